Background: an optimization exercise with open tools, aiming at small area and a short achievable clock period. Do not read the settings as production practice.
At most, simulation tests tie the RTL to the original design; equivalence was not proved.
Order is by start time. A run may have started before the one above it ended, and the first run may already hold edits.
Not every run is shown, and edits may drop behaviour that the tests do not exercise.
No functional check of the RTL was part of runs 3 to 15, 17, 25 to 38, 41 and 44.
Power and IR drop assume default switching activity.

==> design/flow/run.sh <==
#!/bin/bash
# synth_recipe.tcl (not shown) runs the flow's synth.tcl, then flattens the netlist and writes it again
# the make line also repeats each setting of config.mk as NAME=value (left out here)
make -C /OpenROAD-flow-scripts/flow DESIGN_CONFIG=/design/flow/config.mk WORK_HOME=/design/flow/orfs CLKGATE_MAP_FILE= SYNTH_SCRIPT=/design/flow/synth_recipe.tcl finish
==> design/flow/config.mk <==
export PLATFORM = sky130hd
export DESIGN_NAME = jpeg_fb_writer
export DESIGN_NICKNAME = jpeg_fb_writer
export VERILOG_FILES = /design/flow/design.v
export SDC_FILE = /design/flow/constraint.sdc
export NUM_CORES = 4
export LEC_CHECK = 0
export CAP_MARGIN = 20
export CORE_MARGIN = 2
export CORE_UTILIZATION = 40
export SLEW_MARGIN = 20
==> design/flow/constraint.sdc <==
create_clock -name core_clock -period 9.0 [get_ports {clk}]
set_input_delay 1.8000 -clock core_clock [delete_from_list [all_inputs] [get_ports {clk}]]
set_output_delay 1.8000 -clock core_clock [all_outputs]
set_load 0.01 [all_outputs]
==> design/flow/design.v <==
module jpeg_fb_writer #(
  parameter int unsigned       ADDR_W    = 32,
  parameter logic [ADDR_W-1:0] BASE_ADDR = 32'h0010_0000,
  parameter int unsigned       PIX_FMT   = 0
) (
  input  logic              clk,
  input  logic              reset,
  input  logic              in_valid_i,
  input  logic [15:0]       in_width_i,
  input  logic [15:0]       in_height_i,
  input  logic [15:0]       in_x_i,
  input  logic [15:0]       in_y_i,
  input  logic [7:0]        in_r_i,
  input  logic [7:0]        in_g_i,
  input  logic [7:0]        in_b_i,
  output logic              in_accept_o,
  output logic              wr_valid_o,
  output logic [ADDR_W-1:0] wr_addr_o,
  output logic [31:0]       wr_data_o,
  output logic [3:0]        wr_strb_o,
  input  logic              wr_ready_i,
  output logic              frame_done_o,
  output logic              busy_o,
  output logic [15:0]       crop_count_o,
  output logic              geom_err_o
);
  typedef enum logic [1:0] {ST_IDLE, ST_ACTIVE, ST_DONE} state_t;
  state_t            state_q, state_d;
  logic              s1_valid_q, s1_valid_d;
  logic [15:0]       s1_x_q, s1_x_d;
  logic [7:0]        s1_r_q, s1_r_d, s1_g_q, s1_g_d, s1_b_q, s1_b_d;
  logic [31:0]       s1_prod_q, s1_prod_d;
  logic              s1_crop_q, s1_crop_d;
  logic              wr_valid_q, wr_valid_d;
  logic [ADDR_W-1:0] wr_addr_q, wr_addr_d;
  logic [31:0]       wr_data_q, wr_data_d;
  logic [3:0]        wr_strb_q, wr_strb_d;
  logic [15:0]       w_q, w_d, h_q, h_d;
  logic [31:0]       target_q, target_d, wcnt_q, wcnt_d;
  logic [15:0]       crop_cnt_q, crop_cnt_d;
  logic              start_pend_q, start_pend_d;
  logic              frame_done_q, frame_done_d;
  logic              busy_q, busy_d;
  logic              geom_err_q, geom_err_d;
  logic              en, accept, hs, use_latched, in_bounds, start_ok;
  logic [15:0]       w_used, h_used;
  logic [ADDR_W-1:0] lin_idx, out_addr;
  logic [31:0]       out_data;
  logic [3:0]        out_strb;
  logic [15:0]       pix565;
  assign en     = !wr_valid_q | wr_ready_i;
  assign accept = en & in_valid_i;
  assign hs     = wr_valid_q & wr_ready_i;
  assign use_latched = (state_q == ST_ACTIVE) | start_pend_q;
  assign w_used      = use_latched ? w_q : in_width_i;
  assign h_used      = use_latched ? h_q : in_height_i;
  assign in_bounds   = (in_x_i < w_used) & (in_y_i < h_used);
  assign start_ok    = accept & in_bounds & !use_latched;
  always_comb begin
    lin_idx = ADDR_W'(s1_prod_q) + ADDR_W'(s1_x_q);
    pix565  = {s1_r_q[7:3], s1_g_q[7:2], s1_b_q[7:3]};
    if (PIX_FMT == 1) begin
      out_addr = BASE_ADDR + (lin_idx << 1);
      out_strb = out_addr[1] ? 4'b1100 : 4'b0011;
      out_data = out_addr[1] ? {pix565, 16'h0000} : {16'h0000, pix565};
    end else begin
      out_addr = BASE_ADDR + (lin_idx << 2);
      out_strb = 4'hF;
      out_data = {8'h00, s1_r_q, s1_g_q, s1_b_q};
    end
  end
  always_comb begin
    state_d      = state_q;
    s1_valid_d   = s1_valid_q;
    s1_x_d       = s1_x_q;
    s1_r_d       = s1_r_q;
    s1_g_d       = s1_g_q;
    s1_b_d       = s1_b_q;
    s1_prod_d    = s1_prod_q;
    s1_crop_d    = s1_crop_q;
    wr_valid_d   = wr_valid_q;
    wr_addr_d    = wr_addr_q;
    wr_data_d    = wr_data_q;
    wr_strb_d    = wr_strb_q;
    w_d          = w_q;
    h_d          = h_q;
    target_d     = target_q;
    wcnt_d       = wcnt_q;
    crop_cnt_d   = crop_cnt_q;
    start_pend_d = start_pend_q;
    frame_done_d = 1'b0;
    geom_err_d   = geom_err_q;
    if (en) begin
      s1_valid_d = in_valid_i;
      if (in_valid_i) begin
        s1_x_d    = in_x_i;
        s1_r_d    = in_r_i;
        s1_g_d    = in_g_i;
        s1_b_d    = in_b_i;
        s1_prod_d = 32'(in_y_i) * 32'(w_used);
        s1_crop_d = !in_bounds;
      end
      wr_valid_d = s1_valid_q & !s1_crop_q;
      if (s1_valid_q & !s1_crop_q) begin
        wr_addr_d = out_addr;
        wr_data_d = out_data;
        wr_strb_d = out_strb;
      end
      if (s1_valid_q & s1_crop_q & (crop_cnt_q != 16'hFFFF)) begin
        crop_cnt_d = crop_cnt_q + 16'd1;
      end
    end
    case (state_q)
      ST_IDLE: begin
        if (start_pend_q) begin
          state_d      = ST_ACTIVE;
          start_pend_d = 1'b0;
        end else if (start_ok) begin
          state_d    = ST_ACTIVE;
          w_d        = in_width_i;
          h_d        = in_height_i;
          target_d   = 32'(in_width_i) * 32'(in_height_i);
          wcnt_d     = 32'd0;
          crop_cnt_d = 16'd0;
        end
      end
      ST_ACTIVE: begin
        if (accept & ((in_width_i != w_q) | (in_height_i != h_q))) begin
          geom_err_d = 1'b1;
        end
        if (hs) begin
          wcnt_d = wcnt_q + 32'd1;
        end
        if (wcnt_d == target_q) begin
          state_d      = ST_DONE;
          frame_done_d = 1'b1;
        end
      end
      ST_DONE: begin
        state_d = ST_IDLE;
        if (start_ok) begin
          start_pend_d = 1'b1;
          w_d          = in_width_i;
          h_d          = in_height_i;
          target_d     = 32'(in_width_i) * 32'(in_height_i);
          wcnt_d       = 32'd0;
          crop_cnt_d   = 16'd0;
        end
      end
      default: state_d = ST_IDLE;
    endcase
    busy_d = (state_d != ST_IDLE) | s1_valid_d | wr_valid_d | start_pend_d;
  end
  always_ff @(posedge clk) begin
    if (!reset) begin
      state_q      <= ST_IDLE;
      s1_valid_q   <= 1'b0;
      s1_x_q       <= '0;
      s1_r_q       <= '0;
      s1_g_q       <= '0;
      s1_b_q       <= '0;
      s1_prod_q    <= '0;
      s1_crop_q    <= 1'b0;
      wr_valid_q   <= 1'b0;
      wr_addr_q    <= '0;
      wr_data_q    <= '0;
      wr_strb_q    <= '0;
      w_q          <= '0;
      h_q          <= '0;
      target_q     <= '0;
      wcnt_q       <= '0;
      crop_cnt_q   <= '0;
      start_pend_q <= 1'b0;
      frame_done_q <= 1'b0;
      busy_q       <= 1'b0;
      geom_err_q   <= 1'b0;
    end else begin
      state_q      <= state_d;
      s1_valid_q   <= s1_valid_d;
      s1_x_q       <= s1_x_d;
      s1_r_q       <= s1_r_d;
      s1_g_q       <= s1_g_d;
      s1_b_q       <= s1_b_d;
      s1_prod_q    <= s1_prod_d;
      s1_crop_q    <= s1_crop_d;
      wr_valid_q   <= wr_valid_d;
      wr_addr_q    <= wr_addr_d;
      wr_data_q    <= wr_data_d;
      wr_strb_q    <= wr_strb_d;
      w_q          <= w_d;
      h_q          <= h_d;
      target_q     <= target_d;
      wcnt_q       <= wcnt_d;
      crop_cnt_q   <= crop_cnt_d;
      start_pend_q <= start_pend_d;
      frame_done_q <= frame_done_d;
      busy_q       <= busy_d;
      geom_err_q   <= geom_err_d;
    end
  end
  assign in_accept_o = en;
  assign wr_valid_o  = wr_valid_q;
  assign wr_addr_o   = wr_addr_q;
  assign wr_data_o   = wr_data_q;
  assign wr_strb_o   = wr_strb_q;
  assign frame_done_o   = frame_done_q;
  assign busy_o         = busy_q;
  assign crop_count_o   = crop_cnt_q;
  assign geom_err_o     = geom_err_q;
endmodule
==> results of run 1 <==
state kept, by name, indices dropped and copies added, names as in the netlist, 2 cells and up:
| register | cells |
|---|---|
| s1_x_q | 16 |
| state_q | 2 |
| s1_prod_q | 30 |
| wr_addr_q | 30 |
| wcnt_q | 32 |
| target_q | 32 |
| s1_g_q | 8 |
| s1_b_q | 8 |
| crop_cnt_q | 16 |
| wr_data_q | 24 |
| s1_r_q | 8 |
| h_q | 16 |
| w_q | 16 |
layer usage:
| metal | track usage | vias up |
|---|---|---|
| met5 | 0 | - |
| li1 | - | 11330 |
| met4 | 0.05548 | 4 |
| met1 | 0.2867 | 11690 |
| met3 | 0.02688 | 99 |
| met2 | 0.3693 | 463 |
logic make-up after synthesis:
group,after synthesis,synth area share
other,1,0.0001275
flip-flops,246,0.1674
adder cells (fa/ha/maj),634,0.3686
XOR/XNOR,169,0.05056
AND/OR/NAND/NOR,1214,0.1949
buffers and inverters,698,0.09198
AO/OA/AOI/OAI,455,0.09360
multiplexers,95,0.03287
how the worst max path moves through the flow:
stage	end	slack [ns]	cells past startpoint
final	s1_prod_q[27]	0.65	24
after CTS	s1_prod_q[27]	0.68	24
after global routing	s1_prod_q[27]	0.37	24
after floorplan	s1_prod_q[27]	0.82	23
after global placement	s1_prod_q[27]	0.04	24
after detailed placement	s1_prod_q[27]	0.06	24
stage by stage:
step | hold WS (ns) | cell area, µm² | setup slack (ns) | std cells
global placement | 0.4382 | 32370 | 0.04358 | 4557
CTS | 0.4504 | 33500 | 0.6752 | 4608
detailed placement | 0.4410 | 32370 | 0.05551 | 4557
global route | 0.4682 | 33510 | 0.3746 | 4608
finish | 0.4478 | 33510 | 0.6509 | 4608
floorplan | 0.4321 | 29460 | 0.8198 | 3521
critical path: stages:
cell,delay [ns]
clkdlybuf4s50_1,0.48
mux2i_2,0.54
nor2b_1,0.15
fa_1,0.57
inv_1,0.05
fa_1,0.47
fa_1,0.50
fa_1,0.54
inv_1,0.05
fa_1,0.49
inv_1,0.05
fa_1,0.47
inv_1,0.04
ha_1,0.34
and3_1,0.20
and3_1,0.17
a2111oi_0,0.45
buf_4,0.19
o41a_1,0.20
o21ai_0,0.16
a21oi_1,0.28
o21ai_0,0.13
and4_1,0.23
o31a_1,0.29
final cells by class:
class,count,area (µm²)
flip-flops and latches,246,4925
multi-input cells,2577,21870
repair buffers,275,2497
inverters,500,1882
well taps,959,1200
clock inverters,14,326.6
fillers,7254,39330
clock buffers,37,804.5
cells in the mapped netlist, types with 5 or more instances:
| cell type | count | share of area |
|---|---|---|
| nand2_1 | 566 | 0.072 |
| inv_1 | 500 | 0.064 |
| fa_1 | 388 | 0.26 |
| dfxtp_1 | 246 | 0.17 |
| ha_1 | 246 | 0.10 |
| a21oi_1 | 213 | 0.036 |
| and2_1 | 200 | 0.043 |
| nor2_1 | 177 | 0.023 |
| clkbuf_1 | 157 | 0.020 |
| xnor2_1 | 123 | 0.037 |
| mux2i_1 | 82 | 0.028 |
| o21ai_0 | 66 | 0.011 |
| nor2b_1 | 55 | 0.012 |
| nand3_1 | 48 | 0.0082 |
| xor2_1 | 45 | 0.013 |
| a21o_1 | 40 | 0.010 |
| nor3_1 | 34 | 0.0058 |
| nand4_1 | 33 | 0.0070 |
| and3_1 | 24 | 0.0051 |
| buf_4 | 19 | 0.0048 |
| nand2b_1 | 18 | 0.0038 |
| o21a_1 | 17 | 0.0043 |
| o21bai_1 | 16 | 0.0041 |
| a31oi_1 | 15 | 0.0032 |
| buf_1 | 15 | 0.0019 |
| a211oi_1 | 13 | 0.0033 |
| mux2_2 | 13 | 0.0050 |
| or3_1 | 13 | 0.0028 |
| nor4_1 | 11 | 0.0023 |
| o21ai_1 | 10 | 0.0017 |
| o211ai_1 | 7 | 0.0018 |
| a2111oi_0 | 6 | 0.0018 |
| buf_2 | 6 | 0.0010 |
| o31ai_1 | 6 | 0.0015 |
| or4_1 | 6 | 0.0015 |
| and4_1 | 5 | 0.0015 |
==> summary.txt, run 1 <==
Status
  – Status: timing/DRC/antenna clean

Drt
  – Metal3 WL: 3.548 mm
  – WL met1: 35.38 mm
  – WL final: 80.61 mm
  – Initial drt markers: 1486
  – Uppermost layer routed: met5
  – 1st-pass router iterations: 5
  – Number of routed nets with antenna violations: 0
  – Drc violations: 0
  – Met2 wire len: 39.78 mm
  – Via count: 23580
  – Number of vias per cell: 5.117
  – WL/cell: 17.49 µm

Synthesis
  – Distinct cell type count after synthesis: 82
  – Seq/Total Area, Yosys: 0.1674
  – Post-Syn Instances: 3512
  – #FFs+latches synth: 246
  – Post-synth ARST share: 0
  – Mapped cell area: 29420 µm²
  – Number of enable flip-flop cells after synthesis: 0
  – Main synth FF type: dfxtp_1
  – Yosys warning total: 1
  – Syn Area/Cell: 8.378 µm²

Timing
  – RSZ-0062 raised after global routing: no
  – Setup violations, final: 0
  – Pins over their slew limit: 0
  – Final Skew: 0.05348 ns
  – Max Fclk: 119.8 MHz
  – Final Cycle Share: 0.9277
  – Setup TNS: 0 ns
  – Worst slew margin: 0.2730
  – Min cycle time layout: 8.349 ns
  – Worst Tran Pin Value: 1.081 ns
  – Hold Fails Final Rpt: 0

Hold path
  – HP Start: s1_b_q[2]
  – Worst hold path type: flop to flop
  – WHS Endpoint: wr_data_q[2]
  – Hold path depth: 2

Clock network
  – Num CTS Buffers: 28
  – Clock-pin slew on the worst setup and hold paths: 0.06 ns
  – Hold buffers post-CTS: 0
  – Clock Latency Late Sink: 0.60 ns
  – Longest Clk Path Bufs: 3
  – Clock root cell: clkbuf_16
  – Setup Fix Bufs, Post-CTS: 0
  – CTS Sinks: 246
  – PostCTS Resize Cnt: 0
  – H-tree level count: 1
  – CTS tree: done

Critical path
  – Reg2reg end: s1_prod_q[27]
  – R2r worst-path depth: 25
  – WP data required: 9.49 ns
  – Worst reg2reg path startpoint: state_q[0]
  – Crit path DAT: 8.84 ns
  – Crit. End Element: flop
  – CP startpoint: in_width_i[4]
  – Worst reg-to-reg setup slack: 1.19 ns
  – Crit Path Class: primary input to flop
  – Crit start category: primary input
  – CP max FO: 8

Final layout
  – Commonest non-fill, non-tap cell in the layout: nand2_1
  – Most frequent cells in the layout: nand2_1, inv_1, fa_1
  – Utilization after layout: 0.4600
  – Share of layout cells above drive strength 1: 0.05399
  – ANT cells: 0
  – Syn-to-layout area delta: 13.88%
  – Final nets: 4354

Die
  – Die Span X: 275.2 µm
  – Core Rows: 99
  – Core area: 72830 µm²
  – I/O pin count: 181
  – Initial Util: 0.4040
  – DIE AREA: 75740 µm²
  – Die height: 275.2 µm

Job
  – Number of max-cap violations: 0

Global route
  – First-pass GRT wire length: 129.5 mm
  – Vias in the first global route: 23610
  – Initial antenna violation count: 3
  – Largest net degree at the start of global routing: 96
  – Grt total ovfl: 0
  – GRT Util Overall: 0.2151

Place
  – Buffers on Ports: 170
  – RD Place Congestion: 0.8665
  – Post-DP HPWL: 64.74 mm
Power of run 1 is not shown: the default activity estimate is doubtful for this run.
==> run 2: changes to the inputs <==
==> design/flow/design.v (replaced) <==
module jpeg_fb_writer #(
  parameter int unsigned       ADDR_W    = 32,
  parameter logic [ADDR_W-1:0] BASE_ADDR = 32'h0010_0000,
  parameter int unsigned       PIX_FMT   = 0
) (
  input  logic              clk,
  input  logic              reset,
  input  logic              in_valid_i,
  input  logic [15:0]       in_width_i,
  input  logic [15:0]       in_height_i,
  input  logic [15:0]       in_x_i,
  input  logic [15:0]       in_y_i,
  input  logic [7:0]        in_r_i,
  input  logic [7:0]        in_g_i,
  input  logic [7:0]        in_b_i,
  output logic              in_accept_o,
  output logic              wr_valid_o,
  output logic [ADDR_W-1:0] wr_addr_o,
  output logic [31:0]       wr_data_o,
  output logic [3:0]        wr_strb_o,
  input  logic              wr_ready_i,
  output logic              frame_done_o,
  output logic              busy_o,
  output logic [15:0]       crop_count_o,
  output logic              geom_err_o
);
  logic        active_q, start_pend_q, frame_done_q, busy_q, geom_err_q;
  logic        s1_valid_q, s1_crop_q, wr_valid_q, strb_q;
  logic [15:0] s1_x_q, s1_y_q;
  logic [23:0] s1_rgb_q;
  logic [29:0] wr_word_q;
  logic [23:0] wr_rgb_q;
  logic [15:0] w_q, h_q, col_q, row_q, crop_cnt_q;
  logic        en, accept, hs, use_latched, in_bounds, start_ok, wr_load;
  logic        idle, start_now, count, last, frame_end;
  logic        active_d, start_pend_d, wr_valid_d, s1_valid_d;
  logic [15:0] w_used, h_used;
  logic [29:0] lin_idx;
  assign en          = !wr_valid_q | wr_ready_i;
  assign accept      = en & in_valid_i;
  assign hs          = wr_valid_q & wr_ready_i;
  assign idle        = !active_q & !frame_done_q;
  assign use_latched = active_q | start_pend_q;
  assign w_used      = use_latched ? w_q : in_width_i;
  assign h_used      = use_latched ? h_q : in_height_i;
  assign in_bounds   = (in_x_i < w_used) & (in_y_i < h_used);
  assign start_ok    = accept & in_bounds & !use_latched;
  assign lin_idx     = 30'(s1_y_q) * 30'(w_q) + 30'(s1_x_q) + 30'(BASE_ADDR >> 2);
  assign wr_load     = en & s1_valid_q & !s1_crop_q;
  assign s1_valid_d  = en ? in_valid_i : s1_valid_q;
  assign wr_valid_d  = en ? (s1_valid_q & !s1_crop_q) : wr_valid_q;
  assign start_now   = start_ok & !start_pend_q;
  assign count       = active_q & hs;
  assign last        = (col_q == 16'd1) & (row_q == 16'd1);
  assign frame_end   = count & last;
  assign active_d     = (idle & (start_pend_q | start_ok)) | (active_q & !frame_end);
  assign start_pend_d = idle ? 1'b0 : (frame_done_q ? start_ok : start_pend_q);
  always_ff @(posedge clk) begin
    if (en) begin
      s1_x_q    <= in_x_i;
      s1_y_q    <= in_y_i;
      s1_rgb_q  <= {in_r_i, in_g_i, in_b_i};
      s1_crop_q <= !in_bounds;
    end
    if (start_now) begin
      w_q <= in_width_i;
      h_q <= in_height_i;
    end
    if (start_now | (count & (col_q == 16'd1))) col_q <= w_used;
    else if (count) col_q <= col_q - 16'd1;
    if (start_now) row_q <= in_height_i;
    else if (count & (col_q == 16'd1)) row_q <= row_q - 16'd1;
  end
  always_ff @(posedge clk) begin
    if (!reset) begin
      active_q     <= 1'b0;
      start_pend_q <= 1'b0;
      frame_done_q <= 1'b0;
      busy_q       <= 1'b0;
      geom_err_q   <= 1'b0;
      s1_valid_q   <= 1'b0;
      wr_valid_q   <= 1'b0;
      strb_q       <= 1'b0;
      wr_word_q    <= '0;
      wr_rgb_q     <= '0;
      crop_cnt_q   <= '0;
    end else begin
      active_q     <= active_d;
      start_pend_q <= start_pend_d;
      frame_done_q <= frame_end;
      busy_q       <= active_d | frame_end | s1_valid_d | wr_valid_d | start_pend_d;
      if (active_q & accept & ((in_width_i != w_q) | (in_height_i != h_q)))
        geom_err_q <= 1'b1;
      s1_valid_q   <= s1_valid_d;
      wr_valid_q   <= wr_valid_d;
      if (wr_load) begin
        strb_q    <= 1'b1;
        wr_word_q <= lin_idx;
        wr_rgb_q  <= s1_rgb_q;
      end
      if (start_now)
        crop_cnt_q <= 16'd0;
      else if (en & s1_valid_q & s1_crop_q & (crop_cnt_q != 16'hFFFF))
        crop_cnt_q <= crop_cnt_q + 16'd1;
    end
  end
  assign in_accept_o  = en;
  assign wr_valid_o   = wr_valid_q;
  assign wr_addr_o    = {wr_word_q, 2'b00};
  assign wr_data_o    = {8'h00, wr_rgb_q};
  assign wr_strb_o    = {4{strb_q}};
  assign frame_done_o = frame_done_q;
  assign busy_o       = busy_q;
  assign crop_count_o = crop_cnt_q;
  assign geom_err_o   = geom_err_q;
endmodule
==> run 2 against run 1 <==
Sequential share of layout area rose by 11 points. Critical path type is now flop to flop. Area after synthesis down 40%. Worst hold slack better by 0.0064 ns.
==> summary.txt, run 2 <==
Status
  – Status: timing/DRC/antenna clean

Synthesis
  – #FFs+latches synth: 199
  – Yosys warning total: 1
  – Mapped cell area: 17730 µm²
  – Number of enable flip-flop cells after synthesis: 121
  – Post-synth top area share: 0.2360
  – Main synth FF type: edfxtp_1
  – Most common cell in the synthesized netlist: inv_1
  – Distinct cell type count after synthesis: 60
  – Synth area leaders: fa_1, edfxtp_1, ha_1
  – Synth cell count leaders: inv_1, nand2_1, fa_1
  – Post-synth ARST share: 0
  – Post-synth top area cell: fa_1
  – Post-Syn Instances: 1826
  – Seq/Total Area, Yosys: 0.2930
  – Syn Area/Cell: 9.711 µm²

Final layout
  – Share of layout cells above drive strength 1: 0.02717
  – Syn-to-layout area delta: 15.54%
  – Biggest regs: wr_word_q (30), s1_rgb_q (24), wr_rgb_q (24)
  – Final nets: 2371
  – Reg with most FFs: wr_word_q
  – Commonest non-fill, non-tap cell in the layout: inv_1
  – Max FFs per register: 30
  – Most frequent cells in the layout: inv_1, nand2_1, fa_1

Timing
  – Max Fclk: 154.0 MHz
  – Worst Tran Pin Value: 0.9712 ns
  – RSZ-0062 raised after global routing: no
  – Hold Fails Final Rpt: 0
  – Setup TNS: 0 ns
  – Setup violations, final: 0
  – Pins over their slew limit: 0
  – Worst slew margin: 0.3525
  – Min cycle time layout: 6.492 ns
  – Final Cycle Share: 0.7213
  – Final Skew: 0.01475 ns

Clock network
  – Longest Clk Path Bufs: 2
  – CTS Sinks: 199
  – Clock-pin slew on the worst setup and hold paths: 0.08 ns
  – PostCTS Resize Cnt: 0
  – Setup Fix Bufs, Post-CTS: 0
  – Clock root cell: clkbuf_16
  – CTS tree: done
  – Clock Latency Late Sink: 0.48 ns
  – Num CTS Buffers: 17
  – Hold buffers post-CTS: 0
  – H-tree level count: 4

Drt
  – WL/cell: 18.52 µm
  – Initial drt markers: 649
  – Number of vias per cell: 5.021
  – Drc violations: 0
  – Via count: 12790
  – Number of routed nets with antenna violations: 0
  – 1st-pass router iterations: 4
  – WL final: 47.16 mm

Job
  – Number of max-cap violations: 0

Critical path
  – Crit. End Element: flop
  – CP max FO: 16
  – Crit Path Class: flop to flop
  – Crit start category: flop
  – Crit path DAT: 6.90 ns
  – WP data required: 9.40 ns

Die
  – Core Rows: 77
  – Core area: 44030 µm²
  – I/O pin count: 181
  – Die Span X: 214.5 µm
  – Die height: 214.5 µm
  – Initial Util: 0.4027
  – DIE AREA: 46030 µm²

Global route
  – Most crowded layer after global routing: met2
  – Met1 Use GR: 0.2584
  – GRT Util Overall: 0.2130
  – Vias in the first global route: 13530
  – Initial antenna violation count: 4
  – Met2 GRT Util: 0.3761
  – Grt total ovfl: 0
  – Largest net degree at the start of global routing: 68
  – M3 GR Usage: 0.03745
  – First-pass GRT wire length: 75.30 mm

Place
  – RD Place Congestion: 0.8696
  – Post-DP HPWL: 37.59 mm
  – Buffers on Ports: 170

Hold path
  – Worst hold path type: flop to flop
[run 2: cell types whose count changed after synthesis, moves of 114 or more]
cell	delta
nand2_1	-305
inv_1	-201
nor2_1	-114
dfxtp_1	-168
fa_1	-179
ha_1	-114
edfxtp_1	+121
a21oi_1	-143
[run 2: worst max-delay path: stages, from the launching register on]
cell,delay (ns)
edfxtp_1,0.76
nand2_1,0.18
fa_1,0.54
fa_1,0.61
fa_1,0.46
fa_1,0.54
inv_1,0.05
fa_1,0.47
inv_1,0.05
fa_1,0.48
inv_1,0.06
ha_1,0.34
o21a_1,0.15
a21oi_1,0.22
nor4b_1,0.35
o21a_1,0.23
a21oi_1,0.14
o41a_1,0.39
a211o_1,0.31
o211ai_1,0.09
[run 2: metal layers]
layer	part of all wire	wire length [µm]
met1	0.42	19680
met2	0.50	23670
met3	0.047	2208
met4	0.034	1599
met5	0.00028	13
[run 2: final cells by class]
type	count	area, µm²
timing repair buffer	178	1762
tap	592	740.7
fill	4156	23540
antenna	4	10.01
sequential	199	5195
clock inverter	15	196.4
inverter	299	1122
clock buffer	17	425.4
multi-input combinational	1243	11040
[run 2: final timing paths]
path | to | depth (start not counted) | slack, ns | start
min reg2reg | wr_rgb_q[10] | 2 | 0.45 | wr_rgb_q[10]
min | wr_rgb_q[10] | 2 | 0.45 | wr_rgb_q[10]
max reg2reg | wr_word_q[26] | 19 | 2.51 | s1_y_q[10]
max | wr_word_q[26] | 19 | 2.51 | s1_y_q[10]
[run 2: stage by stage]
stage               hold WS (ns)  worst slack (ns)  std cells  area (µm²)  utilization
floorplan                 0.4713             2.708       1835       17770            -
global placement          0.4407             2.658       2511       19860       0.4510
detailed placement        0.4470             2.546       2511       19860       0.4510
CTS                       0.4559             2.530       2543       20480       0.4651
global route              0.4757             2.186       2543       20480       0.4651
finish                    0.4542             2.508       2547       20490       0.4653
[run 2: kinds of logic after synthesis]
group,count (synthesis),synth area share
buf+inv,393,0.08750
fa+ha+maj,341,0.3291
simple gates,571,0.1544
flops,199,0.2930
xor+xnor,94,0.04643
compound gates,178,0.06174
other cells,1,0.0002115
mux,49,0.02766
Power of run 2 is not shown: the default activity estimate is doubtful for this run.
==> run 3: too many edits to list; what changed since run 2 <==
design/flow/design.v: 116 -> 604 lines; modules unchanged: 0
  jpeg_fb_writer: edited, 116 -> 596 lines, shown in part
  jfw_fa: new, 4 lines
  jfw_ha: new, 4 lines
==> module jpeg_fb_writer, changes in run 3, first 38 of 522 lines <==
@@ -26,11 +26,11 @@
 );
   logic        active_q, start_pend_q, frame_done_q, busy_q, geom_err_q;
   logic        s1_valid_q, s1_crop_q, wr_valid_q, strb_q;
-  logic [15:0] s1_x_q, s1_y_q;
+  logic [15:0] s1_x_q, s1_yn_q;
   logic [23:0] s1_rgb_q;
   logic [29:0] wr_word_q;
   logic [23:0] wr_rgb_q;
-  logic [15:0] w_q, h_q, col_q, row_q, crop_cnt_q;
+  logic [15:0] wn_q, w_q, h_q, col_q, row_q, crop_cnt_q;
   logic        en, accept, hs, use_latched, in_bounds, start_ok, wr_load;
   logic        idle, start_now, count, last, frame_end;
   logic        active_d, start_pend_d, wr_valid_d, s1_valid_d;
@@ -41,11 +41,491 @@
   assign hs          = wr_valid_q & wr_ready_i;
   assign idle        = !active_q & !frame_done_q;
   assign use_latched = active_q | start_pend_q;
+  assign w_q         = ~wn_q;
   assign w_used      = use_latched ? w_q : in_width_i;
   assign h_used      = use_latched ? h_q : in_height_i;
   assign in_bounds   = (in_x_i < w_used) & (in_y_i < h_used);
   assign start_ok    = accept & in_bounds & !use_latched;
-  assign lin_idx     = 30'(s1_y_q) * 30'(w_q) + 30'(s1_x_q) + 30'(BASE_ADDR >> 2);
+  wire [15:0] yn = s1_yn_q;
+  wire [15:0] wn = wn_q;
+  wire [15:0] x = s1_x_q;
+  wire ms0, mc0;
+  jfw_ha u_ms0 (.a(x[12]), .b(~(yn[0] | wn[12])), .s(ms0), .co(mc0));
+  wire ms1, mc1;
+  jfw_fa u_ms1 (.a(x[13]), .b(~(yn[0] | wn[13])), .c(~(yn[10] | wn[3])), .s(ms1), .co(mc1));
+  wire ms2, mc2;
+  jfw_ha u_ms2 (.a(~(yn[11] | wn[2])), .b(~(yn[12] | wn[1])), .s(ms2), .co(mc2));
+  wire ms3, mc3;
+  jfw_fa u_ms3 (.a(x[14]), .b(~(yn[0] | wn[14])), .c(~(yn[10] | wn[4])), .s(ms3), .co(mc3));
+  wire ms4, mc4;
+  jfw_fa u_ms4 (.a(~(yn[11] | wn[3])), .b(~(yn[12] | wn[2])), .c(~(yn[13] | wn[1])), .s(ms4), .co(mc4));
+  wire ms5, mc5;
==> module jfw_fa as of run 3 <==
module jfw_fa (input logic a, b, c, output logic s, co);
  assign s  = a ^ b ^ c;
  assign co = (a & b) | (c & (a ^ b));
endmodule
==> module jfw_ha as of run 3 <==
module jfw_ha (input logic a, b, output logic s, co);
  assign s  = a ^ b;
  assign co = a & b;
endmodule
--- a/design/flow/config.mk
+++ b/design/flow/config.mk
@@ -5,7 +5,10 @@
 export SDC_FILE = /design/flow/constraint.sdc
 export NUM_CORES = 4
 export LEC_CHECK = 0
+export ABC_CLOCK_PERIOD_IN_PS = 4500
 export CAP_MARGIN = 20
 export CORE_MARGIN = 2
 export CORE_UTILIZATION = 40
+export SETUP_SLACK_MARGIN = 4.5
 export SLEW_MARGIN = 20
+export SYNTH_HIERARCHICAL = 1
==> run 3 against run 2 <==
Still clean on timing, DRC and antenna. Setup slack improved by 0.83 ns. Synthesized cell count shrank 12%. Final area grew 2.9%. Clock skew rose by 0.0033 ns. Flip-flop and latch count did not move. Area after synthesis is 7.6% lower. First-iteration DRC count is 60% higher. Sequential share of layout area down 0.70 points. Routed wire length is 5.8% higher. Non-clock buffer count increased by 143.
==> summary.txt, run 3 <==
Die
  – I/O pin count: 181
  – Initial Util: 0.4030
  – Core area: 40650 µm²
  – Core Rows: 74
  – DIE AREA: 42590 µm²
  – Die height: 206.4 µm
  – Die Span X: 206.4 µm

Critical path
  – Worst reg-to-reg setup slack: 3.34 ns
  – Crit path DAT: 6.05 ns
  – CP bufs+invs: 2
  – CP startpoint: wn_q[3]
  – Worst path slowest cell: fa_2
  – Setup crit end: wr_word_q[23]
  – Crit Path Class: flop to flop
  – Worst path depth: 18
  – Crit-path leading delay family: adder cells
  – CP max FO: 6
  – WP data required: 9.39 ns
  – Crit. End Element: flop
  – Max incr delay on CP: 0.56 ns
  – Reg2reg end: wr_word_q[23]
  – Worst reg2reg path startpoint: wn_q[3]
  – Crit start category: flop
  – CP cell instances: buf_12 -> nor2_4 -> fa_1 -> fa_2 -> fa_1 -> fa_2 -> fa_1 -> fa_2 -> ha_4 -> nand4_1 -> or3_4 -> a2111o_1 -> nand3_2 -> buf_4 -> a21oi_2 -> nand2b_4 -> a211o_1 -> o211ai_1
  – R2r worst-path depth: 18

Synthesis
  – Post-synth top area cell: fa_1
  – Most common cell in the synthesized netlist: nor2_1
  – Yosys warning total: 7
  – Synth area leaders: fa_1, edfxtp_1, dfxtp_1
  – Distinct cell type count after synthesis: 66
  – Post-synth ARST share: 0
  – Synth cell count leaders: nor2_1, fa_1, nand2_1
  – Mapped cell area: 16380 µm²
  – Main synth FF type: edfxtp_1
  – Syn Area/Cell: 10.22 µm²
  – Seq/Total Area, Yosys: 0.3171
  – #FFs+latches synth: 199
  – Post-Syn Instances: 1603
  – Number of enable flip-flop cells after synthesis: 121
  – Post-synth top area share: 0.2579

Timing
  – Tightest hold margin: 0.4494 ns
  – Pins over their slew limit: 0
  – Setup violations, final: 0
  – Worst slew margin: 0.3323
  – Final Cycle Share: 0.6293
  – Max Fclk: 176.6 MHz
  – Setup TNS: 0 ns
  – Final Skew: 0.01804 ns
  – RSZ-0062 raised after global routing: yes
  – Worst Tran Pin Value: 1.002 ns
  – Hold Fails Final Rpt: 0
  – Min cycle time layout: 5.664 ns

Drt
  – Drc violations: 0
  – WL met1: 20.81 mm
  – Number of vias per cell: 5.441
  – WL/cell: 20.94 µm
  – Initial drt markers: 1039
  – Uppermost layer routed: met5
  – 1st-pass router iterations: 5
  – Metal3 WL: 3.217 mm
  – Number of routed nets with antenna violations: 0
  – Via count: 12970
  – WL final: 49.89 mm
  – Met2 wire len: 24.51 mm

Clock network
  – H-tree level count: 4
  – CTS tree: done
  – Clock Latency Late Sink: 0.47 ns
  – CTS Sinks: 199
  – Num CTS Buffers: 17
  – Hold buffers post-CTS: 0
  – Clock root cell: clkbuf_16
  – Clock-pin slew on the worst setup and hold paths: 0.09 ns
  – Longest Clk Path Bufs: 2

Status
  – Status: timing/DRC/antenna clean

Place
  – Post-DP HPWL: 35.70 mm
  – Buffers on Ports: 170
  – RD Place Congestion: 0.8469
  – Post-DP Area: 18510 µm²

Global route
  – Grt total ovfl: 0
  – Initial antenna violation count: 1
  – GRT Util Overall: 0.2409
  – Vias in the first global route: 13560
  – First-pass GRT wire length: 76.99 mm
  – Largest net degree at the start of global routing: 48

Hold path
  – HP Start: wr_word_q[10]
  – Worst hold path type: flop to flop

Job
  – Number of max-cap violations: 0

Final layout
  – Commonest non-fill, non-tap cell in the layout: nor2_1
  – Final nets: 2232
  – ANT cells: 0
  – Max FFs per register: 30
  – Share of layout cells above drive strength 1: 0.1626
  – Syn-to-layout area delta: 28.64%
  – Fin area: 21070 µm²
  – Biggest regs: wr_word_q (30), s1_rgb_q (24), wr_rgb_q (24)
  – Most frequent cells in the layout: nor2_1, fa_1, clkdlybuf4s50_1
  – Reg with most FFs: wr_word_q
  – Fillers: 3547
[run 3: final cells by class]
class,count,area [µm²],area share
Tap cell,532,665.6,0.03159
Timing Repair Buffer,321,3251,0.1543
Clock buffer,17,425.4,0.02019
Multi-Input combinational cell,1247,11150,0.5289
Clock inverter,15,187.7,0.008906
Inverter,51,195.2,0.009263
Timing Repair inverter,1,7.507,0.0003563
Sequential cell,199,5195,0.2465
[run 3: through the flow]
step	setup slack (ns)	cells	util
floorplan	3.780	1612	-
global placement	2.755	2204	0.4555
detailed placement	2.694	2204	0.4555
CTS	3.439	2367	0.5118
global route	3.212	2383	0.5184
finish	3.336	2383	0.5184
[run 3: worst reg2reg max path, stage by stage (launching register included)]
cell and delay [ns]:
edfxtp_1 0.45, buf_12 0.17, nor2_4 0.10, fa_1 0.45
fa_2 0.56, fa_1 0.44, fa_2 0.36, fa_1 0.52
fa_2 0.47, ha_4 0.29, nand4_1 0.19, or3_4 0.44
a2111o_1 0.34, nand3_2 0.14, buf_4 0.13, a21oi_2 0.05
nand2b_4 0.14, a211o_1 0.25, o211ai_1 0.08
[run 3: worst min path at each step]
| stage | end | slack, ns | cells past startpoint |
|---|---|---|---|
| after floorplan | wr_rgb_q[0] | 0.47 | 2 |
| after global placement | wr_word_q[10] | 0.44 | 2 |
| after detailed placement | wr_word_q[10] | 0.44 | 2 |
| after CTS | wr_word_q[10] | 0.45 | 2 |
| after global routing | wr_word_q[10] | 0.47 | 2 |
| final | wr_word_q[10] | 0.45 | 2 |
[run 3: kinds of logic after synthesis]
family | count (synthesis) | share of synthesized area
buffers and inverters | 168 | 0.04384
adder cells (fa/ha/maj) | 302 | 0.3274
other | 2 | 0.0004585
multiplexers | 40 | 0.02498
AO/OA/AOI/OAI | 203 | 0.07707
AND/OR/NAND/NOR | 596 | 0.1594
flip-flops | 199 | 0.3171
XOR/XNOR | 93 | 0.04973
[run 3: routing by layer]
| metal | up-vias | track usage |
|---|---|---|
| met3 | 101 | 0.04541 |
| met4 | 2 | 0.07602 |
| met1 | 6556 | 0.3161 |
| li1 | 5844 | - |
| met2 | 463 | 0.4028 |
| met5 | - | 0 |
[run 3: what timing repair did]
item	CTS	global route
pin swaps	53	36
resized for setup	78	35
setup buffers	128	16
endpoints found under the setup margin	135	100
gates cloned	3	0
[run 3: Yosys stat by module (local to each module, per instance)]
module,flip-flops and latches,times used,area [µm²]
jfw_fa,0,210,20.02
jfw_ha,0,27,12.51
jpeg_fb_writer,199,1,11840
Power of run 3 is not shown: the default activity estimate is doubtful for this run.
==> run 4: changes to the inputs <==
==> design/flow/config.mk (replaced) <==
export PLATFORM = sky130hd
export DESIGN_NAME = jpeg_fb_writer
export DESIGN_NICKNAME = jpeg_fb_writer
export VERILOG_FILES = /design/flow/design.v
export SDC_FILE = /design/flow/constraint.sdc
export NUM_CORES = 4
export LEC_CHECK = 0
export CAP_MARGIN = 20
export CORE_MARGIN = 2
export CORE_UTILIZATION = 40
export SLEW_MARGIN = 20
export SYNTH_HIERARCHICAL = 1
==> run 4 against run 3 <==
Worst hold slack better by 0.0035 ns. Synthesized cell count unchanged. Critical path depth down 2. Area after synthesis unchanged. Register-to-register slack worse by 0.71 ns. Sequential share of layout area up 2.8 points. Critical path type unchanged. Maximum frequency down 11%. Die area unchanged. Setup slack worse by 0.71 ns. Core utilization down 5.2 points. Still clean on timing, DRC and antenna. Final area down 10%.
==> summary.txt, run 4 <==
Timing
  – RSZ-0062 raised after global routing: no
  – Max Fclk: 156.8 MHz
  – Final Cycle Share: 0.7085
  – Final Skew: 0.01638 ns
  – Pins over their slew limit: 0
  – Setup TNS: 0 ns
  – Hold Fails Final Rpt: 0
  – Worst slew margin: 0.3496
  – Min cycle time layout: 6.376 ns
  – Worst Tran Pin Value: 0.9756 ns
  – Setup violations, final: 0

Clock network
  – Longest Clk Path Bufs: 2
  – Num CTS Buffers: 17
  – PostCTS Resize Cnt: 0
  – Clock Latency Late Sink: 0.47 ns
  – Clock root cell: clkbuf_16
  – H-tree level count: 4
  – CTS tree: done
  – CTS Sinks: 199
  – Setup Fix Bufs, Post-CTS: 0
  – Hold buffers post-CTS: 0
  – Clock-pin slew on the worst setup and hold paths: 0.08 ns

Critical path
  – Max incr delay on CP: 0.91 ns
  – CP cell instances: nor2_1 -> fa_1 -> fa_1 -> fa_1 -> fa_1 -> fa_1 -> fa_1 -> ha_1 -> nand4_1 -> or3_1 -> a2111o_1 -> nand3_1 -> nand2_1 -> a211oi_1 -> o211ai_1 -> a31oi_1
  – WP data required: 9.40 ns
  – CP bufs+invs: 0
  – Worst reg2reg path startpoint: wn_q[14]
  – Setup crit end: wr_word_q[29]
  – CP startpoint: wn_q[14]
  – CP max FO: 18
  – Crit-path leading delay family: adder cells
  – Crit start category: flop
  – Cell repeated most along the worst path: fa_1
  – Crit Path Class: flop to flop
  – Reg2reg end: wr_word_q[29]
  – Worst path slowest cell: edfxtp_1
  – R2r worst-path depth: 16
  – Worst reg-to-reg setup slack: 2.62 ns
  – Crit path DAT: 6.77 ns
  – Worst path depth: 16
  – Crit. End Element: flop

Die
  – Initial Util: 0.4030
  – Core Rows: 74
  – Core area: 40650 µm²
  – Die height: 206.4 µm
  – Die Span X: 206.4 µm
  – DIE AREA: 42590 µm²
  – I/O pin count: 181

Synthesis
  – Synth area leaders: fa_1, edfxtp_1, dfxtp_1
  – Post-synth top area cell: fa_1
  – Post-synth top area share: 0.2579
  – Number of enable flip-flop cells after synthesis: 121
  – Distinct cell type count after synthesis: 66
  – Seq/Total Area, Yosys: 0.3171
  – Synth cell count leaders: nor2_1, fa_1, nand2_1
  – Post-synth ARST share: 0
  – Yosys warning total: 7
  – Most common cell in the synthesized netlist: nor2_1
  – Syn Area/Cell: 10.22 µm²
  – Main synth FF type: edfxtp_1
  – Mapped cell area: 16380 µm²
  – #FFs+latches synth: 199
  – Post-Syn Instances: 1603

Global route
  – First-pass GRT wire length: 71.63 mm
  – Initial antenna violation count: 2
  – Grt total ovfl: 0
  – Vias in the first global route: 12550
  – Largest net degree at the start of global routing: 50
  – GRT Util Overall: 0.2231

Final layout
  – Most frequent cells in the layout: nor2_1, fa_1, clkdlybuf4s50_1
  – Biggest regs: wr_word_q (30), s1_rgb_q (24), wr_rgb_q (24)
  – ANT cells: 0
  – Max FFs per register: 30
  – Reg with most FFs: wr_word_q
  – Commonest non-fill, non-tap cell in the layout: nor2_1
  – Final nets: 2087
  – Syn-to-layout area delta: 15.66%
  – Share of layout cells above drive strength 1: 0.03517

Drt
  – Via count: 12180
  – 1st-pass router iterations: 5
  – WL/cell: 20.23 µm
  – Number of vias per cell: 5.443
  – WL final: 45.29 mm
  – Initial drt markers: 799
  – Number of routed nets with antenna violations: 0
  – Drc violations: 0

Place
  – Buffers on Ports: 170
  – Post-DP HPWL: 34.25 mm
  – RD Place Congestion: 0.8708

Job
  – Number of max-cap violations: 0

Hold path
  – Hold path depth: 2
  – Worst hold path type: flop to flop

Status
  – Status: timing/DRC/antenna clean
==> run 4: cells by family after synthesis <==
| kind of cell | Yosys count | share of synthesized area |
|---|---|---|
| buffers and inverters | 168 | 0.04384 |
| other | 2 | 0.0004585 |
| AO/OA/AOI/OAI | 203 | 0.07707 |
| flip-flops | 199 | 0.3171 |
| AND/OR/NAND/NOR | 596 | 0.1594 |
| adder cells (fa/ha/maj) | 302 | 0.3274 |
| multiplexers | 40 | 0.02498 |
| XOR/XNOR | 93 | 0.04973 |
==> run 4: stage by stage <==
step	worst slack [ns]	cell area, µm²	utilization	cells	hold slack, ns
4_1_cts	2.657	18950	0.4661	2238	0.4547
5_1_grt	2.293	18950	0.4661	2238	0.4806
6_report	2.624	18950	0.4661	2238	0.4529
2_1_floorplan	3.386	16410	-	1612	0.4713
3_3_place_gp	2.764	18350	0.4513	2206	0.4400
3_5_place_dp	2.688	18350	0.4513	2206	0.4453
==> run 4: worst min path at each step <==
stage | startpoint | to | slack, ns
after floorplan | s1_rgb_q[0] | wr_rgb_q[0] | 0.47
after global placement | wr_rgb_q[7] | wr_rgb_q[7] | 0.44
after detailed placement | wr_word_q[8] | wr_word_q[8] | 0.45
after CTS | wr_word_q[8] | wr_word_q[8] | 0.45
after global routing | wr_rgb_q[16] | wr_rgb_q[16] | 0.48
final | wr_word_q[8] | wr_word_q[8] | 0.45
==> run 4: final cells by class <==
| class | instances | area (µm²) |
|---|---|---|
| Clock buffer | 18 | 450.4 |
| Multi-Input combinational cell | 1245 | 10520 |
| Fill cell | 3771 | 21700 |
| Inverter | 51 | 191.4 |
| Sequential cell | 199 | 5195 |
| Timing Repair Buffer | 179 | 1769 |
| Tap cell | 532 | 665.6 |
| Clock inverter | 14 | 150.1 |
==> run 4: per-module statistics from Yosys, one instance, submodules excluded <==
module	area [µm²]	cells
jpeg_fb_writer	11840	1366
jfw_fa	20.02	1
jfw_ha	12.51	1
==> run 4: layer usage <==
metal | vias to the layer above | global-route usage | share of wire
li1 | 5556 | - | -
met1 | 6053 | 0.3106 | 0.45
met2 | 498 | 0.3526 | 0.45
met3 | 71 | 0.04037 | 0.069
met4 | 4 | 0.07219 | 0.027
met5 | - | 0 | 0.00057
==> run 4: worst reg2reg max path, delay by kind of cell (launching register included) <==
kind,cells,cell delay [ns]
and+or+nand+nor,5,1.08
AOI/OAI and AO/OA,4,1.11
DFF,1,0.91
adders and majority gates,7,3.20
Power of run 4 is not shown: the default activity estimate is doubtful for this run.
==> run 5: changes to the inputs <==
--- a/design/flow/design.v
+++ b/design/flow/design.v
@@ -24,31 +24,35 @@
   output logic [15:0]       crop_count_o,
   output logic              geom_err_o
 );
+  localparam int L = 6;   
   logic        active_q, start_pend_q, frame_done_q, busy_q, geom_err_q;
   logic        s1_valid_q, s1_crop_q, wr_valid_q, strb_q;
   logic [15:0] s1_x_q, s1_yn_q;
   logic [23:0] s1_rgb_q;
-  logic [29:0] wr_word_q;
+  logic [L-1:0]  wr_lo_q;
+  logic          wr_c_q;
+  logic [29:L]   wr_a_q, wr_b_q;
   logic [23:0] wr_rgb_q;
   logic [15:0] wn_q, w_q, h_q, col_q, row_q, crop_cnt_q;
   logic        en, accept, hs, use_latched, in_bounds, start_ok, wr_load;
-  logic        idle, start_now, count, last, frame_end;
+  logic        idle, count, col_last, last, frame_end;
   logic        active_d, start_pend_d, wr_valid_d, s1_valid_d;
-  logic [15:0] w_used, h_used;
-  logic [29:0] lin_idx;
+  logic        in_fresh, in_latched;
+  logic [L:0]  lo_sum;
+  logic [29:L] hi_sum;
   assign en          = !wr_valid_q | wr_ready_i;
   assign accept      = en & in_valid_i;
   assign hs          = wr_valid_q & wr_ready_i;
   assign idle        = !active_q & !frame_done_q;
   assign use_latched = active_q | start_pend_q;
   assign w_q         = ~wn_q;
-  assign w_used      = use_latched ? w_q : in_width_i;
-  assign h_used      = use_latched ? h_q : in_height_i;
-  assign in_bounds   = (in_x_i < w_used) & (in_y_i < h_used);
-  assign start_ok    = accept & in_bounds & !use_latched;
+  assign in_fresh    = (in_x_i < in_width_i) & (in_y_i < in_height_i);
+  assign in_latched  = (in_x_i < w_q) & (in_y_i < h_q);
+  assign in_bounds   = use_latched ? in_latched : in_fresh;
+  assign start_ok    = accept & in_fresh & !use_latched;
   wire [15:0] yn = s1_yn_q;
   wire [15:0] wn = wn_q;
-  wire [15:0] x = s1_x_q;
+  wire [15:0] x  = s1_x_q;
   wire ms0, mc0;
   jfw_ha u_ms0 (.a(x[12]), .b(~(yn[0] | wn[12])), .s(ms0), .co(mc0));
   wire ms1, mc1;
@@ -525,16 +529,16 @@
   jfw_fa u_ms236 (.a(mc179), .b(ms207), .c(mc206), .s(ms236), .co(mc236));
   wire [29:0] mra = {mc235, mc234, mc233, mc232, mc231, mc230, mc229, mc228, mc227, mc226, mc225, mc224, mc223, mc222, mc221, mc220, mc219, mc218, mc217, mc216, mc215, mc214, mc213, mc212, mc211, mc210, mc209, mc208, ms208, x[0]};
   wire [29:0] mrb = {ms236, ms235, ms234, ms233, ms232, ms231, ms230, ms229, ms228, ms227, ms226, ms225, ms224, ms223, ms222, ms221, ms220, ms219, ms218, ms217, ms216, ms215, ms214, ms213, ms212, ms211, ms210, ms209, ~(yn[1] | wn[0]), ~(yn[0] | wn[0])};
-  assign lin_idx     = mra + mrb;
+  assign lo_sum      = {1'b0, mra[L-1:0]} + {1'b0, mrb[L-1:0]};
   assign wr_load     = en & s1_valid_q & !s1_crop_q;
   assign s1_valid_d  = en ? in_valid_i : s1_valid_q;
   assign wr_valid_d  = en ? (s1_valid_q & !s1_crop_q) : wr_valid_q;
-  assign start_now   = start_ok & !start_pend_q;
   assign count       = active_q & hs;
-  assign last        = (col_q == 16'd1) & (row_q == 16'd1);
+  assign col_last    = col_q == 16'd1;
+  assign last        = col_last & (row_q == 16'd1);
   assign frame_end   = count & last;
   assign active_d     = (idle & (start_pend_q | start_ok)) | (active_q & !frame_end);
-  assign start_pend_d = idle ? 1'b0 : (frame_done_q ? start_ok : start_pend_q);
+  assign start_pend_d = frame_done_q & start_ok;
   always_ff @(posedge clk) begin
     if (en) begin
       s1_x_q    <= in_x_i;
@@ -542,14 +546,22 @@
       s1_rgb_q  <= {in_r_i, in_g_i, in_b_i};
       s1_crop_q <= !in_bounds;
     end
-    if (start_now) begin
-      wn_q <= ~in_width_i;
-      h_q <= in_height_i;
+    if (wr_load) begin
+      wr_lo_q  <= lo_sum[L-1:0];
+      wr_c_q   <= lo_sum[L];
+      wr_a_q   <= mra[29:L];
+      wr_b_q   <= mrb[29:L];
+      wr_rgb_q <= s1_rgb_q;
+    end
+    if (start_ok) begin
+      wn_q  <= ~in_width_i;
+      h_q   <= in_height_i;
+      col_q <= in_width_i;
+      row_q <= in_height_i;
+    end else if (count) begin
+      col_q <= col_last ? w_q : col_q - 16'd1;
+      if (col_last) row_q <= row_q - 16'd1;
     end
-    if (start_now | (count & (col_q == 16'd1))) col_q <= w_used;
-    else if (count) col_q <= col_q - 16'd1;
-    if (start_now) row_q <= in_height_i;
-    else if (count & (col_q == 16'd1)) row_q <= row_q - 16'd1;
   end
   always_ff @(posedge clk) begin
     if (!reset) begin
@@ -561,8 +573,6 @@
       s1_valid_q   <= 1'b0;
       wr_valid_q   <= 1'b0;
       strb_q       <= 1'b0;
-      wr_word_q    <= '0;
-      wr_rgb_q     <= '0;
       crop_cnt_q   <= '0;
     end else begin
       active_q     <= active_d;
@@ -573,27 +583,27 @@
         geom_err_q <= 1'b1;
       s1_valid_q   <= s1_valid_d;
       wr_valid_q   <= wr_valid_d;
-      if (wr_load) begin
-        strb_q    <= 1'b1;
-        wr_word_q <= lin_idx;
-        wr_rgb_q  <= s1_rgb_q;
-      end
-      if (start_now)
+      if (wr_load) strb_q <= 1'b1;
+      if (start_ok)
         crop_cnt_q <= 16'd0;
       else if (en & s1_valid_q & s1_crop_q & (crop_cnt_q != 16'hFFFF))
         crop_cnt_q <= crop_cnt_q + 16'd1;
     end
   end
+  jfw_cpa_hi u_hi (.a(wr_a_q), .b(wr_b_q), .ci(wr_c_q), .s(hi_sum));
   assign in_accept_o  = en;
   assign wr_valid_o   = wr_valid_q;
-  assign wr_addr_o    = {wr_word_q, 2'b00};
-  assign wr_data_o    = {8'h00, wr_rgb_q};
+  assign wr_addr_o    = strb_q ? {hi_sum, wr_lo_q, 2'b00} : 32'd0;
+  assign wr_data_o    = strb_q ? {8'h00, wr_rgb_q} : 32'd0;
   assign wr_strb_o    = {4{strb_q}};
   assign frame_done_o = frame_done_q;
   assign busy_o       = busy_q;
   assign crop_count_o = crop_cnt_q;
   assign geom_err_o   = geom_err_q;
 endmodule
+module jfw_cpa_hi (input logic [29:6] a, b, input logic ci, output logic [29:6] s);
+  assign s = a + b + {{(29-6){1'b0}}, ci};
+endmodule
 module jfw_fa (input logic a, b, c, output logic s, co);
   assign s  = a ^ b ^ c;
   assign co = (a & b) | (c & (a ^ b));
==> run 5 against run 4 <==
Still clean. Worst hold slack worse by 0.036 ns. Global-route usage down 2.0 points. Flip-flop and latch count up 25. Routed wire length up 3.5%. Core utilization up 0.48 points. First-iteration DRC count up 31%. Via count up 1.3%.
==> summary.txt, run 5 <==
Status
  – Status: timing/DRC/antenna clean

Timing
  – Pins over their slew limit: 0
  – RSZ-0062 raised after global routing: no
  – Worst slew margin: 0.2587
  – Setup TNS: 0 ns
  – Setup violations, final: 0
  – Worst Tran Pin Value: 1.112 ns
  – Final Cycle Share: 0.6424
  – Max Fclk: 173.0 MHz
  – Final Skew: 0.01543 ns
  – Min cycle time layout: 5.781 ns
  – Hold Fails Final Rpt: 0

Place
  – RD Place Congestion: 0.8968
  – Post-DP Area: 20010 µm²
  – Buffers on Ports: 170
  – Post-DP HPWL: 34.53 mm

Global route
  – First-pass GRT wire length: 73.59 mm
  – GRT Util Overall: 0.2029
  – Vias in the first global route: 12880
  – Grt total ovfl: 0
  – Initial antenna violation count: 0
  – Largest net degree at the start of global routing: 63

Final layout
  – Register area: 6487 µm²
  – Most frequent cells in the layout: nor2_1, fa_1, edfxtp_1
  – Commonest non-fill, non-tap cell in the layout: nor2_1
  – Final nets: 2122
  – Multi-input logic area: 10690 µm²
  – Share of layout cells above drive strength 1: 0.04898
  – Fin area: 20870 µm²
  – Syn-to-layout area delta: 16.10%
  – ANT cells: 0
  – Fillers: 4082

Synthesis
  – Distinct cell type count after synthesis: 69
  – Combinational family with the most area after synthesis: adder cells
  – Post-synth top area share: 0.3341
  – Main synth FF type: edfxtp_1
  – Post-synth ARST share: 0
  – Synth area leaders: edfxtp_1, fa_1, ha_1
  – Post-synthesis compound-gate area fraction: 0.05631
  – Most common cell in the synthesized netlist: nor2_1
  – #FFs+latches synth: 224
  – Adder-cell share of the synthesized area: 0.3207
  – Yosys warning total: 7
  – Xor-xnor portion of the synthesized cell area: 0.04726
  – Post-synth top area cell: edfxtp_1
  – Seq/Total Area, Yosys: 0.3608
  – Mapped cell area: 17980 µm²
  – Post-synthesis simple-gate area fraction: 0.1451
  – Post-Syn Instances: 1583
  – Number of enable flip-flop cells after synthesis: 200
  – Proportion of synthesized area in mux cells: 0.02206
  – Synth cell count leaders: nor2_1, fa_1, edfxtp_1
  – Syn Area/Cell: 11.36 µm²

Clock network
  – Clock-pin slew on the worst setup and hold paths: 0.06 ns
  – Num CTS Buffers: 27
  – Setup Fix Bufs, Post-CTS: 0
  – CTS Sinks: 224
  – Hold buffers post-CTS: 0
  – Clock Latency Late Sink: 0.57 ns
  – PostCTS Resize Cnt: 0
  – CTS tree: done
  – Clock root cell: clkbuf_16
  – Longest Clk Path Bufs: 3
  – H-tree level count: 1

Die
  – DIE AREA: 46650 µm²
  – Initial Util: 0.4056
  – Core area: 44320 µm²
  – Die Span X: 216.0 µm
  – Core Rows: 77
  – Die height: 216.0 µm
  – I/O pin count: 181

Job
  – Number of max-cap violations: 0

Power
  – VDD IR-drop max: 0.1547 mV
  – Pwr Density: 217.9 nW/µm²
  – P_leak: 0.008351 µW

Critical path
  – Crit path DAT: 3.98 ns
  – Crit. End Element: output port
  – CP max FO: 3
  – Crit start category: flop
  – Crit Path Class: flop to output port
  – WP data required: 7.20 ns

Hold path
  – Worst hold path type: flop to flop

Drt
  – WL final: 46.87 mm
  – Number of routed nets with antenna violations: 0
  – 1st-pass router iterations: 6
  – Via count: 12350
  – Number of vias per cell: 5.351
  – Drc violations: 0
  – WL/cell: 20.32 µm
  – Initial drt markers: 1043
## run 5: worst max-delay path, cell delays in order (launching register included)
cell             delay [ns]
edfxtp_1               0.39
fa_1                   0.48
fa_1                   0.42
a21o_1                 0.23
a311o_1                0.40
a21oi_2                0.20
o31ai_2                0.14
a41oi_1                0.33
xnor2_1                0.15
and2_1                 0.14
clkdlybuf4s50_1        0.53
## run 5: layout make-up
| cell class | instances | share of cell area |
|---|---|---|
| Clock buffer | 33 | 0.03345 |
| Clock inverter | 14 | 0.007973 |
| Inverter | 80 | 0.01439 |
| Multi-Input combinational cell | 1183 | 0.5124 |
| Sequential cell | 224 | 0.3108 |
| Tap cell | 592 | 0.03549 |
| Timing Repair Buffer | 181 | 0.08549 |
## run 5: final timing paths
path                start       endpoint  slack [ns]  cells after the start
max             wr_a_q[6]  wr_addr_o[30]        3.22                     10
min          s1_rgb_q[18]   wr_rgb_q[18]        0.42                      0
max reg2reg       wn_q[4]     wr_b_q[16]        4.64                      7
min reg2reg  s1_rgb_q[18]   wr_rgb_q[18]        0.42                      0
## run 5: per-layer routing
layer	track usage	wire length, µm	up-vias
li1	-	-	5595
met1	0.2803	20550	6158
met2	0.3323	21770	498
met3	0.03481	3287	94
met4	0.05274	1264	0
met5	0	0	-
## run 5: cell families after synthesis
kind of cell | count (synthesis)
flops | 224
buf+inv | 185
xor+xnor | 97
compound gates | 151
other cells | 2
mux | 38
fa+ha+maj | 333
simple gates | 553
## run 5: modules after synthesis (local to each module, per instance)
| module | flops+latches | cells inside | copies in the design | cell area, µm² |
|---|---|---|---|---|
| jfw_cpa_hi | 0 | 194 | 1 | 1383 |
| jfw_fa | 0 | 1 | 210 | 20.02 |
| jfw_ha | 0 | 1 | 27 | 12.51 |
| jpeg_fb_writer | 224 | 1152 | 1 | 12050 |
## run 5: power breakdown
group	leakage (µW)	switching (µW)	internal (µW)	total (µW)
Sequential	0.00212	123	1400	1530
Combinational	0.00582	1040	889	1930
Clock	0.000411	451	638	1090
Total	0.00835	1620	2930	4550
## run 5: per-stage QoR
| step | hold WS (ns) | std cells | total power [µW] | worst slack, ns | utilization |
|---|---|---|---|---|---|
| 4_1_cts | 0.4184 | 2307 | 4600 | 3.196 | 0.4709 |
| 6_report | 0.4173 | 2307 | 4549 | 3.219 | 0.4709 |
| 5_1_grt | 0.4172 | 2307 | 4917 | 3.040 | 0.4709 |
| 3_5_place_dp | 0.4045 | 2260 | 3496 | 3.139 | 0.4514 |
| 3_3_place_gp | 0.4008 | 2260 | 3427 | 3.175 | 0.4514 |
| 2_1_floorplan | 0.4003 | 1592 | 2914 | 1.144 | - |
==> run 6: changes to the inputs <==
--- a/design/flow/design.v
+++ b/design/flow/design.v
@@ -24,7 +24,7 @@
   output logic [15:0]       crop_count_o,
   output logic              geom_err_o
 );
-  localparam int L = 6;   
+  localparam int L = 8;   
   logic        active_q, start_pend_q, frame_done_q, busy_q, geom_err_q;
   logic        s1_valid_q, s1_crop_q, wr_valid_q, strb_q;
   logic [15:0] s1_x_q, s1_yn_q;
@@ -601,8 +601,8 @@
   assign crop_count_o = crop_cnt_q;
   assign geom_err_o   = geom_err_q;
 endmodule
-module jfw_cpa_hi (input logic [29:6] a, b, input logic ci, output logic [29:6] s);
-  assign s = a + b + {{(29-6){1'b0}}, ci};
+module jfw_cpa_hi (input logic [29:8] a, b, input logic ci, output logic [29:8] s);
+  assign s = a + b + {{(29-8){1'b0}}, ci};
 endmodule
 module jfw_fa (input logic a, b, c, output logic s, co);
   assign s  = a ^ b ^ c;
==> run 6 against run 5 <==
Still clean. Global-route usage decreased by 0.79 points. Total power decreased by 13%. Sequential share of layout area increased by 0.22 points. Worst hold slack got worse by 0.0046 ns. Core utilization decreased by 0.35 points.
==> summary.txt, run 6 <==
Synthesis
  – Main synth FF type: edfxtp_1
  – Number of enable flip-flop cells after synthesis: 198
  – Post-synth ARST share: 0
  – Synth area leaders: edfxtp_1, fa_1, ha_1
  – Syn Area/Cell: 11.36 µm²
  – Mapped cell area: 17680 µm²
  – Synth cell count leaders: nor2_1, fa_1, edfxtp_1
  – Seq/Total Area, Yosys: 0.3635
  – Post-synth top area share: 0.3363
  – Post-Syn Instances: 1556
  – Most common cell in the synthesized netlist: nor2_1
  – Distinct cell type count after synthesis: 66
  – #FFs+latches synth: 222
  – Post-synth top area cell: edfxtp_1
  – Yosys warning total: 7

Critical path
  – Worst path slowest cell: clkdlybuf4s50_1
  – WP data required: 7.20 ns
  – Crit. End Element: output port
  – Cell repeated most along the worst path: a21oi_1
  – R2r worst-path depth: 7
  – Crit start category: flop
  – Max incr delay on CP: 0.54 ns
  – CP max FO: 4
  – Crit Path Class: flop to output port
  – CP cell instances: inv_1 -> fa_1 -> fa_1 -> nand2b_1 -> a21oi_1 -> o21ai_1 -> a21oi_1 -> a21oi_1 -> xnor2_1 -> and2_1 -> clkdlybuf4s50_1
  – Crit path DAT: 3.81 ns

Final layout
  – Register area: 6427 µm²
  – Share of layout cells above drive strength 1: 0.03737
  – Final cell count without fillers: 2278
  – Syn-to-layout area delta: 16.16%
  – ANT cells: 0
  – Biggest regs: s1_rgb_q (24), wr_rgb_q (24)
  – Commonest non-fill, non-tap cell in the layout: nor2_1
  – Most frequent cells in the layout: nor2_1, fa_1, edfxtp_1
  – Multi-input logic area: 10520 µm²
  – Fillers: 4064
  – Final nets: 2093

Drt
  – Number of vias per cell: 5.198
  – WL final: 44.31 mm
  – 1st-pass router iterations: 5
  – Via count: 11840
  – Initial drt markers: 664
  – Number of routed nets with antenna violations: 0
  – Drc violations: 0
  – WL/cell: 19.45 µm

Hold path
  – Hold path depth: 0
  – Worst hold path type: flop to flop

Timing
  – Min cycle time layout: 5.610 ns
  – Final Cycle Share: 0.6234
  – Setup violations, final: 0
  – Final Skew: 0.03212 ns
  – Hold Fails Final Rpt: 0
  – Tightest hold margin: 0.4128 ns
  – Setup TNS: 0 ns
  – Pins over their slew limit: 0
  – RSZ-0062 raised after global routing: no
  – Max Fclk: 178.2 MHz
  – Worst Tran Pin Value: 1.025 ns
  – Worst slew margin: 0.3165

Power
  – P_int: 2613 µW
  – P_leak: 0.008190 µW
  – Pwr Density: 191.6 nW/µm²
  – Seq pwr share: 0.364
  – Clk pwr share: 0.251
  – P_sw: 1323 µW
  – VDD IR-drop max: 0.1489 mV
  – Switch share: 0.3361
  – Combinational share of power: 0.385

Job
  – Number of max-cap violations: 0

Die
  – I/O pin count: 181
  – Initial Util: 0.4024
  – Core area: 43930 µm²
  – Core Rows: 77
  – Die height: 214.2 µm
  – Die Span X: 214.2 µm
  – DIE AREA: 45900 µm²

Place
  – Buffers on Ports: 170
  – Dpl cells: 2233
  – RD Place Congestion: 0.8688
  – Post-DP HPWL: 33.40 mm

Global route
  – Grt total ovfl: 0
  – First-pass GRT wire length: 70.51 mm
  – Vias in the first global route: 12800
  – Initial antenna violation count: 1
  – Largest net degree at the start of global routing: 68
  – GRT Util Overall: 0.1951

Clock network
  – Num CTS Buffers: 25
  – Clock root cell: clkbuf_16
  – Clock-pin slew on the worst setup and hold paths: 0.06 ns
  – Setup Fix Bufs, Post-CTS: 0
  – Clock Latency Late Sink: 0.54 ns
  – CTS tree: done
  – Hold buffers post-CTS: 0
  – H-tree level count: 1
  – CTS Sinks: 222
  – Longest Clk Path Bufs: 3
  – PostCTS Resize Cnt: 0

Status
  – Status: timing/DRC/antenna clean
-- run 6: cell count changes in the layout (fill, tap and decap cells not counted), moves of 7 or more --
cell      before  now
mux2i_1       25   32
mux2_2        13    4
nand2b_1       5   13
a21o_1        20   13
nor2_1       302  286
nand2_1       43   53
-- run 6: metal layers --
metal	GRT usage	part of all wire
met1	0.2592	0.44
met2	0.3293	0.48
met3	0.03362	0.062
met4	0.05579	0.022
met5	0	0.00029
-- run 6: final cells by class --
| class | count | area share |
|---|---|---|
| well taps | 592 | 0.03607 |
| clock buffers | 30 | 0.03138 |
| flip-flops and latches | 222 | 0.3130 |
| repair buffers | 178 | 0.08579 |
| multi-input cells | 1159 | 0.5122 |
| inverters | 82 | 0.01499 |
| clock inverters | 15 | 0.006641 |
-- run 6: worst paths after layout --
kind | startpoint | to | slack, ns
worst max-delay path | wr_a_q[8] | wr_addr_o[24] | 3.39
worst min-delay path | s1_rgb_q[23] | wr_rgb_q[23] | 0.41
worst max register to register | wn_q[4] | wr_b_q[16] | 4.64
worst min register to register | s1_rgb_q[23] | wr_rgb_q[23] | 0.41
-- run 6: critical path: cells and delay by family, from the launching register on --
kind / cells / cell delay [ns]
compound gates: 4 / 1.01
fa+ha+maj: 2 / 0.88
buf+inv: 2 / 0.59
simple gates: 2 / 0.33
flops: 1 / 0.32
xor+xnor: 1 / 0.14
-- run 6: cell families after synthesis --
kind of cell / count (synthesis) / synth area share
compound gates: 150 / 0.05634
xor+xnor: 95 / 0.04706
fa+ha+maj: 333 / 0.3261
buf+inv: 184 / 0.04437
flops: 222 / 0.3635
mux: 36 / 0.02067
other cells: 2 / 0.0004248
simple gates: 534 / 0.1415
-- run 6: power groups by stage --
stage / Sequential [µW] / Clock (µW) / Combinational (µW)
floorplan: 1380 / 0 / 1140
global placement: 1450 / 0 / 1480
detailed placement: 1450 / 0 / 1530
CTS: 1430 / 1020 / 1530
global route: 1440 / 1060 / 1750
finish: 1430 / 989 / 1510
-- run 6: Yosys stat by module (local to each module, per instance) --
module / flip-flops and latches / cells / area, µm²
jfw_cpa_hi: 0 / 165 / 1196
jfw_fa: 0 / 1 / 20.02
jfw_ha: 0 / 1 / 12.51
jpeg_fb_writer: 222 / 1154 / 11940
-- run 6: stage by stage --
stage / util / area [µm²] / total power, µW / setup slack [ns]
floorplan: - / 17710 / 2526 / 1.295
global placement: 0.4497 / 19760 / 2929 / 3.164
detailed placement: 0.4497 / 19760 / 2980 / 3.107
CTS: 0.4674 / 20540 / 3986 / 3.294
global route: 0.4674 / 20540 / 4253 / 3.101
finish: 0.4674 / 20540 / 3936 / 3.390
==> run 7: changes to the inputs <==
--- a/design/flow/design.v
+++ b/design/flow/design.v
@@ -46,8 +46,13 @@
   assign idle        = !active_q & !frame_done_q;
   assign use_latched = active_q | start_pend_q;
   assign w_q         = ~wn_q;
-  assign in_fresh    = (in_x_i < in_width_i) & (in_y_i < in_height_i);
-  assign in_latched  = (in_x_i < w_q) & (in_y_i < h_q);
+  logic        x_lt_in, y_lt_in, x_lt_q, y_lt_q;
+  jfw_lt16 u_xi (.a(in_x_i), .b(in_width_i),  .lt(x_lt_in));
+  jfw_lt16 u_yi (.a(in_y_i), .b(in_height_i), .lt(y_lt_in));
+  jfw_lt16 u_xq (.a(in_x_i), .b(w_q),         .lt(x_lt_q));
+  jfw_lt16 u_yq (.a(in_y_i), .b(h_q),         .lt(y_lt_q));
+  assign in_fresh    = x_lt_in & y_lt_in;
+  assign in_latched  = x_lt_q & y_lt_q;
   assign in_bounds   = use_latched ? in_latched : in_fresh;
   assign start_ok    = accept & in_fresh & !use_latched;
   wire [15:0] yn = s1_yn_q;
@@ -591,7 +596,7 @@
     end
   end
   jfw_cpa_hi u_hi (.a(wr_a_q), .b(wr_b_q), .ci(wr_c_q), .s(hi_sum));
-  assign in_accept_o  = en;
+  jfw_accept u_acc (.wr_valid(wr_valid_q), .wr_ready(wr_ready_i), .accept(in_accept_o));
   assign wr_valid_o   = wr_valid_q;
   assign wr_addr_o    = strb_q ? {hi_sum, wr_lo_q, 2'b00} : 32'd0;
   assign wr_data_o    = strb_q ? {8'h00, wr_rgb_q} : 32'd0;
@@ -602,7 +607,15 @@
   assign geom_err_o   = geom_err_q;
 endmodule
 module jfw_cpa_hi (input logic [29:8] a, b, input logic ci, output logic [29:8] s);
-  assign s = a + b + {{(29-8){1'b0}}, ci};
+  logic [30-8:0] t;
+  assign t = {a, 1'b1} + {b, ci};
+  assign s = t[30-8:1];
+endmodule
+module jfw_lt16 (input logic [15:0] a, b, output logic lt);
+  assign lt = a < b;
+endmodule
+module jfw_accept (input logic wr_valid, wr_ready, output logic accept);
+  assign accept = !wr_valid | wr_ready;
 endmodule
 module jfw_fa (input logic a, b, c, output logic s, co);
   assign s  = a ^ b ^ c;
--- a/design/flow/config.mk
+++ b/design/flow/config.mk
@@ -8,5 +8,6 @@
 export CAP_MARGIN = 20
 export CORE_MARGIN = 2
 export CORE_UTILIZATION = 40
+export SETUP_SLACK_MARGIN = 4.6
 export SLEW_MARGIN = 20
 export SYNTH_HIERARCHICAL = 1
==> run 7 against run 6 <==
Still clean. Die area rose by 1.9%. Area after synthesis rose by 2.0%. Flip-flop and latch count did not move. Routed wire length rose by 8.0%. Combinational power rose by 15%. Clock skew fell by 0.017 ns. Maximum frequency rose by 23%. Clock power rose by 7%. Core utilization rose by 2.0 points. Synthesized cell count rose by 5.6%. Setup slack improved by 1.0 ns. Largest power group unchanged. Highest routed layer unchanged.
==> summary.txt, run 7 <==
Synthesis
  – Number of enable flip-flop cells after synthesis: 198
  – Post-synth top area cell: edfxtp_1
  – Syn Area/Cell: 10.97 µm²
  – Seq/Total Area, Yosys: 0.3564
  – Synth cell count leaders: nor2_1, fa_1, edfxtp_1
  – Yosys warning total: 7
  – Post-synth top area share: 0.3298
  – #FFs+latches synth: 222
  – Most common cell in the synthesized netlist: nor2_1
  – Mapped cell area: 18030 µm²
  – Post-Syn Instances: 1643
  – Distinct cell type count after synthesis: 80
  – Synth area leaders: edfxtp_1, fa_1, ha_1
  – Post-synth ARST share: 0
  – Main synth FF type: edfxtp_1

Critical path
  – CP max FO: 5
  – CP cell instances: ha_4 -> a21oi_4 -> nand2b_2 -> nand3b_4 -> buf_4 -> a311oi_4 -> buf_4 -> o21ai_2 -> xnor2_1 -> and2_1 -> buf_2
  – Crit Path Class: flop to output port
  – WP data required: 7.20 ns
  – Crit path DAT: 2.77 ns
  – Crit start category: flop
  – CP bufs+invs: 3
  – Worst path slowest cell: edfxtp_1
  – Max incr delay on CP: 0.41 ns
  – Crit. End Element: output port
  – Cell repeated most along the worst path: buf_4
  – Crit-path leading delay family: compound AO/OA/AOI/OAI gates

Clock network
  – CTS tree: done
  – CTS Sinks: 222
  – Hold buffers post-CTS: 0
  – Clock Latency Late Sink: 0.56 ns
  – H-tree level count: 1
  – Clock root cell: clkbuf_16
  – Num CTS Buffers: 26
  – Longest Clk Path Bufs: 3
  – Clock-pin slew on the worst setup and hold paths: 0.06 ns

Die
  – Die height: 216.3 µm
  – Initial Util: 0.4068
  – DIE AREA: 46790 µm²
  – Core area: 44320 µm²
  – I/O pin count: 181
  – Core Rows: 77
  – Die Span X: 216.3 µm

Final layout
  – Final nets: 2210
  – Utilization after layout: 0.4874
  – Final cell count without fillers: 2398
  – Fillers: 3995
  – Multi-input logic area: 11050 µm²
  – Commonest non-fill, non-tap cell in the layout: nor2_1
  – Biggest regs: s1_rgb_q (24), wr_rgb_q (24)
  – Register area: 6430 µm²
  – Share of layout cells above drive strength 1: 0.1025
  – Most frequent cells in the layout: nor2_1, fa_1, edfxtp_1
  – Syn-to-layout area delta: 19.81%

Place
  – Buffers on Ports: 170
  – Dpl ws: 3.314 ns
  – RD Place Congestion: 0.8560
  – Dpl cells: 2323
  – Post-DP HPWL: 34.36 mm

Global route
  – Grt total ovfl: 0
  – First-pass GRT wire length: 76.07 mm
  – GRT Util Overall: 0.2074
  – Vias in the first global route: 13690
  – Initial antenna violation count: 6
  – Largest net degree at the start of global routing: 62

Timing
  – Setup violations, final: 0
  – Worst Tran Pin Value: 1.134 ns
  – Worst slew margin: 0.2439
  – Pins over their slew limit: 0
  – Hold Fails Final Rpt: 0
  – Max Fclk: 218.7 MHz
  – Final Skew: 0.01557 ns
  – Final Cycle Share: 0.5081
  – RSZ-0062 raised after global routing: yes
  – Setup TNS: 0 ns
  – Min cycle time layout: 4.573 ns
  – Worst path setup slack after routing: 4.427 ns

Hold path
  – Worst hold path type: flop to flop

Power
  – P_leak: 0.008893 µW
  – Pwr Total: 4229 µW
  – Pwr Density: 195.8 nW/µm²
  – VDD IR-drop max: 0.1462 mV

Drt
  – Number of vias per cell: 5.306
  – WL/cell: 19.97 µm
  – Via count: 12720
  – Initial drt markers: 759
  – WL final: 47.88 mm
  – Drc violations: 0
  – Number of routed nets with antenna violations: 0
  – 1st-pass router iterations: 5

Status
  – Status: timing/DRC/antenna clean

Job
  – Number of max-cap violations: 0
## run 7: changes by cell type in the layout (fill, tap and decap cells not counted), moves of 15 or more
cell	before	now
clkdlybuf4s50_1	170	147
inv_1	82	126
nor2_1	286	311
buf_4	8	35
mux2i_1	32	4
nor3b_1	16	1
## run 7: path summary, 6_finish.rpt
path,slack [ns],cells after the start,start,end
max reg2reg,4.81,7,wn_q[14],wr_b_q[18]
min,0.42,0,s1_rgb_q[3],wr_rgb_q[3]
min reg2reg,0.42,0,s1_rgb_q[3],wr_rgb_q[3]
max,4.43,11,wr_a_q[11],wr_addr_o[31]
## run 7: worst reg2reg max path, delay by kind of cell (launching register included)
family / cells / cell delay (ns)
simple gates: 1 / 0.17
fa+ha+maj: 6 / 2.84
flops: 1 / 0.93
## run 7: power breakdown
| part | leakage (µW) | internal [µW] | switching, µW |
|---|---|---|---|
| Sequential | 0.00209 | 1340 | 96.6 |
| Combinational | 0.00638 | 817 | 914 |
| Clock | 0.000425 | 614 | 450 |
| Total | 0.00889 | 2770 | 1460 |
## run 7: logic make-up after synthesis
logic type	count (synthesis)	share of synthesized area
and+or+nand+nor	566	0.1487
muxes	5	0.002845
DFF	222	0.3564
xor gates and xnor gates	90	0.04372
buffers and inverters	236	0.05399
other	2	0.0004166
AOI/OAI and AO/OA	189	0.07454
adders and majority gates	333	0.3194
## run 7: metrics by stage
step,instance area (µm²),hold slack [ns]
global route,21600,0.4228
global placement,20150,0.4004
finish,21600,0.4170
CTS,21430,0.4190
detailed placement,20150,0.4045
floorplan,18070,0.4003
## run 7: per-layer routing
metal  up-vias  routed length, µm  global-route usage
li1       5806                  -                   -
met1      6342              19970              0.2724
met2       471              22260              0.3408
met3        95               4109             0.04646
met4        10               1482             0.06826
met5         -                 56                   0
## run 7: cell type report
cell class,count,area share
well taps,592,0.03429
repair inverters,1,0.0002896
flip-flops and latches,222,0.2977
diodes,1,0.0001158
repair buffers,211,0.09372
clock inverters,12,0.004808
clock buffers,36,0.03470
inverters,129,0.02276
multi-input cells,1194,0.5116
## run 7: what timing repair did
action                                 in CTS  in global routing
endpoints found under the hold margin       0                  0
setup buffers                              17                  7
gates cloned                                2                  0
pin swaps                                  28                 13
resized for setup                         118                 27
setup endpoints to repair                 127                 96
## run 7: Yosys stat by module, one instance, submodules excluded
module	flip-flops and latches	area, µm²	cells inside
jfw_fa	0	20.02	1
jfw_accept	0	6.256	1
jfw_ha	0	12.51	1
jpeg_fb_writer	222	10720	1024
jfw_lt16	0	375.4	52
jfw_cpa_hi	0	1257	173
==> run 8: changes to the inputs <==
==> design/flow/flow/run.sh (new file) <==
#!/bin/bash
# Own layout flow: the standard flow, with plain buf_1 cells as the port buffers
# (instead of the delay-cell buffer the resizer picks by default). Every port still gets
# its own buffer. The full make output goes to std_flow.log in the work folder.
set -euo pipefail
export BUFFER_PORTS_ARGS="-buffer_cell sky130_fd_sc_hd__buf_1"
bash standard.sh finish > std_flow.log 2>&1
==> design/flow/standard.sh (new file) <==
#!/bin/bash
# synth_recipe.tcl (not shown) runs the flow's synth.tcl, then flattens the netlist and writes it again
# the make line also repeats each setting of config.mk as NAME=value (left out here)
make -C /OpenROAD-flow-scripts/flow DESIGN_CONFIG=/design/flow/config.mk WORK_HOME=/design/flow/orfs CLKGATE_MAP_FILE= SYNTH_SCRIPT=/design/flow/synth_recipe.tcl "${@:-finish}"
removed: design/flow/run.sh
==> run 8 against run 7 <==
Still clean. Non-clock buffer count down 10. Flip-flop and latch count unchanged. Sequential power about the same. Maximum frequency up 1.6%. Critical path type unchanged. Highest routed layer is now met4.
==> summary.txt, run 8 <==
Global route
  – Met2 GRT Util: 0.3401
  – Vias in the first global route: 13420
  – Met1 Use GR: 0.2749
  – Largest net degree at the start of global routing: 62
  – GRT Util Overall: 0.2027
  – Initial antenna violation count: 2
  – Grt total ovfl: 0
  – Most crowded layer after global routing: met2
  – First-pass GRT wire length: 74.48 mm
  – M3 GR Usage: 0.03158

Clock network
  – Longest Clk Path Bufs: 3
  – Num CTS Buffers: 25
  – H-tree level count: 1
  – CTS tree: done
  – CTS Sinks: 222
  – Clock Latency Late Sink: 0.56 ns
  – Clock-pin slew on the worst setup and hold paths: 0.06 ns
  – Clock root cell: clkbuf_16

Critical path
  – WP data required: 7.20 ns
  – CP max FO: 5
  – Crit start category: flop
  – Crit path DAT: 2.70 ns
  – Crit. End Element: output port
  – R2r worst-path depth: 7
  – Crit Path Class: flop to output port

Synthesis
  – #FFs+latches synth: 222
  – Yosys warning total: 7
  – Synth cell count leaders: nor2_1, fa_1, edfxtp_1
  – Most common cell in the synthesized netlist: nor2_1
  – Number of enable flip-flop cells after synthesis: 198
  – Post-Syn Instances: 1643
  – Mapped cell area: 18030 µm²
  – Post-synth top area share: 0.3298
  – Post-synth top area cell: edfxtp_1
  – Synth area leaders: edfxtp_1, fa_1, ha_1
  – Seq/Total Area, Yosys: 0.3564
  – Distinct cell type count after synthesis: 80
  – Post-synth ARST share: 0
  – Main synth FF type: edfxtp_1
  – Syn Area/Cell: 10.97 µm²

Final layout
  – Most frequent cells in the layout: nor2_1, fa_1, edfxtp_1
  – Fillers: 4107
  – Commonest non-fill, non-tap cell in the layout: nor2_1
  – Fin area: 20380 µm²
  – Biggest regs: s1_rgb_q (24), wr_rgb_q (24)
  – Share of layout cells above drive strength 1: 0.09096
  – Syn-to-layout area delta: 13.02%
  – Final nets: 2198

Drt
  – WL/cell: 19.61 µm
  – 1st-pass router iterations: 5
  – Via count: 12630
  – WL final: 46.82 mm
  – Number of routed nets with antenna violations: 0
  – Number of vias per cell: 5.293
  – Drc violations: 0
  – Initial drt markers: 921

Place
  – RD Place Congestion: 0.8393
  – Post-DP Area: 19070 µm²
  – Post-DP HPWL: 34.10 mm
  – Buffers on Ports: 170

Power
  – Seq pwr share: 0.356
  – P_int: 2626 µW
  – P_sw: 1408 µW
  – Switch share: 0.3490
  – P_leak: 0.008348 µW
  – Combinational share of power: 0.404
  – Pwr Density: 198.0 nW/µm²
  – VDD IR-drop max: 0.1396 mV
  – Clk pwr share: 0.241

Timing
  – Worst slew margin: 0.2836
  – Min cycle time layout: 4.503 ns
  – Setup TNS: 0 ns
  – Final Skew: 0.04127 ns
  – Max Fclk: 222.1 MHz
  – Setup violations, final: 0
  – Worst Tran Pin Value: 1.075 ns
  – RSZ-0062 raised after global routing: yes
  – Pins over their slew limit: 0
  – Hold Fails Final Rpt: 0
  – Final Cycle Share: 0.5003

Status
  – Status: timing/DRC/antenna clean

Die
  – I/O pin count: 181
  – Die Span X: 216.3 µm
  – Core area: 44320 µm²
  – Initial Util: 0.4068
  – Die height: 216.3 µm
  – DIE AREA: 46790 µm²
  – Core Rows: 77

Hold path
  – Hold path depth: 0
  – Worst hold path type: flop to flop

Job
  – Number of max-cap violations: 0
==> run 8: power by group through the flow <==
stage	Sequential [µW]	Combinational (µW)	Clock [µW]
floorplan	1390	1170	0
global placement	1450	1490	0
detailed placement	1450	1530	0
CTS	1430	1600	1000
global route	1450	1870	1040
finish	1430	1630	971
==> run 8: worst paths after layout <==
| kind | start | endpoint | slack [ns] |
|---|---|---|---|
| max | wr_b_q[9] | wr_addr_o[23] | 4.50 |
| min | s1_rgb_q[8] | wr_rgb_q[8] | 0.42 |
| max reg2reg | wn_q[14] | wr_b_q[18] | 4.74 |
| min reg2reg | s1_rgb_q[8] | wr_rgb_q[8] | 0.42 |
==> run 8: Yosys stat by module, one instance, submodules excluded <==
module	cells inside	cell area, µm²
jfw_accept	1	6.256
jfw_ha	1	12.51
jfw_cpa_hi	173	1257
jpeg_fb_writer	1024	10720
jfw_fa	1	20.02
jfw_lt16	52	375.4
==> run 8: cells by family (layout without fill, tap and decap cells) <==
group | Yosys count | count (layout) | share of synthesized area
muxes | 5 | 5 | 0.002845
AOI/OAI and AO/OA | 189 | 189 | 0.07454
adders and majority gates | 333 | 333 | 0.3194
xor gates and xnor gates | 90 | 90 | 0.04372
other | 2 | 14 | 0.0004166
buffers and inverters | 236 | 376 | 0.05399
and+or+nand+nor | 566 | 566 | 0.1487
DFF | 222 | 222 | 0.3564
==> run 8: layer usage <==
metal / wire length (µm) / share of wire
met1: 20750 / 0.44
met2: 22200 / 0.47
met3: 2910 / 0.062
met4: 953 / 0.020
met5: 0 / 0
==> run 8: layout make-up <==
cell class / instances / area, µm² / share of cell area
Antenna cell: 3 / 7.507 / 0.0003684
Clock buffer: 35 / 694.4 / 0.03408
Clock inverter: 11 / 68.82 / 0.003377
Inverter: 129 / 496.7 / 0.02438
Multi-Input combinational cell: 1194 / 10970 / 0.5386
Sequential cell: 222 / 6427 / 0.3154
Tap cell: 592 / 740.7 / 0.03635
Timing Repair Buffer: 201 / 965.9 / 0.04741
==> run 8: what timing repair did <==
item | 4_1_cts | 5_1_grt
setup buffers | 10 | 7
setup endpoints to repair | 73 | 66
resized for setup | 59 | 31
hold buffers | 0 | 0
pin swaps | 17 | 13
cloned | 0 | 1
==> run 8: worst max-delay path: stages (launching register included) <==
cell and delay (ns):
edfxtp_1 0.42, ha_4 0.26, nor2b_4 0.13, o2111ai_2 0.20, nand3b_4 0.17, a311oi_4 0.41, o21ai_1 0.12, xor2_1 0.15
and2_1 0.15, clkbuf_2 0.12
==> run 8: through the flow <==
stage	hold slack [ns]	setup slack, ns	total power [µW]	util	instances
CTS	0.4172	4.430	4038	0.4545	2376
global placement	0.4004	3.530	2934	0.4304	2320
finish	0.4167	4.497	4034	0.4598	2387
floorplan	0.4003	4.636	2554	-	1652
detailed placement	0.4045	3.409	2981	0.4304	2320
global route	0.4187	4.399	4356	0.4597	2385
==> run 9: changes to the inputs <==
--- a/design/flow/design.v
+++ b/design/flow/design.v
@@ -37,7 +37,7 @@
   logic        en, accept, hs, use_latched, in_bounds, start_ok, wr_load;
   logic        idle, count, col_last, last, frame_end;
   logic        active_d, start_pend_d, wr_valid_d, s1_valid_d;
-  logic        in_fresh, in_latched;
+  logic [15:0] w_used, h_used;
   logic [L:0]  lo_sum;
   logic [29:L] hi_sum;
   assign en          = !wr_valid_q | wr_ready_i;
@@ -46,15 +46,10 @@
   assign idle        = !active_q & !frame_done_q;
   assign use_latched = active_q | start_pend_q;
   assign w_q         = ~wn_q;
-  logic        x_lt_in, y_lt_in, x_lt_q, y_lt_q;
-  jfw_lt16 u_xi (.a(in_x_i), .b(in_width_i),  .lt(x_lt_in));
-  jfw_lt16 u_yi (.a(in_y_i), .b(in_height_i), .lt(y_lt_in));
-  jfw_lt16 u_xq (.a(in_x_i), .b(w_q),         .lt(x_lt_q));
-  jfw_lt16 u_yq (.a(in_y_i), .b(h_q),         .lt(y_lt_q));
-  assign in_fresh    = x_lt_in & y_lt_in;
-  assign in_latched  = x_lt_q & y_lt_q;
-  assign in_bounds   = use_latched ? in_latched : in_fresh;
-  assign start_ok    = accept & in_fresh & !use_latched;
+  assign w_used      = use_latched ? w_q : in_width_i;
+  assign h_used      = use_latched ? h_q : in_height_i;
+  assign in_bounds   = (in_x_i < w_used) & (in_y_i < h_used);
+  assign start_ok    = accept & in_bounds & !use_latched;
   wire [15:0] yn = s1_yn_q;
   wire [15:0] wn = wn_q;
   wire [15:0] x  = s1_x_q;
@@ -561,10 +556,10 @@
     if (start_ok) begin
       wn_q  <= ~in_width_i;
       h_q   <= in_height_i;
-      col_q <= in_width_i;
+      col_q <= w_used;
       row_q <= in_height_i;
     end else if (count) begin
-      col_q <= col_last ? w_q : col_q - 16'd1;
+      col_q <= col_last ? w_used : col_q - 16'd1;
       if (col_last) row_q <= row_q - 16'd1;
     end
   end
@@ -611,9 +606,6 @@
   assign t = {a, 1'b1} + {b, ci};
   assign s = t[30-8:1];
 endmodule
-module jfw_lt16 (input logic [15:0] a, b, output logic lt);
-  assign lt = a < b;
-endmodule
 module jfw_accept (input logic wr_valid, wr_ready, output logic accept);
   assign accept = !wr_valid | wr_ready;
 endmodule
==> run 9 against run 8 <==
Critical path depth grew 1. Total power grew 29%. Still clean. Cell count shrank 9.5%. Highest routed layer is now met5. Worst hold slack lost 0.0069 ns.
==> summary.txt, run 9 <==
Timing
  – Worst path setup slack after routing: 4.370 ns
  – Worst Tran Pin Value: 0.9592 ns
  – Min cycle time layout: 4.630 ns
  – Setup violations, final: 0
  – Hold Fails Final Rpt: 0
  – Pins over their slew limit: 0
  – RSZ-0062 raised after global routing: yes
  – Final Skew: 0.02379 ns
  – Setup TNS: 0 ns
  – Final Cycle Share: 0.5145
  – Max Fclk: 216.0 MHz
  – Worst slew margin: 0.3605

Global route
  – Grt total ovfl: 0
  – M3 GR Usage: 0.04133
  – Vias in the first global route: 12210
  – GRT Util Overall: 0.1955
  – Met2 GRT Util: 0.3237
  – Initial antenna violation count: 3
  – Met1 Use GR: 0.2640
  – Largest net degree at the start of global routing: 65
  – First-pass GRT wire length: 67.46 mm
  – Most crowded layer after global routing: met2

Drt
  – Drc violations: 0
  – Via count: 11370
  – Number of vias per cell: 5.263
  – Initial drt markers: 703
  – WL/cell: 19.52 µm
  – Number of routed nets with antenna violations: 0
  – 1st-pass router iterations: 7
  – WL final: 42.16 mm

Synthesis
  – Syn Area/Cell: 11.66 µm²
  – Most common cell in the synthesized netlist: nor2_1
  – Post-synthesis compound-gate area fraction: 0.05017
  – Mapped cell area: 17080 µm²
  – Distinct cell type count after synthesis: 60
  – Combinational family with the most area after synthesis: adder cells
  – Adder-cell share of the synthesized area: 0.3151
  – Seq/Total Area, Yosys: 0.3762
  – Post-synth ARST share: 0
  – Yosys warning total: 7
  – Synth area leaders: edfxtp_1, fa_1, ha_1
  – Post-synth top area cell: edfxtp_1
  – Xor-xnor portion of the synthesized cell area: 0.05127
  – Post-synthesis simple-gate area fraction: 0.1369
  – Post-synth top area share: 0.3481
  – Main synth FF type: edfxtp_1
  – Synth cell count leaders: nor2_1, fa_1, edfxtp_1
  – Number of enable flip-flop cells after synthesis: 198
  – #FFs+latches synth: 222
  – Proportion of synthesized area in mux cells: 0.03106
  – Post-Syn Instances: 1465

Clock network
  – Hold buffers post-CTS: 0
  – Clock root cell: clkbuf_16
  – Clock-pin slew on the worst setup and hold paths: 0.06 ns
  – Longest Clk Path Bufs: 3
  – CTS tree: done
  – H-tree level count: 1
  – Clock Latency Late Sink: 0.57 ns
  – Num CTS Buffers: 27
  – CTS Sinks: 222

Critical path
  – R2r worst-path depth: 7
  – Crit path DAT: 2.83 ns
  – Crit start category: flop
  – Crit Path Class: flop to output port
  – CP max FO: 3
  – WP data required: 7.20 ns
  – Crit. End Element: output port

Die
  – Core area: 42040 µm²
  – Core Rows: 75
  – DIE AREA: 44380 µm²
  – Initial Util: 0.4063
  – Die height: 210.7 µm
  – I/O pin count: 181
  – Die Span X: 210.7 µm

Power
  – Pwr Density: 268.0 nW/µm²
  – VDD IR-drop max: 0.1694 mV
  – P_leak: 0.007915 µW

Hold path
  – Hold path depth: 0
  – Worst hold path type: flop to flop

Place
  – Post-DP HPWL: 31.38 mm
  – Dpl ws: 3.820 ns
  – Buffers on Ports: 170
  – Dpl cells: 2093
  – RD Place Congestion: 0.8572

Final layout
  – Share of layout cells above drive strength 1: 0.09198
  – Final nets: 1994
  – Biggest regs: s1_rgb_q (24), wr_rgb_q (24)
  – Most frequent cells in the layout: nor2_1, fa_1, edfxtp_1
  – Syn-to-layout area delta: 13.56%
  – Final cell count without fillers: 2160
  – Commonest non-fill, non-tap cell in the layout: nor2_1

Status
  – Status: timing/DRC/antenna clean

Job
  – Number of max-cap violations: 0
## run 9: cell types whose count changed after synthesis, moves of 8 or more
| cell | previous run | this run |
|---|---|---|
| a21oi_1 | 47 | 36 |
| inv_1 | 127 | 51 |
| a311oi_2 | 9 | 0 |
| and3_1 | 11 | 24 |
| nand4_1 | 29 | 19 |
| mux2_4 | 0 | 8 |
| nor2_1 | 316 | 285 |
| nor3_1 | 22 | 14 |
| xnor2_1 | 47 | 56 |
| mux2i_1 | 4 | 32 |
| ha_1 | 121 | 91 |
## run 9: per-layer routing
layer  routed length (µm)  part of all wire  vias up
li1                     -                 -     5185
met1                18570              0.44     5698
met2                19730              0.47      398
met3                 2904             0.069       82
met4                  940             0.022        4
met5                   25           0.00059        -
## run 9: final timing paths
path                             startpoint  slack [ns]       endpoint
worst max-delay path              wr_a_q[8]        4.37  wr_addr_o[28]
worst min-delay path            s1_rgb_q[6]        0.41    wr_rgb_q[6]
worst max register to register     wn_q[13]        4.84     wr_b_q[15]
worst min register to register  s1_rgb_q[6]        0.41    wr_rgb_q[6]
## run 9: layout make-up
cell class                 count  area (µm²)
fill                        3911       22640
multi-input combinational   1100       10260
sequential                   222        6427
timing repair buffer         196       890.9
clock buffer                  35       735.7
tap                          539       674.4
clock inverter                15       203.9
inverter                      51       195.2
timing repair inverter         1       7.507
antenna                        1       2.502
## run 9: Yosys stat by module, one instance, submodules excluded
module / copies in the design / cells / flip-flops and latches
jfw_accept: 1 / 1 / 0
jfw_cpa_hi: 1 / 149 / 0
jfw_fa: 210 / 1 / 0
jfw_ha: 27 / 1 / 0
jpeg_fb_writer: 1 / 1078 / 222
## run 9: what timing repair did
item | in CTS | in global routing
pin swaps | 23 | 11
setup buffers | 7 | 8
endpoints found under the setup margin | 79 | 80
hold endpoints to repair | 0 | 0
gates cloned | 1 | 0
gates resized for setup | 46 | 14
## run 9: cells by family (layout without fill, tap and decap cells)
kind of cell	Yosys count	in the layout
AND/OR/NAND/NOR	510	510
adder cells (fa/ha/maj)	303	303
flip-flops	222	222
buffers and inverters	152	298
AO/OA/AOI/OAI	128	128
XOR/XNOR	100	100
multiplexers	48	48
other	2	12
## run 9: worst max-delay path, cell delays in order, from the launching register on
cell	delay [ns]
edfxtp_1	0.39
ha_1	0.31
a21o_1	0.21
a21oi_4	0.18
o21ai_4	0.10
a31oi_4	0.24
o21ai_4	0.10
a2111oi_4	0.33
xnor2_1	0.16
and2_1	0.13
buf_2	0.13
## run 9: where the power goes
group	switching [µW]	internal [µW]
sequential	137	1460
combinational	1330	1130
clock	442	696
## run 9: stage by stage
step,area [µm²],utilization,power (µW),hold slack [ns]
floorplan,17170,-,3273,0.4003
global placement,18070,0.4299,3868,0.4002
detailed placement,18070,0.4299,3920,0.4045
CTS,19260,0.4582,5189,0.4116
global route,19400,0.4614,5666,0.4230
finish,19400,0.4614,5199,0.4098
==> run 10: changes to the inputs <==
--- a/design/flow/design.v
+++ b/design/flow/design.v
@@ -590,7 +590,9 @@
         crop_cnt_q <= crop_cnt_q + 16'd1;
     end
   end
-  jfw_cpa_hi u_hi (.a(wr_a_q), .b(wr_b_q), .ci(wr_c_q), .s(hi_sum));
+  logic [30-8:0] hi_t;
+  assign hi_t   = {wr_a_q, 1'b1} + {wr_b_q, wr_c_q};
+  assign hi_sum = hi_t[30-8:1];
   jfw_accept u_acc (.wr_valid(wr_valid_q), .wr_ready(wr_ready_i), .accept(in_accept_o));
   assign wr_valid_o   = wr_valid_q;
   assign wr_addr_o    = strb_q ? {hi_sum, wr_lo_q, 2'b00} : 32'd0;
@@ -601,11 +603,6 @@
   assign crop_count_o = crop_cnt_q;
   assign geom_err_o   = geom_err_q;
 endmodule
-module jfw_cpa_hi (input logic [29:8] a, b, input logic ci, output logic [29:8] s);
-  logic [30-8:0] t;
-  assign t = {a, 1'b1} + {b, ci};
-  assign s = t[30-8:1];
-endmodule
 module jfw_accept (input logic wr_valid, wr_ready, output logic accept);
   assign accept = !wr_valid | wr_ready;
 endmodule
==> run 10 against run 9 <==
Total power fell by 4.7%. Register-to-register slack got worse by 0.15 ns. Maximum frequency fell by 5.2%. Core utilization grew 0.050 points. Critical path depth down 1. Highest routed layer unchanged. Routed wire length hardly changed. Still clean on timing, DRC and antenna. Largest power group unchanged. Clock skew is 0.024 ns higher. Global-route usage is 0.28 points lower. Worst hold slack better by 0.0073 ns. Clock power is 4% lower. Setup slack got worse by 0.25 ns.
==> summary.txt, run 10 <==
Global route
  – Grt total ovfl: 0
  – GRT Util Overall: 0.1928
  – Initial antenna violation count: 1
  – Largest net degree at the start of global routing: 79
  – First-pass GRT wire length: 65.66 mm
  – Vias in the first global route: 11800

Final layout
  – Commonest non-fill, non-tap cell in the layout: nor2_1
  – Utilization after layout: 0.4619
  – ANT cells: 0
  – Syn-to-layout area delta: 14.47%
  – Biggest regs: s1_rgb_q (24), wr_rgb_q (24)
  – Fillers: 3859
  – Fin area: 19290 µm²
  – Share of layout cells above drive strength 1: 0.07872
  – Most frequent cells in the layout: nor2_1, fa_1, edfxtp_1
  – Final nets: 2001

Critical path
  – Worst path depth: 9
  – WP data required: 7.20 ns
  – Crit-path leading delay family: simple AND/OR/NAND/NOR gates
  – CP cell instances: ha_1 -> o21a_1 -> nor2_1 -> or3_1 -> o21bai_4 -> o311a_4 -> xor2_1 -> and2_1 -> clkbuf_2
  – Worst reg2reg path startpoint: wn_q[5]
  – CP max FO: 6
  – Reg2reg end: wr_b_q[17]
  – Max incr delay on CP: 0.43 ns
  – Crit. End Element: output port
  – Crit start category: flop
  – Crit Path Class: flop to output port
  – Worst path slowest cell: nor2_1
  – CP startpoint: wr_a_q[13]
  – Setup crit end: wr_addr_o[27]
  – R2r worst-path depth: 7
  – CP bufs+invs: 1
  – Worst reg-to-reg setup slack: 4.69 ns
  – Crit path DAT: 3.08 ns

Power
  – Pwr Total: 4955 µW
  – VDD IR-drop max: 0.1460 mV
  – Pwr Density: 256.9 nW/µm²
  – P_leak: 0.007719 µW

Synthesis
  – Synth area leaders: edfxtp_1, fa_1, ha_1
  – Post-synth top area cell: edfxtp_1
  – Yosys warning total: 7
  – Synth cell count leaders: nor2_1, fa_1, edfxtp_1
  – Number of enable flip-flop cells after synthesis: 198
  – Post-Syn Instances: 1461
  – Mapped cell area: 16850 µm²
  – Most common cell in the synthesized netlist: nor2_1
  – #FFs+latches synth: 222
  – Main synth FF type: edfxtp_1
  – Seq/Total Area, Yosys: 0.3813
  – Distinct cell type count after synthesis: 63
  – Syn Area/Cell: 11.53 µm²
  – Post-synth ARST share: 0
  – Post-synth top area share: 0.3528

Timing
  – Hold Fails Final Rpt: 0
  – Setup violations, final: 0
  – Worst slew margin: 0.3015
  – Final Cycle Share: 0.5425
  – RSZ-0062 raised after global routing: yes
  – Setup TNS: 0 ns
  – Final Skew: 0.04786 ns
  – Worst Tran Pin Value: 1.048 ns
  – Min cycle time layout: 4.882 ns
  – Pins over their slew limit: 0
  – Max Fclk: 204.8 MHz

Clock network
  – Num CTS Buffers: 28
  – Longest Clk Path Bufs: 3
  – Clock-pin slew on the worst setup and hold paths: 0.05 ns
  – CTS Sinks: 222
  – Hold buffers post-CTS: 0
  – CTS tree: done
  – Clock root cell: clkbuf_16
  – H-tree level count: 1
  – Clock Latency Late Sink: 0.59 ns

Die
  – Core Rows: 75
  – I/O pin count: 181
  – Die Span X: 209.3 µm
  – Core area: 41760 µm²
  – Die height: 209.3 µm
  – Initial Util: 0.4035
  – DIE AREA: 43790 µm²

Place
  – Post-DP Area: 17860 µm²
  – Post-DP HPWL: 30.80 mm
  – Buffers on Ports: 170
  – RD Place Congestion: 0.8498

Drt
  – Initial drt markers: 806
  – WL/cell: 19.48 µm
  – Number of vias per cell: 5.312
  – Number of routed nets with antenna violations: 0
  – 1st-pass router iterations: 6
  – Drc violations: 0
  – Via count: 11500
  – WL final: 42.17 mm

Job
  – Number of max-cap violations: 0

Status
  – Status: timing/DRC/antenna clean

Hold path
  – Worst hold path type: flop to flop
==> run 10: how the worst min path moves through the flow <==
stage                 start            to  slack (ns)  cells after the start
6_report       s1_rgb_q[11]  wr_rgb_q[11]        0.42                      0
5_1_grt        s1_rgb_q[12]  wr_rgb_q[12]        0.42                      0
4_1_cts         s1_rgb_q[0]   wr_rgb_q[0]        0.42                      0
3_5_place_dp    s1_rgb_q[0]   wr_rgb_q[0]        0.40                      0
3_3_place_gp    s1_rgb_q[1]   wr_rgb_q[1]        0.40                      0
2_1_floorplan   s1_rgb_q[0]   wr_rgb_q[0]        0.40                      0
==> run 10: Yosys stat by module (local to each module, per instance) <==
module,flip-flops and latches,cells inside,cell area [µm²]
jfw_accept,0,1,6.256
jfw_fa,0,1,20.02
jfw_ha,0,1,12.51
jpeg_fb_writer,222,1223,12300
==> run 10: cell type report <==
| type | instances | area (µm²) | share of cell area |
|---|---|---|---|
| clock buffers | 35 | 747.0 | 0.03872 |
| clock inverters | 15 | 161.4 | 0.008367 |
| inverters | 57 | 214.0 | 0.01109 |
| multi-input cells | 1096 | 10090 | 0.5233 |
| flip-flops and latches | 222 | 6427 | 0.3332 |
| well taps | 539 | 674.4 | 0.03496 |
| repair buffers | 201 | 970.9 | 0.05033 |
==> run 10: report_power, final <==
group | switching, µW | internal (µW)
Sequential | 137 | 1450
Combinational | 1220 | 1050
Clock | 450 | 647
==> run 10: what timing repair did <==
item,CTS,global route
gates cloned,0,1
setup buffers,9,14
gates resized for setup,48,33
pin swaps,16,21
endpoints found under the setup margin,68,33
==> run 10: per-stage QoR <==
step / cells / hold WS [ns] / setup slack [ns]
2_1_floorplan: 1470 / 0.4003 / 4.619
3_3_place_gp: 2091 / 0.4004 / 3.778
3_5_place_dp: 2091 / 0.4045 / 3.690
4_1_cts: 2150 / 0.4181 / 4.076
5_1_grt: 2165 / 0.4212 / 4.005
6_report: 2165 / 0.4170 / 4.118
==> run 10: cells by family (layout without fill, tap and decap cells) <==
kind of cell / Yosys count / in the layout / share of synthesized area
fa+ha+maj: 303 / 303 / 0.3194
other cells: 2 / 11 / 0.0004457
compound gates: 153 / 153 / 0.06007
simple gates: 500 / 501 / 0.1319
xor+xnor: 92 / 92 / 0.04782
mux: 36 / 36 / 0.02146
buf+inv: 153 / 308 / 0.03750
flops: 222 / 222 / 0.3813
==> run 10: per-layer routing <==
metal / track usage / wire (µm)
met1: 0.2553 / 17850
met3: 0.03501 / 3082
met4: 0.05961 / 1325
met5: 0 / 11
met2: 0.3238 / 19900
==> run 11: changes to the inputs <==
--- a/design/flow/design.v
+++ b/design/flow/design.v
@@ -24,7 +24,7 @@
   output logic [15:0]       crop_count_o,
   output logic              geom_err_o
 );
-  localparam int L = 8;   
+  localparam int L = 14;   
   logic        active_q, start_pend_q, frame_done_q, busy_q, geom_err_q;
   logic        s1_valid_q, s1_crop_q, wr_valid_q, strb_q;
   logic [15:0] s1_x_q, s1_yn_q;
@@ -590,12 +590,10 @@
         crop_cnt_q <= crop_cnt_q + 16'd1;
     end
   end
-  logic [30-8:0] hi_t;
-  assign hi_t   = {wr_a_q, 1'b1} + {wr_b_q, wr_c_q};
-  assign hi_sum = hi_t[30-8:1];
+  jfw_cpa_hi u_hi (.a(wr_a_q), .b(wr_b_q), .ci(wr_c_q), .en(strb_q), .s(hi_sum));
   jfw_accept u_acc (.wr_valid(wr_valid_q), .wr_ready(wr_ready_i), .accept(in_accept_o));
   assign wr_valid_o   = wr_valid_q;
-  assign wr_addr_o    = strb_q ? {hi_sum, wr_lo_q, 2'b00} : 32'd0;
+  assign wr_addr_o    = {hi_sum, strb_q ? wr_lo_q : {L{1'b0}}, 2'b00};
   assign wr_data_o    = strb_q ? {8'h00, wr_rgb_q} : 32'd0;
   assign wr_strb_o    = {4{strb_q}};
   assign frame_done_o = frame_done_q;
@@ -603,6 +601,11 @@
   assign crop_count_o = crop_cnt_q;
   assign geom_err_o   = geom_err_q;
 endmodule
+module jfw_cpa_hi (input logic [29:14] a, b, input logic ci, en, output logic [29:14] s);
+  logic [30-14:0] t;
+  assign t = {a & {(30-14){en}}, 1'b1} + {b & {(30-14){en}}, ci & en};
+  assign s = t[30-14:1];
+endmodule
 module jfw_accept (input logic wr_valid, wr_ready, output logic accept);
   assign accept = !wr_valid | wr_ready;
 endmodule
==> run 11 against run 10 <==
Clock-buffer cell count did not move. Critical path depth rose by 1. Critical path type unchanged. Still clean. Clock skew shrank 0.022 ns. Highest routed layer unchanged. Die area fell by 0.39%. Combinational power grew 12%.
==> summary.txt, run 11 <==
Clock network
  – Num CTS Buffers: 26
  – Clock Latency Late Sink: 0.56 ns
  – Clock root cell: clkbuf_16
  – Longest Clk Path Bufs: 3
  – Hold buffers post-CTS: 0
  – CTS Sinks: 216
  – CTS tree: done
  – Clock-pin slew on the worst setup and hold paths: 0.06 ns
  – H-tree level count: 1

Synthesis
  – Post-synth ARST share: 0
  – Number of enable flip-flop cells after synthesis: 192
  – Yosys warning total: 7
  – Post-Syn Instances: 1480
  – Syn Area/Cell: 11.34 µm²
  – Post-synth top area cell: edfxtp_1
  – Synth area leaders: edfxtp_1, fa_1, ha_1
  – Post-synth top area share: 0.3435
  – Distinct cell type count after synthesis: 58
  – Mapped cell area: 16780 µm²
  – Seq/Total Area, Yosys: 0.3721
  – #FFs+latches synth: 216
  – Most common cell in the synthesized netlist: nor2_1
  – Main synth FF type: edfxtp_1
  – Synth cell count leaders: nor2_1, fa_1, edfxtp_1

Drt
  – Number of routed nets with antenna violations: 0
  – WL/cell: 19.46 µm
  – 1st-pass router iterations: 5
  – Via count: 11830
  – WL final: 43.83 mm
  – Number of vias per cell: 5.251
  – Initial drt markers: 787
  – Drc violations: 0

Timing
  – RSZ-0062 raised after global routing: yes
  – Min cycle time layout: 4.558 ns
  – Worst slew margin: 0.3016
  – Max Fclk: 219.4 MHz
  – Worst Tran Pin Value: 1.048 ns
  – Tightest hold margin: 0.4128 ns
  – Setup violations, final: 0
  – Final Skew: 0.02621 ns
  – Hold Fails Final Rpt: 0
  – Pins over their slew limit: 0
  – Final Cycle Share: 0.5065
  – Setup TNS: 0 ns

Critical path
  – Max incr delay on CP: 0.47 ns
  – Crit. End Element: output port
  – Crit start category: flop
  – CP cell instances: buf_12 -> clkbuf_16 -> and2_1 -> ha_4 -> a21oi_4 -> o21ai_2 -> a221o_1 -> a31oi_2 -> xor2_1 -> buf_2
  – CP startpoint: strb_q
  – Worst reg-to-reg setup slack: 4.73 ns
  – Reg2reg end: wr_lo_q[13]
  – CP bufs+invs: 3
  – Worst reg2reg path startpoint: s1_yn_q[1]
  – R2r worst-path depth: 13
  – Crit-path leading delay family: compound AO/OA/AOI/OAI gates
  – Crit Path Class: flop to output port
  – WP data required: 7.20 ns
  – Setup crit end: wr_addr_o[31]
  – Crit path DAT: 2.76 ns
  – Worst path slowest cell: dfxtp_4
  – Worst path depth: 10
  – CP max FO: 8

Global route
  – Vias in the first global route: 12520
  – GRT Util Overall: 0.2045
  – First-pass GRT wire length: 69.73 mm
  – Largest net degree at the start of global routing: 73
  – Initial antenna violation count: 4
  – Grt total ovfl: 0

Place
  – RD Place Congestion: 0.8438
  – Post-DP HPWL: 31.11 mm
  – Buffers on Ports: 170
  – Post-DP Area: 17770 µm²
  – Dpl cells: 2107

Power
  – VDD IR-drop max: 0.1877 mV
  – P_leak: 0.008158 µW
  – P_int: 3220 µW
  – Clk pwr share: 0.201
  – P_sw: 1889 µW
  – Pwr Total: 5109 µW
  – Pwr Density: 255.3 nW/µm²
  – Switch share: 0.3697
  – Seq pwr share: 0.300
  – Combinational share of power: 0.498

Job
  – Number of max-cap violations: 0

Final layout
  – Most frequent cells in the layout: nor2_1, fa_1, edfxtp_1
  – ANT cells: 0
  – Syn-to-layout area delta: 19.26%
  – Share of layout cells above drive strength 1: 0.1366
  – Final nets: 2088
  – Final cell count without fillers: 2252
  – Commonest non-fill, non-tap cell in the layout: nor2_1
  – Fin area: 20020 µm²
  – Biggest regs: s1_rgb_q (24), wr_rgb_q (24)

Die
  – Die Span X: 208.8 µm
  – DIE AREA: 43610 µm²
  – Initial Util: 0.4028
  – Die height: 208.8 µm
  – Core Rows: 75
  – I/O pin count: 181
  – Core area: 41670 µm²

Hold path
  – Worst hold path type: flop to flop

Status
  – Status: timing/DRC/antenna clean
==> run 11: through the flow <==
stage	worst slack [ns]	util
after floorplan	4.579	-
after global placement	3.820	0.4266
after global routing	4.362	0.4804
after CTS	4.372	0.4729
after detailed placement	3.797	0.4266
final	4.442	0.4804
==> run 11: modules after synthesis, one instance, submodules excluded <==
module / cells inside / flip-flops and latches
jfw_ha: 1 / 0
jpeg_fb_writer: 1100 / 216
jfw_cpa_hi: 142 / 0
jfw_accept: 1 / 0
jfw_fa: 1 / 0
==> run 11: logic make-up (layout without fill, tap and decap cells) <==
group                    count (synthesis)  in the layout  share of synthesized area
AND/OR/NAND/NOR                        540            540                     0.1458
adder cells (fa/ha/maj)                303            303                     0.3207
flip-flops                             216            216                     0.3721
buffers and inverters                  147            371                    0.03735
AO/OA/AOI/OAI                          141            141                    0.05256
XOR/XNOR                                96             96                    0.05010
multiplexers                            35             35                    0.02087
other                                    2             11                  0.0004475
==> run 11: cell type report <==
| type | instances | area [µm²] |
|---|---|---|
| flip-flops and latches | 216 | 6250 |
| multi-input cells | 1126 | 10370 |
| repair buffers | 275 | 1705 |
| clock buffers | 35 | 684.4 |
| fillers | 3789 | 21650 |
| inverters | 48 | 180.2 |
| clock inverters | 13 | 151.4 |
| well taps | 539 | 674.4 |
==> run 11: repair_timing <==
action	CTS	global route
setup buffers	78	13
gates cloned	5	1
pin swaps	18	11
resized for setup	70	36
endpoints found under the setup margin	50	78
==> run 11: worst min-delay path by stage <==
stage / start / to / slack [ns] / cells past startpoint
6_report: s1_rgb_q[11] / wr_rgb_q[11] / 0.41 / 0
5_1_grt: s1_rgb_q[17] / wr_rgb_q[17] / 0.42 / 0
4_1_cts: s1_rgb_q[11] / wr_rgb_q[11] / 0.42 / 0
3_5_place_dp: s1_rgb_q[17] / wr_rgb_q[17] / 0.40 / 0
3_3_place_gp: s1_rgb_q[19] / wr_rgb_q[19] / 0.40 / 0
2_1_floorplan: s1_rgb_q[0] / wr_rgb_q[0] / 0.40 / 0
==> run 11: layer usage <==
layer  vias up  part of all wire  global-route usage
met5         -            0.0012                   0
met4         8             0.031             0.06034
met3        99             0.071             0.04028
met2       427              0.48              0.3483
met1      5913              0.42              0.2652
li1       5378                 -                   -
==> run 11: power by group through the flow <==
stage          logic [µW]  clock network [µW]  registers (µW)
3_3_place_gp         2260                   0            1590
2_1_floorplan        1820                   0            1500
5_1_grt              2930                1090            1550
6_report             2540                1030            1540
3_5_place_dp         2330                   0            1600
4_1_cts              2480                1060            1540
==> run 11: worst register-to-register path, cell delays in order, from the launching register on <==
cell	delay [ns]
edfxtp_1	0.48
nor2_1	0.18
fa_1	0.44
fa_1	0.51
fa_2	0.37
fa_1	0.51
fa_1	0.42
ha_1	0.33
o21a_1	0.12
nor2_1	0.13
a31oi_2	0.07
a21o_1	0.20
a21oi_2	0.15
xnor2_1	0.10
==> run 12: changes to the inputs <==
--- a/design/flow/design.v
+++ b/design/flow/design.v
@@ -24,7 +24,7 @@
   output logic [15:0]       crop_count_o,
   output logic              geom_err_o
 );
-  localparam int L = 14;   
+  localparam int L = 12;   
   logic        active_q, start_pend_q, frame_done_q, busy_q, geom_err_q;
   logic        s1_valid_q, s1_crop_q, wr_valid_q, strb_q;
   logic [15:0] s1_x_q, s1_yn_q;
@@ -601,10 +601,10 @@
   assign crop_count_o = crop_cnt_q;
   assign geom_err_o   = geom_err_q;
 endmodule
-module jfw_cpa_hi (input logic [29:14] a, b, input logic ci, en, output logic [29:14] s);
-  logic [30-14:0] t;
-  assign t = {a & {(30-14){en}}, 1'b1} + {b & {(30-14){en}}, ci & en};
-  assign s = t[30-14:1];
+module jfw_cpa_hi (input logic [29:12] a, b, input logic ci, en, output logic [29:12] s);
+  logic [30-12:0] t;
+  assign t = {a & {(30-12){en}}, 1'b1} + {b & {(30-12){en}}, ci & en};
+  assign s = t[30-12:1];
 endmodule
 module jfw_accept (input logic wr_valid, wr_ready, output logic accept);
   assign accept = !wr_valid | wr_ready;
==> run 12 against run 11 <==
Global-route usage is 0.36 points lower. Clock skew decreased by 0.012 ns. Sequential share of layout area up 0.53 points. Critical endpoint is now wr_addr_o[30]. Via count is 0.64% lower. Area after synthesis increased by 1.3%. Still clean on timing, DRC and antenna. Maximum frequency decreased by 5.1%.
==> summary.txt, run 12 <==
Critical path
  – CP bufs+invs: 3
  – Crit. End Element: output port
  – Crit Path Class: flop to output port
  – CP max FO: 5
  – R2r worst-path depth: 10
  – Worst reg-to-reg setup slack: 4.77 ns
  – WP data required: 7.20 ns
  – Max incr delay on CP: 0.46 ns
  – Reg2reg end: wr_c_q
  – Crit start category: flop
  – Crit path DAT: 3.00 ns
  – Worst reg2reg path startpoint: wn_q[0]
  – Crit-path leading delay family: simple AND/OR/NAND/NOR gates
  – CP cell instances: buf_16 -> buf_12 -> and2_4 -> ha_4 -> a21oi_2 -> o21ai_2 -> a31o_2 -> a21o_1 -> nor4bb_1 -> or4_1 -> buf_2
  – Worst path slowest cell: dfxtp_4

Hold path
  – Hold path depth: 0
  – WHS Endpoint: wr_rgb_q[2]
  – Worst hold path type: flop to flop
  – HP Start: s1_rgb_q[2]

Timing
  – Setup TNS: 0 ns
  – Final Cycle Share: 0.5338
  – Worst slew margin: 0.3869
  – Max Fclk: 208.2 MHz
  – Hold Fails Final Rpt: 0
  – Setup violations, final: 0
  – Final Skew: 0.01417 ns
  – RSZ-0062 raised after global routing: yes
  – Worst Tran Pin Value: 0.9196 ns
  – Pins over their slew limit: 0
  – Worst path setup slack after routing: 4.196 ns
  – Min cycle time layout: 4.804 ns

Drt
  – Initial drt markers: 693
  – Number of routed nets with antenna violations: 0
  – Number of vias per cell: 5.280
  – Drc violations: 0
  – WL final: 43.89 mm
  – WL/cell: 19.73 µm
  – Via count: 11750
  – 1st-pass router iterations: 5

Synthesis
  – Seq/Total Area, Yosys: 0.3708
  – Post-synthesis compound-gate area fraction: 0.04495
  – Mapped cell area: 17010 µm²
  – Proportion of synthesized area in mux cells: 0.03053
  – Post-synth ARST share: 0
  – Post-synth top area share: 0.3426
  – Post-synthesis simple-gate area fraction: 0.1494
  – Syn Area/Cell: 11.40 µm²
  – Distinct cell type count after synthesis: 62
  – Combinational family with the most area after synthesis: adder cells
  – Adder-cell share of the synthesized area: 0.3165
  – Xor-xnor portion of the synthesized cell area: 0.04893
  – Number of enable flip-flop cells after synthesis: 194
  – #FFs+latches synth: 218
  – Yosys warning total: 7
  – Most common cell in the synthesized netlist: nor2_1
  – Post-synth top area cell: edfxtp_1
  – Synth cell count leaders: nor2_1, fa_1, edfxtp_1
  – Synth area leaders: edfxtp_1, fa_1, nor2_1
  – Main synth FF type: edfxtp_1
  – Post-Syn Instances: 1492

Final layout
  – Final nets: 2062
  – Share of layout cells above drive strength 1: 0.1164
  – Most frequent cells in the layout: nor2_1, fa_1, edfxtp_1
  – Commonest non-fill, non-tap cell in the layout: nor2_1
  – Syn-to-layout area delta: 16.83%
  – Final cell count without fillers: 2225
  – Biggest regs: s1_rgb_q (24), wr_rgb_q (24)
  – Fillers: 3805

Die
  – Core Rows: 75
  – Core area: 41950 µm²
  – Die height: 210.2 µm
  – DIE AREA: 44180 µm²
  – I/O pin count: 181
  – Initial Util: 0.4054
  – Die Span X: 210.2 µm

Place
  – Dpl ws: 3.982 ns
  – Dpl cells: 2120
  – Buffers on Ports: 170
  – Post-DP HPWL: 31.36 mm
  – RD Place Congestion: 0.8383

Clock network
  – Clock Latency Late Sink: 0.55 ns
  – Clock-pin slew on the worst setup and hold paths: 0.06 ns
  – H-tree level count: 1
  – Clock root cell: clkbuf_16
  – CTS tree: done
  – Longest Clk Path Bufs: 3
  – Num CTS Buffers: 24
  – CTS Sinks: 218

Global route
  – Grt total ovfl: 0
  – GRT Util Overall: 0.2009
  – Vias in the first global route: 12540
  – First-pass GRT wire length: 69.36 mm
  – Largest net degree at the start of global routing: 68
  – Initial antenna violation count: 4

Job
  – Number of max-cap violations: 0

Power
  – Pwr Total: 4593 µW
  – P_leak: 0.007880 µW
  – VDD IR-drop max: 0.1366 mV
  – Pwr Density: 231.2 nW/µm²

Status
  – Status: timing/DRC/antenna clean
-- run 12: changes by cell type in the layout (fill, tap and decap cells not counted), moves of 6 or more --
cell     previous run  this run
a21o_1             19         5
nand2_1            67        57
nor2_1            297       304
and2_1             54        48
mux2_1              0        15
buf_4              88        52
o21ai_1             2        25
buf_12             11         5
o21ai_0            43        10
-- run 12: Yosys stat by module, one instance, submodules excluded --
| module | area (µm²) | cells inside |
|---|---|---|
| jfw_accept | 6.256 | 1 |
| jfw_cpa_hi | 1146 | 171 |
| jfw_fa | 20.02 | 1 |
| jfw_ha | 12.51 | 1 |
| jpeg_fb_writer | 11310 | 1083 |
-- run 12: timing repair --
item	CTS	global route
gates resized for setup	86	30
setup buffers	41	10
pin swaps	26	29
hold buffers	0	0
cloned	5	4
endpoints found under the setup margin	32	86
-- run 12: power by group --
part / total [µW] / internal (µW) / switching, µW
Sequential: 1520 / 1420 / 99.1
Combinational: 2110 / 968 / 1140
Clock: 962 / 547 / 415
Total: 4590 / 2940 / 1650
-- run 12: layer usage --
metal / vias to the layer above / share of wire / global-route usage
met5: - / 0.00066 / 0
met4: 4 / 0.021 / 0.05258
met3: 74 / 0.077 / 0.04440
met2: 419 / 0.47 / 0.3348
met1: 5918 / 0.43 / 0.2666
li1: 5334 / - / -
-- run 12: through the flow --
| step | utilization | hold WS [ns] | instance area (µm²) |
|---|---|---|---|
| 3_5_place_dp | 0.4283 | 0.4054 | 17970 |
| 5_1_grt | 0.4736 | 0.4235 | 19870 |
| 3_3_place_gp | 0.4283 | 0.4011 | 17970 |
| 4_1_cts | 0.4667 | 0.4192 | 19580 |
| 2_1_floorplan | - | 0.4003 | 17060 |
| 6_report | 0.4736 | 0.4182 | 19870 |
-- run 12: final cells by class --
class / instances / area, µm² / share of cell area
diodes: 2 / 5.005 / 0.0002519
clock buffers: 34 / 668.1 / 0.03363
well taps: 539 / 674.4 / 0.03394
clock inverters: 9 / 92.59 / 0.004660
flip-flops and latches: 218 / 6310 / 0.3176
inverters: 51 / 191.4 / 0.009635
multi-input cells: 1137 / 10600 / 0.5334
repair buffers: 235 / 1329 / 0.06688
-- run 12: how the worst max path moves through the flow --
stage	from	end	depth (start not counted)
finish	strb_q	wr_addr_o[30]	11
global route	strb_q	wr_addr_o[30]	10
CTS	strb_q	wr_addr_o[30]	11
detailed placement	in_width_i[15]	row_q[5]	10
global placement	in_width_i[5]	row_q[14]	10
floorplan	strb_q	wr_addr_o[30]	10
-- run 12: cells by family after synthesis --
| family | after synthesis |
|---|---|
| AND/OR/NAND/NOR | 553 |
| AO/OA/AOI/OAI | 122 |
| XOR/XNOR | 95 |
| buffers and inverters | 149 |
| flip-flops | 218 |
| adder cells (fa/ha/maj) | 303 |
| other | 2 |
| multiplexers | 50 |
-- run 12: worst reg2reg max path: cells and delay by family (launching register included) --
family	cells	cell delay, ns
AND/OR/NAND/NOR	2	0.27
adder cells (fa/ha/maj)	6	2.65
AO/OA/AOI/OAI	2	0.17
flip-flops	1	0.87
==> run 13: changes to the inputs <==
--- a/design/flow/design.v
+++ b/design/flow/design.v
@@ -24,7 +24,7 @@
   output logic [15:0]       crop_count_o,
   output logic              geom_err_o
 );
-  localparam int L = 12;   
+  localparam int L = 8;   
   logic        active_q, start_pend_q, frame_done_q, busy_q, geom_err_q;
   logic        s1_valid_q, s1_crop_q, wr_valid_q, strb_q;
   logic [15:0] s1_x_q, s1_yn_q;
@@ -590,10 +590,10 @@
         crop_cnt_q <= crop_cnt_q + 16'd1;
     end
   end
-  jfw_cpa_hi u_hi (.a(wr_a_q), .b(wr_b_q), .ci(wr_c_q), .en(strb_q), .s(hi_sum));
+  jfw_cpa_hi u_hi (.a(wr_a_q), .b(wr_b_q), .ci(wr_c_q), .s(hi_sum));
   jfw_accept u_acc (.wr_valid(wr_valid_q), .wr_ready(wr_ready_i), .accept(in_accept_o));
   assign wr_valid_o   = wr_valid_q;
-  assign wr_addr_o    = {hi_sum, strb_q ? wr_lo_q : {L{1'b0}}, 2'b00};
+  assign wr_addr_o    = strb_q ? {hi_sum, wr_lo_q, 2'b00} : 32'd0;
   assign wr_data_o    = strb_q ? {8'h00, wr_rgb_q} : 32'd0;
   assign wr_strb_o    = {4{strb_q}};
   assign frame_done_o = frame_done_q;
@@ -601,10 +601,10 @@
   assign crop_count_o = crop_cnt_q;
   assign geom_err_o   = geom_err_q;
 endmodule
-module jfw_cpa_hi (input logic [29:12] a, b, input logic ci, en, output logic [29:12] s);
-  logic [30-12:0] t;
-  assign t = {a & {(30-12){en}}, 1'b1} + {b & {(30-12){en}}, ci & en};
-  assign s = t[30-12:1];
+module jfw_cpa_hi (input logic [29:8] a, b, input logic ci, output logic [29:8] s);
+  logic [30-8:0] t;
+  assign t = {a, 1'b1} + {b, ci};
+  assign s = t[30-8:1];
 endmodule
 module jfw_accept (input logic wr_valid, wr_ready, output logic accept);
   assign accept = !wr_valid | wr_ready;
--- a/design/flow/config.mk
+++ b/design/flow/config.mk
@@ -8,6 +8,6 @@
 export CAP_MARGIN = 20
 export CORE_MARGIN = 2
 export CORE_UTILIZATION = 40
-export SETUP_SLACK_MARGIN = 4.6
+export SETUP_SLACK_MARGIN = 4.3
 export SLEW_MARGIN = 20
 export SYNTH_HIERARCHICAL = 1
==> run 13 against run 12 <==
Still clean. Global-route usage is 0.59 points lower. Worst hold slack worse by 0.00097 ns. Non-clock buffer count is 49 lower. Synthesized cell count is 1.8% lower. Clock power is 9% higher. Sequential share of layout area is 2.0 points higher. Clock-buffer cell count is 3 lower. Core utilization is 2.0 points lower. Critical path depth is 1 lower. Cell count is 3.5% lower. Largest cell class unchanged.
==> summary.txt, run 13 <==
Status
  – Status: timing/DRC/antenna clean

Timing
  – Tightest hold margin: 0.4172 ns
  – Worst slew margin: 0.3620
  – Min cycle time layout: 4.607 ns
  – RSZ-0062 raised after global routing: yes
  – Setup violations, final: 0
  – Worst Tran Pin Value: 0.9570 ns
  – Final Cycle Share: 0.5119
  – Setup TNS: 0 ns
  – Final Skew: 0.01592 ns
  – Max Fclk: 217.0 MHz
  – Pins over their slew limit: 0
  – Hold Fails Final Rpt: 0

Critical path
  – Crit start category: flop
  – Worst reg2reg path startpoint: wn_q[4]
  – Cell repeated most along the worst path: o21ai_4
  – WP data required: 7.20 ns
  – Worst reg-to-reg setup slack: 4.67 ns
  – Crit. End Element: output port
  – Reg2reg end: wr_b_q[16]
  – R2r worst-path depth: 7
  – CP cell instances: ha_1 -> a21o_1 -> a21oi_4 -> o21ai_4 -> a31oi_4 -> o21ai_4 -> a2111oi_4 -> xnor2_1 -> and2_1 -> buf_2
  – Worst path slowest cell: edfxtp_1
  – Crit Path Class: flop to output port
  – CP max FO: 3
  – Max incr delay on CP: 0.39 ns
  – Crit path DAT: 2.81 ns

Clock network
  – Hold buffers post-CTS: 0
  – CTS tree: done
  – Longest Clk Path Bufs: 3
  – CTS Sinks: 222
  – Num CTS Buffers: 26
  – Clock Latency Late Sink: 0.56 ns
  – Clock-pin slew on the worst setup and hold paths: 0.06 ns
  – H-tree level count: 1
  – Clock root cell: clkbuf_16

Drt
  – Initial drt markers: 639
  – Via count: 11280
  – Drc violations: 0
  – 1st-pass router iterations: 5
  – Number of vias per cell: 5.254
  – WL/cell: 19.74 µm
  – Number of routed nets with antenna violations: 0
  – WL final: 42.38 mm

Hold path
  – WHS Endpoint: wr_rgb_q[0]
  – Hold path depth: 0
  – HP Start: s1_rgb_q[0]
  – Worst hold path type: flop to flop

Synthesis
  – Yosys warning total: 7
  – Number of enable flip-flop cells after synthesis: 198
  – Syn Area/Cell: 11.66 µm²
  – Synth area leaders: edfxtp_1, fa_1, ha_1
  – Post-Syn Instances: 1465
  – Most common cell in the synthesized netlist: nor2_1
  – Post-synth top area cell: edfxtp_1
  – Main synth FF type: edfxtp_1
  – Mapped cell area: 17080 µm²
  – Post-synth top area share: 0.3481
  – Seq/Total Area, Yosys: 0.3762
  – Distinct cell type count after synthesis: 60
  – #FFs+latches synth: 222
  – Post-synth ARST share: 0
  – Synth cell count leaders: nor2_1, fa_1, edfxtp_1

Die
  – Initial Util: 0.4063
  – DIE AREA: 44380 µm²
  – Core area: 42040 µm²
  – I/O pin count: 181
  – Die Span X: 210.7 µm
  – Core Rows: 75
  – Die height: 210.7 µm

Global route
  – Largest net degree at the start of global routing: 65
  – Vias in the first global route: 12050
  – Grt total ovfl: 0
  – Initial antenna violation count: 6
  – First-pass GRT wire length: 67.08 mm
  – GRT Util Overall: 0.1951

Place
  – RD Place Congestion: 0.9157
  – Buffers on Ports: 170
  – Post-DP HPWL: 31.63 mm
  – Dpl cells: 2092

Power
  – VDD IR-drop max: 0.1571 mV
  – P_leak: 0.007753 µW
  – Pwr Density: 263.1 nW/µm²
  – Pwr Total: 5016 µW

Final layout
  – Final cell count without fillers: 2147
  – Most frequent cells in the layout: nor2_1, fa_1, edfxtp_1
  – Biggest regs: s1_rgb_q (24), wr_rgb_q (24)
  – Commonest non-fill, non-tap cell in the layout: nor2_1
  – Syn-to-layout area delta: 11.59%
  – Share of layout cells above drive strength 1: 0.06729
  – Final nets: 1982

Job
  – Number of max-cap violations: 0
run 13: cell types whose count changed after synthesis, sizes merged, moves of 5 or more:
cell / delta
and3: +14
buf: +5
xor2: -7
nor2: -21
nand2: -7
xnor2: +12
nor3: -10
a211oi: -5
and2: -12
a21o: +10
nor2b: -5
run 13: cells by family (layout without fill, tap and decap cells):
| group | after synthesis | count (layout) | synth area share |
|---|---|---|---|
| buffers and inverters | 152 | 283 | 0.03889 |
| other | 2 | 14 | 0.0004396 |
| AO/OA/AOI/OAI | 128 | 128 | 0.05017 |
| AND/OR/NAND/NOR | 510 | 510 | 0.1369 |
| adder cells (fa/ha/maj) | 303 | 303 | 0.3151 |
| XOR/XNOR | 100 | 100 | 0.05127 |
| multiplexers | 48 | 48 | 0.03106 |
| flip-flops | 222 | 222 | 0.3762 |
run 13: worst max-delay path: cells and delay by family, from the launching register on:
family | cells | cell delay, ns
adders and majority gates | 1 | 0.30
buffers and inverters | 1 | 0.13
AOI/OAI and AO/OA | 6 | 1.14
DFF | 1 | 0.39
and+or+nand+nor | 1 | 0.14
xor gates and xnor gates | 1 | 0.16
run 13: layout make-up:
| cell class | instances | area [µm²] |
|---|---|---|
| clock inverter | 15 | 180.2 |
| fill | 3933 | 22980 |
| antenna | 3 | 7.507 |
| tap | 539 | 674.4 |
| timing repair buffer | 186 | 762.0 |
| multi-input combinational | 1100 | 10150 |
| clock buffer | 31 | 669.4 |
| sequential | 222 | 6427 |
| inverter | 51 | 191.4 |
run 13: worst max path at each step:
| stage | slack, ns | startpoint | endpoint |
|---|---|---|---|
| detailed placement | 3.85 | in_width_i[14] | col_q[9] |
| global placement | 3.95 | in_width_i[14] | col_q[12] |
| global route | 4.21 | wr_a_q[8] | wr_addr_o[18] |
| finish | 4.39 | wr_a_q[8] | wr_addr_o[28] |
| CTS | 4.26 | wr_a_q[8] | wr_addr_o[25] |
| floorplan | 4.31 | wr_ready_i | wr_a_q[10] |
run 13: what timing repair did:
action                                  4_1_cts  5_1_grt
pin swaps                                     4       12
gates resized for setup                      12       13
setup buffers                                 1        5
endpoints found under the setup margin        5       24
gates cloned                                  0        0
run 13: report_power, final:
group	total, µW	switching (µW)	internal (µW)
combinational	2360	1290	1070
clock	1050	428	618
sequential	1610	147	1460
total	5020	1870	3150
run 13: layer usage:
metal	share of wire	vias up	global-route usage
met5	0.00080	-	0
met4	0.018	6	0.04444
met3	0.073	60	0.03747
met2	0.48	375	0.3287
met1	0.43	5691	0.2622
li1	-	5148	-
run 13: Yosys stat by module (local to each module, per instance):
module	flops+latches	times used	cells
jfw_accept	0	1	1
jfw_fa	0	210	1
jfw_cpa_hi	0	1	149
jfw_ha	0	27	1
jpeg_fb_writer	222	1	1078
run 13: through the flow:
stage	area, µm²	utilization	setup WS, ns
floorplan	17150	-	4.311
CTS	18970	0.4512	4.258
finish	19060	0.4535	4.393
global route	19060	0.4533	4.211
detailed placement	18050	0.4295	3.853
global placement	18050	0.4295	3.947
==> run 14: changes to the inputs <==
--- a/design/flow/config.mk
+++ b/design/flow/config.mk
@@ -8,6 +8,7 @@
 export CAP_MARGIN = 20
 export CORE_MARGIN = 2
 export CORE_UTILIZATION = 40
-export SETUP_SLACK_MARGIN = 4.3
+export CTS_BUF_LIST = sky130_fd_sc_hd__clkbuf_4 sky130_fd_sc_hd__clkbuf_8
+export SETUP_SLACK_MARGIN = 4.6
 export SLEW_MARGIN = 20
 export SYNTH_HIERARCHICAL = 1
==> run 14 against run 13 <==
Register-to-register slack gained 0.15 ns. Sequential share of layout area shrank 0.38 points. Die area stayed put. Flip-flop and latch count is the same. Global-route usage rose by 0.35 points. Area after synthesis unchanged. Cell count is 1.6% higher. Maximum frequency decreased by 0.24%. First-iteration DRC count increased by 5.8%. Clock power fell by 9.9%. Critical endpoint unchanged. Largest cell class unchanged. Largest power group unchanged.
==> summary.txt, run 14 <==
Status
  – Status: timing/DRC/antenna clean

Timing
  – Max Fclk: 216.5 MHz
  – Min cycle time layout: 4.618 ns
  – RSZ-0062 raised after global routing: yes
  – Final Cycle Share: 0.5132
  – Pins over their slew limit: 0
  – Hold Fails Final Rpt: 0
  – Tightest hold margin: 0.4147 ns
  – Worst slew margin: 0.3533
  – Worst Tran Pin Value: 0.9701 ns
  – Final Skew: 0.04002 ns
  – Setup violations, final: 0
  – Setup TNS: 0 ns

Synthesis
  – Post-synth top area cell: edfxtp_1
  – Post-synthesis compound-gate area fraction: 0.05017
  – Most common cell in the synthesized netlist: nor2_1
  – Adder-cell share of the synthesized area: 0.3151
  – Post-synthesis simple-gate area fraction: 0.1369
  – Mapped cell area: 17080 µm²
  – Post-Syn Instances: 1465
  – Combinational family with the most area after synthesis: adder cells
  – Main synth FF type: edfxtp_1
  – #FFs+latches synth: 222
  – Seq/Total Area, Yosys: 0.3762
  – Syn Area/Cell: 11.66 µm²
  – Synth cell count leaders: nor2_1, fa_1, edfxtp_1
  – Yosys warning total: 7
  – Proportion of synthesized area in mux cells: 0.03106
  – Xor-xnor portion of the synthesized cell area: 0.05127
  – Post-synth ARST share: 0
  – Distinct cell type count after synthesis: 60
  – Synth area leaders: edfxtp_1, fa_1, ha_1
  – Number of enable flip-flop cells after synthesis: 198
  – Post-synth top area share: 0.3481

Drt
  – Number of routed nets with antenna violations: 0
  – 1st-pass router iterations: 5
  – WL/cell: 19.50 µm
  – WL final: 42.55 mm
  – Number of vias per cell: 5.260
  – Initial drt markers: 676
  – Drc violations: 0
  – Via count: 11480

Die
  – Die height: 210.7 µm
  – Die Span X: 210.7 µm
  – I/O pin count: 181
  – Initial Util: 0.4063
  – Core area: 42040 µm²
  – DIE AREA: 44380 µm²
  – Core Rows: 75

Clock network
  – Num CTS Buffers: 41
  – Clock-pin slew on the worst setup and hold paths: 0.05 ns
  – CTS tree: done
  – H-tree level count: 2
  – Hold buffers post-CTS: 0
  – Longest Clk Path Bufs: 3
  – CTS Sinks: 222
  – Clock Latency Late Sink: 0.60 ns
  – Clock root cell: clkbuf_8

Final layout
  – Syn-to-layout area delta: 12.87%
  – Commonest non-fill, non-tap cell in the layout: nor2_1
  – Most frequent cells in the layout: nor2_1, fa_1, edfxtp_1
  – Share of layout cells above drive strength 1: 0.1049
  – Final nets: 2009
  – Biggest regs: s1_rgb_q (24), wr_rgb_q (24)

Power
  – VDD IR-drop max: 0.1252 mV
  – P_leak: 0.007898 µW
  – Pwr Density: 261.4 nW/µm²

Critical path
  – CP max FO: 3
  – Crit start category: flop
  – Worst path slowest cell: edfxtp_1
  – CP bufs+invs: 1
  – Cell repeated most along the worst path: o21ai_4
  – CP cell instances: ha_1 -> a21o_1 -> a21oi_4 -> o21ai_4 -> a31oi_4 -> o21ai_4 -> a2111oi_4 -> xnor2_1 -> and2_1 -> buf_2
  – Max incr delay on CP: 0.39 ns
  – WP data required: 7.20 ns
  – Crit path DAT: 2.82 ns
  – Crit. End Element: output port
  – Crit Path Class: flop to output port
  – Crit-path leading delay family: compound AO/OA/AOI/OAI gates

Job
  – Number of max-cap violations: 0

Global route
  – Initial antenna violation count: 3
  – GRT Util Overall: 0.1985
  – Grt total ovfl: 0
  – First-pass GRT wire length: 67.94 mm
  – Largest net degree at the start of global routing: 65
  – Vias in the first global route: 12410

Hold path
  – Worst hold path type: flop to flop

Place
  – Buffers on Ports: 170
  – Post-DP HPWL: 31.38 mm
  – RD Place Congestion: 0.8572
==> run 14: stage by stage <==
| stage | util | std cells | instance area [µm²] | power, µW | setup slack, ns |
|---|---|---|---|---|---|
| final | 0.4586 | 2182 | 19280 | 5040 | 4.382 |
| after global routing | 0.4585 | 2179 | 19270 | 5505 | 4.206 |
| after CTS | 0.4547 | 2170 | 19120 | 5024 | 4.303 |
| after detailed placement | 0.4299 | 2093 | 18070 | 3920 | 3.820 |
| after global placement | 0.4299 | 2093 | 18070 | 3868 | 3.835 |
| after floorplan | - | 1474 | 17170 | 3273 | 4.339 |
==> run 14: power by group <==
part	leakage, µW	total [µW]	internal, µW	switching [µW]
sequential	0.00209	1600	1460	137
combinational	0.00539	2490	1150	1340
clock	0.000416	946	520	426
total	0.00790	5040	3130	1910
==> run 14: metal layers <==
metal	GRT usage	routed length, µm	up-vias
met2	0.3286	20050	380
met1	0.2606	18430	5800
li1	-	-	5212
met5	0	0	-
met3	0.04520	2999	86
met4	0.06144	1068	0
==> run 14: path summary, 6_finish.rpt <==
check | cells after the start | slack (ns) | startpoint | to
max | 10 | 4.38 | wr_a_q[8] | wr_addr_o[28]
max reg2reg | 7 | 4.82 | wn_q[14] | wr_b_q[15]
min reg2reg | 0 | 0.41 | s1_rgb_q[12] | wr_rgb_q[12]
min | 0 | 0.41 | s1_rgb_q[12] | wr_rgb_q[12]
==> run 14: logic make-up after synthesis <==
group	Yosys count
xor+xnor	100
fa+ha+maj	303
compound gates	128
buf+inv	152
simple gates	510
flops	222
mux	48
other cells	2
==> run 14: area by class of cell <==
type | count | area [µm²]
Clock buffer | 54 | 680.7
Inverter | 51 | 195.2
Tap cell | 539 | 674.4
Timing Repair Buffer | 197 | 907.1
Antenna cell | 3 | 7.507
Fill cell | 3946 | 22760
Clock inverter | 15 | 105.1
Multi-Input combinational cell | 1100 | 10280
Timing Repair inverter | 1 | 7.507
Sequential cell | 222 | 6427
==> run 14: what timing repair did <==
action / in CTS / in global routing
pin swaps: 23 / 10
setup buffers: 7 / 9
gates cloned: 1 / 0
endpoints found under the setup margin: 79 / 81
resized for setup: 48 / 19
hold endpoints to repair: 0 / 0
==> run 14: per-module statistics from Yosys (local to each module, per instance) <==
module          copies in the design  flip-flops and latches
jfw_cpa_hi                         1                       0
jfw_accept                         1                       0
jpeg_fb_writer                     1                     222
jfw_ha                            27                       0
jfw_fa                           210                       0
## Run 15: large edit since run 14, in outline
design/flow/design.v: 619 -> 590 lines; modules unchanged: 3
  jpeg_fb_writer: edited, 603 -> 574 lines, shown in part
  jfw_cpa_hi: edited, 5 -> 5 lines
==> module jpeg_fb_writer, changes in run 15, first 44 of 839 lines <==
@@ -24,10 +24,14 @@
   output logic [15:0]       crop_count_o,
   output logic              geom_err_o
 );
-  localparam int L = 8;   
-  logic        active_q, start_pend_q, frame_done_q, busy_q, geom_err_q;
+  localparam int L = 12;   
+  logic        active_q, start_pend_q, frame_done_q, geom_err_q;
   logic        s1_valid_q, s1_crop_q, wr_valid_q, strb_q;
-  logic [15:0] s1_x_q, s1_yn_q;
+  logic [15:0] s1_x_q;
+  logic [7:0]  s1_one_q, s1_two_q, s1_neg_q;   
+  logic        s1_y15_q;
+  logic [7:0]  enc_one, enc_two, enc_neg;
+  logic [16:0] y_ext;
   logic [23:0] s1_rgb_q;
   logic [L-1:0]  wr_lo_q;
   logic          wr_c_q;
@@ -50,485 +54,451 @@
   assign h_used      = use_latched ? h_q : in_height_i;
   assign in_bounds   = (in_x_i < w_used) & (in_y_i < h_used);
   assign start_ok    = accept & in_bounds & !use_latched;
-  wire [15:0] yn = s1_yn_q;
-  wire [15:0] wn = wn_q;
-  wire [15:0] x  = s1_x_q;
+  assign y_ext = {in_y_i, 1'b0};
+  always_comb begin
+    for (int i = 0; i < 8; i++) begin
+      enc_one[i] = y_ext[2*i+1] ^ y_ext[2*i];
+      enc_two[i] = (y_ext[2*i+2] & !y_ext[2*i+1] & !y_ext[2*i]) | (!y_ext[2*i+2] & y_ext[2*i+1] & y_ext[2*i]);
+      enc_neg[i] = y_ext[2*i+2] & !(y_ext[2*i+1] & y_ext[2*i]);
+    end
+  end
+  wire [15:0] w    = w_q;
+  wire [15:0] x    = s1_x_q;
+  wire [7:0]  bone = s1_one_q;
+  wire [7:0]  btwo = s1_two_q;
+  wire [7:0]  bneg = s1_neg_q;
+  wire        by15 = s1_y15_q;
+  wire pp0_0 = ((bone[0] & w[0])) ^ bneg[0];
+  wire pp0_1 = ((bone[0] & w[1]) | (btwo[0] & w[0])) ^ bneg[0];
+  wire pp0_2 = ((bone[0] & w[2]) | (btwo[0] & w[1])) ^ bneg[0];
+  wire pp0_3 = ((bone[0] & w[3]) | (btwo[0] & w[2])) ^ bneg[0];
+  wire pp0_4 = ((bone[0] & w[4]) | (btwo[0] & w[3])) ^ bneg[0];
==> module jfw_cpa_hi as of run 15 <==
module jfw_cpa_hi (input logic [29:12] a, b, input logic ci, output logic [29:12] s);
  logic [30-12:0] t;
  assign t = {a, 1'b1} + {b, ci};
  assign s = t[30-12:1];
endmodule
--- a/design/flow/config.mk
+++ b/design/flow/config.mk
@@ -9,6 +9,6 @@
 export CORE_MARGIN = 2
 export CORE_UTILIZATION = 40
 export CTS_BUF_LIST = sky130_fd_sc_hd__clkbuf_4 sky130_fd_sc_hd__clkbuf_8
-export SETUP_SLACK_MARGIN = 4.6
+export SETUP_SLACK_MARGIN = 4.3
 export SLEW_MARGIN = 20
 export SYNTH_HIERARCHICAL = 1
==> run 15 against run 14 <==
Largest cell class unchanged. Flip-flop and latch count increased by 4. Routed wire length increased by 2.9%. Still clean. Combinational power increased by 18%. Critical endpoint is now wr_addr_o[30].
==> summary.txt, run 15 <==
Die
  – Initial Util: 0.4060
  – I/O pin count: 181
  – DIE AREA: 43090 µm²
  – Die Span X: 207.6 µm
  – Core area: 40830 µm²
  – Die height: 207.6 µm
  – Core Rows: 74

Synthesis
  – Main synth FF type: edfxtp_1
  – Mapped cell area: 16580 µm²
  – #FFs+latches synth: 226
  – Post-synth top area share: 0.3677
  – Yosys warning total: 7
  – Synth cell count leaders: edfxtp_1, xnor2_1, fa_1
  – Post-Syn Instances: 1451
  – Number of enable flip-flop cells after synthesis: 203
  – Synth area leaders: edfxtp_1, fa_1, xnor2_1
  – Most common cell in the synthesized netlist: edfxtp_1
  – Distinct cell type count after synthesis: 57
  – Syn Area/Cell: 11.42 µm²
  – Post-synth ARST share: 0
  – Seq/Total Area, Yosys: 0.3955
  – Post-synth top area cell: edfxtp_1

Clock network
  – Hold buffers post-CTS: 0
  – CTS Sinks: 226
  – Clock root cell: clkbuf_8
  – Num CTS Buffers: 42
  – H-tree level count: 2
  – CTS tree: done
  – Longest Clk Path Bufs: 3
  – Clock-pin slew on the worst setup and hold paths: 0.06 ns
  – Clock Latency Late Sink: 0.61 ns

Critical path
  – WP data required: 7.20 ns
  – Crit start category: flop
  – Max incr delay on CP: 0.39 ns
  – CP cell instances: ha_1 -> a21oi_2 -> nor2_1 -> o21a_1 -> a311o_1 -> a221oi_2 -> xnor2_1 -> and2_1 -> buf_6
  – Crit Path Class: flop to output port
  – CP max FO: 3
  – Crit path DAT: 2.82 ns
  – Crit. End Element: output port
  – Worst path slowest cell: edfxtp_1

Timing
  – Worst slew margin: 0.2472
  – Final Cycle Share: 0.5136
  – Worst Tran Pin Value: 1.129 ns
  – Min cycle time layout: 4.622 ns
  – Pins over their slew limit: 0
  – Final Skew: 0.04926 ns
  – Hold Fails Final Rpt: 0
  – Setup violations, final: 0
  – Max Fclk: 216.3 MHz
  – Setup TNS: 0 ns
  – RSZ-0062 raised after global routing: yes

Drt
  – Via count: 11740
  – 1st-pass router iterations: 5
  – WL/cell: 20.26 µm
  – WL final: 43.80 mm
  – Number of routed nets with antenna violations: 0
  – Number of vias per cell: 5.429
  – Initial drt markers: 764
  – Drc violations: 0

Power
  – Clk pwr share: 0.185
  – Seq pwr share: 0.299
  – Pwr Density: 305.1 nW/µm²
  – P_sw: 2189 µW
  – Switch share: 0.3844
  – P_int: 3504 µW
  – Combinational share of power: 0.516
  – P_leak: 0.006753 µW
  – VDD IR-drop max: 0.1690 mV

Final layout
  – Register area: 6560 µm²
  – Utilization after layout: 0.4569
  – Most frequent cells in the layout: edfxtp_1, xnor2_1, buf_1
  – Multi-input logic area: 9584 µm²
  – Final nets: 1911
  – Fillers: 3831
  – Syn-to-layout area delta: 12.54%
  – Share of layout cells above drive strength 1: 0.07191
  – Commonest non-fill, non-tap cell in the layout: edfxtp_1
  – Fin area: 18660 µm²
  – Biggest regs: s1_rgb_q (24), wr_rgb_q (24)

Hold path
  – Worst hold path type: flop to flop

Place
  – Post-DP Area: 17580 µm²
  – Buffers on Ports: 170
  – Post-DP HPWL: 31.34 mm
  – RD Place Congestion: 0.8915

Global route
  – Largest net degree at the start of global routing: 72
  – Initial antenna violation count: 2
  – Vias in the first global route: 11910
  – Grt total ovfl: 0
  – GRT Util Overall: 0.2017
  – First-pass GRT wire length: 68.05 mm

Status
  – Status: timing/DRC/antenna clean

Job
  – Number of max-cap violations: 0
-- run 15: cell types whose count changed in the layout (fill, tap and decap cells not counted), sizes merged, moves of 8 or more --
cell    before  now
nand2       55   63
nor3        14   24
o22ai        0  121
xor2        44   53
buf        195  178
nand2b       8   16
xnor2       56  179
mux2        16    1
inv         51   61
fa         212  127
nor2b        5   29
nor2       285   72
o21ai       37   49
and3        24    6
-- run 15: cell families (layout without fill, tap and decap cells) --
kind of cell    after synthesis  in the layout  synth area share
other cells                   2             20         0.0004530
simple gates                328            328            0.1028
mux                          34             34           0.02061
xor+xnor                    232            232            0.1226
flops                       226            226            0.3955
compound gates              255            255           0.09548
fa+ha+maj                   220            220            0.2236
buf+inv                     154            315           0.03902
-- run 15: per-stage QoR --
stage / hold WS, ns / setup slack, ns / cells / total power (µW)
floorplan: 0.4003 / 4.520 / 1466 / 3824
global placement: 0.4007 / 3.747 / 2082 / 4477
detailed placement: 0.4045 / 3.691 / 2082 / 4562
CTS: 0.4040 / 4.309 / 2157 / 5695
global route: 0.4212 / 4.276 / 2159 / 6197
finish: 0.4055 / 4.378 / 2162 / 5693
-- run 15: final timing paths --
path / from / slack, ns / end / cells after the start
worst max-delay path: wr_b_q[12] / 4.38 / wr_addr_o[30] / 9
worst min-delay path: s1_rgb_q[0] / 0.41 / wr_rgb_q[0] / 0
worst max register to register: wn_q[6] / 4.61 / wr_c_q / 12
worst min register to register: s1_rgb_q[0] / 0.41 / wr_rgb_q[0] / 0
-- run 15: worst max-delay path: cells and delay by family, from the launching register on --
family          cells  cell delay (ns)
fa+ha+maj           1             0.32
buf+inv             1             0.11
flops               1             0.39
simple gates        2             0.24
compound gates      4             1.03
xor+xnor            1             0.15
-- run 15: cell type report --
class                      count  share of cell area
multi-input combinational   1086              0.5137
sequential                   226              0.3516
timing repair buffer         181             0.03923
clock buffer                  56             0.03662
tap                          532             0.03568
inverter                      62             0.01268
clock inverter                16             0.01006
antenna                        3           0.0004024
-- run 15: repair_timing --
action                     in CTS  in global routing
setup buffers                   3                  2
gates resized for setup         8                 19
gates cloned                    0                  0
pin swaps                       5                  9
setup endpoints to repair       5                 47
-- run 15: modules after synthesis, one instance, submodules excluded --
module | cell area, µm² | flops+latches
jfw_fa | 20.02 | 0
jfw_accept | 6.256 | 0
jfw_ha | 12.51 | 0
jfw_cpa_hi | 818.3 | 0
jpeg_fb_writer | 12970 | 226
-- run 15: metal layers --
layer	wire, µm	track usage	part of all wire	up-vias
li1	-	-	-	5408
met2	20050	0.3211	0.46	478
met4	1058	0.06749	0.024	0
met3	3418	0.04735	0.078	81
met5	0	0	0	-
met1	19280	0.2714	0.44	5770
-- run 15: power groups by stage --
stage | clock, µW | sequential, µW | combinational (µW)
5_1_grt | 1130 | 1720 | 3350
2_1_floorplan | 0 | 1620 | 2210
4_1_cts | 1090 | 1690 | 2910
3_5_place_dp | 0 | 1710 | 2860
3_3_place_gp | 0 | 1700 | 2780
6_report | 1060 | 1700 | 2940
==> run 16: changes to the inputs <==
--- a/design/flow/design.v
+++ b/design/flow/design.v
@@ -24,7 +24,7 @@
   output logic [15:0]       crop_count_o,
   output logic              geom_err_o
 );
-  localparam int L = 12;   
+  localparam int L = 14;   
   logic        active_q, start_pend_q, frame_done_q, geom_err_q;
   logic        s1_valid_q, s1_crop_q, wr_valid_q, strb_q;
   logic [15:0] s1_x_q;
@@ -572,10 +572,10 @@
   assign crop_count_o = crop_cnt_q;
   assign geom_err_o   = geom_err_q;
 endmodule
-module jfw_cpa_hi (input logic [29:12] a, b, input logic ci, output logic [29:12] s);
-  logic [30-12:0] t;
+module jfw_cpa_hi (input logic [29:14] a, b, input logic ci, output logic [29:14] s);
+  logic [30-14:0] t;
   assign t = {a, 1'b1} + {b, ci};
-  assign s = t[30-12:1];
+  assign s = t[30-14:1];
 endmodule
 module jfw_accept (input logic wr_valid, wr_ready, output logic accept);
   assign accept = !wr_valid | wr_ready;
==> run 16 against run 15 <==
Still clean on timing, DRC and antenna. Die area about the same. Area after synthesis about the same. Via count about the same. Critical endpoint is now col_q[15]. Flip-flop and latch count decreased by 2. Sequential power about the same. Critical path depth increased by 1.
==> summary.txt, run 16 <==
Clock network
  – Clock Latency Late Sink: 0.61 ns
  – H-tree level count: 2
  – Longest Clk Path Bufs: 3
  – Clock-pin slew on the worst setup and hold paths: 0.06 ns
  – CTS Sinks: 224
  – Clock root cell: clkbuf_8
  – CTS tree: done
  – Num CTS Buffers: 41

Critical path
  – CP max FO: 16
  – CP bufs+invs: 1
  – Crit path DAT: 4.86 ns
  – Cell repeated most along the worst path: o211ai_1
  – Max incr delay on CP: 0.88 ns
  – WP data required: 9.31 ns
  – Crit start category: primary input
  – Worst path slowest cell: nand2b_1
  – CP cell instances: buf_1 -> o21ai_0 -> ha_1 -> nor4_1 -> o211ai_1 -> a31oi_1 -> o211ai_1 -> nor4b_4 -> nand2b_1 -> mux2i_1
  – Crit Path Class: primary input to flop
  – Crit-path leading delay family: simple AND/OR/NAND/NOR gates
  – Crit. End Element: flop

Die
  – Die Span X: 207.6 µm
  – I/O pin count: 181
  – Initial Util: 0.4060
  – Die height: 207.6 µm
  – DIE AREA: 43090 µm²
  – Core area: 40830 µm²
  – Core Rows: 74

Global route
  – Vias in the first global route: 11830
  – Largest net degree at the start of global routing: 68
  – Initial antenna violation count: 2
  – Grt total ovfl: 0
  – GRT Util Overall: 0.1968
  – First-pass GRT wire length: 66.71 mm

Synthesis
  – Synth area leaders: edfxtp_1, fa_1, xnor2_1
  – Seq/Total Area, Yosys: 0.3918
  – Number of enable flip-flop cells after synthesis: 201
  – Post-Syn Instances: 1446
  – Post-synth ARST share: 0
  – Post-synth top area cell: edfxtp_1
  – Yosys warning total: 7
  – Post-synth top area share: 0.3641
  – Mapped cell area: 16580 µm²
  – Syn Area/Cell: 11.47 µm²
  – Main synth FF type: edfxtp_1
  – Most common cell in the synthesized netlist: edfxtp_1
  – #FFs+latches synth: 224
  – Synth cell count leaders: edfxtp_1, xnor2_1, fa_1
  – Distinct cell type count after synthesis: 61

Final layout
  – Syn-to-layout area delta: 11.06%
  – Share of layout cells above drive strength 1: 0.06296
  – Fillers: 3847
  – Biggest regs: s1_rgb_q (24), wr_rgb_q (24)
  – Final nets: 1902
  – Commonest non-fill, non-tap cell in the layout: edfxtp_1
  – Most frequent cells in the layout: edfxtp_1, xnor2_1, buf_1
  – ANT cells: 0

Drt
  – Via count: 11740
  – Number of vias per cell: 5.455
  – 1st-pass router iterations: 5
  – WL/cell: 19.82 µm
  – WL final: 42.65 mm
  – Initial drt markers: 653
  – Number of routed nets with antenna violations: 0
  – Drc violations: 0

Timing
  – RSZ-0062 raised after global routing: yes
  – Setup TNS: 0 ns
  – Final Cycle Share: 0.5059
  – Setup violations, final: 0
  – Max Fclk: 219.6 MHz
  – Worst Tran Pin Value: 1.099 ns
  – Worst path setup slack after routing: 4.447 ns
  – Pins over their slew limit: 0
  – Hold Fails Final Rpt: 0
  – Final Skew: 0.02803 ns
  – Worst slew margin: 0.2672
  – Min cycle time layout: 4.553 ns

Power
  – Pwr Total: 5690 µW
  – VDD IR-drop max: 0.2090 mV
  – Pwr Density: 309.0 nW/µm²
  – P_leak: 0.006534 µW

Place
  – Buffers on Ports: 170
  – Post-DP HPWL: 31.01 mm
  – RD Place Congestion: 0.8647
  – Dpl ws: 3.688 ns

Status
  – Status: timing/DRC/antenna clean

Job
  – Number of max-cap violations: 0

Hold path
  – Worst hold path type: flop to flop
[run 16: cell count changes after synthesis, moves of 5 or more]
cell	before	now
nor3_1	23	15
a21oi_1	34	39
o21ai_0	46	53
nand3_1	17	25
nor2_1	71	61
xnor2_1	179	174
inv_1	55	46
nor4_1	8	14
[run 16: metal layers]
layer	share of wire	global-route usage
met3	0.076	0.04297
met1	0.43	0.2638
met4	0.025	0.06379
met2	0.47	0.3176
met5	0.00061	0.005562
[run 16: per-module statistics from Yosys (local to each module, per instance)]
module | area (µm²) | cells inside
jfw_fa | 20.02 | 1
jfw_cpa_hi | 788.3 | 105
jfw_ha | 12.51 | 1
jfw_accept | 6.256 | 1
jpeg_fb_writer | 13010 | 1193
[run 16: cells by family (layout without fill, tap and decap cells)]
family,count (synthesis),after routing,synth area share
simple gates,317,317,0.1014
compound gates,272,272,0.1021
xor+xnor,231,231,0.1220
flops,224,224,0.3918
fa+ha+maj,220,220,0.2235
buf+inv,145,304,0.03736
mux,35,35,0.02121
other cells,2,17,0.0004530
[run 16: worst reg2reg max path, stage by stage (launching register included)]
cell and delay (ns):
edfxtp_1 0.95, o22ai_1 0.24, xnor2_1 0.25, fa_1 0.50
fa_1 0.52, fa_1 0.41, ha_1 0.35, a21o_1 0.20
a221oi_1 0.44, o21a_1 0.25, o21ai_0 0.11
[run 16: power by group]
| part | switching (µW) | leakage, µW | total, µW | internal [µW] |
|---|---|---|---|---|
| clock | 441 | 0.000411 | 943 | 502 |
| sequential | 135 | 0.00213 | 1680 | 1550 |
| combinational | 1650 | 0.00399 | 3060 | 1410 |
[run 16: path summary, 6_finish.rpt]
path / startpoint / to / slack (ns) / cells after the start
setup / recovery: in_width_i[2] / col_q[15] / 4.45 / 10
hold / removal: s1_rgb_q[22] / wr_rgb_q[22] / 0.41 / 0
setup reg to reg: wn_q[6] / wr_c_q / 4.51 / 10
hold reg to reg: s1_rgb_q[22] / wr_rgb_q[22] / 0.41 / 0
[run 16: repair_timing]
| action | in CTS | in global routing |
|---|---|---|
| hold buffers | 0 | 0 |
| setup endpoints to repair | 4 | 36 |
| setup buffers | 1 | 0 |
| resized for setup | 2 | 7 |
| gates cloned | 0 | 0 |
| pin swaps | 1 | 3 |
[run 16: stage by stage]
stage | area [µm²] | utilization | hold slack [ns] | cells
after global placement | 17590 | 0.4308 | 0.4002 | 2078
after global routing | 18410 | 0.4509 | 0.4238 | 2152
after detailed placement | 17590 | 0.4308 | 0.4057 | 2078
final | 18410 | 0.4509 | 0.4122 | 2152
after CTS | 18390 | 0.4503 | 0.4151 | 2152
after floorplan | 16660 | - | 0.4003 | 1461
[run 16: area by class of cell]
class | count | area [µm²] | area share
multi-input cells | 1092 | 9562 | 0.5193
flip-flops and latches | 224 | 6497 | 0.3529
repair buffers | 178 | 706.9 | 0.03840
well taps | 532 | 665.6 | 0.03615
clock buffers | 52 | 646.9 | 0.03513
inverters | 53 | 202.7 | 0.01101
clock inverters | 21 | 130.1 | 0.007068
==> run 17: changes to the inputs <==
--- a/design/flow/design.v
+++ b/design/flow/design.v
@@ -529,12 +529,11 @@
     if (start_ok) begin
       wn_q  <= ~in_width_i;
       h_q   <= in_height_i;
-      col_q <= w_used;
-      row_q <= in_height_i;
-    end else if (count) begin
-      col_q <= col_last ? w_used : col_q - 16'd1;
-      if (col_last) row_q <= row_q - 16'd1;
     end
+    if (start_ok | count)
+      col_q <= (!count | col_last) ? w_used : col_q - 16'd1;
+    if (start_ok | (count & col_last))
+      row_q <= count ? row_q - 16'd1 : in_height_i;
   end
   always_ff @(posedge clk) begin
     if (!reset) begin
@@ -561,10 +560,10 @@
         crop_cnt_q <= crop_cnt_q + 16'd1;
     end
   end
-  jfw_cpa_hi u_hi (.a(wr_a_q), .b(wr_b_q), .ci(wr_c_q), .s(hi_sum));
+  jfw_cpa_hi u_hi (.a(wr_a_q), .b(wr_b_q), .ci(wr_c_q), .en(strb_q), .s(hi_sum));
   jfw_accept u_acc (.wr_valid(wr_valid_q), .wr_ready(wr_ready_i), .accept(in_accept_o));
   assign wr_valid_o   = wr_valid_q;
-  assign wr_addr_o    = strb_q ? {hi_sum, wr_lo_q, 2'b00} : 32'd0;
+  assign wr_addr_o    = {hi_sum, strb_q ? wr_lo_q : {L{1'b0}}, 2'b00};
   assign wr_data_o    = strb_q ? {8'h00, wr_rgb_q} : 32'd0;
   assign wr_strb_o    = {4{strb_q}};
   assign frame_done_o = frame_done_q;
@@ -572,9 +571,9 @@
   assign crop_count_o = crop_cnt_q;
   assign geom_err_o   = geom_err_q;
 endmodule
-module jfw_cpa_hi (input logic [29:14] a, b, input logic ci, output logic [29:14] s);
+module jfw_cpa_hi (input logic [29:14] a, b, input logic ci, en, output logic [29:14] s);
   logic [30-14:0] t;
-  assign t = {a, 1'b1} + {b, ci};
+  assign t = {a & {(30-14){en}}, 1'b1} + {b & {(30-14){en}}, ci & en};
   assign s = t[30-14:1];
 endmodule
 module jfw_accept (input logic wr_valid, wr_ready, output logic accept);
==> run 17 against run 16 <==
Via count is 1.2% higher. Largest power group unchanged. Global-route usage rose by 0.84 points. Clock skew grew 0.0018 ns. Setup slack worse by 0.076 ns. Largest cell class unchanged. Critical endpoint is now wr_addr_o[29]. Critical path type is now flop to output port.
==> summary.txt, run 17 <==
Global route
  – First-pass GRT wire length: 69.12 mm
  – GRT Util Overall: 0.2052
  – Largest net degree at the start of global routing: 71
  – Grt total ovfl: 0
  – Vias in the first global route: 12030
  – Initial antenna violation count: 0

Critical path
  – CP max FO: 6
  – Crit start category: flop
  – Crit Path Class: flop to output port
  – Crit path DAT: 2.83 ns
  – Crit. End Element: output port
  – WP data required: 7.20 ns

Timing
  – Final Skew: 0.02982 ns
  – Setup violations, final: 0
  – Setup TNS: 0 ns
  – Hold Fails Final Rpt: 0
  – RSZ-0062 raised after global routing: yes
  – Final Cycle Share: 0.5144
  – Worst Tran Pin Value: 1.044 ns
  – Max Fclk: 216.0 MHz
  – Worst slew margin: 0.3039
  – Min cycle time layout: 4.629 ns
  – Pins over their slew limit: 0

Die
  – Die height: 208.7 µm
  – I/O pin count: 181
  – DIE AREA: 43550 µm²
  – Initial Util: 0.4076
  – Die Span X: 208.7 µm
  – Core Rows: 74
  – Core area: 41110 µm²

Power
  – Pwr Total: 5434 µW
  – Pwr Density: 287.2 nW/µm²
  – VDD IR-drop max: 0.1919 mV
  – P_leak: 0.006889 µW

Drt
  – WL/cell: 20.31 µm
  – Number of vias per cell: 5.399
  – Drc violations: 0
  – Initial drt markers: 838
  – WL final: 44.67 mm
  – 1st-pass router iterations: 5
  – Number of routed nets with antenna violations: 0
  – Via count: 11880

Final layout
  – Most frequent cells in the layout: edfxtp_1, buf_1, xnor2_1
  – ANT cells: 0
  – Syn-to-layout area delta: 12.91%
  – Commonest non-fill, non-tap cell in the layout: edfxtp_1
  – Final nets: 1952
  – Share of layout cells above drive strength 1: 0.09173
  – Biggest regs: s1_rgb_q (24), wr_rgb_q (24)

Clock network
  – Clock-pin slew on the worst setup and hold paths: 0.06 ns
  – H-tree level count: 2
  – Clock Latency Late Sink: 0.60 ns
  – CTS tree: done
  – Num CTS Buffers: 42
  – Longest Clk Path Bufs: 3
  – CTS Sinks: 224
  – Clock root cell: clkbuf_8

Synthesis
  – Main synth FF type: edfxtp_1
  – #FFs+latches synth: 224
  – Most common cell in the synthesized netlist: edfxtp_1
  – Number of enable flip-flop cells after synthesis: 201
  – Synth area leaders: edfxtp_1, fa_1, xnor2_1
  – Synth cell count leaders: edfxtp_1, xnor2_1, fa_1
  – Post-synth ARST share: 0
  – Post-synth top area share: 0.3602
  – Post-Syn Instances: 1475
  – Distinct cell type count after synthesis: 68
  – Mapped cell area: 16760 µm²
  – Syn Area/Cell: 11.36 µm²
  – Post-synth top area cell: edfxtp_1
  – Yosys warning total: 7
  – Seq/Total Area, Yosys: 0.3877

Hold path
  – Worst hold path type: flop to flop

Place
  – Buffers on Ports: 170
  – Post-DP HPWL: 31.92 mm
  – RD Place Congestion: 0.8927

Status
  – Status: timing/DRC/antenna clean

Job
  – Number of max-cap violations: 0
==> run 17: changes by cell type after synthesis, sizes merged, moves of 5 or more <==
| cell | delta |
|---|---|
| mux2i | -5 |
| xor2 | +9 |
| nand2 | +15 |
| xnor2 | -9 |
| o211ai | -5 |
| and2 | +16 |
| nor4 | -8 |
==> run 17: cell type report <==
class	count	area, µm²
timing repair buffer	200	958.4
multi-input combinational	1118	9767
sequential	224	6500
fill	3905	22190
inverter	54	206.4
tap	532	665.6
clock inverter	18	155.1
clock buffer	54	668.1
==> run 17: kinds of logic (layout without fill, tap and decap cells) <==
family	after synthesis	after routing	synth area share
xor+xnor	231	231	0.1207
other cells	2	17	0.0004482
compound gates	273	273	0.1027
flops	224	224	0.3877
buf+inv	148	326	0.03756
simple gates	348	348	0.1124
mux	29	29	0.01732
fa+ha+maj	220	220	0.2212
==> run 17: power by group <==
group,internal [µW],total (µW),switching [µW]
logic,1270,2820,1550
clock network,568,998,430
registers,1520,1620,90.8
==> run 17: repair_timing <==
action | 4_1_cts | 5_1_grt
endpoints found under the setup margin | 10 | 9
pin swaps | 2 | 0
setup buffers | 8 | 11
resized for setup | 12 | 11
hold buffers | 0 | 0
==> run 17: worst paths after layout <==
path	startpoint	endpoint	slack, ns	cells after the start
setup / recovery	strb_q	wr_addr_o[29]	4.37	9
hold / removal	s1_rgb_q[21]	wr_rgb_q[21]	0.41	0
setup reg to reg	wn_q[10]	wr_lo_q[12]	4.65	10
hold reg to reg	s1_rgb_q[21]	wr_rgb_q[21]	0.41	0
==> run 17: through the flow <==
| step | area, µm² | hold slack (ns) | instances | setup slack (ns) | utilization |
|---|---|---|---|---|---|
| final | 18920 | 0.4147 | 2200 | 4.371 | 0.4603 |
| after global routing | 18920 | 0.4273 | 2200 | 4.231 | 0.4603 |
| after CTS | 18760 | 0.4143 | 2189 | 4.324 | 0.4564 |
| after detailed placement | 17800 | 0.4045 | 2109 | 4.004 | 0.4331 |
| after global placement | 17800 | 0.4007 | 2109 | 4.025 | 0.4331 |
| after floorplan | 16840 | 0.4003 | 1490 | 4.269 | - |
==> run 17: metal layers <==
metal	vias up	wire, µm	share of wire	track usage
met4	0	1095	0.025	0.06256
li1	5533	-	-	-
met1	5827	19530	0.44	0.2801
met2	444	20730	0.46	0.3310
met3	73	3310	0.074	0.04043
met5	-	0	0	0
==> run 17: Yosys stat by module, one instance, submodules excluded <==
module / cells inside / flip-flops and latches / area, µm² / copies in the design
jfw_accept: 1 / 0 / 6.256 / 1
jfw_cpa_hi: 142 / 0 / 982.2 / 1
jfw_fa: 1 / 0 / 20.02 / 125
jfw_ha: 1 / 0 / 12.51 / 22
jpeg_fb_writer: 1185 / 224 / 12990 / 1
==> run 17: critical path: stages (launching register included) <==
cell and delay (ns):
dfxtp_4 0.37, buf_6 0.14, and2_1 0.17, fa_2 0.42, nand3_2 0.10, a21oi_2 0.08, or4_4 0.49, a21oi_2 0.18
xnor2_1 0.14, buf_2 0.15
==> run 18: changes to the inputs <==
--- a/design/flow/design.v
+++ b/design/flow/design.v
@@ -529,11 +529,12 @@
     if (start_ok) begin
       wn_q  <= ~in_width_i;
       h_q   <= in_height_i;
+      col_q <= w_used;
+      row_q <= in_height_i;
+    end else if (count) begin
+      col_q <= col_last ? w_used : col_q - 16'd1;
+      if (col_last) row_q <= row_q - 16'd1;
     end
-    if (start_ok | count)
-      col_q <= (!count | col_last) ? w_used : col_q - 16'd1;
-    if (start_ok | (count & col_last))
-      row_q <= count ? row_q - 16'd1 : in_height_i;
   end
   always_ff @(posedge clk) begin
     if (!reset) begin
@@ -560,10 +561,10 @@
         crop_cnt_q <= crop_cnt_q + 16'd1;
     end
   end
-  jfw_cpa_hi u_hi (.a(wr_a_q), .b(wr_b_q), .ci(wr_c_q), .en(strb_q), .s(hi_sum));
+  jfw_cpa_hi u_hi (.a(wr_a_q), .b(wr_b_q), .ci(wr_c_q), .s(hi_sum));
   jfw_accept u_acc (.wr_valid(wr_valid_q), .wr_ready(wr_ready_i), .accept(in_accept_o));
   assign wr_valid_o   = wr_valid_q;
-  assign wr_addr_o    = {hi_sum, strb_q ? wr_lo_q : {L{1'b0}}, 2'b00};
+  assign wr_addr_o    = strb_q ? {hi_sum, wr_lo_q, 2'b00} : 32'd0;
   assign wr_data_o    = strb_q ? {8'h00, wr_rgb_q} : 32'd0;
   assign wr_strb_o    = {4{strb_q}};
   assign frame_done_o = frame_done_q;
@@ -571,9 +572,9 @@
   assign crop_count_o = crop_cnt_q;
   assign geom_err_o   = geom_err_q;
 endmodule
-module jfw_cpa_hi (input logic [29:14] a, b, input logic ci, en, output logic [29:14] s);
+module jfw_cpa_hi (input logic [29:14] a, b, input logic ci, output logic [29:14] s);
   logic [30-14:0] t;
-  assign t = {a & {(30-14){en}}, 1'b1} + {b & {(30-14){en}}, ci & en};
+  assign t = {a, 1'b1} + {b, ci};
   assign s = t[30-14:1];
 endmodule
 module jfw_accept (input logic wr_valid, wr_ready, output logic accept);
--- a/design/flow/config.mk
+++ b/design/flow/config.mk
@@ -9,6 +9,6 @@
 export CORE_MARGIN = 2
 export CORE_UTILIZATION = 40
 export CTS_BUF_LIST = sky130_fd_sc_hd__clkbuf_4 sky130_fd_sc_hd__clkbuf_8
-export SETUP_SLACK_MARGIN = 4.3
+export SETUP_SLACK_MARGIN = 5.0
 export SLEW_MARGIN = 20
 export SYNTH_HIERARCHICAL = 1
==> run 18 against run 17 <==
Core utilization up 2.6 points. Via count up 3.2%. Still clean on timing, DRC and antenna. Clock skew up 0.0051 ns. Critical path type unchanged. Register-to-register slack better by 0.39 ns. Cell count up 2.2%. Largest cell class unchanged. Sequential power up 2%.
==> summary.txt, run 18 <==
Timing
  – Final Skew: 0.03497 ns
  – Worst path setup slack after routing: 4.576 ns
  – Hold Fails Final Rpt: 0
  – RSZ-0062 raised after global routing: yes
  – Final Cycle Share: 0.4915
  – Setup violations, final: 0
  – Worst Tran Pin Value: 0.9450 ns
  – Min cycle time layout: 4.424 ns
  – Max Fclk: 226.0 MHz
  – Worst slew margin: 0.3700
  – Setup TNS: 0 ns
  – Pins over their slew limit: 0

Synthesis
  – Mapped cell area: 16580 µm²
  – Post-synth top area cell: edfxtp_1
  – Post-synth top area share: 0.3641
  – Yosys warning total: 7
  – Post-Syn Instances: 1446
  – Syn Area/Cell: 11.47 µm²
  – Distinct cell type count after synthesis: 61
  – Main synth FF type: edfxtp_1
  – Most common cell in the synthesized netlist: edfxtp_1
  – #FFs+latches synth: 224
  – Seq/Total Area, Yosys: 0.3918
  – Synth cell count leaders: edfxtp_1, xnor2_1, fa_1
  – Post-synth ARST share: 0
  – Number of enable flip-flop cells after synthesis: 201
  – Synth area leaders: edfxtp_1, fa_1, xnor2_1

Drt
  – Initial drt markers: 917
  – Number of routed nets with antenna violations: 0
  – Via count: 12260
  – WL/cell: 20.03 µm
  – Drc violations: 0
  – WL final: 45.05 mm
  – Number of vias per cell: 5.450
  – 1st-pass router iterations: 5

Die
  – DIE AREA: 43090 µm²
  – Initial Util: 0.4060
  – Core area: 40830 µm²
  – Die height: 207.6 µm
  – Core Rows: 74
  – Die Span X: 207.6 µm
  – I/O pin count: 181

Critical path
  – CP bufs+invs: 2
  – Reg2reg end: wr_c_q
  – Crit Path Class: flop to output port
  – Worst path depth: 9
  – Worst path slowest cell: edfxtp_1
  – Worst reg-to-reg setup slack: 5.04 ns
  – CP startpoint: wr_b_q[14]
  – R2r worst-path depth: 12
  – Crit path DAT: 2.62 ns
  – Crit-path leading delay family: compound AO/OA/AOI/OAI gates
  – CP cell instances: ha_4 -> a211oi_4 -> nor3_4 -> o211ai_2 -> buf_6 -> o311ai_4 -> xor2_1 -> and2_1 -> buf_2
  – Crit. End Element: output port
  – Crit start category: flop
  – Setup crit end: wr_addr_o[30]
  – CP max FO: 3
  – WP data required: 7.20 ns
  – Max incr delay on CP: 0.46 ns
  – Worst reg2reg path startpoint: s1_one_q[0]

Final layout
  – Most frequent cells in the layout: edfxtp_1, xnor2_1, buf_1
  – Final nets: 1998
  – Syn-to-layout area delta: 19.87%
  – ANT cells: 0
  – Share of layout cells above drive strength 1: 0.1573
  – Commonest non-fill, non-tap cell in the layout: edfxtp_1
  – Biggest regs: s1_rgb_q (24), wr_rgb_q (24)

Place
  – Post-DP HPWL: 30.56 mm
  – RD Place Congestion: 0.8672
  – Buffers on Ports: 170
  – Dpl ws: 3.812 ns

Power
  – Pwr Density: 320.4 nW/µm²
  – VDD IR-drop max: 0.2146 mV
  – P_leak: 0.007189 µW

Status
  – Status: timing/DRC/antenna clean

Clock network
  – Clock root cell: clkbuf_8
  – Clock-pin slew on the worst setup and hold paths: 0.06 ns
  – Num CTS Buffers: 42
  – CTS tree: done
  – Clock Latency Late Sink: 0.62 ns
  – H-tree level count: 2
  – CTS Sinks: 224
  – Longest Clk Path Bufs: 3

Job
  – Number of max-cap violations: 0

Hold path
  – Worst hold path type: flop to flop

Global route
  – Largest net degree at the start of global routing: 72
  – Grt total ovfl: 0
  – Initial antenna violation count: 0
  – Vias in the first global route: 12180
  – GRT Util Overall: 0.2051
  – First-pass GRT wire length: 69.25 mm
==> run 18: cell count changes after synthesis, moves of 4 or more <==
cell,delta
xnor2_1,+9
and2_1,-16
nor2_1,+10
nor4_1,+8
nor2_2,-10
nor4b_1,-4
mux2i_1,+5
xor2_1,-9
nand3_1,+4
nand2_1,-15
o21ai_1,-4
==> run 18: how the worst min path moves through the flow <==
stage	start	end	slack [ns]	depth (start not counted)
after floorplan	s1_rgb_q[0]	wr_rgb_q[0]	0.40	0
after global placement	s1_rgb_q[10]	wr_rgb_q[10]	0.40	0
after detailed placement	s1_rgb_q[10]	wr_rgb_q[10]	0.40	0
after CTS	s1_rgb_q[2]	wr_rgb_q[2]	0.41	0
after global routing	s1_rgb_q[16]	wr_rgb_q[16]	0.42	0
final	s1_rgb_q[2]	wr_rgb_q[2]	0.41	0
==> run 18: power by group <==
part | switching (µW) | internal [µW] | total, µW | leakage [µW]
logic | 1870 | 1750 | 3620 | 0.00457
registers | 112 | 1550 | 1660 | 0.00213
clock network | 446 | 636 | 1080 | 0.000481
total | 2430 | 3940 | 6370 | 0.00719
==> run 18: per-module statistics from Yosys (local to each module, per instance) <==
| module | cells inside | cell area (µm²) | flip-flops and latches |
|---|---|---|---|
| jpeg_fb_writer | 1193 | 13010 | 224 |
| jfw_cpa_hi | 105 | 788.3 | 0 |
| jfw_fa | 1 | 20.02 | 0 |
| jfw_ha | 1 | 12.51 | 0 |
| jfw_accept | 1 | 6.256 | 0 |
==> run 18: through the flow <==
step	total power, µW	instance area, µm²	hold WS (ns)	utilization	std cells
final	6366	19870	0.4127	0.4867	2249
after global routing	6907	19870	0.4174	0.4867	2249
after CTS	6006	19360	0.4107	0.4741	2223
after detailed placement	4743	17590	0.4045	0.4308	2075
after global placement	4677	17590	0.4002	0.4308	2075
after floorplan	4013	16700	0.4003	-	1461
==> run 18: final cells by class <==
| type | instances | area, µm² |
|---|---|---|
| clock buffer | 61 | 770.7 |
| clock inverter | 14 | 148.9 |
| fill | 3716 | 20960 |
| inverter | 53 | 256.5 |
| multi-input combinational | 1093 | 9946 |
| sequential | 224 | 6500 |
| tap | 532 | 665.6 |
| timing repair buffer | 272 | 1585 |
==> run 18: worst reg2reg max path, cell delays in order, from the launching register on <==
cell        delay, ns
edfxtp_1         0.37
clkinvlp_4       0.23
buf_6            0.19
o22ai_4          0.18
xnor2_2          0.15
fa_2             0.49
fa_2             0.54
fa_1             0.45
ha_4             0.26
a21o_1           0.21
a221oi_4         0.32
o21a_1           0.19
o21ai_0          0.10
==> run 18: logic make-up (layout without fill, tap and decap cells) <==
logic type                 count (synthesis)  count (layout)  synth area share
other                                      2              17         0.0004530
muxes                                     35              35           0.02121
DFF                                      224             224            0.3918
xor gates and xnor gates                 231             231            0.1220
adders and majority gates                220             220            0.2235
AOI/OAI and AO/OA                        272             273            0.1021
buffers and inverters                    145             400           0.03736
and+or+nand+nor                          317             317            0.1014
==> run 18: repair_timing <==
| action | in CTS | in global routing |
|---|---|---|
| hold buffers | 0 | 0 |
| gates cloned | 1 | 1 |
| setup buffers | 72 | 25 |
| gates resized for setup | 53 | 66 |
| pin swaps | 12 | 31 |
| setup endpoints to repair | 133 | 89 |
==> run 18: routing by layer <==
layer / routed length, µm / global-route usage / part of all wire
met5: 0 / 0 / 0
met4: 1326 / 0.07488 / 0.029
met3: 3348 / 0.04130 / 0.074
met2: 21000 / 0.3239 / 0.47
met1: 19370 / 0.2802 / 0.43
==> run 19: changes to the inputs <==
--- a/design/flow/config.mk
+++ b/design/flow/config.mk
@@ -9,6 +9,6 @@
 export CORE_MARGIN = 2
 export CORE_UTILIZATION = 40
 export CTS_BUF_LIST = sky130_fd_sc_hd__clkbuf_4 sky130_fd_sc_hd__clkbuf_8
-export SETUP_SLACK_MARGIN = 5.0
+export SETUP_SLACK_MARGIN = 4.6
 export SLEW_MARGIN = 20
 export SYNTH_HIERARCHICAL = 1
==> run 19 against run 18 <==
Still clean on timing, DRC and antenna. Combinational power shrank 12%. Die area unchanged. Total power down 7.3%. Non-clock buffer count shrank 65. Worst hold slack better by 0.0013 ns. Critical path depth did not move. Critical endpoint unchanged. Largest power group unchanged.
==> summary.txt, run 19 <==
Synthesis
  – Most common cell in the synthesized netlist: edfxtp_1
  – Number of enable flip-flop cells after synthesis: 201
  – Yosys warning total: 7
  – Distinct cell type count after synthesis: 61
  – Syn Area/Cell: 11.47 µm²
  – Synth cell count leaders: edfxtp_1, xnor2_1, fa_1
  – Post-synth ARST share: 0
  – Seq/Total Area, Yosys: 0.3918
  – Post-synth top area share: 0.3641
  – Mapped cell area: 16580 µm²
  – #FFs+latches synth: 224
  – Post-synth top area cell: edfxtp_1
  – Post-Syn Instances: 1446
  – Synth area leaders: edfxtp_1, fa_1, xnor2_1
  – Main synth FF type: edfxtp_1

Critical path
  – Crit path DAT: 2.73 ns
  – CP bufs+invs: 2
  – Crit. End Element: output port
  – Worst reg-to-reg setup slack: 4.80 ns
  – Max incr delay on CP: 0.43 ns
  – Worst path slowest cell: edfxtp_1
  – CP cell instances: ha_1 -> a211oi_2 -> nor3_2 -> o211ai_2 -> buf_6 -> o311ai_4 -> xor2_1 -> and2_1 -> buf_2
  – WP data required: 7.20 ns
  – Crit-path leading delay family: compound AO/OA/AOI/OAI gates
  – CP max FO: 3
  – Crit Path Class: flop to output port
  – Crit start category: flop

Power
  – P_int: 3628 µW
  – VDD IR-drop max: 0.1811 mV
  – P_leak: 0.006797 µW
  – P_sw: 2274 µW
  – Switch share: 0.3853
  – Pwr Density: 312.0 nW/µm²
  – Combinational share of power: 0.537
  – Seq pwr share: 0.282
  – Clk pwr share: 0.181

Final layout
  – Commonest non-fill, non-tap cell in the layout: edfxtp_1
  – Syn-to-layout area delta: 14.11%
  – Biggest regs: s1_rgb_q (24), wr_rgb_q (24)
  – Final nets: 1933
  – Fillers: 3803
  – Fin area: 18920 µm²
  – Share of layout cells above drive strength 1: 0.09371
  – ANT cells: 0
  – Most frequent cells in the layout: edfxtp_1, xnor2_1, buf_1

Die
  – Initial Util: 0.4060
  – I/O pin count: 181
  – Core area: 40830 µm²
  – Die Span X: 207.6 µm
  – DIE AREA: 43090 µm²
  – Core Rows: 74
  – Die height: 207.6 µm

Global route
  – First-pass GRT wire length: 66.34 mm
  – Grt total ovfl: 0
  – Largest net degree at the start of global routing: 70
  – Initial antenna violation count: 2
  – GRT Util Overall: 0.1954
  – Vias in the first global route: 11960

Timing
  – Hold Fails Final Rpt: 0
  – Max Fclk: 220.5 MHz
  – Pins over their slew limit: 0
  – Worst Tran Pin Value: 0.9807 ns
  – Final Skew: 0.03976 ns
  – Setup TNS: 0 ns
  – Final Cycle Share: 0.5038
  – Min cycle time layout: 4.534 ns
  – Worst slew margin: 0.3462
  – RSZ-0062 raised after global routing: yes
  – Setup violations, final: 0

Place
  – Post-DP Area: 17600 µm²
  – RD Place Congestion: 0.8737
  – Buffers on Ports: 170
  – Post-DP HPWL: 30.41 mm

Clock network
  – Longest Clk Path Bufs: 3
  – CTS tree: done
  – CTS Sinks: 224
  – Clock-pin slew on the worst setup and hold paths: 0.06 ns
  – Num CTS Buffers: 43
  – Hold buffers post-CTS: 0
  – Clock root cell: clkbuf_8
  – H-tree level count: 2
  – Clock Latency Late Sink: 0.63 ns

Drt
  – Drc violations: 0
  – Number of routed nets with antenna violations: 0
  – Number of vias per cell: 5.349
  – Initial drt markers: 795
  – Via count: 11690
  – 1st-pass router iterations: 5
  – WL final: 42.28 mm
  – WL/cell: 19.34 µm

Job
  – Number of max-cap violations: 0

Hold path
  – Worst hold path type: flop to flop

Status
  – Status: timing/DRC/antenna clean
-- run 19: cell counts after synthesis --
Identical to the previous run, type by type.
-- run 19: Yosys stat by module, one instance, submodules excluded --
module / flops+latches / area, µm² / cells inside / times used
jpeg_fb_writer: 224 / 13010 / 1193 / 1
jfw_cpa_hi: 0 / 788.3 / 105 / 1
jfw_fa: 0 / 20.02 / 1 / 125
jfw_ha: 0 / 12.51 / 1 / 22
jfw_accept: 0 / 6.256 / 1 / 1
-- run 19: what timing repair did --
action,CTS,global route
setup endpoints to repair,56,46
pin swaps,10,13
gates resized for setup,27,14
setup buffers,6,23
cloned,0,1
-- run 19: cell families after synthesis --
logic type,Yosys count,synth area share
AND/OR/NAND/NOR,317,0.1014
AO/OA/AOI/OAI,272,0.1021
XOR/XNOR,231,0.1220
flip-flops,224,0.3918
adder cells (fa/ha/maj),220,0.2235
buffers and inverters,145,0.03736
multiplexers,35,0.02121
other,2,0.0004530
-- run 19: final timing paths --
path / start / end / cells after the start
worst max-delay path: wr_b_q[14] / wr_addr_o[30] / 9
worst min-delay path: s1_rgb_q[0] / wr_rgb_q[0] / 0
worst max register to register: wn_q[10] / wr_c_q / 10
worst min register to register: s1_rgb_q[0] / wr_rgb_q[0] / 0
-- run 19: layout make-up --
cell class | instances | area [µm²] | area share
clock inverters | 25 | 234.0 | 0.01237
clock buffers | 53 | 666.9 | 0.03525
repair buffers | 207 | 1003 | 0.05304
inverters | 53 | 214.0 | 0.01131
multi-input cells | 1092 | 9637 | 0.5094
flip-flops and latches | 224 | 6497 | 0.3435
well taps | 532 | 665.6 | 0.03519
-- run 19: power by group through the flow --
stage / Clock, µW / Sequential (µW) / Combinational (µW)
final: 1070 / 1660 / 3170
after global routing: 1140 / 1680 / 3640
after CTS: 1110 / 1680 / 3130
after detailed placement: 0 / 1700 / 3040
after global placement: 0 / 1690 / 2970
after floorplan: 0 / 1620 / 2390
-- run 19: per-layer routing --
metal | part of all wire | up-vias | global-route usage
met3 | 0.081 | 71 | 0.04962
met5 | 0.00069 | - | 0
met4 | 0.024 | 4 | 0.06305
met2 | 0.47 | 436 | 0.3139
li1 | - | 5488 | -
met1 | 0.43 | 5694 | 0.2590
-- run 19: metrics by stage --
step	total power (µW)	std cells	hold slack (ns)	utilization	worst slack, ns
detailed placement	4741	2078	0.4059	0.4310	3.724
global placement	4666	2078	0.4006	0.4310	3.877
floorplan	4009	1461	0.4003	-	4.624
CTS	5916	2162	0.4071	0.4566	4.403
global route	6464	2186	0.4255	0.4633	4.302
finish	5902	2186	0.4140	0.4633	4.466
==> run 20: changes to the inputs <==
--- a/design/flow/design.v
+++ b/design/flow/design.v
@@ -519,13 +519,7 @@
       s1_rgb_q  <= {in_r_i, in_g_i, in_b_i};
       s1_crop_q <= !in_bounds;
     end
-    if (wr_load) begin
-      wr_lo_q  <= lo_sum[L-1:0];
-      wr_c_q   <= lo_sum[L];
-      wr_a_q   <= mra[29:L];
-      wr_b_q   <= mrb[29:L];
-      wr_rgb_q <= s1_rgb_q;
-    end
+    if (wr_load) wr_rgb_q <= s1_rgb_q;
     if (start_ok) begin
       wn_q  <= ~in_width_i;
       h_q   <= in_height_i;
@@ -545,6 +539,10 @@
       s1_valid_q   <= 1'b0;
       wr_valid_q   <= 1'b0;
       strb_q       <= 1'b0;
+      wr_lo_q      <= '0;
+      wr_c_q       <= 1'b0;
+      wr_a_q       <= '0;
+      wr_b_q       <= '0;
       crop_cnt_q   <= '0;
     end else begin
       active_q     <= active_d;
@@ -554,7 +552,13 @@
         geom_err_q <= 1'b1;
       s1_valid_q   <= s1_valid_d;
       wr_valid_q   <= wr_valid_d;
-      if (wr_load) strb_q <= 1'b1;
+      if (wr_load) begin
+        strb_q  <= 1'b1;
+        wr_lo_q <= lo_sum[L-1:0];
+        wr_c_q  <= lo_sum[L];
+        wr_a_q  <= mra[29:L];
+        wr_b_q  <= mrb[29:L];
+      end
       if (start_ok)
         crop_cnt_q <= 16'd0;
       else if (en & s1_valid_q & s1_crop_q & (crop_cnt_q != 16'hFFFF))
@@ -564,7 +568,7 @@
   jfw_cpa_hi u_hi (.a(wr_a_q), .b(wr_b_q), .ci(wr_c_q), .s(hi_sum));
   jfw_accept u_acc (.wr_valid(wr_valid_q), .wr_ready(wr_ready_i), .accept(in_accept_o));
   assign wr_valid_o   = wr_valid_q;
-  assign wr_addr_o    = strb_q ? {hi_sum, wr_lo_q, 2'b00} : 32'd0;
+  assign wr_addr_o    = {hi_sum, wr_lo_q, 2'b00};
   assign wr_data_o    = strb_q ? {8'h00, wr_rgb_q} : 32'd0;
   assign wr_strb_o    = {4{strb_q}};
   assign frame_done_o = frame_done_q;
==> run 20 against run 19 <==
Still clean. Global-route usage is 1.6 points higher. Synthesized cell count is 8.5% higher. Critical path depth decreased by 2. Critical path type unchanged. Sequential share of layout area decreased by 3.2 points. Largest power group unchanged. Total power is 3.3% lower.
==> summary.txt, run 20 <==
Timing
  – Tightest hold margin: 0.4150 ns
  – Hold Fails Final Rpt: 0
  – Min cycle time layout: 4.281 ns
  – Setup TNS: 0 ns
  – Final Cycle Share: 0.4756
  – RSZ-0062 raised after global routing: yes
  – Pins over their slew limit: 0
  – Worst slew margin: 0.3208
  – Final Skew: 0.04652 ns
  – Worst Tran Pin Value: 1.019 ns
  – Max Fclk: 233.6 MHz
  – Worst path setup slack after routing: 4.719 ns
  – Setup violations, final: 0

Final layout
  – Register area: 6028 µm²
  – Final cell count without fillers: 2341
  – Multi-input logic area: 10180 µm²
  – Share of layout cells above drive strength 1: 0.1217
  – Most frequent cells in the layout: xnor2_1, buf_1, edfxtp_1
  – Biggest regs: s1_rgb_q (24), wr_rgb_q (24)
  – Final nets: 2087
  – Syn-to-layout area delta: 15.97%
  – Fillers: 3869
  – Commonest non-fill, non-tap cell in the layout: xnor2_1

Critical path
  – Worst reg-to-reg setup slack: 4.75 ns
  – Crit start category: flop
  – Max incr delay on CP: 0.43 ns
  – Worst reg2reg path startpoint: s1_one_q[0]
  – WP data required: 7.20 ns
  – Worst path slowest cell: fa_2
  – Crit Path Class: flop to output port
  – Setup crit end: wr_addr_o[31]
  – CP startpoint: wr_a_q[14]
  – Crit. End Element: output port
  – CP max FO: 5
  – Reg2reg end: wr_c_q
  – CP cell instances: fa_2 -> a211oi_2 -> o21ai_2 -> o221ai_4 -> o21ai_1 -> xnor2_1 -> buf_2
  – R2r worst-path depth: 12
  – Crit path DAT: 2.48 ns

Clock network
  – Num CTS Buffers: 41
  – Clock-pin slew on the worst setup and hold paths: 0.06 ns
  – CTS Sinks: 224
  – Hold buffers post-CTS: 0
  – Clock Latency Late Sink: 0.61 ns
  – Longest Clk Path Bufs: 3
  – Clock root cell: clkbuf_8
  – H-tree level count: 2
  – CTS tree: done

Global route
  – GRT Util Overall: 0.2116
  – Largest net degree at the start of global routing: 78
  – Initial antenna violation count: 4
  – Vias in the first global route: 12630
  – First-pass GRT wire length: 71.90 mm
  – Grt total ovfl: 0

Power
  – Clk pwr share: 0.179
  – Switch share: 0.4195
  – Combinational share of power: 0.578
  – P_leak: 0.007117 µW
  – Seq pwr share: 0.243
  – P_int: 3315 µW
  – VDD IR-drop max: 0.2011 mV
  – Pwr Density: 295.1 nW/µm²
  – P_sw: 2395 µW

Status
  – Status: timing/DRC/antenna clean

Drt
  – Met2 wire len: 21.06 mm
  – Metal3 WL: 3.604 mm
  – Drc violations: 0
  – WL/cell: 19.81 µm
  – Number of routed nets with antenna violations: 0
  – 1st-pass router iterations: 5
  – Uppermost layer routed: met5
  – Number of vias per cell: 5.427
  – Via count: 12710
  – Initial drt markers: 905
  – WL met1: 20.70 mm
  – WL final: 46.38 mm

Die
  – I/O pin count: 181
  – Core area: 41020 µm²
  – Die Span X: 208.2 µm
  – Core Rows: 74
  – Initial Util: 0.4068
  – Die height: 208.2 µm
  – DIE AREA: 43360 µm²

Place
  – Buffers on Ports: 170
  – Dpl cells: 2185
  – Dpl ws: 3.434 ns
  – RD Place Congestion: 0.8856
  – Post-DP HPWL: 32.80 mm

Job
  – Number of max-cap violations: 0

Synthesis
  – Synth area leaders: edfxtp_1, fa_1, xnor2_1
  – Post-synth top area cell: edfxtp_1
  – #FFs+latches synth: 224
  – Seq/Total Area, Yosys: 0.3611
  – Post-synth ARST share: 0
  – Post-Syn Instances: 1569
  – Synth cell count leaders: xnor2_1, edfxtp_1, fa_1, nand2_1, o22ai_1
  – Distinct cell type count after synthesis: 73
  – Most common cell in the synthesized netlist: xnor2_1
  – Syn Area/Cell: 10.63 µm²
  – Number of enable flip-flop cells after synthesis: 154
  – Main synth FF type: edfxtp_1
  – Yosys warning total: 7
  – Post-synth top area share: 0.2771
  – Mapped cell area: 16690 µm²

Hold path
  – Worst hold path type: flop to flop
==> run 20: cell count changes after synthesis, moves of 14 or more <==
cell      delta
o21ai_0     -14
a21oi_1     +41
and2_1      -31
edfxtp_1    -47
dfxtp_1     +47
nand2_1     +67
==> run 20: modules after synthesis, one instance, submodules excluded <==
module	copies in the design	cells
jpeg_fb_writer	1	1316
jfw_cpa_hi	1	105
jfw_accept	1	1
jfw_fa	125	1
jfw_ha	22	1
==> run 20: stage by stage <==
| step | area [µm²] | power (µW) | utilization |
|---|---|---|---|
| global route | 19350 | 6219 | 0.4717 |
| detailed placement | 17620 | 4560 | 0.4297 |
| global placement | 17620 | 4510 | 0.4297 |
| finish | 19350 | 5710 | 0.4718 |
| floorplan | 16760 | 3739 | - |
| CTS | 18590 | 5635 | 0.4531 |
==> run 20: worst min path at each step <==
stage | depth (start not counted) | startpoint | end
2_1_floorplan | 0 | s1_rgb_q[0] | wr_rgb_q[0]
3_3_place_gp | 0 | s1_rgb_q[17] | wr_rgb_q[17]
3_5_place_dp | 0 | s1_rgb_q[0] | wr_rgb_q[0]
4_1_cts | 0 | s1_rgb_q[0] | wr_rgb_q[0]
5_1_grt | 0 | s1_rgb_q[1] | wr_rgb_q[1]
6_report | 0 | s1_rgb_q[1] | wr_rgb_q[1]
==> run 20: area by class of cell <==
| type | instances | share of cell area |
|---|---|---|
| diodes | 2 | 0.0002586 |
| clock buffers | 64 | 0.04035 |
| clock inverters | 11 | 0.004073 |
| inverters | 55 | 0.01287 |
| multi-input cells | 1202 | 0.5261 |
| flip-flops and latches | 224 | 0.3115 |
| well taps | 532 | 0.03440 |
| repair buffers | 251 | 0.07041 |
==> run 20: power by group through the flow <==
stage / combinational, µW / sequential, µW / clock [µW]
after detailed placement: 3120 / 1440 / 0
after global placement: 3080 / 1430 / 0
final: 3300 / 1390 / 1020
after global routing: 3720 / 1410 / 1100
after CTS: 3170 / 1410 / 1050
after floorplan: 2380 / 1360 / 0
==> run 20: critical path: cells and delay by family, from the launching register on <==
family	cells	cell delay, ns
buf+inv	1	0.16
xor+xnor	1	0.20
flops	1	0.35
compound gates	4	0.74
fa+ha+maj	1	0.43
==> run 20: repair_timing <==
item,in CTS,in global routing
pin swaps,3,10
gates cloned,3,0
resized for setup,11,30
endpoints found under the setup margin,111,123
setup buffers,3,73
==> run 20: kinds of logic after synthesis <==
family / Yosys count / synth area share
XOR/XNOR: 229 / 0.1202
buffers and inverters: 161 / 0.04132
AO/OA/AOI/OAI: 313 / 0.1168
flip-flops: 224 / 0.3611
adder cells (fa/ha/maj): 220 / 0.2221
multiplexers: 40 / 0.02445
AND/OR/NAND/NOR: 380 / 0.1136
other: 2 / 0.0004501
==> run 20: routing by layer <==
metal,vias to the layer above,global-route usage
li1,5940,-
met5,-,0
met3,79,0.04891
met1,6195,0.2921
met2,487,0.3302
met4,4,0.06624
==> run 21: changes to the inputs <==
--- a/design/flow/config.mk
+++ b/design/flow/config.mk
@@ -8,7 +8,9 @@
 export CAP_MARGIN = 20
 export CORE_MARGIN = 2
 export CORE_UTILIZATION = 40
-export CTS_BUF_LIST = sky130_fd_sc_hd__clkbuf_4 sky130_fd_sc_hd__clkbuf_8
+export CTS_BUF_LIST = sky130_fd_sc_hd__clkbuf_8 sky130_fd_sc_hd__clkbuf_16
+export CTS_CLUSTER_DIAMETER = 100
+export CTS_CLUSTER_SIZE = 24
 export SETUP_SLACK_MARGIN = 4.6
 export SLEW_MARGIN = 20
 export SYNTH_HIERARCHICAL = 1
==> run 21 against run 20 <==
Non-clock buffer count down 14. Maximum frequency is 0.18% higher. Still clean on timing, DRC and antenna. Area after synthesis did not move. Via count down 2.2%. Clock-buffer cell count is 49 lower. Clock skew fell by 0.025 ns. Register-to-register slack better by 0.03 ns. Synthesized cell count stayed put. First-iteration DRC count fell by 6.4%. Critical path depth unchanged. Cell count shrank 2.8%.
==> summary.txt, run 21 <==
Place
  – Post-DP HPWL: 32.80 mm
  – Buffers on Ports: 170
  – Dpl ws: 3.434 ns
  – Post-DP Area: 17620 µm²
  – RD Place Congestion: 0.8856

Drt
  – WL met1: 20.18 mm
  – WL final: 45.55 mm
  – Drc violations: 0
  – Uppermost layer routed: met5
  – Number of routed nets with antenna violations: 0
  – WL/cell: 20.02 µm
  – Metal3 WL: 3.531 mm
  – Initial drt markers: 847
  – 1st-pass router iterations: 5
  – Met2 wire len: 20.50 mm
  – Number of vias per cell: 5.463
  – Via count: 12430

Critical path
  – Crit-path leading delay family: compound AO/OA/AOI/OAI gates
  – Crit path DAT: 2.47 ns
  – WP data required: 7.20 ns
  – Max incr delay on CP: 0.35 ns
  – Worst path slowest cell: dfxtp_1
  – Crit start category: flop
  – CP bufs+invs: 1
  – CP max FO: 5
  – Crit Path Class: flop to output port
  – Crit. End Element: output port
  – CP cell instances: ha_1 -> a211oi_4 -> nor3_2 -> o211ai_2 -> mux2i_1 -> a311oi_1 -> clkbuf_2

Power
  – Seq pwr share: 0.259
  – Pwr Total: 5333 µW
  – Pwr Density: 284.3 nW/µm²
  – Switch share: 0.4336
  – P_int: 3021 µW
  – Clk pwr share: 0.127
  – P_sw: 2313 µW
  – P_leak: 0.006827 µW
  – VDD IR-drop max: 0.2054 mV
  – Combinational share of power: 0.614

Final layout
  – Share of layout cells above drive strength 1: 0.08094
  – Commonest non-fill, non-tap cell in the layout: xnor2_1
  – Fin area: 18760 µm²
  – Most frequent cells in the layout: xnor2_1, buf_1, edfxtp_1
  – Biggest regs: s1_rgb_q (24), wr_rgb_q (24)
  – Syn-to-layout area delta: 12.42%
  – Final nets: 2046

Timing
  – Setup violations, final: 0
  – Pins over their slew limit: 0
  – Hold Fails Final Rpt: 0
  – Max Fclk: 234.0 MHz
  – Min cycle time layout: 4.273 ns
  – Worst path setup slack after routing: 4.727 ns
  – Worst slew margin: 0.3319
  – Final Cycle Share: 0.4748
  – RSZ-0062 raised after global routing: yes
  – Setup TNS: 0 ns
  – Final Skew: 0.02143 ns
  – Worst Tran Pin Value: 1.002 ns

Clock network
  – Clock Latency Late Sink: 0.50 ns
  – H-tree level count: 1
  – Clock root cell: clkbuf_16
  – Num CTS Buffers: 14
  – Hold buffers post-CTS: 0
  – CTS Sinks: 224
  – Longest Clk Path Bufs: 3
  – CTS tree: done
  – Clock-pin slew on the worst setup and hold paths: 0.09 ns

Synthesis
  – Distinct cell type count after synthesis: 73
  – Post-synthesis simple-gate area fraction: 0.1136
  – Most common cell in the synthesized netlist: xnor2_1
  – Yosys warning total: 7
  – Xor-xnor portion of the synthesized cell area: 0.1202
  – #FFs+latches synth: 224
  – Syn Area/Cell: 10.63 µm²
  – Combinational family with the most area after synthesis: adder cells
  – Number of enable flip-flop cells after synthesis: 154
  – Post-Syn Instances: 1569
  – Seq/Total Area, Yosys: 0.3611
  – Mapped cell area: 16690 µm²
  – Post-synth top area share: 0.2771
  – Adder-cell share of the synthesized area: 0.2221
  – Post-synth ARST share: 0
  – Proportion of synthesized area in mux cells: 0.02445
  – Post-synthesis compound-gate area fraction: 0.1168
  – Synth area leaders: edfxtp_1, fa_1, xnor2_1
  – Post-synth top area cell: edfxtp_1
  – Main synth FF type: edfxtp_1
  – Synth cell count leaders: xnor2_1, edfxtp_1, fa_1, nand2_1, o22ai_1

Global route
  – Vias in the first global route: 12500
  – GRT Util Overall: 0.2076
  – Initial antenna violation count: 3
  – First-pass GRT wire length: 71.21 mm
  – Grt total ovfl: 0
  – Largest net degree at the start of global routing: 78

Die
  – DIE AREA: 43360 µm²
  – Initial Util: 0.4068
  – Core area: 41020 µm²
  – Core Rows: 74
  – Die height: 208.2 µm
  – Die Span X: 208.2 µm
  – I/O pin count: 181

Hold path
  – Worst hold path type: flop to flop

Job
  – Number of max-cap violations: 0

Status
  – Status: timing/DRC/antenna clean
[run 21: logic make-up (layout without fill, tap and decap cells)]
| kind of cell | count (synthesis) | count (layout) |
|---|---|---|
| simple gates | 380 | 383 |
| compound gates | 313 | 313 |
| xor+xnor | 229 | 229 |
| flops | 224 | 224 |
| fa+ha+maj | 220 | 220 |
| buf+inv | 161 | 316 |
| mux | 40 | 40 |
| other cells | 2 | 18 |
[run 21: final timing paths]
path	from	to	slack (ns)	depth (start not counted)
min	s1_rgb_q[0]	wr_rgb_q[0]	0.43	0
max reg2reg	wn_q[12]	wr_lo_q[13]	4.78	10
min reg2reg	s1_rgb_q[0]	wr_rgb_q[0]	0.43	0
max	wr_a_q[14]	wr_addr_o[26]	4.73	7
[run 21: what timing repair did]
item / CTS / global route
pin swaps: 5 / 4
gates cloned: 3 / 0
setup buffers: 31 / 31
setup endpoints to repair: 180 / 100
gates resized for setup: 10 / 17
[run 21: worst reg2reg max path: cells and delay by family, from the launching register on]
family                     cells  cell delay (ns)
and+or+nand+nor                1             0.07
DFF                            1             0.95
AOI/OAI and AO/OA              3             0.58
xor gates and xnor gates       1             0.22
adders and majority gates      5             2.27
[run 21: through the flow]
stage            util  cells  hold WS (ns)
6_report       0.4574   2275        0.4261
5_1_grt        0.4573   2274        0.4341
4_1_cts        0.4487   2243        0.4273
3_5_place_dp   0.4297   2185        0.4045
3_3_place_gp   0.4297   2185        0.4011
2_1_floorplan       -   1584        0.4003
[run 21: final cells by class]
cell class                      count  area [µm²]
Antenna cell                        1       2.502
Clock buffer                       15       375.4
Clock inverter                      9       67.56
Fill cell                        3859       22260
Inverter                           55       249.0
Multi-Input combinational cell   1202       10130
Sequential cell                   224        6026
Tap cell                          532       665.6
Timing Repair Buffer              237        1240
[run 21: per-layer routing]
metal,GRT usage,vias up
met2,0.3280,454
li1,-,5847
met1,0.2893,6044
met4,0.05681,4
met5,0,-
met3,0.04332,80
[run 21: power groups by stage]
stage               logic [µW]  clock network (µW)  registers (µW)
global route              3690                 734            1400
detailed placement        3120                   0            1440
CTS                       3210                 703            1390
floorplan                 2380                   0            1360
global placement          3080                   0            1430
finish                    3270                 677            1380
[run 21: per-module statistics from Yosys (local to each module, per instance)]
module	times used	cells inside	area [µm²]
jpeg_fb_writer	1	1316	13110
jfw_cpa_hi	1	105	788.3
jfw_fa	125	1	20.02
jfw_ha	22	1	12.51
jfw_accept	1	1	6.256
==> run 22: changes to the inputs <==
--- a/design/flow/config.mk
+++ b/design/flow/config.mk
@@ -8,9 +8,9 @@
 export CAP_MARGIN = 20
 export CORE_MARGIN = 2
 export CORE_UTILIZATION = 40
-export CTS_BUF_LIST = sky130_fd_sc_hd__clkbuf_8 sky130_fd_sc_hd__clkbuf_16
-export CTS_CLUSTER_DIAMETER = 100
-export CTS_CLUSTER_SIZE = 24
+export CTS_BUF_LIST = sky130_fd_sc_hd__clkbuf_4 sky130_fd_sc_hd__clkbuf_8
+export CTS_CLUSTER_DIAMETER = 80
+export CTS_CLUSTER_SIZE = 16
 export SETUP_SLACK_MARGIN = 4.6
 export SLEW_MARGIN = 20
 export SYNTH_HIERARCHICAL = 1
==> run 22 against run 21 <==
Sequential power is essentially flat. Cell count grew 0.22%. Largest power group unchanged. Largest cell class unchanged. Critical path type unchanged. Total power shrank 0.70%. Via count grew 0.22%.
==> summary.txt, run 22 <==
Status
  – Status: timing/DRC/antenna clean

Global route
  – Grt total ovfl: 0
  – Initial antenna violation count: 3
  – GRT Util Overall: 0.2084
  – First-pass GRT wire length: 71.35 mm
  – Largest net degree at the start of global routing: 78
  – Vias in the first global route: 12500

Synthesis
  – Synth cell count leaders: xnor2_1, edfxtp_1, fa_1, nand2_1, o22ai_1
  – Post-synth top area cell: edfxtp_1
  – Syn Area/Cell: 10.63 µm²
  – #FFs+latches synth: 224
  – Main synth FF type: edfxtp_1
  – Adder-cell share of the synthesized area: 0.2221
  – Proportion of synthesized area in mux cells: 0.02445
  – Post-synth top area share: 0.2771
  – Most common cell in the synthesized netlist: xnor2_1
  – Mapped cell area: 16690 µm²
  – Post-synth ARST share: 0
  – Distinct cell type count after synthesis: 73
  – Combinational family with the most area after synthesis: adder cells
  – Yosys warning total: 7
  – Post-synthesis simple-gate area fraction: 0.1136
  – Post-synthesis compound-gate area fraction: 0.1168
  – Xor-xnor portion of the synthesized cell area: 0.1202
  – Number of enable flip-flop cells after synthesis: 154
  – Synth area leaders: edfxtp_1, fa_1, xnor2_1
  – Seq/Total Area, Yosys: 0.3611
  – Post-Syn Instances: 1569

Final layout
  – Final nets: 2047
  – Syn-to-layout area delta: 12.38%
  – Biggest regs: s1_rgb_q (24), wr_rgb_q (24)
  – Fin area: 18750 µm²
  – Register area: 6028 µm²
  – Commonest non-fill, non-tap cell in the layout: xnor2_1
  – Fillers: 3874
  – Share of layout cells above drive strength 1: 0.09216
  – Multi-input logic area: 10180 µm²
  – Most frequent cells in the layout: xnor2_1, buf_1, edfxtp_1

Timing
  – Tightest hold margin: 0.4123 ns
  – Final Cycle Share: 0.4746
  – Pins over their slew limit: 0
  – Setup violations, final: 0
  – Min cycle time layout: 4.272 ns
  – Final Skew: 0.04324 ns
  – Worst Tran Pin Value: 0.9953 ns
  – Setup TNS: 0 ns
  – Max Fclk: 234.1 MHz
  – RSZ-0062 raised after global routing: yes
  – Worst slew margin: 0.3365
  – Hold Fails Final Rpt: 0

Clock network
  – Longest Clk Path Bufs: 3
  – Num CTS Buffers: 19
  – Clock Latency Late Sink: 0.57 ns
  – CTS Sinks: 224
  – Clock root cell: clkbuf_8
  – CTS tree: done
  – Clock-pin slew on the worst setup and hold paths: 0.10 ns
  – H-tree level count: 1

Power
  – VDD IR-drop max: 0.2094 mV
  – Pwr Density: 282.4 nW/µm²
  – P_leak: 0.006802 µW

Die
  – Core area: 41020 µm²
  – Die Span X: 208.2 µm
  – I/O pin count: 181
  – Initial Util: 0.4068
  – Die height: 208.2 µm
  – DIE AREA: 43360 µm²
  – Core Rows: 74

Place
  – Buffers on Ports: 170
  – RD Place Congestion: 0.8856
  – Post-DP Area: 17620 µm²
  – Post-DP HPWL: 32.80 mm

Drt
  – Number of vias per cell: 5.463
  – Initial drt markers: 913
  – Via count: 12460
  – Drc violations: 0
  – 1st-pass router iterations: 6
  – WL final: 45.77 mm
  – Number of routed nets with antenna violations: 0
  – WL/cell: 20.07 µm

Critical path
  – WP data required: 7.20 ns
  – Crit start category: flop
  – Max incr delay on CP: 0.43 ns
  – Crit path DAT: 2.47 ns
  – Crit Path Class: flop to output port
  – Worst reg-to-reg setup slack: 4.79 ns
  – CP max FO: 5
  – CP cell instances: fa_2 -> a211oi_2 -> o21ai_2 -> o221ai_4 -> o21ai_1 -> xnor2_1 -> buf_2
  – Crit. End Element: output port
  – Worst path slowest cell: fa_2

Hold path
  – Worst hold path type: flop to flop

Job
  – Number of max-cap violations: 0
-- run 22: modules after synthesis (local to each module, per instance) --
module / cells / area, µm² / times used
jpeg_fb_writer: 1316 / 13110 / 1
jfw_accept: 1 / 6.256 / 1
jfw_ha: 1 / 12.51 / 22
jfw_fa: 1 / 20.02 / 125
jfw_cpa_hi: 105 / 788.3 / 1
-- run 22: cell families after synthesis --
family	after synthesis
AO/OA/AOI/OAI	313
other	2
AND/OR/NAND/NOR	380
flip-flops	224
buffers and inverters	161
XOR/XNOR	229
multiplexers	40
adder cells (fa/ha/maj)	220
-- run 22: routing by layer --
layer | vias to the layer above | GRT usage | wire, µm
met5 | - | 0 | 26
met4 | 4 | 0.05979 | 1197
met3 | 79 | 0.04619 | 3953
met2 | 505 | 0.3285 | 20740
met1 | 6025 | 0.2884 | 19850
li1 | 5843 | - | -
-- run 22: repair_timing --
action | 4_1_cts | 5_1_grt
hold endpoints to repair | 0 | 0
resized for setup | 13 | 24
hold buffers | 0 | 0
pin swaps | 3 | 8
gates cloned | 3 | 0
setup buffers | 20 | 38
endpoints found under the setup margin | 112 | 90
-- run 22: cell type report --
cell class                 instances  share of cell area
tap                              532             0.03550
multi-input combinational       1202              0.5429
antenna                            1           0.0001334
sequential                       224              0.3215
clock buffer                      27             0.01748
clock inverter                     6            0.003670
timing repair buffer             233             0.06592
inverter                          55             0.01288
-- run 22: final timing paths --
path / to / cells after the start / startpoint
max: wr_addr_o[31] / 7 / wr_a_q[14]
max reg2reg: wr_lo_q[13] / 10 / wn_q[12]
min reg2reg: wr_rgb_q[18] / 0 / s1_rgb_q[18]
min: wr_rgb_q[18] / 0 / s1_rgb_q[18]
-- run 22: where the power goes --
group,internal [µW],total [µW],switching [µW]
logic,1450,3280,1830
clock network,270,629,359
registers,1270,1390,118
-- run 22: through the flow --
| step | std cells | worst slack (ns) | total power (µW) | util |
|---|---|---|---|---|
| 5_1_grt | 2279 | 4.546 | 5789 | 0.4571 |
| 6_report | 2280 | 4.728 | 5296 | 0.4572 |
| 3_5_place_dp | 2185 | 3.434 | 4560 | 0.4297 |
| 3_3_place_gp | 2185 | 3.548 | 4510 | 0.4297 |
| 2_1_floorplan | 1584 | 4.678 | 3739 | - |
| 4_1_cts | 2241 | 4.608 | 5243 | 0.4454 |
-- run 22: critical path, delay by kind of cell (launching register included) --
family	cells	cell delay [ns]
buffers and inverters	1	0.16
flip-flops	1	0.36
XOR/XNOR	1	0.20
adder cells (fa/ha/maj)	1	0.43
AO/OA/AOI/OAI	4	0.74
==> run 23: changes to the inputs <==
--- a/design/flow/config.mk
+++ b/design/flow/config.mk
@@ -7,10 +7,11 @@
 export LEC_CHECK = 0
 export CAP_MARGIN = 20
 export CORE_MARGIN = 2
-export CORE_UTILIZATION = 40
+export CORE_UTILIZATION = 65
 export CTS_BUF_LIST = sky130_fd_sc_hd__clkbuf_4 sky130_fd_sc_hd__clkbuf_8
 export CTS_CLUSTER_DIAMETER = 80
 export CTS_CLUSTER_SIZE = 16
+export PLACE_DENSITY = 0.75
 export SETUP_SLACK_MARGIN = 4.6
 export SLEW_MARGIN = 20
 export SYNTH_HIERARCHICAL = 1
==> run 23 against run 22 <==
Cell count down 8.2%. Clock power down 6.5%. Largest power group unchanged. Final area down 1.4%. Die area down 38%.
==> summary.txt, run 23 <==
Final layout
  – Fillers: 1841
  – ANT cells: 0
  – Final cell count without fillers: 2092
  – Syn-to-layout area delta: 10.81%
  – Most frequent cells in the layout: xnor2_1, buf_1, edfxtp_1
  – Share of layout cells above drive strength 1: 0.09932
  – Fin area: 18490 µm²
  – Biggest regs: s1_rgb_q (24), wr_rgb_q (24)
  – Commonest non-fill, non-tap cell in the layout: xnor2_1
  – Utilization after layout: 0.7342
  – Final nets: 2062

Critical path
  – Worst path slowest cell: fa_1
  – Cell repeated most along the worst path: fa_1
  – CP bufs+invs: 1
  – CP max FO: 16
  – Crit Path Class: flop to flop
  – CP cell instances: clkinvlp_4 -> o22ai_1 -> xnor2_1 -> fa_1 -> fa_1 -> fa_1 -> fa_1 -> ha_1 -> a21oi_1 -> o21ai_0 -> a2111oi_0 -> nor4_1
  – Max incr delay on CP: 0.51 ns
  – Worst reg-to-reg setup slack: 4.64 ns
  – Crit path DAT: 4.78 ns
  – Reg2reg end: wr_c_q
  – Crit start category: flop
  – WP data required: 9.41 ns
  – R2r worst-path depth: 12
  – Crit. End Element: flop
  – Crit-path leading delay family: adder cells
  – Worst reg2reg path startpoint: s1_two_q[0]

Drt
  – Via count: 12920
  – Number of routed nets with antenna violations: 0
  – WL final: 43.03 mm
  – Drc violations: 0
  – WL/cell: 20.57 µm
  – Initial drt markers: 1270
  – Number of vias per cell: 6.175
  – 1st-pass router iterations: 7

Synthesis
  – Mapped cell area: 16690 µm²
  – Post-synth top area share: 0.2771
  – Main synth FF type: edfxtp_1
  – Synth area leaders: edfxtp_1, fa_1, xnor2_1
  – Post-synth ARST share: 0
  – Synth cell count leaders: xnor2_1, edfxtp_1, fa_1, nand2_1, o22ai_1
  – Most common cell in the synthesized netlist: xnor2_1
  – #FFs+latches synth: 224
  – Number of enable flip-flop cells after synthesis: 154
  – Post-synth top area cell: edfxtp_1
  – Post-Syn Instances: 1569
  – Yosys warning total: 7
  – Syn Area/Cell: 10.63 µm²
  – Distinct cell type count after synthesis: 73
  – Seq/Total Area, Yosys: 0.3611

Die
  – Initial Util: 0.6626
  – Core Rows: 58
  – DIE AREA: 26970 µm²
  – I/O pin count: 181
  – Die height: 164.2 µm
  – Core area: 25180 µm²
  – Die Span X: 164.2 µm

Timing
  – Final Skew: 0.03270 ns
  – Worst Tran Pin Value: 0.9484 ns
  – Max Fclk: 229.2 MHz
  – Worst slew margin: 0.3678
  – Min cycle time layout: 4.363 ns
  – Pins over their slew limit: 0
  – Setup violations, final: 0
  – Hold Fails Final Rpt: 0
  – Worst path setup slack after routing: 4.637 ns
  – Setup TNS: 0 ns
  – Final Cycle Share: 0.4848
  – RSZ-0062 raised after global routing: yes

Clock network
  – Clock root cell: clkbuf_8
  – CTS Sinks: 224
  – Longest Clk Path Bufs: 3
  – CTS tree: done
  – Clock-pin slew on the worst setup and hold paths: 0.10 ns
  – Clock Latency Late Sink: 0.56 ns
  – Num CTS Buffers: 18
  – H-tree level count: 1
  – Hold buffers post-CTS: 0

Global route
  – First-pass GRT wire length: 65.63 mm
  – Grt total ovfl: 0
  – Vias in the first global route: 12260
  – Initial antenna violation count: 0
  – Largest net degree at the start of global routing: 65
  – GRT Util Overall: 0.3128

Place
  – Buffers on Ports: 170
  – RD Place Congestion: 0.9506
  – Dpl ws: 3.525 ns
  – Post-DP Area: 17390 µm²
  – Post-DP HPWL: 30.12 mm
  – Dpl cells: 1986

Hold path
  – Worst hold path type: flop to flop
  – HP Start: s1_rgb_q[16]
  – Hold path depth: 0
  – WHS Endpoint: wr_rgb_q[16]

Power
  – Pwr Density: 280.1 nW/µm²
  – VDD IR-drop max: 0.2311 mV
  – P_leak: 0.006808 µW

Status
  – Status: timing/DRC/antenna clean

Job
  – Number of max-cap violations: 0
-- run 23: cell counts after synthesis --
No cell type changed its count.
-- run 23: how the worst max path moves through the flow --
stage	from	end	slack [ns]	depth (start not counted)
final	s1_two_q[0]	wr_c_q	4.64	12
after global routing	s1_two_q[0]	wr_c_q	4.44	12
after CTS	wr_a_q[14]	wr_addr_o[27]	4.57	8
after detailed placement	in_width_i[14]	row_q[8]	3.53	11
after global placement	in_height_i[13]	row_q[12]	3.63	11
after floorplan	in_width_i[14]	row_q[0]	4.68	10
-- run 23: layout make-up --
type	instances	area, µm²	share of cell area
inverters	55	251.5	0.01360
well taps	330	412.9	0.02233
repair buffers	249	1260	0.06815
clock inverters	2	20.02	0.001083
flip-flops and latches	224	6026	0.3259
multi-input cells	1202	10170	0.5503
clock buffers	30	344.1	0.01861
-- run 23: repair_timing --
item	4_1_cts	5_1_grt
endpoints found under the setup margin	86	77
cloned	1	2
setup buffers	16	55
pin swaps	3	8
resized for setup	6	27
-- run 23: power by group --
group          total [µW]  internal (µW)  leakage [µW]  switching [µW]
registers            1390           1270       0.00208             118
logic                3210           1420       0.00453            1780
clock network         588            246      0.000197             342
total                5180           2940       0.00681            2240
-- run 23: layer usage --
| metal | global-route usage | vias to the layer above | wire length, µm |
|---|---|---|---|
| met5 | 0 | - | 0 |
| li1 | - | 5874 | - |
| met1 | 0.4382 | 6196 | 17830 |
| met3 | 0.05960 | 126 | 4128 |
| met4 | 0.1077 | 0 | 1535 |
| met2 | 0.4916 | 722 | 19530 |
-- run 23: per-module statistics from Yosys (local to each module, per instance) --
module / cells inside / area [µm²] / times used
jpeg_fb_writer: 1316 / 13110 / 1
jfw_ha: 1 / 12.51 / 22
jfw_cpa_hi: 105 / 788.3 / 1
jfw_accept: 1 / 6.256 / 1
jfw_fa: 1 / 20.02 / 125
-- run 23: per-stage QoR --
stage	power, µW	hold slack, ns
2_1_floorplan	3739	0.4003
3_3_place_gp	4363	0.4001
3_5_place_dp	4460	0.4045
4_1_cts	5073	0.4276
5_1_grt	5638	0.4390
6_report	5179	0.4252
-- run 23: cell families (layout without fill, tap and decap cells) --
kind of cell,count (synthesis),count (layout),share of synthesized area
AO/OA/AOI/OAI,313,313,0.1168
XOR/XNOR,229,229,0.1202
adder cells (fa/ha/maj),220,220,0.2221
buffers and inverters,161,336,0.04132
flip-flops,224,224,0.3611
multiplexers,40,40,0.02445
other,2,17,0.0004501
AND/OR/NAND/NOR,380,383,0.1136
-- run 23: worst register-to-register path, delay by kind of cell (launching register included) --
| kind | cells | cell delay [ns] |
|---|---|---|
| fa+ha+maj | 5 | 2.19 |
| xor+xnor | 1 | 0.19 |
| compound gates | 4 | 1.07 |
| simple gates | 1 | 0.10 |
| buf+inv | 1 | 0.30 |
| flops | 1 | 0.38 |
==> run 24: changes to the inputs <==
==> design/flow/config.mk (replaced) <==
export PLATFORM = sky130hd
export DESIGN_NAME = jpeg_fb_writer
export DESIGN_NICKNAME = jpeg_fb_writer
export VERILOG_FILES = /design/flow/design.v
export SDC_FILE = /design/flow/constraint.sdc
export NUM_CORES = 4
export LEC_CHECK = 0
export CAP_MARGIN = 5
export CORE_MARGIN = 2
export CORE_UTILIZATION = 40
export CTS_BUF_LIST = sky130_fd_sc_hd__clkbuf_4 sky130_fd_sc_hd__clkbuf_8
export CTS_CLUSTER_DIAMETER = 80
export CTS_CLUSTER_SIZE = 16
export SETUP_SLACK_MARGIN = 4.6
export SLEW_MARGIN = 5
export SYNTH_HIERARCHICAL = 1
==> run 24 against run 23 <==
Still clean on timing, DRC and antenna. Clock-buffer cell count is 3 lower. Setup slack gained 0.091 ns. Final area grew 1.4%. Clock skew up 0.011 ns. Area after synthesis did not move. Sequential share of layout area is 0.44 points lower. Global-route usage is 10 points lower. Critical path type is now flop to output port. Largest power group unchanged.
==> summary.txt, run 24 <==
Die
  – Core area: 41020 µm²
  – DIE AREA: 43360 µm²
  – Die height: 208.2 µm
  – Core Rows: 74
  – I/O pin count: 181
  – Die Span X: 208.2 µm
  – Initial Util: 0.4068

Global route
  – Met1 Use GR: 0.2884
  – Grt total ovfl: 0
  – Vias in the first global route: 12500
  – Most crowded layer after global routing: met2
  – Met2 GRT Util: 0.3285
  – First-pass GRT wire length: 71.35 mm
  – M3 GR Usage: 0.04619
  – Initial antenna violation count: 3
  – GRT Util Overall: 0.2084
  – Largest net degree at the start of global routing: 78

Final layout
  – Final nets: 2047
  – Utilization after layout: 0.4572
  – Syn-to-layout area delta: 12.38%
  – Fillers: 3874
  – Share of layout cells above drive strength 1: 0.09216
  – Final cell count without fillers: 2280
  – Biggest regs: s1_rgb_q (24), wr_rgb_q (24)
  – Most frequent cells in the layout: xnor2_1, buf_1, edfxtp_1
  – Fin area: 18750 µm²
  – Commonest non-fill, non-tap cell in the layout: xnor2_1

Power
  – Pwr Density: 282.4 nW/µm²
  – VDD IR-drop max: 0.2094 mV
  – P_leak: 0.006802 µW

Critical path
  – R2r worst-path depth: 10
  – Reg2reg end: wr_lo_q[13]
  – Crit Path Class: flop to output port
  – Crit. End Element: output port
  – Worst reg2reg path startpoint: wn_q[12]
  – Worst reg-to-reg setup slack: 4.79 ns
  – CP max FO: 5
  – Crit path DAT: 2.47 ns
  – WP data required: 7.20 ns
  – Crit start category: flop

Clock network
  – CTS tree: done
  – H-tree level count: 1
  – Longest Clk Path Bufs: 3
  – Clock root cell: clkbuf_8
  – Clock-pin slew on the worst setup and hold paths: 0.10 ns
  – Num CTS Buffers: 19
  – Clock Latency Late Sink: 0.57 ns
  – CTS Sinks: 224

Drt
  – Via count: 12460
  – Drc violations: 0
  – Number of vias per cell: 5.463
  – Initial drt markers: 913
  – WL final: 45.77 mm
  – WL/cell: 20.07 µm
  – Number of routed nets with antenna violations: 0
  – 1st-pass router iterations: 6

Synthesis
  – Number of enable flip-flop cells after synthesis: 154
  – Syn Area/Cell: 10.63 µm²
  – Post-synth top area share: 0.2771
  – Yosys warning total: 7
  – Seq/Total Area, Yosys: 0.3611
  – #FFs+latches synth: 224
  – Synth area leaders: edfxtp_1, fa_1, xnor2_1
  – Post-Syn Instances: 1569
  – Mapped cell area: 16690 µm²
  – Main synth FF type: edfxtp_1
  – Post-synth ARST share: 0
  – Most common cell in the synthesized netlist: xnor2_1
  – Synth cell count leaders: xnor2_1, edfxtp_1, fa_1, nand2_1, o22ai_1
  – Distinct cell type count after synthesis: 73
  – Post-synth top area cell: edfxtp_1

Job
  – Number of max-cap violations: 0

Timing
  – Worst Tran Pin Value: 0.9953 ns
  – Setup TNS: 0 ns
  – Worst slew margin: 0.3365
  – Pins over their slew limit: 0
  – RSZ-0062 raised after global routing: yes
  – Final Skew: 0.04324 ns
  – Setup violations, final: 0
  – Hold Fails Final Rpt: 0
  – Final Cycle Share: 0.4746
  – Max Fclk: 234.1 MHz
  – Min cycle time layout: 4.272 ns

Place
  – Dpl cells: 2185
  – RD Place Congestion: 0.8856
  – Post-DP HPWL: 32.80 mm
  – Buffers on Ports: 170
  – Post-DP Area: 17620 µm²

Hold path
  – HP Start: s1_rgb_q[18]
  – Worst hold path type: flop to flop
  – Hold path depth: 0
  – WHS Endpoint: wr_rgb_q[18]

Status
  – Status: timing/DRC/antenna clean
-- run 24: repair_timing --
| action | in CTS | in global routing |
|---|---|---|
| gates resized for setup | 13 | 24 |
| hold buffers | 0 | 0 |
| setup buffers | 20 | 38 |
| gates cloned | 3 | 0 |
| pin swaps | 3 | 8 |
| endpoints found under the setup margin | 112 | 90 |
-- run 24: worst max-delay path by stage --
| stage | end | startpoint | cells after the start | slack (ns) |
|---|---|---|---|---|
| 2_1_floorplan | row_q[0] | in_width_i[14] | 10 | 4.68 |
| 3_3_place_gp | row_q[12] | in_width_i[14] | 11 | 3.55 |
| 3_5_place_dp | row_q[5] | in_height_i[13] | 11 | 3.43 |
| 4_1_cts | wr_c_q | wn_q[9] | 11 | 4.61 |
| 5_1_grt | wr_c_q | s1_one_q[1] | 13 | 4.55 |
| 6_report | wr_addr_o[31] | wr_a_q[14] | 7 | 4.73 |
-- run 24: metal layers --
metal,up-vias,part of all wire,routed length (µm)
li1,5843,-,-
met2,505,0.45,20740
met3,79,0.086,3953
met4,4,0.026,1197
met5,-,0.00057,26
met1,6025,0.43,19850
-- run 24: cell families (layout without fill, tap and decap cells) --
family | count (synthesis) | in the layout | synth area share
AOI/OAI and AO/OA | 313 | 313 | 0.1168
xor gates and xnor gates | 229 | 229 | 0.1202
adders and majority gates | 220 | 220 | 0.2221
buffers and inverters | 161 | 321 | 0.04132
DFF | 224 | 224 | 0.3611
muxes | 40 | 40 | 0.02445
other | 2 | 18 | 0.0004501
and+or+nand+nor | 380 | 383 | 0.1136
-- run 24: area by class of cell --
class	instances	area (µm²)	area share
Antenna cell	1	2.502	0.0001334
Inverter	55	241.5	0.01288
Clock inverter	6	68.82	0.003670
Sequential cell	224	6028	0.3215
Tap cell	532	665.6	0.03550
Timing Repair Buffer	233	1236	0.06592
Multi-Input combinational cell	1202	10180	0.5429
Clock buffer	27	327.8	0.01748
-- run 24: modules after synthesis, one instance, submodules excluded --
module          area [µm²]  flops+latches  times used  cells
jpeg_fb_writer       13110            224           1   1316
jfw_cpa_hi           788.3              0           1    105
jfw_fa               20.02              0         125      1
jfw_ha               12.51              0          22      1
jfw_accept           6.256              0           1      1
-- run 24: worst max-delay path, cell delays in order (launching register included) --
cell	delay, ns
dfxtp_2	0.36
fa_2	0.43
a211oi_2	0.26
o21ai_2	0.12
o221ai_4	0.23
o21ai_1	0.13
xnor2_1	0.20
buf_2	0.16
-- run 24: stage by stage --
step | setup slack [ns] | hold slack, ns | power (µW)
after global routing | 4.546 | 0.4173 | 5789
final | 4.728 | 0.4123 | 5296
after global placement | 3.548 | 0.4011 | 4510
after CTS | 4.608 | 0.4094 | 5243
after detailed placement | 3.434 | 0.4045 | 4560
after floorplan | 4.678 | 0.4003 | 3739
-- run 24: power breakdown --
group / internal, µW / switching (µW) / leakage [µW]
clock: 270 / 359 / 0.000211
sequential: 1270 / 118 / 0.00209
combinational: 1450 / 1830 / 0.00451
total: 2990 / 2310 / 0.00680
==> run 25: changes to the inputs <==
--- a/design/flow/design.v
+++ b/design/flow/design.v
@@ -519,7 +519,6 @@
       s1_rgb_q  <= {in_r_i, in_g_i, in_b_i};
       s1_crop_q <= !in_bounds;
     end
-    if (wr_load) wr_rgb_q <= s1_rgb_q;
     if (start_ok) begin
       wn_q  <= ~in_width_i;
       h_q   <= in_height_i;
@@ -543,6 +542,7 @@
       wr_c_q       <= 1'b0;
       wr_a_q       <= '0;
       wr_b_q       <= '0;
+      wr_rgb_q     <= '0;
       crop_cnt_q   <= '0;
     end else begin
       active_q     <= active_d;
@@ -554,6 +554,7 @@
       wr_valid_q   <= wr_valid_d;
       if (wr_load) begin
         strb_q  <= 1'b1;
+        wr_rgb_q <= s1_rgb_q;
         wr_lo_q <= lo_sum[L-1:0];
         wr_c_q  <= lo_sum[L];
         wr_a_q  <= mra[29:L];
@@ -569,7 +570,7 @@
   jfw_accept u_acc (.wr_valid(wr_valid_q), .wr_ready(wr_ready_i), .accept(in_accept_o));
   assign wr_valid_o   = wr_valid_q;
   assign wr_addr_o    = {hi_sum, wr_lo_q, 2'b00};
-  assign wr_data_o    = strb_q ? {8'h00, wr_rgb_q} : 32'd0;
+  assign wr_data_o    = {8'h00, wr_rgb_q};
   assign wr_strb_o    = {4{strb_q}};
   assign frame_done_o = frame_done_q;
   assign busy_o       = active_q | frame_done_q | s1_valid_q | wr_valid_q | start_pend_q;
--- a/design/flow/config.mk
+++ b/design/flow/config.mk
@@ -5,12 +5,12 @@
 export SDC_FILE = /design/flow/constraint.sdc
 export NUM_CORES = 4
 export LEC_CHECK = 0
-export CAP_MARGIN = 5
+export CAP_MARGIN = 20
 export CORE_MARGIN = 2
 export CORE_UTILIZATION = 40
 export CTS_BUF_LIST = sky130_fd_sc_hd__clkbuf_4 sky130_fd_sc_hd__clkbuf_8
 export CTS_CLUSTER_DIAMETER = 80
 export CTS_CLUSTER_SIZE = 16
 export SETUP_SLACK_MARGIN = 4.6
-export SLEW_MARGIN = 5
+export SLEW_MARGIN = 20
 export SYNTH_HIERARCHICAL = 1
==> run 25 against run 24 <==
Still clean on timing, DRC and antenna. Non-clock buffer count is 41 higher. Sequential share of layout area is 1.9 points lower. Global-route usage is 0.15 points lower. Clock power is 7.6% higher. Critical path depth is 2 higher. Flip-flop and latch count stayed put. First-iteration DRC count is 3.7% lower. Maximum frequency is 0.62% lower. Total power is 1.2% lower. Area after synthesis hardly changed. Critical endpoint is now wr_addr_o[27].
==> summary.txt, run 25 <==
Global route
  – Largest net degree at the start of global routing: 88
  – Grt total ovfl: 0
  – Initial antenna violation count: 0
  – Vias in the first global route: 13030
  – First-pass GRT wire length: 71.97 mm
  – GRT Util Overall: 0.2069

Critical path
  – Reg2reg end: wr_c_q
  – R2r worst-path depth: 13
  – Worst path slowest cell: dfxtp_2
  – Crit-path leading delay family: compound AO/OA/AOI/OAI gates
  – WP data required: 7.20 ns
  – CP max FO: 3
  – Cell repeated most along the worst path: buf_4
  – CP cell instances: ha_4 -> buf_4 -> o211ai_1 -> o21ai_2 -> o221ai_4 -> buf_4 -> o21bai_1 -> xor2_1 -> buf_2
  – Crit path DAT: 2.50 ns
  – Worst reg2reg path startpoint: s1_one_q[1]
  – Crit Path Class: flop to output port
  – Max incr delay on CP: 0.35 ns
  – Crit start category: flop
  – Worst reg-to-reg setup slack: 4.82 ns
  – Crit. End Element: output port
  – CP bufs+invs: 3

Status
  – Status: timing/DRC/antenna clean

Timing
  – Worst slew margin: 0.3251
  – Setup violations, final: 0
  – Final Cycle Share: 0.4776
  – Max Fclk: 232.6 MHz
  – RSZ-0062 raised after global routing: yes
  – Tightest hold margin: 0.4557 ns
  – Min cycle time layout: 4.299 ns
  – Worst Tran Pin Value: 1.012 ns
  – Setup TNS: 0 ns
  – Pins over their slew limit: 0
  – Final Skew: 0.03131 ns
  – Hold Fails Final Rpt: 0

Final layout
  – Fin area: 19160 µm²
  – Syn-to-layout area delta: 14.93%
  – Commonest non-fill, non-tap cell in the layout: nand2_1
  – Final cell count without fillers: 2361
  – Fillers: 3851
  – Register area: 5801 µm²
  – ANT cells: 0
  – Share of layout cells above drive strength 1: 0.1225
  – Biggest regs: s1_rgb_q (24), wr_rgb_q (24)
  – Multi-input logic area: 10430 µm²
  – Most frequent cells in the layout: nand2_1, xnor2_1, buf_1
  – Final nets: 2128

Place
  – Post-DP HPWL: 32.14 mm
  – RD Place Congestion: 0.8913
  – Post-DP Area: 17600 µm²
  – Buffers on Ports: 170
  – Dpl cells: 2230

Synthesis
  – Seq/Total Area, Yosys: 0.3470
  – Post-synth top area share: 0.2341
  – Syn Area/Cell: 10.31 µm²
  – Post-synth top area cell: edfxtp_1
  – Distinct cell type count after synthesis: 68
  – Synth area leaders: edfxtp_1, fa_1, dfxtp_1
  – Post-synth ARST share: 0
  – Number of enable flip-flop cells after synthesis: 130
  – #FFs+latches synth: 224
  – Yosys warning total: 7
  – Synth cell count leaders: nand2_1, xnor2_1, edfxtp_1
  – Main synth FF type: edfxtp_1
  – Most common cell in the synthesized netlist: nand2_1
  – Mapped cell area: 16670 µm²
  – Post-Syn Instances: 1618

Clock network
  – Clock root cell: clkbuf_8
  – CTS tree: done
  – Hold buffers post-CTS: 0
  – Clock Latency Late Sink: 0.59 ns
  – Longest Clk Path Bufs: 3
  – Num CTS Buffers: 19
  – Clock-pin slew on the worst setup and hold paths: 0.10 ns
  – H-tree level count: 1
  – CTS Sinks: 224

Die
  – Initial Util: 0.4065
  – Core Rows: 74
  – Die Span X: 208.2 µm
  – I/O pin count: 181
  – DIE AREA: 43340 µm²
  – Die height: 208.2 µm
  – Core area: 41020 µm²

Drt
  – WL/cell: 19.18 µm
  – Number of routed nets with antenna violations: 0
  – Initial drt markers: 879
  – Number of vias per cell: 5.471
  – WL final: 45.29 mm
  – Drc violations: 0
  – Via count: 12920
  – 1st-pass router iterations: 5

Power
  – Clk pwr share: 0.129
  – Seq pwr share: 0.258
  – VDD IR-drop max: 0.2007 mV
  – Combinational share of power: 0.612
  – P_int: 2980 µW
  – Switch share: 0.4305
  – Pwr Density: 273.0 nW/µm²
  – P_leak: 0.007029 µW
  – P_sw: 2253 µW

Hold path
  – Worst hold path type: flop to flop
  – Hold path depth: 2
  – WHS Endpoint: wr_lo_q[2]
  – HP Start: wr_lo_q[2]

Job
  – Number of max-cap violations: 0
-- run 25: final cells by class --
| cell class | count | area share |
|---|---|---|
| multi-input combinational | 1244 | 0.5444 |
| sequential | 224 | 0.3027 |
| timing repair buffer | 274 | 0.08194 |
| tap | 532 | 0.03473 |
| clock buffer | 28 | 0.01750 |
| inverter | 53 | 0.01365 |
| clock inverter | 6 | 0.005092 |
-- run 25: through the flow --
step	power (µW)	setup WS, ns	utilization
CTS	5106	4.586	0.4499
floorplan	3600	4.766	-
detailed placement	4351	3.626	0.4291
global placement	4300	3.723	0.4291
finish	5233	4.701	0.4672
global route	5752	4.552	0.4672
-- run 25: power groups by stage --
stage          sequential, µW  combinational [µW]  clock [µW]
2_1_floorplan            1330                2270           0
3_3_place_gp             1390                2910           0
3_5_place_dp             1390                2960           0
4_1_cts                  1350                3050         705
5_1_grt                  1370                3650         737
6_report                 1350                3200         677
-- run 25: repair_timing --
action,CTS,global route
setup buffers,39,58
cloned,0,0
gates resized for setup,17,56
endpoints found under the setup margin,77,57
endpoints found under the hold margin,0,0
pin swaps,6,16
-- run 25: cells by family after synthesis --
group / share of synthesized area
AOI/OAI and AO/OA: 0.1237
and+or+nand+nor: 0.1157
adders and majority gates: 0.2223
muxes: 0.03122
xor gates and xnor gates: 0.1177
DFF: 0.3470
buffers and inverters: 0.04209
other: 0.0004504
-- run 25: layer usage --
| layer | routed length [µm] | track usage | part of all wire |
|---|---|---|---|
| met1 | 19960 | 0.2814 | 0.44 |
| met2 | 20870 | 0.3366 | 0.46 |
| met3 | 3129 | 0.03849 | 0.069 |
| met4 | 1328 | 0.06128 | 0.029 |
| met5 | 0 | 0 | 0 |
-- run 25: worst register-to-register path, stage by stage (launching register included) --
cell,delay (ns)
edfxtp_1,0.39
clkinvlp_4,0.27
o22ai_1,0.31
xnor2_1,0.18
ha_1,0.30
fa_1,0.44
fa_1,0.52
fa_1,0.43
ha_1,0.23
or3_1,0.37
o21ai_0,0.09
a21oi_1,0.12
a2111oi_2,0.32
nor4_1,0.09
-- run 25: worst max path at each step --
stage,startpoint,cells after the start,slack [ns],end
floorplan,in_width_i[1],9,4.77,col_q[0]
global placement,in_width_i[5],11,3.72,row_q[0]
detailed placement,in_width_i[5],11,3.63,row_q[0]
CTS,wr_c_q,8,4.59,wr_addr_o[27]
global route,wr_b_q[14],8,4.55,wr_addr_o[27]
finish,wr_a_q[16],9,4.70,wr_addr_o[27]
-- run 25: modules after synthesis (local to each module, per instance) --
| module | cells inside | area [µm²] | copies in the design | flip-flops and latches |
|---|---|---|---|---|
| jfw_accept | 1 | 6.256 | 1 | 0 |
| jfw_fa | 1 | 20.02 | 125 | 0 |
| jfw_ha | 1 | 12.51 | 22 | 0 |
| jfw_cpa_hi | 105 | 788.3 | 1 | 0 |
| jpeg_fb_writer | 1365 | 13100 | 1 | 224 |
==> run 26: changes to the inputs <==
--- a/design/flow/design.v
+++ b/design/flow/design.v
@@ -522,12 +522,11 @@
     if (start_ok) begin
       wn_q  <= ~in_width_i;
       h_q   <= in_height_i;
-      col_q <= w_used;
-      row_q <= in_height_i;
-    end else if (count) begin
-      col_q <= col_last ? w_used : col_q - 16'd1;
-      if (col_last) row_q <= row_q - 16'd1;
     end
+    if (start_ok | count)
+      col_q <= (!count | col_last) ? w_used : col_q - 16'd1;
+    if (start_ok | (count & col_last))
+      row_q <= count ? row_q - 16'd1 : in_height_i;
   end
   always_ff @(posedge clk) begin
     if (!reset) begin
==> run 26 against run 25 <==
Still clean on timing, DRC and antenna. Via count down 0.14%. Die area shrank 0.38%. Clock skew shrank 0.011 ns. Total power shrank 2.9%. Non-clock buffer count is 47 lower. Maximum frequency fell by 0.28%. Final area is 2.9% lower. First-iteration DRC count is 29% higher. Combinational power decreased by 5%. Clock power grew 5.9%. Sequential share of layout area up 0.88 points. Clock-buffer cell count down 1. Critical endpoint is now wr_addr_o[25].
==> summary.txt, run 26 <==
Clock network
  – Clock Latency Late Sink: 0.57 ns
  – CTS Sinks: 224
  – H-tree level count: 1
  – Longest Clk Path Bufs: 3
  – Hold buffers post-CTS: 0
  – Clock root cell: clkbuf_8
  – Clock-pin slew on the worst setup and hold paths: 0.10 ns
  – CTS tree: done
  – Num CTS Buffers: 20

Die
  – Initial Util: 0.4059
  – I/O pin count: 181
  – Die Span X: 207.8 µm
  – Core area: 40920 µm²
  – DIE AREA: 43170 µm²
  – Core Rows: 74
  – Die height: 207.8 µm

Final layout
  – Register area: 5794 µm²
  – Most frequent cells in the layout: nand2_1, buf_1, xnor2_1
  – Syn-to-layout area delta: 12.00%
  – Share of layout cells above drive strength 1: 0.08835
  – Commonest non-fill, non-tap cell in the layout: nand2_1
  – Fillers: 3971
  – Final nets: 2110
  – Fin area: 18600 µm²
  – Multi-input logic area: 10320 µm²
  – Biggest regs: s1_rgb_q (24), wr_rgb_q (24)

Place
  – RD Place Congestion: 0.8903
  – Post-DP HPWL: 33.09 mm
  – Buffers on Ports: 170
  – Post-DP Area: 17580 µm²
  – Dpl ws: 3.689 ns

Timing
  – Setup TNS: 0 ns
  – Max Fclk: 232.0 MHz
  – Worst slew margin: 0.3311
  – Tightest hold margin: 0.4572 ns
  – Min cycle time layout: 4.311 ns
  – Final Cycle Share: 0.4789
  – Pins over their slew limit: 0
  – Worst path setup slack after routing: 4.689 ns
  – Setup violations, final: 0
  – RSZ-0062 raised after global routing: yes
  – Final Skew: 0.02061 ns
  – Worst Tran Pin Value: 1.003 ns
  – Hold Fails Final Rpt: 0

Synthesis
  – Post-Syn Instances: 1644
  – Seq/Total Area, Yosys: 0.3483
  – Number of enable flip-flop cells after synthesis: 130
  – Post-synth ARST share: 0
  – Mapped cell area: 16610 µm²
  – Post-synth top area share: 0.2350
  – Synth cell count leaders: nand2_1, xnor2_1, edfxtp_1
  – Synth area leaders: edfxtp_1, fa_1, dfxtp_1
  – Syn Area/Cell: 10.10 µm²
  – Yosys warning total: 7
  – Post-synth top area cell: edfxtp_1
  – Main synth FF type: edfxtp_1
  – Most common cell in the synthesized netlist: nand2_1
  – Distinct cell type count after synthesis: 71
  – #FFs+latches synth: 224

Global route
  – First-pass GRT wire length: 71.97 mm
  – Grt total ovfl: 0
  – Vias in the first global route: 12580
  – Largest net degree at the start of global routing: 81
  – GRT Util Overall: 0.2084
  – Initial antenna violation count: 1

Drt
  – 1st-pass router iterations: 5
  – Via count: 12900
  – Initial drt markers: 1133
  – Number of vias per cell: 5.503
  – Drc violations: 0
  – WL final: 46.62 mm
  – Number of routed nets with antenna violations: 0
  – WL/cell: 19.89 µm

Critical path
  – Crit path DAT: 2.51 ns
  – Worst reg2reg path startpoint: wn_q[12]
  – Crit Path Class: flop to output port
  – Worst reg-to-reg setup slack: 4.74 ns
  – WP data required: 7.20 ns
  – CP max FO: 4
  – Crit start category: flop
  – R2r worst-path depth: 11
  – Reg2reg end: wr_lo_q[13]
  – Crit. End Element: output port

Hold path
  – WHS Endpoint: wr_rgb_q[22]
  – Hold path depth: 2
  – HP Start: wr_rgb_q[22]
  – Worst hold path type: flop to flop

Power
  – P_sw: 2202 µW
  – Combinational share of power: 0.597
  – VDD IR-drop max: 0.1652 mV
  – Seq pwr share: 0.261
  – P_leak: 0.006746 µW
  – Pwr Density: 273.1 nW/µm²
  – Switch share: 0.4334
  – P_int: 2878 µW
  – Clk pwr share: 0.141

Job
  – Number of max-cap violations: 0

Status
  – Status: timing/DRC/antenna clean
run 26: how the worst max path moves through the flow:
| stage | from | endpoint | slack (ns) | cells after the start |
|---|---|---|---|---|
| 2_1_floorplan | in_width_i[5] | row_q[0] | 4.68 | 8 |
| 3_3_place_gp | in_width_i[5] | row_q[6] | 3.82 | 9 |
| 3_5_place_dp | in_width_i[5] | row_q[9] | 3.69 | 9 |
| 4_1_cts | wr_a_q[26] | wr_addr_o[31] | 4.55 | 7 |
| 5_1_grt | wn_q[0] | wr_lo_q[10] | 4.51 | 12 |
| 6_report | wr_b_q[14] | wr_addr_o[25] | 4.69 | 8 |
run 26: repair_timing:
action / 4_1_cts / 5_1_grt
pin swaps: 8 / 10
setup buffers: 5 / 41
cloned: 1 / 0
setup endpoints to repair: 23 / 45
gates resized for setup: 10 / 31
run 26: final cells by class:
cell class / count / share of cell area
sequential: 224 / 0.3115
inverter: 58 / 0.01311
timing repair buffer: 227 / 0.05979
antenna: 1 / 0.0001345
clock buffer: 27 / 0.01762
tap: 532 / 0.03578
clock inverter: 8 / 0.007465
multi-input combinational: 1267 / 0.5546
run 26: power by group through the flow:
| stage | clock network [µW] | registers (µW) | logic [µW] |
|---|---|---|---|
| after floorplan | 0 | 1310 | 2200 |
| after global placement | 0 | 1360 | 2890 |
| after detailed placement | 0 | 1360 | 2920 |
| after CTS | 748 | 1340 | 2960 |
| after global routing | 780 | 1340 | 3450 |
| final | 717 | 1330 | 3040 |
run 26: layer usage:
metal | GRT usage | wire, µm | vias to the layer above
met5 | 0 | 0 | -
met4 | 0.05698 | 1075 | 0
met3 | 0.03192 | 3414 | 80
met2 | 0.3280 | 21100 | 498
met1 | 0.2986 | 21030 | 6260
li1 | - | - | 6061
run 26: Yosys stat by module (local to each module, per instance):
module | cells | flip-flops and latches | copies in the design | cell area (µm²)
jfw_accept | 1 | 0 | 1 | 6.256
jfw_ha | 1 | 0 | 22 | 12.51
jpeg_fb_writer | 1391 | 224 | 1 | 13040
jfw_fa | 1 | 0 | 125 | 20.02
jfw_cpa_hi | 105 | 0 | 1 | 788.3
run 26: cells by family (layout without fill, tap and decap cells):
group,Yosys count,after routing,synth area share
and+or+nand+nor,423,424,0.1215
muxes,19,19,0.01145
xor gates and xnor gates,223,223,0.1176
other,2,18,0.0004521
buffers and inverters,169,320,0.04308
AOI/OAI and AO/OA,364,364,0.1345
adders and majority gates,220,220,0.2231
DFF,224,224,0.3483
run 26: through the flow:
step,util,power [µW],cells
2_1_floorplan,-,3511,1659
3_3_place_gp,0.4295,4249,2261
3_5_place_dp,0.4295,4287,2261
4_1_cts,0.4428,5041,2302
5_1_grt,0.4546,5573,2344
6_report,0.4546,5081,2344
run 26: worst max-delay path, stage by stage, from the launching register on:
cell	delay, ns
dfxtp_4	0.37
fa_2	0.40
a211oi_2	0.26
o21ai_2	0.10
o221ai_2	0.22
buf_4	0.19
a21oi_2	0.06
xor2_1	0.18
buf_2	0.17
==> run 27: changes to the inputs <==
--- a/design/flow/design.v
+++ b/design/flow/design.v
@@ -576,10 +576,64 @@
   assign crop_count_o = crop_cnt_q;
   assign geom_err_o   = geom_err_q;
 endmodule
-module jfw_cpa_hi (input logic [29:14] a, b, input logic ci, output logic [29:14] s);
-  logic [30-14:0] t;
-  assign t = {a, 1'b1} + {b, ci};
-  assign s = t[30-14:1];
+module jfw_cpa_hi (input logic [15:0] a, b, input logic ci, output logic [15:0] s);
+  logic [15:0] p, g;
+  assign p = a ^ b;
+  assign g = a & b;
+  wire G1_0 = g[0] | (p[0] & ci);
+  wire G3_2 = g[2] | (p[2] & g[1]);
+  wire P3_2 = p[2] & p[1];
+  wire G5_4 = g[4] | (p[4] & g[3]);
+  wire P5_4 = p[4] & p[3];
+  wire G7_6 = g[6] | (p[6] & g[5]);
+  wire P7_6 = p[6] & p[5];
+  wire G9_8 = g[8] | (p[8] & g[7]);
+  wire P9_8 = p[8] & p[7];
+  wire G11_10 = g[10] | (p[10] & g[9]);
+  wire P11_10 = p[10] & p[9];
+  wire G13_12 = g[12] | (p[12] & g[11]);
+  wire P13_12 = p[12] & p[11];
+  wire G15_14 = g[14] | (p[14] & g[13]);
+  wire P15_14 = p[14] & p[13];
+  wire G3_0 = G3_2 | (P3_2 & G1_0);
+  wire G7_4 = G7_6 | (P7_6 & G5_4);
+  wire P7_4 = P7_6 & P5_4;
+  wire G11_8 = G11_10 | (P11_10 & G9_8);
+  wire P11_8 = P11_10 & P9_8;
+  wire G15_12 = G15_14 | (P15_14 & G13_12);
+  wire P15_12 = P15_14 & P13_12;
+  wire G7_0 = G7_4 | (P7_4 & G3_0);
+  wire G15_8 = G15_12 | (P15_12 & G11_8);
+  wire P15_8 = P15_12 & P11_8;
+  wire G15_0 = G15_8 | (P15_8 & G7_0);
+  wire G11_0 = G11_8 | (P11_8 & G7_0);
+  wire G5_0 = G5_4 | (P5_4 & G3_0);
+  wire G9_0 = G9_8 | (P9_8 & G7_0);
+  wire G13_0 = G13_12 | (P13_12 & G11_0);
+  wire G2_0 = g[1] | (p[1] & G1_0);
+  wire G4_0 = g[3] | (p[3] & G3_0);
+  wire G6_0 = g[5] | (p[5] & G5_0);
+  wire G8_0 = g[7] | (p[7] & G7_0);
+  wire G10_0 = g[9] | (p[9] & G9_0);
+  wire G12_0 = g[11] | (p[11] & G11_0);
+  wire G14_0 = g[13] | (p[13] & G13_0);
+  wire G16_0 = g[15] | (p[15] & G15_0);
+  assign s[0] = p[0] ^ ci;
+  assign s[1] = p[1] ^ G1_0;
+  assign s[2] = p[2] ^ G2_0;
+  assign s[3] = p[3] ^ G3_0;
+  assign s[4] = p[4] ^ G4_0;
+  assign s[5] = p[5] ^ G5_0;
+  assign s[6] = p[6] ^ G6_0;
+  assign s[7] = p[7] ^ G7_0;
+  assign s[8] = p[8] ^ G8_0;
+  assign s[9] = p[9] ^ G9_0;
+  assign s[10] = p[10] ^ G10_0;
+  assign s[11] = p[11] ^ G11_0;
+  assign s[12] = p[12] ^ G12_0;
+  assign s[13] = p[13] ^ G13_0;
+  assign s[14] = p[14] ^ G14_0;
+  assign s[15] = p[15] ^ G15_0;
 endmodule
 module jfw_accept (input logic wr_valid, wr_ready, output logic accept);
   assign accept = !wr_valid | wr_ready;
==> run 27 against run 26 <==
Still clean on timing, DRC and antenna. Combinational power grew 5%. Routed wire length shrank 2.4%. Setup slack lost 0.26 ns. Core utilization grew 0.99 points. First-iteration DRC count grew 1.7%. Highest routed layer unchanged.
==> summary.txt, run 27 <==
Status
  – Status: timing/DRC/antenna clean

Timing
  – Final Cycle Share: 0.5078
  – Pins over their slew limit: 0
  – Hold Fails Final Rpt: 0
  – Setup violations, final: 0
  – Setup TNS: 0 ns
  – Max Fclk: 218.8 MHz
  – Worst slew margin: 0.3201
  – Tightest hold margin: 0.4678 ns
  – RSZ-0062 raised after global routing: yes
  – Final Skew: 0.05330 ns
  – Min cycle time layout: 4.570 ns
  – Worst Tran Pin Value: 1.020 ns

Power
  – VDD IR-drop max: 0.2622 mV
  – P_leak: 0.006851 µW
  – Pwr Density: 277.4 nW/µm²

Synthesis
  – #FFs+latches synth: 224
  – Post-Syn Instances: 1640
  – Syn Area/Cell: 10.19 µm²
  – Synth area leaders: edfxtp_1, fa_1, dfxtp_1
  – Number of enable flip-flop cells after synthesis: 130
  – Seq/Total Area, Yosys: 0.3464
  – Most common cell in the synthesized netlist: nand2_1
  – Post-synth top area cell: edfxtp_1
  – Main synth FF type: edfxtp_1
  – Distinct cell type count after synthesis: 68
  – Mapped cell area: 16700 µm²
  – Post-synth top area share: 0.2337
  – Yosys warning total: 7
  – Synth cell count leaders: nand2_1, xnor2_1, fa_1
  – Post-synth ARST share: 0

Clock network
  – H-tree level count: 1
  – Num CTS Buffers: 24
  – Clock root cell: clkbuf_8
  – CTS tree: done
  – CTS Sinks: 224
  – Longest Clk Path Bufs: 3
  – Clock-pin slew on the worst setup and hold paths: 0.09 ns
  – Hold buffers post-CTS: 0
  – Clock Latency Late Sink: 0.61 ns

Final layout
  – Fin area: 19050 µm²
  – Register area: 5787 µm²
  – Fillers: 3882
  – Share of layout cells above drive strength 1: 0.1027
  – Multi-input logic area: 10520 µm²
  – Syn-to-layout area delta: 14.07%
  – Commonest non-fill, non-tap cell in the layout: nand2_1
  – Biggest regs: s1_rgb_q (24), wr_rgb_q (24)
  – Most frequent cells in the layout: nand2_1, xnor2_1, buf_1
  – Final nets: 2121

Global route
  – Vias in the first global route: 12300
  – Grt total ovfl: 0
  – GRT Util Overall: 0.2061
  – First-pass GRT wire length: 70.73 mm
  – Initial antenna violation count: 2
  – Largest net degree at the start of global routing: 87

Place
  – Post-DP HPWL: 32.58 mm
  – RD Place Congestion: 0.8725
  – Post-DP Area: 17800 µm²
  – Buffers on Ports: 170

Critical path
  – CP cell instances: fa_2 -> a211oi_4 -> o211ai_2 -> a41oi_2 -> o21ai_2 -> fa_2 -> xor2_2 -> buf_2
  – Crit path DAT: 2.77 ns
  – Max incr delay on CP: 0.42 ns
  – Worst reg2reg path startpoint: s1_two_q[0]
  – WP data required: 7.20 ns
  – CP bufs+invs: 1
  – Crit start category: flop
  – Crit. End Element: output port
  – Worst path slowest cell: fa_2
  – Crit Path Class: flop to output port
  – Reg2reg end: wr_c_q
  – R2r worst-path depth: 14
  – CP max FO: 2
  – Cell repeated most along the worst path: fa_2
  – Crit-path leading delay family: adder cells
  – Worst reg-to-reg setup slack: 4.71 ns

Drt
  – 1st-pass router iterations: 5
  – Via count: 12800
  – Initial drt markers: 1152
  – Number of routed nets with antenna violations: 0
  – WL/cell: 19.34 µm
  – Number of vias per cell: 5.437
  – Drc violations: 0
  – WL final: 45.52 mm

Hold path
  – Worst hold path type: flop to flop
  – Hold path depth: 2
  – WHS Endpoint: wr_rgb_q[20]
  – HP Start: wr_rgb_q[20]

Die
  – Initial Util: 0.4072
  – DIE AREA: 43410 µm²
  – I/O pin count: 181
  – Core area: 41020 µm²
  – Die Span X: 208.4 µm
  – Die height: 208.4 µm
  – Core Rows: 74

Job
  – Number of max-cap violations: 0
==> run 27: stage by stage <==
step	worst slack [ns]	power (µW)	cells	utilization
2_1_floorplan	4.120	3620	1655	-
3_3_place_gp	4.022	4336	2251	0.4340
3_5_place_dp	4.061	4367	2251	0.4340
4_1_cts	4.322	5203	2333	0.4583
5_1_grt	4.291	5781	2354	0.4645
6_report	4.430	5286	2354	0.4645
==> run 27: cells by family (layout without fill, tap and decap cells) <==
| group | after synthesis | after routing | share of synthesized area |
|---|---|---|---|
| AND/OR/NAND/NOR | 432 | 432 | 0.1217 |
| multiplexers | 18 | 18 | 0.01079 |
| adder cells (fa/ha/maj) | 226 | 226 | 0.2295 |
| buffers and inverters | 177 | 343 | 0.04390 |
| other | 2 | 18 | 0.0004496 |
| AO/OA/AOI/OAI | 343 | 343 | 0.1330 |
| XOR/XNOR | 218 | 218 | 0.1143 |
| flip-flops | 224 | 224 | 0.3464 |
==> run 27: worst min-delay path, cell delays in order, from the launching register on <==
cell	delay, ns
dfxtp_1	0.31
nand2_1	0.04
a21boi_0	0.06
==> run 27: repair_timing <==
action | CTS | global route
resized for setup | 22 | 28
setup buffers | 38 | 19
endpoints found under the setup margin | 12 | 30
pin swaps | 5 | 7
cloned | 0 | 1
==> run 27: area by class of cell <==
cell class,count,area share
Timing Repair Buffer,234,0.06495
Sequential cell,224,0.3037
Inverter,64,0.01510
Clock inverter,12,0.007486
Multi-Input combinational cell,1254,0.5519
Antenna cell,1,0.0001313
Tap cell,532,0.03494
Clock buffer,32,0.02147
Timing Repair inverter,1,0.0002627
==> run 27: worst max-delay path by stage <==
stage	startpoint	endpoint	slack (ns)	depth (start not counted)
2_1_floorplan	in_width_i[11]	row_q[0]	4.12	8
5_1_grt	wr_c_q	wr_addr_o[28]	4.29	8
3_5_place_dp	in_width_i[3]	col_q[13]	4.06	9
4_1_cts	wr_c_q	wr_addr_o[30]	4.32	8
3_3_place_gp	in_width_i[3]	col_q[13]	4.02	9
6_report	wr_c_q	wr_addr_o[30]	4.43	8
==> run 27: report_power, final <==
group	total, µW	leakage, µW	switching, µW	internal, µW
Clock	759	0.000282	434	325
Sequential	1340	0.00206	109	1230
Combinational	3190	0.00451	1780	1400
Total	5290	0.00685	2330	2960
==> run 27: metal layers <==
layer | up-vias | track usage | part of all wire
met2 | 548 | 0.3201 | 0.45
met1 | 6155 | 0.2983 | 0.45
met3 | 71 | 0.04045 | 0.086
met5 | - | 0 | 0
li1 | 6024 | - | -
met4 | 0 | 0.04317 | 0.018
==> run 27: Yosys stat by module (local to each module, per instance) <==
module,cells,cell area (µm²),flops+latches,times used
jfw_ha,1,12.51,0,22
jfw_cpa_hi,78,693.2,0,1
jpeg_fb_writer,1414,13230,224,1
jfw_accept,1,6.256,0,1
jfw_fa,1,20.02,0,125
==> run 28: changes to the inputs <==
--- a/design/flow/design.v
+++ b/design/flow/design.v
@@ -522,11 +522,12 @@
     if (start_ok) begin
       wn_q  <= ~in_width_i;
       h_q   <= in_height_i;
+      col_q <= w_used;
+      row_q <= in_height_i;
+    end else if (count) begin
+      col_q <= col_last ? w_used : col_q - 16'd1;
+      if (col_last) row_q <= row_q - 16'd1;
     end
-    if (start_ok | count)
-      col_q <= (!count | col_last) ? w_used : col_q - 16'd1;
-    if (start_ok | (count & col_last))
-      row_q <= count ? row_q - 16'd1 : in_height_i;
   end
   always_ff @(posedge clk) begin
     if (!reset) begin
==> run 28 against run 27 <==
Still clean on timing, DRC and antenna. Setup slack improved by 0.0068 ns. Sequential share of layout area grew 0.61 points. Register-to-register slack better by 0.05 ns. Clock power is about 20% lower. Synthesized cell count down 3.0%. Total power decreased by 3.7%. Maximum frequency is 0.15% higher. Critical path depth shrank 1. Clock-buffer cell count shrank 5. Largest power group unchanged.
==> summary.txt, run 28 <==
Status
  – Status: timing/DRC/antenna clean

Drt
  – Number of routed nets with antenna violations: 0
  – 1st-pass router iterations: 5
  – Initial drt markers: 1035
  – WL/cell: 20.40 µm
  – Via count: 12610
  – Drc violations: 0
  – Number of vias per cell: 5.467
  – WL final: 47.05 mm

Synthesis
  – Post-synth top area share: 0.2355
  – Most common cell in the synthesized netlist: nand2_1
  – Post-synth top area cell: edfxtp_1
  – Distinct cell type count after synthesis: 64
  – Synth cell count leaders: nand2_1, xnor2_1, fa_1
  – Mapped cell area: 16580 µm²
  – Yosys warning total: 7
  – Number of enable flip-flop cells after synthesis: 130
  – #FFs+latches synth: 224
  – Syn Area/Cell: 10.42 µm²
  – Main synth FF type: edfxtp_1
  – Post-Syn Instances: 1591
  – Synth area leaders: edfxtp_1, fa_1, dfxtp_1
  – Seq/Total Area, Yosys: 0.3490
  – Post-synth ARST share: 0

Critical path
  – Reg2reg end: wr_c_q
  – R2r worst-path depth: 12
  – Worst reg-to-reg setup slack: 4.76 ns
  – CP max FO: 2
  – Crit Path Class: flop to output port
  – Crit path DAT: 2.76 ns
  – Crit start category: flop
  – Crit. End Element: output port
  – Worst reg2reg path startpoint: s1_neg_q[0]
  – WP data required: 7.20 ns

Die
  – Die height: 207.6 µm
  – I/O pin count: 181
  – DIE AREA: 43090 µm²
  – Die Span X: 207.6 µm
  – Initial Util: 0.4060
  – Core Rows: 74
  – Core area: 40830 µm²

Timing
  – Worst Tran Pin Value: 0.9937 ns
  – Worst path setup slack after routing: 4.437 ns
  – Hold Fails Final Rpt: 0
  – RSZ-0062 raised after global routing: yes
  – Pins over their slew limit: 0
  – Final Skew: 0.05056 ns
  – Final Cycle Share: 0.5071
  – Setup TNS: 0 ns
  – Min cycle time layout: 4.563 ns
  – Max Fclk: 219.1 MHz
  – Worst slew margin: 0.3376
  – Setup violations, final: 0

Final layout
  – Final nets: 2080
  – Commonest non-fill, non-tap cell in the layout: nand2_1
  – Most frequent cells in the layout: nand2_1, xnor2_1, buf_1
  – Syn-to-layout area delta: 12.75%
  – Share of layout cells above drive strength 1: 0.1032
  – Fillers: 3859
  – Biggest regs: s1_rgb_q (24), wr_rgb_q (24)
  – ANT cells: 0

Clock network
  – CTS tree: done
  – Longest Clk Path Bufs: 3
  – H-tree level count: 1
  – Clock Latency Late Sink: 0.59 ns
  – Clock root cell: clkbuf_8
  – Hold buffers post-CTS: 0
  – Clock-pin slew on the worst setup and hold paths: 0.10 ns
  – CTS Sinks: 224
  – Num CTS Buffers: 19

Place
  – RD Place Congestion: 0.8625
  – Dpl ws: 3.678 ns
  – Buffers on Ports: 170
  – Post-DP HPWL: 33.20 mm

Global route
  – Largest net degree at the start of global routing: 88
  – Initial antenna violation count: 1
  – Vias in the first global route: 12740
  – GRT Util Overall: 0.2136
  – First-pass GRT wire length: 72.53 mm
  – Grt total ovfl: 0

Hold path
  – HP Start: wr_lo_q[6]
  – WHS Endpoint: wr_lo_q[6]
  – Hold path depth: 2
  – Worst hold path type: flop to flop

Job
  – Number of max-cap violations: 0

Power
  – Combinational share of power: 0.616
  – Switch share: 0.4381
  – Seq pwr share: 0.265
  – P_sw: 2230 µW
  – P_leak: 0.006832 µW
  – P_int: 2860 µW
  – Clk pwr share: 0.120
  – Pwr Density: 272.3 nW/µm²
  – VDD IR-drop max: 0.2273 mV
[run 28: cell types whose count changed after synthesis, sizes merged, moves of 12 or more]
cell    change
a21boi     -62
a21oi      +38
nor2       -26
nand2      -18
o21ai      -16
mux2i      +15
mux2       +14
nor3       +14
clkbuf     -12
[run 28: kinds of logic after synthesis]
group | synth area share
buffers and inverters | 0.04437
DFF | 0.3490
other | 0.0004530
xor gates and xnor gates | 0.1157
adders and majority gates | 0.2312
and+or+nand+nor | 0.1121
AOI/OAI and AO/OA | 0.1164
muxes | 0.03079
[run 28: metal layers]
layer / part of all wire / track usage / routed length (µm)
met1: 0.41 / 0.2705 / 19140
met2: 0.48 / 0.3590 / 22680
met5: 0 / 0.002225 / 0
met3: 0.072 / 0.04085 / 3368
met4: 0.040 / 0.08621 / 1862
[run 28: power by group through the flow]
| stage | Clock [µW] | Combinational [µW] | Sequential, µW |
|---|---|---|---|
| 6_report | 609 | 3130 | 1350 |
| 5_1_grt | 671 | 3550 | 1370 |
| 4_1_cts | 637 | 3070 | 1350 |
| 3_5_place_dp | 0 | 2980 | 1390 |
| 3_3_place_gp | 0 | 2950 | 1380 |
| 2_1_floorplan | 0 | 2250 | 1330 |
[run 28: critical path: stages (launching register included)]
cell and delay [ns]:
dfxtp_2 0.35, fa_2 0.45, a211oi_4 0.25, o211ai_2 0.15
a41oi_2 0.26, inv_1 0.09, fa_2 0.53, buf_6 0.10
[run 28: cell type report]
class / count / area [µm²] / share of cell area
multi-input cells: 1208 / 10220 / 0.5470
flip-flops and latches: 224 / 5791 / 0.3098
repair buffers: 245 / 1348 / 0.07209
well taps: 532 / 665.6 / 0.03561
clock buffers: 27 / 321.6 / 0.01720
inverters: 64 / 300.3 / 0.01606
clock inverters: 6 / 42.54 / 0.002276
[run 28: per-module statistics from Yosys (local to each module, per instance)]
module	flip-flops and latches	cells inside	times used	cell area [µm²]
jfw_ha	0	1	22	12.51
jfw_cpa_hi	0	78	1	693.2
jfw_fa	0	1	125	20.02
jfw_accept	0	1	1	6.256
jpeg_fb_writer	224	1365	1	13100
[run 28: repair_timing]
item | CTS | global route
setup endpoints to repair | 47 | 14
setup buffers | 32 | 31
gates resized for setup | 37 | 29
pin swaps | 7 | 7
[run 28: per-stage QoR]
step           power [µW]  cell area, µm²  hold WS (ns)  utilization  std cells
5_1_grt              5590           18690        0.4809       0.4578       2306
2_1_floorplan        3578           16640        0.4400            -       1606
3_5_place_dp         4367           17550        0.4468       0.4298       2210
3_3_place_gp         4332           17550        0.4414       0.4298       2210
4_1_cts              5054           18290        0.4619       0.4480       2275
6_report             5090           18690        0.4553       0.4578       2306
[run 28: how the worst max path moves through the flow]
stage                         startpoint            end  slack (ns)  cells past startpoint
after floorplan            in_width_i[1]       col_q[0]        4.77                      9
after global placement     in_width_i[5]       row_q[0]        3.75                     11
final                         wr_a_q[14]  wr_addr_o[27]        4.44                      7
after detailed placement  in_width_i[11]       row_q[0]        3.68                     11
after CTS                         wr_c_q  wr_addr_o[29]        4.34                      7
after global routing          wr_a_q[14]  wr_addr_o[26]        4.32                      9
==> run 29: changes to the inputs <==
==> design/flow/design.v (replaced) <==
module jpeg_fb_writer #(
  parameter int unsigned       ADDR_W    = 32,
  parameter logic [ADDR_W-1:0] BASE_ADDR = 32'h0010_0000,
  parameter int unsigned       PIX_FMT   = 0
) (
  input  logic              clk,
  input  logic              reset,
  input  logic              in_valid_i,
  input  logic [15:0]       in_width_i,
  input  logic [15:0]       in_height_i,
  input  logic [15:0]       in_x_i,
  input  logic [15:0]       in_y_i,
  input  logic [7:0]        in_r_i,
  input  logic [7:0]        in_g_i,
  input  logic [7:0]        in_b_i,
  output logic              in_accept_o,
  output logic              wr_valid_o,
  output logic [ADDR_W-1:0] wr_addr_o,
  output logic [31:0]       wr_data_o,
  output logic [3:0]        wr_strb_o,
  input  logic              wr_ready_i,
  output logic              frame_done_o,
  output logic              busy_o,
  output logic [15:0]       crop_count_o,
  output logic              geom_err_o
);
  localparam int L = 14;   
  logic        active_q, start_pend_q, frame_done_q, geom_err_q;
  logic        s1_valid_q, s1_crop_q, wr_valid_q, strb_q;
  logic [16:0] s1_z_q;                         
  logic [7:0]  s1_one_q, s1_two_q;             
  logic [6:0]  s1_neg_q;
  logic [7:0]  enc_one, enc_two, enc_neg;
  logic [16:0] b_ext;
  logic [16:0] z_d;
  logic [23:0] s1_rgb_q;
  logic [L-1:0]  wr_lo_q;
  logic          wr_c_q;
  logic [29:L]   wr_a_q, wr_b_q;
  logic [23:0] wr_rgb_q;
  logic [15:0] wn_q, w_q, h_q, col_q, row_q, crop_cnt_q;
  logic        en, accept, hs, use_latched, in_bounds, start_ok, wr_load;
  logic        idle, count, col_last, last, frame_end;
  logic        active_d, start_pend_d, wr_valid_d, s1_valid_d;
  logic [15:0] w_used, h_used;
  logic [L:0]  lo_sum;
  logic [29:L] hi_sum;
  assign en          = !wr_valid_q | wr_ready_i;
  assign accept      = en & in_valid_i;
  assign hs          = wr_valid_q & wr_ready_i;
  assign idle        = !active_q & !frame_done_q;
  assign use_latched = active_q | start_pend_q;
  assign w_q         = ~wn_q;
  assign w_used      = use_latched ? w_q : in_width_i;
  assign h_used      = use_latched ? h_q : in_height_i;
  assign in_bounds   = (in_x_i < w_used) & (in_y_i < h_used);
  assign start_ok    = accept & in_bounds & !use_latched;
  assign z_d = {1'b0, in_x_i} + (in_y_i[0] ? {1'b0, w_used} : 17'd0);
  assign b_ext = {1'b0, in_y_i[15:1], 1'b0};
  always_comb begin
    for (int j = 0; j < 8; j++) begin
      enc_one[j] = b_ext[2*j+1] ^ b_ext[2*j];
      enc_two[j] = (b_ext[2*j+2] & !b_ext[2*j+1] & !b_ext[2*j]) | (!b_ext[2*j+2] & b_ext[2*j+1] & b_ext[2*j]);
      enc_neg[j] = b_ext[2*j+2] & !(b_ext[2*j+1] & b_ext[2*j]);
    end
  end
  wire [15:0] w    = w_q;
  wire [16:0] z    = s1_z_q;
  wire [7:0]  bone = s1_one_q;
  wire [7:0]  btwo = s1_two_q;
  wire [6:0]  bneg = s1_neg_q;
  wire pp0_0 = ((bone[0] & w[0])) ^ bneg[0];
  wire pp0_1 = ((bone[0] & w[1]) | (btwo[0] & w[0])) ^ bneg[0];
  wire pp0_2 = ((bone[0] & w[2]) | (btwo[0] & w[1])) ^ bneg[0];
  wire pp0_3 = ((bone[0] & w[3]) | (btwo[0] & w[2])) ^ bneg[0];
  wire pp0_4 = ((bone[0] & w[4]) | (btwo[0] & w[3])) ^ bneg[0];
  wire pp0_5 = ((bone[0] & w[5]) | (btwo[0] & w[4])) ^ bneg[0];
  wire pp0_6 = ((bone[0] & w[6]) | (btwo[0] & w[5])) ^ bneg[0];
  wire pp0_7 = ((bone[0] & w[7]) | (btwo[0] & w[6])) ^ bneg[0];
  wire pp0_8 = ((bone[0] & w[8]) | (btwo[0] & w[7])) ^ bneg[0];
  wire pp0_9 = ((bone[0] & w[9]) | (btwo[0] & w[8])) ^ bneg[0];
  wire pp0_10 = ((bone[0] & w[10]) | (btwo[0] & w[9])) ^ bneg[0];
  wire pp0_11 = ((bone[0] & w[11]) | (btwo[0] & w[10])) ^ bneg[0];
  wire pp0_12 = ((bone[0] & w[12]) | (btwo[0] & w[11])) ^ bneg[0];
  wire pp0_13 = ((bone[0] & w[13]) | (btwo[0] & w[12])) ^ bneg[0];
  wire pp0_14 = ((bone[0] & w[14]) | (btwo[0] & w[13])) ^ bneg[0];
  wire pp0_15 = ((bone[0] & w[15]) | (btwo[0] & w[14])) ^ bneg[0];
  wire pp0_16 = ((btwo[0] & w[15])) ^ bneg[0];
  wire pp1_0 = ((bone[1] & w[0])) ^ bneg[1];
  wire pp1_1 = ((bone[1] & w[1]) | (btwo[1] & w[0])) ^ bneg[1];
  wire pp1_2 = ((bone[1] & w[2]) | (btwo[1] & w[1])) ^ bneg[1];
  wire pp1_3 = ((bone[1] & w[3]) | (btwo[1] & w[2])) ^ bneg[1];
  wire pp1_4 = ((bone[1] & w[4]) | (btwo[1] & w[3])) ^ bneg[1];
  wire pp1_5 = ((bone[1] & w[5]) | (btwo[1] & w[4])) ^ bneg[1];
  wire pp1_6 = ((bone[1] & w[6]) | (btwo[1] & w[5])) ^ bneg[1];
  wire pp1_7 = ((bone[1] & w[7]) | (btwo[1] & w[6])) ^ bneg[1];
  wire pp1_8 = ((bone[1] & w[8]) | (btwo[1] & w[7])) ^ bneg[1];
  wire pp1_9 = ((bone[1] & w[9]) | (btwo[1] & w[8])) ^ bneg[1];
  wire pp1_10 = ((bone[1] & w[10]) | (btwo[1] & w[9])) ^ bneg[1];
  wire pp1_11 = ((bone[1] & w[11]) | (btwo[1] & w[10])) ^ bneg[1];
  wire pp1_12 = ((bone[1] & w[12]) | (btwo[1] & w[11])) ^ bneg[1];
  wire pp1_13 = ((bone[1] & w[13]) | (btwo[1] & w[12])) ^ bneg[1];
  wire pp1_14 = ((bone[1] & w[14]) | (btwo[1] & w[13])) ^ bneg[1];
  wire pp1_15 = ((bone[1] & w[15]) | (btwo[1] & w[14])) ^ bneg[1];
  wire pp1_16 = ((btwo[1] & w[15])) ^ bneg[1];
  wire pp2_0 = ((bone[2] & w[0])) ^ bneg[2];
  wire pp2_1 = ((bone[2] & w[1]) | (btwo[2] & w[0])) ^ bneg[2];
  wire pp2_2 = ((bone[2] & w[2]) | (btwo[2] & w[1])) ^ bneg[2];
  wire pp2_3 = ((bone[2] & w[3]) | (btwo[2] & w[2])) ^ bneg[2];
  wire pp2_4 = ((bone[2] & w[4]) | (btwo[2] & w[3])) ^ bneg[2];
  wire pp2_5 = ((bone[2] & w[5]) | (btwo[2] & w[4])) ^ bneg[2];
  wire pp2_6 = ((bone[2] & w[6]) | (btwo[2] & w[5])) ^ bneg[2];
  wire pp2_7 = ((bone[2] & w[7]) | (btwo[2] & w[6])) ^ bneg[2];
  wire pp2_8 = ((bone[2] & w[8]) | (btwo[2] & w[7])) ^ bneg[2];
  wire pp2_9 = ((bone[2] & w[9]) | (btwo[2] & w[8])) ^ bneg[2];
  wire pp2_10 = ((bone[2] & w[10]) | (btwo[2] & w[9])) ^ bneg[2];
  wire pp2_11 = ((bone[2] & w[11]) | (btwo[2] & w[10])) ^ bneg[2];
  wire pp2_12 = ((bone[2] & w[12]) | (btwo[2] & w[11])) ^ bneg[2];
  wire pp2_13 = ((bone[2] & w[13]) | (btwo[2] & w[12])) ^ bneg[2];
  wire pp2_14 = ((bone[2] & w[14]) | (btwo[2] & w[13])) ^ bneg[2];
  wire pp2_15 = ((bone[2] & w[15]) | (btwo[2] & w[14])) ^ bneg[2];
  wire pp2_16 = ((btwo[2] & w[15])) ^ bneg[2];
  wire pp3_0 = ((bone[3] & w[0])) ^ bneg[3];
  wire pp3_1 = ((bone[3] & w[1]) | (btwo[3] & w[0])) ^ bneg[3];
  wire pp3_2 = ((bone[3] & w[2]) | (btwo[3] & w[1])) ^ bneg[3];
  wire pp3_3 = ((bone[3] & w[3]) | (btwo[3] & w[2])) ^ bneg[3];
  wire pp3_4 = ((bone[3] & w[4]) | (btwo[3] & w[3])) ^ bneg[3];
  wire pp3_5 = ((bone[3] & w[5]) | (btwo[3] & w[4])) ^ bneg[3];
  wire pp3_6 = ((bone[3] & w[6]) | (btwo[3] & w[5])) ^ bneg[3];
  wire pp3_7 = ((bone[3] & w[7]) | (btwo[3] & w[6])) ^ bneg[3];
  wire pp3_8 = ((bone[3] & w[8]) | (btwo[3] & w[7])) ^ bneg[3];
  wire pp3_9 = ((bone[3] & w[9]) | (btwo[3] & w[8])) ^ bneg[3];
  wire pp3_10 = ((bone[3] & w[10]) | (btwo[3] & w[9])) ^ bneg[3];
  wire pp3_11 = ((bone[3] & w[11]) | (btwo[3] & w[10])) ^ bneg[3];
  wire pp3_12 = ((bone[3] & w[12]) | (btwo[3] & w[11])) ^ bneg[3];
  wire pp3_13 = ((bone[3] & w[13]) | (btwo[3] & w[12])) ^ bneg[3];
  wire pp3_14 = ((bone[3] & w[14]) | (btwo[3] & w[13])) ^ bneg[3];
  wire pp3_15 = ((bone[3] & w[15]) | (btwo[3] & w[14])) ^ bneg[3];
  wire pp3_16 = ((btwo[3] & w[15])) ^ bneg[3];
  wire pp4_0 = ((bone[4] & w[0])) ^ bneg[4];
  wire pp4_1 = ((bone[4] & w[1]) | (btwo[4] & w[0])) ^ bneg[4];
  wire pp4_2 = ((bone[4] & w[2]) | (btwo[4] & w[1])) ^ bneg[4];
  wire pp4_3 = ((bone[4] & w[3]) | (btwo[4] & w[2])) ^ bneg[4];
  wire pp4_4 = ((bone[4] & w[4]) | (btwo[4] & w[3])) ^ bneg[4];
  wire pp4_5 = ((bone[4] & w[5]) | (btwo[4] & w[4])) ^ bneg[4];
  wire pp4_6 = ((bone[4] & w[6]) | (btwo[4] & w[5])) ^ bneg[4];
  wire pp4_7 = ((bone[4] & w[7]) | (btwo[4] & w[6])) ^ bneg[4];
  wire pp4_8 = ((bone[4] & w[8]) | (btwo[4] & w[7])) ^ bneg[4];
  wire pp4_9 = ((bone[4] & w[9]) | (btwo[4] & w[8])) ^ bneg[4];
  wire pp4_10 = ((bone[4] & w[10]) | (btwo[4] & w[9])) ^ bneg[4];
  wire pp4_11 = ((bone[4] & w[11]) | (btwo[4] & w[10])) ^ bneg[4];
  wire pp4_12 = ((bone[4] & w[12]) | (btwo[4] & w[11])) ^ bneg[4];
  wire pp4_13 = ((bone[4] & w[13]) | (btwo[4] & w[12])) ^ bneg[4];
  wire pp4_14 = ((bone[4] & w[14]) | (btwo[4] & w[13])) ^ bneg[4];
  wire pp4_15 = ((bone[4] & w[15]) | (btwo[4] & w[14])) ^ bneg[4];
  wire pp4_16 = ((btwo[4] & w[15])) ^ bneg[4];
  wire pp5_0 = ((bone[5] & w[0])) ^ bneg[5];
  wire pp5_1 = ((bone[5] & w[1]) | (btwo[5] & w[0])) ^ bneg[5];
  wire pp5_2 = ((bone[5] & w[2]) | (btwo[5] & w[1])) ^ bneg[5];
  wire pp5_3 = ((bone[5] & w[3]) | (btwo[5] & w[2])) ^ bneg[5];
  wire pp5_4 = ((bone[5] & w[4]) | (btwo[5] & w[3])) ^ bneg[5];
  wire pp5_5 = ((bone[5] & w[5]) | (btwo[5] & w[4])) ^ bneg[5];
  wire pp5_6 = ((bone[5] & w[6]) | (btwo[5] & w[5])) ^ bneg[5];
  wire pp5_7 = ((bone[5] & w[7]) | (btwo[5] & w[6])) ^ bneg[5];
  wire pp5_8 = ((bone[5] & w[8]) | (btwo[5] & w[7])) ^ bneg[5];
  wire pp5_9 = ((bone[5] & w[9]) | (btwo[5] & w[8])) ^ bneg[5];
  wire pp5_10 = ((bone[5] & w[10]) | (btwo[5] & w[9])) ^ bneg[5];
  wire pp5_11 = ((bone[5] & w[11]) | (btwo[5] & w[10])) ^ bneg[5];
  wire pp5_12 = ((bone[5] & w[12]) | (btwo[5] & w[11])) ^ bneg[5];
  wire pp5_13 = ((bone[5] & w[13]) | (btwo[5] & w[12])) ^ bneg[5];
  wire pp5_14 = ((bone[5] & w[14]) | (btwo[5] & w[13])) ^ bneg[5];
  wire pp5_15 = ((bone[5] & w[15]) | (btwo[5] & w[14])) ^ bneg[5];
  wire pp5_16 = ((btwo[5] & w[15])) ^ bneg[5];
  wire pp6_0 = ((bone[6] & w[0])) ^ bneg[6];
  wire pp6_1 = ((bone[6] & w[1]) | (btwo[6] & w[0])) ^ bneg[6];
  wire pp6_2 = ((bone[6] & w[2]) | (btwo[6] & w[1])) ^ bneg[6];
  wire pp6_3 = ((bone[6] & w[3]) | (btwo[6] & w[2])) ^ bneg[6];
  wire pp6_4 = ((bone[6] & w[4]) | (btwo[6] & w[3])) ^ bneg[6];
  wire pp6_5 = ((bone[6] & w[5]) | (btwo[6] & w[4])) ^ bneg[6];
  wire pp6_6 = ((bone[6] & w[6]) | (btwo[6] & w[5])) ^ bneg[6];
  wire pp6_7 = ((bone[6] & w[7]) | (btwo[6] & w[6])) ^ bneg[6];
  wire pp6_8 = ((bone[6] & w[8]) | (btwo[6] & w[7])) ^ bneg[6];
  wire pp6_9 = ((bone[6] & w[9]) | (btwo[6] & w[8])) ^ bneg[6];
  wire pp6_10 = ((bone[6] & w[10]) | (btwo[6] & w[9])) ^ bneg[6];
  wire pp6_11 = ((bone[6] & w[11]) | (btwo[6] & w[10])) ^ bneg[6];
  wire pp6_12 = ((bone[6] & w[12]) | (btwo[6] & w[11])) ^ bneg[6];
  wire pp6_13 = ((bone[6] & w[13]) | (btwo[6] & w[12])) ^ bneg[6];
  wire pp6_14 = ((bone[6] & w[14]) | (btwo[6] & w[13])) ^ bneg[6];
  wire pp6_15 = ((bone[6] & w[15]) | (btwo[6] & w[14])) ^ bneg[6];
  wire pp6_16 = ((btwo[6] & w[15])) ^ bneg[6];
  wire pp7_0 = (bone[7] & w[0]);
  wire pp7_1 = (bone[7] & w[1]) | (btwo[7] & w[0]);
  wire pp7_2 = (bone[7] & w[2]) | (btwo[7] & w[1]);
  wire pp7_3 = (bone[7] & w[3]) | (btwo[7] & w[2]);
  wire pp7_4 = (bone[7] & w[4]) | (btwo[7] & w[3]);
  wire pp7_5 = (bone[7] & w[5]) | (btwo[7] & w[4]);
  wire pp7_6 = (bone[7] & w[6]) | (btwo[7] & w[5]);
  wire pp7_7 = (bone[7] & w[7]) | (btwo[7] & w[6]);
  wire pp7_8 = (bone[7] & w[8]) | (btwo[7] & w[7]);
  wire pp7_9 = (bone[7] & w[9]) | (btwo[7] & w[8]);
  wire pp7_10 = (bone[7] & w[10]) | (btwo[7] & w[9]);
  wire pp7_11 = (bone[7] & w[11]) | (btwo[7] & w[10]);
  wire pp7_12 = (bone[7] & w[12]) | (btwo[7] & w[11]);
  wire pp7_13 = (bone[7] & w[13]) | (btwo[7] & w[12]);
  wire pp7_14 = (bone[7] & w[14]) | (btwo[7] & w[13]);
  wire ms0, mc0;
  jfw_ha u_ms0 (.a(z[9]), .b(bneg[4]), .s(ms0), .co(mc0));
  wire ms1, mc1;
  jfw_ha u_ms1 (.a(z[10]), .b(pp0_9), .s(ms1), .co(mc1));
  wire ms2, mc2;
  jfw_fa u_ms2 (.a(z[11]), .b(bneg[5]), .c(pp0_10), .s(ms2), .co(mc2));
  wire ms3, mc3;
  jfw_ha u_ms3 (.a(pp1_8), .b(pp2_6), .s(ms3), .co(mc3));
  wire ms4, mc4;
  jfw_fa u_ms4 (.a(z[12]), .b(pp0_11), .c(pp1_9), .s(ms4), .co(mc4));
  wire ms5, mc5;
  jfw_ha u_ms5 (.a(pp2_7), .b(pp3_5), .s(ms5), .co(mc5));
  wire ms6, mc6;
  jfw_fa u_ms6 (.a(z[13]), .b(bneg[6]), .c(pp0_12), .s(ms6), .co(mc6));
  wire ms7, mc7;
  jfw_fa u_ms7 (.a(pp1_10), .b(pp2_8), .c(pp3_6), .s(ms7), .co(mc7));
  wire ms8, mc8;
  jfw_ha u_ms8 (.a(pp4_4), .b(pp5_2), .s(ms8), .co(mc8));
  wire ms9, mc9;
  jfw_fa u_ms9 (.a(z[14]), .b(pp0_13), .c(pp1_11), .s(ms9), .co(mc9));
  wire ms10, mc10;
  jfw_fa u_ms10 (.a(pp2_9), .b(pp3_7), .c(pp4_5), .s(ms10), .co(mc10));
  wire ms11, mc11;
  jfw_ha u_ms11 (.a(pp5_3), .b(pp6_1), .s(ms11), .co(mc11));
  wire ms12, mc12;
  jfw_fa u_ms12 (.a(z[15]), .b(pp0_14), .c(pp1_12), .s(ms12), .co(mc12));
  wire ms13, mc13;
  jfw_fa u_ms13 (.a(pp2_10), .b(pp3_8), .c(pp4_6), .s(ms13), .co(mc13));
  wire ms14, mc14;
  jfw_fa u_ms14 (.a(pp5_4), .b(pp6_2), .c(pp7_0), .s(ms14), .co(mc14));
  wire ms15, mc15;
  jfw_fa u_ms15 (.a(z[16]), .b(pp0_15), .c(pp1_13), .s(ms15), .co(mc15));
  wire ms16, mc16;
  jfw_fa u_ms16 (.a(pp2_11), .b(pp3_9), .c(pp4_7), .s(ms16), .co(mc16));
  wire ms17, mc17;
  jfw_fa u_ms17 (.a(pp5_5), .b(pp6_3), .c(pp7_1), .s(ms17), .co(mc17));
  wire ms18, mc18;
  jfw_fa u_ms18 (.a(pp0_16), .b(pp1_14), .c(pp2_12), .s(ms18), .co(mc18));
  wire ms19, mc19;
  jfw_fa u_ms19 (.a(pp3_10), .b(pp4_8), .c(pp5_6), .s(ms19), .co(mc19));
  wire ms20, mc20;
  jfw_ha u_ms20 (.a(pp6_4), .b(pp7_2), .s(ms20), .co(mc20));
  wire ms21, mc21;
  jfw_fa u_ms21 (.a(~bneg[0]), .b(pp1_15), .c(pp2_13), .s(ms21), .co(mc21));
  wire ms22, mc22;
  jfw_fa u_ms22 (.a(pp3_11), .b(pp4_9), .c(pp5_7), .s(ms22), .co(mc22));
  wire ms23, mc23;
  jfw_ha u_ms23 (.a(pp6_5), .b(pp7_3), .s(ms23), .co(mc23));
  wire ms24, mc24;
  jfw_fa u_ms24 (.a(pp1_16), .b(pp2_14), .c(pp3_12), .s(ms24), .co(mc24));
  wire ms25, mc25;
  jfw_fa u_ms25 (.a(pp4_10), .b(pp5_8), .c(pp6_6), .s(ms25), .co(mc25));
  wire ms26, mc26;
  jfw_fa u_ms26 (.a(1'b1), .b(~bneg[1]), .c(pp2_15), .s(ms26), .co(mc26));
  wire ms27, mc27;
  jfw_fa u_ms27 (.a(pp3_13), .b(pp4_11), .c(pp5_9), .s(ms27), .co(mc27));
  wire ms28, mc28;
  jfw_fa u_ms28 (.a(1'b1), .b(pp2_16), .c(pp3_14), .s(ms28), .co(mc28));
  wire ms29, mc29;
  jfw_ha u_ms29 (.a(pp4_12), .b(pp5_10), .s(ms29), .co(mc29));
  wire ms30, mc30;
  jfw_fa u_ms30 (.a(~bneg[2]), .b(pp3_15), .c(pp4_13), .s(ms30), .co(mc30));
  wire ms31, mc31;
  jfw_ha u_ms31 (.a(1'b1), .b(pp3_16), .s(ms31), .co(mc31));
  wire ms32, mc32;
  jfw_ha u_ms32 (.a(z[5]), .b(bneg[2]), .s(ms32), .co(mc32));
  wire ms33, mc33;
  jfw_ha u_ms33 (.a(z[6]), .b(pp0_5), .s(ms33), .co(mc33));
  wire ms34, mc34;
  jfw_fa u_ms34 (.a(z[7]), .b(bneg[3]), .c(pp0_6), .s(ms34), .co(mc34));
  wire ms35, mc35;
  jfw_ha u_ms35 (.a(pp1_4), .b(pp2_2), .s(ms35), .co(mc35));
  wire ms36, mc36;
  jfw_fa u_ms36 (.a(z[8]), .b(pp0_7), .c(pp1_5), .s(ms36), .co(mc36));
  wire ms37, mc37;
  jfw_ha u_ms37 (.a(pp2_3), .b(pp3_1), .s(ms37), .co(mc37));
  wire ms38, mc38;
  jfw_fa u_ms38 (.a(ms0), .b(pp0_8), .c(pp1_6), .s(ms38), .co(mc38));
  wire ms39, mc39;
  jfw_fa u_ms39 (.a(pp2_4), .b(pp3_2), .c(pp4_0), .s(ms39), .co(mc39));
  wire ms40, mc40;
  jfw_fa u_ms40 (.a(mc0), .b(pp1_7), .c(pp2_5), .s(ms40), .co(mc40));
  wire ms41, mc41;
  jfw_fa u_ms41 (.a(pp3_3), .b(pp4_1), .c(ms1), .s(ms41), .co(mc41));
  wire ms42, mc42;
  jfw_fa u_ms42 (.a(pp3_4), .b(pp4_2), .c(pp5_0), .s(ms42), .co(mc42));
  wire ms43, mc43;
  jfw_fa u_ms43 (.a(mc1), .b(ms3), .c(ms2), .s(ms43), .co(mc43));
  wire ms44, mc44;
  jfw_fa u_ms44 (.a(pp4_3), .b(pp5_1), .c(mc3), .s(ms44), .co(mc44));
  wire ms45, mc45;
  jfw_fa u_ms45 (.a(ms5), .b(mc2), .c(ms4), .s(ms45), .co(mc45));
  wire ms46, mc46;
  jfw_fa u_ms46 (.a(pp6_0), .b(mc5), .c(ms8), .s(ms46), .co(mc46));
  wire ms47, mc47;
  jfw_fa u_ms47 (.a(mc4), .b(ms6), .c(ms7), .s(ms47), .co(mc47));
  wire ms48, mc48;
  jfw_fa u_ms48 (.a(mc8), .b(ms11), .c(mc6), .s(ms48), .co(mc48));
  wire ms49, mc49;
  jfw_fa u_ms49 (.a(mc7), .b(ms10), .c(ms9), .s(ms49), .co(mc49));
  wire ms50, mc50;
  jfw_fa u_ms50 (.a(mc11), .b(mc10), .c(mc9), .s(ms50), .co(mc50));
  wire ms51, mc51;
  jfw_fa u_ms51 (.a(ms12), .b(ms13), .c(ms14), .s(ms51), .co(mc51));
  wire ms52, mc52;
  jfw_fa u_ms52 (.a(mc12), .b(mc13), .c(mc14), .s(ms52), .co(mc52));
  wire ms53, mc53;
  jfw_fa u_ms53 (.a(ms15), .b(ms16), .c(ms17), .s(ms53), .co(mc53));
  wire ms54, mc54;
  jfw_fa u_ms54 (.a(ms20), .b(mc15), .c(mc16), .s(ms54), .co(mc54));
  wire ms55, mc55;
  jfw_fa u_ms55 (.a(mc17), .b(ms18), .c(ms19), .s(ms55), .co(mc55));
  wire ms56, mc56;
  jfw_fa u_ms56 (.a(mc20), .b(ms23), .c(mc18), .s(ms56), .co(mc56));
  wire ms57, mc57;
  jfw_fa u_ms57 (.a(mc19), .b(ms21), .c(ms22), .s(ms57), .co(mc57));
  wire ms58, mc58;
  jfw_fa u_ms58 (.a(pp7_4), .b(mc23), .c(mc21), .s(ms58), .co(mc58));
  wire ms59, mc59;
  jfw_fa u_ms59 (.a(mc22), .b(ms24), .c(ms25), .s(ms59), .co(mc59));
  wire ms60, mc60;
  jfw_fa u_ms60 (.a(pp6_7), .b(pp7_5), .c(mc24), .s(ms60), .co(mc60));
  wire ms61, mc61;
  jfw_fa u_ms61 (.a(mc25), .b(ms26), .c(ms27), .s(ms61), .co(mc61));
  wire ms62, mc62;
  jfw_fa u_ms62 (.a(pp6_8), .b(pp7_6), .c(ms29), .s(ms62), .co(mc62));
  wire ms63, mc63;
  jfw_fa u_ms63 (.a(mc26), .b(mc27), .c(ms28), .s(ms63), .co(mc63));
  wire ms64, mc64;
  jfw_fa u_ms64 (.a(pp5_11), .b(pp6_9), .c(pp7_7), .s(ms64), .co(mc64));
  wire ms65, mc65;
  jfw_fa u_ms65 (.a(mc29), .b(mc28), .c(ms30), .s(ms65), .co(mc65));
  wire ms66, mc66;
  jfw_fa u_ms66 (.a(pp4_14), .b(pp5_12), .c(pp6_10), .s(ms66), .co(mc66));
  wire ms67, mc67;
  jfw_fa u_ms67 (.a(pp7_8), .b(ms31), .c(mc30), .s(ms67), .co(mc67));
  wire ms68, mc68;
  jfw_fa u_ms68 (.a(~bneg[3]), .b(pp4_15), .c(pp5_13), .s(ms68), .co(mc68));
  wire ms69, mc69;
  jfw_fa u_ms69 (.a(pp6_11), .b(pp7_9), .c(mc31), .s(ms69), .co(mc69));
  wire ms70, mc70;
  jfw_fa u_ms70 (.a(1'b1), .b(pp4_16), .c(pp5_14), .s(ms70), .co(mc70));
  wire ms71, mc71;
  jfw_ha u_ms71 (.a(pp6_12), .b(pp7_10), .s(ms71), .co(mc71));
  wire ms72, mc72;
  jfw_fa u_ms72 (.a(~bneg[4]), .b(pp5_15), .c(pp6_13), .s(ms72), .co(mc72));
  wire ms73, mc73;
  jfw_ha u_ms73 (.a(1'b1), .b(pp5_16), .s(ms73), .co(mc73));
  wire ms74, mc74;
  jfw_ha u_ms74 (.a(z[3]), .b(bneg[1]), .s(ms74), .co(mc74));
  wire ms75, mc75;
  jfw_ha u_ms75 (.a(z[4]), .b(pp0_3), .s(ms75), .co(mc75));
  wire ms76, mc76;
  jfw_fa u_ms76 (.a(ms32), .b(pp0_4), .c(pp1_2), .s(ms76), .co(mc76));
  wire ms77, mc77;
  jfw_fa u_ms77 (.a(mc32), .b(pp1_3), .c(pp2_1), .s(ms77), .co(mc77));
  wire ms78, mc78;
  jfw_fa u_ms78 (.a(pp3_0), .b(mc33), .c(ms35), .s(ms78), .co(mc78));
  wire ms79, mc79;
  jfw_fa u_ms79 (.a(mc35), .b(ms37), .c(mc34), .s(ms79), .co(mc79));
  wire ms80, mc80;
  jfw_fa u_ms80 (.a(mc37), .b(mc36), .c(ms38), .s(ms80), .co(mc80));
  wire ms81, mc81;
  jfw_fa u_ms81 (.a(mc38), .b(mc39), .c(ms40), .s(ms81), .co(mc81));
  wire ms82, mc82;
  jfw_fa u_ms82 (.a(mc40), .b(ms42), .c(mc41), .s(ms82), .co(mc82));
  wire ms83, mc83;
  jfw_fa u_ms83 (.a(mc42), .b(ms44), .c(mc43), .s(ms83), .co(mc83));
  wire ms84, mc84;
  jfw_fa u_ms84 (.a(mc44), .b(ms46), .c(mc45), .s(ms84), .co(mc84));
  wire ms85, mc85;
  jfw_fa u_ms85 (.a(mc46), .b(mc47), .c(ms48), .s(ms85), .co(mc85));
  wire ms86, mc86;
  jfw_fa u_ms86 (.a(mc48), .b(mc49), .c(ms50), .s(ms86), .co(mc86));
  wire ms87, mc87;
  jfw_fa u_ms87 (.a(mc50), .b(mc51), .c(ms52), .s(ms87), .co(mc87));
  wire ms88, mc88;
  jfw_fa u_ms88 (.a(mc52), .b(mc53), .c(ms54), .s(ms88), .co(mc88));
  wire ms89, mc89;
  jfw_fa u_ms89 (.a(mc54), .b(mc55), .c(ms56), .s(ms89), .co(mc89));
  wire ms90, mc90;
  jfw_fa u_ms90 (.a(mc56), .b(mc57), .c(ms58), .s(ms90), .co(mc90));
  wire ms91, mc91;
  jfw_fa u_ms91 (.a(mc58), .b(mc59), .c(ms60), .s(ms91), .co(mc91));
  wire ms92, mc92;
  jfw_fa u_ms92 (.a(mc60), .b(ms62), .c(mc61), .s(ms92), .co(mc92));
  wire ms93, mc93;
  jfw_fa u_ms93 (.a(ms64), .b(mc62), .c(mc63), .s(ms93), .co(mc93));
  wire ms94, mc94;
  jfw_fa u_ms94 (.a(mc64), .b(ms66), .c(mc65), .s(ms94), .co(mc94));
  wire ms95, mc95;
  jfw_fa u_ms95 (.a(mc66), .b(ms68), .c(ms69), .s(ms95), .co(mc95));
  wire ms96, mc96;
  jfw_fa u_ms96 (.a(ms71), .b(mc68), .c(ms70), .s(ms96), .co(mc96));
  wire ms97, mc97;
  jfw_fa u_ms97 (.a(pp7_11), .b(mc71), .c(mc70), .s(ms97), .co(mc97));
  wire ms98, mc98;
  jfw_fa u_ms98 (.a(pp6_14), .b(pp7_12), .c(ms73), .s(ms98), .co(mc98));
  wire ms99, mc99;
  jfw_fa u_ms99 (.a(~bneg[5]), .b(pp6_15), .c(pp7_13), .s(ms99), .co(mc99));
  wire ms100, mc100;
  jfw_ha u_ms100 (.a(1'b1), .b(pp6_16), .s(ms100), .co(mc100));
  wire ms101, mc101;
  jfw_ha u_ms101 (.a(z[1]), .b(bneg[0]), .s(ms101), .co(mc101));
  wire ms102, mc102;
  jfw_ha u_ms102 (.a(z[2]), .b(pp0_1), .s(ms102), .co(mc102));
  wire ms103, mc103;
  jfw_fa u_ms103 (.a(ms74), .b(pp0_2), .c(pp1_0), .s(ms103), .co(mc103));
  wire ms104, mc104;
  jfw_fa u_ms104 (.a(mc74), .b(pp1_1), .c(ms75), .s(ms104), .co(mc104));
  wire ms105, mc105;
  jfw_fa u_ms105 (.a(pp2_0), .b(mc75), .c(ms76), .s(ms105), .co(mc105));
  wire ms106, mc106;
  jfw_fa u_ms106 (.a(ms33), .b(mc76), .c(ms77), .s(ms106), .co(mc106));
  wire ms107, mc107;
  jfw_fa u_ms107 (.a(mc77), .b(ms34), .c(ms78), .s(ms107), .co(mc107));
  wire ms108, mc108;
  jfw_fa u_ms108 (.a(ms36), .b(mc78), .c(ms79), .s(ms108), .co(mc108));
  wire ms109, mc109;
  jfw_fa u_ms109 (.a(ms39), .b(mc79), .c(ms80), .s(ms109), .co(mc109));
  wire ms110, mc110;
  jfw_fa u_ms110 (.a(ms41), .b(mc80), .c(ms81), .s(ms110), .co(mc110));
  wire ms111, mc111;
  jfw_fa u_ms111 (.a(mc81), .b(ms43), .c(ms82), .s(ms111), .co(mc111));
  wire ms112, mc112;
  jfw_fa u_ms112 (.a(ms45), .b(mc82), .c(ms83), .s(ms112), .co(mc112));
  wire ms113, mc113;
  jfw_fa u_ms113 (.a(ms47), .b(mc83), .c(ms84), .s(ms113), .co(mc113));
  wire ms114, mc114;
  jfw_fa u_ms114 (.a(ms49), .b(mc84), .c(ms85), .s(ms114), .co(mc114));
  wire ms115, mc115;
  jfw_fa u_ms115 (.a(ms51), .b(mc85), .c(ms86), .s(ms115), .co(mc115));
  wire ms116, mc116;
  jfw_fa u_ms116 (.a(ms53), .b(mc86), .c(ms87), .s(ms116), .co(mc116));
  wire ms117, mc117;
  jfw_fa u_ms117 (.a(ms55), .b(mc87), .c(ms88), .s(ms117), .co(mc117));
  wire ms118, mc118;
  jfw_fa u_ms118 (.a(ms57), .b(mc88), .c(ms89), .s(ms118), .co(mc118));
  wire ms119, mc119;
  jfw_fa u_ms119 (.a(ms59), .b(mc89), .c(ms90), .s(ms119), .co(mc119));
  wire ms120, mc120;
  jfw_fa u_ms120 (.a(ms61), .b(mc90), .c(ms91), .s(ms120), .co(mc120));
  wire ms121, mc121;
  jfw_fa u_ms121 (.a(ms63), .b(mc91), .c(ms92), .s(ms121), .co(mc121));
  wire ms122, mc122;
  jfw_fa u_ms122 (.a(ms65), .b(mc92), .c(ms93), .s(ms122), .co(mc122));
  wire ms123, mc123;
  jfw_fa u_ms123 (.a(ms67), .b(mc93), .c(ms94), .s(ms123), .co(mc123));
  wire ms124, mc124;
  jfw_fa u_ms124 (.a(mc67), .b(ms95), .c(mc94), .s(ms124), .co(mc124));
  wire ms125, mc125;
  jfw_fa u_ms125 (.a(mc69), .b(ms96), .c(mc95), .s(ms125), .co(mc125));
  wire ms126, mc126;
  jfw_fa u_ms126 (.a(ms72), .b(mc96), .c(ms97), .s(ms126), .co(mc126));
  wire ms127, mc127;
  jfw_fa u_ms127 (.a(mc72), .b(mc97), .c(ms98), .s(ms127), .co(mc127));
  wire ms128, mc128;
  jfw_fa u_ms128 (.a(mc73), .b(ms99), .c(mc98), .s(ms128), .co(mc128));
  wire ms129, mc129;
  jfw_fa u_ms129 (.a(pp7_14), .b(ms100), .c(mc99), .s(ms129), .co(mc129));
  wire [29:0] mra = {ms129, mc127, mc126, ms126, ms125, mc123, mc122, mc121, mc120, mc119, mc118, mc117, mc116, mc115, mc114, mc113, mc112, mc111, mc110, mc109, mc108, mc107, mc106, mc105, mc104, mc103, mc102, mc101, ms101, z[0]};
  wire [29:0] mrb = {mc128, ms128, ms127, mc125, mc124, ms124, ms123, ms122, ms121, ms120, ms119, ms118, ms117, ms116, ms115, ms114, ms113, ms112, ms111, ms110, ms109, ms108, ms107, ms106, ms105, ms104, ms103, ms102, pp0_0, 1'b0};
  assign lo_sum      = {1'b0, mra[L-1:0]} + {1'b0, mrb[L-1:0]};
  assign wr_load     = en & s1_valid_q & !s1_crop_q;
  assign s1_valid_d  = en ? in_valid_i : s1_valid_q;
  assign wr_valid_d  = en ? (s1_valid_q & !s1_crop_q) : wr_valid_q;
  assign count       = active_q & hs;
  assign col_last    = col_q == 16'd1;
  assign last        = col_last & (row_q == 16'd1);
  assign frame_end   = count & last;
  assign active_d     = (idle & (start_pend_q | start_ok)) | (active_q & !frame_end);
  assign start_pend_d = frame_done_q & start_ok;
  always_ff @(posedge clk) begin
    if (en) begin
      s1_z_q    <= z_d;
      s1_one_q  <= enc_one;
      s1_two_q  <= enc_two;
      s1_neg_q  <= enc_neg[6:0];
      s1_rgb_q  <= {in_r_i, in_g_i, in_b_i};
      s1_crop_q <= !in_bounds;
    end
    if (start_ok) begin
      wn_q  <= ~in_width_i;
      h_q   <= in_height_i;
    end
    if (start_ok | count)
      col_q <= (!count | col_last) ? w_used : col_q - 16'd1;
    if (start_ok | (count & col_last))
      row_q <= count ? row_q - 16'd1 : in_height_i;
  end
  always_ff @(posedge clk) begin
    if (!reset) begin
      active_q     <= 1'b0;
      start_pend_q <= 1'b0;
      frame_done_q <= 1'b0;
      geom_err_q   <= 1'b0;
      s1_valid_q   <= 1'b0;
      wr_valid_q   <= 1'b0;
      strb_q       <= 1'b0;
      wr_lo_q      <= '0;
      wr_c_q       <= 1'b0;
      wr_a_q       <= '0;
      wr_b_q       <= '0;
      wr_rgb_q     <= '0;
      crop_cnt_q   <= '0;
    end else begin
      active_q     <= active_d;
      start_pend_q <= start_pend_d;
      frame_done_q <= frame_end;
      if (active_q & accept & ((in_width_i != w_q) | (in_height_i != h_q)))
        geom_err_q <= 1'b1;
      s1_valid_q   <= s1_valid_d;
      wr_valid_q   <= wr_valid_d;
      if (wr_load) begin
        strb_q  <= 1'b1;
        wr_rgb_q <= s1_rgb_q;
        wr_lo_q <= lo_sum[L-1:0];
        wr_c_q  <= lo_sum[L];
        wr_a_q  <= mra[29:L];
        wr_b_q  <= mrb[29:L];
      end
      if (start_ok)
        crop_cnt_q <= 16'd0;
      else if (en & s1_valid_q & s1_crop_q & (crop_cnt_q != 16'hFFFF))
        crop_cnt_q <= crop_cnt_q + 16'd1;
    end
  end
  jfw_cpa_hi u_hi (.a(wr_a_q), .b(wr_b_q), .ci(wr_c_q), .s(hi_sum));
  jfw_accept u_acc (.wr_valid(wr_valid_q), .wr_ready(wr_ready_i), .accept(in_accept_o));
  assign wr_valid_o   = wr_valid_q;
  assign wr_addr_o    = {hi_sum, wr_lo_q, 2'b00};
  assign wr_data_o    = {8'h00, wr_rgb_q};
  assign wr_strb_o    = {4{strb_q}};
  assign frame_done_o = frame_done_q;
  assign busy_o       = active_q | frame_done_q | s1_valid_q | wr_valid_q | start_pend_q;
  assign crop_count_o = crop_cnt_q;
  assign geom_err_o   = geom_err_q;
endmodule
module jfw_cpa_hi (input logic [29:14] a, b, input logic ci, output logic [29:14] s);
  logic [30-14:0] t;
  assign t = {a, 1'b1} + {b, ci};
  assign s = t[30-14:1];
endmodule
module jfw_accept (input logic wr_valid, wr_ready, output logic accept);
  assign accept = !wr_valid | wr_ready;
endmodule
module jfw_fa (input logic a, b, c, output logic s, co);
  assign s  = a ^ b ^ c;
  assign co = (a & b) | (c & (a ^ b));
endmodule
module jfw_ha (input logic a, b, output logic s, co);
  assign s  = a ^ b;
  assign co = a & b;
endmodule
==> run 29 against run 28 <==
Sequential power is essentially flat. Critical path type unchanged. Clock power rose by 23%. Maximum frequency up 5.2%. Total power increased by 2.9%. Largest cell class unchanged. Setup slack better by 0.22 ns. Sequential share of layout area is 0.20 points lower. Clock-buffer cell count did not move. Via count rose by 4.8%. Core utilization is 0.91 points lower. Die area is 1.8% higher.
==> summary.txt, run 29 <==
Die
  – Core area: 41760 µm²
  – Initial Util: 0.4041
  – Die height: 209.4 µm
  – Die Span X: 209.4 µm
  – DIE AREA: 43850 µm²
  – Core Rows: 75
  – I/O pin count: 181

Timing
  – Worst path setup slack after routing: 4.661 ns
  – Worst slew margin: 0.2740
  – Setup TNS: 0 ns
  – Worst Tran Pin Value: 1.089 ns
  – Min cycle time layout: 4.339 ns
  – Pins over their slew limit: 0
  – RSZ-0062 raised after global routing: yes
  – Hold Fails Final Rpt: 0
  – Final Cycle Share: 0.4821
  – Final Skew: 0.04245 ns
  – Setup violations, final: 0
  – Max Fclk: 230.5 MHz

Clock network
  – Clock-pin slew on the worst setup and hold paths: 0.10 ns
  – CTS Sinks: 223
  – CTS tree: done
  – Clock root cell: clkbuf_8
  – Num CTS Buffers: 21
  – Clock Latency Late Sink: 0.61 ns
  – H-tree level count: 1
  – Longest Clk Path Bufs: 3

Drt
  – Number of routed nets with antenna violations: 0
  – 1st-pass router iterations: 5
  – WL final: 46.71 mm
  – Number of vias per cell: 5.486
  – WL/cell: 19.40 µm
  – Drc violations: 0
  – Via count: 13210
  – Initial drt markers: 852

Final layout
  – Syn-to-layout area delta: 11.04%
  – Fillers: 4057
  – Biggest regs: s1_rgb_q (24), wr_rgb_q (24), s1_z_q (17)
  – Final nets: 2161
  – Fin area: 18740 µm²
  – Most frequent cells in the layout: nand2_1, buf_1, xnor2_1
  – Share of layout cells above drive strength 1: 0.07931
  – Commonest non-fill, non-tap cell in the layout: nand2_1

Global route
  – Grt total ovfl: 0
  – Vias in the first global route: 13060
  – GRT Util Overall: 0.2105
  – Met2 GRT Util: 0.3456
  – M3 GR Usage: 0.03427
  – First-pass GRT wire length: 73.33 mm
  – Largest net degree at the start of global routing: 77
  – Initial antenna violation count: 3
  – Met1 Use GR: 0.2879
  – Most crowded layer after global routing: met2

Synthesis
  – Mapped cell area: 16880 µm²
  – Seq/Total Area, Yosys: 0.3410
  – Post-Syn Instances: 1717
  – Yosys warning total: 7
  – Syn Area/Cell: 9.829 µm²
  – Main synth FF type: edfxtp_1
  – Distinct cell type count after synthesis: 80
  – Synth area leaders: edfxtp_1, fa_1, dfxtp_1
  – Number of enable flip-flop cells after synthesis: 129
  – Post-synth top area share: 0.2295
  – Synth cell count leaders: nand2_1, xnor2_1, edfxtp_1
  – Most common cell in the synthesized netlist: nand2_1
  – #FFs+latches synth: 223
  – Post-synth top area cell: edfxtp_1
  – Post-synth ARST share: 0

Power
  – VDD IR-drop max: 0.1820 mV
  – Pwr Density: 279.6 nW/µm²
  – P_leak: 0.006898 µW

Place
  – Post-DP HPWL: 34.24 mm
  – Buffers on Ports: 170
  – RD Place Congestion: 0.9024
  – Dpl ws: 3.574 ns
  – Post-DP Area: 17780 µm²

Status
  – Status: timing/DRC/antenna clean

Critical path
  – Crit path DAT: 2.54 ns
  – Crit start category: flop
  – Crit Path Class: flop to output port
  – CP max FO: 7
  – WP data required: 7.20 ns
  – Crit. End Element: output port

Job
  – Number of max-cap violations: 0

Hold path
  – Worst hold path type: flop to flop
run 29: cell count changes in the layout (fill, tap and decap cells not counted), moves of 12 or more:
cell	change
nor2_1	+37
a21oi_1	+24
buf_4	-24
inv_1	+21
fa_1	-18
and2_1	+16
mux2i_1	-15
nor2b_1	-13
xnor2_1	-13
nand2_1	+12
run 29: area by class of cell:
class | instances | area [µm²] | share of cell area
inverter | 74 | 289.0 | 0.01542
clock inverter | 10 | 156.4 | 0.008346
clock buffer | 27 | 346.6 | 0.01850
sequential | 223 | 5768 | 0.3078
timing repair buffer | 214 | 1026 | 0.05475
tap | 539 | 674.4 | 0.03599
multi-input combinational | 1318 | 10470 | 0.5588
antenna | 3 | 7.507 | 0.0004006
run 29: path summary, 6_finish.rpt:
kind	from	end	slack, ns	depth (start not counted)
setup reg to reg	s1_two_q[0]	wr_lo_q[12]	4.81	11
setup / recovery	wr_a_q[24]	wr_addr_o[30]	4.66	7
hold / removal	wr_lo_q[4]	wr_lo_q[4]	0.46	2
hold reg to reg	wr_lo_q[4]	wr_lo_q[4]	0.46	2
run 29: cells by family (layout without fill, tap and decap cells):
group,Yosys count,in the layout,synth area share
AOI/OAI and AO/OA,393,393,0.1466
DFF,223,223,0.3410
other,2,19,0.0004450
buffers and inverters,190,325,0.04878
adders and majority gates,217,217,0.2107
muxes,19,19,0.01157
xor gates and xnor gates,216,216,0.1121
and+or+nand+nor,457,457,0.1288
run 29: metal layers:
layer	vias to the layer above	part of all wire	wire length (µm)
met3	70	0.070	3264
met4	2	0.021	967
met2	466	0.47	21850
met5	-	0.00028	13
li1	6300	-	-
met1	6373	0.44	20610
run 29: Yosys stat by module, one instance, submodules excluded:
module | flip-flops and latches | copies in the design | area (µm²) | cells inside
jfw_fa | 0 | 109 | 20.02 | 1
jfw_accept | 0 | 1 | 6.256 | 1
jpeg_fb_writer | 223 | 1 | 13550 | 1472
jfw_ha | 0 | 21 | 12.51 | 1
jfw_cpa_hi | 0 | 1 | 878.3 | 114
run 29: power by group:
| part | leakage, µW | switching, µW | internal, µW |
|---|---|---|---|
| Sequential | 0.00205 | 122 | 1250 |
| Clock | 0.000257 | 399 | 352 |
| Combinational | 0.00459 | 1740 | 1380 |
| Total | 0.00690 | 2260 | 2980 |
run 29: timing repair:
action,CTS,global route
pin swaps,9,11
setup buffers,3,32
gates resized for setup,23,20
hold buffers,0,0
endpoints found under the setup margin,28,26
run 29: metrics by stage:
step           cells    util  hold slack, ns  total power [µW]
2_1_floorplan   1731       -          0.4400              3642
6_report        2408  0.4487          0.4559              5240
3_5_place_dp    2333  0.4257          0.4437              4432
5_1_grt         2406  0.4486          0.4757              5760
3_3_place_gp    2333  0.4257          0.4408              4379
4_1_cts         2373  0.4405          0.4574              5238
run 29: critical path, cell delays in order, from the launching register on:
cell	delay [ns]
dfxtp_1	0.37
ha_2	0.33
a21oi_2	0.19
o211ai_1	0.16
a221o_1	0.37
a31oi_1	0.21
xnor2_1	0.16
clkbuf_2	0.16
==> run 30: changes to the inputs <==
--- a/design/flow/design.v
+++ b/design/flow/design.v
@@ -24,7 +24,7 @@
   output logic [15:0]       crop_count_o,
   output logic              geom_err_o
 );
-  localparam int L = 14;   
+  localparam int L = 17;   
   logic        active_q, start_pend_q, frame_done_q, geom_err_q;
   logic        s1_valid_q, s1_crop_q, wr_valid_q, strb_q;
   logic [16:0] s1_z_q;                         
@@ -541,10 +541,10 @@
   assign crop_count_o = crop_cnt_q;
   assign geom_err_o   = geom_err_q;
 endmodule
-module jfw_cpa_hi (input logic [29:14] a, b, input logic ci, output logic [29:14] s);
-  logic [30-14:0] t;
+module jfw_cpa_hi (input logic [29:17] a, b, input logic ci, output logic [29:17] s);
+  logic [30-17:0] t;
   assign t = {a, 1'b1} + {b, ci};
-  assign s = t[30-14:1];
+  assign s = t[30-17:1];
 endmodule
 module jfw_accept (input logic wr_valid, wr_ready, output logic accept);
   assign accept = !wr_valid | wr_ready;
==> run 30 against run 29 <==
Clock skew shrank 0.0080 ns. Register-to-register slack got worse by 0.06 ns. Clock-buffer cell count up 1. First-iteration DRC count rose by 19%. Worst hold slack worse by 0.0015 ns. Total power up 14%. Critical endpoint is now wr_addr_o[31]. Global-route usage down 0.17 points. Largest cell class unchanged. Sequential power down 3%.
==> summary.txt, run 30 <==
Drt
  – Uppermost layer routed: met4
  – Initial drt markers: 1011
  – WL final: 46.50 mm
  – Number of routed nets with antenna violations: 0
  – Met2 wire len: 21.13 mm
  – 1st-pass router iterations: 5
  – Via count: 13560
  – Number of vias per cell: 5.503
  – Metal3 WL: 3.353 mm
  – Drc violations: 0
  – WL/cell: 18.87 µm
  – WL met1: 20.47 mm

Critical path
  – Max incr delay on CP: 0.37 ns
  – Worst path slowest cell: ha_1
  – Crit path DAT: 2.48 ns
  – CP cell instances: ha_1 -> o21ai_0 -> o21ai_2 -> buf_4 -> and4_1 -> a211oi_2 -> buf_2
  – CP max FO: 5
  – Crit. End Element: output port
  – Crit start category: flop
  – Crit Path Class: flop to output port
  – WP data required: 7.20 ns

Global route
  – Initial antenna violation count: 0
  – Vias in the first global route: 13150
  – First-pass GRT wire length: 72.78 mm
  – Largest net degree at the start of global routing: 71
  – GRT Util Overall: 0.2087
  – Grt total ovfl: 0

Final layout
  – Share of layout cells above drive strength 1: 0.1149
  – Final cell count without fillers: 2464
  – ANT cells: 0
  – Commonest non-fill, non-tap cell in the layout: nand2_1
  – Fillers: 3927
  – Register area: 5698 µm²
  – Biggest regs: s1_rgb_q (24), wr_rgb_q (24)
  – Most frequent cells in the layout: nand2_1, buf_1, xnor2_1
  – Multi-input logic area: 10470 µm²
  – Syn-to-layout area delta: 15.45%
  – Final nets: 2225

Synthesis
  – Seq/Total Area, Yosys: 0.3404
  – Most common cell in the synthesized netlist: nand2_1
  – Synth cell count leaders: nand2_1, xnor2_1, edfxtp_1
  – Main synth FF type: edfxtp_1
  – #FFs+latches synth: 220
  – Post-synth top area share: 0.2315
  – Distinct cell type count after synthesis: 65
  – Post-Syn Instances: 1705
  – Post-synth ARST share: 0
  – Syn Area/Cell: 9.814 µm²
  – Synth area leaders: edfxtp_1, fa_1, dfxtp_1
  – Yosys warning total: 7
  – Number of enable flip-flop cells after synthesis: 129
  – Post-synth top area cell: edfxtp_1
  – Mapped cell area: 16730 µm²

Die
  – Die Span X: 208.5 µm
  – Die height: 208.5 µm
  – Initial Util: 0.4079
  – Core Rows: 74
  – Core area: 41020 µm²
  – I/O pin count: 181
  – DIE AREA: 43480 µm²

Clock network
  – H-tree level count: 1
  – Longest Clk Path Bufs: 3
  – Clock Latency Late Sink: 0.60 ns
  – Clock root cell: clkbuf_8
  – CTS Sinks: 220
  – Clock-pin slew on the worst setup and hold paths: 0.09 ns
  – Num CTS Buffers: 22
  – Hold buffers post-CTS: 0
  – CTS tree: done

Power
  – Pwr Density: 309.6 nW/µm²
  – Seq pwr share: 0.223
  – P_leak: 0.007151 µW
  – P_int: 3269 µW
  – Switch share: 0.4533
  – P_sw: 2711 µW
  – Combinational share of power: 0.649
  – VDD IR-drop max: 0.3631 mV
  – Clk pwr share: 0.129

Timing
  – Worst path setup slack after routing: 4.723 ns
  – Worst slew margin: 0.3081
  – Final Cycle Share: 0.4752
  – Final Skew: 0.03449 ns
  – Min cycle time layout: 4.277 ns
  – Max Fclk: 233.8 MHz
  – Setup violations, final: 0
  – Setup TNS: 0 ns
  – RSZ-0062 raised after global routing: no
  – Worst Tran Pin Value: 1.038 ns
  – Pins over their slew limit: 0
  – Hold Fails Final Rpt: 0

Place
  – Post-DP HPWL: 33.40 mm
  – RD Place Congestion: 0.8875
  – Buffers on Ports: 170
  – Dpl cells: 2318
  – Dpl ws: 3.375 ns

Hold path
  – Worst hold path type: flop to flop

Status
  – Status: timing/DRC/antenna clean

Job
  – Number of max-cap violations: 0
## run 30: cell count changes in the layout (fill, tap and decap cells not counted), sizes merged, moves of 7 or more
cell	previous run	this run
clkinvlp	4	17
xnor2	154	162
xor2	62	53
buf	212	284
nor3	44	27
and2	16	5
nand3	19	30
a211oi	8	27
nand2	185	176
or3	6	13
inv	75	63
## run 30: worst paths after layout
path | from | endpoint | slack, ns | cells past startpoint
worst max-delay path | wr_a_q[18] | wr_addr_o[31] | 4.72 | 7
worst max register to register | wn_q[14] | wr_lo_q[16] | 4.75 | 9
worst min register to register | wr_lo_q[8] | wr_lo_q[8] | 0.45 | 2
worst min-delay path | wr_lo_q[8] | wr_lo_q[8] | 0.45 | 2
## run 30: area by class of cell
type / count / share of cell area
multi-input cells: 1311 / 0.5419
repair inverters: 2 / 0.0005182
inverters: 75 / 0.01827
well taps: 532 / 0.03446
flip-flops and latches: 220 / 0.2950
clock inverters: 12 / 0.009392
clock buffers: 28 / 0.01833
repair buffers: 284 / 0.08219
## run 30: cells by family after synthesis
group,count (synthesis),synth area share
adders and majority gates,218,0.2131
DFF,220,0.3404
muxes,16,0.009571
AOI/OAI and AO/OA,411,0.1546
other,2,0.0004488
buffers and inverters,189,0.04703
and+or+nand+nor,434,0.1223
xor gates and xnor gates,215,0.1125
## run 30: per-layer routing
metal	track usage	vias up
met3	0.03230	96
li1	-	6457
met5	0	-
met1	0.2867	6486
met2	0.3374	521
met4	0.06797	0
## run 30: power groups by stage
stage | clock network [µW] | registers (µW) | logic (µW)
after floorplan | 0 | 1320 | 2760
after global placement | 0 | 1380 | 3530
after detailed placement | 0 | 1380 | 3590
after CTS | 796 | 1330 | 3710
after global routing | 832 | 1350 | 4430
final | 769 | 1330 | 3880
## run 30: modules after synthesis (local to each module, per instance)
module | area (µm²) | cells inside
jfw_ha | 12.51 | 1
jpeg_fb_writer | 13670 | 1497
jfw_cpa_hi | 615.6 | 77
jfw_fa | 20.02 | 1
jfw_accept | 6.256 | 1
## run 30: through the flow
stage	cell area [µm²]	hold slack, ns	util	total power, µW
6_report	19320	0.4544	0.4710	5980
2_1_floorplan	16800	0.4400	-	4078
5_1_grt	19320	0.4724	0.4710	6605
3_5_place_dp	17690	0.4468	0.4312	4971
3_3_place_gp	17690	0.4402	0.4312	4904
4_1_cts	18640	0.4598	0.4544	5836
## run 30: timing repair
item	in CTS	in global routing
cloned	1	2
endpoints found under the setup margin	75	43
gates resized for setup	21	38
setup buffers	38	65
pin swaps	3	5
hold endpoints to repair	0	0
## run 30: critical path: cells and delay by family (launching register included)
kind                       cells  cell delay, ns
AOI/OAI and AO/OA              3            0.71
and+or+nand+nor                1            0.17
buffers and inverters          2            0.33
adders and majority gates      1            0.37
DFF                            1            0.32
==> run 31: changes to the inputs <==
==> design/flow/design.v: back to that of run 26 <==
--- a/design/flow/config.mk
+++ b/design/flow/config.mk
@@ -11,6 +11,6 @@
 export CTS_BUF_LIST = sky130_fd_sc_hd__clkbuf_4 sky130_fd_sc_hd__clkbuf_8
 export CTS_CLUSTER_DIAMETER = 80
 export CTS_CLUSTER_SIZE = 16
-export SETUP_SLACK_MARGIN = 4.6
+export SETUP_SLACK_MARGIN = 4.9
 export SLEW_MARGIN = 20
 export SYNTH_HIERARCHICAL = 1
==> run 31 against run 30 <==
Sequential share of layout area rose by 0.75 points. Sequential power about the same. Via count decreased by 3.4%. Clock power down about 10%. Synthesized cell count down 3.6%. Setup slack worse by 0.026 ns. Critical path type unchanged. Highest routed layer unchanged.
==> summary.txt, run 31 <==
Status
  – Status: timing/DRC/antenna clean

Drt
  – Number of vias per cell: 5.504
  – 1st-pass router iterations: 5
  – Number of routed nets with antenna violations: 0
  – Drc violations: 0
  – Initial drt markers: 1010
  – Via count: 13100
  – WL/cell: 19.49 µm
  – WL final: 46.40 mm

Synthesis
  – Synth area leaders: edfxtp_1, fa_1, dfxtp_1
  – Seq/Total Area, Yosys: 0.3483
  – Mapped cell area: 16610 µm²
  – Combinational family with the most area after synthesis: adder cells
  – Adder-cell share of the synthesized area: 0.2231
  – Main synth FF type: edfxtp_1
  – #FFs+latches synth: 224
  – Syn Area/Cell: 10.10 µm²
  – Post-synth ARST share: 0
  – Post-synthesis compound-gate area fraction: 0.1345
  – Post-synth top area share: 0.2350
  – Most common cell in the synthesized netlist: nand2_1
  – Post-synthesis simple-gate area fraction: 0.1215
  – Number of enable flip-flop cells after synthesis: 130
  – Distinct cell type count after synthesis: 71
  – Synth cell count leaders: nand2_1, xnor2_1, edfxtp_1
  – Post-synth top area cell: edfxtp_1
  – Post-Syn Instances: 1644
  – Xor-xnor portion of the synthesized cell area: 0.1176
  – Proportion of synthesized area in mux cells: 0.01145
  – Yosys warning total: 7

Final layout
  – Most frequent cells in the layout: nand2_1, buf_1, xnor2_1
  – Share of layout cells above drive strength 1: 0.1347
  – ANT cells: 0
  – Fin area: 19190 µm²
  – Commonest non-fill, non-tap cell in the layout: nand2_1
  – Biggest regs: s1_rgb_q (24), wr_rgb_q (24)
  – Final nets: 2146
  – Syn-to-layout area delta: 15.52%
  – Final cell count without fillers: 2381

Global route
  – Grt total ovfl: 0
  – GRT Util Overall: 0.2055
  – Largest net degree at the start of global routing: 81
  – Initial antenna violation count: 0
  – Vias in the first global route: 12510
  – First-pass GRT wire length: 71.04 mm

Die
  – Die Span X: 207.8 µm
  – Die height: 207.8 µm
  – DIE AREA: 43170 µm²
  – Core Rows: 74
  – Core area: 40920 µm²
  – I/O pin count: 181
  – Initial Util: 0.4059

Clock network
  – Hold buffers post-CTS: 0
  – CTS tree: done
  – Clock Latency Late Sink: 0.61 ns
  – Longest Clk Path Bufs: 3
  – Num CTS Buffers: 21
  – Clock-pin slew on the worst setup and hold paths: 0.10 ns
  – CTS Sinks: 224
  – Clock root cell: clkbuf_8
  – H-tree level count: 1

Timing
  – Hold Fails Final Rpt: 0
  – RSZ-0062 raised after global routing: yes
  – Final Cycle Share: 0.4781
  – Pins over their slew limit: 0
  – Setup violations, final: 0
  – Worst slew margin: 0.3603
  – Final Skew: 0.03811 ns
  – Worst path setup slack after routing: 4.697 ns
  – Max Fclk: 232.4 MHz
  – Setup TNS: 0 ns
  – Min cycle time layout: 4.303 ns
  – Worst Tran Pin Value: 0.9596 ns

Critical path
  – CP max FO: 4
  – Worst path slowest cell: fa_2
  – Crit Path Class: flop to output port
  – R2r worst-path depth: 13
  – Crit path DAT: 2.50 ns
  – Max incr delay on CP: 0.41 ns
  – Crit. End Element: output port
  – CP startpoint: wr_b_q[14]
  – Reg2reg end: wr_lo_q[13]
  – Setup crit end: wr_addr_o[27]
  – WP data required: 7.20 ns
  – CP cell instances: fa_2 -> a211oi_2 -> o21ai_2 -> o221ai_2 -> buf_4 -> o21bai_1 -> xor2_1 -> buf_2
  – Worst reg-to-reg setup slack: 5.05 ns
  – Worst reg2reg path startpoint: s1_one_q[0]
  – Crit start category: flop

Job
  – Number of max-cap violations: 0

Place
  – Dpl ws: 4.090 ns
  – Post-DP Area: 17620 µm²
  – Dpl cells: 2259
  – Post-DP HPWL: 32.35 mm
  – Buffers on Ports: 170
  – RD Place Congestion: 0.8842

Power
  – Pwr Density: 273.5 nW/µm²
  – P_leak: 0.006964 µW
  – VDD IR-drop max: 0.2478 mV
  – Pwr Total: 5248 µW

Hold path
  – Hold path depth: 2
  – Worst hold path type: flop to flop
==> run 31: cell types whose count changed in the layout (fill, tap and decap cells not counted), sizes merged, moves of 9 or more <==
cell and delta:
buf -22, a211oi -19, fa +15, inv -15
ha -12, nor2b +12, or3 -9
==> run 31: what timing repair did <==
| action | 4_1_cts | 5_1_grt |
|---|---|---|
| gates resized for setup | 28 | 64 |
| pin swaps | 12 | 22 |
| setup buffers | 52 | 31 |
| endpoints found under the setup margin | 32 | 33 |
| cloned | 1 | 0 |
==> run 31: worst max-delay path: cells and delay by family, from the launching register on <==
kind	cells	cell delay [ns]
flip-flops	1	0.38
buffers and inverters	2	0.34
AO/OA/AOI/OAI	4	0.59
adder cells (fa/ha/maj)	1	0.41
XOR/XNOR	1	0.18
==> run 31: area by class of cell <==
class,count,area [µm²]
Clock buffer,28,347.8
Clock inverter,10,112.6
Fill cell,3891,21740
Inverter,58,267.8
Multi-Input combinational cell,1267,10550
Sequential cell,224,5803
Tap cell,532,665.6
Timing Repair Buffer,262,1446
==> run 31: worst min-delay path by stage <==
stage | start | to
floorplan | wr_b_q[15] | wr_b_q[15]
detailed placement | wr_lo_q[10] | wr_lo_q[10]
finish | wr_lo_q[6] | wr_lo_q[6]
global route | wr_rgb_q[21] | wr_rgb_q[21]
CTS | wr_lo_q[10] | wr_lo_q[10]
global placement | wr_rgb_q[22] | wr_rgb_q[22]
==> run 31: stage by stage <==
stage          hold slack (ns)  utilization
2_1_floorplan           0.4400            -
3_3_place_gp            0.4401       0.4307
3_5_place_dp            0.4442       0.4307
4_1_cts                 0.4590       0.4567
5_1_grt                 0.4800       0.4689
6_report                0.4566       0.4689
==> run 31: Yosys stat by module (local to each module, per instance) <==
module          cells  cell area (µm²)  flops+latches
jpeg_fb_writer   1391            13040            224
jfw_cpa_hi        105            788.3              0
jfw_fa              1            20.02              0
jfw_ha              1            12.51              0
jfw_accept          1            6.256              0
==> run 31: layer usage <==
layer  routed length, µm  global-route usage  up-vias
met3                3450             0.03343       65
met5                   0                   0        -
met2               20800              0.3231      547
met4                 708             0.04109        0
met1               21450              0.2998     6348
li1                    -                   -     6144
==> run 31: cells by family (layout without fill, tap and decap cells) <==
family | count (synthesis) | after routing
AOI/OAI and AO/OA | 364 | 364
xor gates and xnor gates | 223 | 223
adders and majority gates | 220 | 220
buffers and inverters | 169 | 358
DFF | 224 | 224
muxes | 19 | 19
other | 2 | 17
and+or+nand+nor | 423 | 424
==> run 31: power by group <==
group / switching [µW] / internal (µW) / total (µW)
Clock: 395 / 295 / 690
Sequential: 103 / 1230 / 1330
Combinational: 1770 / 1460 / 3230
Total: 2270 / 2980 / 5250
==> run 32: changes to the inputs <==
==> design/flow/design.v: back to that of run 29 <==
==> run 32 against run 31 <==
Still clean on timing, DRC and antenna. Non-clock buffer count shrank 10. Maximum frequency down 1.3%. Flip-flop and latch count shrank 1. Critical path depth decreased by 1. Setup slack got worse by 0.058 ns. Via count grew 3.0%. Routed wire length up 3.9%. Core utilization decreased by 0.84 points. Worst hold slack lost 0.0011 ns. Largest power group unchanged.
==> summary.txt, run 32 <==
Power
  – Clk pwr share: 0.132
  – Combinational share of power: 0.612
  – Pwr Density: 277.6 nW/µm²
  – VDD IR-drop max: 0.1743 mV
  – Seq pwr share: 0.256
  – P_sw: 2343 µW
  – P_leak: 0.007099 µW
  – P_int: 2995 µW
  – Switch share: 0.4389

Drt
  – Number of vias per cell: 5.504
  – Initial drt markers: 879
  – Drc violations: 0
  – Via count: 13490
  – WL final: 48.22 mm
  – Number of routed nets with antenna violations: 0
  – WL/cell: 19.67 µm
  – 1st-pass router iterations: 5

Status
  – Status: timing/DRC/antenna clean

Final layout
  – Multi-input logic area: 10620 µm²
  – Fillers: 3968
  – Commonest non-fill, non-tap cell in the layout: nand2_1
  – Biggest regs: s1_rgb_q (24), wr_rgb_q (24), s1_z_q (17)
  – Share of layout cells above drive strength 1: 0.1177
  – Most frequent cells in the layout: nand2_1, buf_1, xnor2_1
  – Fin area: 19230 µm²
  – Register area: 5769 µm²
  – Syn-to-layout area delta: 13.95%
  – ANT cells: 0
  – Final nets: 2205

Critical path
  – Worst path slowest cell: fa_2
  – Crit Path Class: flop to output port
  – CP bufs+invs: 1
  – WP data required: 7.20 ns
  – R2r worst-path depth: 14
  – Worst path depth: 7
  – CP max FO: 3
  – Crit path DAT: 2.56 ns
  – Max incr delay on CP: 0.42 ns
  – CP cell instances: fa_2 -> a211oi_4 -> o211ai_1 -> a31o_1 -> a21oi_2 -> xnor2_1 -> buf_2
  – Crit start category: flop
  – Crit. End Element: output port
  – Crit-path leading delay family: compound AO/OA/AOI/OAI gates

Global route
  – First-pass GRT wire length: 74.18 mm
  – Vias in the first global route: 13360
  – GRT Util Overall: 0.2148
  – Largest net degree at the start of global routing: 84
  – Grt total ovfl: 0
  – Initial antenna violation count: 1

Die
  – Core Rows: 75
  – DIE AREA: 43850 µm²
  – Core area: 41760 µm²
  – I/O pin count: 181
  – Die Span X: 209.4 µm
  – Die height: 209.4 µm
  – Initial Util: 0.4041

Clock network
  – CTS Sinks: 223
  – Clock root cell: clkbuf_8
  – Longest Clk Path Bufs: 3
  – Num CTS Buffers: 22
  – Clock-pin slew on the worst setup and hold paths: 0.09 ns
  – H-tree level count: 1
  – Hold buffers post-CTS: 0
  – CTS tree: done
  – Clock Latency Late Sink: 0.62 ns

Synthesis
  – Mapped cell area: 16880 µm²
  – Yosys warning total: 7
  – Most common cell in the synthesized netlist: nand2_1
  – Synth cell count leaders: nand2_1, xnor2_1, edfxtp_1
  – Post-synth top area share: 0.2295
  – Synth area leaders: edfxtp_1, fa_1, dfxtp_1
  – Distinct cell type count after synthesis: 80
  – Number of enable flip-flop cells after synthesis: 129
  – #FFs+latches synth: 223
  – Main synth FF type: edfxtp_1
  – Post-Syn Instances: 1717
  – Post-synth top area cell: edfxtp_1
  – Seq/Total Area, Yosys: 0.3410
  – Post-synth ARST share: 0
  – Syn Area/Cell: 9.829 µm²

Place
  – Post-DP Area: 17820 µm²
  – RD Place Congestion: 0.8956
  – Buffers on Ports: 170
  – Post-DP HPWL: 34.28 mm

Timing
  – Hold Fails Final Rpt: 0
  – Setup TNS: 0 ns
  – Final Cycle Share: 0.4846
  – RSZ-0062 raised after global routing: yes
  – Worst Tran Pin Value: 1.154 ns
  – Pins over their slew limit: 0
  – Worst slew margin: 0.2232
  – Min cycle time layout: 4.361 ns
  – Final Skew: 0.06200 ns
  – Setup violations, final: 0
  – Max Fclk: 229.3 MHz

Job
  – Number of max-cap violations: 0

Hold path
  – Hold path depth: 2
  – Worst hold path type: flop to flop
run 32: kinds of logic after synthesis:
group           share of synthesized area
flops                              0.3410
fa+ha+maj                          0.2107
compound gates                     0.1466
other cells                     0.0004450
buf+inv                           0.04878
xor+xnor                           0.1121
simple gates                       0.1288
mux                               0.01157
run 32: per-module statistics from Yosys (local to each module, per instance):
module,cells inside,flip-flops and latches,times used,cell area (µm²)
jfw_cpa_hi,114,0,1,878.3
jfw_fa,1,0,109,20.02
jpeg_fb_writer,1472,223,1,13550
jfw_accept,1,0,1,6.256
jfw_ha,1,0,21,12.51
run 32: power groups by stage:
stage	clock network, µW	logic, µW	registers, µW
after detailed placement	0	3050	1400
after floorplan	0	2310	1340
after global placement	0	3000	1400
final	707	3270	1360
after CTS	737	3170	1360
after global routing	774	3690	1380
run 32: area by class of cell:
cell class                      instances  area share
Sequential cell                       223      0.3000
Timing Repair inverter                  3    0.001041
Clock inverter                         10    0.005530
Multi-Input combinational cell       1320      0.5522
Tap cell                              539     0.03507
Clock buffer                           30     0.01984
Timing Repair Buffer                  252     0.06923
Inverter                               74     0.01705
run 32: tightest hold or removal path, cell delays in order, from the launching register on:
cell and delay, ns:
dfxtp_1 0.31, nand2_1 0.05, a21oi_1 0.05
run 32: layer usage:
layer / global-route usage / part of all wire
met1: 0.2874 / 0.43
met3: 0.03980 / 0.069
met5: 0 / 0.00029
met2: 0.3507 / 0.47
met4: 0.07389 / 0.031
run 32: path summary, 6_finish.rpt:
check	endpoint	slack, ns	from
min reg2reg	wr_rgb_q[2]	0.46	wr_rgb_q[2]
max reg2reg	wr_lo_q[12]	5.05	s1_one_q[0]
max	wr_addr_o[25]	4.64	wr_b_q[14]
min	wr_rgb_q[2]	0.46	wr_rgb_q[2]
run 32: per-stage QoR:
step	total power [µW]	hold slack [ns]	utilization	setup WS [ns]	instances
floorplan	3647	0.4400	-	4.901	1731
global placement	4394	0.4404	0.4268	3.579	2333
detailed placement	4453	0.4468	0.4268	3.522	2333
CTS	5274	0.4586	0.4533	4.602	2431
global route	5846	0.4762	0.4605	4.532	2451
finish	5338	0.4555	0.4605	4.639	2451
run 32: what timing repair did:
action,in CTS,in global routing
setup buffers,56,17
endpoints found under the setup margin,79,51
resized for setup,44,42
gates cloned,2,3
pin swaps,14,11
==> run 33: changes to the inputs <==
--- a/design/flow/design.v
+++ b/design/flow/design.v
@@ -24,7 +24,7 @@
   output logic [15:0]       crop_count_o,
   output logic              geom_err_o
 );
-  localparam int L = 14;   
+  localparam int L = 20;   
   logic        active_q, start_pend_q, frame_done_q, geom_err_q;
   logic        s1_valid_q, s1_crop_q, wr_valid_q, strb_q;
   logic [16:0] s1_z_q;                         
@@ -465,7 +465,7 @@
   jfw_fa u_ms129 (.a(pp7_14), .b(ms100), .c(mc99), .s(ms129), .co(mc129));
   wire [29:0] mra = {ms129, mc127, mc126, ms126, ms125, mc123, mc122, mc121, mc120, mc119, mc118, mc117, mc116, mc115, mc114, mc113, mc112, mc111, mc110, mc109, mc108, mc107, mc106, mc105, mc104, mc103, mc102, mc101, ms101, z[0]};
   wire [29:0] mrb = {mc128, ms128, ms127, mc125, mc124, ms124, ms123, ms122, ms121, ms120, ms119, ms118, ms117, ms116, ms115, ms114, ms113, ms112, ms111, ms110, ms109, ms108, ms107, ms106, ms105, ms104, ms103, ms102, pp0_0, 1'b0};
-  assign lo_sum      = {1'b0, mra[L-1:0]} + {1'b0, mrb[L-1:0]};
+  jfw_cpa_lo u_lo (.a(mra[L-1:0]), .b(mrb[L-1:0]), .s(lo_sum));
   assign wr_load     = en & s1_valid_q & !s1_crop_q;
   assign s1_valid_d  = en ? in_valid_i : s1_valid_q;
   assign wr_valid_d  = en ? (s1_valid_q & !s1_crop_q) : wr_valid_q;
@@ -541,10 +541,13 @@
   assign crop_count_o = crop_cnt_q;
   assign geom_err_o   = geom_err_q;
 endmodule
-module jfw_cpa_hi (input logic [29:14] a, b, input logic ci, output logic [29:14] s);
-  logic [30-14:0] t;
+module jfw_cpa_lo (input logic [20-1:0] a, b, output logic [20:0] s);
+  assign s = {1'b0, a} + {1'b0, b};
+endmodule
+module jfw_cpa_hi (input logic [29:20] a, b, input logic ci, output logic [29:20] s);
+  logic [30-20:0] t;
   assign t = {a, 1'b1} + {b, ci};
-  assign s = t[30-14:1];
+  assign s = t[30-20:1];
 endmodule
 module jfw_accept (input logic wr_valid, wr_ready, output logic accept);
   assign accept = !wr_valid | wr_ready;
--- a/design/flow/config.mk
+++ b/design/flow/config.mk
@@ -11,6 +11,6 @@
 export CTS_BUF_LIST = sky130_fd_sc_hd__clkbuf_4 sky130_fd_sc_hd__clkbuf_8
 export CTS_CLUSTER_DIAMETER = 80
 export CTS_CLUSTER_SIZE = 16
-export SETUP_SLACK_MARGIN = 4.9
+export SETUP_SLACK_MARGIN = 4.8
 export SLEW_MARGIN = 20
 export SYNTH_HIERARCHICAL = 1
==> run 33 against run 32 <==
Die area shrank 0.87%. Cell count is 2.1% higher. Largest cell class unchanged. Flip-flop and latch count shrank 6.
==> summary.txt, run 33 <==
Synthesis
  – Syn Area/Cell: 9.828 µm²
  – Post-synth ARST share: 0
  – Post-Syn Instances: 1702
  – #FFs+latches synth: 217
  – Synth cell count leaders: nand2_1, xnor2_1, edfxtp_1
  – Post-synth top area cell: edfxtp_1
  – Yosys warning total: 7
  – Distinct cell type count after synthesis: 74
  – Mapped cell area: 16730 µm²
  – Synth area leaders: edfxtp_1, fa_1, dfxtp_1
  – Main synth FF type: edfxtp_1
  – Seq/Total Area, Yosys: 0.3369
  – Post-synth top area share: 0.2316
  – Most common cell in the synthesized netlist: nand2_1
  – Number of enable flip-flop cells after synthesis: 129

Critical path
  – Crit-path leading delay family: adder cells
  – CP bufs+invs: 3
  – Max incr delay on CP: 0.62 ns
  – Cell repeated most along the worst path: fa_2
  – CP cell instances: clkinvlp_4 -> buf_6 -> buf_6 -> o22ai_4 -> xnor2_2 -> fa_2 -> fa_2 -> fa_1 -> fa_2 -> ha_4 -> a21oi_4 -> a21oi_2 -> o31a_1 -> a221o_1 -> a31oi_2 -> nand2_1 -> a21boi_1
  – CP max FO: 6
  – Worst path slowest cell: fa_2
  – Crit start category: flop
  – Crit path DAT: 5.07 ns
  – Crit. End Element: flop
  – WP data required: 9.51 ns
  – Crit Path Class: flop to flop

Die
  – DIE AREA: 43470 µm²
  – Core area: 41020 µm²
  – I/O pin count: 181
  – Die height: 208.5 µm
  – Initial Util: 0.4078
  – Core Rows: 74
  – Die Span X: 208.5 µm

Drt
  – Via count: 13640
  – 1st-pass router iterations: 7
  – Drc violations: 0
  – WL/cell: 19.20 µm
  – Number of vias per cell: 5.451
  – WL final: 48.03 mm
  – Initial drt markers: 987
  – Number of routed nets with antenna violations: 0

Final layout
  – Most frequent cells in the layout: nand2_1, buf_1, xnor2_1
  – Syn-to-layout area delta: 21.21%
  – Multi-input logic area: 11160 µm²
  – Biggest regs: s1_rgb_q (24), wr_rgb_q (24), wr_lo_q (20)
  – Final cell count without fillers: 2502
  – Share of layout cells above drive strength 1: 0.1834
  – Utilization after layout: 0.4943
  – Fillers: 3740
  – Commonest non-fill, non-tap cell in the layout: nand2_1
  – Final nets: 2266
  – Register area: 5639 µm²

Timing
  – Setup violations, final: 0
  – Worst slew margin: 0.2953
  – Pins over their slew limit: 0
  – Worst path setup slack after routing: 4.441 ns
  – Hold Fails Final Rpt: 0
  – Min cycle time layout: 4.559 ns
  – Final Skew: 0.03674 ns
  – Worst Tran Pin Value: 1.055 ns
  – Setup TNS: 0 ns
  – RSZ-0062 raised after global routing: yes
  – Final Cycle Share: 0.5065
  – Max Fclk: 219.4 MHz

Clock network
  – Longest Clk Path Bufs: 3
  – Hold buffers post-CTS: 0
  – Clock root cell: clkbuf_8
  – CTS Sinks: 217
  – H-tree level count: 1
  – Num CTS Buffers: 19
  – CTS tree: done
  – Clock Latency Late Sink: 0.59 ns
  – Clock-pin slew on the worst setup and hold paths: 0.10 ns

Global route
  – Grt total ovfl: 0
  – First-pass GRT wire length: 75.26 mm
  – Initial antenna violation count: 2
  – Vias in the first global route: 13590
  – GRT Util Overall: 0.2175
  – Largest net degree at the start of global routing: 74

Place
  – RD Place Congestion: 0.8908
  – Dpl ws: 3.624 ns
  – Dpl cells: 2319
  – Post-DP HPWL: 33.52 mm
  – Buffers on Ports: 170

Status
  – Status: timing/DRC/antenna clean

Job
  – Number of max-cap violations: 0

Hold path
  – Worst hold path type: flop to flop
-- run 33: cell types whose count changed in the layout (fill, tap and decap cells not counted), moves of 13 or more --
cell	delta
a21boi_0	+56
a21oi_1	-56
buf_4	+55
nor3_1	-23
fa_1	-21
fa_2	+21
o22ai_1	-19
and2_1	-13
o22ai_2	+13
-- run 33: kinds of logic (layout without fill, tap and decap cells) --
logic type | after synthesis | after routing | share of synthesized area
xor+xnor | 225 | 225 | 0.1178
buf+inv | 191 | 440 | 0.04795
fa+ha+maj | 218 | 218 | 0.2133
flops | 217 | 217 | 0.3369
mux | 20 | 20 | 0.01212
compound gates | 401 | 402 | 0.1551
other cells | 2 | 19 | 0.0004490
simple gates | 428 | 429 | 0.1163
-- run 33: timing repair --
action                                  CTS  global route
endpoints found under the setup margin   43            58
resized for setup                       107            54
hold endpoints to repair                  0             0
setup buffers                           127            19
pin swaps                                41            53
cloned                                    2             0
-- run 33: path summary, 6_finish.rpt --
kind                                   from          end  slack, ns  cells after the start
worst max-delay path            s1_one_q[0]  wr_lo_q[19]       4.44                     17
worst min-delay path            wr_lo_q[15]  wr_lo_q[15]       0.46                      2
worst max register to register  s1_one_q[0]  wr_lo_q[19]       4.44                     17
worst min register to register  wr_lo_q[15]  wr_lo_q[15]       0.46                      2
-- run 33: final cells by class --
cell class              instances  area share
clock inverters                 9    0.004443
clock buffers                  24     0.01475
inverters                      82     0.02036
multi-input cells            1311      0.5506
flip-flops and latches        217      0.2781
diodes                          2   0.0002468
well taps                     532     0.03283
repair buffers                325     0.09861
-- run 33: routing by layer --
layer,track usage,share of wire,vias up
met5,0,0,-
met4,0.08484,0.034,0
met3,0.02702,0.063,109
met2,0.3537,0.47,512
met1,0.2958,0.43,6574
li1,-,-,6444
-- run 33: tightest hold or removal path, stage by stage, from the launching register on --
cell and delay, ns:
dfxtp_1 0.32, nand2_1 0.05, a21boi_1 0.05
-- run 33: per-module statistics from Yosys (local to each module, per instance) --
module | cells inside | flip-flops and latches
jfw_fa | 1 | 0
jpeg_fb_writer | 1367 | 217
jfw_accept | 1 | 0
jfw_cpa_lo | 143 | 0
jfw_ha | 1 | 0
jfw_cpa_hi | 61 | 0
-- run 33: stage by stage --
step	instance area, µm²	hold WS, ns
after floorplan	17400	0.4472
after global routing	20280	0.4882
after global placement	17960	0.4442
after detailed placement	17960	0.4542
final	20280	0.4578
after CTS	19910	0.4623
Power of run 33 is not shown: the default activity estimate is doubtful for this run.
==> run 34: changes to the inputs <==
--- a/design/flow/design.v
+++ b/design/flow/design.v
@@ -24,7 +24,7 @@
   output logic [15:0]       crop_count_o,
   output logic              geom_err_o
 );
-  localparam int L = 20;   
+  localparam int L = 18;   
   logic        active_q, start_pend_q, frame_done_q, geom_err_q;
   logic        s1_valid_q, s1_crop_q, wr_valid_q, strb_q;
   logic [16:0] s1_z_q;                         
@@ -541,13 +541,13 @@
   assign crop_count_o = crop_cnt_q;
   assign geom_err_o   = geom_err_q;
 endmodule
-module jfw_cpa_lo (input logic [20-1:0] a, b, output logic [20:0] s);
+module jfw_cpa_lo (input logic [18-1:0] a, b, output logic [18:0] s);
   assign s = {1'b0, a} + {1'b0, b};
 endmodule
-module jfw_cpa_hi (input logic [29:20] a, b, input logic ci, output logic [29:20] s);
-  logic [30-20:0] t;
+module jfw_cpa_hi (input logic [29:18] a, b, input logic ci, output logic [29:18] s);
+  logic [30-18:0] t;
   assign t = {a, 1'b1} + {b, ci};
-  assign s = t[30-20:1];
+  assign s = t[30-18:1];
 endmodule
 module jfw_accept (input logic wr_valid, wr_ready, output logic accept);
   assign accept = !wr_valid | wr_ready;
==> run 34 against run 33 <==
Final area fell by 3.0%. Maximum frequency rose by 5.2%. First-iteration DRC count rose by 9.9%. Critical path type unchanged. Global-route usage down 0.50 points. Critical path depth unchanged. Via count shrank 0.97%. Die area is 0.62% lower. Routed wire length fell by 1.1%. Cell count decreased by 1.9%. Worst hold slack about the same. Flip-flop and latch count grew 2. Area after synthesis decreased by 0.64%.
==> summary.txt, run 34 <==
Status
  – Status: timing/DRC/antenna clean

Critical path
  – Worst reg2reg path startpoint: s1_one_q[2]
  – Reg2reg end: wr_lo_q[17]
  – Crit. End Element: flop
  – Crit start category: flop
  – WP data required: 9.44 ns
  – Crit path DAT: 4.77 ns
  – CP startpoint: s1_one_q[2]
  – CP max FO: 8
  – Worst reg-to-reg setup slack: 4.67 ns
  – R2r worst-path depth: 17
  – Crit Path Class: flop to flop
  – Setup crit end: wr_lo_q[17]

Drt
  – Uppermost layer routed: met5
  – Met2 wire len: 22.16 mm
  – WL met1: 20.60 mm
  – 1st-pass router iterations: 5
  – Number of vias per cell: 5.504
  – Metal3 WL: 3.353 mm
  – Initial drt markers: 1085
  – Via count: 13510
  – Drc violations: 0
  – WL/cell: 19.36 µm
  – Number of routed nets with antenna violations: 0
  – WL final: 47.51 mm

Synthesis
  – Seq/Total Area, Yosys: 0.3415
  – Post-synth top area cell: edfxtp_1
  – #FFs+latches synth: 219
  – Distinct cell type count after synthesis: 75
  – Most common cell in the synthesized netlist: nand2_1
  – Post-Syn Instances: 1690
  – Main synth FF type: edfxtp_1
  – Post-synth top area share: 0.2331
  – Synth area leaders: edfxtp_1, fa_1, dfxtp_1
  – Synth cell count leaders: nand2_1, xnor2_1, a21oi_1
  – Number of enable flip-flop cells after synthesis: 129
  – Yosys warning total: 7
  – Mapped cell area: 16620 µm²
  – Post-synth ARST share: 0
  – Syn Area/Cell: 9.835 µm²

Hold path
  – HP Start: wr_rgb_q[8]
  – Worst hold path type: flop to flop

Timing
  – Final Skew: 0.01758 ns
  – Setup TNS: 0 ns
  – Hold Fails Final Rpt: 0
  – Setup violations, final: 0
  – RSZ-0062 raised after global routing: yes
  – Worst slew margin: 0.3380
  – Tightest hold margin: 0.4577 ns
  – Final Cycle Share: 0.4813
  – Pins over their slew limit: 0
  – Min cycle time layout: 4.332 ns
  – Worst Tran Pin Value: 0.9801 ns
  – Max Fclk: 230.8 MHz

Final layout
  – Utilization after layout: 0.4806
  – Fillers: 3884
  – Share of layout cells above drive strength 1: 0.1639
  – Final nets: 2220
  – Most frequent cells in the layout: nand2_1, buf_1, xnor2_1
  – Syn-to-layout area delta: 18.34%
  – Commonest non-fill, non-tap cell in the layout: nand2_1
  – ANT cells: 0
  – Biggest regs: s1_rgb_q (24), wr_rgb_q (24), wr_lo_q (18)

Clock network
  – Longest Clk Path Bufs: 3
  – Clock Latency Late Sink: 0.58 ns
  – CTS Sinks: 219
  – Clock-pin slew on the worst setup and hold paths: 0.11 ns
  – H-tree level count: 1
  – Num CTS Buffers: 19
  – CTS tree: done
  – Clock root cell: clkbuf_8
  – Hold buffers post-CTS: 0

Die
  – Core area: 40920 µm²
  – Die Span X: 207.8 µm
  – Initial Util: 0.4061
  – Die height: 207.8 µm
  – Core Rows: 74
  – I/O pin count: 181
  – DIE AREA: 43200 µm²

Global route
  – Vias in the first global route: 13360
  – Initial antenna violation count: 1
  – GRT Util Overall: 0.2126
  – Largest net degree at the start of global routing: 74
  – Grt total ovfl: 0
  – First-pass GRT wire length: 74.05 mm

Place
  – Buffers on Ports: 170
  – RD Place Congestion: 0.8526
  – Post-DP HPWL: 33.28 mm

Job
  – Number of max-cap violations: 0
-- run 34: changes by cell type after synthesis, sizes merged, moves of 11 or more --
cell,before,now
inv,82,71
a21o,13,26
nor2,94,105
nand2,199,187
a21boi,69,5
a21oi,73,136
-- run 34: metrics by stage --
step,cells,cell area [µm²],setup WS (ns)
after CTS,2436,19120,4.761
after detailed placement,2309,17620,3.936
after global routing,2454,19670,4.533
after global placement,2309,17620,4.054
final,2454,19670,4.668
after floorplan,1705,16740,4.614
-- run 34: per-module statistics from Yosys, one instance, submodules excluded --
module,cells inside,copies in the design,cell area (µm²)
jfw_fa,1,109,20.02
jpeg_fb_writer,1383,1,12750
jfw_ha,1,21,12.51
jfw_cpa_lo,115,1,889.6
jfw_accept,1,1,6.256
jfw_cpa_hi,61,1,530.5
-- run 34: kinds of logic (layout without fill, tap and decap cells) --
| group | Yosys count | count (layout) | share of synthesized area |
|---|---|---|---|
| flip-flops | 219 | 219 | 0.3415 |
| other | 2 | 17 | 0.0004518 |
| AND/OR/NAND/NOR | 437 | 438 | 0.1230 |
| multiplexers | 18 | 18 | 0.01084 |
| XOR/XNOR | 227 | 227 | 0.1196 |
| AO/OA/AOI/OAI | 390 | 390 | 0.1448 |
| buffers and inverters | 179 | 395 | 0.04517 |
| adder cells (fa/ha/maj) | 218 | 218 | 0.2147 |
-- run 34: worst max-delay path, cell delays in order (launching register included) --
cell        delay, ns
edfxtp_1         0.39
clkinvlp_4       0.23
buf_4            0.22
o22ai_1          0.19
xnor2_1          0.15
ha_1             0.27
fa_2             0.36
fa_1             0.48
fa_1             0.53
ha_4             0.35
nand2_4          0.07
nor2_4           0.12
a21o_1           0.17
a31oi_4          0.06
nand2b_4         0.16
a211o_1          0.28
nand2_1          0.06
a21oi_1          0.07
-- run 34: layer usage --
layer	track usage	vias to the layer above
li1	-	6319
met1	0.2918	6571
met2	0.3479	514
met3	0.03207	101
met4	0.06236	2
met5	0	-
-- run 34: cell type report --
cell class / count / area [µm²] / share of cell area
multi-input combinational: 1308 / 10910 / 0.5549
inverter: 71 / 349.1 / 0.01775
sequential: 219 / 5689 / 0.2892
timing repair buffer: 291 / 1673 / 0.08505
tap: 532 / 665.6 / 0.03384
clock buffer: 27 / 321.6 / 0.01635
clock inverter: 6 / 56.30 / 0.002863
-- run 34: worst min-delay path by stage --
stage | cells after the start | end
after floorplan | 2 | wr_b_q[19]
after detailed placement | 2 | wr_lo_q[1]
after global placement | 2 | wr_rgb_q[10]
after CTS | 2 | wr_lo_q[1]
after global routing | 2 | wr_lo_q[12]
final | 2 | wr_rgb_q[8]
-- run 34: timing repair --
action | CTS | global route
gates resized for setup | 73 | 87
gates cloned | 1 | 0
pin swaps | 26 | 43
endpoints found under the setup margin | 29 | 32
hold endpoints to repair | 0 | 0
setup buffers | 93 | 18
Power of run 34 is not shown: the default activity estimate is doubtful for this run.
==> run 35: changes to the inputs <==
==> design/flow/design.v: back to that of run 26 <==
--- a/design/flow/config.mk
+++ b/design/flow/config.mk
@@ -11,6 +11,6 @@
 export CTS_BUF_LIST = sky130_fd_sc_hd__clkbuf_4 sky130_fd_sc_hd__clkbuf_8
 export CTS_CLUSTER_DIAMETER = 80
 export CTS_CLUSTER_SIZE = 16
-export SETUP_SLACK_MARGIN = 4.8
+export SETUP_SLACK_MARGIN = 4.45
 export SLEW_MARGIN = 20
 export SYNTH_HIERARCHICAL = 1
==> run 35 against run 34 <==
Die area barely moved. Cell count fell by 5.1%. Register-to-register slack barely moved. Sequential share of layout area rose by 2.6 points. Largest cell class unchanged.
==> summary.txt, run 35 <==
Clock network
  – Clock-pin slew on the worst setup and hold paths: 0.10 ns
  – H-tree level count: 1
  – Clock Latency Late Sink: 0.62 ns
  – Longest Clk Path Bufs: 3
  – CTS tree: done
  – Num CTS Buffers: 23
  – Hold buffers post-CTS: 0
  – CTS Sinks: 224
  – Clock root cell: clkbuf_8

Drt
  – Number of vias per cell: 5.442
  – WL met1: 20.63 mm
  – Drc violations: 0
  – Initial drt markers: 891
  – WL final: 45.22 mm
  – Via count: 12680
  – WL/cell: 19.41 µm
  – Uppermost layer routed: met5
  – Number of routed nets with antenna violations: 0
  – Met2 wire len: 20.17 mm
  – 1st-pass router iterations: 7
  – Metal3 WL: 3.391 mm

Timing
  – Final Cycle Share: 0.4905
  – Max Fclk: 226.5 MHz
  – RSZ-0062 raised after global routing: no
  – Worst Tran Pin Value: 0.9807 ns
  – Setup violations, final: 0
  – Final Skew: 0.03536 ns
  – Min cycle time layout: 4.415 ns
  – Worst path setup slack after routing: 4.585 ns
  – Hold Fails Final Rpt: 0
  – Setup TNS: 0 ns
  – Worst slew margin: 0.3462
  – Pins over their slew limit: 0

Job
  – Number of max-cap violations: 0

Synthesis
  – Post-synth ARST share: 0
  – Syn Area/Cell: 10.10 µm²
  – Post-synth top area share: 0.2350
  – Distinct cell type count after synthesis: 71
  – Post-Syn Instances: 1644
  – Synth area leaders: edfxtp_1, fa_1, dfxtp_1
  – Synth cell count leaders: nand2_1, xnor2_1, edfxtp_1
  – Seq/Total Area, Yosys: 0.3483
  – Adder-cell share of the synthesized area: 0.2231
  – Most common cell in the synthesized netlist: nand2_1
  – Post-synthesis simple-gate area fraction: 0.1215
  – Number of enable flip-flop cells after synthesis: 130
  – Post-synthesis compound-gate area fraction: 0.1345
  – #FFs+latches synth: 224
  – Yosys warning total: 7
  – Proportion of synthesized area in mux cells: 0.01145
  – Main synth FF type: edfxtp_1
  – Combinational family with the most area after synthesis: adder cells
  – Post-synth top area cell: edfxtp_1
  – Xor-xnor portion of the synthesized cell area: 0.1176
  – Mapped cell area: 16610 µm²

Hold path
  – Worst hold path type: flop to flop
  – HP Start: wr_lo_q[3]
  – WHS Endpoint: wr_lo_q[3]
  – Hold path depth: 2

Critical path
  – Crit-path leading delay family: compound AO/OA/AOI/OAI gates
  – Worst path slowest cell: fa_2
  – Reg2reg end: wr_lo_q[13]
  – R2r worst-path depth: 11
  – WP data required: 7.20 ns
  – CP cell instances: fa_2 -> a211oi_2 -> o21ai_2 -> o221ai_2 -> o21ai_1 -> xnor2_2 -> buf_4
  – Max incr delay on CP: 0.44 ns
  – Crit path DAT: 2.61 ns
  – CP bufs+invs: 1
  – Crit start category: flop
  – Worst reg-to-reg setup slack: 4.67 ns
  – Crit Path Class: flop to output port
  – CP max FO: 3
  – Worst reg2reg path startpoint: wn_q[11]
  – Crit. End Element: output port

Global route
  – Grt total ovfl: 0
  – GRT Util Overall: 0.2054
  – First-pass GRT wire length: 70.75 mm
  – Vias in the first global route: 12610
  – Initial antenna violation count: 1
  – Largest net degree at the start of global routing: 81

Status
  – Status: timing/DRC/antenna clean

Die
  – Core Rows: 74
  – I/O pin count: 181
  – DIE AREA: 43170 µm²
  – Initial Util: 0.4059
  – Die height: 207.8 µm
  – Die Span X: 207.8 µm
  – Core area: 40920 µm²

Power
  – Combinational share of power: 0.587
  – P_sw: 2202 µW
  – Pwr Density: 273.2 nW/µm²
  – VDD IR-drop max: 0.1999 mV
  – P_leak: 0.006693 µW
  – Clk pwr share: 0.149
  – Seq pwr share: 0.264
  – Switch share: 0.4385
  – P_int: 2819 µW

Place
  – Dpl ws: 3.351 ns
  – RD Place Congestion: 0.8822
  – Buffers on Ports: 170
  – Dpl cells: 2260
  – Post-DP Area: 17570 µm²
  – Post-DP HPWL: 33.00 mm

Final layout
  – Fin area: 18380 µm²
  – Most frequent cells in the layout: nand2_1, buf_1, xnor2_1
  – Share of layout cells above drive strength 1: 0.06785
  – Biggest regs: s1_rgb_q (24), wr_rgb_q (24)
  – Final nets: 2093
  – Final cell count without fillers: 2330
  – ANT cells: 0
  – Commonest non-fill, non-tap cell in the layout: nand2_1
  – Syn-to-layout area delta: 10.63%
==> run 35: cell types whose count changed in the layout (fill, tap and decap cells not counted), moves of 13 or more <==
cell,previous run,this run
fa_2,15,1
nand3_1,18,33
ha_4,16,0
o22ai_1,103,122
clkinvlp_4,16,1
dfxtp_1,79,93
o21ai_0,42,55
buf_4,108,35
nor2_1,101,73
o22ai_2,13,0
fa_1,97,126
==> run 35: worst max path at each step <==
stage | cells after the start | slack, ns | end | start
final | 7 | 4.59 | wr_addr_o[31] | wr_a_q[14]
after CTS | 9 | 4.46 | row_q[4] | in_width_i[5]
after global placement | 9 | 3.53 | row_q[4] | in_width_i[7]
after detailed placement | 9 | 3.35 | row_q[12] | in_width_i[5]
after global routing | 7 | 4.45 | wr_addr_o[31] | wr_a_q[14]
after floorplan | 7 | 4.47 | row_q[0] | in_width_i[1]
==> run 35: cell type report <==
cell class                      count  area, µm²
Sequential cell                   224       5787
Tap cell                          532      665.6
Clock buffer                       29      367.9
Timing Repair Buffer              207      957.2
Multi-Input combinational cell   1267      10220
Inverter                           58      217.7
Clock inverter                     13      157.7
Fill cell                        3935      22550
==> run 35: power by group through the flow <==
stage	registers [µW]	clock network, µW	logic (µW)
floorplan	1310	0	2200
global placement	1360	0	2840
detailed placement	1370	0	2880
CTS	1340	778	2910
global route	1340	815	3380
finish	1330	748	2950
==> run 35: stage by stage <==
stage               power, µW  hold WS [ns]    util
global route             5539        0.4707  0.4490
finish                   5021        0.4541  0.4490
global placement         4204        0.4401  0.4293
CTS                      5032        0.4596  0.4430
detailed placement       4248        0.4453  0.4293
floorplan                3511        0.4400       -
==> run 35: per-layer routing <==
| metal | vias up | global-route usage |
|---|---|---|
| li1 | 6051 | - |
| met1 | 6129 | 0.2860 |
| met2 | 433 | 0.3219 |
| met3 | 65 | 0.04644 |
| met4 | 2 | 0.05649 |
| met5 | - | 0 |
==> run 35: cells by family (layout without fill, tap and decap cells) <==
kind of cell | Yosys count | count (layout)
AND/OR/NAND/NOR | 423 | 424
AO/OA/AOI/OAI | 364 | 364
flip-flops | 224 | 224
XOR/XNOR | 223 | 223
adder cells (fa/ha/maj) | 220 | 220
buffers and inverters | 169 | 307
multiplexers | 19 | 19
other | 2 | 17
==> run 35: what timing repair did <==
action	4_1_cts	5_1_grt
resized for setup	7	3
setup endpoints to repair	18	24
setup buffers	1	26
pin swaps	3	4
gates cloned	1	0
hold endpoints to repair	0	0
==> run 35: worst min-delay path, delay by kind of cell (launching register included) <==
| family | cells | cell delay (ns) |
|---|---|---|
| AOI/OAI and AO/OA | 1 | 0.05 |
| DFF | 1 | 0.32 |
| and+or+nand+nor | 1 | 0.05 |
==> run 35: modules after synthesis (local to each module, per instance) <==
module / times used / cells / flops+latches / area, µm²
jfw_fa: 125 / 1 / 0 / 20.02
jfw_cpa_hi: 1 / 105 / 0 / 788.3
jpeg_fb_writer: 1 / 1391 / 224 / 13040
jfw_ha: 22 / 1 / 0 / 12.51
jfw_accept: 1 / 1 / 0 / 6.256
==> run 36: too many edits to list; what changed since run 35 <==
design/flow/design.v: 594 -> 581 lines; modules unchanged: 3
  jpeg_fb_writer: edited, 578 -> 543 lines, shown in part
  jfw_cpa_lo: new, 3 lines
  jfw_cpa_pg: new, 24 lines
  removed: jfw_cpa_hi
==> module jpeg_fb_writer, changes in run 36, first 42 of 564 lines <==
@@ -27,15 +27,16 @@
   localparam int L = 14;   
   logic        active_q, start_pend_q, frame_done_q, geom_err_q;
   logic        s1_valid_q, s1_crop_q, wr_valid_q, strb_q;
-  logic [15:0] s1_x_q;
-  logic [7:0]  s1_one_q, s1_two_q, s1_neg_q;   
-  logic        s1_y15_q;
+  logic [16:0] s1_z_q;                         
+  logic [7:0]  s1_one_q, s1_two_q;             
+  logic [6:0]  s1_neg_q;
   logic [7:0]  enc_one, enc_two, enc_neg;
-  logic [16:0] y_ext;
+  logic [16:0] b_ext;
+  logic [16:0] z_d;
   logic [23:0] s1_rgb_q;
   logic [L-1:0]  wr_lo_q;
   logic          wr_c_q;
-  logic [29:L]   wr_a_q, wr_b_q;
+  logic [29:L]   wr_p_q, wr_g_q;    
   logic [23:0] wr_rgb_q;
   logic [15:0] wn_q, w_q, h_q, col_q, row_q, crop_cnt_q;
   logic        en, accept, hs, use_latched, in_bounds, start_ok, wr_load;
@@ -54,20 +55,20 @@
   assign h_used      = use_latched ? h_q : in_height_i;
   assign in_bounds   = (in_x_i < w_used) & (in_y_i < h_used);
   assign start_ok    = accept & in_bounds & !use_latched;
-  assign y_ext = {in_y_i, 1'b0};
+  assign z_d = {1'b0, in_x_i} + (in_y_i[0] ? {1'b0, w_used} : 17'd0);
+  assign b_ext = {1'b0, in_y_i[15:1], 1'b0};
   always_comb begin
-    for (int i = 0; i < 8; i++) begin
-      enc_one[i] = y_ext[2*i+1] ^ y_ext[2*i];
-      enc_two[i] = (y_ext[2*i+2] & !y_ext[2*i+1] & !y_ext[2*i]) | (!y_ext[2*i+2] & y_ext[2*i+1] & y_ext[2*i]);
-      enc_neg[i] = y_ext[2*i+2] & !(y_ext[2*i+1] & y_ext[2*i]);
+    for (int j = 0; j < 8; j++) begin
+      enc_one[j] = b_ext[2*j+1] ^ b_ext[2*j];
+      enc_two[j] = (b_ext[2*j+2] & !b_ext[2*j+1] & !b_ext[2*j]) | (!b_ext[2*j+2] & b_ext[2*j+1] & b_ext[2*j]);
+      enc_neg[j] = b_ext[2*j+2] & !(b_ext[2*j+1] & b_ext[2*j]);
     end
   end
   wire [15:0] w    = w_q;
-  wire [15:0] x    = s1_x_q;
==> module jfw_cpa_lo as of run 36 <==
module jfw_cpa_lo (input logic [14-1:0] a, b, output logic [14:0] s);
  assign s = {1'b0, a} + {1'b0, b};
endmodule
==> module jfw_cpa_pg as of run 36 <==
module jfw_cpa_pg (
  input  logic [29-14:0] p, g,
  input  logic                 ci,
  output logic [29-14:0] s
);
  localparam int N  = 30 - 14;
  localparam int M  = N + 1;
  localparam int LV = $clog2(M);
  logic [(LV+1)*M-1:0] gg, pp;
  assign gg[M-1:0] = {g, ci};
  assign pp[M-1:0] = {p, 1'b0};
  for (genvar l = 0; l < LV; l++) begin : g_lvl
    for (genvar i = 0; i < M; i++) begin : g_pos
      if (i >= (1 << l)) begin : g_op
        assign gg[(l+1)*M+i] = gg[l*M+i] | (pp[l*M+i] & gg[l*M+i-(1<<l)]);
        assign pp[(l+1)*M+i] = pp[l*M+i] & pp[l*M+i-(1<<l)];
      end else begin : g_pass
        assign gg[(l+1)*M+i] = gg[l*M+i];
        assign pp[(l+1)*M+i] = pp[l*M+i];
      end
    end
  end
  assign s = p ^ gg[LV*M +: N];
endmodule
--- a/design/flow/config.mk
+++ b/design/flow/config.mk
@@ -11,6 +11,6 @@
 export CTS_BUF_LIST = sky130_fd_sc_hd__clkbuf_4 sky130_fd_sc_hd__clkbuf_8
 export CTS_CLUSTER_DIAMETER = 80
 export CTS_CLUSTER_SIZE = 16
-export SETUP_SLACK_MARGIN = 4.45
+export SETUP_SLACK_MARGIN = 4.6
 export SLEW_MARGIN = 20
 export SYNTH_HIERARCHICAL = 1
==> run 36 against run 35 <==
Worst hold slack better by 0.0025 ns. Clock power is 13% lower. Area after synthesis grew 2.1%. Cell count up 6.5%. Critical path depth grew 8. Setup slack better by 0.22 ns. Non-clock buffer count up 39. Core utilization up 0.31 points. Global-route usage barely moved. First-iteration DRC count is 0.34% lower. Clock skew is 0.00085 ns higher. Routed wire length grew 3.1%.
==> summary.txt, run 36 <==
Global route
  – Initial antenna violation count: 0
  – GRT Util Overall: 0.2053
  – Vias in the first global route: 12990
  – Grt total ovfl: 0
  – Largest net degree at the start of global routing: 74
  – First-pass GRT wire length: 71.67 mm

Critical path
  – WP data required: 9.42 ns
  – Crit path DAT: 4.61 ns
  – R2r worst-path depth: 15
  – Crit start category: flop
  – Crit Path Class: flop to flop
  – CP max FO: 9
  – Crit. End Element: flop

Final layout
  – Utilization after layout: 0.4522
  – Syn-to-layout area delta: 11.60%
  – Biggest regs: s1_rgb_q (24), wr_rgb_q (24), s1_z_q (17)
  – Most frequent cells in the layout: nand2_1, buf_1, xnor2_1
  – Share of layout cells above drive strength 1: 0.08033
  – Register area: 5736 µm²
  – Commonest non-fill, non-tap cell in the layout: nand2_1
  – Fillers: 4093
  – Final nets: 2240
  – ANT cells: 0
  – Multi-input logic area: 10540 µm²

Drt
  – Initial drt markers: 888
  – Metal3 WL: 2.846 mm
  – WL met1: 21.27 mm
  – Number of routed nets with antenna violations: 0
  – Uppermost layer routed: met4
  – WL/cell: 18.79 µm
  – Via count: 13510
  – 1st-pass router iterations: 5
  – Drc violations: 0
  – Met2 wire len: 21.62 mm
  – WL final: 46.62 mm
  – Number of vias per cell: 5.445

Status
  – Status: timing/DRC/antenna clean

Power
  – Pwr Density: 297.0 nW/µm²
  – VDD IR-drop max: 0.2255 mV
  – P_leak: 0.007001 µW
  – Pwr Total: 5620 µW

Timing
  – Tightest hold margin: 0.4566 ns
  – Final Skew: 0.03621 ns
  – Max Fclk: 238.5 MHz
  – Worst Tran Pin Value: 1.013 ns
  – Hold Fails Final Rpt: 0
  – RSZ-0062 raised after global routing: yes
  – Min cycle time layout: 4.193 ns
  – Setup violations, final: 0
  – Pins over their slew limit: 0
  – Worst slew margin: 0.3247
  – Final Cycle Share: 0.4659
  – Setup TNS: 0 ns
  – Worst path setup slack after routing: 4.807 ns

Die
  – Core Rows: 75
  – Die Span X: 209.9 µm
  – DIE AREA: 44060 µm²
  – I/O pin count: 181
  – Die height: 209.9 µm
  – Core area: 41850 µm²
  – Initial Util: 0.4052

Clock network
  – CTS tree: done
  – CTS Sinks: 222
  – Hold buffers post-CTS: 0
  – Longest Clk Path Bufs: 3
  – Clock root cell: clkbuf_8
  – Clock-pin slew on the worst setup and hold paths: 0.12 ns
  – H-tree level count: 1
  – Num CTS Buffers: 19
  – Clock Latency Late Sink: 0.58 ns

Place
  – Dpl ws: 3.913 ns
  – Post-DP HPWL: 34.00 mm
  – Buffers on Ports: 170
  – RD Place Congestion: 0.8797

Synthesis
  – Syn Area/Cell: 9.608 µm²
  – Mapped cell area: 16960 µm²
  – Post-Syn Instances: 1765
  – Yosys warning total: 7

Job
  – Number of max-cap violations: 0

Hold path
  – Worst hold path type: flop to flop
  – Hold path depth: 2
run 36: final timing paths:
| check | startpoint | to | slack, ns |
|---|---|---|---|
| setup / recovery | s1_two_q[0] | wr_c_q | 4.81 |
| hold / removal | wr_lo_q[1] | wr_lo_q[1] | 0.46 |
| setup reg to reg | s1_two_q[0] | wr_c_q | 4.81 |
| hold reg to reg | wr_lo_q[1] | wr_lo_q[1] | 0.46 |
run 36: per-layer routing:
layer	GRT usage	vias up
met5	0	-
met3	0.02589	57
met2	0.3353	477
met1	0.2875	6487
met4	0.05649	0
li1	-	6487
run 36: worst max-delay path, cell delays in order, from the launching register on:
cell and delay [ns]:
edfxtp_1 0.39, clkinvlp_4 0.16, buf_4 0.21, o22ai_1 0.15, xnor2_1 0.11, fa_1 0.42, fa_1 0.52, fa_1 0.41
ha_1 0.36, a21oi_1 0.24, nand2_1 0.09, o41ai_2 0.44, o21ai_1 0.18, a21o_1 0.21, nand2_1 0.06, a21oi_1 0.07
run 36: per-stage QoR:
step                cells  cell area (µm²)
floorplan            1780            17040
global placement     2382            17920
detailed placement   2382            17920
CTS                  2425            18420
global route         2481            18920
finish               2481            18920
run 36: layout make-up:
type / count / area share
clock buffer: 29 / 0.01812
timing repair buffer: 246 / 0.06539
inverter: 72 / 0.01712
multi-input combinational: 1368 / 0.5568
tap: 539 / 0.03564
sequential: 222 / 0.3031
clock inverter: 5 / 0.003835
run 36: power by group:
| part | switching (µW) | total, µW | internal, µW |
|---|---|---|---|
| Clock | 367 | 649 | 282 |
| Sequential | 159 | 1400 | 1240 |
| Combinational | 1970 | 3580 | 1600 |
run 36: what timing repair did:
| action | CTS | global route |
|---|---|---|
| gates resized for setup | 3 | 22 |
| setup buffers | 9 | 56 |
| pin swaps | 1 | 1 |
| setup endpoints to repair | 20 | 7 |
==> run 37: changes to the inputs <==
--- a/design/flow/config.mk
+++ b/design/flow/config.mk
@@ -11,6 +11,6 @@
 export CTS_BUF_LIST = sky130_fd_sc_hd__clkbuf_4 sky130_fd_sc_hd__clkbuf_8
 export CTS_CLUSTER_DIAMETER = 80
 export CTS_CLUSTER_SIZE = 16
-export SETUP_SLACK_MARGIN = 4.6
+export SETUP_SLACK_MARGIN = 4.8
 export SLEW_MARGIN = 20
 export SYNTH_HIERARCHICAL = 1
==> run 37 against run 36 <==
Clock power fell by 5.5%. Flip-flop and latch count did not move. Maximum frequency rose by 1.6%. Die area did not move. Critical path depth did not move. Clock skew rose by 0.0076 ns. Worst hold slack improved by 0.0019 ns. Critical path type unchanged.
==> summary.txt, run 37 <==
Status
  – Status: timing/DRC/antenna clean

Clock network
  – Longest Clk Path Bufs: 3
  – H-tree level count: 1
  – Clock-pin slew on the worst setup and hold paths: 0.11 ns
  – Clock Latency Late Sink: 0.59 ns
  – Hold buffers post-CTS: 0
  – CTS Sinks: 222
  – Num CTS Buffers: 19
  – Clock root cell: clkbuf_8
  – CTS tree: done

Timing
  – RSZ-0062 raised after global routing: yes
  – Worst Tran Pin Value: 1.044 ns
  – Tightest hold margin: 0.4585 ns
  – Setup violations, final: 0
  – Hold Fails Final Rpt: 0
  – Worst slew margin: 0.3043
  – Min cycle time layout: 4.128 ns
  – Final Skew: 0.04377 ns
  – Max Fclk: 242.2 MHz
  – Pins over their slew limit: 0
  – Worst path setup slack after routing: 4.872 ns
  – Setup TNS: 0 ns
  – Final Cycle Share: 0.4587

Final layout
  – Most frequent cells in the layout: nand2_1, buf_1, xnor2_1
  – Biggest regs: s1_rgb_q (24), wr_rgb_q (24), s1_z_q (17)
  – Share of layout cells above drive strength 1: 0.09964
  – Final nets: 2255
  – Commonest non-fill, non-tap cell in the layout: nand2_1
  – Fin area: 19110 µm²
  – ANT cells: 0
  – Syn-to-layout area delta: 12.67%

Global route
  – Largest net degree at the start of global routing: 72
  – First-pass GRT wire length: 73.36 mm
  – GRT Util Overall: 0.2111
  – Grt total ovfl: 0
  – Initial antenna violation count: 0
  – Vias in the first global route: 13160

Place
  – Post-DP HPWL: 34.53 mm
  – Post-DP Area: 17940 µm²
  – Dpl ws: 4.037 ns
  – RD Place Congestion: 0.8800
  – Buffers on Ports: 170

Synthesis
  – Yosys warning total: 7
  – Syn Area/Cell: 9.608 µm²
  – Mapped cell area: 16960 µm²
  – Post-Syn Instances: 1765

Power
  – P_leak: 0.007064 µW
  – VDD IR-drop max: 0.2702 mV
  – Pwr Density: 306.4 nW/µm²
  – Pwr Total: 5853 µW

Drt
  – Number of routed nets with antenna violations: 0
  – Via count: 13640
  – WL/cell: 19.11 µm
  – Number of vias per cell: 5.466
  – 1st-pass router iterations: 5
  – WL final: 47.71 mm
  – Drc violations: 0
  – Initial drt markers: 967

Critical path
  – CP max FO: 9
  – WP data required: 9.49 ns
  – Crit start category: flop
  – Crit path DAT: 4.62 ns
  – Crit. End Element: flop
  – Crit Path Class: flop to flop

Job
  – Number of max-cap violations: 0

Die
  – Die Span X: 209.9 µm
  – Initial Util: 0.4052
  – Die height: 209.9 µm
  – Core area: 41850 µm²
  – DIE AREA: 44060 µm²
  – I/O pin count: 181
  – Core Rows: 75

Hold path
  – Worst hold path type: flop to flop
[run 37: cell count changes in the layout (fill, tap and decap cells not counted), sizes merged]
cell	change
buf	+15
clkinv	+3
bufinv	-1
clkbuf	-1
clkinvlp	-1
[run 37: worst paths after layout]
kind | from | end | slack, ns | cells past startpoint
worst max register to register | s1_two_q[1] | wr_lo_q[12] | 4.87 | 15
worst min register to register | wr_lo_q[12] | wr_lo_q[12] | 0.46 | 2
worst min-delay path | wr_lo_q[12] | wr_lo_q[12] | 0.46 | 2
worst max-delay path | s1_two_q[1] | wr_lo_q[12] | 4.87 | 15
[run 37: per-stage QoR]
step,util,instances
2_1_floorplan,-,1780
3_3_place_gp,0.4287,2382
3_5_place_dp,0.4287,2382
4_1_cts,0.4453,2452
5_1_grt,0.4565,2496
6_report,0.4565,2496
[run 37: layer usage]
metal / vias up / track usage / routed length (µm)
li1: 6530 / - / -
met1: 6518 / 0.2936 / 21100
met2: 507 / 0.3359 / 21650
met3: 87 / 0.03277 / 3563
met4: 0 / 0.07263 / 1389
met5: - / 0 / 0
[run 37: repair_timing]
action | 4_1_cts | 5_1_grt
setup endpoints to repair | 23 | 33
endpoints found under the hold margin | 0 | 0
setup buffers | 36 | 44
resized for setup | 12 | 38
pin swaps | 1 | 7
[run 37: report_power, final]
group	total, µW	switching [µW]	internal, µW
Clock	613	369	244
Sequential	1400	160	1240
Combinational	3840	2090	1750
Total	5850	2620	3230
[run 37: layout make-up]
| cell class | count | area (µm²) |
|---|---|---|
| clock buffers | 28 | 329.1 |
| clock inverters | 6 | 53.80 |
| fillers | 4074 | 22750 |
| inverters | 72 | 320.3 |
| multi-input cells | 1368 | 10650 |
| flip-flops and latches | 222 | 5747 |
| well taps | 539 | 674.4 |
| repair buffers | 261 | 1335 |
[run 37: worst max-delay path: stages, from the launching register on]
cell,delay (ns)
edfxtp_1,0.39
clkinvlp_4,0.20
buf_4,0.21
buf_4,0.13
o22ai_1,0.15
xnor2_1,0.11
fa_1,0.44
fa_1,0.55
fa_1,0.42
ha_1,0.37
nor2_1,0.07
a41oi_1,0.26
o41ai_4,0.17
o311ai_1,0.32
nand2_1,0.10
a21oi_1,0.14
==> run 38: changes to the inputs <==
--- a/design/flow/design.v
+++ b/design/flow/design.v
@@ -24,7 +24,7 @@
   output logic [15:0]       crop_count_o,
   output logic              geom_err_o
 );
-  localparam int L = 14;   
+  localparam int L = 13;   
   logic        active_q, start_pend_q, frame_done_q, geom_err_q;
   logic        s1_valid_q, s1_crop_q, wr_valid_q, strb_q;
   logic [16:0] s1_z_q;                         
@@ -541,15 +541,15 @@
   assign crop_count_o = crop_cnt_q;
   assign geom_err_o   = geom_err_q;
 endmodule
-module jfw_cpa_lo (input logic [14-1:0] a, b, output logic [14:0] s);
+module jfw_cpa_lo (input logic [13-1:0] a, b, output logic [13:0] s);
   assign s = {1'b0, a} + {1'b0, b};
 endmodule
 module jfw_cpa_pg (
-  input  logic [29-14:0] p, g,
+  input  logic [29-13:0] p, g,
   input  logic                 ci,
-  output logic [29-14:0] s
+  output logic [29-13:0] s
 );
-  localparam int N  = 30 - 14;
+  localparam int N  = 30 - 13;
   localparam int M  = N + 1;
   localparam int LV = $clog2(M);
   logic [(LV+1)*M-1:0] gg, pp;
--- a/design/flow/config.mk
+++ b/design/flow/config.mk
@@ -11,6 +11,6 @@
 export CTS_BUF_LIST = sky130_fd_sc_hd__clkbuf_4 sky130_fd_sc_hd__clkbuf_8
 export CTS_CLUSTER_DIAMETER = 80
 export CTS_CLUSTER_SIZE = 16
-export SETUP_SLACK_MARGIN = 4.8
+export SETUP_SLACK_MARGIN = 4.6
 export SLEW_MARGIN = 20
 export SYNTH_HIERARCHICAL = 1
==> run 38 against run 37 <==
Flip-flop and latch count rose by 1. Global-route usage fell by 0.58 points. Via count fell by 3.1%. Total power fell by 3.5%. Critical endpoint is now wr_addr_o[30]. Highest routed layer unchanged.
==> summary.txt, run 38 <==
Final layout
  – ANT cells: 0
  – Syn-to-layout area delta: 11.11%
  – Share of layout cells above drive strength 1: 0.07583
  – Most frequent cells in the layout: nand2_1, xnor2_1, buf_1
  – Commonest non-fill, non-tap cell in the layout: nand2_1
  – Biggest regs: s1_rgb_q (24), wr_rgb_q (24)
  – Final nets: 2198

Drt
  – Initial drt markers: 864
  – Number of routed nets with antenna violations: 0
  – 1st-pass router iterations: 5
  – WL final: 46.24 mm
  – Number of vias per cell: 5.421
  – Drc violations: 0
  – WL/cell: 18.97 µm
  – Via count: 13220

Power
  – Pwr Density: 298.4 nW/µm²
  – P_int: 3143 µW
  – Combinational share of power: 0.642
  – P_leak: 0.006986 µW
  – Switch share: 0.4435
  – Clk pwr share: 0.110
  – VDD IR-drop max: 0.2533 mV
  – P_sw: 2505 µW
  – Seq pwr share: 0.248

Die
  – I/O pin count: 181
  – DIE AREA: 44250 µm²
  – Core Rows: 75
  – Die Span X: 210.4 µm
  – Core area: 41950 µm²
  – Initial Util: 0.4061
  – Die height: 210.4 µm

Timing
  – RSZ-0062 raised after global routing: no
  – Final Cycle Share: 0.4753
  – Tightest hold margin: 0.4683 ns
  – Hold Fails Final Rpt: 0
  – Setup TNS: 0 ns
  – Min cycle time layout: 4.278 ns
  – Worst Tran Pin Value: 1.036 ns
  – Final Skew: 0.02548 ns
  – Setup violations, final: 0
  – Worst slew margin: 0.3095
  – Max Fclk: 233.8 MHz
  – Pins over their slew limit: 0

Critical path
  – Worst reg2reg path startpoint: s1_one_q[0]
  – Crit. End Element: output port
  – Crit Path Class: flop to output port
  – CP startpoint: wr_p_q[13]
  – Crit path DAT: 2.48 ns
  – CP max FO: 4
  – Crit start category: flop
  – WP data required: 7.20 ns

Clock network
  – Num CTS Buffers: 19
  – Clock Latency Late Sink: 0.58 ns
  – Clock-pin slew on the worst setup and hold paths: 0.10 ns
  – CTS Sinks: 223
  – Longest Clk Path Bufs: 3
  – CTS tree: done
  – Clock root cell: clkbuf_8
  – H-tree level count: 1

Synthesis
  – Post-Syn Instances: 1727
  – Syn Area/Cell: 9.863 µm²
  – Yosys warning total: 7
  – Mapped cell area: 17030 µm²

Place
  – Buffers on Ports: 170
  – Post-DP HPWL: 33.66 mm
  – RD Place Congestion: 0.8980

Global route
  – Grt total ovfl: 0
  – First-pass GRT wire length: 72.30 mm
  – Initial antenna violation count: 0
  – GRT Util Overall: 0.2053
  – Largest net degree at the start of global routing: 81
  – Vias in the first global route: 13140

Job
  – Number of max-cap violations: 0

Hold path
  – Worst hold path type: flop to flop
  – HP Start: wr_rgb_q[1]

Status
  – Status: timing/DRC/antenna clean
## run 38: area by class of cell
class	count	area (µm²)
tap	539	674.4
inverter	71	302.8
multi-input combinational	1338	10620
timing repair inverter	1	5.005
timing repair buffer	233	1190
fill	4034	23020
clock inverter	4	37.54
sequential	223	5758
clock buffer	29	342.8
## run 38: what timing repair did
action | CTS | global route
endpoints found under the setup margin | 20 | 57
pin swaps | 0 | 6
gates cloned | 0 | 1
hold buffers | 0 | 0
resized for setup | 1 | 19
setup buffers | 4 | 49
## run 38: final timing paths
path                         to  slack, ns  cells past startpoint
setup / recovery  wr_addr_o[30]       4.72                      8
hold / removal      wr_rgb_q[1]       0.47                      2
setup reg to reg    wr_lo_q[12]       4.82                     15
hold reg to reg     wr_rgb_q[1]       0.47                      2
## run 38: power groups by stage
stage	Sequential (µW)	Clock, µW	Combinational [µW]
after floorplan	1370	0	2770
after global placement	1440	0	3440
after detailed placement	1440	0	3530
after CTS	1420	647	3570
after global routing	1420	680	4150
final	1400	622	3620
## run 38: metrics by stage
stage | worst slack, ns | cells | total power [µW] | instance area [µm²] | util
2_1_floorplan | 4.791 | 1742 | 4145 | 17090 | -
3_3_place_gp | 4.086 | 2351 | 4882 | 18010 | 0.4294
3_5_place_dp | 4.029 | 2351 | 4975 | 18010 | 0.4294
4_1_cts | 4.611 | 2388 | 5634 | 18420 | 0.4392
5_1_grt | 4.576 | 2438 | 6253 | 18930 | 0.4512
6_report | 4.722 | 2438 | 5648 | 18930 | 0.4512
## run 38: per-layer routing
metal,wire (µm),GRT usage,vias to the layer above
li1,-,-,6302
met1,20870,0.2887,6386
met2,21430,0.3379,470
met3,3227,0.02846,58
met4,712,0.04402,0
met5,0,0,-
## run 38: worst max-delay path, cell delays in order (launching register included)
cell and delay, ns:
dfxtp_2 0.34, ha_2 0.18, o211ai_1 0.24, a21oi_2 0.11
o21ai_2 0.23, o211ai_2 0.17, a221oi_2 0.32, xnor2_1 0.15
buf_2 0.16
==> run 39: changes to the inputs <==
--- a/design/flow/design.v
+++ b/design/flow/design.v
@@ -24,7 +24,7 @@
   output logic [15:0]       crop_count_o,
   output logic              geom_err_o
 );
-  localparam int L = 13;   
+  localparam int L = 14;   
   logic        active_q, start_pend_q, frame_done_q, geom_err_q;
   logic        s1_valid_q, s1_crop_q, wr_valid_q, strb_q;
   logic [16:0] s1_z_q;                         
@@ -541,17 +541,17 @@
   assign crop_count_o = crop_cnt_q;
   assign geom_err_o   = geom_err_q;
 endmodule
-module jfw_cpa_lo (input logic [13-1:0] a, b, output logic [13:0] s);
+module jfw_cpa_lo (input logic [14-1:0] a, b, output logic [14:0] s);
   assign s = {1'b0, a} + {1'b0, b};
 endmodule
 module jfw_cpa_pg (
-  input  logic [29-13:0] p, g,
+  input  logic [29-14:0] p, g,
   input  logic                 ci,
-  output logic [29-13:0] s
+  output logic [29-14:0] s
 );
-  localparam int N  = 30 - 13;
+  localparam int N  = 30 - 14;
   localparam int M  = N + 1;
-  localparam int LV = $clog2(M);
+  localparam int LV = 5;   
   logic [(LV+1)*M-1:0] gg, pp;
   assign gg[M-1:0] = {g, ci};
   assign pp[M-1:0] = {p, 1'b0};
--- a/design/flow/config.mk
+++ b/design/flow/config.mk
@@ -11,6 +11,6 @@
 export CTS_BUF_LIST = sky130_fd_sc_hd__clkbuf_4 sky130_fd_sc_hd__clkbuf_8
 export CTS_CLUSTER_DIAMETER = 80
 export CTS_CLUSTER_SIZE = 16
-export SETUP_SLACK_MARGIN = 4.6
+export SETUP_SLACK_MARGIN = 4.8
 export SLEW_MARGIN = 20
 export SYNTH_HIERARCHICAL = 1
==> run 39 against run 38 <==
Global-route usage grew 0.58 points. Core utilization grew 0.53 points. Clock power shrank 1%. Critical path type is now flop to flop. Via count grew 3.2%. Critical path depth grew 7. Area after synthesis shrank 0.45%. Still clean. Clock-buffer cell count shrank 1. Non-clock buffer count grew 28. Combinational power grew 6.1%.
==> summary.txt, run 39 <==
Critical path
  – CP bufs+invs: 3
  – Cell repeated most along the worst path: fa_1
  – Max incr delay on CP: 0.55 ns
  – CP cell instances: clkinvlp_4 -> buf_4 -> buf_4 -> o22ai_1 -> xnor2_1 -> fa_1 -> fa_1 -> fa_1 -> ha_1 -> nor2_1 -> a41oi_1 -> o41ai_4 -> o311ai_1 -> nand2_1 -> a21oi_1
  – Crit path DAT: 4.62 ns
  – WP data required: 9.49 ns
  – Crit Path Class: flop to flop
  – Worst path slowest cell: fa_1
  – CP max FO: 9
  – Crit. End Element: flop
  – Crit-path leading delay family: adder cells
  – Crit start category: flop

Place
  – RD Place Congestion: 0.8800
  – Buffers on Ports: 170
  – Dpl ws: 4.037 ns
  – Post-DP HPWL: 34.53 mm

Final layout
  – ANT cells: 0
  – Biggest regs: s1_rgb_q (24), wr_rgb_q (24), s1_z_q (17)
  – Fillers: 4074
  – Syn-to-layout area delta: 12.67%
  – Multi-input logic area: 10650 µm²
  – Commonest non-fill, non-tap cell in the layout: nand2_1
  – Register area: 5747 µm²
  – Final nets: 2255
  – Share of layout cells above drive strength 1: 0.09964
  – Most frequent cells in the layout: nand2_1, buf_1, xnor2_1

Clock network
  – H-tree level count: 1
  – Longest Clk Path Bufs: 3
  – Num CTS Buffers: 19
  – Clock-pin slew on the worst setup and hold paths: 0.11 ns
  – Clock root cell: clkbuf_8
  – CTS Sinks: 222
  – Hold buffers post-CTS: 0
  – CTS tree: done
  – Clock Latency Late Sink: 0.59 ns

Timing
  – Setup violations, final: 0
  – Final Skew: 0.04377 ns
  – Worst Tran Pin Value: 1.044 ns
  – Worst path setup slack after routing: 4.872 ns
  – Tightest hold margin: 0.4585 ns
  – Min cycle time layout: 4.128 ns
  – Final Cycle Share: 0.4587
  – RSZ-0062 raised after global routing: yes
  – Worst slew margin: 0.3043
  – Pins over their slew limit: 0
  – Max Fclk: 242.2 MHz
  – Setup TNS: 0 ns
  – Hold Fails Final Rpt: 0

Drt
  – Number of vias per cell: 5.466
  – Number of routed nets with antenna violations: 0
  – 1st-pass router iterations: 5
  – WL/cell: 19.11 µm
  – Drc violations: 0
  – WL final: 47.71 mm
  – Initial drt markers: 967
  – Via count: 13640

Die
  – Core Rows: 75
  – I/O pin count: 181
  – DIE AREA: 44060 µm²
  – Core area: 41850 µm²
  – Initial Util: 0.4052
  – Die height: 209.9 µm
  – Die Span X: 209.9 µm

Global route
  – GRT Util Overall: 0.2111
  – Initial antenna violation count: 0
  – Vias in the first global route: 13160
  – First-pass GRT wire length: 73.36 mm
  – Largest net degree at the start of global routing: 72
  – Grt total ovfl: 0

Synthesis
  – Post-Syn Instances: 1765
  – Syn Area/Cell: 9.608 µm²
  – Yosys warning total: 7
  – Mapped cell area: 16960 µm²

Hold path
  – Worst hold path type: flop to flop

Status
  – Status: timing/DRC/antenna clean

Job
  – Number of max-cap violations: 0

Power
  – Pwr Density: 306.4 nW/µm²
  – P_leak: 0.007064 µW
  – VDD IR-drop max: 0.2702 mV
[run 39: changes by cell type in the layout (fill, tap and decap cells not counted), sizes merged, moves of 8 or more]
| cell | change |
|---|---|
| a21boi | -73 |
| a21oi | +76 |
| and2 | -15 |
| buf | +30 |
| nor2 | +22 |
| nor2b | -8 |
| or3 | +8 |
| xnor2 | -15 |
| xor2 | +13 |
[run 39: layout make-up]
cell class,instances,share of cell area
multi-input cells,1368,0.5572
clock buffers,28,0.01722
repair buffers,261,0.06988
well taps,539,0.03530
clock inverters,6,0.002816
flip-flops and latches,222,0.3008
inverters,72,0.01676
[run 39: worst paths after layout]
kind,startpoint,end,slack (ns),cells past startpoint
setup reg to reg,s1_two_q[1],wr_lo_q[12],4.87,15
setup / recovery,s1_two_q[1],wr_lo_q[12],4.87,15
hold / removal,wr_lo_q[12],wr_lo_q[12],0.46,2
hold reg to reg,wr_lo_q[12],wr_lo_q[12],0.46,2
[run 39: power breakdown]
| part | switching (µW) | internal [µW] | leakage, µW |
|---|---|---|---|
| sequential | 160 | 1240 | 0.00204 |
| clock | 369 | 244 | 0.000198 |
| combinational | 2090 | 1750 | 0.00482 |
| total | 2620 | 3230 | 0.00706 |
[run 39: repair_timing]
item / CTS / global route
setup endpoints to repair: 23 / 33
cloned: 0 / 0
setup buffers: 36 / 44
hold endpoints to repair: 0 / 0
gates resized for setup: 12 / 38
pin swaps: 1 / 7
[run 39: worst reg2reg max path: stages, from the launching register on]
cell,delay [ns]
edfxtp_1,0.39
clkinvlp_4,0.20
buf_4,0.21
buf_4,0.13
o22ai_1,0.15
xnor2_1,0.11
fa_1,0.44
fa_1,0.55
fa_1,0.42
ha_1,0.37
nor2_1,0.07
a41oi_1,0.26
o41ai_4,0.17
o311ai_1,0.32
nand2_1,0.10
a21oi_1,0.14
[run 39: routing by layer]
| metal | vias up | routed length (µm) | track usage |
|---|---|---|---|
| li1 | 6530 | - | - |
| met1 | 6518 | 21100 | 0.2936 |
| met2 | 507 | 21650 | 0.3359 |
| met3 | 87 | 3563 | 0.03277 |
| met4 | 0 | 1389 | 0.07263 |
| met5 | - | 0 | 0 |
[run 39: per-stage QoR]
stage               power [µW]    util  cell area, µm²  std cells
finish                    5853  0.4565           19110       2496
global route              6431  0.4565           19110       2496
CTS                       5593  0.4453           18640       2452
detailed placement        4904  0.4287           17940       2382
global placement          4844  0.4287           17940       2382
floorplan                 4094       -           17060       1780
==> run 40: changes to the inputs <==
--- a/design/flow/config.mk
+++ b/design/flow/config.mk
@@ -11,6 +11,6 @@
 export CTS_BUF_LIST = sky130_fd_sc_hd__clkbuf_4 sky130_fd_sc_hd__clkbuf_8
 export CTS_CLUSTER_DIAMETER = 80
 export CTS_CLUSTER_SIZE = 16
-export SETUP_SLACK_MARGIN = 4.8
+export SETUP_SLACK_MARGIN = 5.0
 export SLEW_MARGIN = 20
 export SYNTH_HIERARCHICAL = 1
==> run 40 against run 39 <==
Register-to-register slack better by 0.18 ns. Sequential power about the same. Clock-buffer cell count down 1. Still clean on timing, DRC and antenna. Maximum frequency up 2.5%. Die area unchanged. Cell count up 0.16%. Critical endpoint is now wr_addr_o[27]. Worst hold slack worse by 0.00058 ns. First-iteration DRC count up 14%. Setup slack better by 0.10 ns. Routed wire length up 0.44%. Largest power group unchanged. Area after synthesis unchanged. Via count up 0.19%.
==> summary.txt, run 40 <==
Power
  – VDD IR-drop max: 0.2490 mV
  – Switch share: 0.4381
  – P_int: 3425 µW
  – Pwr Density: 313.8 nW/µm²
  – Pwr Total: 6094 µW
  – Combinational share of power: 0.671
  – P_sw: 2670 µW
  – Seq pwr share: 0.230
  – P_leak: 0.007160 µW
  – Clk pwr share: 0.099

Timing
  – Min cycle time layout: 4.028 ns
  – Worst Tran Pin Value: 1.050 ns
  – Hold Fails Final Rpt: 0
  – Pins over their slew limit: 0
  – Max Fclk: 248.2 MHz
  – Setup violations, final: 0
  – Final Cycle Share: 0.4476
  – Worst path setup slack after routing: 4.972 ns
  – Worst slew margin: 0.3001
  – Final Skew: 0.01896 ns
  – Setup TNS: 0 ns
  – RSZ-0062 raised after global routing: yes

Die
  – Core Rows: 75
  – I/O pin count: 181
  – Core area: 41850 µm²
  – DIE AREA: 44060 µm²
  – Die Span X: 209.9 µm
  – Initial Util: 0.4052
  – Die height: 209.9 µm

Place
  – RD Place Congestion: 0.8884
  – Buffers on Ports: 170
  – Post-DP HPWL: 34.36 mm
  – Dpl ws: 4.014 ns

Clock network
  – Hold buffers post-CTS: 0
  – CTS Sinks: 222
  – Clock-pin slew on the worst setup and hold paths: 0.10 ns
  – CTS tree: done
  – Clock root cell: clkbuf_8
  – Longest Clk Path Bufs: 3
  – H-tree level count: 1
  – Clock Latency Late Sink: 0.57 ns
  – Num CTS Buffers: 19

Final layout
  – Fillers: 4037
  – Register area: 5766 µm²
  – Biggest regs: s1_rgb_q (24), wr_rgb_q (24), s1_z_q (17)
  – Syn-to-layout area delta: 14.51%
  – Most frequent cells in the layout: nand2_1, buf_1, xnor2_1
  – Final nets: 2260
  – Multi-input logic area: 10850 µm²
  – Commonest non-fill, non-tap cell in the layout: nand2_1
  – Share of layout cells above drive strength 1: 0.1244
  – ANT cells: 0

Critical path
  – Crit-path leading delay family: compound AO/OA/AOI/OAI gates
  – Worst path slowest cell: dfxtp_2
  – Max incr delay on CP: 0.35 ns
  – CP cell instances: ha_4 -> o211ai_1 -> buf_4 -> a21oi_2 -> o21bai_1 -> a31oi_1 -> xor2_1 -> buf_2
  – Crit start category: flop
  – CP max FO: 3
  – Crit. End Element: output port
  – Crit Path Class: flop to output port
  – Crit path DAT: 2.23 ns
  – WP data required: 7.20 ns
  – CP bufs+invs: 2

Job
  – Number of max-cap violations: 0

Global route
  – Grt total ovfl: 0
  – First-pass GRT wire length: 74.09 mm
  – GRT Util Overall: 0.2124
  – Most crowded layer after global routing: met2
  – Largest net degree at the start of global routing: 75
  – M3 GR Usage: 0.02738
  – Met2 GRT Util: 0.3433
  – Initial antenna violation count: 1
  – Met1 Use GR: 0.2907
  – Vias in the first global route: 13620

Synthesis
  – Syn Area/Cell: 9.608 µm²
  – Mapped cell area: 16960 µm²
  – Post-Syn Instances: 1765
  – Yosys warning total: 7

Drt
  – Drc violations: 0
  – 1st-pass router iterations: 5
  – Number of vias per cell: 5.467
  – Number of routed nets with antenna violations: 0
  – WL final: 47.92 mm
  – WL/cell: 19.17 µm
  – Initial drt markers: 1105
  – Via count: 13670

Hold path
  – Worst hold path type: flop to flop

Status
  – Status: timing/DRC/antenna clean
## run 40: final timing paths
check                   start       endpoint  slack, ns  depth (start not counted)
setup / recovery       wr_c_q  wr_addr_o[27]       4.97                          8
hold / removal    wr_rgb_q[9]    wr_rgb_q[9]       0.46                          2
setup reg to reg  s1_one_q[0]    wr_lo_q[12]       5.05                         13
hold reg to reg   wr_rgb_q[9]    wr_rgb_q[9]       0.46                          2
## run 40: power by group through the flow
| stage | Clock [µW] | Sequential [µW] | Combinational, µW |
|---|---|---|---|
| after global placement | 0 | 1430 | 3410 |
| after CTS | 635 | 1400 | 3730 |
| after detailed placement | 0 | 1430 | 3470 |
| final | 602 | 1400 | 4090 |
| after floorplan | 0 | 1350 | 2750 |
| after global routing | 660 | 1420 | 4620 |
## run 40: worst min-delay path, stage by stage (launching register included)
cell and delay (ns):
dfxtp_1 0.32, nand2_1 0.05, a21oi_1 0.05
## run 40: layout make-up
type                            count  area share
Multi-Input combinational cell   1369      0.5590
Sequential cell                   222      0.2969
Timing Repair Buffer              265     0.07249
Tap cell                          539     0.03473
Inverter                           72     0.01759
Clock buffer                       27     0.01656
Clock inverter                      6    0.002706
## run 40: routing by layer
layer  part of all wire  vias up
li1                   -     6524
met1               0.44     6561
met2               0.46      483
met3              0.065       98
met4              0.032        2
met5            0.00023        -
## run 40: what timing repair did
action                                 in CTS  in global routing
gates cloned                                0                  1
endpoints found under the hold margin       0                  0
setup endpoints to repair                  34                 73
setup buffers                              71                 14
pin swaps                                   8                 22
resized for setup                          54                 63
## run 40: per-stage QoR
stage,hold WS [ns],utilization,instances,instance area (µm²)
after floorplan,0.4330,-,1780,17070
after global placement,0.4412,0.4285,2381,17930
after detailed placement,0.4465,0.4285,2381,17930
after CTS,0.4611,0.4552,2485,19050
after global routing,0.4804,0.4639,2500,19420
final,0.4580,0.4639,2500,19420
==> run 41: changes to the inputs <==
--- a/design/flow/design.v
+++ b/design/flow/design.v
@@ -24,7 +24,7 @@
   output logic [15:0]       crop_count_o,
   output logic              geom_err_o
 );
-  localparam int L = 14;   
+  localparam int L = 15;   
   logic        active_q, start_pend_q, frame_done_q, geom_err_q;
   logic        s1_valid_q, s1_crop_q, wr_valid_q, strb_q;
   logic [16:0] s1_z_q;                         
@@ -541,17 +541,17 @@
   assign crop_count_o = crop_cnt_q;
   assign geom_err_o   = geom_err_q;
 endmodule
-module jfw_cpa_lo (input logic [14-1:0] a, b, output logic [14:0] s);
+module jfw_cpa_lo (input logic [15-1:0] a, b, output logic [15:0] s);
   assign s = {1'b0, a} + {1'b0, b};
 endmodule
 module jfw_cpa_pg (
-  input  logic [29-14:0] p, g,
+  input  logic [29-15:0] p, g,
   input  logic                 ci,
-  output logic [29-14:0] s
+  output logic [29-15:0] s
 );
-  localparam int N  = 30 - 14;
+  localparam int N  = 30 - 15;
   localparam int M  = N + 1;
-  localparam int LV = 5;   
+  localparam int LV = 4;   
   logic [(LV+1)*M-1:0] gg, pp;
   assign gg[M-1:0] = {g, ci};
   assign pp[M-1:0] = {p, 1'b0};
==> run 41 against run 40 <==
Largest power group unchanged. Cell count is 0.48% higher. Die area is 0.32% higher. Final area up 2.3%. Flip-flop and latch count decreased by 1. Clock skew is 0.019 ns higher. Still clean on timing, DRC and antenna. Area after synthesis increased by 0.32%.
==> summary.txt, run 41 <==
Status
  – Status: timing/DRC/antenna clean

Die
  – Initial Util: 0.4056
  – I/O pin count: 181
  – Die Span X: 210.2 µm
  – Die height: 210.2 µm
  – Core Rows: 75
  – Core area: 41950 µm²
  – DIE AREA: 44200 µm²

Drt
  – Via count: 13570
  – WL final: 46.82 mm
  – 1st-pass router iterations: 5
  – Drc violations: 0
  – WL/cell: 18.64 µm
  – Number of vias per cell: 5.404
  – Number of routed nets with antenna violations: 0
  – Initial drt markers: 1023

Final layout
  – ANT cells: 0
  – Share of layout cells above drive strength 1: 0.1384
  – Final nets: 2274
  – Syn-to-layout area delta: 16.81%
  – Commonest non-fill, non-tap cell in the layout: nand2_1
  – Biggest regs: s1_rgb_q (24), wr_rgb_q (24), s1_z_q (17)
  – Most frequent cells in the layout: nand2_1, xnor2_1, buf_1
  – Final cell count without fillers: 2512

Critical path
  – CP max FO: 3
  – Crit path DAT: 2.35 ns
  – CP startpoint: wr_p_q[15]
  – Worst reg2reg path startpoint: s1_one_q[0]
  – Crit. End Element: output port
  – Crit start category: flop
  – Crit Path Class: flop to output port
  – WP data required: 7.20 ns

Clock network
  – H-tree level count: 1
  – Clock-pin slew on the worst setup and hold paths: 0.09 ns
  – Num CTS Buffers: 18
  – Longest Clk Path Bufs: 3
  – Hold buffers post-CTS: 0
  – Clock root cell: clkbuf_8
  – Clock Latency Late Sink: 0.59 ns
  – CTS tree: done
  – CTS Sinks: 221

Place
  – RD Place Congestion: 0.8545
  – Buffers on Ports: 170
  – Post-DP HPWL: 32.82 mm
  – Dpl cells: 2359

Timing
  – Setup violations, final: 0
  – Worst slew margin: 0.3458
  – Final Skew: 0.03798 ns
  – RSZ-0062 raised after global routing: yes
  – Hold Fails Final Rpt: 0
  – Min cycle time layout: 4.148 ns
  – Worst Tran Pin Value: 0.9813 ns
  – Pins over their slew limit: 0
  – Setup TNS: 0 ns
  – Final Cycle Share: 0.4609
  – Max Fclk: 241.1 MHz

Power
  – P_int: 3736 µW
  – Seq pwr share: 0.208
  – Clk pwr share: 0.092
  – P_leak: 0.007434 µW
  – Combinational share of power: 0.699
  – Pwr Density: 332.6 nW/µm²
  – VDD IR-drop max: 0.3415 mV
  – P_sw: 2874 µW
  – Switch share: 0.4348

Job
  – Number of max-cap violations: 0

Synthesis
  – Post-Syn Instances: 1738
  – Mapped cell area: 17010 µm²
  – Syn Area/Cell: 9.789 µm²
  – Yosys warning total: 7

Global route
  – Vias in the first global route: 13160
  – GRT Util Overall: 0.2072
  – First-pass GRT wire length: 72.98 mm
  – Initial antenna violation count: 1
  – Largest net degree at the start of global routing: 79
  – Grt total ovfl: 0

Hold path
  – Worst hold path type: flop to flop
  – HP Start: wr_lo_q[13]
run 41: power groups by stage:
stage	logic, µW	clock network, µW	registers [µW]
finish	4620	610	1380
global route	5130	666	1400
CTS	4170	634	1380
detailed placement	3820	0	1430
global placement	3770	0	1420
floorplan	3010	0	1350
run 41: path summary, 6_finish.rpt:
check / end / slack, ns / depth (start not counted)
hold reg to reg: wr_lo_q[13] / 0.46 / 2
hold / removal: wr_lo_q[13] / 0.46 / 2
setup / recovery: wr_addr_o[28] / 4.85 / 7
setup reg to reg: wr_lo_q[14] / 4.94 / 14
run 41: cell type report:
type | count | area, µm²
Clock buffer | 25 | 300.3
Clock inverter | 5 | 60.06
Fill cell | 3924 | 22070
Inverter | 78 | 361.6
Multi-Input combinational cell | 1344 | 10950
Sequential cell | 221 | 5737
Tap cell | 539 | 674.4
Timing Repair Buffer | 298 | 1773
Timing Repair inverter | 2 | 12.51
run 41: stage by stage:
step / worst slack (ns) / cell area [µm²] / total power, µW / util / hold slack (ns)
floorplan: 5.014 / 17140 / 4363 / - / 0.4423
global placement: 4.216 / 18010 / 5189 / 0.4294 / 0.4520
detailed placement: 4.133 / 18010 / 5250 / 0.4294 / 0.4576
CTS: 4.819 / 19390 / 6181 / 0.4623 / 0.4637
global route: 4.725 / 19870 / 7195 / 0.4738 / 0.4829
finish: 4.852 / 19870 / 6609 / 0.4738 / 0.4558
run 41: repair_timing:
action                                  CTS  global route
resized for setup                        61            60
cloned                                    1             1
setup buffers                            93            28
pin swaps                                20            21
endpoints found under the setup margin   98           107
run 41: metal layers:
metal  GRT usage  part of all wire
met1      0.2871              0.44
met2      0.3366              0.47
met3     0.03024             0.064
met4     0.06187             0.025
met5           0           0.00030
run 41: critical path, stage by stage (launching register included):
cell,delay (ns)
dfxtp_2,0.35
ha_4,0.16
o211ai_1,0.24
a211o_1,0.26
a31oi_4,0.11
or4_1,0.40
o2111ai_1,0.10
buf_2,0.17
==> run 42: changes to the inputs <==
--- a/design/flow/design.v
+++ b/design/flow/design.v
@@ -24,7 +24,7 @@
   output logic [15:0]       crop_count_o,
   output logic              geom_err_o
 );
-  localparam int L = 15;   
+  localparam int L = 14;   
   logic        active_q, start_pend_q, frame_done_q, geom_err_q;
   logic        s1_valid_q, s1_crop_q, wr_valid_q, strb_q;
   logic [16:0] s1_z_q;                         
@@ -541,17 +541,17 @@
   assign crop_count_o = crop_cnt_q;
   assign geom_err_o   = geom_err_q;
 endmodule
-module jfw_cpa_lo (input logic [15-1:0] a, b, output logic [15:0] s);
+module jfw_cpa_lo (input logic [14-1:0] a, b, output logic [14:0] s);
   assign s = {1'b0, a} + {1'b0, b};
 endmodule
 module jfw_cpa_pg (
-  input  logic [29-15:0] p, g,
+  input  logic [29-14:0] p, g,
   input  logic                 ci,
-  output logic [29-15:0] s
+  output logic [29-14:0] s
 );
-  localparam int N  = 30 - 15;
+  localparam int N  = 30 - 14;
   localparam int M  = N + 1;
-  localparam int LV = 4;   
+  localparam int LV = 5;   
   logic [(LV+1)*M-1:0] gg, pp;
   assign gg[M-1:0] = {g, ci};
   assign pp[M-1:0] = {p, 1'b0};
--- a/design/flow/config.mk
+++ b/design/flow/config.mk
@@ -11,6 +11,7 @@
 export CTS_BUF_LIST = sky130_fd_sc_hd__clkbuf_4 sky130_fd_sc_hd__clkbuf_8
 export CTS_CLUSTER_DIAMETER = 80
 export CTS_CLUSTER_SIZE = 16
+export PLACE_DENSITY = 0.7
 export SETUP_SLACK_MARGIN = 5.0
 export SLEW_MARGIN = 20
 export SYNTH_HIERARCHICAL = 1
==> run 42 against run 41 <==
Critical path type is now flop to flop. Worst hold slack about the same. Cell count down 0.40%. Still clean on timing, DRC and antenna. Final area fell by 1.9%. Highest routed layer unchanged. Clock power down 2%.
==> summary.txt, run 42 <==
Die
  – Core area: 41850 µm²
  – Die height: 209.9 µm
  – DIE AREA: 44060 µm²
  – Initial Util: 0.4052
  – Core Rows: 75
  – I/O pin count: 181
  – Die Span X: 209.9 µm

Global route
  – Vias in the first global route: 13720
  – Initial antenna violation count: 3
  – Grt total ovfl: 0
  – First-pass GRT wire length: 74.86 mm
  – Largest net degree at the start of global routing: 74
  – GRT Util Overall: 0.2143

Critical path
  – R2r worst-path depth: 13
  – Max incr delay on CP: 0.56 ns
  – Cell repeated most along the worst path: fa_1
  – Worst path slowest cell: edfxtp_1
  – CP cell instances: buf_4 -> o22ai_1 -> xnor2_1 -> ha_1 -> fa_1 -> fa_1 -> fa_1 -> ha_2 -> nor2_1 -> a2111oi_2 -> o311ai_1 -> nand2_1 -> a21oi_1
  – CP max FO: 6
  – CP bufs+invs: 1
  – CP startpoint: wn_q[9]
  – Crit path DAT: 4.46 ns
  – WP data required: 9.42 ns
  – Crit Path Class: flop to flop
  – Crit. End Element: flop
  – Worst reg-to-reg setup slack: 4.96 ns
  – Worst path depth: 13
  – Worst reg2reg path startpoint: wn_q[9]
  – Crit-path leading delay family: adder cells
  – Crit start category: flop
  – Setup crit end: wr_lo_q[12]
  – Reg2reg end: wr_lo_q[12]

Timing
  – Final Cycle Share: 0.4492
  – RSZ-0062 raised after global routing: yes
  – Final Skew: 0.02409 ns
  – Tightest hold margin: 0.4559 ns
  – Worst Tran Pin Value: 1.025 ns
  – Min cycle time layout: 4.043 ns
  – Setup TNS: 0 ns
  – Setup violations, final: 0
  – Worst slew margin: 0.3164
  – Pins over their slew limit: 0
  – Hold Fails Final Rpt: 0
  – Max Fclk: 247.4 MHz

Final layout
  – Fillers: 3935
  – Final nets: 2261
  – Share of layout cells above drive strength 1: 0.1213
  – Fin area: 19490 µm²
  – Final cell count without fillers: 2502
  – Utilization after layout: 0.4658
  – Biggest regs: s1_rgb_q (24), wr_rgb_q (24), s1_z_q (17)
  – Most frequent cells in the layout: nand2_1, buf_1, xnor2_1
  – Commonest non-fill, non-tap cell in the layout: nand2_1
  – Syn-to-layout area delta: 14.96%

Place
  – Dpl cells: 2378
  – Post-DP HPWL: 34.36 mm
  – Post-DP Area: 17910 µm²
  – RD Place Congestion: 0.9014
  – Buffers on Ports: 170

Status
  – Status: timing/DRC/antenna clean

Clock network
  – Clock-pin slew on the worst setup and hold paths: 0.12 ns
  – Clock root cell: clkbuf_8
  – Num CTS Buffers: 18
  – Clock Latency Late Sink: 0.58 ns
  – Hold buffers post-CTS: 0
  – CTS tree: done
  – CTS Sinks: 222
  – H-tree level count: 1
  – Longest Clk Path Bufs: 3

Synthesis
  – Post-Syn Instances: 1765
  – Mapped cell area: 16960 µm²
  – Yosys warning total: 7
  – Syn Area/Cell: 9.608 µm²

Power
  – VDD IR-drop max: 0.2626 mV
  – Pwr Density: 309.2 nW/µm²
  – P_leak: 0.007193 µW

Drt
  – Drc violations: 0
  – Number of vias per cell: 5.634
  – 1st-pass router iterations: 5
  – Number of routed nets with antenna violations: 0
  – WL/cell: 19.55 µm
  – Initial drt markers: 1239
  – Via count: 14100
  – WL final: 48.92 mm

Hold path
  – Worst hold path type: flop to flop

Job
  – Number of max-cap violations: 0
[run 42: per-layer routing]
metal  GRT usage  part of all wire
met1      0.2784              0.41
met4     0.09122             0.041
met2      0.3456              0.46
met5           0           0.00055
met3     0.04698             0.097
[run 42: worst reg2reg max path: cells and delay by family (launching register included)]
family                   cells  cell delay [ns]
flip-flops                   1             0.56
XOR/XNOR                     1             0.15
buffers and inverters        1             0.23
adder cells (fa/ha/maj)      5             2.02
AO/OA/AOI/OAI                4             0.79
AND/OR/NAND/NOR              2             0.15
[run 42: timing repair]
action / in CTS / in global routing
setup buffers: 62 / 27
setup endpoints to repair: 37 / 89
pin swaps: 9 / 26
gates cloned: 1 / 1
resized for setup: 46 / 65
[run 42: area by class of cell]
class                      instances  area [µm²]  share of cell area
multi-input combinational       1370       10880              0.5583
sequential                       222        5766              0.2957
antenna                            1       2.502           0.0001284
inverter                          72       326.6             0.01675
timing repair buffer             266        1476             0.07573
tap                              539       674.4             0.03459
clock inverter                     4       30.03            0.001540
clock buffer                      28       335.3             0.01720
[run 42: worst min-delay path by stage]
stage | from | to | slack, ns | cells past startpoint
CTS | wr_rgb_q[23] | wr_rgb_q[23] | 0.46 | 2
global route | wr_rgb_q[23] | wr_rgb_q[23] | 0.48 | 2
floorplan | wr_p_q[20] | wr_p_q[20] | 0.43 | 2
global placement | wr_rgb_q[0] | wr_rgb_q[0] | 0.44 | 2
detailed placement | wr_rgb_q[4] | wr_rgb_q[4] | 0.45 | 2
finish | wr_rgb_q[23] | wr_rgb_q[23] | 0.46 | 2
[run 42: stage by stage]
step | power [µW] | setup slack, ns
global placement | 4809 | 4.050
CTS | 5777 | 4.923
detailed placement | 4939 | 3.951
floorplan | 4101 | 4.711
global route | 6637 | 4.745
finish | 6028 | 4.957
[run 42: report_power, final]
group	internal, µW	switching [µW]	total, µW
registers	1250	156	1400
logic	1870	2160	4030
clock network	243	353	596
==> run 43: changes to the inputs <==
--- a/design/flow/config.mk
+++ b/design/flow/config.mk
@@ -9,9 +9,8 @@
 export CORE_MARGIN = 2
 export CORE_UTILIZATION = 40
 export CTS_BUF_LIST = sky130_fd_sc_hd__clkbuf_4 sky130_fd_sc_hd__clkbuf_8
-export CTS_CLUSTER_DIAMETER = 80
-export CTS_CLUSTER_SIZE = 16
-export PLACE_DENSITY = 0.7
+export CTS_CLUSTER_DIAMETER = 60
+export CTS_CLUSTER_SIZE = 12
 export SETUP_SLACK_MARGIN = 5.0
 export SLEW_MARGIN = 20
 export SYNTH_HIERARCHICAL = 1
==> run 43 against run 42 <==
Still clean. First-iteration DRC count down 11%. Clock skew up 0.010 ns. Core utilization down 0.057 points. Non-clock buffer count down 11.
==> summary.txt, run 43 <==
Drt
  – WL/cell: 19.13 µm
  – Drc violations: 0
  – Number of routed nets with antenna violations: 0
  – WL final: 47.87 mm
  – Via count: 13740
  – Number of vias per cell: 5.491
  – Initial drt markers: 1103
  – 1st-pass router iterations: 7

Clock network
  – CTS tree: done
  – H-tree level count: 1
  – Clock Latency Late Sink: 0.61 ns
  – Longest Clk Path Bufs: 3
  – Clock root cell: clkbuf_8
  – Clock-pin slew on the worst setup and hold paths: 0.08 ns
  – CTS Sinks: 222
  – Num CTS Buffers: 25

Critical path
  – WP data required: 9.44 ns
  – Crit start category: flop
  – CP max FO: 10
  – Reg2reg end: wr_lo_q[12]
  – Worst reg-to-reg setup slack: 4.89 ns
  – CP startpoint: wn_q[10]
  – R2r worst-path depth: 12
  – Crit path DAT: 4.54 ns
  – Crit. End Element: flop
  – Worst reg2reg path startpoint: wn_q[10]
  – Crit Path Class: flop to flop

Final layout
  – Fin area: 19470 µm²
  – Syn-to-layout area delta: 14.82%
  – ANT cells: 0
  – Biggest regs: s1_rgb_q (24), wr_rgb_q (24), s1_z_q (17)
  – Share of layout cells above drive strength 1: 0.1263
  – Most frequent cells in the layout: nand2_1, xnor2_1, buf_1
  – Multi-input logic area: 10840 µm²
  – Commonest non-fill, non-tap cell in the layout: nand2_1
  – Register area: 5759 µm²
  – Fillers: 4029
  – Final nets: 2256

Timing
  – Worst slew margin: 0.3060
  – Worst Tran Pin Value: 1.041 ns
  – Final Skew: 0.03433 ns
  – Setup violations, final: 0
  – RSZ-0062 raised after global routing: yes
  – Min cycle time layout: 4.106 ns
  – Max Fclk: 243.5 MHz
  – Tightest hold margin: 0.4553 ns
  – Final Cycle Share: 0.4562
  – Setup TNS: 0 ns
  – Hold Fails Final Rpt: 0
  – Pins over their slew limit: 0

Global route
  – GRT Util Overall: 0.2122
  – First-pass GRT wire length: 74.10 mm
  – Initial antenna violation count: 1
  – Largest net degree at the start of global routing: 75
  – Grt total ovfl: 0
  – Vias in the first global route: 13600

Power
  – P_int: 3515 µW
  – Pwr Density: 320.1 nW/µm²
  – Seq pwr share: 0.225
  – Combinational share of power: 0.655
  – P_leak: 0.007200 µW
  – P_sw: 2717 µW
  – Clk pwr share: 0.119
  – VDD IR-drop max: 0.2935 mV
  – Switch share: 0.4360

Synthesis
  – Syn Area/Cell: 9.608 µm²
  – Yosys warning total: 7
  – Mapped cell area: 16960 µm²
  – Post-Syn Instances: 1765

Place
  – Post-DP HPWL: 34.36 mm
  – Buffers on Ports: 170
  – Post-DP Area: 17930 µm²
  – RD Place Congestion: 0.8884

Die
  – Die Span X: 209.9 µm
  – I/O pin count: 181
  – Die height: 209.9 µm
  – Initial Util: 0.4052
  – Core Rows: 75
  – Core area: 41850 µm²
  – DIE AREA: 44060 µm²

Hold path
  – Worst hold path type: flop to flop
  – HP Start: wr_rgb_q[9]
  – WHS Endpoint: wr_rgb_q[9]
  – Hold path depth: 2

Job
  – Number of max-cap violations: 0

Status
  – Status: timing/DRC/antenna clean
## run 43: cell type report
cell class,instances,area share
sequential,222,0.2958
multi-input combinational,1369,0.5569
timing repair buffer,255,0.06818
inverter,72,0.01722
clock buffer,38,0.02333
clock inverter,7,0.003984
tap,539,0.03464
## run 43: timing repair
item	CTS	global route
hold buffers	0	0
setup buffers	67	8
gates cloned	0	1
gates resized for setup	53	61
pin swaps	13	25
endpoints found under the hold margin	0	0
endpoints found under the setup margin	33	71
## run 43: per-stage QoR
step / std cells / worst slack, ns / power, µW / util
2_1_floorplan: 1780 / 4.711 / 4101 / -
4_1_cts: 2493 / 4.857 / 5927 / 0.4578
3_5_place_dp: 2381 / 4.014 / 4903 / 0.4285
3_3_place_gp: 2381 / 4.120 / 4839 / 0.4285
5_1_grt: 2502 / 4.808 / 6846 / 0.4652
6_report: 2502 / 4.894 / 6232 / 0.4652
## run 43: layer usage
metal | GRT usage | wire [µm] | vias up | share of wire
met1 | 0.2909 | 21100 | 6590 | 0.44
li1 | - | - | 6519 | -
met2 | 0.3454 | 21970 | 508 | 0.46
met3 | 0.02723 | 3172 | 119 | 0.066
met5 | 0 | 14 | - | 0.00029
met4 | 0.07655 | 1613 | 2 | 0.034
## run 43: worst max path at each step
stage	endpoint	slack, ns	cells after the start
2_1_floorplan	row_q[0]	4.71	6
3_3_place_gp	row_q[9]	4.12	12
3_5_place_dp	row_q[10]	4.01	12
4_1_cts	wr_addr_o[31]	4.86	7
5_1_grt	wr_lo_q[12]	4.81	16
6_report	wr_lo_q[12]	4.89	12
## run 43: worst max-delay path, stage by stage, from the launching register on
cell       delay (ns)
edfxtp_1         0.51
o22ai_2          0.22
xnor2_1          0.16
fa_1             0.47
fa_1             0.43
fa_1             0.52
fa_1             0.45
ha_4             0.36
nor2b_1          0.06
a2111oi_1        0.44
o311ai_2         0.18
nand2_1          0.11
a21oi_2          0.06
## run 43: power groups by stage
stage               Sequential, µW  Clock, µW  Combinational, µW
finish                        1400        744               4080
floorplan                     1350          0               2750
global placement              1430          0               3410
CTS                           1400        779               3750
global route                  1420        808               4610
detailed placement            1430          0               3470
==> run 44: changes to the inputs <==
--- a/design/flow/design.v
+++ b/design/flow/design.v
@@ -465,7 +465,7 @@
   jfw_fa u_ms129 (.a(pp7_14), .b(ms100), .c(mc99), .s(ms129), .co(mc129));
   wire [29:0] mra = {ms129, mc127, mc126, ms126, ms125, mc123, mc122, mc121, mc120, mc119, mc118, mc117, mc116, mc115, mc114, mc113, mc112, mc111, mc110, mc109, mc108, mc107, mc106, mc105, mc104, mc103, mc102, mc101, ms101, z[0]};
   wire [29:0] mrb = {mc128, ms128, ms127, mc125, mc124, ms124, ms123, ms122, ms121, ms120, ms119, ms118, ms117, ms116, ms115, ms114, ms113, ms112, ms111, ms110, ms109, ms108, ms107, ms106, ms105, ms104, ms103, ms102, pp0_0, 1'b0};
-  jfw_cpa_lo u_lo (.a(mra[L-1:0]), .b(mrb[L-1:0]), .s(lo_sum));
+  assign lo_sum      = {1'b0, mra[L-1:0]} + {1'b0, mrb[L-1:0]};
   assign wr_load     = en & s1_valid_q & !s1_crop_q;
   assign s1_valid_d  = en ? in_valid_i : s1_valid_q;
   assign wr_valid_d  = en ? (s1_valid_q & !s1_crop_q) : wr_valid_q;
@@ -541,9 +541,6 @@
   assign crop_count_o = crop_cnt_q;
   assign geom_err_o   = geom_err_q;
 endmodule
-module jfw_cpa_lo (input logic [14-1:0] a, b, output logic [14:0] s);
-  assign s = {1'b0, a} + {1'b0, b};
-endmodule
 module jfw_cpa_pg (
   input  logic [29-14:0] p, g,
   input  logic                 ci,
--- a/design/flow/config.mk
+++ b/design/flow/config.mk
@@ -9,8 +9,8 @@
 export CORE_MARGIN = 2
 export CORE_UTILIZATION = 40
 export CTS_BUF_LIST = sky130_fd_sc_hd__clkbuf_4 sky130_fd_sc_hd__clkbuf_8
-export CTS_CLUSTER_DIAMETER = 60
-export CTS_CLUSTER_SIZE = 12
+export CTS_CLUSTER_DIAMETER = 80
+export CTS_CLUSTER_SIZE = 16
 export SETUP_SLACK_MARGIN = 5.0
 export SLEW_MARGIN = 20
 export SYNTH_HIERARCHICAL = 1
==> run 44 against run 43 <==
Combinational power down 2%. Worst hold slack worse by 0.0021 ns. Largest power group unchanged. Final area up 0.81%. Total power down 2.6%. Routed wire length up 1.9%.
==> summary.txt, run 44 <==
Final layout
  – Fin area: 19630 µm²
  – Utilization after layout: 0.4701
  – Commonest non-fill, non-tap cell in the layout: nand2_1
  – Most frequent cells in the layout: nand2_1, xnor2_1, buf_1
  – Biggest regs: s1_rgb_q (24), wr_rgb_q (24), s1_z_q (17)
  – Share of layout cells above drive strength 1: 0.1441
  – Final nets: 2213
  – Syn-to-layout area delta: 16.64%

Timing
  – Worst Tran Pin Value: 0.9624 ns
  – Final Skew: 0.05989 ns
  – Setup violations, final: 0
  – Hold Fails Final Rpt: 0
  – Worst slew margin: 0.3584
  – Tightest hold margin: 0.4532 ns
  – Pins over their slew limit: 0
  – Min cycle time layout: 4.025 ns
  – RSZ-0062 raised after global routing: yes
  – Max Fclk: 248.4 MHz
  – Setup TNS: 0 ns
  – Final Cycle Share: 0.4472

Place
  – Post-DP HPWL: 33.44 mm
  – RD Place Congestion: 0.8557
  – Buffers on Ports: 170
  – Post-DP Area: 17850 µm²

Clock network
  – Num CTS Buffers: 20
  – CTS tree: done
  – Clock root cell: clkbuf_8
  – H-tree level count: 1
  – CTS Sinks: 222
  – Clock Latency Late Sink: 0.60 ns
  – Longest Clk Path Bufs: 3
  – Clock-pin slew on the worst setup and hold paths: 0.11 ns
  – Hold buffers post-CTS: 0

Global route
  – Vias in the first global route: 13550
  – Largest net degree at the start of global routing: 81
  – Initial antenna violation count: 2
  – GRT Util Overall: 0.2165
  – Grt total ovfl: 0
  – First-pass GRT wire length: 75.01 mm

Critical path
  – CP max FO: 4
  – Crit path DAT: 4.47 ns
  – Crit Path Class: flop to flop
  – WP data required: 9.45 ns
  – Crit. End Element: flop
  – Crit start category: flop

Die
  – DIE AREA: 43730 µm²
  – I/O pin count: 181
  – Die height: 209.1 µm
  – Core area: 41760 µm²
  – Initial Util: 0.4030
  – Die Span X: 209.1 µm
  – Core Rows: 75

Synthesis
  – Yosys warning total: 7
  – Post-Syn Instances: 1708
  – Syn Area/Cell: 9.853 µm²
  – Mapped cell area: 16830 µm²

Power
  – P_leak: 0.007331 µW
  – Pwr Total: 6071 µW
  – VDD IR-drop max: 0.2603 mV
  – Pwr Density: 309.3 nW/µm²

Drt
  – WL met1: 21.10 mm
  – Via count: 13570
  – Number of routed nets with antenna violations: 0
  – WL final: 48.76 mm
  – Number of vias per cell: 5.521
  – Metal3 WL: 4.004 mm
  – 1st-pass router iterations: 5
  – Initial drt markers: 954
  – WL/cell: 19.84 µm
  – Drc violations: 0
  – Met2 wire len: 21.87 mm
  – Uppermost layer routed: met4

Job
  – Number of max-cap violations: 0

Hold path
  – Worst hold path type: flop to flop

Status
  – Status: timing/DRC/antenna clean
run 44: final timing paths:
| kind | slack, ns | from | cells after the start | end |
|---|---|---|---|---|
| max | 4.97 | s1_one_q[1] | 13 | wr_c_q |
| min | 0.45 | wr_lo_q[6] | 2 | wr_lo_q[6] |
| max reg2reg | 4.97 | s1_one_q[1] | 13 | wr_c_q |
| min reg2reg | 0.45 | wr_lo_q[6] | 2 | wr_lo_q[6] |
run 44: worst max-delay path: stages (launching register included):
cell and delay [ns]:
edfxtp_1 0.39, clkinvlp_4 0.19, o22ai_2 0.26, xnor2_2 0.10
fa_1 0.56, fa_1 0.44, fa_1 0.53, ha_4 0.22
a21o_1 0.17, or3_1 0.30, a31oi_1 0.20, nor3_2 0.10
a2111oi_2 0.31, nor4b_1 0.10
run 44: metal layers:
layer,GRT usage,vias to the layer above
met1,0.2979,6515
met2,0.3423,586
li1,-,6360
met4,0.07685,0
met5,0,-
met3,0.03983,110
run 44: stage by stage:
stage / cells / worst slack (ns)
floorplan: 1722 / 3.940
global placement: 2327 / 3.006
detailed placement: 2327 / 2.921
CTS: 2434 / 4.890
global route: 2457 / 4.850
finish: 2458 / 4.975
run 44: area by class of cell:
type                       count  area [µm²]
fill                        3985       22130
multi-input combinational   1314       10840
sequential                   222        5758
timing repair buffer         272        1599
tap                          539       674.4
inverter                      73       332.8
clock buffer                  26       320.3
clock inverter                 9       96.34
antenna                        3       7.507
run 44: repair_timing:
item / CTS / global route
setup endpoints to repair: 96 / 105
setup buffers: 69 / 21
gates resized for setup: 89 / 58
cloned: 3 / 0
pin swaps: 31 / 33
run 44: power breakdown:
group / internal, µW / switching [µW]
registers: 1260 / 156
clock network: 274 / 382
logic: 1860 / 2140
total: 3400 / 2670

[what the ideal ports hide]
The flow's constraints put no driver on any port. The routed layouts listed below were extracted and timed again, unchanged, in two steps. Step 1 assumes that a clkbuf_16 drives the clock port and a buf_2 every other input. Step 2 also shifts input and output timing later by t, the mid clock arrival at the registers, as if the neighbouring blocks saw the same clock. a / b / c = no drivers / after step 1 / after step 2; a / b = the first two.
run	t (ns)	setup WS [ns]	hold slack, ns	worst setup path after step 2	worst data-port slew with drivers (ns)
run 1	0.640	0.651 / 0.690 / 0.050	0.448 / 0.448 / 0.448	input to register	0.09
run 2	0.529	2.508 / 2.508 / 2.508	0.454 / 0.454 / 0.454	register to register	0.08
run 3	0.506	3.336 / 3.336 / 3.336	0.449 / 0.449 / 0.449	register to register	0.09
run 4	0.520	2.624 / 2.624 / 2.624	0.453 / 0.453 / 0.453	register to register	0.09
run 5	0.615	3.219 / 3.165 / 3.059	0.417 / 0.417 / 0.417	input to register	0.07
run 6	0.574	3.390 / 3.344 / 3.150	0.413 / 0.413 / 0.413	input to register	0.08
run 7	0.598	4.427 / 4.378 / 4.055	0.417 / 0.417 / 0.417	input to register	0.09
run 8	0.594	4.497 / 4.447 / 4.204	0.417 / 0.417 / 0.417	input to register	0.08
run 9	0.610	4.370 / 4.318 / 4.284	0.410 / 0.410 / 0.410	input to register	0.08
run 10	0.615	4.118 / 4.068 / 4.166	0.417 / 0.417 / 0.417	input to register	0.07
run 11	0.599	4.442 / 4.389 / 4.256	0.413 / 0.413 / 0.413	input to register	0.07
run 12	0.593	4.196 / 4.147 / 4.217	0.418 / 0.418 / 0.418	input to register	0.10
run 13	0.610	4.393 / 4.337 / 3.926	0.417 / 0.417 / 0.417	input to register	0.08
run 14	0.628	4.382 / 4.332 / 4.277	0.415 / 0.415 / 0.415	input to register	0.09
run 15	0.639	4.378 / 4.326 / 4.061	0.405 / 0.405 / 0.405	input to register	0.07
run 16	0.641	4.447 / 4.408 / 3.829	0.412 / 0.412 / 0.412	input to register	0.07
run 17	0.631	4.371 / 4.323 / 4.055	0.415 / 0.415 / 0.415	input to register	0.07
run 18	0.649	4.576 / 4.529 / 4.498	0.413 / 0.413 / 0.413	input to register	0.07
run 19	0.654	4.466 / 4.418 / 4.162	0.414 / 0.414 / 0.414	input to register	0.07
run 20	0.635	4.719 / 4.670 / 4.218	0.415 / 0.415 / 0.415	input to register	0.08
run 21	0.550	4.727 / 4.670 / 4.216	0.426 / 0.426 / 0.426	input to register	0.08
run 22	0.597	4.728 / 4.680 / 4.205	0.412 / 0.412 / 0.412	input to register	0.08
run 23	0.591	4.637 / 4.637 / 4.214	0.425 / 0.425 / 0.425	input to register	0.06
run 24	0.597	4.728 / 4.680 / 4.205	0.412 / 0.412 / 0.412	input to register	0.08
run 25	0.621	4.701 / 4.652 / 4.192	0.456 / 0.456 / 0.456	input to register	0.06
run 26	0.614	4.689 / 4.637 / 4.244	0.457 / 0.457 / 0.457	input to register	0.08
run 27	0.635	4.430 / 4.381 / 4.200	0.468 / 0.468 / 0.468	input to register	0.10
run 28	0.615	4.437 / 4.388 / 4.146	0.455 / 0.455 / 0.455	input to register	0.07
run 29	0.638	4.661 / 4.608 / 4.166	0.456 / 0.456 / 0.456	input to register	0.07
run 30	0.633	4.723 / 4.669 / 4.168	0.454 / 0.454 / 0.454	input to register	0.07
run 31	0.639	4.697 / 4.649 / 4.571	0.457 / 0.457 / 0.457	input to register	0.08
run 32	0.638	4.639 / 4.587 / 4.386	0.456 / 0.456 / 0.456	input to register	0.08
run 33	0.613	4.441 / 4.441 / 4.338	0.458 / 0.458 / 0.458	input to register	0.08
run 34	0.619	4.668 / 4.668 / 4.296	0.458 / 0.458 / 0.458	input to register	0.07
run 35	0.655	4.585 / 4.536 / 4.046	0.454 / 0.454 / 0.454	input to register	0.08
run 36	0.611	4.807 / 4.769 / 4.236	0.457 / 0.457 / 0.457	input to register	0.07
run 37	0.617	4.872 / 4.872 / 4.383	0.459 / 0.459 / 0.459	input to register	0.07
run 38	0.611	4.722 / 4.675 / 4.251	0.468 / 0.468 / 0.468	input to register	0.05
run 39	0.617	4.872 / 4.872 / 4.383	0.459 / 0.459 / 0.459	input to register	0.07
run 40	0.609	4.972 / 4.926 / 4.539	0.458 / 0.458 / 0.458	input to register	0.06
run 41	0.614	4.852 / 4.812 / 4.489	0.456 / 0.456 / 0.456	input to register	0.07
run 42	0.614	4.957 / 4.957 / 4.547	0.456 / 0.456 / 0.456	input to register	0.07
run 43	0.634	4.894 / 4.894 / 4.488	0.455 / 0.455 / 0.455	input to register	0.07
run 44	0.629	4.975 / 4.927 / 4.378	0.453 / 0.453 / 0.453	input to register	0.08
After both steps setup and hold are still met in every run listed. The setup slack of run 16, which loses most, moves by -0.039 ns with the drivers and by -0.618 ns with both steps.
